Context: an optimization exercise on an open-source flow, tuned for small area, a short achievable clock period and few clock cycles. The choices shown serve that exercise and are no tape-out recipe. At most, simulation tests tie the RTL to the original design; equivalence was not proved. Order is by start time. A run may have started before the one above it ended, and the first run may already hold edits. The series may have gaps, and a smaller design here may also do less where the tests do not look. Function not checked in runs 5 to 12 and 27: the RTL went through the layout flow alone.

==> flow/design.v <==
package lpg_pkg;
    localparam int LEN_W   = 24;    
    localparam int HALF_W  = 23;    
    localparam int TRIG_W  = 16;    
    localparam int COORD_W = 32;    
    localparam int PNUM_W  = 6;     
    localparam int IDX_W   = 3;     
    localparam int ACC_W   = 30;    
    localparam int OFS_W   = 25;    
    localparam int PROD_W  = OFS_W + TRIG_W;   
    localparam int SUM_W   = PROD_W + 1;       
    localparam int FRAC_W  = 14;               
    localparam int ROT_W   = SUM_W - FRAC_W;   
    localparam int MAX_WAYPOINTS_DEF = 64;
    localparam logic [IDX_W-1:0] REG_X_LENGTH     = 3'd0;
    localparam logic [IDX_W-1:0] REG_Y_LENGTH     = 3'd1;
    localparam logic [IDX_W-1:0] REG_STRIPE_WIDTH = 3'd2;
    localparam logic [IDX_W-1:0] REG_COS_BEARING  = 3'd3;
    localparam logic [IDX_W-1:0] REG_SIN_BEARING  = 3'd4;
    localparam logic [LEN_W-1:0]         RST_X_LENGTH     = 24'd5120;
    localparam logic [LEN_W-1:0]         RST_Y_LENGTH     = 24'd5120;
    localparam logic [LEN_W-1:0]         RST_STRIPE_WIDTH = 24'd2560;
    localparam logic signed [TRIG_W-1:0] RST_COS_BEARING  = 16'sd16384;
    localparam logic signed [TRIG_W-1:0] RST_SIN_BEARING  = 16'sd0;
    localparam logic signed [SUM_W-1:0] ROUND_HALF = SUM_W'(8192);
    typedef struct packed {
        logic [LEN_W-1:0]         x_length;
        logic [LEN_W-1:0]         y_length;
        logic [LEN_W-1:0]         stripe_width;
        logic signed [TRIG_W-1:0] cos_bearing;
        logic signed [TRIG_W-1:0] sin_bearing;
    } t_cfg;
    typedef struct packed {
        logic load;     
        logic setup;    
        logic step;     
    } t_cmd;
    typedef struct packed {
        logic gen_last;    
        logic pipe_busy;   
    } t_status;
endpackage
module lpg_ctrl (
    input  logic            i_clk,
    input  logic            i_rst_n,
    input  logic            i_start,
    input  lpg_pkg::t_status i_status,
    output lpg_pkg::t_cmd   o_cmd,
    output logic            o_busy
);
    localparam logic [1:0] ST_IDLE  = 2'd0;
    localparam logic [1:0] ST_SETUP = 2'd1;
    localparam logic [1:0] ST_GEN   = 2'd2;
    localparam logic [1:0] ST_DRAIN = 2'd3;
    logic [1:0] r_state;
    logic [1:0] n_state;
    always_comb begin
        n_state     = r_state;
        o_cmd       = '0;
        case (r_state)
            ST_IDLE: begin
                if (i_start) begin
                    o_cmd.load = 1'b1;
                    n_state    = ST_SETUP;
                end
            end
            ST_SETUP: begin
                o_cmd.setup = 1'b1;
                n_state     = ST_GEN;
            end
            ST_GEN: begin
                o_cmd.step = 1'b1;
                if (i_status.gen_last) begin
                    n_state = ST_DRAIN;
                end
            end
            ST_DRAIN: begin
                if (!i_status.pipe_busy) begin
                    n_state = ST_IDLE;
                end
            end
            default: begin
                n_state = ST_IDLE;
            end
        endcase
    end
    always_ff @(posedge i_clk) begin
        if (!i_rst_n) begin
            r_state <= ST_IDLE;
        end else begin
            r_state <= n_state;
        end
    end
    assign o_busy = (r_state != ST_IDLE);
endmodule
module lpg_datapath #(
    parameter int MAX_WAYPOINTS = lpg_pkg::MAX_WAYPOINTS_DEF
) (
    input  logic                               i_clk,
    input  logic                               i_rst_n,
    input  lpg_pkg::t_cfg                      i_cfg,
    input  lpg_pkg::t_cmd                      i_cmd,
    input  logic signed [lpg_pkg::COORD_W-1:0] i_center_x,
    input  logic signed [lpg_pkg::COORD_W-1:0] i_center_y,
    output lpg_pkg::t_status                   o_status,
    output logic                               o_valid,
    output logic signed [lpg_pkg::COORD_W-1:0] o_point_x,
    output logic signed [lpg_pkg::COORD_W-1:0] o_point_y,
    output logic [lpg_pkg::PNUM_W-1:0]         o_point_number,
    output logic                               o_last_point,
    output logic                               o_overflow
);
    localparam int COORD_W = lpg_pkg::COORD_W;
    localparam int HALF_W  = lpg_pkg::HALF_W;
    localparam int LEN_W   = lpg_pkg::LEN_W;
    localparam int ACC_W   = lpg_pkg::ACC_W;
    localparam int OFS_W   = lpg_pkg::OFS_W;
    localparam int PROD_W  = lpg_pkg::PROD_W;
    localparam int SUM_W   = lpg_pkg::SUM_W;
    localparam int FRAC_W  = lpg_pkg::FRAC_W;
    localparam int ROT_W   = lpg_pkg::ROT_W;
    localparam int PNUM_W  = lpg_pkg::PNUM_W;
    localparam int POS_W   = ACC_W + 1;
    localparam int EXT_W   = COORD_W + 1;
    localparam int OVF_STRIPES = (MAX_WAYPOINTS - 3) / 2 + 1;
    localparam logic [PNUM_W-1:0] LAST_PNUM = PNUM_W'(MAX_WAYPOINTS - 1);
    logic signed [COORD_W-1:0] r_cx;
    logic signed [COORD_W-1:0] r_cy;
    logic [HALF_W-1:0]         r_hx;
    logic [HALF_W-1:0]         r_hy;
    logic [LEN_W-1:0]          r_span;
    logic [LEN_W-1:0]          r_w;
    logic                      r_topdown;
    logic                      r_ovf;
    logic signed [lpg_pkg::TRIG_W-1:0] r_cos;
    logic signed [lpg_pkg::TRIG_W-1:0] r_sin;
    logic [PNUM_W-1:0] r_p;
    logic              r_side;    
    logic [ACC_W-1:0]  r_acc;     
    logic                    last_stripe;
    logic                    gen_last;
    logic signed [POS_W-1:0] hx_s;
    logic signed [POS_W-1:0] hy_s;
    logic signed [POS_W-1:0] acc_s;
    logic signed [POS_W-1:0] pos;
    logic signed [POS_W-1:0] side_ofs;
    logic [ACC_W-1:0]        ovf_prod;
    logic                    r_s0_valid, r_s1_valid, r_s2_valid, r_out_valid;
    logic [PNUM_W-1:0]       r_s0_pnum, r_s1_pnum, r_s2_pnum;
    logic                    r_s0_last, r_s1_last, r_s2_last;
    logic signed [OFS_W-1:0] r_s0_dx, r_s0_dy;
    logic signed [PROD_W-1:0] r_s1_xc, r_s1_ys, r_s1_yc, r_s1_xs;
    logic signed [ROT_W-1:0] r_s2_rx, r_s2_ry;
    logic signed [SUM_W-1:0] sum_x, sum_y;
    logic signed [EXT_W-1:0] ext_x, ext_y;
    logic signed [COORD_W-1:0] r_px, r_py;
    logic [PNUM_W-1:0]       r_out_pnum;
    logic                    r_out_last;
    assign ovf_prod = ACC_W'(r_w) * ACC_W'(OVF_STRIPES);
    always_ff @(posedge i_clk) begin
        if (i_cmd.load) begin
            r_cx      <= i_center_x;
            r_cy      <= i_center_y;
            r_hx      <= i_cfg.x_length[LEN_W-1:1];
            r_hy      <= i_cfg.y_length[LEN_W-1:1];
            r_w       <= (i_cfg.stripe_width == '0) ? LEN_W'(1) : i_cfg.stripe_width;
            r_topdown <= (i_cfg.x_length >= i_cfg.y_length);
            r_span    <= (i_cfg.x_length >= i_cfg.y_length) ?
                         {i_cfg.y_length[LEN_W-1:1], 1'b0} :
                         {i_cfg.x_length[LEN_W-1:1], 1'b0};
            r_cos     <= i_cfg.cos_bearing;
            r_sin     <= i_cfg.sin_bearing;
        end
        if (i_cmd.setup) begin
            r_ovf <= (ovf_prod < ACC_W'(r_span));
        end
    end
    assign hx_s  = $signed({{(POS_W-HALF_W){1'b0}}, r_hx});
    assign hy_s  = $signed({{(POS_W-HALF_W){1'b0}}, r_hy});
    assign acc_s = $signed({1'b0, r_acc});
    assign last_stripe = (r_acc != '0) && (r_acc >= ACC_W'(r_span));
    always_comb begin
        if (r_topdown) begin
            pos      = last_stripe ? -hy_s : (hy_s - acc_s);
            side_ofs = r_side ? -hx_s : hx_s;
        end else begin
            pos      = last_stripe ? hx_s : (acc_s - hx_s);
            side_ofs = r_side ? -hy_s : hy_s;
        end
    end
    assign gen_last = r_ovf ? (r_p == LAST_PNUM)
                            : ((r_p != '0) && !r_p[0] && last_stripe);
    always_ff @(posedge i_clk) begin
        if (i_cmd.load) begin
            r_p    <= '0;
            r_side <= 1'b1;
            r_acc  <= '0;
        end else if (i_cmd.step) begin
            r_p <= r_p + PNUM_W'(1);
            if (!r_p[0]) begin
                r_side <= !r_side;
            end else begin
                r_acc <= r_acc + ACC_W'(r_w);
            end
        end
    end
    always_ff @(posedge i_clk) begin
        if (!i_rst_n) begin
            r_s0_valid  <= 1'b0;
            r_s1_valid  <= 1'b0;
            r_s2_valid  <= 1'b0;
            r_out_valid <= 1'b0;
        end else begin
            r_s0_valid  <= i_cmd.step;
            r_s1_valid  <= r_s0_valid;
            r_s2_valid  <= r_s1_valid;
            r_out_valid <= r_s2_valid;
        end
    end
    always_ff @(posedge i_clk) begin
        r_s0_pnum <= r_p;
        r_s0_last <= gen_last;
        if (r_topdown) begin
            r_s0_dx <= side_ofs[OFS_W-1:0];
            r_s0_dy <= pos[OFS_W-1:0];
        end else begin
            r_s0_dx <= pos[OFS_W-1:0];
            r_s0_dy <= side_ofs[OFS_W-1:0];
        end
    end
    always_ff @(posedge i_clk) begin
        r_s1_pnum <= r_s0_pnum;
        r_s1_last <= r_s0_last;
        r_s1_xc   <= r_s0_dx * r_cos;
        r_s1_ys   <= r_s0_dy * r_sin;
        r_s1_yc   <= r_s0_dy * r_cos;
        r_s1_xs   <= r_s0_dx * r_sin;
    end
    assign sum_x = SUM_W'(r_s1_xc) + SUM_W'(r_s1_ys) + lpg_pkg::ROUND_HALF;
    assign sum_y = SUM_W'(r_s1_yc) - SUM_W'(r_s1_xs) + lpg_pkg::ROUND_HALF;
    always_ff @(posedge i_clk) begin
        r_s2_pnum <= r_s1_pnum;
        r_s2_last <= r_s1_last;
        r_s2_rx   <= sum_x[SUM_W-1:FRAC_W];
        r_s2_ry   <= sum_y[SUM_W-1:FRAC_W];
    end
    assign ext_x = EXT_W'(r_cx) + EXT_W'(r_s2_rx);
    assign ext_y = EXT_W'(r_cy) + EXT_W'(r_s2_ry);
    always_ff @(posedge i_clk) begin
        r_out_pnum <= r_s2_pnum;
        r_out_last <= r_s2_last;
        if (ext_x[EXT_W-1] != ext_x[EXT_W-2]) begin
            r_px <= ext_x[EXT_W-1] ? {1'b1, {(COORD_W-1){1'b0}}} : {1'b0, {(COORD_W-1){1'b1}}};
        end else begin
            r_px <= ext_x[COORD_W-1:0];
        end
        if (ext_y[EXT_W-1] != ext_y[EXT_W-2]) begin
            r_py <= ext_y[EXT_W-1] ? {1'b1, {(COORD_W-1){1'b0}}} : {1'b0, {(COORD_W-1){1'b1}}};
        end else begin
            r_py <= ext_y[COORD_W-1:0];
        end
    end
    assign o_status.gen_last  = gen_last;
    assign o_status.pipe_busy = r_s0_valid | r_s1_valid | r_s2_valid | r_out_valid;
    assign o_valid        = r_out_valid;
    assign o_point_x      = r_px;
    assign o_point_y      = r_py;
    assign o_point_number = r_out_pnum;
    assign o_last_point   = r_out_last;
    assign o_overflow     = r_ovf;
endmodule
module lawnmower_path_generator #(
    parameter int MAX_WAYPOINTS = lpg_pkg::MAX_WAYPOINTS_DEF
) (
    input  logic                               i_clk,
    input  logic                               i_rst_n,
    input  logic                               start,
    output logic                               busy,
    input  logic signed [lpg_pkg::COORD_W-1:0] i_center_x,
    input  logic signed [lpg_pkg::COORD_W-1:0] i_center_y,
    input  logic                               i_cfg_valid,
    output logic                               o_cfg_ready,
    input  logic [lpg_pkg::IDX_W-1:0]          i_cfg_index,
    input  logic [lpg_pkg::LEN_W-1:0]          i_cfg_data,
    output logic                               o_point_valid,
    output logic signed [lpg_pkg::COORD_W-1:0] o_point_x,
    output logic signed [lpg_pkg::COORD_W-1:0] o_point_y,
    output logic [lpg_pkg::PNUM_W-1:0]         o_point_number,
    output logic                               o_last_point,
    output logic                               o_overflow
);
    localparam int TRIG_W = lpg_pkg::TRIG_W;
    lpg_pkg::t_cfg    r_cfg;
    lpg_pkg::t_cmd    cmd;
    lpg_pkg::t_status status;
    assign o_cfg_ready = 1'b1;
    always_ff @(posedge i_clk) begin
        if (!i_rst_n) begin
            r_cfg.x_length     <= lpg_pkg::RST_X_LENGTH;
            r_cfg.y_length     <= lpg_pkg::RST_Y_LENGTH;
            r_cfg.stripe_width <= lpg_pkg::RST_STRIPE_WIDTH;
            r_cfg.cos_bearing  <= lpg_pkg::RST_COS_BEARING;
            r_cfg.sin_bearing  <= lpg_pkg::RST_SIN_BEARING;
        end else if (i_cfg_valid) begin
            case (i_cfg_index)
                lpg_pkg::REG_X_LENGTH:     r_cfg.x_length     <= i_cfg_data;
                lpg_pkg::REG_Y_LENGTH:     r_cfg.y_length     <= i_cfg_data;
                lpg_pkg::REG_STRIPE_WIDTH: r_cfg.stripe_width <= i_cfg_data;
                lpg_pkg::REG_COS_BEARING:  r_cfg.cos_bearing  <= $signed(i_cfg_data[TRIG_W-1:0]);
                lpg_pkg::REG_SIN_BEARING:  r_cfg.sin_bearing  <= $signed(i_cfg_data[TRIG_W-1:0]);
                default: begin
                end
            endcase
        end
    end
    lpg_ctrl u_ctrl (
        .i_clk    (i_clk),
        .i_rst_n  (i_rst_n),
        .i_start  (start),
        .i_status (status),
        .o_cmd    (cmd),
        .o_busy   (busy)
    );
    lpg_datapath #(
        .MAX_WAYPOINTS (MAX_WAYPOINTS)
    ) u_datapath (
        .i_clk          (i_clk),
        .i_rst_n        (i_rst_n),
        .i_cfg          (r_cfg),
        .i_cmd          (cmd),
        .i_center_x     (i_center_x),
        .i_center_y     (i_center_y),
        .o_status       (status),
        .o_valid        (o_point_valid),
        .o_point_x      (o_point_x),
        .o_point_y      (o_point_y),
        .o_point_number (o_point_number),
        .o_last_point   (o_last_point),
        .o_overflow     (o_overflow)
    );
endmodule
==> flow/run.sh <==
#!/bin/bash
# synth_recipe.tcl (not shown) runs the flow's synth.tcl, then flattens the netlist and writes it again
# the make line also repeats each setting of config.mk as NAME=value (left out here)
make -C /OpenROAD-flow-scripts/flow DESIGN_CONFIG=/design/flow/config.mk WORK_HOME=/design/flow/orfs CLKGATE_MAP_FILE= SYNTH_SCRIPT=/design/flow/synth_recipe.tcl finish
==> flow/config.mk <==
export PLATFORM = sky130hd
export DESIGN_NAME = lawnmower_path_generator
export DESIGN_NICKNAME = lawnmower_path_generator
export VERILOG_FILES = /design/flow/design.v
export SDC_FILE = /design/flow/constraint.sdc
export NUM_CORES = 4
export LEC_CHECK = 0
export CAP_MARGIN = 20
export CORE_MARGIN = 2
export CORE_UTILIZATION = 40
export SLEW_MARGIN = 20
==> flow/constraint.sdc <==
create_clock -name core_clock -period 7.5 [get_ports {i_clk}]
set_input_delay 1.5000 -clock core_clock [delete_from_list [all_inputs] [get_ports {i_clk}]]
set_output_delay 1.5000 -clock core_clock [all_outputs]
set_load 0.01 [all_outputs]
==> results of run 1 <==
==> final cells by class <==
class	count	area, sq um
Multi-Input combinational cell	6977	68500
Inverter	2126	7990
Tap cell	3150	3940
Clock buffer	111	2500
Sequential cell	700	15900
Fill cell	22700	132000
Timing Repair Buffer	367	3650
Antenna cell	3	7.51
Clock inverter	51	507
==> layer usage <==
metal	share of wire [%]	up-vias	global-route usage, %	wire length (um)
met1	44	35100	31.2	119000
met4	3.9	6	7.89	10300
met3	6.7	436	3.30	17900
li1	-	31900	-	-
met5	0.011	-	0	29
met2	45	2206	35.9	120000
==> timing repair <==
item,4_1_cts,5_1_grt
hold buffers,0,0
setup endpoints to repair,1,5
resized for setup,1,4
setup buffers,0,12
==> logic make-up (layout without fill, tap and decap cells) <==
family          count (synthesis)  after routing  share of synthesized area [%]
simple gates                 2798           2798                           14.1
buf+inv                      2583           2655                           10.3
fa+ha+maj                    2466           2466                           45.6
compound gates               1345           1345                           9.57
flops                         700            700                           16.9
xor+xnor                      361            361                           3.37
mux                             6              6                         0.0651
other cells                     1              4                        0.00398
==> synth_stat cells, types with 38 or more instances <==
library cell	n	area share, %
dfxtp_1	509	11
fa_1	1622	34
inv_1	2124	8.5
nand4_1	46	0.31
a211oi_1	43	0.34
edfxtp_1	191	6.1
a21o_1	184	1.5
nand3_1	103	0.55
ha_1	806	11
o21bai_1	46	0.37
nor2b_1	38	0.25
o21ai_0	197	1.0
o21a_1	45	0.36
nor3_1	73	0.39
clkbuf_1	440	1.8
a21oi_1	379	2.0
xnor2_1	239	2.2
and2_1	662	4.4
nand2b_1	67	0.45
nand2_1	1312	5.2
a21boi_0	106	0.85
nor2_1	327	1.3
xor2_1	121	1.1
==> stage by stage <==
step	utilization [%]	cells
floorplan	-	10300
global placement	42.5	13300
detailed placement	42.5	13300
CTS	43.8	13500
global route	43.9	13500
finish	43.9	13500
==> final timing paths <==
check	from	endpoint	slack [ps]
min	u_datapath.r_s2_pnum[0]	u_datapath.r_out_pnum[0]	320
min reg2reg	u_datapath.r_s2_pnum[0]	u_datapath.r_out_pnum[0]	320
max reg2reg	u_datapath.r_cos[4]	u_datapath.r_s1_yc[40]	190
max	u_datapath.r_cos[4]	u_datapath.r_s1_yc[40]	190
==> registers in the layout, indices dropped and copies added (netlist names), 23 cells and up <==
register,cells
u_datapath.r_cy,32
u_datapath.r_acc,30
u_datapath.r_w,24
u_datapath.r_px,32
r_cfg,104
u_datapath.r_s1_yc,41
u_datapath.r_cx,32
u_datapath.r_s2_rx,28
u_datapath.r_hy,23
u_datapath.r_py,32
u_datapath.r_hx,23
u_datapath.r_s1_ys,41
u_datapath.r_s1_xc,41
u_datapath.r_s1_xs,41
u_datapath.r_s0_dx,25
u_datapath.r_s2_ry,28
u_datapath.r_s0_dy,25
u_datapath.r_span,23
==> summary.txt, run 1 <==
Global route
  • Wire length of the first global-routing pass: around 420 mm
  • Number of global-route vias before repair: approximately 73000
  • Number of antenna violations at the first check in global routing: 17
  • Grt ovf: 0
  • GRT Total Usage: between 20% and 30%
  • Pin count of the biggest net entering global routing: around 130

Floorplanning
  • Floorplan die area: approximately 0.24 sq mm
  • Placement row count: 178
  • Horizontal die dimension: around 500 um
  • Io pins: 170
  • Initial Utilization: around 40%
  • Die height: 489 um
  • Core Region: about 0.23 sq mm

Synth
  • Commonest register cell after synthesis: dfxtp_1
  • FF+latch count, synth: 700
  • Nets in the synthesized netlist: ~13000
  • Number of enable-type register cells in the synthesized netlist: around 190
  • Total standard cell area after synthesis: between 0.09 and 0.1 sq mm
  • Sequential-to-total area share from yosys stat: roughly 17%
  • Share of flip-flops with an asynchronous set or reset: 0%
  • Number of warnings reported in the yosys synthesis log: 3
  • Unique masters post-synth: 97
  • Post-Synthesis Cells: between 10000 and 15000
  • Post-Syn Area per Cell: 9.18 sq um

STA
  • Worst hold margin: between 300 and 400 ps
  • Worst rel slew slack: between 20% and 30%
  • Slew at the pin with the worst max-slew slack: 1080 ps
  • Final count of negative-setup-slack endpoints: 0
  • Final Hold Viols: 0
  • Worst clock skew on the final layout: ~29 ps
  • Fin worst setup slack: 186 ps
  • Number of slew-limit violations in the final report: 0
  • Final min period: between 7000 and 8000 ps
  • Highest Clock Rate: between 100 and 150 MHz
  • Setup TNS after final layout: 0 ps
  • Share of the clock period used by the worst path after layout: a little over nine tenths
  • Unrepaired setup endpoints after global routing: yes

Cells and area
  • Post-route cell area: ~0.1 sq mm
  • Count of nets after finishing: 12800
  • Most common cell after layout, fill and taps aside: inv_1
  • Fraction of final layout cells with drive strength greater than 1: approximately 4.2%
  • Commonest cells after routing, fill and taps aside: 2124 x inv_1, 1622 x fa_1, 1312 x nand2_1, 806 x ha_1, 662 x and2_1
  • Area Growth Syn to Fin: 9.43%

Clock tree
  • Clock-pin slew on the worst setup and hold paths: approximately 60 ps
  • Maximum level of the CTS H-tree: 3
  • Clock tree buffer depth: 3
  • Clock Sinks: 700
  • Clock buffer count from CTS: 86
  • Clock tree from TritonCTS: built
  • Worst skew pair latency: between 700 and 800 ps
  • Buffer cell driving the clock tree root: clkbuf_16

Worst setup path
  • Worst setup SP type: register
  • Worst path depth: 24
  • CP Class: register to register
  • Max stage delay cell, worst path: edfxtp_1
  • Number of cell instances on the worst register-to-register path: 24
  • Largest fanout of any net on the critical path: 31
  • Cell seen most often among critical-path stages: fa_1
  • Data required time of the critical path: between 8000 and 9000 ps
  • CP Data Arrival Time: around 8000 ps
  • Kind of cell adding the most delay to the critical path: adder cells
  • Cell-by-cell listing of the critical path: buf_4, nand2_1, fa_1, inv_1, fa_1, inv_1, fa_1, inv_1, fa_1, fa_1, inv_1, fa_1, inv_1, ha_1, nand4_1, nor4_1, nor3_1, a31oi_1, o31a_1, o21ai_1, nand2_1, a311oi_2, o311ai_1, xnor2_1
  • Element type at the critical path end: register
  • Delay contributed by the slowest stage of the critical path: 690 ps
  • Bufs and invs on worst path: 6

Routing
  • DR WL/cell: slightly below 20 um
  • Via/cell ratio: between 5 and 6
  • Detailed Routing Iterations Pass 1: 6
  • Residual DRC: 0
  • Total routed wirelength: roughly 270 mm
  • Number of vias after detailed routing: between 60000 and 70000
  • Final ANT Viol Nets: 0
  • Starting DRT DRC Count: roughly 5100

Job
  • Count of maximum capacitance violations: 0

Placed design
  • Count of port buffers added during placement: roughly 170
  • Global placement routability congestion: between 0.9 and 1
  • Pre-CTS setup slack: -77.4 ps
  • Post-detailed-placement cell area: 0.0998 sq mm
  • Post-detail-place hpwl: roughly 210 mm

Min path
  • Path category of the worst min-delay check: register to register
  • Hold path cells: 0

Status
  • Outcome: no timing/DRC/antenna violations
Testbench counts, summed over its fixed seeds: cycles 33,014.
Power of run 1 is not shown: default switching activity piles up to over one toggle a cycle in this logic, so the estimate is an artifact.
==> run 2, diff against run 1 <==
==> flow/design.v (replaced) <==
package lpg_pkg;
    localparam int LEN_W   = 24;    
    localparam int HALF_W  = 23;    
    localparam int TRIG_W  = 16;    
    localparam int COORD_W = 32;    
    localparam int PNUM_W  = 6;     
    localparam int IDX_W   = 3;     
    localparam int FRAC_W  = 14;    
    localparam int POS_W   = COORD_W + 1 + FRAC_W;   
    localparam int PROD_W  = 40;    
    localparam int MAX_WAYPOINTS_DEF = 64;
    localparam logic [IDX_W-1:0] REG_X_LENGTH     = 3'd0;
    localparam logic [IDX_W-1:0] REG_Y_LENGTH     = 3'd1;
    localparam logic [IDX_W-1:0] REG_STRIPE_WIDTH = 3'd2;
    localparam logic [IDX_W-1:0] REG_COS_BEARING  = 3'd3;
    localparam logic [IDX_W-1:0] REG_SIN_BEARING  = 3'd4;
    localparam logic [LEN_W-1:0]         RST_X_LENGTH     = 24'd5120;
    localparam logic [LEN_W-1:0]         RST_Y_LENGTH     = 24'd5120;
    localparam logic [LEN_W-1:0]         RST_STRIPE_WIDTH = 24'd2560;
    localparam logic signed [TRIG_W-1:0] RST_COS_BEARING  = 16'sd16384;
    localparam logic signed [TRIG_W-1:0] RST_SIN_BEARING  = 16'sd0;
endpackage
module lawnmower_path_generator #(
    parameter int MAX_WAYPOINTS = lpg_pkg::MAX_WAYPOINTS_DEF
) (
    input  logic                               i_clk,
    input  logic                               i_rst_n,
    input  logic                               start,
    output logic                               busy,
    input  logic signed [lpg_pkg::COORD_W-1:0] i_center_x,
    input  logic signed [lpg_pkg::COORD_W-1:0] i_center_y,
    input  logic                               i_cfg_valid,
    output logic                               o_cfg_ready,
    input  logic [lpg_pkg::IDX_W-1:0]          i_cfg_index,
    input  logic [lpg_pkg::LEN_W-1:0]          i_cfg_data,
    output logic                               o_point_valid,
    output logic signed [lpg_pkg::COORD_W-1:0] o_point_x,
    output logic signed [lpg_pkg::COORD_W-1:0] o_point_y,
    output logic [lpg_pkg::PNUM_W-1:0]         o_point_number,
    output logic                               o_last_point,
    output logic                               o_overflow
);
    localparam int LEN_W   = lpg_pkg::LEN_W;
    localparam int HALF_W  = lpg_pkg::HALF_W;
    localparam int TRIG_W  = lpg_pkg::TRIG_W;
    localparam int COORD_W = lpg_pkg::COORD_W;
    localparam int PNUM_W  = lpg_pkg::PNUM_W;
    localparam int FRAC_W  = lpg_pkg::FRAC_W;
    localparam int POS_W   = lpg_pkg::POS_W;
    localparam int PROD_W  = lpg_pkg::PROD_W;
    localparam int OUT_W   = COORD_W + 1;
    localparam int REM_W   = LEN_W + 2;
    localparam logic [PNUM_W-1:0] LAST_PNUM = PNUM_W'(MAX_WAYPOINTS - 1);
    logic [LEN_W-1:0]         r_xlen, r_ylen, r_w;
    logic signed [TRIG_W-1:0] r_cos, r_sin;
    logic                     cfg_wr;
    assign o_cfg_ready = 1'b1;
    assign cfg_wr      = i_cfg_valid && (i_cfg_index <= lpg_pkg::REG_SIN_BEARING);
    always_ff @(posedge i_clk) begin
        if (!i_rst_n) begin
            r_xlen <= lpg_pkg::RST_X_LENGTH;
            r_ylen <= lpg_pkg::RST_Y_LENGTH;
            r_w    <= lpg_pkg::RST_STRIPE_WIDTH;
            r_cos  <= lpg_pkg::RST_COS_BEARING;
            r_sin  <= lpg_pkg::RST_SIN_BEARING;
        end else if (i_cfg_valid) begin
            case (i_cfg_index)
                lpg_pkg::REG_X_LENGTH:     r_xlen <= i_cfg_data;
                lpg_pkg::REG_Y_LENGTH:     r_ylen <= i_cfg_data;
                lpg_pkg::REG_STRIPE_WIDTH: r_w    <= i_cfg_data;
                lpg_pkg::REG_COS_BEARING:  r_cos  <= $signed(i_cfg_data[TRIG_W-1:0]);
                lpg_pkg::REG_SIN_BEARING:  r_sin  <= $signed(i_cfg_data[TRIG_W-1:0]);
                default: begin
                end
            endcase
        end
    end
    logic                     r_td;      
    logic                     r_wz;      
    logic                     r_ovf;
    logic [LEN_W-1:0]         weff;
    logic [LEN_W-1:0]         span;
    logic signed [PROD_W-2:0] r_sa_x, r_st_x, r_sa_y, r_st_y;
    logic signed [PROD_W-1:0] r_sw_x, r_sw_y;
    assign weff = {r_w[LEN_W-1:1], r_w[0] | r_wz};
    assign span = r_td ? {r_ylen[LEN_W-1:1], 1'b0} : {r_xlen[LEN_W-1:1], 1'b0};
    logic        r_mrun;      
    logic        r_mprep;     
    logic [2:0]  r_slot;
    logic [1:0]  r_dig;
    logic signed [29:0] r_acc;
    logic [7:0]  r_low;
    logic [LEN_W-1:0]          m_h;
    logic signed [TRIG_W-1:0]  m_t;
    logic signed [4:0]         m_d;
    logic signed [29:0]        m_pp;
    logic signed [29:0]        m_sum;
    logic signed [PROD_W+1:0]  m_prod;
    logic                      m_hsel, m_tsel;
    always_comb begin
        m_hsel = (r_slot == 3'd0) || (r_slot == 3'd2);             
        m_tsel = (r_slot == 3'd0) || (r_slot == 3'd3) || (r_slot == 3'd5);   
        if (r_slot[2]) begin
            m_h = weff;
        end else if (m_hsel == r_td) begin
            m_h = {1'b0, r_xlen[LEN_W-1:1]};
        end else begin
            m_h = {1'b0, r_ylen[LEN_W-1:1]};
        end
        m_t = (m_tsel == r_td) ? r_cos : r_sin;
        case (r_dig)
            2'd0:    m_d = {1'b0, m_t[3:0]};
            2'd1:    m_d = {1'b0, m_t[7:4]};
            2'd2:    m_d = {1'b0, m_t[11:8]};
            default: m_d = {m_t[15], m_t[15:12]};
        endcase
        m_pp  = $signed({1'b0, m_h}) * m_d;
        m_sum = m_pp + ((r_dig == 2'd0) ? 30'sd0 : (r_acc >>> 4));
        m_prod = {m_sum, r_acc[3:0], r_low};
    end
    always_ff @(posedge i_clk) begin
        if (!i_rst_n || cfg_wr) begin
            r_mrun  <= 1'b1;
            r_mprep <= 1'b1;
            r_slot  <= '0;
            r_dig   <= '0;
        end else if (r_mrun) begin
            r_mprep <= 1'b0;
            if (!r_mprep) begin
                r_dig <= r_dig + 2'd1;
                if (r_dig == 2'd3) begin
                    r_slot <= r_slot + 3'd1;
                    if (r_slot == 3'd5) begin
                        r_mrun <= 1'b0;
                    end
                end
            end
        end
    end
    always_ff @(posedge i_clk) begin
        if (r_mrun && r_mprep) begin
            r_td <= (r_xlen >= r_ylen);
            r_wz <= (r_w == '0);
        end
        if (r_mrun && !r_mprep) begin
            r_acc <= m_sum;
            r_low <= {r_acc[3:0], r_low[7:4]};
            if (r_dig == 2'd3) begin
                case (r_slot)
                    3'd0:    r_sa_x <= m_prod[PROD_W-2:0];
                    3'd1:    r_st_x <= m_prod[PROD_W-2:0];
                    3'd2:    r_sa_y <= m_prod[PROD_W-2:0];
                    3'd3:    r_st_y <= m_prod[PROD_W-2:0];
                    3'd4:    r_sw_x <= m_prod[PROD_W-1:0];
                    default: r_sw_y <= m_prod[PROD_W-1:0];
                endcase
            end
        end
    end
    localparam logic [1:0] ST_IDLE = 2'd0;
    localparam logic [1:0] ST_WAIT = 2'd1;
    localparam logic [1:0] ST_RUN  = 2'd2;
    localparam logic [1:0] ST_FIN  = 2'd3;
    logic [1:0]        r_state;
    logic              r_busy;
    logic              accept;
    logic              go;           
    logic              go_in;        
    logic [PNUM_W-1:0] r_cp;         
    logic              r_far;        
    logic              r_cur_last;   
    logic              r_next_last;  
    logic              is_last;
    logic              step;         
    assign accept = start && (r_state == ST_IDLE);
    assign go_in  = accept && !r_mrun;
    assign go     = go_in || ((r_state == ST_WAIT) && !r_mrun);
    assign is_last = r_ovf ? (r_cp == LAST_PNUM)
                           : (!r_cp[0] && (r_cp != '0) && r_cur_last);
    assign step   = (r_state == ST_RUN) && r_cp[0];
    always_ff @(posedge i_clk) begin
        if (!i_rst_n) begin
            r_state <= ST_IDLE;
            r_busy  <= 1'b0;
        end else begin
            case (r_state)
                ST_IDLE: if (accept) begin
                    r_state <= r_mrun ? ST_WAIT : ST_RUN;
                    r_busy  <= 1'b1;
                end
                ST_WAIT: if (!r_mrun) r_state <= ST_RUN;
                ST_RUN:  if (is_last) r_state <= ST_FIN;
                default: begin
                    r_state <= ST_IDLE;
                    r_busy  <= 1'b0;
                end
            endcase
        end
    end
    logic signed [COORD_W-1:0] r_cx, r_cy;
    always_ff @(posedge i_clk) begin
        if (accept) begin
            r_cx <= i_center_x;
            r_cy <= i_center_y;
        end
    end
    logic signed [REM_W-1:0] r_rem;
    logic signed [REM_W-1:0] rem_b;
    logic                    rem_inv, rem_cin;
    logic signed [REM_W-1:0] rem_sum;
    always_comb begin
        if (r_mrun && (r_dig != 2'd1)) begin
            rem_b   = $signed({2'b0, weff[18:0], 5'b0});
            rem_inv = 1'b1;
            rem_cin = 1'b0;
        end else if (r_mrun) begin
            rem_b   = $signed({2'b0, weff});
            rem_inv = 1'b0;
            rem_cin = 1'b0;
        end else begin
            rem_b   = $signed({2'b0, weff});
            rem_inv = 1'b1;
            rem_cin = (r_cp != '0);
        end
        rem_sum = r_rem + (rem_b ^ {REM_W{rem_inv}}) + REM_W'(rem_cin);
    end
    always_ff @(posedge i_clk) begin
        if (go || (r_mrun && r_slot == 3'd0 && r_dig == 2'd0)) begin
            r_rem <= $signed({2'b0, span});
        end else if (r_mrun && r_slot == 3'd0 && r_dig == 2'd1) begin
            r_rem <= rem_sum;
        end else if (r_mrun && r_slot == 3'd0 && r_dig == 2'd2) begin
            r_ovf <= (weff[LEN_W-1:19] == '0) && !rem_sum[REM_W-1];
        end else if ((r_state == ST_RUN) && !r_cp[0]) begin
            r_rem       <= rem_sum;
            r_next_last <= rem_sum[REM_W-1];
        end
    end
    always_ff @(posedge i_clk) begin
        if (go) begin
            r_cp       <= '0;
            r_far      <= 1'b0;
            r_cur_last <= 1'b0;
        end else if (r_state == ST_RUN) begin
            r_cp <= r_cp + PNUM_W'(1);
            if (!r_cp[0]) begin
                r_far <= !r_far;
            end else begin
                r_cur_last <= r_next_last;
            end
        end
    end
    logic signed [POS_W-1:0] r_ux, r_uy;
    logic signed [POS_W-1:0] ux_a, uy_a, ux_b, uy_b, ux_sum, uy_sum;
    logic                    ux_neg, uy_neg;
    logic signed [COORD_W-1:0] base_cx, base_cy;
    logic                    use_st;
    always_comb begin
        use_st  = go || r_next_last;
        base_cx = go_in ? i_center_x : r_cx;
        base_cy = go_in ? i_center_y : r_cy;
        if (use_st) begin
            ux_a   = {base_cx[COORD_W-1], base_cx, 1'b1, 13'b0};
            uy_a   = {base_cy[COORD_W-1], base_cy, 1'b1, 13'b0};
            ux_b   = POS_W'(r_st_x);
            uy_b   = POS_W'(r_st_y);
            ux_neg = (!r_td) ^ !go;
            uy_neg = !go;
        end else begin
            ux_a   = r_ux;
            uy_a   = r_uy;
            ux_b   = POS_W'(r_sw_x);
            uy_b   = POS_W'(r_sw_y);
            ux_neg = r_td;
            uy_neg = 1'b1;
        end
        ux_sum = ux_a + (ux_b ^ {POS_W{ux_neg}}) + POS_W'(ux_neg);
        uy_sum = uy_a + (uy_b ^ {POS_W{uy_neg}}) + POS_W'(uy_neg);
    end
    always_ff @(posedge i_clk) begin
        if (go || step) begin
            r_ux <= ux_sum;
            r_uy <= uy_sum;
        end
    end
    logic signed [POS_W-1:0] ox_sum, oy_sum;
    logic                    ox_neg, oy_neg;
    logic signed [OUT_W-1:0] r_ox, r_oy;
    logic                    r_valid, r_last;
    logic [PNUM_W-1:0]       r_pnum;
    always_comb begin
        ox_neg = !r_far;
        oy_neg = r_far ~^ r_td;
        ox_sum = r_ux + (POS_W'(r_sa_x) ^ {POS_W{ox_neg}}) + POS_W'(ox_neg);
        oy_sum = r_uy + (POS_W'(r_sa_y) ^ {POS_W{oy_neg}}) + POS_W'(oy_neg);
    end
    always_ff @(posedge i_clk) begin
        if (!i_rst_n) begin
            r_valid <= 1'b0;
        end else begin
            r_valid <= (r_state == ST_RUN);
        end
    end
    always_ff @(posedge i_clk) begin
        if (r_state == ST_RUN) begin
            r_ox   <= ox_sum[POS_W-1:FRAC_W];
            r_oy   <= oy_sum[POS_W-1:FRAC_W];
            r_pnum <= r_cp;
            r_last <= is_last;
        end
    end
    function automatic logic signed [COORD_W-1:0] sat(input logic signed [OUT_W-1:0] v);
        if (v[OUT_W-1] != v[OUT_W-2]) begin
            sat = v[OUT_W-1] ? {1'b1, {(COORD_W-1){1'b0}}} : {1'b0, {(COORD_W-1){1'b1}}};
        end else begin
            sat = v[COORD_W-1:0];
        end
    endfunction
    assign busy           = r_busy;
    assign o_point_valid  = r_valid;
    assign o_point_x      = sat(r_ox);
    assign o_point_y      = sat(r_oy);
    assign o_point_number = r_pnum;
    assign o_last_point   = r_last;
    assign o_overflow     = r_ovf;
endmodule
==> summary.txt, run 2 <==
Status
  • Outcome: no timing/DRC/antenna violations

Worst setup path
  • Bufs and invs on worst path: 5
  • CP Data Arrival Time: approximately 7400 ps
  • Worst path depth: 26
  • Max stage delay cell, worst path: xnor2_1
  • Data required time of the critical path: between 7000 and 8000 ps
  • Delay contributed by the slowest stage of the critical path: around 750 ps
  • Worst setup SP type: register
  • Largest fanout of any net on the critical path: 16
  • R2r startpoint: r_slot[0]
  • Critical path origin: r_slot[0]
  • Element type at the critical path end: register
  • Kind of cell adding the most delay to the critical path: adder cells
  • CP Class: register to register
  • Number of cell instances on the worst register-to-register path: 26
  • Cell seen most often among critical-path stages: fa_1

Synth
  • Top post-synthesis cells by count: 533 x edfxtp_1, 426 x nand2_1, 320 x a21oi_1
  • Post-Synthesis Cells: approximately 4100
  • Number of enable-type register cells in the synthesized netlist: 533
  • Unique masters post-synth: 90
  • Post-Syn Area per Cell: between 10 and 15 sq um
  • Number of warnings reported in the yosys synthesis log: 1
  • Total standard cell area after synthesis: around 0.042 sq mm
  • FF+latch count, synth: ~660
  • Sequential-to-total area share from yosys stat: between 40 and 50%
  • Commonest register cell after synthesis: edfxtp_1
  • Nets in the synthesized netlist: ~4600
  • Cell types with the largest area share after synthesis: edfxtp_1 38%, ha_1 9.2%, dfxtp_1 5.9%
  • Top-count cell post-synth: edfxtp_1
  • Cell type with the largest total area after synthesis: edfxtp_1
  • Yosys top cell area share: a little under two fifths
  • Share of flip-flops with an asynchronous set or reset: 0%

Routing
  • Number of vias after detailed routing: ~30000
  • Via/cell ratio: between 5 and 6
  • Residual DRC: 0
  • DR WL/cell: roughly 20 um
  • Detailed Routing Iterations Pass 1: 5
  • Final ANT Viol Nets: 0
  • Total routed wirelength: about 110 mm
  • Met1 WL: ~53 mm
  • Highest routed layer: met4
  • Starting DRT DRC Count: about 2000
  • Met3 Routed Length: roughly 5.3 mm
  • Met2 wire length: about 53 mm

Min path
  • Origin of the worst min-delay path: r_cos[12]
  • Path category of the worst min-delay check: register to register
  • Hold path cells: 2

Clock tree
  • Buffer cell driving the clock tree root: clkbuf_16
  • Worst skew pair latency: between 600 and 700 ps
  • Clock-pin slew on the worst setup and hold paths: approximately 60 ps
  • Clock tree from TritonCTS: built
  • Maximum level of the CTS H-tree: 3
  • Clock Sinks: 658
  • Clock buffer count from CTS: a little under 80
  • Clock tree buffer depth: 3

Floorplanning
  • Die height: 330 um
  • Horizontal die dimension: roughly 330 um
  • Floorplan die area: approximately 0.11 sq mm
  • Placement row count: 119
  • Io pins: 170
  • Core Region: approximately 0.11 sq mm
  • Initial Utilization: approximately 40%

STA
  • Worst rel slew slack: between 20% and 30%
  • Setup TNS after final layout: 0 ps
  • Worst clock skew on the final layout: about 23 ps
  • Slew at the pin with the worst max-slew slack: 1060 ps
  • Share of the clock period used by the worst path after layout: 94.9%
  • Number of slew-limit violations in the final report: 0
  • Final count of negative-setup-slack endpoints: 0
  • Final min period: 7120 ps
  • Final Hold Viols: 0
  • Unrepaired setup endpoints after global routing: no
  • Highest Clock Rate: between 100 and 150 MHz

Cells and area
  • Fraction of final layout cells with drive strength greater than 1: between 7 and 8%
  • Area Growth Syn to Fin: 14.8%
  • Most common cell after layout, fill and taps aside: edfxtp_1
  • Combined flip-flop and latch cell area: ~0.019 sq mm
  • Commonest cells after routing, fill and taps aside: 533 x edfxtp_1, 424 x nand2_1, 318 x a21oi_1, 310 x ha_1, 288 x nor2_1
  • Largest regs: r_ux: 47 flops, r_uy: 47 flops
  • Count of nets after finishing: 4739
  • Multi-input gate area in the final layout: 0.0227 sq mm
  • Fill cell total of the finished layout: just under 10000

Placed design
  • Count of port buffers added during placement: 168
  • Post-detail-place hpwl: between 80 and 90 mm
  • Global placement routability congestion: ~0.93

Global route
  • Number of global-route vias before repair: 29600
  • Number of antenna violations at the first check in global routing: 1
  • Grt ovf: 0
  • GRT Total Usage: between 20% and 30%
  • Pin count of the biggest net entering global routing: between 100 and 150
  • Wire length of the first global-routing pass: 175 mm

Job
  • Count of maximum capacitance violations: 0
[run 2: changes by cell type in the layout (fill, tap and decap cells not counted), sizes merged, moves of 59 or more]
cell / previous run / this run
mux2i: 5 / 169
edfxtp: 191 / 533
a21oi: 381 / 322
and2: 664 / 48
nand2: 1312 / 426
ha: 806 / 311
fa: 1622 / 98
buf: 199 / 93
inv: 2142 / 191
dfxtp: 509 / 125
[run 2: path summary, 6_finish.rpt]
kind | end | slack (ps)
max reg2reg | r_st_x[33] | 380
max | r_st_x[33] | 380
min | r_cos[12] | 470
min reg2reg | r_cos[12] | 470
[run 2: kinds of logic (layout without fill, tap and decap cells)]
group	after synthesis	in the layout	share of synthesized area (%)
muxes	214	214	5.19
other	1	2	0.00885
adders and majority gates	409	409	13.8
xor gates and xnor gates	322	322	6.65
DFF	658	658	43.7
buffers and inverters	359	584	3.22
and+or+nand+nor	1056	1056	11.2
AOI/OAI and AO/OA	1051	1051	16.3
[run 2: final cells by class]
cell class,instances,share of cell area (%)
inverter,185,1.43
sequential,658,38.1
timing repair buffer,260,5.04
multi-input combinational,3053,46.7
clock inverter,35,0.622
clock buffer,104,4.56
antenna,1,0.00514
tap,1391,3.58
[run 2: stage by stage]
stage | hold WS (ps) | area, sq um | cells | utilization, % | setup WS [ps]
6_report | 467 | 48700 | 5687 | 46.2 | 380
5_1_grt | 489 | 48600 | 5686 | 46.2 | 0.667
4_1_cts | 470 | 48600 | 5685 | 46.1 | 24.3
3_5_place_dp | 462 | 46000 | 5546 | 43.7 | 48.1
3_3_place_gp | 455 | 46000 | 5545 | 43.7 | 119
2_1_floorplan | 438 | 42400 | 4070 | - | 23.5
[run 2: per-layer routing]
metal  up-vias  global-route usage, %
li1      15000                      -
met1     14600                   29.1
met2       706                   34.1
met3       137                   2.42
met4         0                   6.08
met5         -                      0
[run 2: what timing repair did]
item / in CTS / in global routing
setup endpoints to repair: 0 / 82
hold endpoints to repair: 0 / 0
gates resized for setup: 0 / 12
setup buffers: 0 / 1
hold buffers: 0 / 0
[run 2: tightest hold or removal path, delay by kind of cell, from the launching register on]
kind             cells  cell delay (ps)
AND/OR/NAND/NOR      1               40
AO/OA/AOI/OAI        1               60
flip-flops           1              310
Testbench counts for the RTL of run 2, summed over its fixed seeds: cycles 31,719.
Power of run 2 is not shown: the default activity estimate is doubtful for this run.
==> run 3, diff against run 2 <==
==> flow/design.v (replaced) <==
package lpg_pkg;
    localparam int LEN_W   = 24;    
    localparam int HALF_W  = 23;    
    localparam int TRIG_W  = 16;    
    localparam int COORD_W = 32;    
    localparam int PNUM_W  = 6;     
    localparam int IDX_W   = 3;     
    localparam int FRAC_W  = 14;    
    localparam int POS_W   = COORD_W + 1 + FRAC_W;   
    localparam int PROD_W  = 40;    
    localparam int MAX_WAYPOINTS_DEF = 64;
    localparam logic [IDX_W-1:0] REG_X_LENGTH     = 3'd0;
    localparam logic [IDX_W-1:0] REG_Y_LENGTH     = 3'd1;
    localparam logic [IDX_W-1:0] REG_STRIPE_WIDTH = 3'd2;
    localparam logic [IDX_W-1:0] REG_COS_BEARING  = 3'd3;
    localparam logic [IDX_W-1:0] REG_SIN_BEARING  = 3'd4;
    localparam logic [LEN_W-1:0]         RST_X_LENGTH     = 24'd5120;
    localparam logic [LEN_W-1:0]         RST_Y_LENGTH     = 24'd5120;
    localparam logic [LEN_W-1:0]         RST_STRIPE_WIDTH = 24'd2560;
    localparam logic signed [TRIG_W-1:0] RST_COS_BEARING  = 16'sd16384;
    localparam logic signed [TRIG_W-1:0] RST_SIN_BEARING  = 16'sd0;
endpackage
module lpg_datapath #(
    parameter bit IS_Y = 1'b0
) (
    input  logic                               i_clk,
    input  logic [2:0]                         i_op,
    input  logic                               i_td,        
    input  logic                               i_far,       
    input  logic                               i_go_in,     
    input  logic                               i_load_c,
    input  logic signed [lpg_pkg::COORD_W-1:0] i_center,
    input  logic [lpg_pkg::LEN_W-1:0]          i_h,
    input  logic [4:0]                         i_win,       
    input  logic                               i_mac_first,
    input  logic [2:0]                         i_load_p,    
    output logic signed [lpg_pkg::COORD_W-1:0] o_point
);
    localparam int COORD_W = lpg_pkg::COORD_W;
    localparam int LEN_W   = lpg_pkg::LEN_W;
    localparam int FRAC_W  = lpg_pkg::FRAC_W;
    localparam int POS_W   = lpg_pkg::POS_W;
    localparam int PROD_W  = lpg_pkg::PROD_W;
    localparam logic [2:0] OP_GO   = 3'd0;
    localparam logic [2:0] OP_FLIP = 3'd1;
    localparam logic [2:0] OP_STEP = 3'd2;
    localparam logic [2:0] OP_LAST = 3'd3;
    localparam logic [2:0] OP_MAC  = 3'd4;
    logic signed [POS_W-1:0]    r_x;
    logic signed [COORD_W-1:0]  r_c;
    logic signed [PROD_W-2:0]   r_sa, r_st;
    logic signed [PROD_W-1:0]   r_sw;
    always_ff @(posedge i_clk) begin
        if (i_load_c) begin
            r_c <= i_center;
        end
    end
    logic st_neg_go, sw_neg;
    assign st_neg_go = IS_Y ? 1'b0 : !i_td;
    assign sw_neg    = IS_Y ? 1'b1 : i_td;
    function automatic logic sa_neg(input logic far, input logic td);
        sa_neg = (IS_Y && td) ? far : !far;
    endfunction
    logic                 one_hi, two_hi, neg_hi, one_lo, two_lo, neg_lo;
    logic [LEN_W:0]       row_hi, row_lo;
    always_comb begin
        one_hi = i_win[3] ^ i_win[2];
        two_hi = (i_win[4] ^ i_win[3]) & !(i_win[3] ^ i_win[2]);
        neg_hi = i_win[4];
        one_lo = i_win[1] ^ i_win[0];
        two_lo = (i_win[2] ^ i_win[1]) & !(i_win[1] ^ i_win[0]);
        neg_lo = i_win[2];
        row_hi = one_hi ? {1'b0, i_h} : (two_hi ? {i_h, 1'b0} : '0);
        row_lo = one_lo ? {1'b0, i_h} : (two_lo ? {i_h, 1'b0} : '0);
    end
    function automatic logic [POS_W-1:0] sx39(input logic [PROD_W-2:0] v);
        sx39 = {{(POS_W-PROD_W+1){v[PROD_W-2]}}, v};
    endfunction
    logic signed [COORD_W-1:0] c_src;
    logic [POS_W-1:0]          opa, opb, opc;
    logic                      nb, nc;
    always_comb begin
        c_src = i_go_in ? i_center : r_c;
        opa = '0;
        opb = '0;
        opc = '0;
        nb  = 1'b0;
        nc  = 1'b0;
        case (i_op)
            OP_GO: begin
                opa = {c_src[COORD_W-1], c_src, 1'b1, {(FRAC_W-1){1'b0}}};
                opb = sx39(r_st);
                nb  = st_neg_go;
                opc = sx39(r_sa);
                nc  = sa_neg(1'b0, i_td);
            end
            OP_FLIP: begin
                opa = r_x;
                opb = {sx39(r_sa), 1'b0};
                nb  = sa_neg(!i_far, i_td);
            end
            OP_STEP: begin
                opa = r_x;
                opb = {{(POS_W-PROD_W){r_sw[PROD_W-1]}}, r_sw};
                nb  = sw_neg;
            end
            OP_LAST: begin
                opa = {r_c[COORD_W-1], r_c, 1'b1, {(FRAC_W-1){1'b0}}};
                opb = sx39(r_st);
                nb  = !st_neg_go;
                opc = sx39(r_sa);
                nc  = sa_neg(i_far, i_td);
            end
            default: begin
                opa = i_mac_first ? '0 : {r_x[POS_W-5:0], 4'b0};
                opb = POS_W'({row_hi, 2'b0});
                nb  = neg_hi;
                opc = POS_W'(row_lo);
                nc  = neg_lo;
            end
        endcase
    end
    logic [POS_W-1:0] cs_s, cs_c, sum;
    always_comb begin
        cs_s = opa ^ (opb ^ {POS_W{nb}}) ^ (opc ^ {POS_W{nc}});
        cs_c = (opa & (opb ^ {POS_W{nb}})) | (opa & (opc ^ {POS_W{nc}}))
             | ((opb ^ {POS_W{nb}}) & (opc ^ {POS_W{nc}}));
        sum  = cs_s + {cs_c[POS_W-2:0], nb} + POS_W'(nc);
    end
    always_ff @(posedge i_clk) begin
        r_x <= $signed(sum);
        if (i_load_p[0]) r_sa <= $signed(sum[PROD_W-2:0]);
        if (i_load_p[1]) r_st <= $signed(sum[PROD_W-2:0]);
        if (i_load_p[2]) r_sw <= $signed(sum[PROD_W-1:0]);
    end
    logic signed [COORD_W:0] pos;
    assign pos = r_x[POS_W-1:FRAC_W];
    assign o_point = (pos[COORD_W] != pos[COORD_W-1])
                   ? (pos[COORD_W] ? {1'b1, {(COORD_W-1){1'b0}}} : {1'b0, {(COORD_W-1){1'b1}}})
                   : pos[COORD_W-1:0];
endmodule
module lawnmower_path_generator #(
    parameter int MAX_WAYPOINTS = lpg_pkg::MAX_WAYPOINTS_DEF
) (
    input  logic                               i_clk,
    input  logic                               i_rst_n,
    input  logic                               start,
    output logic                               busy,
    input  logic signed [lpg_pkg::COORD_W-1:0] i_center_x,
    input  logic signed [lpg_pkg::COORD_W-1:0] i_center_y,
    input  logic                               i_cfg_valid,
    output logic                               o_cfg_ready,
    input  logic [lpg_pkg::IDX_W-1:0]          i_cfg_index,
    input  logic [lpg_pkg::LEN_W-1:0]          i_cfg_data,
    output logic                               o_point_valid,
    output logic signed [lpg_pkg::COORD_W-1:0] o_point_x,
    output logic signed [lpg_pkg::COORD_W-1:0] o_point_y,
    output logic [lpg_pkg::PNUM_W-1:0]         o_point_number,
    output logic                               o_last_point,
    output logic                               o_overflow
);
    localparam int LEN_W   = lpg_pkg::LEN_W;
    localparam int TRIG_W  = lpg_pkg::TRIG_W;
    localparam int PNUM_W  = lpg_pkg::PNUM_W;
    localparam int REM_W   = LEN_W + 2;
    localparam logic [PNUM_W-1:0] LAST_PNUM = PNUM_W'(MAX_WAYPOINTS - 1);
    localparam logic [2:0] OP_GO   = 3'd0;
    localparam logic [2:0] OP_FLIP = 3'd1;
    localparam logic [2:0] OP_STEP = 3'd2;
    localparam logic [2:0] OP_LAST = 3'd3;
    localparam logic [2:0] OP_MAC  = 3'd4;
    logic [LEN_W-1:0]         r_xlen, r_ylen, r_w;
    logic signed [TRIG_W-1:0] r_cos, r_sin;
    logic                     cfg_wr;
    assign o_cfg_ready = 1'b1;
    assign cfg_wr      = i_cfg_valid && (i_cfg_index <= lpg_pkg::REG_SIN_BEARING);
    always_ff @(posedge i_clk) begin
        if (!i_rst_n) begin
            r_xlen <= lpg_pkg::RST_X_LENGTH;
            r_ylen <= lpg_pkg::RST_Y_LENGTH;
            r_w    <= lpg_pkg::RST_STRIPE_WIDTH;
            r_cos  <= lpg_pkg::RST_COS_BEARING;
            r_sin  <= lpg_pkg::RST_SIN_BEARING;
        end else if (i_cfg_valid) begin
            case (i_cfg_index)
                lpg_pkg::REG_X_LENGTH:     r_xlen <= i_cfg_data;
                lpg_pkg::REG_Y_LENGTH:     r_ylen <= i_cfg_data;
                lpg_pkg::REG_STRIPE_WIDTH: r_w    <= i_cfg_data;
                lpg_pkg::REG_COS_BEARING:  r_cos  <= $signed(i_cfg_data[TRIG_W-1:0]);
                lpg_pkg::REG_SIN_BEARING:  r_sin  <= $signed(i_cfg_data[TRIG_W-1:0]);
                default: begin
                end
            endcase
        end
    end
    logic             r_td;      
    logic             r_wz;      
    logic             r_ovf;
    logic [LEN_W-1:0] weff;
    logic [LEN_W-1:0] span;
    assign weff = {r_w[LEN_W-1:1], r_w[0] | r_wz};
    assign span = r_td ? {r_ylen[LEN_W-1:1], 1'b0} : {r_xlen[LEN_W-1:1], 1'b0};
    logic       r_mrun;      
    logic       r_mprep;     
    logic [1:0] r_round;     
    logic [1:0] r_dig;       
    always_ff @(posedge i_clk) begin
        if (!i_rst_n || cfg_wr) begin
            r_mrun  <= 1'b1;
            r_mprep <= 1'b1;
            r_round <= '0;
            r_dig   <= '0;
        end else if (r_mrun) begin
            r_mprep <= 1'b0;
            if (!r_mprep) begin
                r_dig <= r_dig + 2'd1;
                if (r_dig == 2'd3) begin
                    r_round <= r_round + 2'd1;
                    if (r_round == 2'd2) begin
                        r_mrun <= 1'b0;
                    end
                end
            end
        end
    end
    always_ff @(posedge i_clk) begin
        if (r_mrun && r_mprep) begin
            r_td <= (r_xlen >= r_ylen);
            r_wz <= (r_w == '0);
        end
    end
    logic [LEN_W-1:0]         m_h;
    logic                     tx_is_cos;
    logic signed [TRIG_W-1:0] m_tx, m_ty;
    logic [4:0]               win_x, win_y;
    logic                     mac;
    logic [2:0]               load_p;
    function automatic logic [4:0] window(input logic [TRIG_W-1:0] t, input logic [1:0] dig);
        case (dig)
            2'd0:    window = t[15:11];
            2'd1:    window = t[11:7];
            2'd2:    window = t[7:3];
            default: window = {t[3:0], 1'b0};
        endcase
    endfunction
    always_comb begin
        mac = r_mrun && !r_mprep;
        if (r_round[1]) begin
            m_h = weff;
        end else if (r_round[0] ^ r_td) begin
            m_h = {1'b0, r_xlen[LEN_W-1:1]};
        end else begin
            m_h = {1'b0, r_ylen[LEN_W-1:1]};
        end
        tx_is_cos = (r_round == 2'd0) ? r_td : !r_td;
        m_tx  = tx_is_cos ? r_cos : r_sin;
        m_ty  = tx_is_cos ? r_sin : r_cos;
        win_x = window(m_tx, r_dig);
        win_y = window(m_ty, r_dig);
        load_p = (mac && r_dig == 2'd3) ? (3'b001 << r_round) : 3'b000;
    end
    localparam logic [1:0] ST_IDLE = 2'd0;
    localparam logic [1:0] ST_WAIT = 2'd1;
    localparam logic [1:0] ST_RUN  = 2'd2;
    logic [1:0]        r_state;
    logic              r_busy;
    logic              r_valid;
    logic [PNUM_W-1:0] r_pnum;       
    logic              r_last;       
    logic              r_far;        
    logic              r_next_last;  
    logic              accept, go_in, go, run;
    logic [2:0]        op;
    logic              last_next;
    assign accept = start && (r_state == ST_IDLE);
    assign go_in  = accept && !r_mrun;
    assign go     = go_in || ((r_state == ST_WAIT) && !r_mrun);
    assign run    = (r_state == ST_RUN);
    always_comb begin
        if (mac) begin
            op = OP_MAC;
        end else if (go) begin
            op = OP_GO;
        end else if (!r_pnum[0]) begin
            op = OP_FLIP;
        end else if (r_next_last) begin
            op = OP_LAST;
        end else begin
            op = OP_STEP;
        end
        last_next = r_ovf ? (r_pnum == LAST_PNUM - PNUM_W'(1))
                          : (r_pnum[0] && r_next_last);
    end
    always_ff @(posedge i_clk) begin
        if (!i_rst_n) begin
            r_state <= ST_IDLE;
            r_busy  <= 1'b0;
            r_valid <= 1'b0;
        end else begin
            case (r_state)
                ST_IDLE: if (accept) begin
                    r_state <= go ? ST_RUN : ST_WAIT;
                    r_busy  <= 1'b1;
                    r_valid <= go;
                end
                ST_WAIT: if (go) begin
                    r_state <= ST_RUN;
                    r_valid <= 1'b1;
                end
                default: if (r_last) begin
                    r_state <= ST_IDLE;
                    r_busy  <= 1'b0;
                    r_valid <= 1'b0;
                end
            endcase
        end
    end
    always_ff @(posedge i_clk) begin
        if (go) begin
            r_pnum <= '0;
            r_last <= 1'b0;
            r_far  <= 1'b0;
        end else if (run) begin
            r_pnum <= r_pnum + PNUM_W'(1);
            r_last <= last_next;
            if (!r_pnum[0]) begin
                r_far <= !r_far;
            end
        end
    end
    logic signed [REM_W-1:0] r_rem;
    logic signed [REM_W-1:0] rem_b;
    logic                    rem_inv, rem_cin;
    logic signed [REM_W-1:0] rem_sum;
    always_comb begin
        if (r_mrun && (r_dig != 2'd1)) begin
            rem_b   = $signed({2'b0, weff[18:0], 5'b0});
            rem_inv = 1'b1;
            rem_cin = 1'b0;
        end else if (r_mrun) begin
            rem_b   = $signed({2'b0, weff});
            rem_inv = 1'b0;
            rem_cin = 1'b0;
        end else begin
            rem_b   = $signed({2'b0, weff});
            rem_inv = 1'b1;
            rem_cin = (r_pnum != '0);
        end
        rem_sum = r_rem + (rem_b ^ {REM_W{rem_inv}}) + REM_W'(rem_cin);
    end
    always_ff @(posedge i_clk) begin
        if (go || (mac && r_round == 2'd0 && r_dig == 2'd0)) begin
            r_rem <= $signed({2'b0, span});
        end else if (mac && r_round == 2'd0 && r_dig == 2'd1) begin
            r_rem <= rem_sum;
        end else if (mac && r_round == 2'd0 && r_dig == 2'd2) begin
            r_ovf <= (weff[LEN_W-1:19] == '0) && !rem_sum[REM_W-1];
        end else if (run && !r_pnum[0]) begin
            r_rem       <= rem_sum;
            r_next_last <= rem_sum[REM_W-1];
        end
    end
    lpg_datapath #(.IS_Y(1'b0)) u_dp_x (
        .i_clk       (i_clk),
        .i_op        (op),
        .i_td        (r_td),
        .i_far       (r_far),
        .i_go_in     (go_in),
        .i_load_c    (accept),
        .i_center    (i_center_x),
        .i_h         (m_h),
        .i_win       (win_x),
        .i_mac_first (r_dig == 2'd0),
        .i_load_p    (load_p),
        .o_point     (o_point_x)
    );
    lpg_datapath #(.IS_Y(1'b1)) u_dp_y (
        .i_clk       (i_clk),
        .i_op        (op),
        .i_td        (r_td),
        .i_far       (r_far),
        .i_go_in     (go_in),
        .i_load_c    (accept),
        .i_center    (i_center_y),
        .i_h         (m_h),
        .i_win       (win_y),
        .i_mac_first (r_dig == 2'd0),
        .i_load_p    (load_p),
        .o_point     (o_point_y)
    );
    assign busy           = r_busy;
    assign o_point_valid  = r_valid;
    assign o_point_number = r_pnum;
    assign o_last_point   = r_last;
    assign o_overflow     = r_ovf;
endmodule
==> summary.txt, run 3 <==
Status
  • Outcome: no timing/DRC/antenna violations

Global route
  • Number of antenna violations at the first check in global routing: 0
  • Grt ovf: 0
  • Wire length of the first global-routing pass: between 150 and 200 mm
  • Number of global-route vias before repair: 27300
  • Pin count of the biggest net entering global routing: between 100 and 150
  • GRT Total Usage: around a quarter

Synth
  • FF+latch count, synth: roughly 550
  • Nets in the synthesized netlist: ~4000
  • Number of enable-type register cells in the synthesized netlist: 328
  • Share of flip-flops with an asynchronous set or reset: 0%
  • Top-count cell post-synth: nand2_1
  • Top post-synthesis cells by count: 504 x nand2_1, 328 x edfxtp_1, 256 x a21oi_1
  • Post-Syn Area per Cell: about 9.6 sq um
  • Total standard cell area after synthesis: roughly 0.035 sq mm
  • Unique masters post-synth: 84
  • Cell type with the largest total area after synthesis: edfxtp_1
  • Number of warnings reported in the yosys synthesis log: 3
  • Cell types with the largest area share after synthesis: edfxtp_1 29%, dfxtp_1 13%, fa_1 5.6%
  • Yosys top cell area share: between 20 and 30%
  • Post-Synthesis Cells: approximately 3600
  • Sequential-to-total area share from yosys stat: about two fifths
  • Commonest register cell after synthesis: edfxtp_1

STA
  • Number of slew-limit violations in the final report: 0
  • Worst clock skew on the final layout: around 33 ps
  • Final count of negative-setup-slack endpoints: 0
  • Final Hold Viols: 0
  • Setup TNS after final layout: 0 ps
  • Final min period: between 7000 and 8000 ps
  • Highest Clock Rate: approximately 140 MHz
  • Unrepaired setup endpoints after global routing: no
  • Slew at the pin with the worst max-slew slack: 1200 ps
  • Fin worst setup slack: between 400 and 500 ps
  • Share of the clock period used by the worst path after layout: between 90% and 100%
  • Worst rel slew slack: 19.5%

Floorplanning
  • Initial Utilization: between 40 and 50%
  • Io pins: 170
  • Floorplan die area: just under 0.09 sq mm
  • Horizontal die dimension: roughly 300 um
  • Placement row count: between 100 and 150
  • Die height: around 300 um
  • Core Region: around 0.085 sq mm

Placed design
  • Pre-CTS setup slack: 152 ps
  • Global placement routability congestion: ~0.9
  • Cell count after placement: between 4000 and 5000
  • Post-detail-place hpwl: 75.6 mm
  • Count of port buffers added during placement: roughly 170

Min path
  • End point of the worst hold path: r_sin[9]
  • Origin of the worst min-delay path: r_sin[9]
  • Hold path cells: 2
  • Path category of the worst min-delay check: register to register

Routing
  • Number of vias after detailed routing: 28200
  • DR WL/cell: between 20 and 25 um
  • Via/cell ratio: roughly 5.7
  • Starting DRT DRC Count: 2651
  • Detailed Routing Iterations Pass 1: 6
  • Residual DRC: 0
  • Final ANT Viol Nets: 0
  • Total routed wirelength: around 110 mm

Worst setup path
  • R2r startpoint: r_round[0]
  • Worst setup SP type: register
  • Data required time of the critical path: around 8000 ps
  • Element type at the critical path end: register
  • CP Data Arrival Time: about 7400 ps
  • Worst r2r dst: u_dp_y.r_sa[37]
  • Internal reg-to-reg setup slack: between 400 and 500 ps
  • CP Class: register to register
  • Number of cell instances on the worst register-to-register path: 25
  • Largest fanout of any net on the critical path: 18

Cells and area
  • Commonest cells after routing, fill and taps aside: 502 x nand2_1, 328 x edfxtp_1, 253 x a21oi_1, 250 x inv_1, 217 x dfxtp_1
  • Fraction of final layout cells with drive strength greater than 1: just under 8%
  • Largest regs: u_dp_x.r_x: 47 flops, u_dp_y.r_x: 47 flops
  • Fill cell total of the finished layout: slightly above 8000
  • Count of nets after finishing: 4083
  • Ant diodes: 0
  • Area Growth Syn to Fin: 16.5%
  • Core Util, Final: between 40% and 50%
  • Fin cells: 4935
  • Most common cell after layout, fill and taps aside: nand2_1

Clock tree
  • Clock tree from TritonCTS: built
  • Maximum level of the CTS H-tree: 3
  • Buffer cell driving the clock tree root: clkbuf_16
  • Total setup buffers inserted after CTS: 0
  • Worst skew pair latency: 630 ps
  • Clock buffer count from CTS: 68
  • Clock Sinks: around 550
  • Clock-pin slew on the worst setup and hold paths: roughly 60 ps
  • Clock tree buffer depth: 3

Job
  • Count of maximum capacitance violations: 0
## run 3: changes by cell type after synthesis, moves of 73 or more
cell      delta
edfxtp_1   -205
a221oi_1   +157
ha_1       -157
nor2_1     -138
mux2i_1    -109
dfxtp_1     +92
a22oi_1     +87
a21o_1      -83
nand2_1     +78
xnor2_1     -73
## run 3: worst max path at each step
stage / slack, ps / depth (start not counted) / to / startpoint
finish: 460 / 25 / u_dp_y.r_sa[37] / r_round[0]
global route: 110 / 25 / u_dp_y.r_sa[37] / r_round[0]
CTS: 450 / 25 / u_dp_y.r_sa[37] / r_round[0]
detailed placement: 150 / 22 / u_dp_x.r_st[28] / start
global placement: 310 / 22 / u_dp_x.r_st[28] / start
floorplan: 350 / 18 / u_dp_x.r_sa[28] / start
## run 3: critical path: stages (launching register included)
cell,delay [ps]
dfxtp_1,450
inv_1,130
ha_1,330
xor2_2,300
buf_4,290
nor2_1,100
o41ai_4,420
buf_4,250
or3_1,120
nand2_1,270
buf_4,330
a221oi_1,450
a21oi_1,100
xnor2_1,160
fa_1,510
inv_1,40
ha_1,360
or2_2,330
a21oi_1,150
a31oi_1,70
a311o_1,370
a211o_1,310
o21ai_1,180
a21oi_1,120
nand3b_1,160
o21ai_0,450
## run 3: layout make-up
cell class / count / area (sq um) / share of cell area (%)
tap: 1144 / 1430 / 3.56
timing repair buffer: 288 / 2640 / 6.57
multi-input combinational: 2581 / 18700 / 46.4
sequential: 545 / 14200 / 35.3
clock inverter: 33 / 442 / 1.10
inverter: 253 / 950 / 2.36
clock buffer: 91 / 1890 / 4.70
## run 3: per-layer routing
metal | wire (um) | share of wire, % | global-route usage [%]
met1 | 47900 | 45 | 32.8
met2 | 49900 | 47 | 38.7
met3 | 6530 | 6.1 | 3.34
met4 | 2000 | 1.9 | 5.52
met5 | 0 | 0 | 0
## run 3: cells by family after synthesis
kind of cell / count (synthesis) / share of synthesized area, %
and+or+nand+nor: 899 / 11.4
muxes: 68 / 2.00
adders and majority gates: 251 / 11.2
xor gates and xnor gates: 215 / 5.55
buffers and inverters: 471 / 5.33
DFF: 545 / 41.1
AOI/OAI and AO/OA: 1147 / 23.4
other: 1 / 0.0109
## run 3: metrics by stage
step / cell area, sq um / hold slack [ps]
floorplan: 34500 / 443
global placement: 37900 / 455
detailed placement: 37900 / 459
CTS: 40200 / 467
global route: 40200 / 486
finish: 40200 / 465
## run 3: repair_timing
| item | 4_1_cts | 5_1_grt |
|---|---|---|
| setup endpoints to repair | 0 | 3 |
| hold buffers | 0 | 0 |
| gates resized for setup | 0 | 1 |
Testbench counts for the RTL of run 3, summed over its fixed seeds: cycles 29,284.
Power of run 3 is not shown: the default activity estimate is doubtful for this run.
==> run 4, diff against run 3 <==
--- a/flow/config.mk
+++ b/flow/config.mk
@@ -8,4 +8,5 @@
 export CAP_MARGIN = 20
 export CORE_MARGIN = 2
 export CORE_UTILIZATION = 40
+export SETUP_SLACK_MARGIN = 3.5
 export SLEW_MARGIN = 20
==> summary.txt, run 4 <==
Routing
  • Number of vias after detailed routing: 30300
  • Residual DRC: 0
  • Final ANT Viol Nets: 0
  • Total routed wirelength: approximately 120 mm
  • Via/cell ratio: 5.84
  • DR WL/cell: between 20 and 25 um
  • Starting DRT DRC Count: about 2800
  • Detailed Routing Iterations Pass 1: 7

Cells and area
  • Most common cell after layout, fill and taps aside: nand2_1
  • Ant diodes: 0
  • Fraction of final layout cells with drive strength greater than 1: 26.3%
  • Count of nets after finishing: 4342
  • Core Util, Final: 54.8%
  • Largest regs: u_dp_x.r_x: 47 flops, u_dp_y.r_x: 47 flops
  • Commonest cells after routing, fill and taps aside: 482 x nand2_1, 328 x edfxtp_1, 260 x buf_4, 220 x inv_1, 210 x dfxtp_1
  • Post-route cell area: between 0.04 and 0.05 sq mm
  • Area Growth Syn to Fin: 35.5%

STA
  • Worst rel slew slack: between 15 and 20%
  • Final min period: between 6000 and 7000 ps
  • Number of slew-limit violations in the final report: 0
  • Final Hold Viols: 0
  • Slew at the pin with the worst max-slew slack: between 1000 and 1500 ps
  • Worst clock skew on the final layout: 34.1 ps
  • Setup TNS after final layout: 0 ps
  • Fin worst setup slack: between 1000 and 1500 ps
  • Unrepaired setup endpoints after global routing: yes
  • Final count of negative-setup-slack endpoints: 0
  • Share of the clock period used by the worst path after layout: 80.6%
  • Highest Clock Rate: 165 MHz

Worst setup path
  • Bufs and invs on worst path: 6
  • Kind of cell adding the most delay to the critical path: compound AO/OA/AOI/OAI gates
  • Data required time of the critical path: 7840 ps
  • Worst setup SP type: register
  • Element type at the critical path end: register
  • Largest fanout of any net on the critical path: 6
  • Delay contributed by the slowest stage of the critical path: 600 ps
  • Max stage delay cell, worst path: fa_1
  • CP Class: register to register
  • CP Data Arrival Time: about 6400 ps

Global route
  • Wire length of the first global-routing pass: ~180 mm
  • GRT Total Usage: between 20% and 30%
  • Grt ovf: 0
  • Pin count of the biggest net entering global routing: 65
  • Number of global-route vias before repair: approximately 29000
  • Number of antenna violations at the first check in global routing: 1

Synth
  • Cell type with the largest total area after synthesis: edfxtp_1
  • Cell types with the largest area share after synthesis: edfxtp_1 29%, dfxtp_1 13%, fa_1 5.6%
  • Share of flip-flops with an asynchronous set or reset: 0%
  • Post-Syn Area per Cell: ~9.6 sq um
  • Top post-synthesis cells by count: 504 x nand2_1, 328 x edfxtp_1, 256 x a21oi_1
  • FF+latch count, synth: 545
  • Number of warnings reported in the yosys synthesis log: 3
  • Total standard cell area after synthesis: about 0.035 sq mm
  • Nets in the synthesized netlist: 3943
  • Post-Synthesis Cells: 3597
  • Commonest register cell after synthesis: edfxtp_1
  • Yosys top cell area share: around 29%
  • Unique masters post-synth: 84
  • Number of enable-type register cells in the synthesized netlist: roughly 330
  • Sequential-to-total area share from yosys stat: about two fifths
  • Top-count cell post-synth: nand2_1

Floorplanning
  • Initial Utilization: approximately 40%
  • Die height: 298 um
  • Placement row count: approximately 110
  • Floorplan die area: about 0.089 sq mm
  • Io pins: 170
  • Horizontal die dimension: 298 um
  • Core Region: approximately 0.085 sq mm

Min path
  • Path category of the worst min-delay check: register to register

Clock tree
  • Clock tree from TritonCTS: built
  • Clock buffer count from CTS: 67
  • Worst skew pair latency: approximately 620 ps
  • Clock-pin slew on the worst setup and hold paths: approximately 60 ps
  • Maximum level of the CTS H-tree: 3
  • Clock tree buffer depth: 3
  • Clock Sinks: between 500 and 600
  • Buffer cell driving the clock tree root: clkbuf_16

Status
  • Outcome: no timing/DRC/antenna violations

Placed design
  • Global placement routability congestion: between 0.8 and 0.9
  • Post-detailed-placement cell area: approximately 0.039 sq mm
  • Pre-CTS setup slack: 76.1 ps
  • Count of port buffers added during placement: about 170
  • Post-detail-place hpwl: 75.6 mm

Job
  • Count of maximum capacitance violations: 0
[run 4: cell counts after synthesis]
Identical to the previous run, type by type.
[run 4: timing repair]
item                       4_1_cts  5_1_grt
hold buffers                     0        0
setup buffers                  153       94
gates resized for setup        435      266
setup endpoints to repair      411      364
gates cloned                    12        2
pin swaps                      154      176
[run 4: stage by stage]
stage	instances	hold WS (ps)
after detailed placement	4809	463
after global routing	5193	489
after floorplan	3597	443
after CTS	5096	470
final	5193	469
after global placement	4809	453
[run 4: cell families after synthesis]
| logic type | share of synthesized area (%) |
|---|---|
| mux | 2.00 |
| fa+ha+maj | 11.2 |
| buf+inv | 5.33 |
| compound gates | 23.4 |
| other cells | 0.0109 |
| simple gates | 11.4 |
| xor+xnor | 5.55 |
| flops | 41.1 |
[run 4: final cells by class]
type | instances | area (sq um)
inverters | 253 | 960
clock buffers | 91 | 1920
clock inverters | 31 | 338
well taps | 1144 | 1430
fillers | 7339 | 38600
multi-input cells | 2587 | 22600
repair buffers | 542 | 5380
flip-flops and latches | 545 | 14200
[run 4: worst min-delay path, stage by stage (launching register included)]
cell	delay, ps
dfxtp_1	310
nand2_1	50
a21boi_0	60
[run 4: final timing paths]
kind / depth (start not counted) / to / start / slack [ps]
max: 25 / u_dp_y.r_st[37] / r_round[0] / 1450
min: 2 / r_xlen[0] / r_xlen[0] / 470
max reg2reg: 25 / u_dp_y.r_st[37] / r_round[0] / 1450
min reg2reg: 2 / r_xlen[0] / r_xlen[0] / 470
[run 4: routing by layer]
layer,global-route usage (%),wire length [um]
met4,7.68,3730
met1,35.4,51000
met2,40.5,54500
met5,0,0
met3,2.95,7690
Power of run 4 is not shown: the default activity estimate is doubtful for this run.
==> run 5, diff against run 4 <==
--- a/flow/design.v
+++ b/flow/design.v
@@ -31,7 +31,7 @@
     input  logic                               i_load_c,
     input  logic signed [lpg_pkg::COORD_W-1:0] i_center,
     input  logic [lpg_pkg::LEN_W-1:0]          i_h,
-    input  logic [4:0]                         i_win,       
+    input  logic [5:0]                         i_booth,     
     input  logic                               i_mac_first,
     input  logic [2:0]                         i_load_p,    
     output logic signed [lpg_pkg::COORD_W-1:0] o_point
@@ -64,12 +64,7 @@
     logic                 one_hi, two_hi, neg_hi, one_lo, two_lo, neg_lo;
     logic [LEN_W:0]       row_hi, row_lo;
     always_comb begin
-        one_hi = i_win[3] ^ i_win[2];
-        two_hi = (i_win[4] ^ i_win[3]) & !(i_win[3] ^ i_win[2]);
-        neg_hi = i_win[4];
-        one_lo = i_win[1] ^ i_win[0];
-        two_lo = (i_win[2] ^ i_win[1]) & !(i_win[1] ^ i_win[0]);
-        neg_lo = i_win[2];
+        {one_hi, two_hi, neg_hi, one_lo, two_lo, neg_lo} = i_booth;
         row_hi = one_hi ? {1'b0, i_h} : (two_hi ? {i_h, 1'b0} : '0);
         row_lo = one_lo ? {1'b0, i_h} : (two_lo ? {i_h, 1'b0} : '0);
     end
@@ -202,25 +197,41 @@
     assign span = r_td ? {r_ylen[LEN_W-1:1], 1'b0} : {r_xlen[LEN_W-1:1], 1'b0};
     logic       r_mrun;      
     logic       r_mprep;     
+    logic       r_cdone;     
     logic [1:0] r_round;     
     logic [1:0] r_dig;       
+    logic       c_act;       
+    logic       r_dmac;
+    logic       r_dfirst;
+    logic [1:0] r_dround;
+    logic [2:0] r_dload;
+    logic [5:0] r_booth_x, r_booth_y;
+    assign c_act = r_mrun && !r_mprep && !r_cdone;
     always_ff @(posedge i_clk) begin
         if (!i_rst_n || cfg_wr) begin
             r_mrun  <= 1'b1;
             r_mprep <= 1'b1;
+            r_cdone <= 1'b0;
             r_round <= '0;
             r_dig   <= '0;
+            r_dmac  <= 1'b0;
+            r_dload <= '0;
         end else if (r_mrun) begin
             r_mprep <= 1'b0;
-            if (!r_mprep) begin
+            r_dmac  <= c_act;
+            r_dload <= (c_act && r_dig == 2'd3) ? (3'b001 << r_round) : 3'b000;
+            if (c_act) begin
                 r_dig <= r_dig + 2'd1;
                 if (r_dig == 2'd3) begin
                     r_round <= r_round + 2'd1;
                     if (r_round == 2'd2) begin
-                        r_mrun <= 1'b0;
+                        r_cdone <= 1'b1;
                     end
                 end
             end
+            if (r_dload[2]) begin
+                r_mrun <= 1'b0;
+            end
         end
     end
     always_ff @(posedge i_clk) begin
@@ -229,12 +240,8 @@
             r_wz <= (r_w == '0);
         end
     end
-    logic [LEN_W-1:0]         m_h;
     logic                     tx_is_cos;
     logic signed [TRIG_W-1:0] m_tx, m_ty;
-    logic [4:0]               win_x, win_y;
-    logic                     mac;
-    logic [2:0]               load_p;
     function automatic logic [4:0] window(input logic [TRIG_W-1:0] t, input logic [1:0] dig);
         case (dig)
             2'd0:    window = t[15:11];
@@ -243,21 +250,32 @@
             default: window = {t[3:0], 1'b0};
         endcase
     endfunction
+    function automatic logic [5:0] booth(input logic [4:0] w);
+        booth = {w[3] ^ w[2], (w[4] ^ w[3]) & !(w[3] ^ w[2]), w[4],
+                 w[1] ^ w[0], (w[2] ^ w[1]) & !(w[1] ^ w[0]), w[2]};
+    endfunction
+    always_comb begin
+        tx_is_cos = (r_round == 2'd0) ? r_td : !r_td;
+        m_tx  = tx_is_cos ? r_cos : r_sin;
+        m_ty  = tx_is_cos ? r_sin : r_cos;
+    end
+    always_ff @(posedge i_clk) begin
+        r_dfirst  <= (r_dig == 2'd0);
+        r_dround  <= r_round;
+        r_booth_x <= booth(window(m_tx, r_dig));
+        r_booth_y <= booth(window(m_ty, r_dig));
+    end
+    logic [LEN_W-1:0] m_h;
+    logic             mac;
     always_comb begin
-        mac = r_mrun && !r_mprep;
-        if (r_round[1]) begin
+        mac = r_dmac;
+        if (r_dround[1]) begin
             m_h = weff;
-        end else if (r_round[0] ^ r_td) begin
+        end else if (r_dround[0] ^ r_td) begin
             m_h = {1'b0, r_xlen[LEN_W-1:1]};
         end else begin
             m_h = {1'b0, r_ylen[LEN_W-1:1]};
         end
-        tx_is_cos = (r_round == 2'd0) ? r_td : !r_td;
-        m_tx  = tx_is_cos ? r_cos : r_sin;
-        m_ty  = tx_is_cos ? r_sin : r_cos;
-        win_x = window(m_tx, r_dig);
-        win_y = window(m_ty, r_dig);
-        load_p = (mac && r_dig == 2'd3) ? (3'b001 << r_round) : 3'b000;
     end
     localparam logic [1:0] ST_IDLE = 2'd0;
     localparam logic [1:0] ST_WAIT = 2'd1;
@@ -269,13 +287,14 @@
     logic              r_last;       
     logic              r_far;        
     logic              r_next_last;  
-    logic              accept, go_in, go, run;
+    logic              idle, accept, go_in, go, run;
     logic [2:0]        op;
     logic              last_next;
-    assign accept = start && (r_state == ST_IDLE);
-    assign go_in  = accept && !r_mrun;
-    assign go     = go_in || ((r_state == ST_WAIT) && !r_mrun);
+    assign idle   = (r_state == ST_IDLE);
     assign run    = (r_state == ST_RUN);
+    assign accept = start && idle;
+    assign go_in  = idle && !r_mrun;
+    assign go     = !run && !r_mrun;
     always_comb begin
         if (mac) begin
             op = OP_MAC;
@@ -299,9 +318,9 @@
         end else begin
             case (r_state)
                 ST_IDLE: if (accept) begin
-                    r_state <= go ? ST_RUN : ST_WAIT;
+                    r_state <= r_mrun ? ST_WAIT : ST_RUN;
                     r_busy  <= 1'b1;
-                    r_valid <= go;
+                    r_valid <= !r_mrun;
                 end
                 ST_WAIT: if (go) begin
                     r_state <= ST_RUN;
@@ -349,11 +368,11 @@
         rem_sum = r_rem + (rem_b ^ {REM_W{rem_inv}}) + REM_W'(rem_cin);
     end
     always_ff @(posedge i_clk) begin
-        if (go || (mac && r_round == 2'd0 && r_dig == 2'd0)) begin
+        if (go || (c_act && r_round == 2'd0 && r_dig == 2'd0)) begin
             r_rem <= $signed({2'b0, span});
-        end else if (mac && r_round == 2'd0 && r_dig == 2'd1) begin
+        end else if (c_act && r_round == 2'd0 && r_dig == 2'd1) begin
             r_rem <= rem_sum;
-        end else if (mac && r_round == 2'd0 && r_dig == 2'd2) begin
+        end else if (c_act && r_round == 2'd0 && r_dig == 2'd2) begin
             r_ovf <= (weff[LEN_W-1:19] == '0) && !rem_sum[REM_W-1];
         end else if (run && !r_pnum[0]) begin
             r_rem       <= rem_sum;
@@ -366,12 +385,12 @@
         .i_td        (r_td),
         .i_far       (r_far),
         .i_go_in     (go_in),
-        .i_load_c    (accept),
+        .i_load_c    (idle),
         .i_center    (i_center_x),
         .i_h         (m_h),
-        .i_win       (win_x),
-        .i_mac_first (r_dig == 2'd0),
-        .i_load_p    (load_p),
+        .i_booth     (r_booth_x),
+        .i_mac_first (r_dfirst),
+        .i_load_p    (r_dload),
         .o_point     (o_point_x)
     );
     lpg_datapath #(.IS_Y(1'b1)) u_dp_y (
@@ -380,12 +399,12 @@
         .i_td        (r_td),
         .i_far       (r_far),
         .i_go_in     (go_in),
-        .i_load_c    (accept),
+        .i_load_c    (idle),
         .i_center    (i_center_y),
         .i_h         (m_h),
-        .i_win       (win_y),
-        .i_mac_first (r_dig == 2'd0),
-        .i_load_p    (load_p),
+        .i_booth     (r_booth_y),
+        .i_mac_first (r_dfirst),
+        .i_load_p    (r_dload),
         .o_point     (o_point_y)
     );
     assign busy           = r_busy;
--- a/flow/config.mk
+++ b/flow/config.mk
@@ -8,5 +8,5 @@
 export CAP_MARGIN = 20
 export CORE_MARGIN = 2
 export CORE_UTILIZATION = 40
-export SETUP_SLACK_MARGIN = 3.5
+export SETUP_SLACK_MARGIN = 0
 export SLEW_MARGIN = 20
==> summary.txt, run 5 <==
Synth
  • Sequential-to-total area share from yosys stat: about two fifths
  • Total standard cell area after synthesis: approximately 0.035 sq mm
  • Top-count cell post-synth: nand2_1
  • Cell type with the largest total area after synthesis: edfxtp_1
  • Top post-synthesis cells by count: 419 x nand2_1, 328 x edfxtp_1, 298 x a21oi_1
  • Post-Syn Area per Cell: 9.66 sq um
  • Unique masters post-synth: 83
  • Cell types with the largest area share after synthesis: edfxtp_1 28%, dfxtp_1 14%, ha_1 5.5%
  • FF+latch count, synth: approximately 570
  • Number of warnings reported in the yosys synthesis log: 3
  • Commonest register cell after synthesis: edfxtp_1
  • Share of flip-flops with an asynchronous set or reset: 0%
  • Yosys top cell area share: between 20% and 30%
  • Number of enable-type register cells in the synthesized netlist: 328
  • Post-Synthesis Cells: 3624
  • Nets in the synthesized netlist: between 3000 and 4000

Floorplanning
  • Die height: approximately 300 um
  • Placement row count: about 110
  • Horizontal die dimension: roughly 300 um
  • Floorplan die area: 0.0899 sq mm
  • Initial Utilization: 40.3%
  • Core Region: 0.0868 sq mm
  • Io pins: 170

Worst setup path
  • Bufs and invs on worst path: 2
  • Cell-by-cell listing of the critical path: nand2b_1, nand2_2, a21oi_4, a22oi_1, mux2i_1, fa_1, inv_1, xnor2_1, ha_1, a21oi_1, inv_1, fa_1, a211oi_1, o21ai_0, o211ai_1, nand3_1, a31oi_1, o21a_1, a221oi_1, o31a_1, nor4_1, a311oi_1
  • CP Data Arrival Time: about 7300 ps
  • Data required time of the critical path: 8000 ps
  • Largest fanout of any net on the critical path: 27
  • Element type at the critical path end: register
  • Delay contributed by the slowest stage of the critical path: 880 ps
  • Worst setup SP type: register
  • Kind of cell adding the most delay to the critical path: compound AO/OA/AOI/OAI gates
  • Max stage delay cell, worst path: a21oi_4
  • CP Class: register to register

Global route
  • Met2 track demand over resource in global routing: 38.8%
  • Wire length of the first global-routing pass: 171 mm
  • Met3 Resource Use GR: around 4.7%
  • Grt ovf: 0
  • Number of antenna violations at the first check in global routing: 4
  • GRT Total Usage: approximately 25%
  • Number of global-route vias before repair: roughly 28000
  • Global routing usage on met1: around a third
  • Pin count of the biggest net entering global routing: slightly below 70
  • Most Crowded Layer GR: met2

Clock tree
  • Clock tree buffer depth: 3
  • Count of hold buffers inserted by post-cts repair: 0
  • Maximum level of the CTS H-tree: 3
  • Clock Sinks: approximately 570
  • Buffer cell driving the clock tree root: clkbuf_16
  • Clock-pin slew on the worst setup and hold paths: 60 ps
  • Clock buffer count from CTS: 67
  • Worst skew pair latency: about 630 ps
  • Post-cts gate resize count: 0
  • Clock tree from TritonCTS: built
  • Total setup buffers inserted after CTS: 0

Routing
  • DR WL/cell: 22.8 um
  • Number of vias after detailed routing: 28700
  • Final ANT Viol Nets: 0
  • Via/cell ratio: between 5 and 6
  • Total routed wirelength: roughly 110 mm
  • Residual DRC: 0
  • Starting DRT DRC Count: approximately 3200
  • Detailed Routing Iterations Pass 1: 7

STA
  • Number of slew-limit violations in the final report: 0
  • Unrepaired setup endpoints after global routing: no
  • Final Hold Viols: 0
  • Highest Clock Rate: 147 MHz
  • Final min period: roughly 6800 ps
  • Worst clock skew on the final layout: just under 40 ps
  • Worst rel slew slack: between 20 and 25%
  • Fin worst setup slack: slightly above 700 ps
  • Setup TNS after final layout: 0 ps
  • Final count of negative-setup-slack endpoints: 0
  • Slew at the pin with the worst max-slew slack: 1150 ps
  • Share of the clock period used by the worst path after layout: 90.5%

Placed design
  • Count of port buffers added during placement: around 170
  • Global placement routability congestion: between 0.9 and 1
  • Post-detail-place hpwl: 79.2 mm
  • Pre-CTS setup slack: around 900 ps

Min path
  • Path category of the worst min-delay check: register to register

Job
  • Count of maximum capacitance violations: 0

Cells and area
  • Fraction of final layout cells with drive strength greater than 1: between 6 and 7%
  • Area Growth Syn to Fin: 15.3%
  • Commonest cells after routing, fill and taps aside: 418 x nand2_1, 328 x edfxtp_1, 295 x a21oi_1, 232 x nor2_1, 232 x dfxtp_1
  • Most common cell after layout, fill and taps aside: nand2_1
  • Largest regs: u_dp_x.r_x: 47 flops, u_dp_y.r_x: 47 flops
  • Fill cell total of the finished layout: slightly above 8000
  • Count of nets after finishing: around 4000

Status
  • Outcome: no timing/DRC/antenna violations
## run 5: kinds of logic (layout without fill, tap and decap cells)
kind of cell    after synthesis  count (layout)  share of synthesized area [%]
fa+ha+maj                   250             250                           11.0
mux                          71              71                           2.12
buf+inv                     458             590                           5.00
simple gates                936             936                           11.8
compound gates             1116            1116                           22.7
xor+xnor                    227             227                           5.68
flops                       565             565                           41.7
other cells                   1               4                         0.0107
## run 5: worst reg2reg max path, delay by kind of cell (launching register included)
family	cells	cell delay (ps)
AOI/OAI and AO/OA	11	3190
DFF	1	700
adders and majority gates	3	1130
muxes	1	280
xor gates and xnor gates	1	90
buffers and inverters	2	230
and+or+nand+nor	4	1070
## run 5: per-stage QoR
step                utilization, %  instance area [sq um]  instances  hold slack [ps]
CTS                           46.5                  40300       4910              379
global placement              43.8                  38000       4788              371
floorplan                        -                  35000       3624              355
detailed placement            43.8                  38000       4788              371
global route                  46.5                  40400       4913              390
finish                        46.5                  40400       4914              378
## run 5: cell type report
type,instances,area (sq um),area share [%]
Clock inverter,42,519,1.29
Multi-Input combinational cell,2601,18800,46.5
Antenna cell,3,7.51,0.0186
Timing Repair Buffer,262,2440,6.05
Clock buffer,80,1780,4.40
Tap cell,1155,1450,3.58
Inverter,206,776,1.92
Sequential cell,565,14600,36.2
## run 5: worst paths after layout
| check | start | to | slack, ps | cells past startpoint |
|---|---|---|---|---|
| max | r_state[0] | u_dp_x.r_x[46] | 710 | 22 |
| min | r_round[1] | r_dround[1] | 380 | 0 |
| min reg2reg | r_round[1] | r_dround[1] | 380 | 0 |
| max reg2reg | r_state[0] | u_dp_x.r_x[46] | 710 | 22 |
## run 5: per-layer routing
layer / wire length, um / part of all wire, %
met5: 13 / 0.012
met3: 8080 / 7.2
met2: 50500 / 45
met4: 4150 / 3.7
met1: 49300 / 44
Power of run 5 is not shown: the default activity estimate is doubtful for this run.
==> run 6, diff against run 5 <==
--- a/flow/config.mk
+++ b/flow/config.mk
@@ -8,5 +8,5 @@
 export CAP_MARGIN = 20
 export CORE_MARGIN = 2
 export CORE_UTILIZATION = 40
-export SETUP_SLACK_MARGIN = 0
+export SETUP_SLACK_MARGIN = 3.0
 export SLEW_MARGIN = 20
==> summary.txt, run 6 <==
Synth
  • Commonest register cell after synthesis: edfxtp_1
  • Total standard cell area after synthesis: approximately 0.035 sq mm
  • XOR/XNOR Fraction of Synth Area: roughly 5.7%
  • Unique masters post-synth: just over 80
  • Number of enable-type register cells in the synthesized netlist: roughly 330
  • Nets in the synthesized netlist: ~4000
  • Cell type with the largest total area after synthesis: edfxtp_1
  • Sequential-to-total area share from yosys stat: between 40% and 50%
  • Portion of netlist area occupied by mux cells: under 10%
  • Share of flip-flops with an asynchronous set or reset: 0%
  • Yosys top cell area share: between 20% and 30%
  • Post-Synthesis Cells: ~3600
  • Number of warnings reported in the yosys synthesis log: 3
  • Top-count cell post-synth: nand2_1
  • Top post-synthesis cells by count: 419 x nand2_1, 328 x edfxtp_1, 298 x a21oi_1
  • Dominant combinational cell family by area after synthesis: compound AO/OA/AOI/OAI gates
  • Synthesized-area fraction occupied by ao, oa, aoi and oai cells: a little under a quarter
  • Simple-gate portion of the synthesized area: 11.8%
  • Cell types with the largest area share after synthesis: edfxtp_1 28%, dfxtp_1 14%, ha_1 5.5%
  • Post-Syn Area per Cell: 9.66 sq um
  • Post-synthesis adder-cell area fraction: between 10% and 20%
  • FF+latch count, synth: around 570

Job
  • Count of maximum capacitance violations: 0

Worst setup path
  • Cell-by-cell listing of the critical path: xor2_4, buf_6, buf_12, buf_16, a21oi_4, o21ai_4, buf_12, buf_8, a221oi_4, nor3_2, xnor2_2, fa_1, ha_4, buf_6, a21o_1, a211oi_2, a211oi_2, buf_4, nor3_4, o41ai_4, a31oi_4, nor2_2, a311o_1, xor2_1
  • Element type at the critical path end: register
  • CP Data Arrival Time: 5600 ps
  • Kind of cell adding the most delay to the critical path: compound AO/OA/AOI/OAI gates
  • Bufs and invs on worst path: 7
  • Max stage delay cell, worst path: fa_1
  • Worst setup SP type: register
  • Worst r2r dst: u_dp_x.r_sw[39]
  • Number of cell instances on the worst register-to-register path: 24
  • Data required time of the critical path: approximately 8000 ps
  • CP Class: register to register
  • Internal reg-to-reg setup slack: 2240 ps
  • R2r startpoint: r_td
  • Largest fanout of any net on the critical path: 5
  • Delay contributed by the slowest stage of the critical path: 590 ps

STA
  • Highest Clock Rate: approximately 190 MHz
  • Final Hold Viols: 0
  • Share of the clock period used by the worst path after layout: 70.1%
  • Setup TNS after final layout: 0 ps
  • Worst clock skew on the final layout: roughly 27 ps
  • Number of slew-limit violations in the final report: 0
  • Worst rel slew slack: a little under a quarter
  • Final min period: between 5000 and 6000 ps
  • Slew at the pin with the worst max-slew slack: around 1200 ps
  • Final count of negative-setup-slack endpoints: 0
  • Unrepaired setup endpoints after global routing: yes

Clock tree
  • Clock tree from TritonCTS: built
  • Clock-pin slew on the worst setup and hold paths: 60 ps
  • Clock buffer count from CTS: 67
  • Worst skew pair latency: between 600 and 700 ps
  • Count of hold buffers inserted by post-cts repair: 0
  • Maximum level of the CTS H-tree: 3
  • Buffer cell driving the clock tree root: clkbuf_16
  • Clock tree buffer depth: 3
  • Clock Sinks: 565

Global route
  • Pin count of the biggest net entering global routing: 77
  • Wire length of the first global-routing pass: about 180 mm
  • Number of global-route vias before repair: around 30000
  • Number of antenna violations at the first check in global routing: 1
  • GRT Total Usage: roughly a quarter
  • Grt ovf: 0

Min path
  • Hold path cells: 0
  • End point of the worst hold path: r_dround[1]
  • Path category of the worst min-delay check: register to register
  • Origin of the worst min-delay path: r_round[1]

Routing
  • Met2 wire length: approximately 57 mm
  • Number of vias after detailed routing: approximately 30000
  • Detailed Routing Iterations Pass 1: 8
  • Starting DRT DRC Count: around 3400
  • Final ANT Viol Nets: 0
  • DR WL/cell: approximately 24 um
  • Total routed wirelength: approximately 120 mm
  • Residual DRC: 0
  • Highest routed layer: met4
  • Met3 Routed Length: between 8 and 9 mm
  • Via/cell ratio: just under 6
  • Met1 WL: approximately 51 mm

Cells and area
  • Commonest cells after routing, fill and taps aside: 397 x nand2_1, 328 x edfxtp_1, 233 x a21oi_1, 226 x dfxtp_1, 206 x nor2_1
  • Count of nets after finishing: between 4000 and 5000
  • Most common cell after layout, fill and taps aside: nand2_1
  • Largest regs: u_dp_x.r_x: 47 flops, u_dp_y.r_x: 47 flops
  • Fraction of final layout cells with drive strength greater than 1: 21.8%
  • Area Growth Syn to Fin: 30.8%

Floorplanning
  • Floorplan die area: ~0.090 sq mm
  • Horizontal die dimension: roughly 300 um
  • Die height: roughly 300 um
  • Placement row count: around 110
  • Core Region: slightly below 0.09 sq mm
  • Initial Utilization: between 40% and 50%
  • Io pins: 170

Placed design
  • Post-detail-place hpwl: between 70 and 80 mm
  • Global placement routability congestion: 0.908
  • Count of port buffers added during placement: 168

Status
  • Outcome: no timing/DRC/antenna violations
-- run 6: cell type report --
class                      instances  area [sq um]
fill                            7642         41000
multi-input combinational       2604         22200
sequential                       565         14600
timing repair buffer             435          4570
clock buffer                      83          1780
tap                             1155          1450
inverter                         206           783
clock inverter                    39           385
antenna                            1          2.50
-- run 6: cells by family after synthesis --
kind of cell             Yosys count
AO/OA/AOI/OAI                   1116
AND/OR/NAND/NOR                  936
flip-flops                       565
buffers and inverters            458
adder cells (fa/ha/maj)          250
XOR/XNOR                         227
multiplexers                      71
other                              1
-- run 6: worst max path at each step --
stage,start,end,cells past startpoint
global placement,r_state[0],u_dp_y.r_sw[39],20
global route,r_td,u_dp_x.r_x[46],23
finish,r_td,u_dp_x.r_sw[39],24
detailed placement,r_state[0],u_dp_y.r_sw[39],20
floorplan,r_state[1],u_dp_x.r_x[46],26
CTS,r_td,u_dp_y.r_sw[33],26
-- run 6: metal layers --
layer | vias up | global-route usage [%]
li1 | 13800 | -
met1 | 15100 | 34.1
met2 | 1187 | 42.0
met3 | 233 | 4.49
met4 | 0 | 10.7
met5 | - | 0
-- run 6: per-stage QoR --
stage	cells	setup slack (ps)	utilization, %	cell area (sq um)	hold WS (ps)
2_1_floorplan	3624	2540	-	35300	355
3_3_place_gp	4765	1340	43.8	38000	362
3_5_place_dp	4765	1190	43.8	38000	359
4_1_cts	5032	2270	50.7	44000	368
5_1_grt	5088	2100	52.8	45800	377
6_report	5088	2240	52.8	45800	365
-- run 6: repair_timing --
item,in CTS,in global routing
setup buffers,135,52
pin swaps,142,152
hold endpoints to repair,0,0
setup endpoints to repair,381,317
gates resized for setup,449,232
gates cloned,10,3
Power of run 6 is not shown: the default activity estimate is doubtful for this run.
==> run 7, diff against run 6 <==
==> flow/design.v (replaced) <==
package lpg_pkg;
    localparam int LEN_W   = 24;    
    localparam int HALF_W  = 23;    
    localparam int TRIG_W  = 16;    
    localparam int COORD_W = 32;    
    localparam int PNUM_W  = 6;     
    localparam int IDX_W   = 3;     
    localparam int FRAC_W  = 14;    
    localparam int POS_W   = COORD_W + 1 + FRAC_W;   
    localparam int PROD_W  = 40;    
    localparam int MAX_WAYPOINTS_DEF = 64;
    localparam logic [IDX_W-1:0] REG_X_LENGTH     = 3'd0;
    localparam logic [IDX_W-1:0] REG_Y_LENGTH     = 3'd1;
    localparam logic [IDX_W-1:0] REG_STRIPE_WIDTH = 3'd2;
    localparam logic [IDX_W-1:0] REG_COS_BEARING  = 3'd3;
    localparam logic [IDX_W-1:0] REG_SIN_BEARING  = 3'd4;
    localparam logic [LEN_W-1:0]         RST_X_LENGTH     = 24'd5120;
    localparam logic [LEN_W-1:0]         RST_Y_LENGTH     = 24'd5120;
    localparam logic [LEN_W-1:0]         RST_STRIPE_WIDTH = 24'd2560;
    localparam logic signed [TRIG_W-1:0] RST_COS_BEARING  = 16'sd16384;
    localparam logic signed [TRIG_W-1:0] RST_SIN_BEARING  = 16'sd0;
endpackage
module lpg_datapath #(
    parameter bit IS_Y = 1'b0
) (
    input  logic                               i_clk,
    input  logic [5:0]                         i_sel,
    input  logic [5:0]                         n_sel,
    input  logic                               i_td,        
    input  logic                               n_far,       
    input  logic                               i_load_c,
    input  logic signed [lpg_pkg::COORD_W-1:0] i_center,
    input  logic [lpg_pkg::LEN_W-1:0]          i_h,
    input  logic [5:0]                         n_booth,     
    input  logic                               i_mac_first,
    input  logic [2:0]                         i_load_p,    
    output logic signed [lpg_pkg::COORD_W-1:0] o_point
);
    localparam int COORD_W = lpg_pkg::COORD_W;
    localparam int LEN_W   = lpg_pkg::LEN_W;
    localparam int FRAC_W  = lpg_pkg::FRAC_W;
    localparam int POS_W   = lpg_pkg::POS_W;
    localparam int PROD_W  = lpg_pkg::PROD_W;
    logic signed [POS_W-1:0]    r_x;
    logic signed [COORD_W-1:0]  r_c;
    logic signed [PROD_W-2:0]   r_sa, r_st;
    logic signed [PROD_W-1:0]   r_sw;
    always_ff @(posedge i_clk) begin
        if (i_load_c) begin
            r_c <= i_center;
        end
    end
    logic st_neg_go, sw_neg;
    assign st_neg_go = IS_Y ? 1'b0 : !i_td;
    assign sw_neg    = IS_Y ? 1'b1 : i_td;
    function automatic logic sa_neg(input logic far, input logic td);
        sa_neg = (IS_Y && td) ? far : !far;
    endfunction
    logic       n_nb, n_nc;
    logic       r_nb, r_nc;
    logic [5:0] r_booth;
    always_comb begin
        n_nb = 1'b0;
        n_nc = 1'b0;
        if (n_sel[0]) begin
            n_nb = n_booth[3];
            n_nc = n_booth[0];
        end else if (n_sel[5] || n_sel[4]) begin
            n_nb = st_neg_go;
            n_nc = sa_neg(1'b0, i_td);
        end else if (n_sel[3]) begin
            n_nb = sa_neg(!n_far, i_td);
        end else if (n_sel[2]) begin
            n_nb = sw_neg;
        end else if (n_sel[1]) begin
            n_nb = !st_neg_go;
            n_nc = sa_neg(n_far, i_td);
        end
    end
    always_ff @(posedge i_clk) begin
        r_nb    <= n_nb;
        r_nc    <= n_nc;
        r_booth <= n_booth;
    end
    logic [LEN_W:0] row_hi, row_lo;
    always_comb begin
        row_hi = ({(LEN_W+1){r_booth[5]}} & {1'b0, i_h}) | ({(LEN_W+1){r_booth[4]}} & {i_h, 1'b0});
        row_lo = ({(LEN_W+1){r_booth[2]}} & {1'b0, i_h}) | ({(LEN_W+1){r_booth[1]}} & {i_h, 1'b0});
    end
    function automatic logic [POS_W-1:0] sx39(input logic [PROD_W-2:0] v);
        sx39 = {{(POS_W-PROD_W+1){v[PROD_W-2]}}, v};
    endfunction
    function automatic logic [POS_W-1:0] rep(input logic b);
        rep = {POS_W{b}};
    endfunction
    logic            s_goi, s_gor, s_flip, s_step, s_last, s_mac;
    logic [POS_W-1:0] c_in, c_kept, opa, opb, opc, opb_s, opc_s;
    always_comb begin
        {s_goi, s_gor, s_flip, s_step, s_last, s_mac} = i_sel;
        c_in   = {i_center[COORD_W-1], i_center, 1'b1, {(FRAC_W-1){1'b0}}};
        c_kept = {r_c[COORD_W-1], r_c, 1'b1, {(FRAC_W-1){1'b0}}};
        opa = (rep(s_goi) & c_in)
            | (rep(s_gor || s_last) & c_kept)
            | (rep(s_flip || s_step) & r_x)
            | (rep(s_mac && !i_mac_first) & {r_x[POS_W-5:0], 4'b0});
        opb = (rep(s_goi || s_gor || s_last) & sx39(r_st))
            | (rep(s_flip) & {sx39(r_sa), 1'b0})
            | (rep(s_step) & {{(POS_W-PROD_W){r_sw[PROD_W-1]}}, r_sw})
            | (rep(s_mac) & POS_W'({row_hi, 2'b0}));
        opc = (rep(s_goi || s_gor || s_last) & sx39(r_sa))
            | (rep(s_mac) & POS_W'(row_lo));
        opb_s = opb ^ rep(r_nb);
        opc_s = opc ^ rep(r_nc);
    end
    logic [POS_W-1:0] cs_s, cs_c, sum;
    always_comb begin
        cs_s = opa ^ opb_s ^ opc_s;
        cs_c = (opa & opb_s) | (opa & opc_s) | (opb_s & opc_s);
        sum  = cs_s + {cs_c[POS_W-2:0], r_nb} + POS_W'(r_nc);
    end
    always_ff @(posedge i_clk) begin
        r_x <= $signed(sum);
        if (i_load_p[0]) r_sa <= $signed(sum[PROD_W-2:0]);
        if (i_load_p[1]) r_st <= $signed(sum[PROD_W-2:0]);
        if (i_load_p[2]) r_sw <= $signed(sum[PROD_W-1:0]);
    end
    logic signed [COORD_W:0] pos;
    assign pos = r_x[POS_W-1:FRAC_W];
    assign o_point = (pos[COORD_W] != pos[COORD_W-1])
                   ? (pos[COORD_W] ? {1'b1, {(COORD_W-1){1'b0}}} : {1'b0, {(COORD_W-1){1'b1}}})
                   : pos[COORD_W-1:0];
endmodule
module lawnmower_path_generator #(
    parameter int MAX_WAYPOINTS = lpg_pkg::MAX_WAYPOINTS_DEF
) (
    input  logic                               i_clk,
    input  logic                               i_rst_n,
    input  logic                               start,
    output logic                               busy,
    input  logic signed [lpg_pkg::COORD_W-1:0] i_center_x,
    input  logic signed [lpg_pkg::COORD_W-1:0] i_center_y,
    input  logic                               i_cfg_valid,
    output logic                               o_cfg_ready,
    input  logic [lpg_pkg::IDX_W-1:0]          i_cfg_index,
    input  logic [lpg_pkg::LEN_W-1:0]          i_cfg_data,
    output logic                               o_point_valid,
    output logic signed [lpg_pkg::COORD_W-1:0] o_point_x,
    output logic signed [lpg_pkg::COORD_W-1:0] o_point_y,
    output logic [lpg_pkg::PNUM_W-1:0]         o_point_number,
    output logic                               o_last_point,
    output logic                               o_overflow
);
    localparam int LEN_W   = lpg_pkg::LEN_W;
    localparam int TRIG_W  = lpg_pkg::TRIG_W;
    localparam int PNUM_W  = lpg_pkg::PNUM_W;
    localparam int REM_W   = LEN_W + 2;
    localparam logic [PNUM_W-1:0] LAST_PNUM = PNUM_W'(MAX_WAYPOINTS - 1);
    logic [LEN_W-1:0]         r_xlen, r_ylen, r_w;
    logic signed [TRIG_W-1:0] r_cos, r_sin;
    logic                     cfg_wr;
    logic                     restart;
    assign o_cfg_ready = 1'b1;
    assign cfg_wr      = i_cfg_valid && (i_cfg_index <= lpg_pkg::REG_SIN_BEARING);
    assign restart     = !i_rst_n || cfg_wr;
    always_ff @(posedge i_clk) begin
        if (!i_rst_n) begin
            r_xlen <= lpg_pkg::RST_X_LENGTH;
            r_ylen <= lpg_pkg::RST_Y_LENGTH;
            r_w    <= lpg_pkg::RST_STRIPE_WIDTH;
            r_cos  <= lpg_pkg::RST_COS_BEARING;
            r_sin  <= lpg_pkg::RST_SIN_BEARING;
        end else if (i_cfg_valid) begin
            case (i_cfg_index)
                lpg_pkg::REG_X_LENGTH:     r_xlen <= i_cfg_data;
                lpg_pkg::REG_Y_LENGTH:     r_ylen <= i_cfg_data;
                lpg_pkg::REG_STRIPE_WIDTH: r_w    <= i_cfg_data;
                lpg_pkg::REG_COS_BEARING:  r_cos  <= $signed(i_cfg_data[TRIG_W-1:0]);
                lpg_pkg::REG_SIN_BEARING:  r_sin  <= $signed(i_cfg_data[TRIG_W-1:0]);
                default: begin
                end
            endcase
        end
    end
    logic             r_td;      
    logic             r_wz;      
    logic             r_ovf;
    logic [LEN_W-1:0] weff;
    logic [LEN_W-1:0] span;
    assign weff = {r_w[LEN_W-1:1], r_w[0] | r_wz};
    assign span = r_td ? {r_ylen[LEN_W-1:1], 1'b0} : {r_xlen[LEN_W-1:1], 1'b0};
    logic       r_mrun;      
    logic       r_mprep;     
    logic       r_cdone;     
    logic [1:0] r_round;     
    logic [1:0] r_dig;       
    logic       c_act;       
    logic             r_dfirst;
    logic [2:0]       r_dload;
    logic [LEN_W-1:0] r_h;
    assign c_act = r_mrun && !r_mprep && !r_cdone;
    always_ff @(posedge i_clk) begin
        if (restart) begin
            r_mprep <= 1'b1;
            r_cdone <= 1'b0;
            r_round <= '0;
            r_dig   <= '0;
        end else if (r_mrun) begin
            r_mprep <= 1'b0;
            if (c_act) begin
                r_dig <= r_dig + 2'd1;
                if (r_dig == 2'd3) begin
                    r_round <= r_round + 2'd1;
                    if (r_round == 2'd2) begin
                        r_cdone <= 1'b1;
                    end
                end
            end
        end
    end
    always_ff @(posedge i_clk) begin
        if (r_mrun && r_mprep) begin
            r_td <= (r_xlen >= r_ylen);
            r_wz <= (r_w == '0);
        end
    end
    logic                     tx_is_cos;
    logic signed [TRIG_W-1:0] m_tx, m_ty;
    logic [5:0]               bth_x, bth_y;
    logic [LEN_W-1:0]         m_h;
    function automatic logic [4:0] window(input logic [TRIG_W-1:0] t, input logic [1:0] dig);
        case (dig)
            2'd0:    window = t[15:11];
            2'd1:    window = t[11:7];
            2'd2:    window = t[7:3];
            default: window = {t[3:0], 1'b0};
        endcase
    endfunction
    function automatic logic [5:0] booth(input logic [4:0] w);
        booth = {w[3] ^ w[2], (w[4] ^ w[3]) & !(w[3] ^ w[2]), w[4],
                 w[1] ^ w[0], (w[2] ^ w[1]) & !(w[1] ^ w[0]), w[2]};
    endfunction
    always_comb begin
        tx_is_cos = (r_round == 2'd0) ? r_td : !r_td;
        m_tx  = tx_is_cos ? r_cos : r_sin;
        m_ty  = tx_is_cos ? r_sin : r_cos;
        bth_x = booth(window(m_tx, r_dig));
        bth_y = booth(window(m_ty, r_dig));
        if (r_round[1]) begin
            m_h = weff;
        end else if (r_round[0] ^ r_td) begin
            m_h = {1'b0, r_xlen[LEN_W-1:1]};
        end else begin
            m_h = {1'b0, r_ylen[LEN_W-1:1]};
        end
    end
    always_ff @(posedge i_clk) begin
        r_dfirst <= (r_dig == 2'd0);
        r_h      <= m_h;
    end
    localparam logic [1:0] ST_IDLE = 2'd0;
    localparam logic [1:0] ST_WAIT = 2'd1;
    localparam logic [1:0] ST_RUN  = 2'd2;
    logic [1:0]        r_state, n_state;
    logic              r_busy, n_busy;
    logic              r_valid, n_valid;
    logic [PNUM_W-1:0] r_pnum, n_pnum;   
    logic              r_last, n_last;   
    logic              r_far, n_far;     
    logic              r_next_last, n_next_last;   
    logic              n_mrun;
    logic              n_dmac;
    logic [2:0]        n_dload;
    logic              idle, run, go;
    logic              last_next;
    assign idle = (r_state == ST_IDLE);
    assign run  = (r_state == ST_RUN);
    assign go   = !run && !r_mrun;
    logic signed [REM_W-1:0] r_rem;
    logic signed [REM_W-1:0] rem_b;
    logic                    rem_inv, rem_cin;
    logic signed [REM_W-1:0] rem_sum;
    always_comb begin
        if (r_mrun && (r_dig != 2'd1)) begin
            rem_b   = $signed({2'b0, weff[18:0], 5'b0});
            rem_inv = 1'b1;
            rem_cin = 1'b0;
        end else if (r_mrun) begin
            rem_b   = $signed({2'b0, weff});
            rem_inv = 1'b0;
            rem_cin = 1'b0;
        end else begin
            rem_b   = $signed({2'b0, weff});
            rem_inv = 1'b1;
            rem_cin = (r_pnum != '0);
        end
        rem_sum = r_rem + (rem_b ^ {REM_W{rem_inv}}) + REM_W'(rem_cin);
    end
    always_ff @(posedge i_clk) begin
        if (go || (c_act && r_round == 2'd0 && r_dig == 2'd0)) begin
            r_rem <= $signed({2'b0, span});
        end else if (c_act && r_round == 2'd0 && r_dig == 2'd1) begin
            r_rem <= rem_sum;
        end else if (c_act && r_round == 2'd0 && r_dig == 2'd2) begin
            r_ovf <= (weff[LEN_W-1:19] == '0) && !rem_sum[REM_W-1];
        end else if (run && !r_pnum[0]) begin
            r_rem <= rem_sum;
        end
    end
    always_comb begin
        n_dmac  = !restart && c_act;
        n_dload = (!restart && c_act && r_dig == 2'd3) ? (3'b001 << r_round) : 3'b000;
        n_mrun  = restart || (r_mrun && !r_dload[2]);
        n_state = r_state;
        n_busy  = r_busy;
        n_valid = r_valid;
        if (!i_rst_n) begin
            n_state = ST_IDLE;
            n_busy  = 1'b0;
            n_valid = 1'b0;
        end else begin
            case (r_state)
                ST_IDLE: if (start) begin
                    n_state = r_mrun ? ST_WAIT : ST_RUN;
                    n_busy  = 1'b1;
                    n_valid = !r_mrun;
                end
                ST_WAIT: if (!r_mrun) begin
                    n_state = ST_RUN;
                    n_valid = 1'b1;
                end
                default: if (r_last) begin
                    n_state = ST_IDLE;
                    n_busy  = 1'b0;
                    n_valid = 1'b0;
                end
            endcase
        end
        last_next = r_ovf ? (r_pnum == LAST_PNUM - PNUM_W'(1))
                          : (r_pnum[0] && r_next_last);
        n_pnum      = r_pnum;
        n_last      = r_last;
        n_far       = r_far;
        n_next_last = r_next_last;
        if (go) begin
            n_pnum = '0;
            n_last = 1'b0;
            n_far  = 1'b0;
        end else if (run) begin
            n_pnum = r_pnum + PNUM_W'(1);
            n_last = last_next;
            if (!r_pnum[0]) begin
                n_far       = !r_far;
                n_next_last = rem_sum[REM_W-1];
            end
        end
    end
    always_ff @(posedge i_clk) begin
        r_state     <= n_state;
        r_busy      <= n_busy;
        r_valid     <= n_valid;
        r_pnum      <= n_pnum;
        r_last      <= n_last;
        r_far       <= n_far;
        r_next_last <= n_next_last;
        r_mrun      <= n_mrun;
        r_dload     <= n_dload;
    end
    localparam int NSEL = 6;
    logic [NSEL-1:0] n_sel, r_sel;
    logic            n_run, n_go;
    always_comb begin
        n_run = (n_state == ST_RUN);
        n_go  = !n_run && !n_mrun;
        n_sel[5] = n_go && (n_state == ST_IDLE);
        n_sel[4] = n_go && (n_state != ST_IDLE);
        n_sel[3] = n_run && !n_dmac && !n_pnum[0];
        n_sel[2] = n_run && !n_dmac && n_pnum[0] && !n_next_last;
        n_sel[1] = n_run && !n_dmac && n_pnum[0] && n_next_last;
        n_sel[0] = n_dmac;
    end
    always_ff @(posedge i_clk) begin
        r_sel <= n_sel;
    end
    lpg_datapath #(.IS_Y(1'b0)) u_dp_x (
        .i_clk       (i_clk),
        .i_sel       (r_sel),
        .n_sel       (n_sel),
        .i_td        (r_td),
        .n_far       (n_far),
        .i_load_c    (idle),
        .i_center    (i_center_x),
        .i_h         (r_h),
        .n_booth     (bth_x),
        .i_mac_first (r_dfirst),
        .i_load_p    (r_dload),
        .o_point     (o_point_x)
    );
    lpg_datapath #(.IS_Y(1'b1)) u_dp_y (
        .i_clk       (i_clk),
        .i_sel       (r_sel),
        .n_sel       (n_sel),
        .i_td        (r_td),
        .n_far       (n_far),
        .i_load_c    (idle),
        .i_center    (i_center_y),
        .i_h         (r_h),
        .n_booth     (bth_y),
        .i_mac_first (r_dfirst),
        .i_load_p    (r_dload),
        .o_point     (o_point_y)
    );
    assign busy           = r_busy;
    assign o_point_valid  = r_valid;
    assign o_point_number = r_pnum;
    assign o_last_point   = r_last;
    assign o_overflow     = r_ovf;
endmodule
==> summary.txt, run 7 <==
Clock tree
  • Worst skew pair latency: between 600 and 700 ps
  • Clock-pin slew on the worst setup and hold paths: approximately 60 ps
  • Clock tree buffer depth: 3
  • Buffer cell driving the clock tree root: clkbuf_16
  • Maximum level of the CTS H-tree: 3
  • Count of hold buffers inserted by post-cts repair: 0
  • Clock buffer count from CTS: 70
  • Clock tree from TritonCTS: built
  • Clock Sinks: roughly 590

Worst setup path
  • Critical path origin: r_sel[1]
  • R2r startpoint: r_sel[1]
  • Cell seen most often among critical-path stages: and3_1
  • Worst setup SP type: register
  • Worst path depth: 18
  • Element type at the critical path end: register
  • Kind of cell adding the most delay to the critical path: compound AO/OA/AOI/OAI gates
  • Cell-by-cell listing of the critical path: or3_4, buf_12, buf_8, buf_16, a222oi_1, xor2_1, fa_1, inv_1, ha_1, and3_1, and3_1, a211o_1, a21oi_1, o21ai_0, a31oi_1, a2bb2oi_4, and4bb_2, nor3_1
  • Max stage delay cell, worst path: fa_1
  • Capturing element of the worst setup path: u_dp_x.r_x[46]
  • Number of cell instances on the worst register-to-register path: 18
  • Worst r2r dst: u_dp_x.r_x[46]
  • CP Class: register to register
  • Data required time of the critical path: between 8000 and 9000 ps
  • Delay contributed by the slowest stage of the critical path: about 550 ps
  • Bufs and invs on worst path: 4
  • Internal reg-to-reg setup slack: between 2000 and 3000 ps
  • Largest fanout of any net on the critical path: 7
  • CP Data Arrival Time: 5320 ps

Cells and area
  • Fill cell total of the finished layout: 8220
  • Most common cell after layout, fill and taps aside: nand2_1
  • Fraction of final layout cells with drive strength greater than 1: 12.8%
  • Combined flip-flop and latch cell area: approximately 0.015 sq mm
  • Count of nets after finishing: around 4200
  • Area Growth Syn to Fin: 21.0%
  • Multi-input gate area in the final layout: slightly above 0.02 sq mm
  • Commonest cells after routing, fill and taps aside: 516 x nand2_1, 327 x edfxtp_1, 272 x inv_1, 249 x dfxtp_1
  • Largest regs: u_dp_x.r_x: 47 flops, u_dp_y.r_x: 47 flops

Floorplanning
  • Initial Utilization: 40.4%
  • Horizontal die dimension: approximately 300 um
  • Io pins: 170
  • Floorplan die area: between 0.09 and 0.1 sq mm
  • Die height: approximately 300 um
  • Placement row count: between 100 and 150
  • Core Region: about 0.088 sq mm

Synth
  • Top post-synthesis cells by count: 527 x nand2_1, 327 x edfxtp_1, 275 x inv_1
  • Cell types with the largest area share after synthesis: edfxtp_1 27%, dfxtp_1 15%, nand2_1 5.5%
  • Number of warnings reported in the yosys synthesis log: 3
  • Commonest register cell after synthesis: edfxtp_1
  • Cell type with the largest total area after synthesis: edfxtp_1
  • Sequential-to-total area share from yosys stat: 42.4%
  • FF+latch count, synth: between 500 and 600
  • Total standard cell area after synthesis: 0.0357 sq mm
  • Post-Synthesis Cells: between 3000 and 4000
  • Yosys top cell area share: 27.5%
  • Nets in the synthesized netlist: just over 4000
  • Post-Syn Area per Cell: 9.60 sq um
  • Number of enable-type register cells in the synthesized netlist: roughly 330
  • Share of flip-flops with an asynchronous set or reset: 0%
  • Unique masters post-synth: 77
  • Top-count cell post-synth: nand2_1

STA
  • Worst rel slew slack: between 10% and 20%
  • Share of the clock period used by the worst path after layout: between 60% and 70%
  • Number of slew-limit violations in the final report: 0
  • Final count of negative-setup-slack endpoints: 0
  • Worst clock skew on the final layout: approximately 32 ps
  • Slew at the pin with the worst max-slew slack: roughly 1200 ps
  • Final min period: 4790 ps
  • Highest Clock Rate: around 210 MHz
  • Unrepaired setup endpoints after global routing: yes
  • Final Hold Viols: 0
  • Setup TNS after final layout: 0 ps
  • Worst hold margin: 468 ps

Placed design
  • Global placement routability congestion: between 0.8 and 0.9
  • Post-detail-place hpwl: 73.7 mm
  • Count of port buffers added during placement: roughly 170

Status
  • Outcome: no timing/DRC/antenna violations

Global route
  • Wire length of the first global-routing pass: 166 mm
  • Number of antenna violations at the first check in global routing: 1
  • Grt ovf: 0
  • Number of global-route vias before repair: ~28000
  • Pin count of the biggest net entering global routing: 79
  • GRT Total Usage: between 20% and 30%

Routing
  • Residual DRC: 0
  • Number of vias after detailed routing: between 20000 and 30000
  • Detailed Routing Iterations Pass 1: 10
  • Via/cell ratio: between 5 and 6
  • Total routed wirelength: ~110 mm
  • Final ANT Viol Nets: 0
  • DR WL/cell: around 22 um
  • Starting DRT DRC Count: around 2900

Job
  • Count of maximum capacitance violations: 0

Min path
  • Path category of the worst min-delay check: register to register
==> run 7: tightest hold or removal path: stages, from the launching register on <==
cell and delay [ps]:
dfxtp_1 310, nand2_1 50, a21boi_0 60
==> run 7: routing by layer <==
metal	wire length, um	up-vias	share of wire [%]	global-route usage, %
li1	-	13600	-	-
met1	47500	14300	43	31.0
met2	52600	1023	47	38.5
met3	7350	183	6.6	3.63
met4	3940	2	3.5	8.10
met5	13	-	0.012	0
==> run 7: cells by family (layout without fill, tap and decap cells) <==
family,count (synthesis),count (layout),share of synthesized area [%]
buffers and inverters,520,708,5.55
multiplexers,48,48,1.35
AO/OA/AOI/OAI,1065,1065,21.5
AND/OR/NAND/NOR,961,968,11.5
XOR/XNOR,278,278,6.84
flip-flops,593,593,42.4
other,1,2,0.0105
adder cells (fa/ha/maj),252,252,10.9
==> run 7: worst min path at each step <==
stage                      to      start  slack, ps  cells after the start
detailed placement  r_ylen[0]  r_ylen[0]        460                      2
global placement    r_xlen[0]  r_xlen[0]        450                      2
CTS                 r_ylen[0]  r_ylen[0]        470                      2
floorplan             r_cdone    r_cdone        440                      2
finish              r_ylen[0]  r_ylen[0]        470                      2
global route        r_sin[13]  r_sin[13]        490                      2
==> run 7: what timing repair did <==
item	4_1_cts	5_1_grt
pin swaps	67	71
endpoints found under the hold margin	0	0
endpoints found under the setup margin	273	218
resized for setup	131	180
setup buffers	35	51
cloned	4	7
==> run 7: cell type report <==
cell class | instances | area share [%]
Clock inverter | 37 | 1.04
Tap cell | 1165 | 3.37
Timing Repair Buffer | 300 | 6.88
Inverter | 278 | 2.43
Clock buffer | 93 | 4.44
Antenna cell | 1 | 0.00579
Sequential cell | 593 | 35.1
Multi-Input combinational cell | 2612 | 46.7
==> run 7: stage by stage <==
stage	instances	utilization, %	cell area (sq um)	setup slack [ps]
final	5079	48.9	43200	2710
after global routing	5078	48.9	43200	2530
after CTS	5020	47.2	41700	2730
after detailed placement	4851	43.5	38400	1870
after global placement	4850	43.5	38400	2000
after floorplan	3718	-	35900	2820
Power of run 7 is not shown: the default activity estimate is doubtful for this run.
==> run 8, diff against run 7 <==
--- a/flow/config.mk
+++ b/flow/config.mk
@@ -8,5 +8,5 @@
 export CAP_MARGIN = 20
 export CORE_MARGIN = 2
 export CORE_UTILIZATION = 40
-export SETUP_SLACK_MARGIN = 3.0
+export SETUP_SLACK_MARGIN = 3.5
 export SLEW_MARGIN = 20
==> summary.txt, run 8 <==
Synth
  • Top-count cell post-synth: nand2_1
  • Cell type with the largest total area after synthesis: edfxtp_1
  • FF+latch count, synth: 593
  • Simple-gate portion of the synthesized area: between 10% and 20%
  • Nets in the synthesized netlist: slightly above 4000
  • Post-Synthesis Cells: 3718
  • Total standard cell area after synthesis: 0.0357 sq mm
  • Sequential-to-total area share from yosys stat: between 40% and 50%
  • Post-Syn Area per Cell: just under 10 sq um
  • Dominant combinational cell family by area after synthesis: compound AO/OA/AOI/OAI gates
  • Portion of netlist area occupied by mux cells: approximately 1.4%
  • Share of flip-flops with an asynchronous set or reset: 0%
  • Synthesized-area fraction occupied by ao, oa, aoi and oai cells: a little over a fifth
  • Commonest register cell after synthesis: edfxtp_1
  • Post-synthesis adder-cell area fraction: a little over a tenth
  • XOR/XNOR Fraction of Synth Area: roughly 7%
  • Unique masters post-synth: a little under 80
  • Number of enable-type register cells in the synthesized netlist: ~330
  • Top post-synthesis cells by count: 527 x nand2_1, 327 x edfxtp_1, 275 x inv_1
  • Number of warnings reported in the yosys synthesis log: 3
  • Cell types with the largest area share after synthesis: edfxtp_1 27%, dfxtp_1 15%, nand2_1 5.5%
  • Yosys top cell area share: approximately 27%

Cells and area
  • Fin cells: approximately 5200
  • Multi-input gate area in the final layout: between 0.02 and 0.025 sq mm
  • Ant diodes: 0
  • Most common cell after layout, fill and taps aside: nand2_1
  • Commonest cells after routing, fill and taps aside: 509 x nand2_1, 327 x edfxtp_1, 260 x inv_1, 246 x dfxtp_1, 182 x nor2_1
  • Largest regs: u_dp_x.r_x: 47 flops, u_dp_y.r_x: 47 flops
  • Fraction of final layout cells with drive strength greater than 1: about 18%
  • Combined flip-flop and latch cell area: around 0.015 sq mm
  • Post-route cell area: 0.0452 sq mm
  • Count of nets after finishing: between 4000 and 5000
  • Area Growth Syn to Fin: 26.5%
  • Fill cell total of the finished layout: 7871

Clock tree
  • Clock Sinks: roughly 600
  • Clock buffer count from CTS: 70
  • Worst skew pair latency: 640 ps
  • Clock tree from TritonCTS: built
  • Clock tree buffer depth: 3
  • Clock-pin slew on the worst setup and hold paths: 60 ps
  • Buffer cell driving the clock tree root: clkbuf_16
  • Maximum level of the CTS H-tree: 3

Placed design
  • Post-detail-place hpwl: approximately 74 mm
  • Cell count after placement: between 4000 and 5000
  • Post-detailed-placement cell area: 0.0387 sq mm
  • Global placement routability congestion: about 0.91
  • Count of port buffers added during placement: 168

Global route
  • Grt ovf: 0
  • Wire length of the first global-routing pass: ~170 mm
  • Pin count of the biggest net entering global routing: between 60 and 70
  • GRT Total Usage: between 20% and 30%
  • Number of antenna violations at the first check in global routing: 1
  • Number of global-route vias before repair: a little under 30000

Routing
  • Highest routed layer: met4
  • Met3 Routed Length: roughly 8.0 mm
  • Met1 WL: slightly below 50 mm
  • Met2 wire length: 53.7 mm
  • Number of vias after detailed routing: 29500
  • Detailed Routing Iterations Pass 1: 9
  • DR WL/cell: about 22 um
  • Total routed wirelength: between 100 and 150 mm
  • Final ANT Viol Nets: 0
  • Residual DRC: 0
  • Via/cell ratio: 5.72
  • Starting DRT DRC Count: roughly 2900

Worst setup path
  • Data required time of the critical path: around 7800 ps
  • Worst setup SP type: register
  • Number of cell instances on the worst register-to-register path: 17
  • Worst r2r dst: u_dp_y.r_sa[37]
  • R2r startpoint: r_sel[5]
  • Element type at the critical path end: register
  • Largest fanout of any net on the critical path: 6
  • Critical path origin: r_sel[5]
  • CP Class: register to register
  • Internal reg-to-reg setup slack: about 2800 ps
  • CP Data Arrival Time: 5060 ps

STA
  • Number of slew-limit violations in the final report: 0
  • Worst rel slew slack: a little under a quarter
  • Final count of negative-setup-slack endpoints: 0
  • Worst clock skew on the final layout: a little under 40 ps
  • Share of the clock period used by the worst path after layout: 63.0%
  • Unrepaired setup endpoints after global routing: yes
  • Final min period: roughly 4700 ps
  • Final Hold Viols: 0
  • Setup TNS after final layout: 0 ps
  • Highest Clock Rate: approximately 210 MHz
  • Slew at the pin with the worst max-slew slack: ~1100 ps
  • Worst hold margin: ~460 ps

Floorplanning
  • Die height: slightly above 300 um
  • Horizontal die dimension: about 300 um
  • Placement row count: between 100 and 150
  • Initial Utilization: around 40%
  • Floorplan die area: approximately 0.092 sq mm
  • Io pins: between 150 and 200
  • Core Region: approximately 0.088 sq mm

Job
  • Count of maximum capacitance violations: 0

Min path
  • Origin of the worst min-delay path: r_xlen[0]
  • Path category of the worst min-delay check: register to register
  • Hold path cells: 2
  • End point of the worst hold path: r_xlen[0]

Status
  • Outcome: no timing/DRC/antenna violations
run 8: critical path, cell delays in order, from the launching register on:
cell	delay, ps
dfxtp_4	370
or3_4	420
buf_12	160
buf_12	130
buf_6	110
a222oi_1	390
xor2_1	320
fa_1	480
inv_2	80
ha_4	210
a21o_1	170
a21o_1	160
a21oi_2	220
nand2_1	90
a21o_1	220
a21bo_4	260
a221oi_4	450
xnor2_2	170
run 8: per-stage QoR:
stage | setup slack [ps] | utilization (%)
5_1_grt | 2650 | 51.1
3_3_place_gp | 2120 | 43.8
6_report | 2770 | 51.1
2_1_floorplan | 2820 | -
4_1_cts | 2790 | 50.0
3_5_place_dp | 2030 | 43.8
run 8: layer usage:
| metal | up-vias | global-route usage (%) |
|---|---|---|
| met3 | 219 | 4.10 |
| met2 | 1070 | 40.0 |
| met4 | 0 | 9.48 |
| met5 | - | 0 |
| met1 | 14500 | 32.5 |
| li1 | 13800 | - |
run 8: layout make-up:
class                      instances  area share, %
sequential                       593           33.6
clock buffer                     106           4.59
multi-input combinational       2612           46.9
inverter                         278           2.32
clock inverter                    22          0.593
tap                             1165           3.23
timing repair buffer             387           8.73
run 8: cells by family after synthesis:
logic type	count (synthesis)
other	1
XOR/XNOR	278
AND/OR/NAND/NOR	961
adder cells (fa/ha/maj)	252
multiplexers	48
AO/OA/AOI/OAI	1065
buffers and inverters	520
flip-flops	593
run 8: worst max path at each step:
stage,endpoint,depth (start not counted)
5_1_grt,u_dp_x.r_x[43],17
6_report,u_dp_y.r_sa[37],17
4_1_cts,u_dp_x.r_sw[38],17
3_3_place_gp,u_dp_x.r_x[46],15
3_5_place_dp,u_dp_y.r_x[46],16
2_1_floorplan,u_dp_x.r_sa[34],19
run 8: timing repair:
item                                    CTS  global route
setup buffers                           119            52
resized for setup                       413           112
hold buffers                              0             0
pin swaps                               145           101
cloned                                   15             0
endpoints found under the setup margin  365           324
Power of run 8 is not shown: the default activity estimate is doubtful for this run.
==> run 9, diff against run 8 <==
--- a/flow/design.v
+++ b/flow/design.v
@@ -20,11 +20,40 @@
     localparam logic signed [TRIG_W-1:0] RST_COS_BEARING  = 16'sd16384;
     localparam logic signed [TRIG_W-1:0] RST_SIN_BEARING  = 16'sd0;
 endpackage
+module lpg_add #(
+    parameter int W = 48
+) (
+    input  logic [W-1:0] i_a,
+    input  logic [W-1:0] i_b,
+    input  logic         i_cin,
+    output logic [W-1:0] o_sum
+);
+    localparam int N = W + 1;
+    localparam int L = $clog2(N);
+    logic [N-1:0]       a, b;
+    logic [(L+1)*N-1:0] g, p;
+    assign a = {i_a, i_cin};
+    assign b = {i_b, i_cin};
+    assign g[N-1:0] = a & b;
+    assign p[N-1:0] = a ^ b;
+    for (genvar l = 0; l < L; l++) begin : g_level
+        for (genvar i = 0; i < N; i++) begin : g_bit
+            if (((i >> l) & 1) == 1) begin : g_node
+                localparam int J = ((i >> l) << l) - 1;
+                assign g[(l+1)*N+i] = g[l*N+i] | (p[l*N+i] & g[l*N+J]);
+                assign p[(l+1)*N+i] = p[l*N+i] & p[l*N+J];
+            end else begin : g_pass
+                assign g[(l+1)*N+i] = g[l*N+i];
+                assign p[(l+1)*N+i] = p[l*N+i];
+            end
+        end
+    end
+    assign o_sum = p[N-1:1] ^ g[L*N+N-2:L*N];
+endmodule
 module lpg_datapath #(
     parameter bit IS_Y = 1'b0
 ) (
     input  logic                               i_clk,
-    input  logic [5:0]                         i_sel,
     input  logic [5:0]                         n_sel,
     input  logic                               i_td,        
     input  logic                               n_far,       
@@ -32,7 +61,7 @@
     input  logic signed [lpg_pkg::COORD_W-1:0] i_center,
     input  logic [lpg_pkg::LEN_W-1:0]          i_h,
     input  logic [5:0]                         n_booth,     
-    input  logic                               i_mac_first,
+    input  logic                               n_first,     
     input  logic [2:0]                         i_load_p,    
     output logic signed [lpg_pkg::COORD_W-1:0] o_point
 );
@@ -56,9 +85,7 @@
     function automatic logic sa_neg(input logic far, input logic td);
         sa_neg = (IS_Y && td) ? far : !far;
     endfunction
-    logic       n_nb, n_nc;
-    logic       r_nb, r_nc;
-    logic [5:0] r_booth;
+    logic n_nb, n_nc;
     always_comb begin
         n_nb = 1'b0;
         n_nc = 1'b0;
@@ -77,15 +104,25 @@
             n_nc = sa_neg(n_far, i_td);
         end
     end
+    logic r_a_in, r_a_kept, r_a_x, r_a_x4;
+    logic r_b_st, r_b_sa2, r_b_sw, r_b_h1, r_b_h2;
+    logic r_c_sa, r_c_h1, r_c_h2;
+    logic r_nb, r_nc;
     always_ff @(posedge i_clk) begin
-        r_nb    <= n_nb;
-        r_nc    <= n_nc;
-        r_booth <= n_booth;
-    end
-    logic [LEN_W:0] row_hi, row_lo;
-    always_comb begin
-        row_hi = ({(LEN_W+1){r_booth[5]}} & {1'b0, i_h}) | ({(LEN_W+1){r_booth[4]}} & {i_h, 1'b0});
-        row_lo = ({(LEN_W+1){r_booth[2]}} & {1'b0, i_h}) | ({(LEN_W+1){r_booth[1]}} & {i_h, 1'b0});
+        r_a_in   <= n_sel[5];
+        r_a_kept <= n_sel[4] || n_sel[1];
+        r_a_x    <= n_sel[3] || n_sel[2];
+        r_a_x4   <= n_sel[0] && !n_first;
+        r_b_st   <= n_sel[5] || n_sel[4] || n_sel[1];
+        r_b_sa2  <= n_sel[3];
+        r_b_sw   <= n_sel[2];
+        r_b_h1   <= n_sel[0] && n_booth[5];
+        r_b_h2   <= n_sel[0] && n_booth[4];
+        r_c_sa   <= n_sel[5] || n_sel[4] || n_sel[1];
+        r_c_h1   <= n_sel[0] && n_booth[2];
+        r_c_h2   <= n_sel[0] && n_booth[1];
+        r_nb     <= n_nb;
+        r_nc     <= n_nc;
     end
     function automatic logic [POS_W-1:0] sx39(input logic [PROD_W-2:0] v);
         sx39 = {{(POS_W-PROD_W+1){v[PROD_W-2]}}, v};
@@ -93,22 +130,22 @@
     function automatic logic [POS_W-1:0] rep(input logic b);
         rep = {POS_W{b}};
     endfunction
-    logic            s_goi, s_gor, s_flip, s_step, s_last, s_mac;
     logic [POS_W-1:0] c_in, c_kept, opa, opb, opc, opb_s, opc_s;
     always_comb begin
-        {s_goi, s_gor, s_flip, s_step, s_last, s_mac} = i_sel;
         c_in   = {i_center[COORD_W-1], i_center, 1'b1, {(FRAC_W-1){1'b0}}};
         c_kept = {r_c[COORD_W-1], r_c, 1'b1, {(FRAC_W-1){1'b0}}};
-        opa = (rep(s_goi) & c_in)
-            | (rep(s_gor || s_last) & c_kept)
-            | (rep(s_flip || s_step) & r_x)
-            | (rep(s_mac && !i_mac_first) & {r_x[POS_W-5:0], 4'b0});
-        opb = (rep(s_goi || s_gor || s_last) & sx39(r_st))
-            | (rep(s_flip) & {sx39(r_sa), 1'b0})
-            | (rep(s_step) & {{(POS_W-PROD_W){r_sw[PROD_W-1]}}, r_sw})
-            | (rep(s_mac) & POS_W'({row_hi, 2'b0}));
-        opc = (rep(s_goi || s_gor || s_last) & sx39(r_sa))
-            | (rep(s_mac) & POS_W'(row_lo));
+        opa = (rep(r_a_in) & c_in)
+            | (rep(r_a_kept) & c_kept)
+            | (rep(r_a_x) & r_x)
+            | (rep(r_a_x4) & {r_x[POS_W-5:0], 4'b0});
+        opb = (rep(r_b_st) & sx39(r_st))
+            | (rep(r_b_sa2) & {sx39(r_sa), 1'b0})
+            | (rep(r_b_sw) & {{(POS_W-PROD_W){r_sw[PROD_W-1]}}, r_sw})
+            | (rep(r_b_h1) & POS_W'({i_h, 2'b0}))
+            | (rep(r_b_h2) & POS_W'({i_h, 3'b0}));
+        opc = (rep(r_c_sa) & sx39(r_sa))
+            | (rep(r_c_h1) & POS_W'(i_h))
+            | (rep(r_c_h2) & POS_W'({i_h, 1'b0}));
         opb_s = opb ^ rep(r_nb);
         opc_s = opc ^ rep(r_nc);
     end
@@ -116,8 +153,13 @@
     always_comb begin
         cs_s = opa ^ opb_s ^ opc_s;
         cs_c = (opa & opb_s) | (opa & opc_s) | (opb_s & opc_s);
-        sum  = cs_s + {cs_c[POS_W-2:0], r_nb} + POS_W'(r_nc);
     end
+    lpg_add #(.W(POS_W)) u_add (
+        .i_a   (cs_s),
+        .i_b   ({cs_c[POS_W-2:0], r_nb}),
+        .i_cin (r_nc),
+        .o_sum (sum)
+    );
     always_ff @(posedge i_clk) begin
         r_x <= $signed(sum);
         if (i_load_p[0]) r_sa <= $signed(sum[PROD_W-2:0]);
@@ -194,7 +236,6 @@
     logic [1:0] r_round;     
     logic [1:0] r_dig;       
     logic       c_act;       
-    logic             r_dfirst;
     logic [2:0]       r_dload;
     logic [LEN_W-1:0] r_h;
     assign c_act = r_mrun && !r_mprep && !r_cdone;
@@ -254,7 +295,6 @@
         end
     end
     always_ff @(posedge i_clk) begin
-        r_dfirst <= (r_dig == 2'd0);
         r_h      <= m_h;
     end
     localparam logic [1:0] ST_IDLE = 2'd0;
@@ -293,8 +333,13 @@
             rem_inv = 1'b1;
             rem_cin = (r_pnum != '0);
         end
-        rem_sum = r_rem + (rem_b ^ {REM_W{rem_inv}}) + REM_W'(rem_cin);
     end
+    lpg_add #(.W(REM_W)) u_rem_add (
+        .i_a   (r_rem),
+        .i_b   (rem_b ^ {REM_W{rem_inv}}),
+        .i_cin (rem_cin),
+        .o_sum (rem_sum)
+    );
     always_ff @(posedge i_clk) begin
         if (go || (c_act && r_round == 2'd0 && r_dig == 2'd0)) begin
             r_rem <= $signed({2'b0, span});
@@ -366,7 +411,7 @@
         r_dload     <= n_dload;
     end
     localparam int NSEL = 6;
-    logic [NSEL-1:0] n_sel, r_sel;
+    logic [NSEL-1:0] n_sel;
     logic            n_run, n_go;
     always_comb begin
         n_run = (n_state == ST_RUN);
@@ -378,12 +423,8 @@
         n_sel[1] = n_run && !n_dmac && n_pnum[0] && n_next_last;
         n_sel[0] = n_dmac;
     end
-    always_ff @(posedge i_clk) begin
-        r_sel <= n_sel;
-    end
     lpg_datapath #(.IS_Y(1'b0)) u_dp_x (
         .i_clk       (i_clk),
-        .i_sel       (r_sel),
         .n_sel       (n_sel),
         .i_td        (r_td),
         .n_far       (n_far),
@@ -391,13 +432,12 @@
         .i_center    (i_center_x),
         .i_h         (r_h),
         .n_booth     (bth_x),
-        .i_mac_first (r_dfirst),
+        .n_first     (r_dig == 2'd0),
         .i_load_p    (r_dload),
         .o_point     (o_point_x)
     );
     lpg_datapath #(.IS_Y(1'b1)) u_dp_y (
         .i_clk       (i_clk),
-        .i_sel       (r_sel),
         .n_sel       (n_sel),
         .i_td        (r_td),
         .n_far       (n_far),
@@ -405,7 +445,7 @@
         .i_center    (i_center_y),
         .i_h         (r_h),
         .n_booth     (bth_y),
-        .i_mac_first (r_dfirst),
+        .n_first     (r_dig == 2'd0),
         .i_load_p    (r_dload),
         .o_point     (o_point_y)
     );
--- a/flow/config.mk
+++ b/flow/config.mk
@@ -8,5 +8,5 @@
 export CAP_MARGIN = 20
 export CORE_MARGIN = 2
 export CORE_UTILIZATION = 40
-export SETUP_SLACK_MARGIN = 3.5
+export SETUP_SLACK_MARGIN = 3.0
 export SLEW_MARGIN = 20
==> summary.txt, run 9 <==
Cells and area
  • Most common cell after layout, fill and taps aside: nand2_1
  • Area Growth Syn to Fin: 19.4%
  • Fill cell total of the finished layout: around 7600
  • Fraction of final layout cells with drive strength greater than 1: between 10% and 20%
  • Commonest cells after routing, fill and taps aside: 394 x nand2_1, 327 x edfxtp_1, 252 x inv_1, 246 x dfxtp_1, 163 x clkdlybuf4s50_1
  • Ant diodes: 0
  • Count of nets after finishing: approximately 3700
  • Largest regs: u_dp_x.r_x: 47 flops, u_dp_y.r_x: 47 flops

Placed design
  • Count of port buffers added during placement: around 170
  • Post-detail-place hpwl: 64.4 mm
  • Global placement routability congestion: between 0.8 and 0.9

Clock tree
  • Buffer cell driving the clock tree root: clkbuf_16
  • Count of hold buffers inserted by post-cts repair: 0
  • Maximum level of the CTS H-tree: 3
  • Clock Sinks: ~600
  • Clock tree buffer depth: 3
  • Worst skew pair latency: between 600 and 700 ps
  • Clock-pin slew on the worst setup and hold paths: 60 ps
  • Clock tree from TritonCTS: built
  • Clock buffer count from CTS: approximately 70

Worst setup path
  • Max stage delay cell, worst path: fa_1
  • Kind of cell adding the most delay to the critical path: compound AO/OA/AOI/OAI gates
  • Delay contributed by the slowest stage of the critical path: about 470 ps
  • R2r startpoint: u_dp_x.r_c_sa
  • CP Class: input pin to register
  • Cell-by-cell listing of the critical path: buf_6, a22o_4, a221oi_4, fa_1, inv_2, ha_4, nand4_1, buf_4, buf_6, buf_6, buf_6, nor2_1, o2111a_1, o31a_1, a211o_4, a211oi_4, buf_6, o21ai_4, and2_4, o21a_1, nor2_2, xnor2_2
  • Worst setup SP type: input pin
  • Data required time of the critical path: 7840 ps
  • Largest fanout of any net on the critical path: 4
  • Element type at the critical path end: register
  • CP Data Arrival Time: 5270 ps
  • Bufs and invs on worst path: 7
  • Cell seen most often among critical-path stages: buf_6
  • Critical path origin: i_center_y[0]

Synth
  • Number of enable-type register cells in the synthesized netlist: around 330
  • Sequential-to-total area share from yosys stat: between 40 and 50%
  • Post-Synthesis Cells: 3187
  • Yosys top cell area share: 29.6%
  • Share of flip-flops with an asynchronous set or reset: 0%
  • Total standard cell area after synthesis: 0.0331 sq mm
  • Top-count cell post-synth: nand2_1
  • Commonest register cell after synthesis: edfxtp_1
  • Nets in the synthesized netlist: ~3500
  • Unique masters post-synth: a little over 70
  • Post-Syn Area per Cell: 10.4 sq um
  • Cell types with the largest area share after synthesis: edfxtp_1 30%, dfxtp_1 16%, fa_1 6.6%
  • Cell type with the largest total area after synthesis: edfxtp_1
  • Number of warnings reported in the yosys synthesis log: 3
  • FF+latch count, synth: 593
  • Top post-synthesis cells by count: 398 x nand2_1, 327 x edfxtp_1, 266 x dfxtp_1

STA
  • Slew at the pin with the worst max-slew slack: approximately 1100 ps
  • Highest Clock Rate: approximately 200 MHz
  • Worst rel slew slack: slightly below 30%
  • Worst clock skew on the final layout: between 20 and 30 ps
  • Share of the clock period used by the worst path after layout: between 60% and 70%
  • Final min period: slightly below 5000 ps
  • Unrepaired setup endpoints after global routing: yes
  • Number of slew-limit violations in the final report: 0
  • Setup TNS after final layout: 0 ps
  • Final Hold Viols: 0
  • Final count of negative-setup-slack endpoints: 0

Routing
  • Starting DRT DRC Count: approximately 2600
  • DR WL/cell: between 20 and 25 um
  • Total routed wirelength: between 90 and 100 mm
  • Number of vias after detailed routing: roughly 25000
  • Detailed Routing Iterations Pass 1: 6
  • Via/cell ratio: 5.69
  • Residual DRC: 0
  • Final ANT Viol Nets: 0

Floorplanning
  • Io pins: 170
  • Initial Utilization: 40.4%
  • Placement row count: approximately 110
  • Core Region: between 0.08 and 0.09 sq mm
  • Horizontal die dimension: 292 um
  • Floorplan die area: 0.0851 sq mm
  • Die height: 292 um

Global route
  • Number of global-route vias before repair: 25300
  • GRT Total Usage: between 20% and 30%
  • Pin count of the biggest net entering global routing: between 70 and 80
  • Grt ovf: 0
  • Wire length of the first global-routing pass: between 100 and 150 mm
  • Number of antenna violations at the first check in global routing: 0

Min path
  • Path category of the worst min-delay check: register to register
  • Origin of the worst min-delay path: r_cos[12]

Status
  • Outcome: no timing/DRC/antenna violations

Job
  • Count of maximum capacitance violations: 0
[run 9: kinds of logic (layout without fill, tap and decap cells)]
family	after synthesis	count (layout)	synth area share, %
AO/OA/AOI/OAI	855	855	19.3
multiplexers	40	40	1.30
flip-flops	593	593	45.7
AND/OR/NAND/NOR	709	709	9.18
buffers and inverters	468	662	5.31
other	1	1	0.0113
XOR/XNOR	259	259	6.85
adder cells (fa/ha/maj)	262	262	12.4
[run 9: metrics by stage]
stage	area, sq um	hold WS (ps)	std cells	util, %	setup slack [ps]
floorplan	33200	438	3187	-	2350
global placement	36000	452	4270	43.9	1480
detailed placement	36000	459	4270	43.9	1430
CTS	38900	468	4422	47.5	2560
global route	39600	489	4451	48.3	2410
finish	39600	466	4451	48.3	2560
[run 9: path summary, 6_finish.rpt]
| check | endpoint | slack, ps | cells past startpoint |
|---|---|---|---|
| max | u_dp_y.r_sa[37] | 2560 | 22 |
| max reg2reg | u_dp_y.r_sa[37] | 2620 | 20 |
| min | r_cos[12] | 470 | 2 |
| min reg2reg | r_cos[12] | 470 | 2 |
[run 9: layer usage]
metal	vias to the layer above	track usage, %	share of wire [%]
met2	912	38.0	48
li1	11800	-	-
met5	-	0	0
met4	0	6.66	2.8
met1	12500	29.8	42
met3	159	3.22	6.8
[run 9: area by class of cell]
| class | count | area [sq um] | area share [%] |
|---|---|---|---|
| timing repair buffer | 275 | 2670 | 6.74 |
| multi-input combinational | 2126 | 16900 | 42.8 |
| tap | 1070 | 1340 | 3.38 |
| sequential | 593 | 15200 | 38.4 |
| clock buffer | 88 | 1880 | 4.75 |
| inverter | 261 | 980 | 2.48 |
| clock inverter | 38 | 551 | 1.39 |
[run 9: what timing repair did]
| action | in CTS | in global routing |
|---|---|---|
| setup endpoints to repair | 241 | 176 |
| pin swaps | 31 | 55 |
| gates resized for setup | 77 | 78 |
| gates cloned | 0 | 1 |
| setup buffers | 26 | 27 |
[run 9: tightest hold or removal path: cells and delay by family (launching register included)]
family / cells / cell delay, ps
AO/OA/AOI/OAI: 1 / 60
flip-flops: 1 / 310
AND/OR/NAND/NOR: 1 / 50
Power of run 9 is not shown: the default activity estimate is doubtful for this run.
==> run 10, diff against run 9 <==
--- a/flow/config.mk
+++ b/flow/config.mk
@@ -8,5 +8,5 @@
 export CAP_MARGIN = 20
 export CORE_MARGIN = 2
 export CORE_UTILIZATION = 40
-export SETUP_SLACK_MARGIN = 3.0
+export SETUP_SLACK_MARGIN = 3.5
 export SLEW_MARGIN = 20
==> summary.txt, run 10 <==
Floorplanning
  • Placement row count: around 110
  • Horizontal die dimension: approximately 290 um
  • Core Region: around 0.082 sq mm
  • Die height: between 200 and 300 um
  • Io pins: 170
  • Floorplan die area: between 0.08 and 0.09 sq mm
  • Initial Utilization: roughly two fifths

Clock tree
  • Clock Sinks: approximately 590
  • Clock tree buffer depth: 3
  • Clock buffer count from CTS: slightly below 70
  • Clock-pin slew on the worst setup and hold paths: ~60 ps
  • Worst skew pair latency: approximately 620 ps
  • Buffer cell driving the clock tree root: clkbuf_16
  • Count of hold buffers inserted by post-cts repair: 0
  • Clock tree from TritonCTS: built
  • Maximum level of the CTS H-tree: 3

Synth
  • Yosys top cell area share: roughly 30%
  • Top post-synthesis cells by count: 398 x nand2_1, 327 x edfxtp_1, 266 x dfxtp_1
  • Share of flip-flops with an asynchronous set or reset: 0%
  • Simple-gate portion of the synthesized area: 9.18%
  • Number of enable-type register cells in the synthesized netlist: between 300 and 400
  • Sequential-to-total area share from yosys stat: 45.7%
  • Commonest register cell after synthesis: edfxtp_1
  • XOR/XNOR Fraction of Synth Area: 6.85%
  • Nets in the synthesized netlist: approximately 3500
  • Portion of netlist area occupied by mux cells: 1.30%
  • Top-count cell post-synth: nand2_1
  • Unique masters post-synth: just over 70
  • Post-synthesis adder-cell area fraction: roughly an eighth
  • Dominant combinational cell family by area after synthesis: compound AO/OA/AOI/OAI gates
  • Number of warnings reported in the yosys synthesis log: 3
  • Total standard cell area after synthesis: between 0.03 and 0.04 sq mm
  • FF+latch count, synth: around 590
  • Post-Syn Area per Cell: 10.4 sq um
  • Cell type with the largest total area after synthesis: edfxtp_1
  • Synthesized-area fraction occupied by ao, oa, aoi and oai cells: about 19%
  • Cell types with the largest area share after synthesis: edfxtp_1 30%, dfxtp_1 16%, fa_1 6.6%
  • Post-Synthesis Cells: 3187

STA
  • Share of the clock period used by the worst path after layout: 66.1%
  • Highest Clock Rate: 202 MHz
  • Setup TNS after final layout: 0 ps
  • Worst clock skew on the final layout: roughly 35 ps
  • Final min period: about 5000 ps
  • Number of slew-limit violations in the final report: 0
  • Final count of negative-setup-slack endpoints: 0
  • Final Hold Viols: 0
  • Worst rel slew slack: a little over a quarter
  • Unrepaired setup endpoints after global routing: yes
  • Slew at the pin with the worst max-slew slack: roughly 1100 ps

Worst setup path
  • CP Class: input pin to register
  • Worst setup SP type: input pin
  • Element type at the critical path end: register
  • Largest fanout of any net on the critical path: 4
  • CP Data Arrival Time: roughly 5500 ps
  • Data required time of the critical path: 8000 ps

Routing
  • Number of vias after detailed routing: roughly 26000
  • Residual DRC: 0
  • Starting DRT DRC Count: roughly 2500
  • Via/cell ratio: 5.69
  • DR WL/cell: about 22 um
  • Total routed wirelength: a little over 100 mm
  • Detailed Routing Iterations Pass 1: 8
  • Final ANT Viol Nets: 0

Global route
  • Pin count of the biggest net entering global routing: 80
  • GRT Total Usage: a little under a quarter
  • Number of antenna violations at the first check in global routing: 3
  • Grt ovf: 0
  • Number of global-route vias before repair: 25500
  • Wire length of the first global-routing pass: between 150 and 200 mm

Placed design
  • Global placement routability congestion: approximately 0.86
  • Count of port buffers added during placement: 168
  • Post-detail-place hpwl: 64.0 mm

Cells and area
  • Commonest cells after routing, fill and taps aside: 392 x nand2_1, 327 x edfxtp_1, 247 x inv_1, 243 x dfxtp_1, 161 x clkdlybuf4s50_1
  • Most common cell after layout, fill and taps aside: nand2_1
  • Fraction of final layout cells with drive strength greater than 1: about 15%
  • Multi-input gate area in the final layout: 0.0179 sq mm
  • Fill cell total of the finished layout: 7335
  • Area Growth Syn to Fin: 23.9%
  • Largest regs: u_dp_x.r_x: 47 flops, u_dp_y.r_x: 47 flops
  • Combined flip-flop and latch cell area: around 0.015 sq mm
  • Count of nets after finishing: roughly 3700

Status
  • Outcome: no timing/DRC/antenna violations

Min path
  • Path category of the worst min-delay check: register to register

Job
  • Count of maximum capacitance violations: 0
run 10: routing by layer:
layer	vias to the layer above	track usage, %	part of all wire, %
met4	0	8.95	3.7
met2	932	37.8	47
met1	12600	29.8	42
met3	205	3.94	6.8
li1	11900	-	-
met5	-	0	0
run 10: repair_timing:
item / in CTS / in global routing
setup buffers: 62 / 34
cloned: 5 / 3
pin swaps: 78 / 93
setup endpoints to repair: 358 / 281
gates resized for setup: 172 / 156
run 10: area by class of cell:
cell class	instances	share of cell area, %
multi-input combinational	2126	43.5
antenna	6	0.0366
sequential	593	37.1
tap	1070	3.26
clock inverter	24	0.665
clock buffer	104	5.01
inverter	261	2.39
timing repair buffer	321	8.05
run 10: worst max-delay path: stages:
cell             delay, ps
clkdlybuf4s50_1        420
a22o_1                 270
a221oi_2               200
fa_1                   440
inv_1                   60
ha_1                   290
a211o_1                300
o31a_1                 350
a211o_4                370
a211oi_4               340
buf_4                  180
o31ai_4                 70
a31o_1                 240
a21o_1                 210
a21oi_2                150
xnor2_1                 70
run 10: worst paths after layout:
path | startpoint | endpoint | cells after the start | slack, ps
min | r_sin[4] | r_sin[4] | 2 | 470
min reg2reg | r_sin[4] | r_sin[4] | 2 | 470
max reg2reg | u_dp_x.r_a_x | u_dp_y.r_x[46] | 16 | 2640
max | i_center_y[2] | u_dp_y.r_x[46] | 16 | 2540
run 10: kinds of logic after synthesis:
group | after synthesis
adder cells (fa/ha/maj) | 262
other | 1
multiplexers | 40
AND/OR/NAND/NOR | 709
XOR/XNOR | 259
AO/OA/AOI/OAI | 855
flip-flops | 593
buffers and inverters | 468
run 10: stage by stage:
stage,utilization [%],instance area (sq um),std cells,setup WS (ps),hold WS (ps)
after floorplan,-,33300,3187,2350,438
after global placement,43.9,36000,4267,1450,452
after detailed placement,43.9,36000,4267,1430,459
after CTS,48.6,39900,4462,2560,466
after global routing,50.0,41000,4500,2420,487
final,50.1,41000,4505,2540,465
Power of run 10 is not shown: the default activity estimate is doubtful for this run.
==> run 11, diff against run 10 <==
--- a/flow/design.v
+++ b/flow/design.v
@@ -55,6 +55,8 @@
 ) (
     input  logic                               i_clk,
     input  logic [5:0]                         n_sel,
+    input  logic                               i_next_last,  
+    input  logic                               i_far,       
     input  logic                               i_td,        
     input  logic                               n_far,       
     input  logic                               i_load_c,
@@ -70,7 +72,7 @@
     localparam int FRAC_W  = lpg_pkg::FRAC_W;
     localparam int POS_W   = lpg_pkg::POS_W;
     localparam int PROD_W  = lpg_pkg::PROD_W;
-    logic signed [POS_W-1:0]    r_x;
+    logic [POS_W-1:0]           r_s, r_cv;   
     logic signed [COORD_W-1:0]  r_c;
     logic signed [PROD_W-2:0]   r_sa, r_st;
     logic signed [PROD_W-1:0]   r_sw;
@@ -97,28 +99,26 @@
             n_nc = sa_neg(1'b0, i_td);
         end else if (n_sel[3]) begin
             n_nb = sa_neg(!n_far, i_td);
-        end else if (n_sel[2]) begin
-            n_nb = sw_neg;
-        end else if (n_sel[1]) begin
-            n_nb = !st_neg_go;
-            n_nc = sa_neg(n_far, i_td);
         end
     end
-    logic r_a_in, r_a_kept, r_a_x, r_a_x4;
-    logic r_b_st, r_b_sa2, r_b_sw, r_b_h1, r_b_h2;
-    logic r_c_sa, r_c_h1, r_c_h2;
-    logic r_nb, r_nc;
+    logic r_a_in, r_a_kept, r_a_x, r_a_x4, r_a_tr;
+    logic r_b_st, r_b_sa2, r_b_h1, r_b_h2, r_b_tr;
+    logic r_c_sa, r_c_h1, r_c_h2, r_c_tr;
+    logic r_nb, r_nc, r_tr;
     always_ff @(posedge i_clk) begin
         r_a_in   <= n_sel[5];
-        r_a_kept <= n_sel[4] || n_sel[1];
-        r_a_x    <= n_sel[3] || n_sel[2];
+        r_a_kept <= n_sel[4];
+        r_a_x    <= n_sel[3];
         r_a_x4   <= n_sel[0] && !n_first;
-        r_b_st   <= n_sel[5] || n_sel[4] || n_sel[1];
+        r_a_tr   <= n_sel[2];
+        r_b_st   <= n_sel[5] || n_sel[4];
         r_b_sa2  <= n_sel[3];
-        r_b_sw   <= n_sel[2];
         r_b_h1   <= n_sel[0] && n_booth[5];
         r_b_h2   <= n_sel[0] && n_booth[4];
-        r_c_sa   <= n_sel[5] || n_sel[4] || n_sel[1];
+        r_b_tr   <= n_sel[2];
+        r_c_sa   <= n_sel[5] || n_sel[4];
+        r_c_tr   <= n_sel[2];
+        r_tr     <= n_sel[2];
         r_c_h1   <= n_sel[0] && n_booth[2];
         r_c_h2   <= n_sel[0] && n_booth[1];
         r_nb     <= n_nb;
@@ -130,47 +130,65 @@
     function automatic logic [POS_W-1:0] rep(input logic b);
         rep = {POS_W{b}};
     endfunction
-    logic [POS_W-1:0] c_in, c_kept, opa, opb, opc, opb_s, opc_s;
+    logic [POS_W-1:0] c_in, c_kept, opa, opq, opb, opc, opb_s, opc_s;
+    logic a_kept, a_x, b_st, b_sw, c_sa, nb, nc;
     always_comb begin
+        a_kept = r_a_kept || (r_a_tr && i_next_last);
+        a_x    = r_a_x || (r_a_tr && !i_next_last);
+        b_st   = r_b_st || (r_b_tr && i_next_last);
+        b_sw   = r_b_tr && !i_next_last;
+        c_sa   = r_c_sa || (r_c_tr && i_next_last);
+        nb     = r_tr ? (i_next_last ? !st_neg_go : sw_neg) : r_nb;
+        nc     = r_tr ? (i_next_last && sa_neg(i_far, i_td)) : r_nc;
         c_in   = {i_center[COORD_W-1], i_center, 1'b1, {(FRAC_W-1){1'b0}}};
         c_kept = {r_c[COORD_W-1], r_c, 1'b1, {(FRAC_W-1){1'b0}}};
         opa = (rep(r_a_in) & c_in)
-            | (rep(r_a_kept) & c_kept)
-            | (rep(r_a_x) & r_x)
-            | (rep(r_a_x4) & {r_x[POS_W-5:0], 4'b0});
-        opb = (rep(r_b_st) & sx39(r_st))
+            | (rep(a_kept) & c_kept)
+            | (rep(a_x) & r_s)
+            | (rep(r_a_x4) & {r_s[POS_W-5:0], 4'b0});
+        opq = (rep(a_x) & r_cv)
+            | (rep(r_a_x4) & {r_cv[POS_W-5:0], 4'b0});
+        opb = (rep(b_st) & sx39(r_st))
             | (rep(r_b_sa2) & {sx39(r_sa), 1'b0})
-            | (rep(r_b_sw) & {{(POS_W-PROD_W){r_sw[PROD_W-1]}}, r_sw})
+            | (rep(b_sw) & {{(POS_W-PROD_W){r_sw[PROD_W-1]}}, r_sw})
             | (rep(r_b_h1) & POS_W'({i_h, 2'b0}))
             | (rep(r_b_h2) & POS_W'({i_h, 3'b0}));
-        opc = (rep(r_c_sa) & sx39(r_sa))
+        opc = (rep(c_sa) & sx39(r_sa))
             | (rep(r_c_h1) & POS_W'(i_h))
             | (rep(r_c_h2) & POS_W'({i_h, 1'b0}));
-        opb_s = opb ^ rep(r_nb);
-        opc_s = opc ^ rep(r_nc);
+        opb_s = opb ^ rep(nb);
+        opc_s = opc ^ rep(nc);
     end
-    logic [POS_W-1:0] cs_s, cs_c, sum;
+    logic [POS_W-1:0] s1, c1, s2, c2;
     always_comb begin
-        cs_s = opa ^ opb_s ^ opc_s;
-        cs_c = (opa & opb_s) | (opa & opc_s) | (opb_s & opc_s);
+        s1 = opa ^ opq ^ opb_s;
+        c1 = (opa & opq) | (opa & opb_s) | (opq & opb_s);
+        s2 = s1 ^ {c1[POS_W-2:0], nb} ^ opc_s;
+        c2 = (s1 & {c1[POS_W-2:0], nb}) | (s1 & opc_s) | ({c1[POS_W-2:0], nb} & opc_s);
     end
+    always_ff @(posedge i_clk) begin
+        r_s  <= s2;
+        r_cv <= {c2[POS_W-2:0], nc};
+    end
+    logic [POS_W-1:0] sum;
     lpg_add #(.W(POS_W)) u_add (
-        .i_a   (cs_s),
-        .i_b   ({cs_c[POS_W-2:0], r_nb}),
-        .i_cin (r_nc),
+        .i_a   (r_s),
+        .i_b   (r_cv),
+        .i_cin (1'b0),
         .o_sum (sum)
     );
+    logic [COORD_W-1:0] r_pos;    
+    logic               r_ovr;    
+    logic               r_neg;    
     always_ff @(posedge i_clk) begin
-        r_x <= $signed(sum);
+        r_pos <= sum[POS_W-2:FRAC_W];
+        r_ovr <= sum[POS_W-1] ^ sum[POS_W-2];
+        r_neg <= sum[POS_W-1];
         if (i_load_p[0]) r_sa <= $signed(sum[PROD_W-2:0]);
         if (i_load_p[1]) r_st <= $signed(sum[PROD_W-2:0]);
         if (i_load_p[2]) r_sw <= $signed(sum[PROD_W-1:0]);
     end
-    logic signed [COORD_W:0] pos;
-    assign pos = r_x[POS_W-1:FRAC_W];
-    assign o_point = (pos[COORD_W] != pos[COORD_W-1])
-                   ? (pos[COORD_W] ? {1'b1, {(COORD_W-1){1'b0}}} : {1'b0, {(COORD_W-1){1'b1}}})
-                   : pos[COORD_W-1:0];
+    assign o_point = r_ovr ? {r_neg, {(COORD_W-1){!r_neg}}} : r_pos;
 endmodule
 module lawnmower_path_generator #(
     parameter int MAX_WAYPOINTS = lpg_pkg::MAX_WAYPOINTS_DEF
@@ -204,27 +222,41 @@
     assign o_cfg_ready = 1'b1;
     assign cfg_wr      = i_cfg_valid && (i_cfg_index <= lpg_pkg::REG_SIN_BEARING);
     assign restart     = !i_rst_n || cfg_wr;
-    always_ff @(posedge i_clk) begin
+    logic [LEN_W-1:0]         n_xlen, n_ylen, n_w;
+    logic signed [TRIG_W-1:0] n_cos, n_sin;
+    logic                     r_td;      
+    logic                     r_wz;      
+    always_comb begin
+        n_xlen = r_xlen;
+        n_ylen = r_ylen;
+        n_w    = r_w;
+        n_cos  = r_cos;
+        n_sin  = r_sin;
         if (!i_rst_n) begin
-            r_xlen <= lpg_pkg::RST_X_LENGTH;
-            r_ylen <= lpg_pkg::RST_Y_LENGTH;
-            r_w    <= lpg_pkg::RST_STRIPE_WIDTH;
-            r_cos  <= lpg_pkg::RST_COS_BEARING;
-            r_sin  <= lpg_pkg::RST_SIN_BEARING;
+            n_xlen = lpg_pkg::RST_X_LENGTH;
+            n_ylen = lpg_pkg::RST_Y_LENGTH;
+            n_w    = lpg_pkg::RST_STRIPE_WIDTH;
+            n_cos  = lpg_pkg::RST_COS_BEARING;
+            n_sin  = lpg_pkg::RST_SIN_BEARING;
         end else if (i_cfg_valid) begin
             case (i_cfg_index)
-                lpg_pkg::REG_X_LENGTH:     r_xlen <= i_cfg_data;
-                lpg_pkg::REG_Y_LENGTH:     r_ylen <= i_cfg_data;
-                lpg_pkg::REG_STRIPE_WIDTH: r_w    <= i_cfg_data;
-                lpg_pkg::REG_COS_BEARING:  r_cos  <= $signed(i_cfg_data[TRIG_W-1:0]);
-                lpg_pkg::REG_SIN_BEARING:  r_sin  <= $signed(i_cfg_data[TRIG_W-1:0]);
+                lpg_pkg::REG_X_LENGTH:     n_xlen = i_cfg_data;
+                lpg_pkg::REG_Y_LENGTH:     n_ylen = i_cfg_data;
+                lpg_pkg::REG_STRIPE_WIDTH: n_w    = i_cfg_data;
+                lpg_pkg::REG_COS_BEARING:  n_cos  = $signed(i_cfg_data[TRIG_W-1:0]);
+                lpg_pkg::REG_SIN_BEARING:  n_sin  = $signed(i_cfg_data[TRIG_W-1:0]);
                 default: begin
                 end
             endcase
         end
     end
-    logic             r_td;      
-    logic             r_wz;      
+    always_ff @(posedge i_clk) begin
+        r_xlen <= n_xlen;
+        r_ylen <= n_ylen;
+        r_w    <= n_w;
+        r_cos  <= n_cos;
+        r_sin  <= n_sin;
+    end
     logic             r_ovf;
     logic [LEN_W-1:0] weff;
     logic [LEN_W-1:0] span;
@@ -300,6 +332,7 @@
     localparam logic [1:0] ST_IDLE = 2'd0;
     localparam logic [1:0] ST_WAIT = 2'd1;
     localparam logic [1:0] ST_RUN  = 2'd2;
+    localparam logic [1:0] ST_DRAIN = 2'd3;    
     logic [1:0]        r_state, n_state;
     logic              r_busy, n_busy;
     logic              r_valid, n_valid;
@@ -373,10 +406,13 @@
                     n_state = ST_RUN;
                     n_valid = 1'b1;
                 end
-                default: if (r_last) begin
+                ST_RUN: if (r_last) begin
+                    n_state = ST_DRAIN;
+                    n_valid = 1'b0;
+                end
+                default: begin
                     n_state = ST_IDLE;
                     n_busy  = 1'b0;
-                    n_valid = 1'b0;
                 end
             endcase
         end
@@ -410,6 +446,15 @@
         r_mrun      <= n_mrun;
         r_dload     <= n_dload;
     end
+    logic              r_show_valid, r_show_last;
+    logic [PNUM_W-1:0] r_show_pnum;
+    logic [2:0]        r_pload;
+    always_ff @(posedge i_clk) begin
+        r_show_valid <= r_valid && i_rst_n;
+        r_show_last  <= r_last;
+        r_show_pnum  <= r_pnum;
+        r_pload      <= r_dload;
+    end
     localparam int NSEL = 6;
     logic [NSEL-1:0] n_sel;
     logic            n_run, n_go;
@@ -419,8 +464,8 @@
         n_sel[5] = n_go && (n_state == ST_IDLE);
         n_sel[4] = n_go && (n_state != ST_IDLE);
         n_sel[3] = n_run && !n_dmac && !n_pnum[0];
-        n_sel[2] = n_run && !n_dmac && n_pnum[0] && !n_next_last;
-        n_sel[1] = n_run && !n_dmac && n_pnum[0] && n_next_last;
+        n_sel[2] = n_run && !n_dmac && n_pnum[0];
+        n_sel[1] = 1'b0;
         n_sel[0] = n_dmac;
     end
     lpg_datapath #(.IS_Y(1'b0)) u_dp_x (
@@ -428,12 +473,14 @@
         .n_sel       (n_sel),
         .i_td        (r_td),
         .n_far       (n_far),
+        .i_far       (r_far),
+        .i_next_last (r_next_last),
         .i_load_c    (idle),
         .i_center    (i_center_x),
         .i_h         (r_h),
         .n_booth     (bth_x),
         .n_first     (r_dig == 2'd0),
-        .i_load_p    (r_dload),
+        .i_load_p    (r_pload),
         .o_point     (o_point_x)
     );
     lpg_datapath #(.IS_Y(1'b1)) u_dp_y (
@@ -441,17 +488,19 @@
         .n_sel       (n_sel),
         .i_td        (r_td),
         .n_far       (n_far),
+        .i_far       (r_far),
+        .i_next_last (r_next_last),
         .i_load_c    (idle),
         .i_center    (i_center_y),
         .i_h         (r_h),
         .n_booth     (bth_y),
         .n_first     (r_dig == 2'd0),
-        .i_load_p    (r_dload),
+        .i_load_p    (r_pload),
         .o_point     (o_point_y)
     );
     assign busy           = r_busy;
-    assign o_point_valid  = r_valid;
-    assign o_point_number = r_pnum;
-    assign o_last_point   = r_last;
+    assign o_point_valid  = r_show_valid;
+    assign o_point_number = r_show_pnum;
+    assign o_last_point   = r_show_last;
     assign o_overflow     = r_ovf;
 endmodule
==> summary.txt, run 11 <==
Cells and area
  • Most common cell after layout, fill and taps aside: nand2_1
  • Fill cell total of the finished layout: roughly 9000
  • Count of nets after finishing: 4229
  • Fraction of final layout cells with drive strength greater than 1: roughly 5.7%
  • Combined flip-flop and latch cell area: 0.0186 sq mm
  • Fin cells: 5138
  • Area Growth Syn to Fin: 14.5%
  • Multi-input gate area in the final layout: 0.0193 sq mm
  • Commonest cells after routing, fill and taps aside: 471 x nand2_1, 429 x dfxtp_1, 328 x edfxtp_1, 324 x inv_1, 199 x fa_1

Global route
  • GRT Total Usage: 21.4%
  • Number of global-route vias before repair: around 29000
  • Pin count of the biggest net entering global routing: 135
  • Number of antenna violations at the first check in global routing: 4
  • Grt ovf: 0
  • Wire length of the first global-routing pass: approximately 170 mm

STA
  • Setup TNS after final layout: 0 ps
  • Fin worst setup slack: around 3700 ps
  • Unrepaired setup endpoints after global routing: yes
  • Final min period: ~3800 ps
  • Slew at the pin with the worst max-slew slack: around 1200 ps
  • Worst hold margin: between 300 and 400 ps
  • Highest Clock Rate: 266 MHz
  • Share of the clock period used by the worst path after layout: approximately half
  • Number of slew-limit violations in the final report: 0
  • Final count of negative-setup-slack endpoints: 0
  • Final Hold Viols: 0
  • Worst rel slew slack: between 10% and 20%
  • Worst clock skew on the final layout: between 20 and 30 ps

Synth
  • Number of enable-type register cells in the synthesized netlist: roughly 330
  • Unique masters post-synth: between 80 and 90
  • Number of warnings reported in the yosys synthesis log: 3
  • Total standard cell area after synthesis: about 0.04 sq mm
  • Top post-synthesis cells by count: 472 x nand2_1, 437 x dfxtp_1, 328 x edfxtp_1
  • Commonest register cell after synthesis: dfxtp_1
  • Post-Synthesis Cells: between 3000 and 4000
  • Cell type with the largest total area after synthesis: edfxtp_1
  • Sequential-to-total area share from yosys stat: a little under half
  • Cell types with the largest area share after synthesis: edfxtp_1 25%, dfxtp_1 22%, fa_1 10%
  • Post-Syn Area per Cell: between 10 and 15 sq um
  • Nets in the synthesized netlist: roughly 4200
  • Share of flip-flops with an asynchronous set or reset: 0%
  • Yosys top cell area share: approximately a quarter
  • Top-count cell post-synth: nand2_1
  • FF+latch count, synth: approximately 770

Clock tree
  • Buffer cell driving the clock tree root: clkbuf_16
  • Clock-pin slew on the worst setup and hold paths: ~60 ps
  • Clock buffer count from CTS: 85
  • Clock tree from TritonCTS: built
  • Worst skew pair latency: approximately 660 ps
  • Clock Sinks: about 770
  • Maximum level of the CTS H-tree: 3
  • Clock tree buffer depth: 3

Routing
  • Residual DRC: 0
  • Detailed Routing Iterations Pass 1: 10
  • Final ANT Viol Nets: 0
  • Starting DRT DRC Count: approximately 2800
  • Number of vias after detailed routing: roughly 28000
  • Total routed wirelength: around 110 mm
  • DR WL/cell: ~21 um
  • Via/cell ratio: around 5.5

Floorplanning
  • Placement row count: 115
  • Floorplan die area: 0.102 sq mm
  • Core Region: 0.0986 sq mm
  • Initial Utilization: just over 40%
  • Horizontal die dimension: 319 um
  • Io pins: 170
  • Die height: 319 um

Min path
  • Path category of the worst min-delay check: register to register
  • Hold path cells: 0

Placed design
  • Cell count after placement: 4974
  • Count of port buffers added during placement: about 170
  • Post-detail-place hpwl: 74.9 mm
  • Pre-CTS setup slack: 3210 ps
  • Global placement routability congestion: roughly 0.85

Worst setup path
  • Element type at the critical path end: register
  • Number of cell instances on the worst register-to-register path: 14
  • Data required time of the critical path: approximately 7900 ps
  • CP Class: register to register
  • Largest fanout of any net on the critical path: 43
  • CP Data Arrival Time: 4130 ps
  • Internal reg-to-reg setup slack: about 3700 ps
  • Worst setup SP type: register

Job
  • Count of maximum capacitance violations: 0

Status
  • Outcome: no timing/DRC/antenna violations
==> run 11: changes by cell type after synthesis, sizes merged, moves of 41 or more <==
| cell | change |
|---|---|
| inv | +66 |
| nand2 | +74 |
| fa | +90 |
| nand3 | +59 |
| dfxtp | +171 |
| xnor2 | +47 |
| o21ai | +41 |
==> run 11: logic make-up (layout without fill, tap and decap cells) <==
logic type      Yosys count  after routing  share of synthesized area, %
compound gates          904            904                          16.9
simple gates            802            803                          8.67
flops                   765            765                          46.7
buf+inv                 558            692                          5.28
fa+ha+maj               356            356                          14.9
xor+xnor                279            279                          6.17
mux                      50             50                          1.27
other cells               1              2                       0.00942
==> run 11: what timing repair did <==
item / 4_1_cts / 5_1_grt
setup buffers: 2 / 1
pin swaps: 1 / 1
hold buffers: 0 / 0
gates resized for setup: 9 / 9
gates cloned: 1 / 0
setup endpoints to repair: 91 / 109
==> run 11: worst max-delay path, cell delays in order (launching register included) <==
cell        delay (ps)
dfxtp_1            420
ha_1               230
buf_12             210
clkinvlp_4         190
nor3_1             160
a21oi_1             60
ha_1               210
or4_1              550
o21ai_1            260
o21ai_0            200
a21bo_2            270
a21o_1             190
a21oi_1            260
xor2_1             170
a21oi_1             80
==> run 11: area by class of cell <==
type	count	area share, %
multi-input cells	2393	42.3
flip-flops and latches	765	40.8
clock buffers	123	5.41
repair buffers	206	4.38
well taps	1287	3.53
inverters	327	2.71
clock inverters	36	0.848
diodes	1	0.00549
==> run 11: stage by stage <==
step	instance area (sq um)	utilization [%]
CTS	45500	46.2
finish	45600	46.3
floorplan	39800	-
global placement	42600	43.3
detailed placement	42600	43.3
global route	45600	46.3
==> run 11: worst paths after layout <==
check	start	endpoint
hold / removal	r_dload[0]	r_pload[0]
hold reg to reg	r_dload[0]	r_pload[0]
setup / recovery	r_dig[0]	r_rem[13]
setup reg to reg	r_dig[0]	r_rem[13]
==> run 11: layer usage <==
layer / vias to the layer above / share of wire [%] / GRT usage [%] / wire length [um]
li1: 13300 / - / - / -
met1: 14100 / 45 / 29.4 / 48700
met2: 894 / 46 / 34.5 / 50400
met3: 159 / 6.0 / 3.20 / 6590
met4: 4 / 3.3 / 7.01 / 3630
met5: - / 0.013 / 0 / 14
Power of run 11 is not shown: the default activity estimate is doubtful for this run.
==> run 12, diff against run 11 <==
--- a/flow/config.mk
+++ b/flow/config.mk
@@ -8,5 +8,5 @@
 export CAP_MARGIN = 20
 export CORE_MARGIN = 2
 export CORE_UTILIZATION = 40
-export SETUP_SLACK_MARGIN = 3.5
+export SETUP_SLACK_MARGIN = 4.0
 export SLEW_MARGIN = 20
==> summary.txt, run 12 <==
Synth
  • Yosys top cell area share: between 20 and 25%
  • Cell types with the largest area share after synthesis: edfxtp_1 25%, dfxtp_1 22%, fa_1 10%
  • Unique masters post-synth: around 80
  • Cell type with the largest total area after synthesis: edfxtp_1
  • Sequential-to-total area share from yosys stat: roughly 47%
  • FF+latch count, synth: 765
  • Top-count cell post-synth: nand2_1
  • Number of enable-type register cells in the synthesized netlist: around 330
  • Share of flip-flops with an asynchronous set or reset: 0%
  • Post-Synthesis Cells: around 3700
  • Post-Syn Area per Cell: between 10 and 15 sq um
  • Number of warnings reported in the yosys synthesis log: 3
  • Commonest register cell after synthesis: dfxtp_1
  • Top post-synthesis cells by count: 472 x nand2_1, 437 x dfxtp_1, 328 x edfxtp_1
  • Nets in the synthesized netlist: 4166
  • Total standard cell area after synthesis: around 0.040 sq mm

Clock tree
  • Buffer cell driving the clock tree root: clkbuf_16
  • Worst skew pair latency: ~650 ps
  • Maximum level of the CTS H-tree: 3
  • Clock buffer count from CTS: 87
  • Clock tree buffer depth: 3
  • Clock Sinks: roughly 770
  • Clock tree from TritonCTS: built
  • Clock-pin slew on the worst setup and hold paths: approximately 60 ps

Floorplanning
  • Placement row count: roughly 120
  • Floorplan die area: between 0.1 and 0.15 sq mm
  • Core Region: 0.0986 sq mm
  • Initial Utilization: between 40% and 50%
  • Horizontal die dimension: 319 um
  • Die height: approximately 320 um
  • Io pins: between 150 and 200

Worst setup path
  • Element type at the critical path end: register
  • Data required time of the critical path: ~8000 ps
  • CP Class: register to register
  • CP Data Arrival Time: 3910 ps
  • Bufs and invs on worst path: 2
  • Critical path origin: r_dig[1]
  • Cell-by-cell listing of the critical path: inv_2, ha_4, bufbuf_16, a21oi_2, mux2i_1, ha_2, or4_4, o211a_4, o2111ai_4, a21oi_4, o32ai_4, o21bai_2, xnor3_1, nor2_1
  • Largest fanout of any net on the critical path: 21
  • R2r startpoint: r_dig[1]
  • Delay contributed by the slowest stage of the critical path: 570 ps
  • Kind of cell adding the most delay to the critical path: compound AO/OA/AOI/OAI gates
  • Worst setup SP type: register
  • Max stage delay cell, worst path: or4_4

Cells and area
  • Count of nets after finishing: 4265
  • Core Util, Final: approximately 47%
  • Ant diodes: 0
  • Most common cell after layout, fill and taps aside: nand2_1
  • Fill cell total of the finished layout: about 9000
  • Commonest cells after routing, fill and taps aside: 469 x nand2_1, 423 x dfxtp_1, 328 x edfxtp_1, 323 x inv_1, 199 x fa_1
  • Fraction of final layout cells with drive strength greater than 1: about 8%
  • Area Growth Syn to Fin: 16.5%

Global route
  • Number of global-route vias before repair: between 20000 and 30000
  • Number of antenna violations at the first check in global routing: 2
  • Grt ovf: 0
  • Pin count of the biggest net entering global routing: 125
  • GRT Total Usage: ~22%
  • Wire length of the first global-routing pass: 172 mm

Min path
  • Origin of the worst min-delay path: r_dload[1]
  • Path category of the worst min-delay check: register to register

Routing
  • DR WL/cell: around 22 um
  • Number of vias after detailed routing: about 29000
  • Residual DRC: 0
  • Final ANT Viol Nets: 0
  • Detailed Routing Iterations Pass 1: 10
  • Total routed wirelength: 113 mm
  • Starting DRT DRC Count: between 2000 and 3000
  • Via/cell ratio: 5.55

STA
  • Final Hold Viols: 0
  • Worst rel slew slack: around a fifth
  • Final min period: 3510 ps
  • Slew at the pin with the worst max-slew slack: 1220 ps
  • Worst clock skew on the final layout: 18.5 ps
  • Number of slew-limit violations in the final report: 0
  • Unrepaired setup endpoints after global routing: yes
  • Final count of negative-setup-slack endpoints: 0
  • Share of the clock period used by the worst path after layout: between 40% and 50%
  • Setup TNS after final layout: 0 ps
  • Highest Clock Rate: between 200 and 300 MHz

Placed design
  • Count of port buffers added during placement: 168
  • Post-detail-place hpwl: 74.8 mm
  • Global placement routability congestion: between 0.8 and 0.9

Job
  • Count of maximum capacitance violations: 0

Status
  • Outcome: no timing/DRC/antenna violations
-- run 12: layer usage --
metal | part of all wire [%] | vias to the layer above | global-route usage, % | wire length, um
met4 | 2.7 | 4 | 6.18 | 3070
met1 | 45 | 14200 | 30.2 | 50400
met5 | 0.019 | - | 0 | 21
met3 | 6.1 | 157 | 3.06 | 6850
li1 | - | 13400 | - | -
met2 | 46 | 980 | 35.2 | 52200
-- run 12: final timing paths --
path | to | slack, ps | cells after the start
setup / recovery | r_ovf | 3990 | 14
hold / removal | r_pload[1] | 330 | 0
setup reg to reg | r_ovf | 3990 | 14
hold reg to reg | r_pload[1] | 330 | 0
-- run 12: cell families (layout without fill, tap and decap cells) --
logic type / after synthesis / after routing / synth area share [%]
compound gates: 904 / 904 / 16.9
xor+xnor: 279 / 279 / 6.17
fa+ha+maj: 356 / 356 / 14.9
buf+inv: 558 / 724 / 5.28
flops: 765 / 765 / 46.7
mux: 50 / 50 / 1.27
other cells: 1 / 1 / 0.00942
simple gates: 802 / 809 / 8.67
-- run 12: repair_timing --
item                       CTS  global route
gates resized for setup     76            63
setup buffers               14            14
hold buffers                 0             0
setup endpoints to repair  303           219
cloned                       6             5
pin swaps                    4            21
-- run 12: cell type report --
| class | instances | area (sq um) | share of cell area, % |
|---|---|---|---|
| flip-flops and latches | 765 | 18600 | 40.2 |
| inverters | 327 | 1240 | 2.67 |
| well taps | 1287 | 1610 | 3.47 |
| clock buffers | 126 | 2540 | 5.47 |
| multi-input cells | 2399 | 19600 | 42.3 |
| clock inverters | 37 | 397 | 0.855 |
| repair buffers | 234 | 2370 | 5.11 |
-- run 12: worst register-to-register path: stages (launching register included) --
cell,delay [ps]
dfxtp_2,340
inv_2,50
ha_4,190
bufbuf_16,310
a21oi_2,140
mux2i_1,100
ha_2,230
or4_4,570
o211a_4,270
o2111ai_4,230
a21oi_4,110
o32ai_4,320
o21bai_2,110
xnor3_1,240
nor2_1,50
-- run 12: per-stage QoR --
step                      setup WS, ps  cell area [sq um]  std cells  hold WS (ps)
after floorplan                   4000              39800       3715           310
after global placement            3300              42600       4973           316
after detailed placement          3150              42600       4973           314
after CTS                         3920              45900       5156           326
after global routing              3890              46400       5175           330
final                             3990              46400       5175           326
Power of run 12 is not shown: the default activity estimate is doubtful for this run.
==> run 13, diff against run 12 <==
--- a/flow/design.v
+++ b/flow/design.v
@@ -29,7 +29,7 @@
     output logic [W-1:0] o_sum
 );
     localparam int N = W + 1;
-    localparam int L = $clog2(N);
+    localparam int L = (N <= 16) ? 4 : (N <= 32) ? 5 : (N <= 64) ? 6 : 7;
     logic [N-1:0]       a, b;
     logic [(L+1)*N-1:0] g, p;
     assign a = {i_a, i_cin};
==> summary.txt, run 13 <==
Status
  • Outcome: no timing/DRC/antenna violations

STA
  • Number of slew-limit violations in the final report: 0
  • Fin worst setup slack: 3990 ps
  • Setup TNS after final layout: 0 ps
  • Final Hold Viols: 0
  • Unrepaired setup endpoints after global routing: yes
  • Worst clock skew on the final layout: approximately 18 ps
  • Final count of negative-setup-slack endpoints: 0
  • Worst rel slew slack: roughly a fifth
  • Slew at the pin with the worst max-slew slack: roughly 1200 ps
  • Highest Clock Rate: about 290 MHz
  • Share of the clock period used by the worst path after layout: between 40% and 50%
  • Final min period: about 3500 ps

Synth
  • Cell types with the largest area share after synthesis: edfxtp_1 25%, dfxtp_1 22%, fa_1 10%
  • Top-count cell post-synth: nand2_1
  • Sequential-to-total area share from yosys stat: around 47%
  • Number of warnings reported in the yosys synthesis log: 3
  • FF+latch count, synth: around 770
  • Post-Synthesis Cells: about 3700
  • Number of enable-type register cells in the synthesized netlist: approximately 330
  • Top post-synthesis cells by count: 472 x nand2_1, 437 x dfxtp_1, 328 x edfxtp_1
  • Unique masters post-synth: 81
  • Commonest register cell after synthesis: dfxtp_1
  • Nets in the synthesized netlist: approximately 4200
  • Share of flip-flops with an asynchronous set or reset: 0%
  • Post-Syn Area per Cell: around 11 sq um
  • Yosys top cell area share: around 25%
  • Total standard cell area after synthesis: about 0.040 sq mm
  • Cell type with the largest total area after synthesis: edfxtp_1

Routing
  • DR WL/cell: 21.7 um
  • Residual DRC: 0
  • Starting DRT DRC Count: between 2000 and 3000
  • Via/cell ratio: around 5.6
  • Total routed wirelength: ~110 mm
  • Detailed Routing Iterations Pass 1: 10
  • Final ANT Viol Nets: 0
  • Number of vias after detailed routing: 28700

Global route
  • GRT Total Usage: 21.7%
  • Wire length of the first global-routing pass: 172 mm
  • Pin count of the biggest net entering global routing: ~130
  • Grt ovf: 0
  • Number of global-route vias before repair: around 29000
  • Number of antenna violations at the first check in global routing: 2

Cells and area
  • Fraction of final layout cells with drive strength greater than 1: under 10%
  • Most common cell after layout, fill and taps aside: nand2_1
  • Fin cells: 5175
  • Area Growth Syn to Fin: 16.5%
  • Ant diodes: 0
  • Fill cell total of the finished layout: between 9000 and 10000
  • Count of nets after finishing: approximately 4300
  • Commonest cells after routing, fill and taps aside: 469 x nand2_1, 423 x dfxtp_1, 328 x edfxtp_1, 323 x inv_1, 199 x fa_1

Placed design
  • Pre-CTS setup slack: 3150 ps
  • Cell count after placement: 4973
  • Post-detail-place hpwl: 74.8 mm
  • Global placement routability congestion: slightly below 0.9
  • Count of port buffers added during placement: about 170

Floorplanning
  • Die height: 319 um
  • Horizontal die dimension: 319 um
  • Io pins: between 150 and 200
  • Placement row count: ~120
  • Core Region: 0.0986 sq mm
  • Floorplan die area: about 0.1 sq mm
  • Initial Utilization: between 40% and 50%

Worst setup path
  • Worst setup SP type: register
  • CP Class: register to register
  • Internal reg-to-reg setup slack: ~4000 ps
  • CP Data Arrival Time: 3910 ps
  • Number of cell instances on the worst register-to-register path: 14
  • Max stage delay cell, worst path: or4_4
  • Data required time of the critical path: roughly 7900 ps
  • Largest fanout of any net on the critical path: 21
  • Delay contributed by the slowest stage of the critical path: 570 ps
  • Cell-by-cell listing of the critical path: inv_2, ha_4, bufbuf_16, a21oi_2, mux2i_1, ha_2, or4_4, o211a_4, o2111ai_4, a21oi_4, o32ai_4, o21bai_2, xnor3_1, nor2_1
  • Element type at the critical path end: register

Clock tree
  • Count of hold buffers inserted by post-cts repair: 0
  • Worst skew pair latency: approximately 650 ps
  • Clock tree buffer depth: 3
  • Clock Sinks: 765
  • Maximum level of the CTS H-tree: 3
  • Clock buffer count from CTS: just under 90
  • Buffer cell driving the clock tree root: clkbuf_16
  • Clock-pin slew on the worst setup and hold paths: around 60 ps
  • Clock tree from TritonCTS: built

Min path
  • Hold path cells: 0
  • Path category of the worst min-delay check: register to register

Job
  • Count of maximum capacitance violations: 0
## run 13: worst max-delay path: cells and delay by family, from the launching register on
kind	cells	cell delay (ps)
AO/OA/AOI/OAI	6	1180
AND/OR/NAND/NOR	2	620
adder cells (fa/ha/maj)	2	420
buffers and inverters	2	350
flip-flops	1	340
XOR/XNOR	1	240
multiplexers	1	100
## run 13: path summary, 6_finish.rpt
check / startpoint / endpoint
setup reg to reg: r_dig[1] / r_ovf
hold / removal: r_dload[1] / r_pload[1]
setup / recovery: r_dig[1] / r_ovf
hold reg to reg: r_dload[1] / r_pload[1]
## run 13: metrics by stage
stage               hold WS (ps)  cell area, sq um  utilization, %
floorplan                    310             39800               -
global placement             316             42600            43.3
detailed placement           314             42600            43.3
CTS                          326             45900            46.6
global route                 330             46400            47.1
finish                       326             46400            47.1
## run 13: final cells by class
| class | instances | area, sq um | area share, % |
|---|---|---|---|
| well taps | 1287 | 1610 | 3.47 |
| inverters | 327 | 1240 | 2.67 |
| clock inverters | 37 | 397 | 0.855 |
| flip-flops and latches | 765 | 18600 | 40.2 |
| repair buffers | 234 | 2370 | 5.11 |
| clock buffers | 126 | 2540 | 5.47 |
| multi-input cells | 2399 | 19600 | 42.3 |
## run 13: cell families (layout without fill, tap and decap cells)
group,count (synthesis),count (layout),synth area share (%)
AOI/OAI and AO/OA,904,904,16.9
and+or+nand+nor,802,809,8.67
DFF,765,765,46.7
buffers and inverters,558,724,5.28
adders and majority gates,356,356,14.9
xor gates and xnor gates,279,279,6.17
muxes,50,50,1.27
other,1,1,0.00942
## run 13: timing repair
action                                  in CTS  in global routing
setup buffers                               14                 14
pin swaps                                    4                 21
gates resized for setup                     76                 63
endpoints found under the setup margin     303                219
gates cloned                                 6                  5
hold endpoints to repair                     0                  0
## run 13: per-layer routing
metal	up-vias	global-route usage, %	share of wire (%)
li1	13400	-	-
met1	14200	30.2	45
met2	980	35.2	46
met3	157	3.06	6.1
met4	4	6.18	2.7
met5	-	0	0.019
Testbench counts for the RTL of run 13, summed over its fixed seeds: cycles 30,311.
Power of run 13 is not shown: the default activity estimate is doubtful for this run.
==> run 14, diff against run 13 <==
--- a/flow/design.v
+++ b/flow/design.v
@@ -178,17 +178,14 @@
         .o_sum (sum)
     );
     logic [COORD_W-1:0] r_pos;    
-    logic               r_ovr;    
-    logic               r_neg;    
     always_ff @(posedge i_clk) begin
-        r_pos <= sum[POS_W-2:FRAC_W];
-        r_ovr <= sum[POS_W-1] ^ sum[POS_W-2];
-        r_neg <= sum[POS_W-1];
+        r_pos <= (sum[POS_W-1] ^ sum[POS_W-2]) ? {sum[POS_W-1], {(COORD_W-1){!sum[POS_W-1]}}}
+                                               : sum[POS_W-2:FRAC_W];
         if (i_load_p[0]) r_sa <= $signed(sum[PROD_W-2:0]);
         if (i_load_p[1]) r_st <= $signed(sum[PROD_W-2:0]);
         if (i_load_p[2]) r_sw <= $signed(sum[PROD_W-1:0]);
     end
-    assign o_point = r_ovr ? {r_neg, {(COORD_W-1){!r_neg}}} : r_pos;
+    assign o_point = r_pos;
 endmodule
 module lawnmower_path_generator #(
     parameter int MAX_WAYPOINTS = lpg_pkg::MAX_WAYPOINTS_DEF
@@ -348,40 +345,43 @@
     assign idle = (r_state == ST_IDLE);
     assign run  = (r_state == ST_RUN);
     assign go   = !run && !r_mrun;
-    logic signed [REM_W-1:0] r_rem;
-    logic signed [REM_W-1:0] rem_b;
-    logic                    rem_inv, rem_cin;
-    logic signed [REM_W-1:0] rem_sum;
+    logic [REM_W-1:0] r_acc;
+    logic [REM_W-1:0] acc_sum;
+    logic [REM_W-1:0] cmp_x, cmp_y;
+    logic             cmp_ge;
+    logic [REM_W:0]   cmp_sum;
+    lpg_add #(.W(REM_W+1)) u_cmp (
+        .i_a   ({1'b0, cmp_x}),
+        .i_b   ({1'b0, ~cmp_y}),
+        .i_cin (1'b1),
+        .o_sum (cmp_sum)
+    );
+    assign cmp_ge = cmp_sum[REM_W];
+    lpg_add #(.W(REM_W)) u_acc_add (
+        .i_a   (r_acc),
+        .i_b   (REM_W'(weff)),
+        .i_cin (1'b0),
+        .o_sum (acc_sum)
+    );
     always_comb begin
-        if (r_mrun && (r_dig != 2'd1)) begin
-            rem_b   = $signed({2'b0, weff[18:0], 5'b0});
-            rem_inv = 1'b1;
-            rem_cin = 1'b0;
-        end else if (r_mrun) begin
-            rem_b   = $signed({2'b0, weff});
-            rem_inv = 1'b0;
-            rem_cin = 1'b0;
+        if (r_mrun) begin
+            cmp_x = {2'b0, weff[18:0], 5'b0};
+            cmp_y = r_acc;
         end else begin
-            rem_b   = $signed({2'b0, weff});
-            rem_inv = 1'b1;
-            rem_cin = (r_pnum != '0);
+            cmp_x = r_acc;
+            cmp_y = REM_W'(span);
         end
     end
-    lpg_add #(.W(REM_W)) u_rem_add (
-        .i_a   (r_rem),
-        .i_b   (rem_b ^ {REM_W{rem_inv}}),
-        .i_cin (rem_cin),
-        .o_sum (rem_sum)
-    );
     always_ff @(posedge i_clk) begin
-        if (go || (c_act && r_round == 2'd0 && r_dig == 2'd0)) begin
-            r_rem <= $signed({2'b0, span});
-        end else if (c_act && r_round == 2'd0 && r_dig == 2'd1) begin
-            r_rem <= rem_sum;
-        end else if (c_act && r_round == 2'd0 && r_dig == 2'd2) begin
-            r_ovf <= (weff[LEN_W-1:19] == '0) && !rem_sum[REM_W-1];
-        end else if (run && !r_pnum[0]) begin
-            r_rem <= rem_sum;
+        if (go) begin
+            r_acc <= REM_W'(weff);
+        end else if (c_act && r_round == 2'd0 && r_dig == 2'd0) begin
+            r_acc <= REM_W'(span);
+        end else if ((c_act && r_round == 2'd0 && r_dig == 2'd1) || (run && r_pnum[0])) begin
+            r_acc <= acc_sum;
+        end
+        if (c_act && r_round == 2'd0 && r_dig == 2'd2) begin
+            r_ovf <= (weff[LEN_W-1:19] == '0) && !cmp_ge;
         end
     end
     always_comb begin
@@ -431,7 +431,7 @@
             n_last = last_next;
             if (!r_pnum[0]) begin
                 n_far       = !r_far;
-                n_next_last = rem_sum[REM_W-1];
+                n_next_last = cmp_ge;
             end
         end
     end
==> summary.txt, run 14 <==
Min path
  • Path category of the worst min-delay check: register to register
  • Origin of the worst min-delay path: r_dload[1]

Cells and area
  • Fraction of final layout cells with drive strength greater than 1: just under 9%
  • Count of nets after finishing: roughly 4200
  • Core Util, Final: a little under half
  • Most common cell after layout, fill and taps aside: nand2_1
  • Commonest cells after routing, fill and taps aside: 487 x nand2_1, 425 x dfxtp_1, 328 x edfxtp_1, 230 x inv_1, 198 x fa_1
  • Area Growth Syn to Fin: 15.1%

Worst setup path
  • Data required time of the critical path: ~8000 ps
  • Element type at the critical path end: register
  • Max stage delay cell, worst path: a41oi_4
  • R2r startpoint: u_dp_x.r_cv[18]
  • CP Class: register to register
  • Cell seen most often among critical-path stages: a21oi_1
  • Worst setup SP type: register
  • Delay contributed by the slowest stage of the critical path: about 430 ps
  • Cell-by-cell listing of the critical path: ha_1, a21oi_1, o21ai_1, a221o_1, o2bb2ai_1, a41oi_4, a21oi_1, a21oi_1, xor2_2, nor2b_1, o221a_2
  • CP Data Arrival Time: a little under 4000 ps
  • Largest fanout of any net on the critical path: 7
  • Critical path origin: u_dp_x.r_cv[18]

Synth
  • Yosys top cell area share: 24.5%
  • Sequential-to-total area share from yosys stat: a little under half
  • Post-Syn Area per Cell: between 10 and 15 sq um
  • FF+latch count, synth: 761
  • Cell types with the largest area share after synthesis: edfxtp_1 24%, dfxtp_1 22%, fa_1 9.8%
  • Commonest register cell after synthesis: dfxtp_1
  • Top-count cell post-synth: nand2_1
  • Top post-synthesis cells by count: 490 x nand2_1, 433 x dfxtp_1, 328 x edfxtp_1
  • Unique masters post-synth: 80
  • Share of flip-flops with an asynchronous set or reset: 0%
  • Nets in the synthesized netlist: approximately 4100
  • Total standard cell area after synthesis: approximately 0.040 sq mm
  • Post-Synthesis Cells: 3675
  • Cell type with the largest total area after synthesis: edfxtp_1
  • Number of enable-type register cells in the synthesized netlist: between 300 and 400
  • Number of warnings reported in the yosys synthesis log: 3

Floorplanning
  • Io pins: 170
  • Placement row count: around 120
  • Horizontal die dimension: 321 um
  • Die height: around 320 um
  • Core Region: between 0.1 and 0.15 sq mm
  • Floorplan die area: a little over 0.1 sq mm
  • Initial Utilization: 40.3%

Global route
  • Wire length of the first global-routing pass: approximately 180 mm
  • Pin count of the biggest net entering global routing: ~110
  • Number of global-route vias before repair: 28700
  • Number of antenna violations at the first check in global routing: 3
  • Grt ovf: 0
  • GRT Total Usage: between 20% and 30%

STA
  • Final min period: around 3500 ps
  • Fin worst setup slack: just over 4000 ps
  • Final Hold Viols: 0
  • Worst hold margin: approximately 330 ps
  • Worst clock skew on the final layout: between 30 and 40 ps
  • Unrepaired setup endpoints after global routing: yes
  • Slew at the pin with the worst max-slew slack: ~1200 ps
  • Final count of negative-setup-slack endpoints: 0
  • Worst rel slew slack: between 15 and 20%
  • Setup TNS after final layout: 0 ps
  • Number of slew-limit violations in the final report: 0
  • Share of the clock period used by the worst path after layout: between 40% and 50%
  • Highest Clock Rate: between 200 and 300 MHz

Job
  • Count of maximum capacitance violations: 0

Routing
  • Total routed wirelength: ~110 mm
  • Final ANT Viol Nets: 0
  • Starting DRT DRC Count: 2778
  • Via/cell ratio: around 5.6
  • Residual DRC: 0
  • DR WL/cell: around 22 um
  • Number of vias after detailed routing: 28800
  • Detailed Routing Iterations Pass 1: 10

Placed design
  • Global placement routability congestion: around 0.86
  • Post-detail-place hpwl: 76.8 mm
  • Pre-CTS setup slack: around 3300 ps
  • Count of port buffers added during placement: around 170

Clock tree
  • Clock buffer count from CTS: between 80 and 90
  • Clock tree from TritonCTS: built
  • Clock tree buffer depth: 3
  • Buffer cell driving the clock tree root: clkbuf_16
  • Maximum level of the CTS H-tree: 3
  • Worst skew pair latency: around 660 ps
  • Clock-pin slew on the worst setup and hold paths: 60 ps
  • Clock Sinks: roughly 760

Status
  • Outcome: no timing/DRC/antenna violations
-- run 14: changes by cell type after synthesis, sizes merged, moves of 18 or more --
| cell | delta |
|---|---|
| mux2 | +39 |
| maj3 | +46 |
| ha | +21 |
| o21ai | -43 |
| clkbuf | -20 |
| inv | -92 |
| nand2 | +18 |
-- run 14: logic make-up (layout without fill, tap and decap cells) --
| logic type | count (synthesis) | count (layout) | share of synthesized area (%) |
|---|---|---|---|
| flip-flops | 761 | 761 | 46.0 |
| AND/OR/NAND/NOR | 849 | 854 | 9.06 |
| XOR/XNOR | 270 | 270 | 5.91 |
| buffers and inverters | 453 | 611 | 4.34 |
| adder cells (fa/ha/maj) | 422 | 422 | 16.6 |
| multiplexers | 83 | 83 | 2.38 |
| AO/OA/AOI/OAI | 836 | 836 | 15.7 |
| other | 1 | 2 | 0.00931 |
-- run 14: final cells by class --
type                    count  area, sq um
repair buffers            215         2120
diodes                      1         2.50
clock buffers             118         2410
multi-input cells        2466        20300
clock inverters            44          437
flip-flops and latches    761        18500
inverters                 234          881
well taps                1298         1620
fillers                  9195        53700
-- run 14: metrics by stage --
stage / std cells / instance area, sq um
after global routing: 5136 / 46300
after CTS: 5128 / 46200
after floorplan: 3675 / 40300
final: 5137 / 46300
after detailed placement: 4961 / 43200
after global placement: 4961 / 43200
-- run 14: path summary, 6_finish.rpt --
kind | to | depth (start not counted) | slack, ps
hold / removal | r_pload[1] | 0 | 330
setup / recovery | u_dp_x.r_pos[24] | 11 | 4040
hold reg to reg | r_pload[1] | 0 | 330
setup reg to reg | u_dp_x.r_pos[24] | 11 | 4040
-- run 14: critical path: cells and delay by family (launching register included) --
kind	cells	cell delay, ps
XOR/XNOR	1	320
AND/OR/NAND/NOR	1	100
flip-flops	1	420
adder cells (fa/ha/maj)	1	320
AO/OA/AOI/OAI	8	2150
-- run 14: timing repair --
action | in CTS | in global routing
endpoints found under the setup margin | 228 | 222
gates resized for setup | 20 | 25
hold buffers | 0 | 0
pin swaps | 0 | 4
cloned | 4 | 1
setup buffers | 1 | 6
-- run 14: per-layer routing --
layer	share of wire, %	wire length [um]	track usage, %
met1	43	48600	28.9
met2	49	55800	37.2
met3	5.6	6380	2.73
met5	0.0061	7	0
met4	3.0	3400	7.64
Testbench counts for the RTL of run 14, summed over its fixed seeds: cycles 30,311.
Power of run 14 is not shown: the default activity estimate is doubtful for this run.
==> run 15, diff against run 14 <==
--- a/flow/config.mk
+++ b/flow/config.mk
@@ -7,6 +7,6 @@
 export LEC_CHECK = 0
 export CAP_MARGIN = 20
 export CORE_MARGIN = 2
-export CORE_UTILIZATION = 40
+export CORE_UTILIZATION = 65
 export SETUP_SLACK_MARGIN = 4.0
 export SLEW_MARGIN = 20
==> summary.txt, run 15 <==
Status
  • Outcome: no timing/DRC/antenna violations

STA
  • Setup TNS after final layout: 0 ps
  • Share of the clock period used by the worst path after layout: 45.4%
  • Final Hold Viols: 0
  • Highest Clock Rate: just under 300 MHz
  • Unrepaired setup endpoints after global routing: yes
  • Worst clock skew on the final layout: 26.5 ps
  • Number of slew-limit violations in the final report: 0
  • Slew at the pin with the worst max-slew slack: 1180 ps
  • Final min period: about 3400 ps
  • Worst rel slew slack: around a fifth
  • Final count of negative-setup-slack endpoints: 0

Cells and area
  • Fraction of final layout cells with drive strength greater than 1: between 8 and 9%
  • Most common cell after layout, fill and taps aside: nand2_1
  • Commonest cells after routing, fill and taps aside: 486 x nand2_1, 427 x dfxtp_1, 328 x edfxtp_1, 230 x inv_1, 198 x fa_1
  • Count of nets after finishing: about 4200
  • Area Growth Syn to Fin: 13.0%

Floorplanning
  • Floorplan die area: about 0.064 sq mm
  • Horizontal die dimension: 253 um
  • Initial Utilization: between 60% and 70%
  • Die height: 253 um
  • Io pins: 170
  • Core Region: about 0.061 sq mm
  • Placement row count: roughly 90

Worst setup path
  • Bufs and invs on worst path: 0
  • Cell-by-cell listing of the critical path: ha_1, a21oi_1, o21ai_1, a221o_1, o2bb2ai_1, a41oi_4, a21oi_1, a21oi_1, xor2_2, nor2b_1, o221a_2
  • Data required time of the critical path: about 8000 ps
  • CP Class: register to register
  • Delay contributed by the slowest stage of the critical path: roughly 430 ps
  • Largest fanout of any net on the critical path: 7
  • Element type at the critical path end: register
  • Worst setup SP type: register
  • CP Data Arrival Time: a little under 4000 ps
  • Kind of cell adding the most delay to the critical path: compound AO/OA/AOI/OAI gates
  • Max stage delay cell, worst path: a221o_1
  • Cell seen most often among critical-path stages: a21oi_1

Synth
  • Cell type with the largest total area after synthesis: edfxtp_1
  • Top post-synthesis cells by count: 490 x nand2_1, 433 x dfxtp_1, 328 x edfxtp_1
  • Sequential-to-total area share from yosys stat: a little under half
  • Number of enable-type register cells in the synthesized netlist: between 300 and 400
  • Commonest register cell after synthesis: dfxtp_1
  • Top-count cell post-synth: nand2_1
  • Total standard cell area after synthesis: around 0.040 sq mm
  • Yosys top cell area share: between 20% and 30%
  • Unique masters post-synth: 80
  • Post-Syn Area per Cell: around 11 sq um
  • Number of warnings reported in the yosys synthesis log: 3
  • Cell types with the largest area share after synthesis: edfxtp_1 24%, dfxtp_1 22%, fa_1 9.8%
  • Nets in the synthesized netlist: slightly above 4000
  • Share of flip-flops with an asynchronous set or reset: 0%
  • Post-Synthesis Cells: ~3700
  • FF+latch count, synth: ~760

Clock tree
  • Count of hold buffers inserted by post-cts repair: 0
  • Clock Sinks: about 760
  • Clock tree buffer depth: 3
  • Clock buffer count from CTS: 81
  • Clock tree from TritonCTS: built
  • Maximum level of the CTS H-tree: 3
  • Buffer cell driving the clock tree root: clkbuf_16
  • Worst skew pair latency: roughly 630 ps
  • Clock-pin slew on the worst setup and hold paths: around 60 ps

Routing
  • Starting DRT DRC Count: about 3300
  • Final ANT Viol Nets: 0
  • Number of vias after detailed routing: 29700
  • Detailed Routing Iterations Pass 1: 10
  • Via/cell ratio: about 6.5
  • DR WL/cell: roughly 24 um
  • Total routed wirelength: roughly 110 mm
  • Residual DRC: 0

Global route
  • Grt ovf: 0
  • Pin count of the biggest net entering global routing: roughly 110
  • Number of global-route vias before repair: 30000
  • Number of antenna violations at the first check in global routing: 2
  • Wire length of the first global-routing pass: between 150 and 200 mm
  • GRT Total Usage: roughly a third

Min path
  • Path category of the worst min-delay check: register to register

Placed design
  • Count of port buffers added during placement: 168
  • Global placement routability congestion: around 0.95
  • Post-detail-place hpwl: 76.6 mm

Job
  • Count of maximum capacitance violations: 0
-- run 15: cell counts after synthesis --
Identical to the previous run, type by type.
-- run 15: layout make-up --
type,count,area [sq um]
Antenna cell,3,7.51
Clock inverter,33,364
Multi-Input combinational cell,2461,20300
Inverter,234,883
Clock buffer,117,2360
Timing Repair Buffer,206,2070
Sequential cell,761,18500
Fill cell,4234,16000
Tap cell,790,988
-- run 15: path summary, 6_finish.rpt --
kind	start	to	slack, ps	cells past startpoint
worst max-delay path	u_dp_x.r_s[18]	u_dp_x.r_pos[24]	4090	11
worst min-delay path	r_dload[0]	r_pload[0]	320	0
worst max register to register	u_dp_x.r_s[18]	u_dp_x.r_pos[24]	4090	11
worst min register to register	r_dload[0]	r_pload[0]	320	0
-- run 15: cell families after synthesis --
| logic type | share of synthesized area, % |
|---|---|
| fa+ha+maj | 16.6 |
| flops | 46.0 |
| other cells | 0.00931 |
| simple gates | 9.06 |
| mux | 2.38 |
| buf+inv | 4.34 |
| compound gates | 15.7 |
| xor+xnor | 5.91 |
-- run 15: through the flow --
step	area [sq um]	hold WS, ps	utilization [%]	std cells	worst slack [ps]
CTS	45300	310	73.6	4600	3900
global placement	42500	312	69.1	4448	3540
floorplan	40300	310	-	3675	4050
finish	45500	320	74.0	4605	4090
global route	45500	317	74.0	4602	3960
detailed placement	42500	318	69.1	4449	3460
-- run 15: repair_timing --
| item | in CTS | in global routing |
|---|---|---|
| setup endpoints to repair | 112 | 203 |
| pin swaps | 1 | 3 |
| gates resized for setup | 12 | 41 |
| setup buffers | 1 | 0 |
-- run 15: per-layer routing --
layer | vias up | routed length, um | track usage [%]
met5 | - | 0 | 0
met2 | 1415 | 51800 | 56.4
met3 | 263 | 9300 | 5.99
met4 | 0 | 4340 | 13.0
li1 | 13400 | - | -
met1 | 14700 | 44100 | 45.9
Power of run 15 is not shown: the default activity estimate is doubtful for this run.
==> run 16, diff against run 15 <==
--- a/flow/config.mk
+++ b/flow/config.mk
@@ -8,5 +8,5 @@
 export CAP_MARGIN = 20
 export CORE_MARGIN = 2
 export CORE_UTILIZATION = 65
-export SETUP_SLACK_MARGIN = 4.0
+export SETUP_SLACK_MARGIN = 4.5
 export SLEW_MARGIN = 20
==> summary.txt, run 16 <==
Status
  • Outcome: no timing/DRC/antenna violations

Placed design
  • Count of port buffers added during placement: ~170
  • Post-detail-place hpwl: approximately 76 mm
  • Global placement routability congestion: about 0.93

Cells and area
  • Area Growth Syn to Fin: 20.6%
  • Most common cell after layout, fill and taps aside: nand2_1
  • Commonest cells after routing, fill and taps aside: 479 x nand2_1, 357 x dfxtp_1, 328 x edfxtp_1, 226 x inv_1, 195 x fa_1
  • Count of nets after finishing: about 4300
  • Fraction of final layout cells with drive strength greater than 1: around 18%

Clock tree
  • Count of hold buffers inserted by post-cts repair: 0
  • Buffer cell driving the clock tree root: clkbuf_16
  • Clock tree buffer depth: 3
  • Maximum level of the CTS H-tree: 3
  • Clock tree from TritonCTS: built
  • Clock-pin slew on the worst setup and hold paths: 60 ps
  • Clock Sinks: ~760
  • Worst skew pair latency: 640 ps
  • Clock buffer count from CTS: approximately 80

Global route
  • Grt ovf: 0
  • GRT Total Usage: between 30% and 40%
  • Number of global-route vias before repair: roughly 32000
  • Pin count of the biggest net entering global routing: slightly above 100
  • Wire length of the first global-routing pass: between 150 and 200 mm
  • Number of antenna violations at the first check in global routing: 1

Synth
  • Sequential-to-total area share from yosys stat: a little under half
  • Yosys top cell area share: about a quarter
  • Post-Synthesis Cells: 3675
  • Total standard cell area after synthesis: 0.0403 sq mm
  • FF+latch count, synth: ~760
  • Cell types with the largest area share after synthesis: edfxtp_1 24%, dfxtp_1 22%, fa_1 9.8%
  • Unique masters post-synth: 80
  • Cell type with the largest total area after synthesis: edfxtp_1
  • Post-Syn Area per Cell: around 11 sq um
  • Number of enable-type register cells in the synthesized netlist: about 330
  • Commonest register cell after synthesis: dfxtp_1
  • Top post-synthesis cells by count: 490 x nand2_1, 433 x dfxtp_1, 328 x edfxtp_1
  • Top-count cell post-synth: nand2_1
  • Nets in the synthesized netlist: around 4100
  • Share of flip-flops with an asynchronous set or reset: 0%
  • Number of warnings reported in the yosys synthesis log: 3

Routing
  • Residual DRC: 0
  • Number of vias after detailed routing: about 31000
  • Starting DRT DRC Count: around 3900
  • Final ANT Viol Nets: 0
  • Detailed Routing Iterations Pass 1: 9
  • Total routed wirelength: between 100 and 150 mm
  • DR WL/cell: about 27 um
  • Via/cell ratio: 6.65

Worst setup path
  • Bufs and invs on worst path: 3
  • Worst setup SP type: register
  • Data required time of the critical path: approximately 8000 ps
  • Cell-by-cell listing of the critical path: ha_4, a21o_1, a21oi_1, nor2b_1, or3_4, a221oi_4, buf_6, o311ai_4, a21oi_4, xnor2_4, buf_12, buf_12, maj3_2
  • Kind of cell adding the most delay to the critical path: compound AO/OA/AOI/OAI gates
  • Delay contributed by the slowest stage of the critical path: about 470 ps
  • Number of cell instances on the worst register-to-register path: 13
  • CP Data Arrival Time: about 3700 ps
  • Element type at the critical path end: register
  • CP Class: register to register
  • Worst r2r dst: u_dp_y.r_pos[13]
  • R2r startpoint: u_dp_y.r_cv[36]
  • Max stage delay cell, worst path: dfxtp_1
  • Cell seen most often among critical-path stages: buf_12
  • Largest fanout of any net on the critical path: 5
  • Internal reg-to-reg setup slack: 4280 ps

STA
  • Worst rel slew slack: between 10% and 20%
  • Worst hold margin: 331 ps
  • Final count of negative-setup-slack endpoints: 0
  • Final min period: around 3200 ps
  • Number of slew-limit violations in the final report: 0
  • Setup TNS after final layout: 0 ps
  • Slew at the pin with the worst max-slew slack: around 1200 ps
  • Worst clock skew on the final layout: 24.6 ps
  • Final Hold Viols: 0
  • Unrepaired setup endpoints after global routing: yes
  • Share of the clock period used by the worst path after layout: ~43%
  • Highest Clock Rate: approximately 310 MHz

Floorplanning
  • Initial Utilization: 65.5%
  • Horizontal die dimension: about 250 um
  • Placement row count: 91
  • Core Region: slightly above 0.06 sq mm
  • Die height: around 250 um
  • Io pins: between 150 and 200
  • Floorplan die area: around 0.064 sq mm

Job
  • Count of maximum capacitance violations: 0

Min path
  • Origin of the worst min-delay path: r_dload[1]
  • Path category of the worst min-delay check: register to register
  • End point of the worst hold path: r_pload[1]
  • Hold path cells: 0
[run 16: worst max path at each step]
stage,startpoint,to,depth (start not counted)
after floorplan,r_td,r_next_last,14
after global placement,u_dp_y.r_a_tr,u_dp_x.r_s[19],9
after detailed placement,u_dp_y.r_a_tr,u_dp_x.r_s[19],9
after CTS,u_dp_y.r_s[28],u_dp_y.r_pos[13],13
after global routing,u_dp_y.r_cv[36],u_dp_y.r_pos[29],14
final,u_dp_y.r_cv[36],u_dp_y.r_pos[13],13
[run 16: cell type report]
class,instances,area (sq um)
Sequential cell,761,18700
Timing Repair Buffer,324,3620
Antenna cell,1,2.50
Fill cell,3749,12900
Inverter,234,891
Clock buffer,114,2370
Multi-Input combinational cell,2467,21700
Clock inverter,32,330
Tap cell,790,988
[run 16: cells by family after synthesis]
| kind of cell | after synthesis | share of synthesized area (%) |
|---|---|---|
| and+or+nand+nor | 849 | 9.06 |
| AOI/OAI and AO/OA | 836 | 15.7 |
| DFF | 761 | 46.0 |
| buffers and inverters | 453 | 4.34 |
| adders and majority gates | 422 | 16.6 |
| xor gates and xnor gates | 270 | 5.91 |
| muxes | 83 | 2.38 |
| other | 1 | 0.00931 |
[run 16: layer usage]
metal / vias up / wire [um] / track usage (%)
met2: 1902 / 58500 / 61.4
met1: 15500 / 47000 / 48.7
met3: 434 / 12200 / 7.23
met5: - / 13 / 0
met4: 2 / 7490 / 19.8
li1: 13600 / - / -
[run 16: per-stage QoR]
stage	cell area, sq um	util [%]	instances	worst slack (ps)
2_1_floorplan	40300	-	3675	4460
3_3_place_gp	42500	69.1	4449	3630
3_5_place_dp	42500	69.1	4449	3540
4_1_cts	47500	77.2	4687	4310
5_1_grt	48600	79.0	4722	4230
6_report	48600	79.0	4723	4280
[run 16: timing repair]
action,CTS,global route
endpoints found under the setup margin,412,299
pin swaps,88,79
hold endpoints to repair,0,0
cloned,19,7
setup buffers,73,28
gates resized for setup,299,181
Power of run 16 is not shown: the default activity estimate is doubtful for this run.
==> run 17, diff against run 16 <==
--- a/flow/design.v
+++ b/flow/design.v
@@ -266,7 +266,7 @@
     logic [1:0] r_dig;       
     logic       c_act;       
     logic [2:0]       r_dload;
-    logic [LEN_W-1:0] r_h;
+    logic [1:0]       r_dround;    
     assign c_act = r_mrun && !r_mprep && !r_cdone;
     always_ff @(posedge i_clk) begin
         if (restart) begin
@@ -315,16 +315,16 @@
         m_ty  = tx_is_cos ? r_sin : r_cos;
         bth_x = booth(window(m_tx, r_dig));
         bth_y = booth(window(m_ty, r_dig));
-        if (r_round[1]) begin
+        if (r_dround[1]) begin
             m_h = weff;
-        end else if (r_round[0] ^ r_td) begin
+        end else if (r_dround[0] ^ r_td) begin
             m_h = {1'b0, r_xlen[LEN_W-1:1]};
         end else begin
             m_h = {1'b0, r_ylen[LEN_W-1:1]};
         end
     end
     always_ff @(posedge i_clk) begin
-        r_h      <= m_h;
+        r_dround <= r_round;
     end
     localparam logic [1:0] ST_IDLE = 2'd0;
     localparam logic [1:0] ST_WAIT = 2'd1;
@@ -477,7 +477,7 @@
         .i_next_last (r_next_last),
         .i_load_c    (idle),
         .i_center    (i_center_x),
-        .i_h         (r_h),
+        .i_h         (m_h),
         .n_booth     (bth_x),
         .n_first     (r_dig == 2'd0),
         .i_load_p    (r_pload),
@@ -492,7 +492,7 @@
         .i_next_last (r_next_last),
         .i_load_c    (idle),
         .i_center    (i_center_y),
-        .i_h         (r_h),
+        .i_h         (m_h),
         .n_booth     (bth_y),
         .n_first     (r_dig == 2'd0),
         .i_load_p    (r_pload),
--- a/flow/config.mk
+++ b/flow/config.mk
@@ -7,6 +7,6 @@
 export LEC_CHECK = 0
 export CAP_MARGIN = 20
 export CORE_MARGIN = 2
-export CORE_UTILIZATION = 65
+export CORE_UTILIZATION = 40
 export SETUP_SLACK_MARGIN = 4.5
 export SLEW_MARGIN = 20
==> summary.txt, run 17 <==
Floorplanning
  • Initial Utilization: between 40% and 50%
  • Placement row count: 115
  • Die height: approximately 320 um
  • Floorplan die area: 0.102 sq mm
  • Core Region: 0.0987 sq mm
  • Horizontal die dimension: 320 um
  • Io pins: 170

Worst setup path
  • CP Data Arrival Time: 3860 ps
  • Max stage delay cell, worst path: fa_2
  • R2r startpoint: r_td
  • Largest fanout of any net on the critical path: 6
  • Internal reg-to-reg setup slack: between 4000 and 5000 ps
  • Cell-by-cell listing of the critical path: buf_12, xor2_4, buf_6, buf_16, nor2_4, a21oi_4, o21ai_4, buf_6, a22oi_2, nand2_1, xor2_1, fa_2, inv_1, fa_2
  • Data required time of the critical path: 8050 ps
  • Delay contributed by the slowest stage of the critical path: around 460 ps
  • Critical path origin: r_td
  • Element type at the critical path end: register
  • Worst setup SP type: register
  • CP Class: register to register

Status
  • Outcome: no timing/DRC/antenna violations

Cells and area
  • Count of nets after finishing: roughly 4400
  • Commonest cells after routing, fill and taps aside: 418 x nand2_1, 329 x dfxtp_1, 328 x edfxtp_1, 208 x inv_1, 153 x buf_4
  • Fraction of final layout cells with drive strength greater than 1: between 20% and 30%
  • Most common cell after layout, fill and taps aside: nand2_1
  • Multi-input gate area in the final layout: approximately 0.023 sq mm
  • Area Growth Syn to Fin: 27.4%
  • Fill cell total of the finished layout: about 8500
  • Combined flip-flop and latch cell area: 0.0182 sq mm

Clock tree
  • Clock tree buffer depth: 3
  • Buffer cell driving the clock tree root: clkbuf_16
  • Maximum level of the CTS H-tree: 3
  • Clock buffer count from CTS: 86
  • Clock Sinks: 739
  • Count of hold buffers inserted by post-cts repair: 0
  • Clock-pin slew on the worst setup and hold paths: around 60 ps
  • Clock tree from TritonCTS: built
  • Worst skew pair latency: 680 ps

Placed design
  • Post-detail-place hpwl: 79.8 mm
  • Global placement routability congestion: 0.883
  • Count of port buffers added during placement: approximately 170

Synth
  • Commonest register cell after synthesis: dfxtp_1
  • Post-Synthesis Cells: ~3700
  • Nets in the synthesized netlist: 4130
  • Top post-synthesis cells by count: 443 x nand2_1, 411 x dfxtp_1, 328 x edfxtp_1
  • Sequential-to-total area share from yosys stat: between 40% and 50%
  • FF+latch count, synth: 739
  • Number of enable-type register cells in the synthesized netlist: roughly 330
  • Unique masters post-synth: 88
  • Number of warnings reported in the yosys synthesis log: 3
  • Total standard cell area after synthesis: about 0.04 sq mm
  • Cell type with the largest total area after synthesis: edfxtp_1
  • Top-count cell post-synth: nand2_1
  • Share of flip-flops with an asynchronous set or reset: 0%
  • Post-Syn Area per Cell: roughly 11 sq um
  • Yosys top cell area share: between 20% and 30%
  • Cell types with the largest area share after synthesis: edfxtp_1 25%, dfxtp_1 21%, fa_1 9.9%

Global route
  • Pin count of the biggest net entering global routing: 73
  • Grt ovf: 0
  • Number of global-route vias before repair: between 30000 and 40000
  • Number of antenna violations at the first check in global routing: 3
  • Wire length of the first global-routing pass: around 190 mm
  • GRT Total Usage: 24.4%

STA
  • Final Hold Viols: 0
  • Final count of negative-setup-slack endpoints: 0
  • Number of slew-limit violations in the final report: 0
  • Slew at the pin with the worst max-slew slack: around 1200 ps
  • Unrepaired setup endpoints after global routing: yes
  • Worst rel slew slack: 20.0%
  • Final min period: roughly 3300 ps
  • Setup TNS after final layout: 0 ps
  • Highest Clock Rate: between 300 and 400 MHz
  • Share of the clock period used by the worst path after layout: 44.1%
  • Worst clock skew on the final layout: ~29 ps

Routing
  • Number of vias after detailed routing: 30800
  • DR WL/cell: ~24 um
  • Final ANT Viol Nets: 0
  • Residual DRC: 0
  • Total routed wirelength: roughly 130 mm
  • Detailed Routing Iterations Pass 1: 10
  • Via/cell ratio: just under 6
  • Starting DRT DRC Count: 3185

Min path
  • Origin of the worst min-delay path: r_dload[1]
  • Path category of the worst min-delay check: register to register

Job
  • Count of maximum capacitance violations: 0
[run 17: cell types whose count changed after synthesis, sizes merged, moves of 8 or more]
cell,before,now
xnor2,157,183
a21o,47,65
buf,46,32
maj3,46,24
xor2,113,87
nand3,79,41
dfxtp,433,411
nor3,29,47
a21oi,130,176
nand2,490,444
o21a,18,10
a22oi,105,147
o21ai,95,108
[run 17: kinds of logic (layout without fill, tap and decap cells)]
kind of cell / Yosys count / after routing / synth area share (%)
AOI/OAI and AO/OA: 951 / 953 / 17.6
xor gates and xnor gates: 270 / 272 / 5.97
adders and majority gates: 400 / 400 / 16.1
buffers and inverters: 430 / 793 / 4.17
DFF: 739 / 739 / 45.2
muxes: 83 / 83 / 2.27
other: 1 / 4 / 0.00939
and+or+nand+nor: 785 / 790 / 8.65
[run 17: path summary, 6_finish.rpt]
kind | to | cells after the start
hold / removal | r_pload[1] | 0
setup reg to reg | u_dp_y.r_s[24] | 14
setup / recovery | u_dp_y.r_s[24] | 14
hold reg to reg | r_pload[1] | 0
[run 17: metal layers]
layer  up-vias  share of wire [%]  track usage [%]
met2      1157                 47             39.8
li1      13900                  -                -
met1     15500                 42             32.9
met5         -                  0                0
met4         0                3.2             8.43
met3       208                7.0             4.02
[run 17: layout make-up]
cell class	instances	area share (%)
multi-input cells	2499	45.3
inverters	229	1.71
flip-flops and latches	739	35.8
clock inverters	46	0.878
clock buffers	116	4.84
repair buffers	402	8.26
diodes	3	0.0148
well taps	1287	3.16
[run 17: timing repair]
action | in CTS | in global routing
setup endpoints to repair | 473 | 306
pin swaps | 216 | 102
gates resized for setup | 530 | 218
setup buffers | 133 | 41
cloned | 23 | 2
[run 17: per-stage QoR]
step	hold WS (ps)	worst slack (ps)	instance area, sq um	utilization, %	instances
finish	324	4190	50900	51.6	5321
global route	329	4120	50900	51.6	5320
CTS	324	4270	49600	50.2	5275
detailed placement	312	3140	43000	43.6	4957
global placement	312	3140	43000	43.6	4957
floorplan	310	4500	40100	-	3659
[run 17: worst max-delay path, delay by kind of cell (launching register included)]
family	cells	cell delay (ps)
fa+ha+maj	2	880
buf+inv	5	740
compound gates	3	540
flops	1	440
xor+xnor	2	370
simple gates	2	190
Testbench counts for the RTL of run 17, summed over its fixed seeds: cycles 30,311.
Power of run 17 is not shown: the default activity estimate is doubtful for this run.
==> run 18, diff against run 17 <==
--- a/flow/design.v
+++ b/flow/design.v
@@ -266,7 +266,7 @@
     logic [1:0] r_dig;       
     logic       c_act;       
     logic [2:0]       r_dload;
-    logic [1:0]       r_dround;    
+    logic [LEN_W-1:0] r_h;
     assign c_act = r_mrun && !r_mprep && !r_cdone;
     always_ff @(posedge i_clk) begin
         if (restart) begin
@@ -315,16 +315,16 @@
         m_ty  = tx_is_cos ? r_sin : r_cos;
         bth_x = booth(window(m_tx, r_dig));
         bth_y = booth(window(m_ty, r_dig));
-        if (r_dround[1]) begin
+        if (r_round[1]) begin
             m_h = weff;
-        end else if (r_dround[0] ^ r_td) begin
+        end else if (r_round[0] ^ r_td) begin
             m_h = {1'b0, r_xlen[LEN_W-1:1]};
         end else begin
             m_h = {1'b0, r_ylen[LEN_W-1:1]};
         end
     end
     always_ff @(posedge i_clk) begin
-        r_dround <= r_round;
+        r_h      <= m_h;
     end
     localparam logic [1:0] ST_IDLE = 2'd0;
     localparam logic [1:0] ST_WAIT = 2'd1;
@@ -477,7 +477,7 @@
         .i_next_last (r_next_last),
         .i_load_c    (idle),
         .i_center    (i_center_x),
-        .i_h         (m_h),
+        .i_h         (r_h),
         .n_booth     (bth_x),
         .n_first     (r_dig == 2'd0),
         .i_load_p    (r_pload),
@@ -492,7 +492,7 @@
         .i_next_last (r_next_last),
         .i_load_c    (idle),
         .i_center    (i_center_y),
-        .i_h         (m_h),
+        .i_h         (r_h),
         .n_booth     (bth_y),
         .n_first     (r_dig == 2'd0),
         .i_load_p    (r_pload),
==> summary.txt, run 18 <==
Synth
  • Yosys top cell area share: 24.5%
  • Cell type with the largest total area after synthesis: edfxtp_1
  • Simple-gate portion of the synthesized area: under 10%
  • Portion of netlist area occupied by mux cells: ~2.4%
  • Commonest register cell after synthesis: dfxtp_1
  • Number of enable-type register cells in the synthesized netlist: 328
  • Total standard cell area after synthesis: just over 0.04 sq mm
  • Post-synthesis adder-cell area fraction: roughly 17%
  • Post-Syn Area per Cell: approximately 11 sq um
  • Nets in the synthesized netlist: ~4100
  • Cell types with the largest area share after synthesis: edfxtp_1 24%, dfxtp_1 22%, fa_1 9.8%
  • Sequential-to-total area share from yosys stat: 46.0%
  • Share of flip-flops with an asynchronous set or reset: 0%
  • Post-Synthesis Cells: about 3700
  • Synthesized-area fraction occupied by ao, oa, aoi and oai cells: roughly 16%
  • Top post-synthesis cells by count: 490 x nand2_1, 433 x dfxtp_1, 328 x edfxtp_1
  • Dominant combinational cell family by area after synthesis: adder cells
  • XOR/XNOR Fraction of Synth Area: under 10%
  • Unique masters post-synth: 80
  • FF+latch count, synth: between 700 and 800
  • Top-count cell post-synth: nand2_1
  • Number of warnings reported in the yosys synthesis log: 3

Global route
  • Number of global-route vias before repair: ~29000
  • Wire length of the first global-routing pass: between 150 and 200 mm
  • GRT Total Usage: 22.9%
  • Pin count of the biggest net entering global routing: 86
  • Number of antenna violations at the first check in global routing: 0
  • Grt ovf: 0

Placed design
  • Global placement routability congestion: 0.837
  • Count of port buffers added during placement: approximately 170
  • Pre-CTS setup slack: ~3000 ps
  • Post-detail-place hpwl: between 70 and 80 mm
  • Cell count after placement: approximately 5000

Floorplanning
  • Core Region: roughly 0.1 sq mm
  • Placement row count: 116
  • Horizontal die dimension: between 300 and 400 um
  • Initial Utilization: about two fifths
  • Floorplan die area: around 0.10 sq mm
  • Io pins: 170
  • Die height: 321 um

Worst setup path
  • Data required time of the critical path: approximately 8000 ps
  • Number of cell instances on the worst register-to-register path: 11
  • Cell-by-cell listing of the critical path: ha_1, nand4_1, nor2_2, and3b_1, a221oi_4, buf_4, o311ai_2, o211ai_2, xnor2_2, buf_12, maj3_1
  • Largest fanout of any net on the critical path: 28
  • Element type at the critical path end: register
  • R2r startpoint: u_dp_y.r_cv[35]
  • Delay contributed by the slowest stage of the critical path: 400 ps
  • Worst setup SP type: register
  • CP Class: register to register
  • Worst path depth: 11
  • Worst r2r dst: u_dp_y.r_pos[0]
  • CP Data Arrival Time: 3700 ps
  • Max stage delay cell, worst path: ha_1
  • Kind of cell adding the most delay to the critical path: simple AND/OR/NAND/NOR gates
  • Internal reg-to-reg setup slack: about 4300 ps
  • Bufs and invs on worst path: 2

Clock tree
  • Clock tree buffer depth: 3
  • Clock Sinks: around 760
  • Buffer cell driving the clock tree root: clkbuf_16
  • Count of hold buffers inserted by post-cts repair: 0
  • Clock buffer count from CTS: 88
  • Maximum level of the CTS H-tree: 3
  • Clock tree from TritonCTS: built
  • Clock-pin slew on the worst setup and hold paths: about 60 ps
  • Worst skew pair latency: 680 ps

Routing
  • Number of vias after detailed routing: 29500
  • DR WL/cell: 22.9 um
  • Final ANT Viol Nets: 0
  • Via/cell ratio: 5.64
  • Starting DRT DRC Count: 2936
  • Total routed wirelength: 120 mm
  • Detailed Routing Iterations Pass 1: 14
  • Residual DRC: 0

Job
  • Count of maximum capacitance violations: 0

STA
  • Worst hold margin: 324 ps
  • Highest Clock Rate: about 310 MHz
  • Worst rel slew slack: slightly above 20%
  • Worst clock skew on the final layout: around 36 ps
  • Number of slew-limit violations in the final report: 0
  • Final min period: between 3000 and 4000 ps
  • Share of the clock period used by the worst path after layout: between 40% and 50%
  • Final count of negative-setup-slack endpoints: 0
  • Fin worst setup slack: 4320 ps
  • Slew at the pin with the worst max-slew slack: roughly 1200 ps
  • Final Hold Viols: 0
  • Unrepaired setup endpoints after global routing: yes
  • Setup TNS after final layout: 0 ps

Cells and area
  • Most common cell after layout, fill and taps aside: nand2_1
  • Count of nets after finishing: approximately 4300
  • Commonest cells after routing, fill and taps aside: 482 x nand2_1, 366 x dfxtp_1, 328 x edfxtp_1, 226 x inv_1, 196 x fa_1
  • Area Growth Syn to Fin: 20.9%
  • Fraction of final layout cells with drive strength greater than 1: ~16%
  • Fin cells: approximately 5200
  • Fill cell total of the finished layout: approximately 8900

Status
  • Outcome: no timing/DRC/antenna violations

Min path
  • Hold path cells: 0
  • Origin of the worst min-delay path: r_dload[1]
  • Path category of the worst min-delay check: register to register
  • End point of the worst hold path: r_pload[1]
-- run 18: timing repair --
action,in CTS,in global routing
pin swaps,57,71
resized for setup,314,103
setup buffers,60,28
setup endpoints to repair,478,260
gates cloned,15,3
hold endpoints to repair,0,0
-- run 18: stage by stage --
| step | util, % | instance area [sq um] |
|---|---|---|
| after floorplan | - | 40300 |
| after global placement | 43.2 | 43200 |
| after detailed placement | 43.2 | 43200 |
| after CTS | 48.0 | 48000 |
| after global routing | 48.7 | 48700 |
| final | 48.7 | 48700 |
-- run 18: worst max-delay path by stage --
| stage | start | end | slack [ps] |
|---|---|---|---|
| 2_1_floorplan | r_td | r_next_last | 4460 |
| 3_3_place_gp | u_dp_y.r_a_tr | u_dp_y.r_s[38] | 3140 |
| 3_5_place_dp | u_dp_y.r_a_tr | u_dp_y.r_s[37] | 3030 |
| 4_1_cts | u_dp_y.r_cv[28] | u_dp_y.r_pos[0] | 4330 |
| 5_1_grt | u_dp_x.r_s[2] | u_dp_x.r_pos[8] | 4200 |
| 6_report | u_dp_y.r_cv[35] | u_dp_y.r_pos[0] | 4320 |
-- run 18: logic make-up (layout without fill, tap and decap cells) --
group / count (synthesis) / in the layout
fa+ha+maj: 422 / 422
mux: 83 / 83
other cells: 1 / 2
compound gates: 836 / 836
flops: 761 / 761
simple gates: 849 / 855
xor+xnor: 270 / 270
buf+inv: 453 / 705
-- run 18: layout make-up --
type                            instances  area [sq um]  share of cell area, %
Inverter                              234           895                   1.84
Timing Repair Buffer                  306          3130                   6.43
Clock inverter                         41           548                   1.13
Multi-Input combinational cell       2467         21400                   44.0
Sequential cell                       761         18600                   38.3
Clock buffer                          124          2470                   5.07
Tap cell                             1298          1620                   3.33
Antenna cell                            1          2.50                0.00514
-- run 18: metal layers --
metal,vias to the layer above,wire (um),GRT usage [%]
li1,13600,-,-
met1,14700,50700,30.2
met2,1054,58200,38.7
met3,186,7370,2.90
met4,0,3590,7.71
met5,-,0,0
Testbench counts for the RTL of run 18, summed over its fixed seeds: cycles 30,311.
Power of run 18 is not shown: the default activity estimate is doubtful for this run.
==> run 19, diff against run 18 <==
--- a/flow/config.mk
+++ b/flow/config.mk
@@ -8,5 +8,6 @@
 export CAP_MARGIN = 20
 export CORE_MARGIN = 2
 export CORE_UTILIZATION = 40
+export CTS_BUF_LIST = sky130_fd_sc_hd__clkbuf_4
 export SETUP_SLACK_MARGIN = 4.5
 export SLEW_MARGIN = 20
==> summary.txt, run 19 <==
Status
  • Outcome: no timing/DRC/antenna violations

STA
  • Highest Clock Rate: between 300 and 400 MHz
  • Number of slew-limit violations in the final report: 0
  • Final Hold Viols: 0
  • Worst clock skew on the final layout: approximately 130 ps
  • Final count of negative-setup-slack endpoints: 0
  • Worst rel slew slack: between 10% and 20%
  • Setup TNS after final layout: 0 ps
  • Fin worst setup slack: 4250 ps
  • Worst hold margin: around 320 ps
  • Share of the clock period used by the worst path after layout: between 40% and 50%
  • Slew at the pin with the worst max-slew slack: around 1300 ps
  • Final min period: about 3200 ps
  • Unrepaired setup endpoints after global routing: yes

Synth
  • Top-count cell post-synth: nand2_1
  • Commonest register cell after synthesis: dfxtp_1
  • Post-Syn Area per Cell: roughly 11 sq um
  • Top post-synthesis cells by count: 490 x nand2_1, 433 x dfxtp_1, 328 x edfxtp_1
  • Number of enable-type register cells in the synthesized netlist: about 330
  • Cell type with the largest total area after synthesis: edfxtp_1
  • Unique masters post-synth: 80
  • Sequential-to-total area share from yosys stat: roughly 46%
  • Yosys top cell area share: 24.5%
  • Cell types with the largest area share after synthesis: edfxtp_1 24%, dfxtp_1 22%, fa_1 9.8%
  • Number of warnings reported in the yosys synthesis log: 3
  • FF+latch count, synth: approximately 760
  • Nets in the synthesized netlist: 4146
  • Post-Synthesis Cells: around 3700
  • Share of flip-flops with an asynchronous set or reset: 0%
  • Total standard cell area after synthesis: 0.0403 sq mm

Floorplanning
  • Die height: about 320 um
  • Placement row count: between 100 and 150
  • Horizontal die dimension: between 300 and 400 um
  • Floorplan die area: 0.103 sq mm
  • Core Region: between 0.1 and 0.15 sq mm
  • Io pins: 170
  • Initial Utilization: around 40%

Worst setup path
  • Internal reg-to-reg setup slack: 4250 ps
  • Bufs and invs on worst path: 3
  • CP Data Arrival Time: roughly 4200 ps
  • Number of cell instances on the worst register-to-register path: 13
  • Largest fanout of any net on the critical path: 6
  • Cell seen most often among critical-path stages: o211ai_1
  • Element type at the critical path end: register
  • Worst r2r dst: u_dp_x.r_pos[19]
  • CP Class: register to register
  • Max stage delay cell, worst path: or3b_4
  • Kind of cell adding the most delay to the critical path: compound AO/OA/AOI/OAI gates
  • Delay contributed by the slowest stage of the critical path: ~450 ps
  • Cell-by-cell listing of the critical path: ha_4, o211ai_1, o211ai_1, or3b_4, nand2_4, a41oi_4, o31ai_4, buf_4, a21oi_4, xor2_4, buf_12, buf_16, maj3_2
  • Data required time of the critical path: approximately 8400 ps
  • Worst setup SP type: register
  • Critical path origin: u_dp_x.r_cv[2]
  • R2r startpoint: u_dp_x.r_cv[2]

Clock tree
  • Clock tree from TritonCTS: built
  • Worst skew pair latency: roughly 1100 ps
  • Clock tree buffer depth: 3
  • Buffer cell driving the clock tree root: clkbuf_4
  • Clock-pin slew on the worst setup and hold paths: ~70 ps
  • Clock Sinks: approximately 760
  • Maximum level of the CTS H-tree: 4
  • Clock buffer count from CTS: 205

Placed design
  • Global placement routability congestion: around 0.84
  • Pre-CTS setup slack: slightly above 3000 ps
  • Count of port buffers added during placement: around 170
  • Post-detail-place hpwl: 76.6 mm

Cells and area
  • Commonest cells after routing, fill and taps aside: 483 x nand2_1, 359 x dfxtp_1, 328 x edfxtp_1, 315 x clkbuf_4, 226 x inv_1
  • Area Growth Syn to Fin: 20.8%
  • Count of nets after finishing: 4461
  • Most common cell after layout, fill and taps aside: nand2_1
  • Fill cell total of the finished layout: between 9000 and 10000
  • Core Util, Final: between 40% and 50%
  • Fraction of final layout cells with drive strength greater than 1: between 20% and 30%

Routing
  • Total routed wirelength: 122 mm
  • DR WL/cell: 22.3 um
  • Residual DRC: 0
  • Starting DRT DRC Count: between 2000 and 3000
  • Number of vias after detailed routing: a little over 30000
  • Via/cell ratio: 5.56
  • Final ANT Viol Nets: 0
  • Detailed Routing Iterations Pass 1: 9

Global route
  • Wire length of the first global-routing pass: 185 mm
  • GRT Total Usage: a little under a quarter
  • Pin count of the biggest net entering global routing: 86
  • Grt ovf: 0
  • Number of global-route vias before repair: 30600
  • Number of antenna violations at the first check in global routing: 1

Min path
  • Origin of the worst min-delay path: r_dload[1]
  • End point of the worst hold path: r_pload[1]
  • Path category of the worst min-delay check: register to register
  • Hold path cells: 0

Job
  • Count of maximum capacitance violations: 0
==> run 19: changes by cell type in the layout (fill, tap and decap cells not counted), moves of 23 or more <==
cell,previous run,this run
dlygate4sd2_1,75,0
buf_6,13,36
clkinv_1,7,44
clkbuf_4,0,315
clkbuf_16,92,0
buf_2,1,59
clkbuf_1,24,0
==> run 19: per-layer routing <==
| layer | global-route usage (%) | wire [um] | vias to the layer above |
|---|---|---|---|
| met5 | 0 | 0 | - |
| met1 | 30.1 | 51300 | 15000 |
| met2 | 39.1 | 59200 | 1147 |
| li1 | - | - | 14000 |
| met4 | 9.07 | 3760 | 0 |
| met3 | 4.09 | 7670 | 221 |
==> run 19: worst max path at each step <==
stage                                   to  slack, ps  cells past startpoint
final                     u_dp_x.r_pos[19]       4250                     13
after global routing       u_dp_x.r_pos[2]       4160                     14
after floorplan                r_next_last       4460                     14
after global placement      u_dp_y.r_s[38]       3140                      8
after detailed placement    u_dp_y.r_s[37]       3030                      8
after CTS                       o_overflow       4180                      1
==> run 19: cell type report <==
cell class              instances  area, sq um  share of cell area [%]
inverters                     234          895                    1.84
clock inverters                73          387                   0.795
flip-flops and latches        761        18700                    38.3
repair buffers                321         3170                    6.51
well taps                    1298         1620                    3.34
diodes                          3         7.51                  0.0154
multi-input cells            2467        21500                    44.3
clock buffers                 315         2360                    4.86
==> run 19: repair_timing <==
action | in CTS | in global routing
hold buffers | 0 | 0
setup buffers | 73 | 29
gates resized for setup | 570 | 148
setup endpoints to repair | 478 | 319
cloned | 20 | 0
pin swaps | 87 | 75
==> run 19: cells by family (layout without fill, tap and decap cells) <==
logic type	count (synthesis)	count (layout)	share of synthesized area [%]
buffers and inverters	453	943	4.34
multiplexers	83	83	2.38
AO/OA/AOI/OAI	836	836	15.7
other	1	4	0.00931
flip-flops	761	761	46.0
AND/OR/NAND/NOR	849	855	9.06
adder cells (fa/ha/maj)	422	422	16.6
XOR/XNOR	270	270	5.91
==> run 19: per-stage QoR <==
stage | area [sq um] | std cells
floorplan | 40300 | 3675
global placement | 43200 | 4959
detailed placement | 43200 | 4959
CTS | 47700 | 5440
global route | 48600 | 5470
finish | 48700 | 5472
Power of run 19 is not shown: the default activity estimate is doubtful for this run.
==> run 20, diff against run 19 <==
--- a/flow/config.mk
+++ b/flow/config.mk
@@ -8,6 +8,5 @@
 export CAP_MARGIN = 20
 export CORE_MARGIN = 2
 export CORE_UTILIZATION = 40
-export CTS_BUF_LIST = sky130_fd_sc_hd__clkbuf_4
-export SETUP_SLACK_MARGIN = 4.5
+export SETUP_SLACK_MARGIN = 5.0
 export SLEW_MARGIN = 20
==> summary.txt, run 20 <==
Synth
  • Number of enable-type register cells in the synthesized netlist: roughly 330
  • Portion of netlist area occupied by mux cells: 2.38%
  • Cell type with the largest total area after synthesis: edfxtp_1
  • Synthesized-area fraction occupied by ao, oa, aoi and oai cells: 15.7%
  • Yosys top cell area share: between 20% and 30%
  • Top post-synthesis cells by count: 490 x nand2_1, 433 x dfxtp_1, 328 x edfxtp_1
  • Cell types with the largest area share after synthesis: edfxtp_1 24%, dfxtp_1 22%, fa_1 9.8%
  • FF+latch count, synth: between 700 and 800
  • Post-Syn Area per Cell: 11.0 sq um
  • XOR/XNOR Fraction of Synth Area: 5.91%
  • Total standard cell area after synthesis: 0.0403 sq mm
  • Post-synthesis adder-cell area fraction: 16.6%
  • Top-count cell post-synth: nand2_1
  • Share of flip-flops with an asynchronous set or reset: 0%
  • Post-Synthesis Cells: 3675
  • Unique masters post-synth: 80
  • Number of warnings reported in the yosys synthesis log: 3
  • Simple-gate portion of the synthesized area: under 10%
  • Commonest register cell after synthesis: dfxtp_1
  • Dominant combinational cell family by area after synthesis: adder cells
  • Sequential-to-total area share from yosys stat: 46.0%
  • Nets in the synthesized netlist: between 4000 and 5000

Floorplanning
  • Io pins: between 150 and 200
  • Placement row count: 116
  • Initial Utilization: just over 40%
  • Floorplan die area: approximately 0.10 sq mm
  • Core Region: between 0.1 and 0.15 sq mm
  • Horizontal die dimension: ~320 um
  • Die height: around 320 um

Clock tree
  • Clock tree from TritonCTS: built
  • Buffer cell driving the clock tree root: clkbuf_16
  • Count of hold buffers inserted by post-cts repair: 0
  • Clock buffer count from CTS: 87
  • Clock-pin slew on the worst setup and hold paths: 70 ps
  • Clock tree buffer depth: 3
  • Maximum level of the CTS H-tree: 3
  • Clock Sinks: about 760
  • Worst skew pair latency: approximately 700 ps

Worst setup path
  • Number of cell instances on the worst register-to-register path: 12
  • Element type at the critical path end: register
  • R2r startpoint: u_dp_x.r_s[2]
  • Internal reg-to-reg setup slack: roughly 4200 ps
  • Worst r2r dst: u_dp_x.r_pos[8]
  • Max stage delay cell, worst path: or3b_4
  • Cell-by-cell listing of the critical path: ha_4, o211ai_1, o211ai_1, or3b_4, nand2_4, a41oi_4, o31ai_4, a21oi_4, buf_12, xor2_4, buf_12, maj3_2
  • Data required time of the critical path: around 8100 ps
  • Largest fanout of any net on the critical path: 7
  • Kind of cell adding the most delay to the critical path: compound AO/OA/AOI/OAI gates
  • Worst setup SP type: register
  • Bufs and invs on worst path: 2
  • CP Class: register to register
  • Delay contributed by the slowest stage of the critical path: between 400 and 500 ps
  • CP Data Arrival Time: about 3800 ps

Placed design
  • Global placement routability congestion: between 0.8 and 0.9
  • Post-detail-place hpwl: slightly below 80 mm
  • Count of port buffers added during placement: 168

Global route
  • Grt ovf: 0
  • GRT Total Usage: around 26%
  • Pin count of the biggest net entering global routing: 86
  • Number of antenna violations at the first check in global routing: 2
  • Number of global-route vias before repair: around 31000
  • Wire length of the first global-routing pass: 200 mm

Routing
  • Total routed wirelength: about 140 mm
  • Detailed Routing Iterations Pass 1: 8
  • Final ANT Viol Nets: 0
  • Number of vias after detailed routing: 31300
  • DR WL/cell: 25.3 um
  • Via/cell ratio: approximately 5.8
  • Residual DRC: 0
  • Starting DRT DRC Count: ~3500

STA
  • Number of slew-limit violations in the final report: 0
  • Final count of negative-setup-slack endpoints: 0
  • Slew at the pin with the worst max-slew slack: roughly 1200 ps
  • Final min period: roughly 3300 ps
  • Final Hold Viols: 0
  • Highest Clock Rate: just over 300 MHz
  • Setup TNS after final layout: 0 ps
  • Worst rel slew slack: a little over a fifth
  • Worst clock skew on the final layout: 36.9 ps
  • Share of the clock period used by the worst path after layout: 43.8%
  • Unrepaired setup endpoints after global routing: yes

Min path
  • Origin of the worst min-delay path: r_dload[0]
  • Hold path cells: 0
  • Path category of the worst min-delay check: register to register
  • End point of the worst hold path: r_pload[0]

Cells and area
  • Area Growth Syn to Fin: 37.5%
  • Combined flip-flop and latch cell area: ~0.019 sq mm
  • Count of nets after finishing: between 4000 and 5000
  • Fill cell total of the finished layout: just over 8000
  • Commonest cells after routing, fill and taps aside: 440 x nand2_1, 328 x edfxtp_1, 290 x dfxtp_1, 184 x inv_1, 139 x buf_4
  • Ant diodes: 0
  • Fraction of final layout cells with drive strength greater than 1: 36.5%
  • Most common cell after layout, fill and taps aside: nand2_1
  • Multi-input gate area in the final layout: roughly 0.025 sq mm

Status
  • Outcome: no timing/DRC/antenna violations

Job
  • Count of maximum capacitance violations: 0
run 20: changes by cell type in the layout (fill, tap and decap cells not counted), moves of 43 or more:
cell,previous run,this run
a221oi_4,3,46
fa_2,3,117
clkdlybuf4s50_1,93,42
a22oi_1,105,51
nand2_1,483,440
dfxtp_1,359,290
buf_6,36,111
a22oi_2,0,54
a221oi_1,53,3
fa_1,195,81
clkbuf_4,315,1
clkbuf_16,0,98
run 20: final cells by class:
type / instances / area share, %
clock buffer: 113 / 4.50
clock inverter: 51 / 1.08
inverter: 234 / 1.63
multi-input combinational: 2476 / 45.1
sequential: 761 / 34.0
tap: 1298 / 2.93
timing repair buffer: 511 / 10.8
run 20: how the worst max path moves through the flow:
| stage | startpoint | end | slack (ps) | cells after the start |
|---|---|---|---|---|
| floorplan | i_center_x[26] | u_dp_x.r_s[40] | 4530 | 4 |
| global placement | u_dp_y.r_a_tr | u_dp_y.r_s[38] | 3620 | 9 |
| detailed placement | u_dp_y.r_a_tr | u_dp_y.r_s[24] | 3550 | 9 |
| CTS | u_dp_x.r_s[4] | u_dp_x.r_pos[21] | 4280 | 12 |
| global route | u_dp_x.r_cv[2] | u_dp_x.r_pos[8] | 4190 | 12 |
| finish | u_dp_x.r_s[2] | u_dp_x.r_pos[8] | 4210 | 12 |
run 20: logic make-up after synthesis:
kind of cell             count (synthesis)
AO/OA/AOI/OAI                          836
XOR/XNOR                               270
adder cells (fa/ha/maj)                422
buffers and inverters                  453
flip-flops                             761
multiplexers                            83
other                                    1
AND/OR/NAND/NOR                        849
run 20: timing repair:
action                                   CTS  global route
cloned                                    54             8
gates resized for setup                 1056           396
pin swaps                                311           246
endpoints found under the setup margin   604           555
setup buffers                            177            82
run 20: per-layer routing:
layer  share of wire [%]  track usage (%)  vias up  routed length [um]
li1                    -                -    14100                   -
met1                  39             32.5    15600               54100
met2                  50             44.7     1363               68900
met3                 6.8             3.17      268                9430
met4                 4.0             9.38        0                5520
met5                   0                0        -                   0
run 20: stage by stage:
stage               std cells  util (%)  hold slack [ps]  cell area, sq um  setup slack [ps]
finish                   5444      55.4              327             55400              4210
global route             5444      55.4              339             55400              4190
CTS                      5354      52.8              328             52800              4280
detailed placement       4959      44.1              316             44100              3550
global placement         4959      44.1              310             44100              3620
floorplan                3675         -              310             41400              4530
Power of run 20 is not shown: the default activity estimate is doubtful for this run.
==> run 21, diff against run 20 <==
--- a/flow/config.mk
+++ b/flow/config.mk
@@ -8,5 +8,6 @@
 export CAP_MARGIN = 20
 export CORE_MARGIN = 2
 export CORE_UTILIZATION = 40
-export SETUP_SLACK_MARGIN = 5.0
+export CTS_CLUSTER_SIZE = 30
+export SETUP_SLACK_MARGIN = 4.5
 export SLEW_MARGIN = 20
==> summary.txt, run 21 <==
Worst setup path
  • Data required time of the critical path: ~8000 ps
  • Cell-by-cell listing of the critical path: ha_1, nand4_1, nor2_2, and3b_1, a221oi_4, buf_4, o311ai_2, o211ai_2, xnor2_2, buf_12, maj3_1
  • Largest fanout of any net on the critical path: 28
  • Worst setup SP type: register
  • CP Data Arrival Time: ~3700 ps
  • Max stage delay cell, worst path: ha_1
  • CP Class: register to register
  • Element type at the critical path end: register
  • Delay contributed by the slowest stage of the critical path: 400 ps

Global route
  • Grt ovf: 0
  • Wire length of the first global-routing pass: around 180 mm
  • Number of global-route vias before repair: between 20000 and 30000
  • Number of antenna violations at the first check in global routing: 0
  • GRT Total Usage: a little under a quarter
  • Pin count of the biggest net entering global routing: 86

Synth
  • Nets in the synthesized netlist: 4146
  • Cell type with the largest total area after synthesis: edfxtp_1
  • Yosys top cell area share: about a quarter
  • Cell types with the largest area share after synthesis: edfxtp_1 24%, dfxtp_1 22%, fa_1 9.8%
  • FF+latch count, synth: between 700 and 800
  • Post-Syn Area per Cell: approximately 11 sq um
  • Number of enable-type register cells in the synthesized netlist: around 330
  • Post-Synthesis Cells: roughly 3700
  • Total standard cell area after synthesis: ~0.040 sq mm
  • Number of warnings reported in the yosys synthesis log: 3
  • Unique masters post-synth: 80
  • Commonest register cell after synthesis: dfxtp_1
  • Top-count cell post-synth: nand2_1
  • Share of flip-flops with an asynchronous set or reset: 0%
  • Sequential-to-total area share from yosys stat: a little under half
  • Top post-synthesis cells by count: 490 x nand2_1, 433 x dfxtp_1, 328 x edfxtp_1

Floorplanning
  • Initial Utilization: 40.3%
  • Core Region: roughly 0.10 sq mm
  • Placement row count: around 120
  • Die height: between 300 and 400 um
  • Io pins: 170
  • Horizontal die dimension: roughly 320 um
  • Floorplan die area: 0.103 sq mm

Clock tree
  • Clock tree buffer depth: 3
  • Count of hold buffers inserted by post-cts repair: 0
  • Buffer cell driving the clock tree root: clkbuf_16
  • Clock buffer count from CTS: 88
  • Worst skew pair latency: just under 700 ps
  • Clock-pin slew on the worst setup and hold paths: around 60 ps
  • Clock Sinks: about 760
  • Maximum level of the CTS H-tree: 3
  • Clock tree from TritonCTS: built

Routing
  • DR WL/cell: roughly 23 um
  • Number of vias after detailed routing: around 30000
  • Final ANT Viol Nets: 0
  • Detailed Routing Iterations Pass 1: 14
  • Total routed wirelength: ~120 mm
  • Via/cell ratio: about 5.6
  • Starting DRT DRC Count: ~2900
  • Residual DRC: 0

STA
  • Final Hold Viols: 0
  • Share of the clock period used by the worst path after layout: ~42%
  • Worst clock skew on the final layout: ~36 ps
  • Slew at the pin with the worst max-slew slack: between 1000 and 1500 ps
  • Worst rel slew slack: about a fifth
  • Highest Clock Rate: 314 MHz
  • Final min period: roughly 3200 ps
  • Setup TNS after final layout: 0 ps
  • Unrepaired setup endpoints after global routing: yes
  • Number of slew-limit violations in the final report: 0
  • Final count of negative-setup-slack endpoints: 0

Cells and area
  • Fin cells: around 5200
  • Commonest cells after routing, fill and taps aside: 482 x nand2_1, 366 x dfxtp_1, 328 x edfxtp_1, 226 x inv_1, 196 x fa_1
  • Fraction of final layout cells with drive strength greater than 1: between 10% and 20%
  • Count of nets after finishing: approximately 4300
  • Core Util, Final: about 49%
  • Most common cell after layout, fill and taps aside: nand2_1
  • Fill cell total of the finished layout: 8910
  • Area Growth Syn to Fin: 20.9%
  • Post-route cell area: 0.0487 sq mm

Placed design
  • Post-detail-place hpwl: 76.6 mm
  • Global placement routability congestion: 0.837
  • Cell count after placement: ~5000
  • Count of port buffers added during placement: roughly 170
  • Post-detailed-placement cell area: approximately 0.043 sq mm

Min path
  • Path category of the worst min-delay check: register to register

Status
  • Outcome: no timing/DRC/antenna violations

Job
  • Count of maximum capacitance violations: 0
[run 21: kinds of logic after synthesis]
logic type | count (synthesis) | synth area share (%)
AND/OR/NAND/NOR | 849 | 9.06
AO/OA/AOI/OAI | 836 | 15.7
flip-flops | 761 | 46.0
buffers and inverters | 453 | 4.34
adder cells (fa/ha/maj) | 422 | 16.6
XOR/XNOR | 270 | 5.91
multiplexers | 83 | 2.38
other | 1 | 0.00931
[run 21: critical path, delay by kind of cell (launching register included)]
family                   cells  cell delay [ps]
adder cells (fa/ha/maj)      2              780
flip-flops                   1              350
AO/OA/AOI/OAI                3              580
XOR/XNOR                     1              170
AND/OR/NAND/NOR              3              790
buffers and inverters        2              340
[run 21: final timing paths]
kind                                 startpoint              end  slack, ps  depth (start not counted)
worst max-delay path            u_dp_y.r_cv[35]  u_dp_y.r_pos[0]       4320                         11
worst min-delay path                 r_dload[1]       r_pload[1]        320                          0
worst max register to register  u_dp_y.r_cv[35]  u_dp_y.r_pos[0]       4320                         11
worst min register to register       r_dload[1]       r_pload[1]        320                          0
[run 21: final cells by class]
type	count	area (sq um)	area share, %
inverters	234	895	1.84
well taps	1298	1620	3.33
clock buffers	124	2470	5.07
flip-flops and latches	761	18600	38.3
multi-input cells	2467	21400	44.0
repair buffers	306	3130	6.43
diodes	1	2.50	0.00514
clock inverters	41	548	1.13
[run 21: repair_timing]
action,4_1_cts,5_1_grt
resized for setup,314,103
cloned,15,3
setup endpoints to repair,478,260
setup buffers,60,28
pin swaps,57,71
[run 21: layer usage]
metal  global-route usage [%]  vias up  wire length [um]
li1                         -    13600                 -
met3                     2.90      186              7370
met2                     38.7     1054             58200
met4                     7.71        0              3590
met5                        0        -                 0
met1                     30.2    14700             50700
[run 21: through the flow]
stage | hold slack, ps | worst slack (ps)
global placement | 311 | 3140
floorplan | 310 | 4460
finish | 324 | 4320
global route | 336 | 4200
detailed placement | 312 | 3030
CTS | 324 | 4330
Power of run 21 is not shown: the default activity estimate is doubtful for this run.
==> run 22, diff against run 21 <==
--- a/flow/config.mk
+++ b/flow/config.mk
@@ -8,6 +8,5 @@
 export CAP_MARGIN = 20
 export CORE_MARGIN = 2
 export CORE_UTILIZATION = 40
-export CTS_CLUSTER_SIZE = 30
-export SETUP_SLACK_MARGIN = 4.5
+export SETUP_SLACK_MARGIN = 4.75
 export SLEW_MARGIN = 20
==> summary.txt, run 22 <==
Routing
  • Met2 wire length: 66.1 mm
  • Highest routed layer: met5
  • Total routed wirelength: about 140 mm
  • DR WL/cell: ~26 um
  • Final ANT Viol Nets: 0
  • Residual DRC: 0
  • Number of vias after detailed routing: roughly 31000
  • Detailed Routing Iterations Pass 1: 11
  • Met1 WL: between 50 and 60 mm
  • Via/cell ratio: a little under 6
  • Met3 Routed Length: about 10 mm
  • Starting DRT DRC Count: around 3700

Min path
  • End point of the worst hold path: r_pload[0]
  • Origin of the worst min-delay path: r_dload[0]
  • Path category of the worst min-delay check: register to register
  • Hold path cells: 0

Worst setup path
  • Worst setup SP type: register
  • CP Class: register to register
  • Number of cell instances on the worst register-to-register path: 11
  • Data required time of the critical path: 8050 ps
  • Worst r2r dst: u_dp_y.r_pos[8]
  • Largest fanout of any net on the critical path: 6
  • R2r startpoint: u_dp_y.r_cv[30]
  • Cell-by-cell listing of the critical path: ha_1, and2_1, a221o_1, o21bai_4, a221oi_4, o311ai_4, a21oi_4, buf_6, xnor2_4, clkbuf_16, maj3_2
  • Internal reg-to-reg setup slack: between 4000 and 5000 ps
  • Element type at the critical path end: register
  • CP Data Arrival Time: approximately 3800 ps
  • Delay contributed by the slowest stage of the critical path: between 400 and 500 ps
  • Max stage delay cell, worst path: dfxtp_1

Global route
  • Wire length of the first global-routing pass: 190 mm
  • Number of antenna violations at the first check in global routing: 2
  • Number of global-route vias before repair: about 30000
  • GRT Total Usage: about a quarter
  • Pin count of the biggest net entering global routing: 79
  • Grt ovf: 0

Synth
  • Cell type with the largest total area after synthesis: edfxtp_1
  • Number of warnings reported in the yosys synthesis log: 3
  • Total standard cell area after synthesis: slightly above 0.04 sq mm
  • Cell types with the largest area share after synthesis: edfxtp_1 24%, dfxtp_1 22%, fa_1 9.8%
  • Yosys top cell area share: 24.5%
  • Nets in the synthesized netlist: roughly 4100
  • Post-Syn Area per Cell: between 10 and 15 sq um
  • Number of enable-type register cells in the synthesized netlist: approximately 330
  • Share of flip-flops with an asynchronous set or reset: 0%
  • Commonest register cell after synthesis: dfxtp_1
  • Sequential-to-total area share from yosys stat: about 46%
  • Unique masters post-synth: 80
  • Top-count cell post-synth: nand2_1
  • Top post-synthesis cells by count: 490 x nand2_1, 433 x dfxtp_1, 328 x edfxtp_1
  • FF+latch count, synth: 761
  • Post-Synthesis Cells: approximately 3700

Cells and area
  • Area Growth Syn to Fin: 33.0%
  • Multi-input gate area in the final layout: 0.0240 sq mm
  • Combined flip-flop and latch cell area: between 0.015 and 0.02 sq mm
  • Commonest cells after routing, fill and taps aside: 430 x nand2_1, 336 x dfxtp_1, 328 x edfxtp_1, 198 x inv_1, 136 x a222oi_1
  • Count of nets after finishing: 4480
  • Most common cell after layout, fill and taps aside: nand2_1
  • Core Util, Final: 53.6%
  • Ant diodes: 0
  • Fraction of final layout cells with drive strength greater than 1: ~30%
  • Fill cell total of the finished layout: 8326
  • Post-route cell area: between 0.05 and 0.06 sq mm

Clock tree
  • Clock tree from TritonCTS: built
  • Worst skew pair latency: roughly 670 ps
  • Buffer cell driving the clock tree root: clkbuf_16
  • Maximum level of the CTS H-tree: 3
  • Count of hold buffers inserted by post-cts repair: 0
  • Clock tree buffer depth: 3
  • Clock buffer count from CTS: between 80 and 90
  • Clock Sinks: roughly 760
  • Clock-pin slew on the worst setup and hold paths: ~60 ps

STA
  • Worst clock skew on the final layout: roughly 38 ps
  • Fin worst setup slack: approximately 4200 ps
  • Slew at the pin with the worst max-slew slack: around 1200 ps
  • Worst rel slew slack: between 20 and 25%
  • Share of the clock period used by the worst path after layout: between 40% and 50%
  • Final Hold Viols: 0
  • Final min period: approximately 3300 ps
  • Unrepaired setup endpoints after global routing: yes
  • Setup TNS after final layout: 0 ps
  • Number of slew-limit violations in the final report: 0
  • Final count of negative-setup-slack endpoints: 0
  • Highest Clock Rate: a little over 300 MHz

Job
  • Count of maximum capacitance violations: 0

Placed design
  • Post-detailed-placement cell area: between 0.04 and 0.05 sq mm
  • Global placement routability congestion: 0.879
  • Count of port buffers added during placement: ~170
  • Post-detail-place hpwl: just under 80 mm
  • Pre-CTS setup slack: between 3000 and 4000 ps

Floorplanning
  • Placement row count: around 120
  • Die height: approximately 320 um
  • Initial Utilization: about two fifths
  • Io pins: between 150 and 200
  • Core Region: 0.100 sq mm
  • Horizontal die dimension: roughly 320 um
  • Floorplan die area: roughly 0.10 sq mm

Status
  • Outcome: no timing/DRC/antenna violations
==> run 22: cell counts after synthesis <==
No cell type changed its count.
==> run 22: layout make-up <==
type | count | share of cell area (%)
Multi-Input combinational cell | 2474 | 44.8
Sequential cell | 761 | 34.9
Timing Repair Buffer | 451 | 10.1
Clock buffer | 107 | 4.43
Tap cell | 1298 | 3.03
Inverter | 234 | 1.67
Clock inverter | 56 | 1.06
==> run 22: routing by layer <==
metal,track usage (%),vias up
met5,0,-
met4,8.31,2
met3,3.63,295
met2,41.2,1373
met1,31.4,15500
li1,-,13900
==> run 22: cell families (layout without fill, tap and decap cells) <==
group                    count (synthesis)  in the layout  synth area share (%)
AO/OA/AOI/OAI                          836            836                  15.7
XOR/XNOR                               270            273                  5.91
adder cells (fa/ha/maj)                422            422                  16.6
buffers and inverters                  453            848                  4.34
flip-flops                             761            761                  46.0
multiplexers                            83             83                  2.38
other                                    1              1               0.00931
AND/OR/NAND/NOR                        849            859                  9.06
==> run 22: worst max-delay path by stage <==
stage                    startpoint          endpoint
floorplan            i_center_x[26]    u_dp_x.r_s[40]
global placement      u_dp_y.r_a_tr    u_dp_x.r_s[45]
detailed placement    u_dp_y.r_a_tr    u_dp_y.r_s[42]
CTS                  u_dp_x.r_cv[4]  u_dp_x.r_pos[23]
global route          u_dp_y.r_s[1]   u_dp_y.r_pos[8]
finish              u_dp_y.r_cv[30]   u_dp_y.r_pos[8]
==> run 22: stage by stage <==
step / hold slack (ps) / std cells
2_1_floorplan: 310 / 3675
3_3_place_gp: 311 / 4958
3_5_place_dp: 312 / 4958
4_1_cts: 324 / 5259
5_1_grt: 331 / 5381
6_report: 325 / 5381
==> run 22: timing repair <==
item,CTS,global route
pin swaps,157,333
setup buffers,111,87
hold endpoints to repair,0,0
cloned,27,35
resized for setup,570,554
endpoints found under the setup margin,544,417
==> run 22: critical path: cells and delay by family, from the launching register on <==
family	cells	cell delay [ps]
AO/OA/AOI/OAI	5	1290
adder cells (fa/ha/maj)	2	660
flip-flops	1	470
buffers and inverters	2	370
AND/OR/NAND/NOR	1	190
XOR/XNOR	1	160
Power of run 22 is not shown: the default activity estimate is doubtful for this run.
==> run 23, diff against run 22 <==
==> flow/flow/run.sh (new file) <==
#!/bin/bash
# The standard layout, with the port buffers made of the smallest buffer cell.
set -euo pipefail
export BUFFER_PORTS_ARGS="-buffer_cell sky130_fd_sc_hd__buf_1"
bash standard.sh > standard.log 2>&1
==> flow/standard.sh (new file) <==
#!/bin/bash
# synth_recipe.tcl (not shown) runs the flow's synth.tcl, then flattens the netlist and writes it again
# the make line also repeats each setting of config.mk as NAME=value (left out here)
make -C /OpenROAD-flow-scripts/flow DESIGN_CONFIG=/design/flow/config.mk WORK_HOME=/design/flow/orfs CLKGATE_MAP_FILE= SYNTH_SCRIPT=/design/flow/synth_recipe.tcl "${@:-finish}"
--- a/flow/config.mk
+++ b/flow/config.mk
@@ -8,5 +8,5 @@
 export CAP_MARGIN = 20
 export CORE_MARGIN = 2
 export CORE_UTILIZATION = 40
-export SETUP_SLACK_MARGIN = 4.75
+export SETUP_SLACK_MARGIN = 4.5
 export SLEW_MARGIN = 20
removed: flow/run.sh
==> summary.txt, run 23 <==
Worst setup path
  • R2r startpoint: u_dp_x.r_cv[22]
  • Worst r2r dst: u_dp_x.r_pos[2]
  • Internal reg-to-reg setup slack: 4400 ps
  • Data required time of the critical path: roughly 8100 ps
  • Capturing element of the worst setup path: u_dp_x.r_pos[2]
  • Number of cell instances on the worst register-to-register path: 13
  • Element type at the critical path end: register
  • Worst setup SP type: register
  • Critical path origin: u_dp_x.r_cv[22]
  • CP Data Arrival Time: approximately 3700 ps
  • CP Class: register to register
  • Largest fanout of any net on the critical path: 7

Synth
  • Sequential-to-total area share from yosys stat: a little under half
  • Cell type with the largest total area after synthesis: edfxtp_1
  • Post-Synthesis Cells: between 3000 and 4000
  • Top post-synthesis cells by count: 490 x nand2_1, 433 x dfxtp_1, 328 x edfxtp_1
  • Cell types with the largest area share after synthesis: edfxtp_1 24%, dfxtp_1 22%, fa_1 9.8%
  • Nets in the synthesized netlist: just over 4000
  • FF+latch count, synth: 761
  • Total standard cell area after synthesis: about 0.04 sq mm
  • Number of warnings reported in the yosys synthesis log: 3
  • Number of enable-type register cells in the synthesized netlist: 328
  • Commonest register cell after synthesis: dfxtp_1
  • Post-Syn Area per Cell: roughly 11 sq um
  • Unique masters post-synth: 80
  • Yosys top cell area share: around 24%
  • Share of flip-flops with an asynchronous set or reset: 0%
  • Top-count cell post-synth: nand2_1

Cells and area
  • Commonest cells after routing, fill and taps aside: 483 x nand2_1, 353 x dfxtp_1, 328 x edfxtp_1, 227 x inv_1, 196 x fa_1
  • Fraction of final layout cells with drive strength greater than 1: 16.6%
  • Most common cell after layout, fill and taps aside: nand2_1
  • Fill cell total of the finished layout: 9071
  • Area Growth Syn to Fin: 18.5%
  • Count of nets after finishing: approximately 4300
  • Multi-input gate area in the final layout: roughly 0.022 sq mm
  • Combined flip-flop and latch cell area: 0.0187 sq mm

Job
  • Count of maximum capacitance violations: 0

Routing
  • Via/cell ratio: roughly 5.6
  • Residual DRC: 0
  • DR WL/cell: 22.8 um
  • Final ANT Viol Nets: 0
  • Total routed wirelength: about 120 mm
  • Starting DRT DRC Count: roughly 3100
  • Detailed Routing Iterations Pass 1: 9
  • Number of vias after detailed routing: ~30000

Floorplanning
  • Core Region: 0.100 sq mm
  • Floorplan die area: 0.103 sq mm
  • Horizontal die dimension: approximately 320 um
  • Die height: approximately 320 um
  • Placement row count: between 100 and 150
  • Io pins: 170
  • Initial Utilization: around 40%

STA
  • Number of slew-limit violations in the final report: 0
  • Slew at the pin with the worst max-slew slack: ~1200 ps
  • Final min period: 3100 ps
  • Final count of negative-setup-slack endpoints: 0
  • Worst rel slew slack: between 10% and 20%
  • Final Hold Viols: 0
  • Unrepaired setup endpoints after global routing: yes
  • Share of the clock period used by the worst path after layout: between 40% and 50%
  • Worst clock skew on the final layout: 39.1 ps
  • Setup TNS after final layout: 0 ps
  • Highest Clock Rate: 322 MHz

Clock tree
  • Count of hold buffers inserted by post-cts repair: 0
  • Worst skew pair latency: about 700 ps
  • Clock Sinks: 761
  • Maximum level of the CTS H-tree: 3
  • Clock tree buffer depth: 3
  • Clock tree from TritonCTS: built
  • Buffer cell driving the clock tree root: clkbuf_16
  • Clock buffer count from CTS: 86
  • Clock-pin slew on the worst setup and hold paths: roughly 60 ps

Global route
  • Global routing usage on met1: between 20% and 30%
  • Met3 Resource Use GR: ~3.7%
  • Wire length of the first global-routing pass: about 180 mm
  • Number of global-route vias before repair: 29300
  • Met2 track demand over resource in global routing: between 30% and 40%
  • Number of antenna violations at the first check in global routing: 3
  • Pin count of the biggest net entering global routing: 85
  • Most Crowded Layer GR: met2
  • Grt ovf: 0
  • GRT Total Usage: between 20 and 25%

Min path
  • Hold path cells: 0
  • Origin of the worst min-delay path: r_dload[1]
  • Path category of the worst min-delay check: register to register

Placed design
  • Global placement routability congestion: approximately 0.87
  • Count of port buffers added during placement: between 150 and 200
  • Post-detail-place hpwl: roughly 76 mm

Status
  • Outcome: no timing/DRC/antenna violations
run 23: per-stage QoR:
stage | instances | setup WS (ps) | hold slack [ps] | instance area [sq um] | util [%]
2_1_floorplan | 3675 | 4460 | 310 | 40300 | -
3_3_place_gp | 4961 | 3440 | 309 | 42100 | 42.1
3_5_place_dp | 4961 | 3380 | 314 | 42100 | 42.1
4_1_cts | 5200 | 4400 | 326 | 46800 | 46.8
5_1_grt | 5231 | 4260 | 334 | 47700 | 47.7
6_report | 5233 | 4400 | 324 | 47700 | 47.7
run 23: worst min path at each step:
stage | to | slack (ps)
floorplan | r_pload[0] | 310
global placement | r_pload[1] | 310
detailed placement | r_pload[1] | 310
CTS | r_pload[1] | 330
global route | r_pload[0] | 330
finish | r_pload[1] | 320
run 23: kinds of logic after synthesis:
family	count (synthesis)	share of synthesized area [%]
buf+inv	453	4.34
compound gates	836	15.7
other cells	1	0.00931
flops	761	46.0
mux	83	2.38
simple gates	849	9.06
fa+ha+maj	422	16.6
xor+xnor	270	5.91
run 23: per-layer routing:
metal,up-vias,wire [um]
met3,213,7820
met5,-,11
met4,2,4340
li1,13600,-
met1,14700,49500
met2,1052,57700
run 23: layout make-up:
type | instances | area share (%)
Multi-Input combinational cell | 2465 | 45.1
Sequential cell | 761 | 39.1
Clock buffer | 128 | 5.10
Timing Repair Buffer | 311 | 4.68
Tap cell | 1298 | 3.40
Inverter | 234 | 1.86
Clock inverter | 34 | 0.748
Antenna cell | 2 | 0.0105
run 23: timing repair:
item	CTS	global route
pin swaps	53	57
setup endpoints to repair	391	211
setup buffers	66	25
resized for setup	232	132
cloned	11	6
run 23: critical path: stages, from the launching register on:
cell and delay [ps]:
dfxtp_1 460, ha_4 260, nand4_1 120, inv_1 60, a221o_1 380, o2bb2ai_2 170
a41oi_4 380, o31ai_4 100, buf_4 150, nor2_4 140, nor2b_4 80, buf_12 140
clkbuf_16 170, maj3_1 350
Power of run 23 is not shown: the default activity estimate is doubtful for this run.
==> run 24, diff against run 23 <==
==> flow/flow/run.sh (replaced) <==
#!/bin/bash
# The standard layout, with the port buffers made of the smallest buffer cell
# and power recovery (downsizing of gates off the critical paths) after
# global routing.
set -euo pipefail
export BUFFER_PORTS_ARGS="-buffer_cell sky130_fd_sc_hd__buf_1"
export RECOVER_POWER=100
bash standard.sh > standard.log 2>&1
==> summary.txt, run 24 <==
Clock tree
  • Clock-pin slew on the worst setup and hold paths: about 60 ps
  • Maximum level of the CTS H-tree: 3
  • Clock tree from TritonCTS: built
  • Buffer cell driving the clock tree root: clkbuf_16
  • Count of hold buffers inserted by post-cts repair: 0
  • Clock Sinks: 761
  • Clock tree buffer depth: 3
  • Worst skew pair latency: between 600 and 700 ps
  • Clock buffer count from CTS: 86

Worst setup path
  • Worst path depth: 6
  • Kind of cell adding the most delay to the critical path: buffers and inverters
  • Critical path origin: r_next_last
  • CP Data Arrival Time: about 5600 ps
  • Max stage delay cell, worst path: clkbuf_1
  • Delay contributed by the slowest stage of the critical path: between 2000 and 2500 ps
  • Largest fanout of any net on the critical path: 40
  • Worst setup SP type: register
  • Number of cell instances on the worst register-to-register path: 6
  • Data required time of the critical path: slightly above 8000 ps
  • R2r startpoint: r_next_last
  • Cell-by-cell listing of the critical path: nand2_1, nor2_1, a21oi_4, clkbuf_1, xor2_2, fa_1
  • CP Class: register to register
  • Bufs and invs on worst path: 1
  • Element type at the critical path end: register

STA
  • Setup TNS after final layout: 0 ps
  • Slew at the pin with the worst max-slew slack: roughly 4700 ps
  • Final count of negative-setup-slack endpoints: 0
  • Unrepaired setup endpoints after global routing: yes
  • Highest Clock Rate: between 200 and 250 MHz
  • Fin worst setup slack: roughly 2500 ps
  • Number of slew-limit violations in the final report: roughly 600
  • Worst clock skew on the final layout: roughly 41 ps
  • Share of the clock period used by the worst path after layout: 66.5%
  • Final Hold Viols: 0
  • Worst rel slew slack: -213%
  • Final min period: about 5000 ps

Floorplanning
  • Initial Utilization: between 40% and 50%
  • Io pins: 170
  • Die height: around 320 um
  • Placement row count: between 100 and 150
  • Floorplan die area: about 0.10 sq mm
  • Core Region: roughly 0.10 sq mm
  • Horizontal die dimension: 321 um

Synth
  • Cell type with the largest total area after synthesis: edfxtp_1
  • Yosys top cell area share: about 24%
  • Post-Syn Area per Cell: approximately 11 sq um
  • Post-synthesis adder-cell area fraction: 16.6%
  • Top post-synthesis cells by count: 490 x nand2_1, 433 x dfxtp_1, 328 x edfxtp_1
  • Post-Synthesis Cells: approximately 3700
  • Nets in the synthesized netlist: ~4100
  • Top-count cell post-synth: nand2_1
  • FF+latch count, synth: between 700 and 800
  • Synthesized-area fraction occupied by ao, oa, aoi and oai cells: 15.7%
  • Simple-gate portion of the synthesized area: under 10%
  • Total standard cell area after synthesis: approximately 0.040 sq mm
  • Sequential-to-total area share from yosys stat: between 40% and 50%
  • Number of warnings reported in the yosys synthesis log: 3
  • Portion of netlist area occupied by mux cells: around 2.4%
  • Unique masters post-synth: 80
  • Dominant combinational cell family by area after synthesis: adder cells
  • Share of flip-flops with an asynchronous set or reset: 0%
  • Commonest register cell after synthesis: dfxtp_1
  • XOR/XNOR Fraction of Synth Area: 5.91%
  • Number of enable-type register cells in the synthesized netlist: 328
  • Cell types with the largest area share after synthesis: edfxtp_1 24%, dfxtp_1 22%, fa_1 9.8%

Min path
  • Hold path cells: 0
  • Path category of the worst min-delay check: register to register
  • Origin of the worst min-delay path: r_dload[1]

Routing
  • Via/cell ratio: ~5.7
  • Detailed Routing Iterations Pass 1: 7
  • Starting DRT DRC Count: about 3200
  • DR WL/cell: about 23 um
  • Total routed wirelength: around 120 mm
  • Number of vias after detailed routing: between 20000 and 30000
  • Residual DRC: 0
  • Final ANT Viol Nets: 0

Placed design
  • Global placement routability congestion: 0.867
  • Pre-CTS setup slack: 3380 ps
  • Post-detail-place hpwl: ~76 mm
  • Count of port buffers added during placement: between 150 and 200

Cells and area
  • Area Growth Syn to Fin: 16.8%
  • Fill cell total of the finished layout: between 9000 and 10000
  • Count of nets after finishing: approximately 4300
  • Fraction of final layout cells with drive strength greater than 1: a little over an eighth
  • Most common cell after layout, fill and taps aside: nand2_1
  • Commonest cells after routing, fill and taps aside: 486 x nand2_1, 358 x dfxtp_1, 328 x edfxtp_1, 227 x inv_1, 196 x fa_1

Global route
  • Grt ovf: 0
  • Pin count of the biggest net entering global routing: between 80 and 90
  • Wire length of the first global-routing pass: ~180 mm
  • Number of global-route vias before repair: roughly 30000
  • GRT Total Usage: 22.5%
  • Number of antenna violations at the first check in global routing: 3

Status
  • Failing layout criteria: capacitance limit, slew limit
  • Outcome: finished with violations

Job
  • Count of maximum capacitance violations: 15
==> run 24: cell counts after synthesis <==
No cell type changed its count.
==> run 24: through the flow <==
stage                     util [%]  cell area (sq um)  hold slack (ps)  std cells
after floorplan                  -              40300              310       3675
after global placement        42.1              42100              309       4961
after detailed placement      42.1              42100              314       4961
after CTS                     46.8              46800              326       5200
after global routing          47.0              47000              342       5231
final                         47.0              47000              327       5232
==> run 24: logic make-up after synthesis <==
| family | Yosys count |
|---|---|
| and+or+nand+nor | 849 |
| AOI/OAI and AO/OA | 836 |
| DFF | 761 |
| buffers and inverters | 453 |
| adders and majority gates | 422 |
| xor gates and xnor gates | 270 |
| muxes | 83 |
| other | 1 |
==> run 24: final cells by class <==
cell class                 count  area, sq um  area share (%)
clock buffer                 128         2430            5.17
inverter                     234          886            1.88
antenna                        1         2.50         0.00532
sequential                   761        18700            39.7
tap                         1298         1620            3.45
clock inverter                34          357           0.758
multi-input combinational   2465        21100            44.8
timing repair buffer         311         1990            4.22
==> run 24: timing repair <==
item,4_1_cts,5_1_grt
cloned,11,6
pin swaps,53,57
gates resized for setup,232,132
setup endpoints to repair,391,211
setup buffers,66,25
==> run 24: path summary, 6_finish.rpt <==
kind,end,slack (ps)
setup / recovery,u_dp_x.r_s[45],2510
hold / removal,r_pload[1],330
setup reg to reg,u_dp_x.r_s[45],2510
hold reg to reg,r_pload[1],330
==> run 24: worst reg2reg max path, stage by stage (launching register included) <==
cell      delay, ps
edfxtp_1        480
nand2_1         300
nor2_1          120
a21oi_4         120
clkbuf_1       2310
xor2_2          860
fa_1            760
==> run 24: per-layer routing <==
metal  global-route usage [%]  share of wire [%]  wire (um)  vias up
li1                         -                  -          -    13600
met4                     8.84                3.9       4670        2
met2                     37.7                 48      57300     1093
met1                     29.0                 41      49000    14600
met3                     3.68                6.9       8270      219
met5                        0             0.0059          7        -
Power of run 24 is not shown: the default activity estimate is doubtful for this run.
==> run 25, diff against run 24 <==
==> flow/flow/run.sh (replaced) <==
#!/bin/bash
# The standard layout, with the port buffers made of the smallest buffer cell.
set -euo pipefail
export BUFFER_PORTS_ARGS="-buffer_cell sky130_fd_sc_hd__buf_1"

bash standard.sh > standard.log 2>&1
--- a/flow/config.mk
+++ b/flow/config.mk
@@ -10,3 +10,4 @@
 export CORE_UTILIZATION = 40
 export SETUP_SLACK_MARGIN = 4.5
 export SLEW_MARGIN = 20
+export TNS_END_PERCENT = 20
==> summary.txt, run 25 <==
Worst setup path
  • Internal reg-to-reg setup slack: 4280 ps
  • Number of cell instances on the worst register-to-register path: 13
  • Worst setup SP type: register
  • CP Class: register to register
  • CP Data Arrival Time: ~3800 ps
  • Critical path origin: u_dp_y.r_s[15]
  • Largest fanout of any net on the critical path: 7
  • Data required time of the critical path: between 8000 and 9000 ps
  • Element type at the critical path end: register
  • Worst r2r dst: u_dp_y.r_pos[20]
  • R2r startpoint: u_dp_y.r_s[15]
  • Capturing element of the worst setup path: u_dp_y.r_pos[20]

Placed design
  • Global placement routability congestion: roughly 0.85
  • Post-detail-place hpwl: a little under 80 mm
  • Cell count after placement: 4963
  • Count of port buffers added during placement: 168

Synth
  • Sequential-to-total area share from yosys stat: 46.0%
  • Post-Synthesis Cells: about 3700
  • Post-Syn Area per Cell: approximately 11 sq um
  • Cell types with the largest area share after synthesis: edfxtp_1 24%, dfxtp_1 22%, fa_1 9.8%
  • Share of flip-flops with an asynchronous set or reset: 0%
  • Total standard cell area after synthesis: 0.0403 sq mm
  • Yosys top cell area share: about 24%
  • Top post-synthesis cells by count: 490 x nand2_1, 433 x dfxtp_1, 328 x edfxtp_1
  • Nets in the synthesized netlist: approximately 4100
  • FF+latch count, synth: ~760
  • Number of enable-type register cells in the synthesized netlist: 328
  • Top-count cell post-synth: nand2_1
  • Commonest register cell after synthesis: dfxtp_1
  • Cell type with the largest total area after synthesis: edfxtp_1
  • Unique masters post-synth: 80
  • Number of warnings reported in the yosys synthesis log: 3

Floorplanning
  • Floorplan die area: 0.103 sq mm
  • Initial Utilization: just over 40%
  • Core Region: roughly 0.1 sq mm
  • Die height: approximately 320 um
  • Horizontal die dimension: 321 um
  • Placement row count: 116
  • Io pins: 170

Cells and area
  • Fin cells: 5199
  • Fill cell total of the finished layout: just over 9000
  • Count of nets after finishing: ~4300
  • Multi-input gate area in the final layout: 0.0211 sq mm
  • Most common cell after layout, fill and taps aside: nand2_1
  • Core Util, Final: a little under half
  • Commonest cells after routing, fill and taps aside: 484 x nand2_1, 364 x dfxtp_1, 328 x edfxtp_1, 227 x inv_1, 197 x fa_1
  • Fraction of final layout cells with drive strength greater than 1: around 15%
  • Combined flip-flop and latch cell area: roughly 0.019 sq mm
  • Area Growth Syn to Fin: 16.8%

Global route
  • Grt ovf: 0
  • Wire length of the first global-routing pass: roughly 180 mm
  • Number of global-route vias before repair: slightly below 30000
  • GRT Total Usage: 22.1%
  • Pin count of the biggest net entering global routing: just under 100
  • Number of antenna violations at the first check in global routing: 3

Routing
  • Residual DRC: 0
  • Number of vias after detailed routing: around 29000
  • Detailed Routing Iterations Pass 1: 11
  • Starting DRT DRC Count: 3050
  • Via/cell ratio: 5.62
  • Total routed wirelength: approximately 120 mm
  • Final ANT Viol Nets: 0
  • DR WL/cell: 22.8 um

Clock tree
  • Clock-pin slew on the worst setup and hold paths: roughly 60 ps
  • Clock tree from TritonCTS: built
  • Maximum level of the CTS H-tree: 3
  • Worst skew pair latency: about 670 ps
  • Clock Sinks: around 760
  • Count of hold buffers inserted by post-cts repair: 0
  • Clock buffer count from CTS: 87
  • Clock tree buffer depth: 3
  • Buffer cell driving the clock tree root: clkbuf_16

STA
  • Number of slew-limit violations in the final report: 0
  • Worst clock skew on the final layout: 32.8 ps
  • Final Hold Viols: 0
  • Unrepaired setup endpoints after global routing: yes
  • Worst rel slew slack: 22.3%
  • Setup TNS after final layout: 0 ps
  • Final min period: between 3000 and 4000 ps
  • Slew at the pin with the worst max-slew slack: approximately 1200 ps
  • Highest Clock Rate: between 300 and 400 MHz
  • Share of the clock period used by the worst path after layout: between 40% and 50%
  • Final count of negative-setup-slack endpoints: 0

Status
  • Outcome: no timing/DRC/antenna violations

Job
  • Count of maximum capacitance violations: 0

Min path
  • Path category of the worst min-delay check: register to register
run 25: cell type report:
class | instances | area share, %
repair buffers | 277 | 3.91
flip-flops and latches | 761 | 39.6
clock inverters | 42 | 0.819
diodes | 1 | 0.00532
well taps | 1298 | 3.45
clock buffers | 122 | 5.44
inverters | 234 | 1.88
multi-input cells | 2464 | 44.9
run 25: cell families (layout without fill, tap and decap cells):
logic type | Yosys count | after routing | synth area share (%)
AO/OA/AOI/OAI | 836 | 836 | 15.7
flip-flops | 761 | 761 | 46.0
AND/OR/NAND/NOR | 849 | 852 | 9.06
buffers and inverters | 453 | 675 | 4.34
multiplexers | 83 | 83 | 2.38
other | 1 | 2 | 0.00931
XOR/XNOR | 270 | 270 | 5.91
adder cells (fa/ha/maj) | 422 | 422 | 16.6
run 25: per-layer routing:
layer | share of wire, % | GRT usage [%] | vias up
met5 | 0.012 | 0 | -
met4 | 3.2 | 7.80 | 4
met3 | 6.5 | 2.89 | 180
met2 | 49 | 37.4 | 1059
met1 | 42 | 29.0 | 14500
li1 | - | - | 13500
run 25: how the worst min path moves through the flow:
stage,from,end,cells after the start
3_3_place_gp,r_dload[0],r_pload[0],0
6_report,r_dload[1],r_pload[1],0
4_1_cts,r_dload[1],r_pload[1],0
2_1_floorplan,r_dload[0],r_pload[0],0
5_1_grt,r_dload[1],r_pload[1],0
3_5_place_dp,r_dload[0],r_pload[0],0
run 25: timing repair:
item                                    in CTS  in global routing
pin swaps                                   12                 76
endpoints found under the setup margin     385                284
resized for setup                          100                181
setup buffers                               25                 29
cloned                                       6                 10
run 25: worst max-delay path, cell delays in order (launching register included):
cell and delay [ps]:
dfxtp_1 370, ha_1 240, a21oi_1 170, o21ai_1 130, a221oi_4 380, buf_4 180
o21bai_4 60, a221oi_4 340, buf_4 180, o311ai_4 100, a21oi_4 220, xnor2_4 170
clkbuf_16 220, maj3_2 300
run 25: per-stage QoR:
stage | hold WS (ps) | setup slack, ps | area, sq um
after floorplan | 310 | 4460 | 40300
after global placement | 309 | 3700 | 42100
after detailed placement | 315 | 3570 | 42100
after CTS | 321 | 4290 | 45900
after global routing | 320 | 4200 | 47100
final | 324 | 4280 | 47100
Power of run 25 is not shown: the default activity estimate is doubtful for this run.
==> run 26, diff against run 25 <==
==> flow/flow/run.sh (replaced) <==
#!/bin/bash
# The standard layout, with the port buffers made of the smallest buffer cell.
set -euo pipefail
export BUFFER_PORTS_ARGS="-buffer_cell sky130_fd_sc_hd__buf_1"
export SKIP_GATE_CLONING=1
bash standard.sh > standard.log 2>&1
--- a/flow/config.mk
+++ b/flow/config.mk
@@ -10,4 +10,3 @@
 export CORE_UTILIZATION = 40
 export SETUP_SLACK_MARGIN = 4.5
 export SLEW_MARGIN = 20
-export TNS_END_PERCENT = 20
==> summary.txt, run 26 <==
Status
  • Outcome: no timing/DRC/antenna violations

Clock tree
  • Clock tree from TritonCTS: built
  • Maximum level of the CTS H-tree: 3
  • Count of hold buffers inserted by post-cts repair: 0
  • Worst skew pair latency: about 680 ps
  • Buffer cell driving the clock tree root: clkbuf_16
  • Clock-pin slew on the worst setup and hold paths: roughly 60 ps
  • Clock tree buffer depth: 3
  • Clock Sinks: 761
  • Clock buffer count from CTS: 86

STA
  • Share of the clock period used by the worst path after layout: 41.7%
  • Final min period: about 3100 ps
  • Final count of negative-setup-slack endpoints: 0
  • Number of slew-limit violations in the final report: 0
  • Worst clock skew on the final layout: between 40 and 50 ps
  • Final Hold Viols: 0
  • Slew at the pin with the worst max-slew slack: about 1200 ps
  • Unrepaired setup endpoints after global routing: yes
  • Worst rel slew slack: roughly 22%
  • Highest Clock Rate: roughly 320 MHz
  • Setup TNS after final layout: 0 ps

Cells and area
  • Core Util, Final: 47.8%
  • Count of nets after finishing: roughly 4300
  • Area Growth Syn to Fin: 18.6%
  • Fill cell total of the finished layout: ~9100
  • Multi-input gate area in the final layout: 0.0215 sq mm
  • Most common cell after layout, fill and taps aside: nand2_1
  • Commonest cells after routing, fill and taps aside: 483 x nand2_1, 342 x dfxtp_1, 328 x edfxtp_1, 227 x inv_1, 197 x fa_1
  • Fraction of final layout cells with drive strength greater than 1: between 10% and 20%
  • Combined flip-flop and latch cell area: 0.0187 sq mm

Worst setup path
  • CP Data Arrival Time: between 3000 and 4000 ps
  • Number of cell instances on the worst register-to-register path: 13
  • CP Class: register to register
  • Largest fanout of any net on the critical path: 6
  • Cell-by-cell listing of the critical path: ha_4, o211ai_1, o211ai_1, or3b_4, nand2_4, a41oi_4, o31ai_4, a21oi_2, xor2_2, buf_12, buf_12, buf_12, maj3_2
  • Data required time of the critical path: around 8100 ps
  • Max stage delay cell, worst path: or3b_4
  • Cell seen most often among critical-path stages: buf_12
  • Worst setup SP type: register
  • Worst path depth: 13
  • Bufs and invs on worst path: 3
  • Delay contributed by the slowest stage of the critical path: 450 ps
  • Element type at the critical path end: register
  • Kind of cell adding the most delay to the critical path: compound AO/OA/AOI/OAI gates

Job
  • Count of maximum capacitance violations: 0

Global route
  • GRT Total Usage: between 20% and 30%
  • Wire length of the first global-routing pass: around 180 mm
  • Number of global-route vias before repair: 29400
  • Number of antenna violations at the first check in global routing: 3
  • Grt ovf: 0
  • Pin count of the biggest net entering global routing: 85

Synth
  • Number of enable-type register cells in the synthesized netlist: around 330
  • Total standard cell area after synthesis: approximately 0.040 sq mm
  • Cell types with the largest area share after synthesis: edfxtp_1 24%, dfxtp_1 22%, fa_1 9.8%
  • Unique masters post-synth: 80
  • Top post-synthesis cells by count: 490 x nand2_1, 433 x dfxtp_1, 328 x edfxtp_1
  • FF+latch count, synth: about 760
  • Number of warnings reported in the yosys synthesis log: 3
  • Post-Synthesis Cells: about 3700
  • Share of flip-flops with an asynchronous set or reset: 0%
  • Yosys top cell area share: about a quarter
  • Top-count cell post-synth: nand2_1
  • Post-Syn Area per Cell: ~11 sq um
  • Commonest register cell after synthesis: dfxtp_1
  • Sequential-to-total area share from yosys stat: about 46%
  • Nets in the synthesized netlist: slightly above 4000
  • Cell type with the largest total area after synthesis: edfxtp_1

Routing
  • Starting DRT DRC Count: just over 3000
  • Final ANT Viol Nets: 0
  • Detailed Routing Iterations Pass 1: 9
  • Residual DRC: 0
  • Total routed wirelength: ~120 mm
  • DR WL/cell: around 23 um
  • Number of vias after detailed routing: roughly 30000
  • Via/cell ratio: roughly 5.6

Floorplanning
  • Horizontal die dimension: 321 um
  • Core Region: 0.100 sq mm
  • Initial Utilization: 40.3%
  • Io pins: 170
  • Placement row count: between 100 and 150
  • Die height: between 300 and 400 um
  • Floorplan die area: between 0.1 and 0.15 sq mm

Min path
  • Hold path cells: 0
  • Path category of the worst min-delay check: register to register

Placed design
  • Global placement routability congestion: 0.867
  • Count of port buffers added during placement: 168
  • Post-detail-place hpwl: roughly 76 mm
[run 26: changes by cell type in the layout (fill, tap and decap cells not counted), sizes merged]
| cell | delta |
|---|---|
| buf | +54 |
| clkinvlp | +3 |
| bufbuf | -2 |
| clkbuf | -2 |
| or2 | -1 |
| nand2b | -2 |
| clkinv | -10 |
| inv | -1 |
[run 26: worst paths after layout]
check                      from                to  slack (ps)
setup reg to reg  u_dp_x.r_s[2]  u_dp_x.r_pos[11]        4370
setup / recovery  u_dp_x.r_s[2]  u_dp_x.r_pos[11]        4370
hold / removal       r_dload[1]        r_pload[1]         320
hold reg to reg      r_dload[1]        r_pload[1]         320
[run 26: kinds of logic after synthesis]
kind of cell             count (synthesis)  share of synthesized area (%)
AO/OA/AOI/OAI                          836                           15.7
multiplexers                            83                           2.38
buffers and inverters                  453                           4.34
other                                    1                        0.00931
AND/OR/NAND/NOR                        849                           9.06
XOR/XNOR                               270                           5.91
flip-flops                             761                           46.0
adder cells (fa/ha/maj)                422                           16.6
[run 26: per-layer routing]
layer / vias up / global-route usage (%) / wire [um]
li1: 13600 / - / -
met1: 14700 / 29.0 / 49800
met2: 995 / 38.1 / 58400
met3: 184 / 3.43 / 7030
met4: 2 / 8.45 / 3770
met5: - / 0 / 11
[run 26: what timing repair did]
item                       in CTS  in global routing
pin swaps                      43                 70
hold endpoints to repair        0                  0
setup buffers                  85                 29
resized for setup             207                183
setup endpoints to repair     391                147
[run 26: area by class of cell]
class | instances | share of cell area [%]
tap | 1298 | 3.40
inverter | 234 | 1.85
timing repair buffer | 321 | 4.77
clock inverter | 34 | 0.746
sequential | 761 | 39.1
clock buffer | 128 | 5.09
multi-input combinational | 2461 | 45.0
antenna | 1 | 0.00524
[run 26: metrics by stage]
| step | hold WS [ps] | worst slack [ps] | cell area [sq um] | cells |
|---|---|---|---|---|
| 6_report | 324 | 4370 | 47800 | 5238 |
| 5_1_grt | 334 | 4260 | 47800 | 5237 |
| 4_1_cts | 326 | 4420 | 46800 | 5208 |
| 3_5_place_dp | 314 | 3380 | 42100 | 4961 |
| 3_3_place_gp | 309 | 3440 | 42100 | 4961 |
| 2_1_floorplan | 310 | 4460 | 40300 | 3675 |
Power of run 26 is not shown: the default activity estimate is doubtful for this run.
==> run 27, diff against run 26 <==
--- a/flow/design.v
+++ b/flow/design.v
@@ -171,12 +171,7 @@
         r_cv <= {c2[POS_W-2:0], nc};
     end
     logic [POS_W-1:0] sum;
-    lpg_add #(.W(POS_W)) u_add (
-        .i_a   (r_s),
-        .i_b   (r_cv),
-        .i_cin (1'b0),
-        .o_sum (sum)
-    );
+    assign sum = r_s + r_cv;
     logic [COORD_W-1:0] r_pos;    
     always_ff @(posedge i_clk) begin
         r_pos <= (sum[POS_W-1] ^ sum[POS_W-2]) ? {sum[POS_W-1], {(COORD_W-1){!sum[POS_W-1]}}}
==> flow/flow/run.sh (replaced) <==
#!/bin/bash
# The standard layout, with the port buffers made of the smallest buffer cell.
set -euo pipefail
export BUFFER_PORTS_ARGS="-buffer_cell sky130_fd_sc_hd__buf_1"
bash standard.sh > standard.log 2>&1
==> summary.txt, run 27 <==
Synth
  • Post-Syn Area per Cell: around 10 sq um
  • Sequential-to-total area share from yosys stat: around 44%
  • FF+latch count, synth: ~760
  • Top-count cell post-synth: nand2_1
  • Total standard cell area after synthesis: approximately 0.042 sq mm
  • Number of warnings reported in the yosys synthesis log: 3
  • Cell types with the largest area share after synthesis: edfxtp_1 24%, dfxtp_1 21%, fa_1 9.1%
  • Nets in the synthesized netlist: between 4000 and 5000
  • Share of flip-flops with an asynchronous set or reset: 0%
  • Number of enable-type register cells in the synthesized netlist: 328
  • Commonest register cell after synthesis: dfxtp_1
  • Unique masters post-synth: between 80 and 90
  • Yosys top cell area share: 23.6%
  • Post-Synthesis Cells: about 4000
  • Top post-synthesis cells by count: 528 x nand2_1, 433 x dfxtp_1, 328 x edfxtp_1
  • Cell type with the largest total area after synthesis: edfxtp_1

Floorplanning
  • Placement row count: about 120
  • Die height: roughly 330 um
  • Floorplan die area: 0.107 sq mm
  • Io pins: 170
  • Horizontal die dimension: 327 um
  • Core Region: approximately 0.10 sq mm
  • Initial Utilization: just over 40%

STA
  • Unrepaired setup endpoints after global routing: yes
  • Final count of negative-setup-slack endpoints: 0
  • Number of slew-limit violations in the final report: 0
  • Highest Clock Rate: between 300 and 400 MHz
  • Share of the clock period used by the worst path after layout: between 40 and 50%
  • Setup TNS after final layout: 0 ps
  • Worst clock skew on the final layout: around 29 ps
  • Worst rel slew slack: between 20% and 30%
  • Final Hold Viols: 0
  • Slew at the pin with the worst max-slew slack: between 1000 and 1500 ps
  • Final min period: approximately 3300 ps

Global route
  • Number of antenna violations at the first check in global routing: 3
  • Grt ovf: 0
  • GRT Total Usage: roughly a quarter
  • Wire length of the first global-routing pass: about 200 mm
  • Number of global-route vias before repair: around 32000
  • Pin count of the biggest net entering global routing: between 70 and 80

Placed design
  • Global placement routability congestion: 0.913
  • Post-detailed-placement cell area: about 0.044 sq mm
  • Cell count after placement: around 5300
  • Post-detail-place hpwl: 85.4 mm
  • Count of port buffers added during placement: between 150 and 200

Clock tree
  • Buffer cell driving the clock tree root: clkbuf_16
  • Maximum level of the CTS H-tree: 3
  • Clock buffer count from CTS: 88
  • Clock tree buffer depth: 3
  • Count of hold buffers inserted by post-cts repair: 0
  • Clock Sinks: ~760
  • Worst skew pair latency: approximately 680 ps
  • Clock-pin slew on the worst setup and hold paths: roughly 60 ps
  • Clock tree from TritonCTS: built

Routing
  • Number of vias after detailed routing: around 32000
  • Starting DRT DRC Count: around 3500
  • Via/cell ratio: approximately 5.7
  • DR WL/cell: about 24 um
  • Residual DRC: 0
  • Final ANT Viol Nets: 0
  • Total routed wirelength: roughly 130 mm
  • Detailed Routing Iterations Pass 1: 10

Status
  • Outcome: no timing/DRC/antenna violations

Cells and area
  • Ant diodes: 0
  • Post-route cell area: between 0.05 and 0.06 sq mm
  • Fin cells: approximately 5600
  • Most common cell after layout, fill and taps aside: nand2_1
  • Commonest cells after routing, fill and taps aside: 522 x nand2_1, 361 x dfxtp_1, 328 x edfxtp_1, 216 x xnor2_1, 213 x inv_1
  • Count of nets after finishing: 4656
  • Area Growth Syn to Fin: 20.4%
  • Fill cell total of the finished layout: 9386
  • Fraction of final layout cells with drive strength greater than 1: between 10% and 20%

Job
  • Count of maximum capacitance violations: 0

Worst setup path
  • Data required time of the critical path: 8050 ps
  • CP Data Arrival Time: approximately 3800 ps
  • Worst setup SP type: register
  • Element type at the critical path end: register
  • CP Class: register to register
  • Largest fanout of any net on the critical path: 29

Min path
  • Path category of the worst min-delay check: register to register
## run 27: area by class of cell
cell class | instances | area (sq um) | area share, %
sequential | 761 | 18700 | 37.1
clock inverter | 38 | 405 | 0.806
inverter | 221 | 836 | 1.66
multi-input combinational | 2750 | 23100 | 46.0
timing repair buffer | 371 | 2930 | 5.82
clock buffer | 127 | 2590 | 5.15
tap | 1380 | 1730 | 3.43
## run 27: what timing repair did
| item | CTS | global route |
|---|---|---|
| resized for setup | 307 | 181 |
| cloned | 15 | 9 |
| endpoints found under the setup margin | 366 | 254 |
| pin swaps | 112 | 96 |
| setup buffers | 74 | 58 |
## run 27: path summary, 6_finish.rpt
path | cells after the start | slack (ps) | from | endpoint
max | 11 | 4220 | u_dp_x.r_s[13] | u_dp_x.r_pos[0]
min | 0 | 320 | r_dload[0] | r_pload[0]
max reg2reg | 11 | 4220 | u_dp_x.r_s[13] | u_dp_x.r_pos[0]
min reg2reg | 0 | 320 | r_dload[0] | r_pload[0]
## run 27: layer usage
metal	wire (um)	global-route usage [%]	vias up
li1	-	-	14800
met1	55800	32.0	16000
met4	4960	9.24	2
met5	8	0	-
met3	9690	3.51	238
met2	62300	38.7	1340
## run 27: cells by family (layout without fill, tap and decap cells)
family | after synthesis | count (layout) | synth area share [%]
other | 1 | 1 | 0.00898
xor gates and xnor gates | 287 | 287 | 6.02
muxes | 80 | 80 | 2.04
DFF | 761 | 761 | 44.3
and+or+nand+nor | 911 | 916 | 9.41
buffers and inverters | 483 | 757 | 4.48
AOI/OAI and AO/OA | 1065 | 1065 | 18.5
adders and majority gates | 401 | 401 | 15.3
## run 27: per-stage QoR
stage	hold WS (ps)	util (%)	setup slack [ps]
after floorplan	310	-	4460
after global placement	310	42.2	3370
after detailed placement	312	42.2	3320
after CTS	324	47.2	4260
after global routing	336	48.6	4140
final	325	48.6	4220
## run 27: critical path: stages (launching register included)
cell,delay (ps)
dfxtp_2,370
ha_4,290
nand4_1,160
nor2_2,170
inv_1,100
o31ai_4,380
a31oi_4,210
o41a_4,560
nor4bb_4,330
a211oi_4,80
buf_12,180
maj3_2,320
Power of run 27 is not shown: the default activity estimate is doubtful for this run.
==> run 28, diff against run 27 <==
--- a/flow/design.v
+++ b/flow/design.v
@@ -171,7 +171,12 @@
         r_cv <= {c2[POS_W-2:0], nc};
     end
     logic [POS_W-1:0] sum;
-    assign sum = r_s + r_cv;
+    lpg_add #(.W(POS_W)) u_add (
+        .i_a   (r_s),
+        .i_b   (r_cv),
+        .i_cin (1'b0),
+        .o_sum (sum)
+    );
     logic [COORD_W-1:0] r_pos;    
     always_ff @(posedge i_clk) begin
         r_pos <= (sum[POS_W-1] ^ sum[POS_W-2]) ? {sum[POS_W-1], {(COORD_W-1){!sum[POS_W-1]}}}
--- a/flow/config.mk
+++ b/flow/config.mk
@@ -8,5 +8,6 @@
 export CAP_MARGIN = 20
 export CORE_MARGIN = 2
 export CORE_UTILIZATION = 40
+export PLACE_DENSITY = 0.75
 export SETUP_SLACK_MARGIN = 4.5
 export SLEW_MARGIN = 20
==> summary.txt, run 28 <==
STA
  • Setup TNS after final layout: 0 ps
  • Number of slew-limit violations in the final report: 0
  • Worst rel slew slack: around 22%
  • Highest Clock Rate: 317 MHz
  • Share of the clock period used by the worst path after layout: between 40% and 50%
  • Unrepaired setup endpoints after global routing: yes
  • Final Hold Viols: 0
  • Final min period: about 3200 ps
  • Slew at the pin with the worst max-slew slack: approximately 1200 ps
  • Final count of negative-setup-slack endpoints: 0
  • Worst clock skew on the final layout: between 30 and 40 ps

Routing
  • Starting DRT DRC Count: approximately 4200
  • Total routed wirelength: 116 mm
  • Via/cell ratio: around 5.9
  • Detailed Routing Iterations Pass 1: 13
  • DR WL/cell: between 20 and 25 um
  • Final ANT Viol Nets: 0
  • Residual DRC: 0
  • Number of vias after detailed routing: a little over 30000

Synth
  • Cell type with the largest total area after synthesis: edfxtp_1
  • Number of enable-type register cells in the synthesized netlist: about 330
  • Top-count cell post-synth: nand2_1
  • Share of flip-flops with an asynchronous set or reset: 0%
  • Yosys top cell area share: 24.5%
  • Number of warnings reported in the yosys synthesis log: 3
  • Sequential-to-total area share from yosys stat: between 40% and 50%
  • Commonest register cell after synthesis: dfxtp_1
  • Post-Synthesis Cells: between 3000 and 4000
  • Total standard cell area after synthesis: between 0.04 and 0.05 sq mm
  • Unique masters post-synth: 80
  • Top post-synthesis cells by count: 490 x nand2_1, 433 x dfxtp_1, 328 x edfxtp_1
  • Post-Syn Area per Cell: between 10 and 15 sq um
  • Cell types with the largest area share after synthesis: edfxtp_1 24%, dfxtp_1 22%, fa_1 9.8%
  • FF+latch count, synth: 761
  • Nets in the synthesized netlist: a little over 4000

Status
  • Outcome: no timing/DRC/antenna violations

Worst setup path
  • Worst r2r dst: u_dp_x.r_pos[0]
  • Element type at the critical path end: register
  • Largest fanout of any net on the critical path: 25
  • Worst setup SP type: register
  • Number of cell instances on the worst register-to-register path: 11
  • Data required time of the critical path: about 8000 ps
  • CP Data Arrival Time: roughly 3700 ps
  • CP Class: register to register
  • Capturing element of the worst setup path: u_dp_x.r_pos[0]
  • Critical path origin: u_dp_x.r_cv[2]
  • R2r startpoint: u_dp_x.r_cv[2]
  • Internal reg-to-reg setup slack: roughly 4300 ps

Floorplanning
  • Io pins: 170
  • Horizontal die dimension: approximately 320 um
  • Die height: approximately 320 um
  • Core Region: about 0.1 sq mm
  • Placement row count: 116
  • Initial Utilization: ~40%
  • Floorplan die area: approximately 0.10 sq mm

Cells and area
  • Most common cell after layout, fill and taps aside: nand2_1
  • Fin cells: just over 5000
  • Fill cell total of the finished layout: between 8000 and 9000
  • Post-route cell area: about 0.047 sq mm
  • Count of nets after finishing: 4297
  • Area Growth Syn to Fin: 17.0%
  • Commonest cells after routing, fill and taps aside: 483 x nand2_1, 377 x dfxtp_1, 328 x edfxtp_1, 227 x inv_1, 196 x fa_1
  • Fraction of final layout cells with drive strength greater than 1: between 10% and 20%
  • Core Util, Final: between 40% and 50%

Global route
  • Global routing usage on met1: between 20 and 30%
  • Met3 Resource Use GR: between 4 and 5%
  • Wire length of the first global-routing pass: between 150 and 200 mm
  • GRT Total Usage: between 20 and 25%
  • Grt ovf: 0
  • Met2 track demand over resource in global routing: between 30% and 40%
  • Pin count of the biggest net entering global routing: 81
  • Number of antenna violations at the first check in global routing: 8
  • Most Crowded Layer GR: met2
  • Number of global-route vias before repair: 29700

Clock tree
  • Count of hold buffers inserted by post-cts repair: 0
  • Clock tree buffer depth: 3
  • Buffer cell driving the clock tree root: clkbuf_16
  • Clock buffer count from CTS: around 80
  • Clock-pin slew on the worst setup and hold paths: approximately 70 ps
  • Clock tree from TritonCTS: built
  • Clock Sinks: 761
  • Maximum level of the CTS H-tree: 3
  • Worst skew pair latency: approximately 650 ps

Placed design
  • Post-detail-place hpwl: 75.5 mm
  • Cell count after placement: about 5000
  • Global placement routability congestion: approximately 0.90
  • Post-detailed-placement cell area: approximately 0.042 sq mm
  • Count of port buffers added during placement: between 150 and 200

Min path
  • Origin of the worst min-delay path: r_dload[1]
  • Path category of the worst min-delay check: register to register

Job
  • Count of maximum capacitance violations: 0
-- run 28: layer usage --
layer	share of wire, %	routed length (um)
met5	0.028	33
met2	48	55500
met1	39	45600
met4	3.4	3910
met3	9.8	11400
-- run 28: kinds of logic (layout without fill, tap and decap cells) --
kind of cell | after synthesis | count (layout) | share of synthesized area (%)
flip-flops | 761 | 761 | 46.0
AO/OA/AOI/OAI | 836 | 836 | 15.7
AND/OR/NAND/NOR | 849 | 852 | 9.06
multiplexers | 83 | 83 | 2.38
buffers and inverters | 453 | 669 | 4.34
adder cells (fa/ha/maj) | 422 | 422 | 16.6
XOR/XNOR | 270 | 270 | 5.91
other | 1 | 2 | 0.00931
-- run 28: layout make-up --
cell class                      count  area [sq um]  area share, %
Antenna cell                        1          2.50        0.00531
Tap cell                         1298          1620           3.45
Timing Repair Buffer              283          1980           4.20
Clock inverter                     20           255          0.542
Inverter                          234           891           1.89
Clock buffer                      132          2450           5.20
Sequential cell                   761         18600           39.5
Multi-Input combinational cell   2464         21300           45.2
-- run 28: critical path: stages (launching register included) --
cell,delay [ps]
dfxtp_2,350
ha_4,290
o211ai_1,130
o211ai_1,300
or3b_4,450
nand2_4,110
a41oi_4,220
o31ai_4,340
a21oi_2,120
xor2_2,170
buf_12,190
maj3_1,340
-- run 28: how the worst min path moves through the flow --
stage | endpoint | slack (ps) | cells after the start
after CTS | r_pload[0] | 330 | 0
after global routing | r_pload[0] | 330 | 0
after detailed placement | r_pload[0] | 320 | 0
after floorplan | r_pload[0] | 310 | 0
after global placement | r_pload[1] | 310 | 0
final | r_pload[1] | 330 | 0
-- run 28: timing repair --
| item | 4_1_cts | 5_1_grt |
|---|---|---|
| gates resized for setup | 156 | 153 |
| endpoints found under the setup margin | 363 | 251 |
| cloned | 7 | 7 |
| pin swaps | 45 | 70 |
| hold endpoints to repair | 0 | 0 |
| setup buffers | 39 | 27 |
-- run 28: metrics by stage --
step	setup slack, ps	hold slack, ps
after detailed placement	3560	315
after CTS	4420	326
final	4350	326
after global routing	4270	326
after global placement	3590	311
after floorplan	4460	310
Testbench counts for the RTL of run 28, summed over its fixed seeds: cycles 30,311.
Power of run 28 is not shown: the default activity estimate is doubtful for this run.
==> run 29, diff against run 28 <==
--- a/flow/config.mk
+++ b/flow/config.mk
@@ -8,6 +8,5 @@
 export CAP_MARGIN = 20
 export CORE_MARGIN = 2
 export CORE_UTILIZATION = 40
-export PLACE_DENSITY = 0.75
-export SETUP_SLACK_MARGIN = 4.5
+export SETUP_SLACK_MARGIN = 4.35
 export SLEW_MARGIN = 20
==> summary.txt, run 29 <==
Synth
  • Cell types with the largest area share after synthesis: edfxtp_1 24%, dfxtp_1 22%, fa_1 9.8%
  • Number of enable-type register cells in the synthesized netlist: roughly 330
  • Top-count cell post-synth: nand2_1
  • Nets in the synthesized netlist: slightly above 4000
  • FF+latch count, synth: approximately 760
  • Commonest register cell after synthesis: dfxtp_1
  • Yosys top cell area share: around a quarter
  • Post-Synthesis Cells: 3675
  • Sequential-to-total area share from yosys stat: a little under half
  • Number of warnings reported in the yosys synthesis log: 3
  • Total standard cell area after synthesis: ~0.040 sq mm
  • Share of flip-flops with an asynchronous set or reset: 0%
  • Unique masters post-synth: 80
  • Cell type with the largest total area after synthesis: edfxtp_1
  • Top post-synthesis cells by count: 490 x nand2_1, 433 x dfxtp_1, 328 x edfxtp_1
  • Post-Syn Area per Cell: 11.0 sq um

Min path
  • Path category of the worst min-delay check: register to register
  • End point of the worst hold path: r_pload[0]
  • Origin of the worst min-delay path: r_dload[0]
  • Hold path cells: 0

Worst setup path
  • Largest fanout of any net on the critical path: 12
  • Worst setup SP type: register
  • Internal reg-to-reg setup slack: between 4000 and 5000 ps
  • CP Data Arrival Time: approximately 3800 ps
  • Delay contributed by the slowest stage of the critical path: approximately 460 ps
  • Cell seen most often among critical-path stages: o211ai_1
  • Max stage delay cell, worst path: or3b_4
  • Worst r2r dst: u_dp_x.r_pos[18]
  • Number of cell instances on the worst register-to-register path: 11
  • Kind of cell adding the most delay to the critical path: compound AO/OA/AOI/OAI gates
  • Element type at the critical path end: register
  • Cell-by-cell listing of the critical path: ha_4, o211ai_1, o211ai_1, or3b_4, nand2_4, a41oi_4, o31ai_4, a21oi_2, xor2_4, clkbuf_16, maj3_2
  • R2r startpoint: u_dp_x.r_s[2]
  • Critical path origin: u_dp_x.r_s[2]
  • CP Class: register to register
  • Data required time of the critical path: 8040 ps
  • Bufs and invs on worst path: 1

Routing
  • Highest routed layer: met5
  • Met2 wire length: between 50 and 60 mm
  • Final ANT Viol Nets: 0
  • Detailed Routing Iterations Pass 1: 9
  • Met1 WL: around 50 mm
  • Starting DRT DRC Count: slightly above 3000
  • Residual DRC: 0
  • Via/cell ratio: 5.61
  • Met3 Routed Length: a little over 7 mm
  • Number of vias after detailed routing: 29100
  • Total routed wirelength: approximately 120 mm
  • DR WL/cell: around 23 um

Floorplanning
  • Horizontal die dimension: roughly 320 um
  • Core Region: around 0.1 sq mm
  • Placement row count: 116
  • Io pins: between 150 and 200
  • Initial Utilization: 40.3%
  • Die height: about 320 um
  • Floorplan die area: between 0.1 and 0.15 sq mm

Cells and area
  • Combined flip-flop and latch cell area: 0.0186 sq mm
  • Core Util, Final: 46.6%
  • Post-route cell area: between 0.04 and 0.05 sq mm
  • Most common cell after layout, fill and taps aside: nand2_1
  • Fill cell total of the finished layout: between 9000 and 10000
  • Fraction of final layout cells with drive strength greater than 1: between 10% and 20%
  • Multi-input gate area in the final layout: around 0.021 sq mm
  • Commonest cells after routing, fill and taps aside: 484 x nand2_1, 383 x dfxtp_1, 328 x edfxtp_1, 227 x inv_1, 197 x fa_1
  • Area Growth Syn to Fin: 15.8%
  • Count of nets after finishing: between 4000 and 5000
  • Ant diodes: 0

Clock tree
  • Maximum level of the CTS H-tree: 3
  • Clock-pin slew on the worst setup and hold paths: ~60 ps
  • Clock Sinks: 761
  • Clock tree from TritonCTS: built
  • Clock buffer count from CTS: 87
  • Worst skew pair latency: 660 ps
  • Clock tree buffer depth: 3
  • Buffer cell driving the clock tree root: clkbuf_16

STA
  • Unrepaired setup endpoints after global routing: yes
  • Final Hold Viols: 0
  • Setup TNS after final layout: 0 ps
  • Final min period: around 3200 ps
  • Highest Clock Rate: about 310 MHz
  • Share of the clock period used by the worst path after layout: a little over two fifths
  • Slew at the pin with the worst max-slew slack: 1200 ps
  • Number of slew-limit violations in the final report: 0
  • Worst clock skew on the final layout: ~24 ps
  • Worst rel slew slack: 20.0%
  • Final count of negative-setup-slack endpoints: 0

Global route
  • Wire length of the first global-routing pass: 177 mm
  • Number of global-route vias before repair: roughly 29000
  • Pin count of the biggest net entering global routing: between 80 and 90
  • Grt ovf: 0
  • Number of antenna violations at the first check in global routing: 4
  • GRT Total Usage: between 20% and 30%

Status
  • Outcome: no timing/DRC/antenna violations

Placed design
  • Count of port buffers added during placement: ~170
  • Global placement routability congestion: 0.871
  • Post-detailed-placement cell area: around 0.042 sq mm
  • Post-detail-place hpwl: about 77 mm

Job
  • Count of maximum capacitance violations: 0
-- run 29: cell families after synthesis --
| group | after synthesis | share of synthesized area, % |
|---|---|---|
| AOI/OAI and AO/OA | 836 | 15.7 |
| and+or+nand+nor | 849 | 9.06 |
| adders and majority gates | 422 | 16.6 |
| xor gates and xnor gates | 270 | 5.91 |
| muxes | 83 | 2.38 |
| buffers and inverters | 453 | 4.34 |
| DFF | 761 | 46.0 |
| other | 1 | 0.00931 |
-- run 29: area by class of cell --
| type | count | share of cell area (%) |
|---|---|---|
| inverters | 234 | 1.90 |
| well taps | 1298 | 3.48 |
| clock buffers | 119 | 5.17 |
| multi-input cells | 2467 | 44.9 |
| flip-flops and latches | 761 | 39.9 |
| repair buffers | 266 | 3.50 |
| clock inverters | 45 | 1.13 |
-- run 29: metal layers --
| layer | up-vias | global-route usage, % |
|---|---|---|
| met1 | 14400 | 29.0 |
| met3 | 203 | 3.60 |
| met4 | 4 | 8.44 |
| met5 | - | 0 |
| li1 | 13500 | - |
| met2 | 988 | 37.4 |
-- run 29: repair_timing --
item | in CTS | in global routing
cloned | 8 | 3
pin swaps | 14 | 53
hold buffers | 0 | 0
gates resized for setup | 87 | 134
endpoints found under the setup margin | 345 | 120
setup buffers | 23 | 30
-- run 29: worst max-delay path by stage --
| stage | to | slack, ps | cells past startpoint |
|---|---|---|---|
| 2_1_floorplan | r_next_last | 4310 | 14 |
| 3_3_place_gp | u_dp_x.r_s[45] | 3360 | 8 |
| 3_5_place_dp | u_dp_x.r_s[45] | 3280 | 8 |
| 4_1_cts | u_dp_y.r_pos[0] | 4320 | 13 |
| 5_1_grt | u_dp_x.r_pos[1] | 4220 | 12 |
| 6_report | u_dp_x.r_pos[18] | 4290 | 11 |
-- run 29: per-stage QoR --
step	instances	hold WS, ps	worst slack [ps]
global placement	4962	310	3360
global route	5190	337	4220
CTS	5157	324	4320
finish	5190	329	4290
detailed placement	4962	320	3280
floorplan	3675	310	4310
Power of run 29 is not shown: the default activity estimate is doubtful for this run.
==> run 30, diff against run 29 <==
--- a/flow/design.v
+++ b/flow/design.v
@@ -270,7 +270,7 @@
     assign c_act = r_mrun && !r_mprep && !r_cdone;
     always_ff @(posedge i_clk) begin
         if (restart) begin
-            r_mprep <= 1'b1;
+            r_mprep <= !i_rst_n || (i_cfg_index <= lpg_pkg::REG_STRIPE_WIDTH);
             r_cdone <= 1'b0;
             r_round <= '0;
             r_dig   <= '0;
--- a/flow/config.mk
+++ b/flow/config.mk
@@ -8,5 +8,5 @@
 export CAP_MARGIN = 20
 export CORE_MARGIN = 2
 export CORE_UTILIZATION = 40
-export SETUP_SLACK_MARGIN = 4.35
+export SETUP_SLACK_MARGIN = 4.5
 export SLEW_MARGIN = 20
==> summary.txt, run 30 <==
Floorplanning
  • Die height: between 300 and 400 um
  • Initial Utilization: roughly two fifths
  • Horizontal die dimension: 323 um
  • Core Region: a little over 0.1 sq mm
  • Placement row count: about 120
  • Floorplan die area: approximately 0.10 sq mm
  • Io pins: 170

Worst setup path
  • CP Class: register to register
  • Cell-by-cell listing of the critical path: ha_4, a21o_1, a221o_1, a22oi_2, a31oi_4, o21ba_4, o41ai_4, buf_6, xnor2_4, buf_12, clkbuf_16, o21a_1, a21oi_1, o211ai_1
  • Max stage delay cell, worst path: dfxtp_4
  • Data required time of the critical path: between 8000 and 9000 ps
  • Element type at the critical path end: register
  • Worst r2r dst: u_dp_y.r_pos[0]
  • CP Data Arrival Time: about 3700 ps
  • R2r startpoint: u_dp_y.r_cv[8]
  • Number of cell instances on the worst register-to-register path: 14
  • Worst setup SP type: register
  • Largest fanout of any net on the critical path: 5
  • Delay contributed by the slowest stage of the critical path: 360 ps
  • Internal reg-to-reg setup slack: approximately 4300 ps

STA
  • Final count of negative-setup-slack endpoints: 0
  • Final min period: 3180 ps
  • Number of slew-limit violations in the final report: 0
  • Final Hold Viols: 0
  • Setup TNS after final layout: 0 ps
  • Worst hold margin: 324 ps
  • Slew at the pin with the worst max-slew slack: roughly 1200 ps
  • Share of the clock period used by the worst path after layout: 42.4%
  • Worst clock skew on the final layout: slightly above 40 ps
  • Unrepaired setup endpoints after global routing: yes
  • Worst rel slew slack: between 20 and 25%
  • Highest Clock Rate: ~310 MHz

Synth
  • Share of flip-flops with an asynchronous set or reset: 0%
  • Top-count cell post-synth: nand2_1
  • Cell type with the largest total area after synthesis: edfxtp_1
  • Post-Syn Area per Cell: around 11 sq um
  • Cell types with the largest area share after synthesis: edfxtp_1 24%, dfxtp_1 21%, fa_1 9.7%
  • Total standard cell area after synthesis: approximately 0.041 sq mm
  • Number of enable-type register cells in the synthesized netlist: roughly 330
  • Commonest register cell after synthesis: dfxtp_1
  • Nets in the synthesized netlist: 4326
  • Sequential-to-total area share from yosys stat: between 40% and 50%
  • Number of warnings reported in the yosys synthesis log: 3
  • Top post-synthesis cells by count: 507 x nand2_1, 432 x dfxtp_1, 329 x edfxtp_1
  • Yosys top cell area share: between 20% and 30%
  • FF+latch count, synth: between 700 and 800
  • Post-Synthesis Cells: approximately 3900
  • Unique masters post-synth: 82

Clock tree
  • Clock-pin slew on the worst setup and hold paths: 60 ps
  • Clock tree from TritonCTS: built
  • Clock buffer count from CTS: 88
  • Maximum level of the CTS H-tree: 3
  • Clock Sinks: around 760
  • Clock tree buffer depth: 3
  • Buffer cell driving the clock tree root: clkbuf_16
  • Worst skew pair latency: between 600 and 700 ps
  • Count of hold buffers inserted by post-cts repair: 0

Routing
  • Total routed wirelength: 127 mm
  • Starting DRT DRC Count: around 3500
  • Via/cell ratio: 5.73
  • DR WL/cell: around 23 um
  • Residual DRC: 0
  • Number of vias after detailed routing: about 32000
  • Detailed Routing Iterations Pass 1: 7
  • Final ANT Viol Nets: 0

Min path
  • Hold path cells: 0
  • Origin of the worst min-delay path: r_dload[0]
  • Path category of the worst min-delay check: register to register
  • End point of the worst hold path: r_pload[0]

Job
  • Count of maximum capacitance violations: 0

Global route
  • Grt ovf: 0
  • Number of global-route vias before repair: a little over 30000
  • GRT Total Usage: between 20% and 30%
  • Pin count of the biggest net entering global routing: slightly above 70
  • Wire length of the first global-routing pass: approximately 190 mm
  • Number of antenna violations at the first check in global routing: 2

Placed design
  • Global placement routability congestion: around 0.89
  • Post-detailed-placement cell area: 0.0427 sq mm
  • Post-detail-place hpwl: 83.4 mm
  • Count of port buffers added during placement: ~170

Cells and area
  • Post-route cell area: just under 0.05 sq mm
  • Area Growth Syn to Fin: 20.6%
  • Most common cell after layout, fill and taps aside: nand2_1
  • Count of nets after finishing: 4526
  • Fraction of final layout cells with drive strength greater than 1: approximately 17%
  • Commonest cells after routing, fill and taps aside: 502 x nand2_1, 368 x dfxtp_1, 329 x edfxtp_1, 234 x inv_1, 198 x a21oi_1

Status
  • Outcome: no timing/DRC/antenna violations
==> run 30: cell types whose count changed in the layout (fill, tap and decap cells not counted), sizes merged, moves of 8 or more <==
cell    delta
a21boi    -84
a21o       +9
a21oi     +99
and2       +8
buf       +67
maj3      -28
nand2     +17
nand3     +12
nor2      +20
o211ai    +18
o21ai     +39
o22ai     +10
==> run 30: repair_timing <==
action                     in CTS  in global routing
gates resized for setup       265                165
setup buffers                  67                 44
gates cloned                   13                 10
setup endpoints to repair     397                236
pin swaps                      62                112
==> run 30: stage by stage <==
stage                     util [%]  instances  setup slack, ps
after floorplan                  -       3855             4460
after global placement        42.1       5199             3350
after detailed placement      42.1       5199             3430
after CTS                     47.2       5445             4400
after global routing          48.4       5499             4200
final                         48.4       5500             4320
==> run 30: critical path: cells and delay by family, from the launching register on <==
family | cells | cell delay, ps
xor gates and xnor gates | 1 | 90
DFF | 1 | 360
AOI/OAI and AO/OA | 9 | 1860
buffers and inverters | 3 | 500
adders and majority gates | 1 | 250
==> run 30: cells by family after synthesis <==
| kind of cell | Yosys count | share of synthesized area, % |
|---|---|---|
| buffers and inverters | 479 | 4.45 |
| other | 1 | 0.00920 |
| muxes | 78 | 2.04 |
| adders and majority gates | 394 | 15.6 |
| DFF | 761 | 45.5 |
| AOI/OAI and AO/OA | 960 | 16.9 |
| and+or+nand+nor | 919 | 9.87 |
| xor gates and xnor gates | 263 | 5.67 |
==> run 30: how the worst max path moves through the flow <==
stage | start | to | slack [ps] | cells after the start
finish | u_dp_y.r_cv[8] | u_dp_y.r_pos[0] | 4320 | 14
global route | u_dp_y.r_s[8] | u_dp_y.r_pos[21] | 4200 | 15
CTS | u_dp_y.r_cv[8] | u_dp_y.r_pos[10] | 4400 | 13
detailed placement | u_dp_y.r_a_tr | u_dp_x.r_s[45] | 3430 | 7
global placement | u_dp_y.r_cv[8] | u_dp_y.r_pos[27] | 3350 | 10
floorplan | r_td | r_next_last | 4460 | 14
==> run 30: metal layers <==
layer,track usage (%),share of wire (%)
met1,31.6,42
met2,38.9,47
met3,3.14,6.6
met4,8.88,3.9
met5,0,0.010
==> run 30: area by class of cell <==
| type | count | area (sq um) |
|---|---|---|
| fillers | 9137 | 52300 |
| multi-input cells | 2625 | 22300 |
| flip-flops and latches | 761 | 18700 |
| clock buffers | 117 | 2580 |
| repair buffers | 337 | 2380 |
| well taps | 1368 | 1710 |
| inverters | 242 | 921 |
| clock inverters | 49 | 571 |
| diodes | 1 | 2.50 |
Testbench counts for the RTL of run 30, summed over its fixed seeds: cycles 30,183.
Power of run 30 is not shown: the default activity estimate is doubtful for this run.
==> run 31, diff against run 30 <==
--- a/flow/config.mk
+++ b/flow/config.mk
@@ -8,5 +8,5 @@
 export CAP_MARGIN = 20
 export CORE_MARGIN = 2
 export CORE_UTILIZATION = 40
-export SETUP_SLACK_MARGIN = 4.5
+export SETUP_SLACK_MARGIN = 4.35
 export SLEW_MARGIN = 20
==> summary.txt, run 31 <==
Cells and area
  • Count of nets after finishing: between 4000 and 5000
  • Most common cell after layout, fill and taps aside: nand2_1
  • Fill cell total of the finished layout: 9241
  • Fraction of final layout cells with drive strength greater than 1: between 10% and 20%
  • Ant diodes: 0
  • Area Growth Syn to Fin: 19.0%
  • Commonest cells after routing, fill and taps aside: 502 x nand2_1, 365 x dfxtp_1, 329 x edfxtp_1, 237 x inv_1, 202 x a21oi_1

Synth
  • Post-synthesis adder-cell area fraction: roughly 16%
  • Number of enable-type register cells in the synthesized netlist: approximately 330
  • Portion of netlist area occupied by mux cells: around 2.0%
  • Unique masters post-synth: 82
  • Sequential-to-total area share from yosys stat: a little under half
  • Cell types with the largest area share after synthesis: edfxtp_1 24%, dfxtp_1 21%, fa_1 9.7%
  • Nets in the synthesized netlist: 4326
  • FF+latch count, synth: around 760
  • Top post-synthesis cells by count: 507 x nand2_1, 432 x dfxtp_1, 329 x edfxtp_1
  • XOR/XNOR Fraction of Synth Area: roughly 5.7%
  • Top-count cell post-synth: nand2_1
  • Number of warnings reported in the yosys synthesis log: 3
  • Yosys top cell area share: 24.2%
  • Synthesized-area fraction occupied by ao, oa, aoi and oai cells: about 17%
  • Cell type with the largest total area after synthesis: edfxtp_1
  • Post-Synthesis Cells: a little under 4000
  • Share of flip-flops with an asynchronous set or reset: 0%
  • Simple-gate portion of the synthesized area: 9.87%
  • Dominant combinational cell family by area after synthesis: compound AO/OA/AOI/OAI gates
  • Commonest register cell after synthesis: dfxtp_1
  • Total standard cell area after synthesis: a little over 0.04 sq mm
  • Post-Syn Area per Cell: about 11 sq um

Floorplanning
  • Die height: roughly 320 um
  • Initial Utilization: around 40%
  • Placement row count: approximately 120
  • Core Region: between 0.1 and 0.15 sq mm
  • Horizontal die dimension: approximately 320 um
  • Floorplan die area: between 0.1 and 0.15 sq mm
  • Io pins: 170

Global route
  • GRT Total Usage: between 20% and 30%
  • Global routing usage on met1: a little under a third
  • Number of global-route vias before repair: between 30000 and 40000
  • Most Crowded Layer GR: met2
  • Wire length of the first global-routing pass: around 190 mm
  • Met3 Resource Use GR: about 4.4%
  • Number of antenna violations at the first check in global routing: 5
  • Pin count of the biggest net entering global routing: roughly 190
  • Met2 track demand over resource in global routing: 38.1%
  • Grt ovf: 0

Routing
  • Number of vias after detailed routing: 31300
  • Via/cell ratio: approximately 5.7
  • DR WL/cell: between 20 and 25 um
  • Starting DRT DRC Count: roughly 3400
  • Total routed wirelength: 126 mm
  • Detailed Routing Iterations Pass 1: 9
  • Final ANT Viol Nets: 0
  • Residual DRC: 0

Clock tree
  • Clock-pin slew on the worst setup and hold paths: around 60 ps
  • Count of hold buffers inserted by post-cts repair: 0
  • Clock Sinks: 761
  • Clock tree buffer depth: 3
  • Worst skew pair latency: 670 ps
  • Clock tree from TritonCTS: built
  • Clock buffer count from CTS: just under 90
  • Buffer cell driving the clock tree root: clkbuf_16
  • Maximum level of the CTS H-tree: 3

STA
  • Final Hold Viols: 0
  • Final min period: about 3300 ps
  • Number of slew-limit violations in the final report: 0
  • Unrepaired setup endpoints after global routing: yes
  • Worst rel slew slack: 24.8%
  • Share of the clock period used by the worst path after layout: between 40% and 50%
  • Highest Clock Rate: 305 MHz
  • Final count of negative-setup-slack endpoints: 0
  • Worst clock skew on the final layout: roughly 26 ps
  • Slew at the pin with the worst max-slew slack: 1120 ps
  • Setup TNS after final layout: 0 ps

Worst setup path
  • CP Data Arrival Time: 3820 ps
  • CP Class: register to register
  • Largest fanout of any net on the critical path: 11
  • Worst setup SP type: register
  • Data required time of the critical path: between 8000 and 9000 ps
  • Element type at the critical path end: register

Status
  • Outcome: no timing/DRC/antenna violations

Placed design
  • Global placement routability congestion: between 0.9 and 1
  • Post-detail-place hpwl: 83.2 mm
  • Count of port buffers added during placement: around 170

Min path
  • Path category of the worst min-delay check: register to register

Job
  • Count of maximum capacitance violations: 0
-- run 31: cell counts after synthesis --
Identical to the previous run, type by type.
-- run 31: worst paths after layout --
check	from	to	slack, ps	depth (start not counted)
max	u_dp_y.r_s[6]	u_dp_y.r_pos[24]	4220	15
min	r_dload[1]	r_pload[1]	320	0
max reg2reg	u_dp_y.r_s[6]	u_dp_y.r_pos[24]	4220	15
min reg2reg	r_dload[1]	r_pload[1]	320	0
-- run 31: layer usage --
layer,vias to the layer above,routed length [um]
met5,-,62
met4,10,5560
met3,268,8670
met2,1166,59300
met1,15600,52700
li1,14300,-
-- run 31: critical path: stages (launching register included) --
cell      delay, ps
dfxtp_4         360
ha_4            290
nand4_1         160
nor4_4          450
o211ai_1        130
buf_4           170
a31oi_4         240
buf_6           130
o21ba_4         140
o41ai_4          60
buf_6           160
xnor2_4         150
buf_6           150
buf_16          130
o41ai_4         320
nand2_1          90
-- run 31: cells by family after synthesis --
| logic type | Yosys count |
|---|---|
| mux | 78 |
| flops | 761 |
| compound gates | 960 |
| other cells | 1 |
| buf+inv | 479 |
| fa+ha+maj | 394 |
| simple gates | 919 |
| xor+xnor | 263 |
-- run 31: repair_timing --
| action | CTS | global route |
|---|---|---|
| endpoints found under the setup margin | 373 | 233 |
| pin swaps | 45 | 109 |
| gates resized for setup | 185 | 207 |
| cloned | 8 | 5 |
| setup buffers | 50 | 46 |
| endpoints found under the hold margin | 0 | 0 |
-- run 31: layout make-up --
class | instances | area, sq um | share of cell area (%)
tap | 1368 | 1710 | 3.53
timing repair buffer | 322 | 2230 | 4.59
inverter | 242 | 921 | 1.90
multi-input combinational | 2617 | 22000 | 45.4
clock buffer | 120 | 2550 | 5.26
sequential | 761 | 18700 | 38.5
clock inverter | 43 | 418 | 0.861
-- run 31: stage by stage --
stage | utilization (%) | instance area, sq um | instances | hold slack (ps) | setup slack (ps)
final | 47.8 | 48500 | 5473 | 323 | 4220
after global routing | 47.8 | 48500 | 5473 | 333 | 4140
after CTS | 46.5 | 47200 | 5422 | 322 | 4220
after detailed placement | 42.1 | 42700 | 5201 | 312 | 3490
after global placement | 42.1 | 42700 | 5201 | 310 | 3560
after floorplan | - | 40800 | 3855 | 310 | 4310
Power of run 31 is not shown: the default activity estimate is doubtful for this run.
==> run 32, diff against run 31 <==
--- a/flow/config.mk
+++ b/flow/config.mk
@@ -7,6 +7,6 @@
 export LEC_CHECK = 0
 export CAP_MARGIN = 20
 export CORE_MARGIN = 2
-export CORE_UTILIZATION = 40
-export SETUP_SLACK_MARGIN = 4.35
+export CORE_UTILIZATION = 50
+export SETUP_SLACK_MARGIN = 4.5
 export SLEW_MARGIN = 20
==> summary.txt, run 32 <==
Status
  • Outcome: no timing/DRC/antenna violations

STA
  • Final Hold Viols: 0
  • Worst rel slew slack: a little over a fifth
  • Worst hold margin: around 330 ps
  • Unrepaired setup endpoints after global routing: yes
  • Slew at the pin with the worst max-slew slack: roughly 1200 ps
  • Share of the clock period used by the worst path after layout: 44.2%
  • Worst clock skew on the final layout: roughly 21 ps
  • Final count of negative-setup-slack endpoints: 0
  • Number of slew-limit violations in the final report: 0
  • Highest Clock Rate: roughly 300 MHz
  • Final min period: ~3300 ps
  • Setup TNS after final layout: 0 ps

Placed design
  • Post-detailed-placement cell area: 0.0423 sq mm
  • Global placement routability congestion: about 0.86
  • Post-detail-place hpwl: around 79 mm
  • Cell count after placement: slightly below 5000
  • Count of port buffers added during placement: around 170

Routing
  • Via/cell ratio: between 6 and 7
  • DR WL/cell: between 20 and 25 um
  • Total routed wirelength: between 100 and 150 mm
  • Residual DRC: 0
  • Final ANT Viol Nets: 0
  • Number of vias after detailed routing: ~32000
  • Detailed Routing Iterations Pass 1: 10
  • Starting DRT DRC Count: roughly 3500

Clock tree
  • Buffer cell driving the clock tree root: clkbuf_16
  • Maximum level of the CTS H-tree: 3
  • Clock Sinks: roughly 760
  • Clock-pin slew on the worst setup and hold paths: about 60 ps
  • Clock tree from TritonCTS: built
  • Clock buffer count from CTS: 85
  • Clock tree buffer depth: 3
  • Worst skew pair latency: about 650 ps

Synth
  • Top-count cell post-synth: nand2_1
  • Post-synthesis adder-cell area fraction: ~16%
  • Top post-synthesis cells by count: 507 x nand2_1, 432 x dfxtp_1, 329 x edfxtp_1
  • Cell type with the largest total area after synthesis: edfxtp_1
  • Unique masters post-synth: 82
  • Post-Syn Area per Cell: about 11 sq um
  • Commonest register cell after synthesis: dfxtp_1
  • Total standard cell area after synthesis: 0.0408 sq mm
  • Share of flip-flops with an asynchronous set or reset: 0%
  • Synthesized-area fraction occupied by ao, oa, aoi and oai cells: 16.9%
  • Yosys top cell area share: around a quarter
  • Nets in the synthesized netlist: around 4300
  • Dominant combinational cell family by area after synthesis: compound AO/OA/AOI/OAI gates
  • XOR/XNOR Fraction of Synth Area: between 5 and 6%
  • Sequential-to-total area share from yosys stat: 45.5%
  • FF+latch count, synth: 761
  • Number of warnings reported in the yosys synthesis log: 3
  • Cell types with the largest area share after synthesis: edfxtp_1 24%, dfxtp_1 21%, fa_1 9.7%
  • Number of enable-type register cells in the synthesized netlist: around 330
  • Portion of netlist area occupied by mux cells: between 2 and 2.5%
  • Post-Synthesis Cells: a little under 4000
  • Simple-gate portion of the synthesized area: roughly 10%

Worst setup path
  • Data required time of the critical path: roughly 8000 ps
  • Cell seen most often among critical-path stages: buf_12
  • Largest fanout of any net on the critical path: 5
  • R2r startpoint: u_dp_x.r_s[13]
  • Max stage delay cell, worst path: dfxtp_4
  • Element type at the critical path end: register
  • CP Data Arrival Time: 3840 ps
  • Bufs and invs on worst path: 5
  • Critical path origin: u_dp_x.r_s[13]
  • Delay contributed by the slowest stage of the critical path: between 300 and 400 ps
  • Cell-by-cell listing of the critical path: ha_4, nand4_1, nor4b_4, a2111oi_4, buf_4, a211oi_4, buf_12, o211ai_4, buf_6, a31oi_4, nor2_4, xnor2_4, buf_12, clkbuf_16, maj3_2
  • Number of cell instances on the worst register-to-register path: 15
  • Worst path depth: 15
  • Kind of cell adding the most delay to the critical path: buffers and inverters
  • Worst setup SP type: register
  • CP Class: register to register

Cells and area
  • Fin cells: 5216
  • Ant diodes: 0
  • Commonest cells after routing, fill and taps aside: 499 x nand2_1, 362 x dfxtp_1, 329 x edfxtp_1, 234 x inv_1, 196 x fa_1
  • Post-route cell area: just under 0.05 sq mm
  • Most common cell after layout, fill and taps aside: nand2_1
  • Area Growth Syn to Fin: 20.2%
  • Fill cell total of the finished layout: 6588
  • Count of nets after finishing: 4558
  • Fraction of final layout cells with drive strength greater than 1: around 17%

Floorplanning
  • Io pins: between 150 and 200
  • Horizontal die dimension: 290 um
  • Core Region: 0.0807 sq mm
  • Die height: 290 um
  • Initial Utilization: 50.5%
  • Placement row count: roughly 100
  • Floorplan die area: 0.0838 sq mm

Min path
  • Path category of the worst min-delay check: register to register
  • Hold path cells: 0
  • Origin of the worst min-delay path: r_dload[1]

Global route
  • Number of antenna violations at the first check in global routing: 2
  • Pin count of the biggest net entering global routing: slightly below 90
  • GRT Total Usage: 29.7%
  • Grt ovf: 0
  • Number of global-route vias before repair: about 31000
  • Wire length of the first global-routing pass: around 190 mm

Job
  • Count of maximum capacitance violations: 0
run 32: path summary, 6_finish.rpt:
kind	to	slack, ps
worst max-delay path	u_dp_x.r_pos[3]	4180
worst min-delay path	r_pload[1]	330
worst max register to register	u_dp_x.r_pos[3]	4180
worst min register to register	r_pload[1]	330
run 32: routing by layer:
metal	track usage, %	vias up	part of all wire, %
li1	-	14400	-
met1	41.0	15800	42
met2	47.5	1282	46
met3	4.49	228	7.6
met4	10.7	0	3.6
met5	0	-	0
run 32: through the flow:
stage,utilization (%),setup slack (ps)
floorplan,-,4460
global placement,52.5,3240
detailed placement,52.5,3180
CTS,59.0,4270
global route,60.7,4120
finish,60.7,4180
run 32: cells by family after synthesis:
| group | Yosys count |
|---|---|
| AOI/OAI and AO/OA | 960 |
| xor gates and xnor gates | 263 |
| adders and majority gates | 394 |
| buffers and inverters | 479 |
| DFF | 761 |
| muxes | 78 |
| other | 1 |
| and+or+nand+nor | 919 |
run 32: timing repair:
action                                  CTS  global route
endpoints found under the hold margin     0             0
pin swaps                                83           113
endpoints found under the setup margin  425           285
hold buffers                              0             0
cloned                                   20             8
resized for setup                       294           183
setup buffers                            88            58
run 32: final cells by class:
class	count	area (sq um)	area share (%)
clock buffers	125	2490	5.09
clock inverters	31	240	0.490
inverters	242	930	1.90
multi-input cells	2624	22400	45.7
flip-flops and latches	761	18700	38.1
well taps	1060	1330	2.71
repair buffers	373	2970	6.06
Power of run 32 is not shown: the default activity estimate is doubtful for this run.
==> run 33, diff against run 32 <==
--- a/flow/config.mk
+++ b/flow/config.mk
@@ -7,6 +7,7 @@
 export LEC_CHECK = 0
 export CAP_MARGIN = 20
 export CORE_MARGIN = 2
-export CORE_UTILIZATION = 50
+export CORE_UTILIZATION = 40
+export PLACE_DENSITY = 0.7
 export SETUP_SLACK_MARGIN = 4.5
 export SLEW_MARGIN = 20
==> summary.txt, run 33 <==
Cells and area
  • Fin cells: between 5000 and 6000
  • Post-route cell area: 0.0498 sq mm
  • Fraction of final layout cells with drive strength greater than 1: 18.5%
  • Count of nets after finishing: around 4500
  • Area Growth Syn to Fin: 22.1%
  • Commonest cells after routing, fill and taps aside: 500 x nand2_1, 371 x dfxtp_1, 329 x edfxtp_1, 233 x inv_1, 196 x fa_1
  • Core Util, Final: roughly half
  • Most common cell after layout, fill and taps aside: nand2_1

Clock tree
  • Clock Sinks: ~760
  • Maximum level of the CTS H-tree: 3
  • Clock tree buffer depth: 3
  • Buffer cell driving the clock tree root: clkbuf_16
  • Clock tree from TritonCTS: built
  • Count of hold buffers inserted by post-cts repair: 0
  • Clock-pin slew on the worst setup and hold paths: around 70 ps
  • Clock buffer count from CTS: 84
  • Worst skew pair latency: 680 ps

STA
  • Highest Clock Rate: approximately 310 MHz
  • Final min period: approximately 3200 ps
  • Number of slew-limit violations in the final report: 0
  • Final count of negative-setup-slack endpoints: 0
  • Share of the clock period used by the worst path after layout: 42.9%
  • Unrepaired setup endpoints after global routing: yes
  • Setup TNS after final layout: 0 ps
  • Final Hold Viols: 0
  • Slew at the pin with the worst max-slew slack: 1250 ps
  • Worst rel slew slack: between 10% and 20%
  • Worst clock skew on the final layout: around 54 ps

Worst setup path
  • Delay contributed by the slowest stage of the critical path: ~400 ps
  • Max stage delay cell, worst path: dfxtp_1
  • Data required time of the critical path: 8030 ps
  • Worst setup SP type: register
  • Cell-by-cell listing of the critical path: ha_2, a21oi_1, o21ai_2, a221oi_4, o21ai_2, o41ai_4, buf_6, xnor2_4, buf_12, buf_16, o41ai_4, nand2_1
  • CP Class: register to register
  • Largest fanout of any net on the critical path: 6
  • Element type at the critical path end: register
  • Internal reg-to-reg setup slack: 4280 ps
  • CP Data Arrival Time: ~3800 ps

Placed design
  • Count of port buffers added during placement: ~170
  • Cell count after placement: 5196
  • Global placement routability congestion: roughly 0.92
  • Post-detail-place hpwl: roughly 80 mm
  • Post-detailed-placement cell area: around 0.043 sq mm

Global route
  • Wire length of the first global-routing pass: 187 mm
  • Grt ovf: 0
  • Number of antenna violations at the first check in global routing: 13
  • Pin count of the biggest net entering global routing: 66
  • GRT Total Usage: a little under a quarter
  • Number of global-route vias before repair: ~31000

Synth
  • Top-count cell post-synth: nand2_1
  • FF+latch count, synth: roughly 760
  • Share of flip-flops with an asynchronous set or reset: 0%
  • Yosys top cell area share: between 20 and 25%
  • Total standard cell area after synthesis: roughly 0.041 sq mm
  • Post-Syn Area per Cell: 10.6 sq um
  • Post-Synthesis Cells: just under 4000
  • Top post-synthesis cells by count: 507 x nand2_1, 432 x dfxtp_1, 329 x edfxtp_1
  • Unique masters post-synth: between 80 and 90
  • Sequential-to-total area share from yosys stat: between 40% and 50%
  • Number of warnings reported in the yosys synthesis log: 3
  • Commonest register cell after synthesis: dfxtp_1
  • Cell types with the largest area share after synthesis: edfxtp_1 24%, dfxtp_1 21%, fa_1 9.7%
  • Nets in the synthesized netlist: 4326
  • Number of enable-type register cells in the synthesized netlist: around 330
  • Cell type with the largest total area after synthesis: edfxtp_1

Min path
  • Path category of the worst min-delay check: register to register

Routing
  • Starting DRT DRC Count: about 4200
  • Number of vias after detailed routing: approximately 33000
  • Detailed Routing Iterations Pass 1: 12
  • Residual DRC: 0
  • Final ANT Viol Nets: 0
  • Total routed wirelength: approximately 130 mm
  • DR WL/cell: roughly 23 um
  • Via/cell ratio: a little under 6

Floorplanning
  • Placement row count: 117
  • Io pins: 170
  • Die height: 323 um
  • Floorplan die area: approximately 0.10 sq mm
  • Initial Utilization: about two fifths
  • Core Region: slightly above 0.1 sq mm
  • Horizontal die dimension: 323 um

Status
  • Outcome: no timing/DRC/antenna violations

Job
  • Count of maximum capacitance violations: 0
[run 33: cell families (layout without fill, tap and decap cells)]
family                     after synthesis  after routing  share of synthesized area [%]
AOI/OAI and AO/OA                      960            960                           16.9
xor gates and xnor gates               263            264                           5.67
adders and majority gates              394            394                           15.6
DFF                                    761            761                           45.5
muxes                                   78             78                           2.04
buffers and inverters                  479            756                           4.45
other                                    1              2                        0.00920
and+or+nand+nor                        919            932                           9.87
[run 33: stage by stage]
step                setup slack, ps  hold slack (ps)
CTS                            4360              324
finish                         4280              324
detailed placement             3290              312
global route                   4170              331
floorplan                      4460              310
global placement               3400              311
[run 33: timing repair]
action / CTS / global route
resized for setup: 338 / 198
gates cloned: 19 / 14
setup buffers: 88 / 39
pin swaps: 111 / 108
setup endpoints to repair: 392 / 269
[run 33: layout make-up]
type	count	area (sq um)
clock buffer	104	2280
tap	1368	1710
multi-input combinational	2629	22800
sequential	761	18600
fill	8835	51700
clock inverter	54	644
timing repair buffer	356	2800
inverter	242	916
antenna	1	2.50
[run 33: layer usage]
| layer | share of wire, % | global-route usage (%) | vias to the layer above |
|---|---|---|---|
| met4 | 4.6 | 9.14 | 14 |
| met1 | 38 | 28.9 | 16000 |
| li1 | - | - | 14400 |
| met3 | 9.9 | 5.28 | 375 |
| met5 | 0.076 | 0 | - |
| met2 | 47 | 38.7 | 1794 |
[run 33: worst paths after layout]
check,start,end,depth (start not counted)
min reg2reg,r_dload[0],r_pload[0],0
max reg2reg,u_dp_y.r_s[32],u_dp_y.r_pos[24],12
max,u_dp_y.r_s[32],u_dp_y.r_pos[24],12
min,r_dload[0],r_pload[0],0
[run 33: worst max-delay path: cells and delay by family (launching register included)]
kind | cells | cell delay, ps
simple gates | 1 | 120
xor+xnor | 1 | 120
compound gates | 6 | 1550
buf+inv | 3 | 520
fa+ha+maj | 1 | 360
flops | 1 | 390
Power of run 33 is not shown: the default activity estimate is doubtful for this run.
==> run 34, diff against run 33 <==
--- a/flow/design.v
+++ b/flow/design.v
@@ -270,7 +270,7 @@
     assign c_act = r_mrun && !r_mprep && !r_cdone;
     always_ff @(posedge i_clk) begin
         if (restart) begin
-            r_mprep <= !i_rst_n || (i_cfg_index <= lpg_pkg::REG_STRIPE_WIDTH);
+            r_mprep <= 1'b1;
             r_cdone <= 1'b0;
             r_round <= '0;
             r_dig   <= '0;
--- a/flow/config.mk
+++ b/flow/config.mk
@@ -8,6 +8,5 @@
 export CAP_MARGIN = 20
 export CORE_MARGIN = 2
 export CORE_UTILIZATION = 40
-export PLACE_DENSITY = 0.7
-export SETUP_SLACK_MARGIN = 4.5
+export SETUP_SLACK_MARGIN = 4.6
 export SLEW_MARGIN = 20
==> summary.txt, run 34 <==
Status
  • Outcome: no timing/DRC/antenna violations

Cells and area
  • Multi-input gate area in the final layout: approximately 0.022 sq mm
  • Core Util, Final: between 40% and 50%
  • Area Growth Syn to Fin: 22.5%
  • Fill cell total of the finished layout: slightly below 9000
  • Combined flip-flop and latch cell area: approximately 0.019 sq mm
  • Most common cell after layout, fill and taps aside: nand2_1
  • Count of nets after finishing: ~4400
  • Fin cells: roughly 5300
  • Ant diodes: 0
  • Fraction of final layout cells with drive strength greater than 1: roughly a fifth
  • Commonest cells after routing, fill and taps aside: 482 x nand2_1, 355 x dfxtp_1, 328 x edfxtp_1, 226 x inv_1, 194 x fa_1

Placed design
  • Cell count after placement: just under 5000
  • Global placement routability congestion: 0.861
  • Post-detail-place hpwl: just under 80 mm
  • Count of port buffers added during placement: approximately 170

STA
  • Worst rel slew slack: a little under a quarter
  • Final Hold Viols: 0
  • Unrepaired setup endpoints after global routing: yes
  • Highest Clock Rate: roughly 320 MHz
  • Final min period: between 3000 and 4000 ps
  • Final count of negative-setup-slack endpoints: 0
  • Number of slew-limit violations in the final report: 0
  • Share of the clock period used by the worst path after layout: between 40% and 50%
  • Worst clock skew on the final layout: 52.6 ps
  • Slew at the pin with the worst max-slew slack: 1150 ps
  • Setup TNS after final layout: 0 ps

Clock tree
  • Clock tree from TritonCTS: built
  • Buffer cell driving the clock tree root: clkbuf_16
  • Clock-pin slew on the worst setup and hold paths: approximately 60 ps
  • Clock tree buffer depth: 3
  • Maximum level of the CTS H-tree: 3
  • Worst skew pair latency: 680 ps
  • Clock Sinks: between 700 and 800
  • Clock buffer count from CTS: slightly below 90

Worst setup path
  • CP Data Arrival Time: about 3700 ps
  • Worst setup SP type: register
  • Data required time of the critical path: around 8000 ps
  • CP Class: register to register
  • Largest fanout of any net on the critical path: 7
  • Element type at the critical path end: register

Floorplanning
  • Io pins: 170
  • Die height: between 300 and 400 um
  • Initial Utilization: about two fifths
  • Floorplan die area: just over 0.1 sq mm
  • Horizontal die dimension: ~320 um
  • Placement row count: approximately 120
  • Core Region: ~0.10 sq mm

Routing
  • Starting DRT DRC Count: 3281
  • Total routed wirelength: 127 mm
  • Met1 WL: 51.9 mm
  • Final ANT Viol Nets: 0
  • Detailed Routing Iterations Pass 1: 9
  • Number of vias after detailed routing: approximately 30000
  • Met3 Routed Length: about 8.5 mm
  • Via/cell ratio: between 5 and 6
  • Residual DRC: 0
  • Met2 wire length: around 60 mm
  • Highest routed layer: met5
  • DR WL/cell: around 24 um

Synth
  • Sequential-to-total area share from yosys stat: 46.0%
  • Cell type with the largest total area after synthesis: edfxtp_1
  • Commonest register cell after synthesis: dfxtp_1
  • Post-Syn Area per Cell: ~11 sq um
  • Number of enable-type register cells in the synthesized netlist: around 330
  • Total standard cell area after synthesis: roughly 0.040 sq mm
  • Nets in the synthesized netlist: ~4100
  • Top post-synthesis cells by count: 490 x nand2_1, 433 x dfxtp_1, 328 x edfxtp_1
  • Top-count cell post-synth: nand2_1
  • Post-Synthesis Cells: about 3700
  • Number of warnings reported in the yosys synthesis log: 3
  • Yosys top cell area share: between 20% and 30%
  • FF+latch count, synth: roughly 760
  • Share of flip-flops with an asynchronous set or reset: 0%
  • Unique masters post-synth: 80
  • Cell types with the largest area share after synthesis: edfxtp_1 24%, dfxtp_1 22%, fa_1 9.8%

Min path
  • Path category of the worst min-delay check: register to register

Global route
  • Wire length of the first global-routing pass: around 180 mm
  • Number of antenna violations at the first check in global routing: 1
  • Grt ovf: 0
  • GRT Total Usage: roughly a quarter
  • Pin count of the biggest net entering global routing: 78
  • Number of global-route vias before repair: between 20000 and 30000

Job
  • Count of maximum capacitance violations: 0
## run 34: final timing paths
kind	startpoint	end	slack, ps	cells past startpoint
min reg2reg	r_dload[0]	r_pload[0]	320	0
max	u_dp_x.r_cv[4]	u_dp_x.r_pos[2]	4340	12
max reg2reg	u_dp_x.r_cv[4]	u_dp_x.r_pos[2]	4340	12
min	r_dload[0]	r_pload[0]	320	0
## run 34: timing repair
item                       in CTS  in global routing
resized for setup             258                192
setup endpoints to repair     399                291
pin swaps                      68                120
cloned                         13                 17
setup buffers                  70                 60
hold buffers                    0                  0
## run 34: cells by family (layout without fill, tap and decap cells)
logic type,after synthesis,in the layout,synth area share (%)
AOI/OAI and AO/OA,836,836,15.7
other,1,1,0.00931
DFF,761,761,46.0
and+or+nand+nor,849,852,9.06
buffers and inverters,453,765,4.34
xor gates and xnor gates,270,270,5.91
muxes,83,83,2.38
adders and majority gates,422,422,16.6
## run 34: area by class of cell
cell class	instances	area share, %
Multi-Input combinational cell	2464	44.8
Sequential cell	761	37.8
Clock inverter	44	0.997
Inverter	234	1.82
Timing Repair Buffer	366	6.12
Clock buffer	121	5.09
Tap cell	1298	3.29
## run 34: through the flow
step                      hold WS [ps]  setup WS [ps]  instance area, sq um
after floorplan                    310           4530                 40700
after global placement             310           3690                 42500
after global routing               329           4210                 49300
after detailed placement           312           3690                 42500
after CTS                          321           4410                 47600
final                              323           4340                 49300
## run 34: routing by layer
layer | vias to the layer above | track usage, %
li1 | 13700 | -
met4 | 2 | 8.85
met1 | 14900 | 30.1
met3 | 228 | 3.17
met2 | 1116 | 39.6
met5 | - | 0
## run 34: critical path, stage by stage, from the launching register on
cell and delay [ps]:
dfxtp_4 350, ha_4 260, o211ai_1 100, o211ai_1 270
or3b_4 450, nand2_4 120, a41oi_4 190, o31ai_4 310
a21oi_4 110, xor2_4 170, buf_12 190, buf_12 150
maj3_2 330
Testbench counts for the RTL of run 34, summed over its fixed seeds: cycles 30,311.
Power of run 34 is not shown: the default activity estimate is doubtful for this run.
==> run 35, diff against run 34 <==
--- a/flow/config.mk
+++ b/flow/config.mk
@@ -5,8 +5,8 @@
 export SDC_FILE = /design/flow/constraint.sdc
 export NUM_CORES = 4
 export LEC_CHECK = 0
-export CAP_MARGIN = 20
+export CAP_MARGIN = 5
 export CORE_MARGIN = 2
 export CORE_UTILIZATION = 40
-export SETUP_SLACK_MARGIN = 4.6
-export SLEW_MARGIN = 20
+export SETUP_SLACK_MARGIN = 4.5
+export SLEW_MARGIN = 5
==> summary.txt, run 35 <==
Routing
  • Highest routed layer: met5
  • Detailed Routing Iterations Pass 1: 12
  • Met3 Routed Length: about 7.6 mm
  • DR WL/cell: 22.8 um
  • Starting DRT DRC Count: 3120
  • Number of vias after detailed routing: between 20000 and 30000
  • Final ANT Viol Nets: 0
  • Total routed wirelength: approximately 120 mm
  • Via/cell ratio: between 5 and 6
  • Met1 WL: approximately 50 mm
  • Met2 wire length: between 50 and 60 mm
  • Residual DRC: 0

Cells and area
  • Area Growth Syn to Fin: 18.4%
  • Fin cells: about 5200
  • Fill cell total of the finished layout: 9064
  • Count of nets after finishing: about 4300
  • Fraction of final layout cells with drive strength greater than 1: about 16%
  • Ant diodes: 0
  • Commonest cells after routing, fill and taps aside: 483 x nand2_1, 359 x dfxtp_1, 328 x edfxtp_1, 227 x inv_1, 196 x fa_1
  • Most common cell after layout, fill and taps aside: nand2_1

Worst setup path
  • Max stage delay cell, worst path: or3b_4
  • Internal reg-to-reg setup slack: approximately 4400 ps
  • Worst setup SP type: register
  • Data required time of the critical path: 8060 ps
  • Delay contributed by the slowest stage of the critical path: 450 ps
  • Cell-by-cell listing of the critical path: ha_4, o211ai_1, o211ai_1, or3b_4, nand2_4, a41oi_4, buf_12, o31ai_4, a21oi_2, xor2_4, buf_12, clkbuf_16, maj3_2
  • Kind of cell adding the most delay to the critical path: compound AO/OA/AOI/OAI gates
  • CP Class: register to register
  • Largest fanout of any net on the critical path: 6
  • Element type at the critical path end: register
  • Bufs and invs on worst path: 3
  • CP Data Arrival Time: around 3600 ps

Synth
  • Cell type with the largest total area after synthesis: edfxtp_1
  • FF+latch count, synth: 761
  • Post-Synthesis Cells: 3675
  • Total standard cell area after synthesis: between 0.04 and 0.05 sq mm
  • Number of enable-type register cells in the synthesized netlist: about 330
  • Top-count cell post-synth: nand2_1
  • Post-Syn Area per Cell: ~11 sq um
  • Unique masters post-synth: 80
  • Nets in the synthesized netlist: a little over 4000
  • Share of flip-flops with an asynchronous set or reset: 0%
  • Yosys top cell area share: approximately 24%
  • Top post-synthesis cells by count: 490 x nand2_1, 433 x dfxtp_1, 328 x edfxtp_1
  • Sequential-to-total area share from yosys stat: 46.0%
  • Commonest register cell after synthesis: dfxtp_1
  • Cell types with the largest area share after synthesis: edfxtp_1 24%, dfxtp_1 22%, fa_1 9.8%
  • Number of warnings reported in the yosys synthesis log: 3

STA
  • Final count of negative-setup-slack endpoints: 0
  • Unrepaired setup endpoints after global routing: yes
  • Worst rel slew slack: about 21%
  • Setup TNS after final layout: 0 ps
  • Share of the clock period used by the worst path after layout: 41.1%
  • Final min period: 3080 ps
  • Number of slew-limit violations in the final report: 0
  • Final Hold Viols: 0
  • Worst clock skew on the final layout: approximately 42 ps
  • Slew at the pin with the worst max-slew slack: 1190 ps
  • Highest Clock Rate: between 300 and 400 MHz

Placed design
  • Post-detail-place hpwl: around 76 mm
  • Cell count after placement: about 5000
  • Count of port buffers added during placement: 168
  • Global placement routability congestion: slightly below 0.9

Job
  • Count of maximum capacitance violations: 0

Status
  • Outcome: no timing/DRC/antenna violations

Floorplanning
  • Floorplan die area: ~0.10 sq mm
  • Placement row count: roughly 120
  • Die height: about 320 um
  • Initial Utilization: between 40% and 50%
  • Core Region: around 0.10 sq mm
  • Io pins: between 150 and 200
  • Horizontal die dimension: roughly 320 um

Clock tree
  • Count of hold buffers inserted by post-cts repair: 0
  • Maximum level of the CTS H-tree: 3
  • Clock tree buffer depth: 3
  • Clock buffer count from CTS: 86
  • Clock Sinks: 761
  • Clock tree from TritonCTS: built
  • Clock-pin slew on the worst setup and hold paths: approximately 60 ps
  • Buffer cell driving the clock tree root: clkbuf_16
  • Worst skew pair latency: roughly 700 ps

Global route
  • Wire length of the first global-routing pass: approximately 180 mm
  • Grt ovf: 0
  • Pin count of the biggest net entering global routing: 85
  • Number of global-route vias before repair: around 29000
  • Number of antenna violations at the first check in global routing: 3
  • GRT Total Usage: between 20% and 30%

Min path
  • Path category of the worst min-delay check: register to register
-- run 35: cell counts after synthesis --
No cell type changed its count.
-- run 35: kinds of logic (layout without fill, tap and decap cells) --
kind of cell / Yosys count / in the layout / synth area share [%]
flip-flops: 761 / 761 / 46.0
buffers and inverters: 453 / 707 / 4.34
AND/OR/NAND/NOR: 849 / 853 / 9.06
AO/OA/AOI/OAI: 836 / 836 / 15.7
XOR/XNOR: 270 / 270 / 5.91
adder cells (fa/ha/maj): 422 / 422 / 16.6
other: 1 / 1 / 0.00931
multiplexers: 83 / 83 / 2.38
-- run 35: layout make-up --
class                      instances  area (sq um)  area share, %
timing repair buffer             311          2250           4.71
multi-input combinational       2465         21500           45.1
sequential                       761         18700           39.1
tap                             1298          1620           3.40
inverter                         234           886           1.86
clock buffer                     128          2430           5.10
clock inverter                    34           357          0.748
-- run 35: what timing repair did --
item,CTS,global route
setup endpoints to repair,391,216
gates cloned,11,6
pin swaps,53,57
resized for setup,232,127
setup buffers,66,25
-- run 35: path summary, 6_finish.rpt --
kind / to / start / cells past startpoint
min reg2reg: r_pload[1] / r_dload[1] / 0
max: u_dp_x.r_pos[12] / u_dp_x.r_s[2] / 13
min: r_pload[1] / r_dload[1] / 0
max reg2reg: u_dp_x.r_pos[12] / u_dp_x.r_s[2] / 13
-- run 35: metal layers --
layer,global-route usage (%),up-vias
met5,0,-
met4,8.84,2
met3,3.68,215
met2,37.7,1010
met1,29.0,14700
li1,-,13600
-- run 35: stage by stage --
step | hold slack [ps] | worst slack (ps) | util [%] | instance area, sq um
6_report | 324 | 4420 | 47.7 | 47700
5_1_grt | 334 | 4250 | 47.7 | 47700
4_1_cts | 326 | 4400 | 46.8 | 46800
3_5_place_dp | 314 | 3380 | 42.1 | 42100
3_3_place_gp | 309 | 3440 | 42.1 | 42100
2_1_floorplan | 310 | 4460 | - | 40300
Power of run 35 is not shown: the default activity estimate is doubtful for this run.
==> run 36, diff against run 35 <==
--- a/flow/config.mk
+++ b/flow/config.mk
@@ -5,8 +5,8 @@
 export SDC_FILE = /design/flow/constraint.sdc
 export NUM_CORES = 4
 export LEC_CHECK = 0
-export CAP_MARGIN = 5
+export CAP_MARGIN = 0
 export CORE_MARGIN = 2
 export CORE_UTILIZATION = 40
 export SETUP_SLACK_MARGIN = 4.5
-export SLEW_MARGIN = 5
+export SLEW_MARGIN = 0
==> summary.txt, run 36 <==
Routing
  • Total routed wirelength: 119 mm
  • Final ANT Viol Nets: 0
  • Via/cell ratio: around 5.6
  • Residual DRC: 0
  • Met2 wire length: roughly 57 mm
  • Met3 Routed Length: ~7.6 mm
  • Met1 WL: just under 50 mm
  • DR WL/cell: 22.8 um
  • Number of vias after detailed routing: 29600
  • Highest routed layer: met5
  • Starting DRT DRC Count: 3120
  • Detailed Routing Iterations Pass 1: 12

Job
  • Count of maximum capacitance violations: 0

Global route
  • Pin count of the biggest net entering global routing: between 80 and 90
  • Wire length of the first global-routing pass: 179 mm
  • Number of global-route vias before repair: between 20000 and 30000
  • Grt ovf: 0
  • Number of antenna violations at the first check in global routing: 3
  • GRT Total Usage: roughly 22%

Clock tree
  • Clock-pin slew on the worst setup and hold paths: roughly 60 ps
  • Clock Sinks: 761
  • Buffer cell driving the clock tree root: clkbuf_16
  • Clock buffer count from CTS: 86
  • Clock tree from TritonCTS: built
  • Worst skew pair latency: 680 ps
  • Clock tree buffer depth: 3
  • Maximum level of the CTS H-tree: 3

Synth
  • Unique masters post-synth: 80
  • Top post-synthesis cells by count: 490 x nand2_1, 433 x dfxtp_1, 328 x edfxtp_1
  • Nets in the synthesized netlist: around 4100
  • Post-Synthesis Cells: 3675
  • Post-Syn Area per Cell: between 10 and 15 sq um
  • Commonest register cell after synthesis: dfxtp_1
  • Total standard cell area after synthesis: roughly 0.04 sq mm
  • Number of enable-type register cells in the synthesized netlist: approximately 330
  • FF+latch count, synth: roughly 760
  • Share of flip-flops with an asynchronous set or reset: 0%
  • Cell types with the largest area share after synthesis: edfxtp_1 24%, dfxtp_1 22%, fa_1 9.8%
  • Yosys top cell area share: 24.5%
  • Number of warnings reported in the yosys synthesis log: 3
  • Sequential-to-total area share from yosys stat: 46.0%
  • Top-count cell post-synth: nand2_1
  • Cell type with the largest total area after synthesis: edfxtp_1

Placed design
  • Count of port buffers added during placement: ~170
  • Post-detail-place hpwl: about 76 mm
  • Global placement routability congestion: 0.867

STA
  • Highest Clock Rate: between 300 and 400 MHz
  • Number of slew-limit violations in the final report: 0
  • Worst rel slew slack: 20.5%
  • Unrepaired setup endpoints after global routing: yes
  • Slew at the pin with the worst max-slew slack: 1190 ps
  • Final min period: ~3000 ps
  • Setup TNS after final layout: 0 ps
  • Final Hold Viols: 0
  • Final count of negative-setup-slack endpoints: 0
  • Worst clock skew on the final layout: approximately 42 ps
  • Share of the clock period used by the worst path after layout: around two fifths

Worst setup path
  • CP Class: register to register
  • Worst setup SP type: register
  • Largest fanout of any net on the critical path: 6
  • Data required time of the critical path: 8060 ps
  • CP Data Arrival Time: between 3000 and 4000 ps
  • Element type at the critical path end: register
  • Cell-by-cell listing of the critical path: ha_4, o211ai_1, o211ai_1, or3b_4, nand2_4, a41oi_4, buf_12, o31ai_4, a21oi_2, xor2_4, buf_12, clkbuf_16, maj3_2
  • Delay contributed by the slowest stage of the critical path: 450 ps
  • Kind of cell adding the most delay to the critical path: compound AO/OA/AOI/OAI gates
  • Bufs and invs on worst path: 3
  • Max stage delay cell, worst path: or3b_4

Floorplanning
  • Placement row count: ~120
  • Die height: about 320 um
  • Horizontal die dimension: approximately 320 um
  • Floorplan die area: 0.103 sq mm
  • Io pins: 170
  • Core Region: between 0.1 and 0.15 sq mm
  • Initial Utilization: just over 40%

Cells and area
  • Ant diodes: 0
  • Fill cell total of the finished layout: ~9100
  • Commonest cells after routing, fill and taps aside: 483 x nand2_1, 359 x dfxtp_1, 328 x edfxtp_1, 227 x inv_1, 196 x fa_1
  • Most common cell after layout, fill and taps aside: nand2_1
  • Core Util, Final: 47.7%
  • Multi-input gate area in the final layout: roughly 0.021 sq mm
  • Combined flip-flop and latch cell area: about 0.019 sq mm
  • Fraction of final layout cells with drive strength greater than 1: ~16%
  • Count of nets after finishing: about 4300
  • Area Growth Syn to Fin: 18.4%

Status
  • Outcome: no timing/DRC/antenna violations

Min path
  • Path category of the worst min-delay check: register to register
==> run 36: final cells by class <==
type / instances / area share [%]
Inverter: 234 / 1.86
Tap cell: 1298 / 3.40
Clock buffer: 128 / 5.10
Sequential cell: 761 / 39.1
Clock inverter: 34 / 0.748
Multi-Input combinational cell: 2465 / 45.1
Timing Repair Buffer: 311 / 4.71
==> run 36: kinds of logic (layout without fill, tap and decap cells) <==
logic type / Yosys count / after routing / synth area share (%)
other: 1 / 1 / 0.00931
AO/OA/AOI/OAI: 836 / 836 / 15.7
flip-flops: 761 / 761 / 46.0
buffers and inverters: 453 / 707 / 4.34
XOR/XNOR: 270 / 270 / 5.91
multiplexers: 83 / 83 / 2.38
AND/OR/NAND/NOR: 849 / 853 / 9.06
adder cells (fa/ha/maj): 422 / 422 / 16.6
==> run 36: what timing repair did <==
| item | in CTS | in global routing |
|---|---|---|
| endpoints found under the setup margin | 391 | 216 |
| cloned | 11 | 6 |
| pin swaps | 53 | 57 |
| hold buffers | 0 | 0 |
| setup buffers | 66 | 25 |
| resized for setup | 232 | 127 |
==> run 36: worst paths after layout <==
| path | cells past startpoint | slack (ps) | from | to |
|---|---|---|---|---|
| worst max-delay path | 13 | 4420 | u_dp_x.r_s[2] | u_dp_x.r_pos[12] |
| worst min-delay path | 0 | 320 | r_dload[1] | r_pload[1] |
| worst max register to register | 13 | 4420 | u_dp_x.r_s[2] | u_dp_x.r_pos[12] |
| worst min register to register | 0 | 320 | r_dload[1] | r_pload[1] |
==> run 36: metal layers <==
metal	GRT usage, %	vias up
met4	8.84	2
met3	3.68	215
met1	29.0	14700
met5	0	-
met2	37.7	1010
li1	-	13600
==> run 36: per-stage QoR <==
stage / area (sq um) / setup slack (ps) / cells / hold WS, ps
2_1_floorplan: 40300 / 4460 / 3675 / 310
3_3_place_gp: 42100 / 3440 / 4961 / 309
3_5_place_dp: 42100 / 3380 / 4961 / 314
4_1_cts: 46800 / 4400 / 5200 / 326
5_1_grt: 47700 / 4250 / 5231 / 334
6_report: 47700 / 4420 / 5231 / 324
Power of run 36 is not shown: the default activity estimate is doubtful for this run.
==> run 37, diff against run 36 <==
--- a/flow/config.mk
+++ b/flow/config.mk
@@ -5,8 +5,9 @@
 export SDC_FILE = /design/flow/constraint.sdc
 export NUM_CORES = 4
 export LEC_CHECK = 0
-export CAP_MARGIN = 0
+export CAP_MARGIN = 5
 export CORE_MARGIN = 2
 export CORE_UTILIZATION = 40
+export GPL_ROUTABILITY_DRIVEN = 0
 export SETUP_SLACK_MARGIN = 4.5
-export SLEW_MARGIN = 0
+export SLEW_MARGIN = 5
==> summary.txt, run 37 <==
Synth
  • FF+latch count, synth: roughly 760
  • Commonest register cell after synthesis: dfxtp_1
  • Nets in the synthesized netlist: 4146
  • Cell type with the largest total area after synthesis: edfxtp_1
  • Number of warnings reported in the yosys synthesis log: 3
  • Cell types with the largest area share after synthesis: edfxtp_1 24%, dfxtp_1 22%, fa_1 9.8%
  • Share of flip-flops with an asynchronous set or reset: 0%
  • Number of enable-type register cells in the synthesized netlist: ~330
  • Total standard cell area after synthesis: between 0.04 and 0.05 sq mm
  • Post-Syn Area per Cell: approximately 11 sq um
  • Top post-synthesis cells by count: 490 x nand2_1, 433 x dfxtp_1, 328 x edfxtp_1
  • Unique masters post-synth: 80
  • Yosys top cell area share: 24.5%
  • Sequential-to-total area share from yosys stat: a little under half
  • Top-count cell post-synth: nand2_1
  • Post-Synthesis Cells: roughly 3700

Cells and area
  • Most common cell after layout, fill and taps aside: nand2_1
  • Commonest cells after routing, fill and taps aside: 483 x nand2_1, 359 x dfxtp_1, 328 x edfxtp_1, 227 x inv_1, 196 x fa_1
  • Fin cells: about 5200
  • Count of nets after finishing: 4330
  • Fraction of final layout cells with drive strength greater than 1: 16.4%
  • Area Growth Syn to Fin: 18.4%
  • Core Util, Final: between 40% and 50%
  • Ant diodes: 0
  • Fill cell total of the finished layout: 9064

Routing
  • Starting DRT DRC Count: approximately 3100
  • Total routed wirelength: approximately 120 mm
  • Number of vias after detailed routing: roughly 30000
  • Via/cell ratio: roughly 5.6
  • Residual DRC: 0
  • DR WL/cell: 22.8 um
  • Detailed Routing Iterations Pass 1: 12
  • Final ANT Viol Nets: 0

Clock tree
  • Clock-pin slew on the worst setup and hold paths: 60 ps
  • Clock Sinks: ~760
  • Count of hold buffers inserted by post-cts repair: 0
  • Clock tree buffer depth: 3
  • Maximum level of the CTS H-tree: 3
  • Clock buffer count from CTS: between 80 and 90
  • Buffer cell driving the clock tree root: clkbuf_16
  • Clock tree from TritonCTS: built
  • Worst skew pair latency: a little under 700 ps

Worst setup path
  • Worst setup SP type: register
  • CP Data Arrival Time: between 3000 and 4000 ps
  • Data required time of the critical path: between 8000 and 9000 ps
  • R2r startpoint: u_dp_x.r_s[2]
  • Worst r2r dst: u_dp_x.r_pos[12]
  • CP Class: register to register
  • Largest fanout of any net on the critical path: 6
  • Number of cell instances on the worst register-to-register path: 13
  • Internal reg-to-reg setup slack: 4420 ps
  • Element type at the critical path end: register

Floorplanning
  • Floorplan die area: ~0.10 sq mm
  • Horizontal die dimension: about 320 um
  • Initial Utilization: 40.3%
  • Io pins: between 150 and 200
  • Die height: around 320 um
  • Core Region: approximately 0.10 sq mm
  • Placement row count: 116

STA
  • Worst rel slew slack: approximately a fifth
  • Worst clock skew on the final layout: about 42 ps
  • Final count of negative-setup-slack endpoints: 0
  • Slew at the pin with the worst max-slew slack: about 1200 ps
  • Final min period: 3080 ps
  • Setup TNS after final layout: 0 ps
  • Final Hold Viols: 0
  • Number of slew-limit violations in the final report: 0
  • Fin worst setup slack: ~4400 ps
  • Share of the clock period used by the worst path after layout: 41.1%
  • Unrepaired setup endpoints after global routing: yes
  • Highest Clock Rate: approximately 320 MHz

Placed design
  • Post-detail-place hpwl: about 76 mm
  • Pre-CTS setup slack: around 3400 ps
  • Count of port buffers added during placement: 168
  • Cell count after placement: 4961

Min path
  • Hold path cells: 0
  • Origin of the worst min-delay path: r_dload[1]
  • End point of the worst hold path: r_pload[1]
  • Path category of the worst min-delay check: register to register

Global route
  • Wire length of the first global-routing pass: 179 mm
  • Number of global-route vias before repair: between 20000 and 30000
  • Number of antenna violations at the first check in global routing: 3
  • Pin count of the biggest net entering global routing: 85
  • GRT Total Usage: roughly 22%
  • Grt ovf: 0

Status
  • Outcome: no timing/DRC/antenna violations

Job
  • Count of maximum capacitance violations: 0
-- run 37: cell counts after synthesis --
No cell type changed its count.
-- run 37: kinds of logic (layout without fill, tap and decap cells) --
group           after synthesis  in the layout  share of synthesized area, %
xor+xnor                    270            270                          5.91
simple gates                849            853                          9.06
other cells                   1              1                       0.00931
fa+ha+maj                   422            422                          16.6
flops                       761            761                          46.0
compound gates              836            836                          15.7
mux                          83             83                          2.38
buf+inv                     453            707                          4.34
-- run 37: per-layer routing --
layer / wire [um] / track usage, % / up-vias
li1: - / - / 13600
met1: 49700 / 29.0 / 14700
met2: 57400 / 37.7 / 1010
met3: 7600 / 3.68 / 215
met4: 4590 / 8.84 / 2
met5: 7 / 0 / -
-- run 37: critical path: stages, from the launching register on --
cell	delay (ps)
dfxtp_4	360
ha_4	260
o211ai_1	90
o211ai_1	240
or3b_4	450
nand2_4	120
a41oi_4	110
buf_12	170
o31ai_4	210
a21oi_2	130
xor2_4	190
buf_12	190
clkbuf_16	160
maj3_2	280
-- run 37: worst max path at each step --
| stage | startpoint | cells after the start | slack, ps | end |
|---|---|---|---|---|
| after floorplan | r_td | 14 | 4460 | r_next_last |
| after global placement | u_dp_y.r_a_tr | 9 | 3440 | u_dp_y.r_s[39] |
| after detailed placement | u_dp_y.r_a_tr | 9 | 3380 | u_dp_y.r_s[40] |
| after CTS | u_dp_y.r_s[28] | 13 | 4400 | u_dp_y.r_pos[9] |
| after global routing | r_wz | 13 | 4250 | r_acc[22] |
| final | u_dp_x.r_s[2] | 13 | 4420 | u_dp_x.r_pos[12] |
-- run 37: what timing repair did --
action / 4_1_cts / 5_1_grt
gates resized for setup: 232 / 127
cloned: 11 / 6
pin swaps: 53 / 57
endpoints found under the setup margin: 391 / 216
setup buffers: 66 / 25
-- run 37: layout make-up --
class / instances / area, sq um / share of cell area, %
clock inverter: 34 / 357 / 0.748
timing repair buffer: 311 / 2250 / 4.71
clock buffer: 128 / 2430 / 5.10
tap: 1298 / 1620 / 3.40
sequential: 761 / 18700 / 39.1
multi-input combinational: 2465 / 21500 / 45.1
inverter: 234 / 886 / 1.86
-- run 37: through the flow --
stage               area, sq um  hold slack [ps]
floorplan                 40300              310
global placement          42100              309
detailed placement        42100              314
CTS                       46800              326
global route              47700              334
finish                    47700              324
Power of run 37 is not shown: the default activity estimate is doubtful for this run.
==> run 38, diff against run 37 <==
--- a/flow/config.mk
+++ b/flow/config.mk
@@ -8,6 +8,6 @@
 export CAP_MARGIN = 5
 export CORE_MARGIN = 2
 export CORE_UTILIZATION = 40
-export GPL_ROUTABILITY_DRIVEN = 0
+export GPL_TIMING_DRIVEN = 0
 export SETUP_SLACK_MARGIN = 4.5
 export SLEW_MARGIN = 5
==> summary.txt, run 38 <==
Cells and area
  • Most common cell after layout, fill and taps aside: nand2_1
  • Area Growth Syn to Fin: 21.6%
  • Commonest cells after routing, fill and taps aside: 482 x nand2_1, 367 x dfxtp_1, 328 x edfxtp_1, 225 x inv_1, 196 x fa_1
  • Count of nets after finishing: 4522
  • Fraction of final layout cells with drive strength greater than 1: a little under a fifth

STA
  • Final min period: around 3200 ps
  • Final Hold Viols: 0
  • Setup TNS after final layout: 0 ps
  • Final count of negative-setup-slack endpoints: 0
  • Worst hold margin: roughly 330 ps
  • Unrepaired setup endpoints after global routing: yes
  • Share of the clock period used by the worst path after layout: a little over two fifths
  • Worst rel slew slack: roughly 22%
  • Slew at the pin with the worst max-slew slack: approximately 1200 ps
  • Number of slew-limit violations in the final report: 0
  • Worst clock skew on the final layout: between 30 and 40 ps
  • Highest Clock Rate: 308 MHz

Worst setup path
  • R2r startpoint: u_dp_x.r_cv[4]
  • Critical path origin: u_dp_x.r_cv[4]
  • Number of cell instances on the worst register-to-register path: 13
  • CP Class: register to register
  • CP Data Arrival Time: roughly 3800 ps
  • Worst setup SP type: register
  • Worst r2r dst: u_dp_x.r_pos[0]
  • Element type at the critical path end: register
  • Capturing element of the worst setup path: u_dp_x.r_pos[0]
  • Data required time of the critical path: 8020 ps
  • Internal reg-to-reg setup slack: 4250 ps
  • Largest fanout of any net on the critical path: 5

Synth
  • Cell type with the largest total area after synthesis: edfxtp_1
  • Number of warnings reported in the yosys synthesis log: 3
  • Commonest register cell after synthesis: dfxtp_1
  • Number of enable-type register cells in the synthesized netlist: approximately 330
  • Nets in the synthesized netlist: roughly 4100
  • Total standard cell area after synthesis: ~0.04 sq mm
  • Cell types with the largest area share after synthesis: edfxtp_1 24%, dfxtp_1 22%, fa_1 9.8%
  • Share of flip-flops with an asynchronous set or reset: 0%
  • Yosys top cell area share: 24.5%
  • Sequential-to-total area share from yosys stat: a little under half
  • Top-count cell post-synth: nand2_1
  • Post-Syn Area per Cell: about 11 sq um
  • FF+latch count, synth: ~760
  • Top post-synthesis cells by count: 490 x nand2_1, 433 x dfxtp_1, 328 x edfxtp_1
  • Unique masters post-synth: 80
  • Post-Synthesis Cells: ~3700

Routing
  • Via/cell ratio: about 5.6
  • Detailed Routing Iterations Pass 1: 11
  • DR WL/cell: 23.9 um
  • Total routed wirelength: approximately 130 mm
  • Final ANT Viol Nets: 0
  • Residual DRC: 0
  • Number of vias after detailed routing: between 30000 and 40000
  • Starting DRT DRC Count: approximately 3100

Clock tree
  • Clock buffer count from CTS: between 80 and 90
  • Buffer cell driving the clock tree root: clkbuf_16
  • Clock-pin slew on the worst setup and hold paths: roughly 60 ps
  • Clock tree from TritonCTS: built
  • Maximum level of the CTS H-tree: 3
  • Clock tree buffer depth: 3
  • Clock Sinks: 761
  • Worst skew pair latency: 670 ps
  • Count of hold buffers inserted by post-cts repair: 0

Floorplanning
  • Core Region: ~0.10 sq mm
  • Floorplan die area: roughly 0.10 sq mm
  • Die height: about 320 um
  • Io pins: 170
  • Horizontal die dimension: ~320 um
  • Initial Utilization: between 40 and 50%
  • Placement row count: 116

Global route
  • Met3 Resource Use GR: approximately 3.5%
  • Pin count of the biggest net entering global routing: 50
  • Wire length of the first global-routing pass: between 150 and 200 mm
  • Number of antenna violations at the first check in global routing: 4
  • Grt ovf: 0
  • Number of global-route vias before repair: approximately 30000
  • Met2 track demand over resource in global routing: 42.2%
  • GRT Total Usage: around a quarter
  • Most Crowded Layer GR: met2
  • Global routing usage on met1: 31.5%

Placed design
  • Post-detail-place hpwl: 95.1 mm
  • Count of port buffers added during placement: about 170
  • Global placement routability congestion: 0.942

Status
  • Outcome: no timing/DRC/antenna violations

Min path
  • Path category of the worst min-delay check: register to register

Job
  • Count of maximum capacitance violations: 0
## run 38: cell types whose count changed in the layout (fill, tap and decap cells not counted), sizes merged
cell	delta
buf	+48
bufbuf	-2
bufinv	+6
clkbuf	+135
clkinv	+10
clkinvlp	-5
diode	+3
inv	-1
nand2b	-2
or2	-2
## run 38: kinds of logic after synthesis
logic type	count (synthesis)	share of synthesized area, %
other cells	1	0.00931
xor+xnor	270	5.91
fa+ha+maj	422	16.6
flops	761	46.0
compound gates	836	15.7
mux	83	2.38
buf+inv	453	4.34
simple gates	849	9.06
## run 38: critical path, cell delays in order (launching register included)
cell      delay (ps)
dfxtp_4          360
ha_4             260
o211ai_1         100
o211ai_1         330
or3b_4           470
nand2_4          110
a41oi_4          110
buf_12           170
o31ai_4          230
a21oi_2          130
xor2_4           190
buf_12           190
buf_8            130
maj3_2           290
## run 38: per-layer routing
metal	wire length (um)	vias to the layer above
met5	7	-
met4	6110	2
met3	8400	251
met2	62400	1133
met1	52900	15100
li1	-	14000
## run 38: cell type report
type / instances / area [sq um]
antenna: 3 / 7.51
buffer: 219 / 1300
clock buffer: 112 / 2360
clock inverter: 44 / 518
fill: 8990 / 51000
inverter: 234 / 883
multi-input combinational: 2461 / 21700
sequential: 761 / 18600
tap: 1298 / 1620
timing repair buffer: 289 / 1900
## run 38: timing repair
| action | 4_1_cts | 5_1_grt |
|---|---|---|
| setup endpoints to repair | 422 | 282 |
| gates cloned | 6 | 5 |
| gates resized for setup | 420 | 184 |
| setup buffers | 75 | 33 |
| pin swaps | 82 | 99 |
## run 38: metrics by stage
| step | cell area (sq um) | utilization (%) | setup slack (ps) | cells |
|---|---|---|---|---|
| floorplan | 40300 | - | 4460 | 3675 |
| global placement | 42600 | 42.6 | 2830 | 5139 |
| detailed placement | 42700 | 42.7 | 2830 | 5143 |
| CTS | 47900 | 47.9 | 4310 | 5380 |
| global route | 49000 | 49.0 | 4210 | 5420 |
| finish | 49000 | 49.0 | 4250 | 5421 |
## run 38: worst min-delay path by stage
stage | from | end | slack (ps) | cells past startpoint
3_5_place_dp | r_dload[1] | r_pload[1] | 310 | 0
4_1_cts | r_dload[1] | r_pload[1] | 330 | 0
3_3_place_gp | r_dload[1] | r_pload[1] | 310 | 0
2_1_floorplan | r_dload[0] | r_pload[0] | 310 | 0
6_report | r_dload[1] | r_pload[1] | 330 | 0
5_1_grt | r_dload[1] | r_pload[1] | 330 | 0
Power of run 38 is not shown: the default activity estimate is doubtful for this run.

separate check: timing with driven ports:
The flow's constraints put no driver on any port. The routed layouts listed below were extracted and timed again, unchanged, in two steps. Step 1 sets driving cells, clkbuf_16 on the clock port and buf_2 on the other inputs (assumed; they add their load-dependent delay and slew). Step 2 also shifts input and output timing later by t, the mid clock arrival at the registers, as if the neighbouring blocks saw the same clock. Slacks: no drivers / after step 1 / after step 2; pairs: no drivers / after step 1.
| run | shift t [ns] | setup slack, ns | hold slack, ns | slew at the worst register clock pin (ns) | worst slew at a driven data input, ns |
|---|---|---|---|---|---|
| run 1 | 0.796 | 0.186 / 0.186 / 0.186 | 0.324 / 0.324 / 0.324 | 0.08 / 0.08 | 0.07 |
| run 2 | 0.699 | 0.380 / 0.380 / 0.380 | 0.467 / 0.467 / 0.467 | 0.07 / 0.07 | 0.12 |
| run 3 | 0.676 | 0.459 / 0.459 / 0.156 | 0.465 / 0.465 / 0.465 | 0.07 / 0.07 | 0.07 |
| run 4 | 0.676 | 1.452 / 1.452 / 0.982 | 0.469 / 0.469 / 0.469 | 0.06 / 0.06 | 0.07 |
| run 5 | 0.677 | 0.714 / 0.714 / 0.714 | 0.378 / 0.378 / 0.378 | 0.07 / 0.07 | 0.11 |
| run 6 | 0.680 | 2.244 / 2.244 / 1.850 | 0.365 / 0.365 / 0.365 | 0.06 / 0.06 | 0.10 |
| run 7 | 0.697 | 2.711 / 2.711 / 2.072 | 0.468 / 0.468 / 0.468 | 0.06 / 0.06 | 0.07 |
| run 8 | 0.687 | 2.774 / 2.774 / 2.138 | 0.465 / 0.465 / 0.465 | 0.07 / 0.07 | 0.08 |
| run 9 | 0.664 | 2.561 / 2.538 / 1.874 | 0.466 / 0.466 / 0.466 | 0.06 / 0.06 | 0.09 |
| run 10 | 0.665 | 2.540 / 2.524 / 1.859 | 0.465 / 0.465 / 0.465 | 0.06 / 0.06 | 0.11 |
| run 11 | 0.715 | 3.748 / 3.737 / 3.576 | 0.326 / 0.326 / 0.326 | 0.07 / 0.07 | 0.11 |
| run 12 | 0.708 | 3.994 / 3.994 / 3.605 | 0.326 / 0.326 / 0.326 | 0.06 / 0.06 | 0.09 |
| run 13 | 0.708 | 3.994 / 3.994 / 3.605 | 0.326 / 0.326 / 0.326 | 0.06 / 0.06 | 0.09 |
| run 14 | 0.718 | 4.044 / 4.044 / 3.636 | 0.325 / 0.325 / 0.325 | 0.07 / 0.07 | 0.06 |
| run 15 | 0.688 | 4.093 / 4.093 / 3.615 | 0.320 / 0.320 / 0.320 | 0.07 / 0.07 | 0.09 |
| run 16 | 0.691 | 4.285 / 4.285 / 3.839 | 0.331 / 0.331 / 0.331 | 0.07 / 0.07 | 0.08 |
| run 17 | 0.734 | 4.191 / 4.191 / 3.770 | 0.324 / 0.324 / 0.324 | 0.07 / 0.07 | 0.10 |
| run 18 | 0.726 | 4.316 / 4.316 / 3.867 | 0.324 / 0.324 / 0.324 | 0.06 / 0.06 | 0.07 |
| run 19 | 1.112 | 4.250 / 4.250 / 3.583 | 0.325 / 0.325 / 0.325 | 0.08 / 0.08 | 0.07 |
| run 20 | 0.725 | 4.212 / 4.212 / 3.961 | 0.327 / 0.327 / 0.327 | 0.07 / 0.07 | 0.07 |
| run 21 | 0.726 | 4.316 / 4.316 / 3.867 | 0.324 / 0.324 / 0.324 | 0.06 / 0.06 | 0.07 |
| run 22 | 0.714 | 4.245 / 4.245 / 3.945 | 0.325 / 0.325 / 0.325 | 0.07 / 0.07 | 0.06 |
| run 23 | 0.726 | 4.396 / 4.396 / 3.925 | 0.324 / 0.324 / 0.324 | 0.06 / 0.06 | 0.07 |
| run 24 | 0.728 | 2.514 / 2.514 / 2.514 | 0.327 / 0.327 / 0.327 | 0.06 / 0.06 | 0.07 |
| run 25 | 0.722 | 4.280 / 4.280 / 4.013 | 0.324 / 0.324 / 0.324 | 0.07 / 0.07 | 0.07 |
| run 26 | 0.728 | 4.371 / 4.371 / 3.918 | 0.324 / 0.324 / 0.324 | 0.06 / 0.06 | 0.07 |
| run 27 | 0.740 | 4.220 / 4.220 / 4.072 | 0.325 / 0.325 / 0.325 | 0.07 / 0.07 | 0.08 |
| run 28 | 0.702 | 4.345 / 4.345 / 4.032 | 0.326 / 0.326 / 0.326 | 0.07 / 0.07 | 0.11 |
| run 29 | 0.722 | 4.288 / 4.288 / 4.015 | 0.329 / 0.329 / 0.329 | 0.06 / 0.06 | 0.08 |
| run 30 | 0.728 | 4.317 / 4.317 / 3.899 | 0.324 / 0.324 / 0.324 | 0.06 / 0.06 | 0.10 |
| run 31 | 0.724 | 4.220 / 4.220 / 3.813 | 0.323 / 0.323 / 0.323 | 0.07 / 0.07 | 0.09 |
| run 32 | 0.704 | 4.184 / 4.184 / 3.964 | 0.328 / 0.328 / 0.328 | 0.07 / 0.07 | 0.08 |
| run 33 | 0.721 | 4.282 / 4.282 / 4.035 | 0.324 / 0.324 / 0.324 | 0.07 / 0.07 | 0.11 |
| run 34 | 0.728 | 4.344 / 4.344 / 4.068 | 0.323 / 0.323 / 0.323 | 0.07 / 0.07 | 0.07 |
| run 35 | 0.726 | 4.418 / 4.418 / 3.933 | 0.324 / 0.324 / 0.324 | 0.06 / 0.06 | 0.07 |
| run 36 | 0.726 | 4.418 / 4.418 / 3.933 | 0.324 / 0.324 / 0.324 | 0.06 / 0.06 | 0.07 |
| run 37 | 0.726 | 4.418 / 4.418 / 3.933 | 0.324 / 0.324 / 0.324 | 0.06 / 0.06 | 0.07 |
| run 38 | 0.714 | 4.255 / 4.255 / 4.017 | 0.325 / 0.325 / 0.325 | 0.06 / 0.06 | 0.09 |
For run 9, which loses most, drivers alone change the setup slack by -0.023 ns; drivers and shift together by -0.687 ns.
